Background: an optimization exercise with open tools, aiming at small area, a short achievable clock period and few clock cycles per item. Do not read the settings as production practice. RTL that was checked went through simulation tests only; none was proved equivalent to the original. Runs are listed by start time; runs that overlapped did not see each other's results, and the first one shown may already differ from the original design. Some runs may be left out. An edit can pass the tests and still lose a function that they never use. Function not checked in runs 3 to 9, 11 to 16, 37 and 44: the RTL went through the layout flow alone. Power and IR drop assume default switching activity.

==> flow/design.v <==
package lsfws_pkg;
    localparam int WINDOW_SIZE = 5;
    localparam int MID_INDEX   = WINDOW_SIZE / 2;
    localparam int FILL_W      = $clog2(WINDOW_SIZE + 1);
    localparam int POS_W       = 32;
    localparam int SCORE_W     = 17;
    localparam int QUEUE_DEPTH = 2;
    localparam int QPTR_W      = (QUEUE_DEPTH > 1) ? $clog2(QUEUE_DEPTH) : 1;
    localparam int QCNT_W      = $clog2(QUEUE_DEPTH + 1);
    localparam int PADDR_W     = 3;
    localparam int PDATA_W     = 32;
    localparam logic [SCORE_W-1:0] THRESHOLD_RESET = 17'd64881;
    localparam logic FUNC_INSERT = 1'b0;
    localparam logic FUNC_FLUSH  = 1'b1;
    localparam logic [PADDR_W-3:0] REG_SCORE_THRESHOLD = '0;
    typedef logic [POS_W-1:0]   pos_t;
    typedef logic [SCORE_W-1:0] score_t;
    typedef struct packed {
        logic   func;
        pos_t   position;
        score_t score;
    } item_t;
    typedef struct packed {
        pos_t kept_position;
        logic last;
    } result_t;
    typedef struct packed {
        pos_t [WINDOW_SIZE-1:0] positions;
        logic [WINDOW_SIZE-1:0] mask;
    } job_t;
endpackage
module lsfws_queue
(
    input  logic clk,
    input  logic rst_n,
    input  logic push,
    input  lsfws_pkg::job_t push_job,
    output logic full,
    input  logic pop,
    output lsfws_pkg::job_t pop_job,
    output logic empty
);
    localparam int QUEUE_DEPTH = lsfws_pkg::QUEUE_DEPTH;
    localparam int QPTR_W = lsfws_pkg::QPTR_W;
    localparam int QCNT_W = lsfws_pkg::QCNT_W;
    localparam int JOB_W = lsfws_pkg::WINDOW_SIZE * lsfws_pkg::POS_W + lsfws_pkg::WINDOW_SIZE;
    logic [JOB_W-1:0]  mem [0:QUEUE_DEPTH-1];
    logic [QPTR_W-1:0] wr_ptr_reg;
    logic [QPTR_W-1:0] rd_ptr_reg;
    logic [QCNT_W-1:0] count_reg;
    function automatic logic [QPTR_W-1:0] ptr_inc(input logic [QPTR_W-1:0] p);
        if (p == QPTR_W'(QUEUE_DEPTH - 1))
            ptr_inc = {QPTR_W{1'b0}};
        else
            ptr_inc = p + 1'b1;
    endfunction
    always_ff @(posedge clk or negedge rst_n)
    begin
        if (!rst_n)
        begin
            wr_ptr_reg <= '0;
            rd_ptr_reg <= '0;
            count_reg  <= '0;
        end
        else
        begin
            if (push)
                wr_ptr_reg <= ptr_inc(wr_ptr_reg);
            if (pop)
                rd_ptr_reg <= ptr_inc(rd_ptr_reg);
            if (push && !pop)
                count_reg <= count_reg + 1'b1;
            else if (pop && !push)
                count_reg <= count_reg - 1'b1;
        end
    end
    always_ff @(posedge clk)
    begin
        if (push)
            mem[wr_ptr_reg] <= push_job;
    end
    assign pop_job = mem[rd_ptr_reg];
    assign full    = (count_reg == QCNT_W'(QUEUE_DEPTH));
    assign empty   = (count_reg == '0);
endmodule
module lsfws_front
(
    input  logic              clk,
    input  logic              rst_n,
    input  logic              accept,
    input  lsfws_pkg::item_t             item,
    input  lsfws_pkg::score_t            threshold,
    output logic              push,
    output lsfws_pkg::job_t              job,
    output logic [lsfws_pkg::FILL_W-1:0] fill
);
    localparam int WINDOW_SIZE = lsfws_pkg::WINDOW_SIZE;
    localparam int MID_INDEX = lsfws_pkg::MID_INDEX;
    localparam int FILL_W = lsfws_pkg::FILL_W;
    lsfws_pkg::pos_t [WINDOW_SIZE-1:0]                   pos_reg;
    lsfws_pkg::score_t [WINDOW_SIZE-1:0]                 score_reg;
    logic [WINDOW_SIZE-1:0] kept_reg;
    logic [FILL_W-1:0]      fill_reg;
    lsfws_pkg::pos_t [WINDOW_SIZE-1:0]                   pos_next;
    lsfws_pkg::score_t [WINDOW_SIZE-1:0]                 score_next;
    logic [WINDOW_SIZE-1:0] kept_next;
    logic [FILL_W-1:0]      fill_next;
    logic [WINDOW_SIZE-1:0] kept_ins;
    logic [WINDOW_SIZE-1:0] check;
    logic [WINDOW_SIZE-1:0] valid;
    logic [WINDOW_SIZE-1:0] below;
    logic [WINDOW_SIZE-1:0] mask;
    logic [FILL_W-1:0]      fill_valid;
    logic                   low;
    always_comb
    begin
        pos_next   = pos_reg;
        score_next = score_reg;
        kept_ins   = kept_reg;
        fill_next  = fill_reg;
        fill_valid = fill_reg;
        check      = '0;
        if (item.func == lsfws_pkg::FUNC_FLUSH)
        begin
            fill_next = '0;
            for (int i = 0; i < WINDOW_SIZE; i++)
            begin
                if (fill_reg < FILL_W'(WINDOW_SIZE))
                    check[i] = 1'b1;
                else
                    check[i] = (i > MID_INDEX);
            end
        end
        else if (fill_reg < FILL_W'(WINDOW_SIZE))
        begin
            for (int i = 0; i < WINDOW_SIZE; i++)
            begin
                if (FILL_W'(i) == fill_reg)
                begin
                    pos_next[i]   = item.position;
                    score_next[i] = item.score;
                    kept_ins[i]   = 1'b0;
                end
            end
            fill_next  = fill_reg + 1'b1;
            fill_valid = fill_next;
            if (fill_next == FILL_W'(WINDOW_SIZE))
            begin
                for (int i = 0; i < WINDOW_SIZE; i++)
                    check[i] = (i <= MID_INDEX);
            end
        end
        else
        begin
            for (int i = 0; i < WINDOW_SIZE - 1; i++)
            begin
                pos_next[i]   = pos_reg[i+1];
                score_next[i] = score_reg[i+1];
                kept_ins[i]   = kept_reg[i+1];
            end
            pos_next[WINDOW_SIZE-1]   = item.position;
            score_next[WINDOW_SIZE-1] = item.score;
            kept_ins[WINDOW_SIZE-1]   = 1'b0;
            check[MID_INDEX]          = 1'b1;
        end
        for (int i = 0; i < WINDOW_SIZE; i++)
        begin
            valid[i] = (FILL_W'(i) < fill_valid);
            below[i] = (score_next[i] < threshold);
        end
        low  = |(check & valid & below);
        mask = low ? (valid & ~kept_ins) : '0;
        if (item.func == lsfws_pkg::FUNC_FLUSH)
            kept_next = '0;
        else
            kept_next = kept_ins | mask;
    end
    always_ff @(posedge clk or negedge rst_n)
    begin
        if (!rst_n)
        begin
            kept_reg <= '0;
            fill_reg <= '0;
        end
        else if (accept)
        begin
            kept_reg <= kept_next;
            fill_reg <= fill_next;
        end
    end
    always_ff @(posedge clk)
    begin
        if (accept)
        begin
            pos_reg   <= pos_next;
            score_reg <= score_next;
        end
    end
    always_comb
    begin
        for (int i = 0; i < WINDOW_SIZE; i++)
            job.positions[i] = pos_next[i];
        job.mask = mask;
    end
    assign push = accept & (|mask);
    assign fill = fill_reg;
endmodule
module lsfws_back
(
    input  logic    clk,
    input  logic    rst_n,
    input  lsfws_pkg::job_t    q_job,
    input  logic    q_empty,
    output logic    q_pop,
    output logic    result_valid,
    input  logic    result_stall,
    output lsfws_pkg::result_t result
);
    localparam int WINDOW_SIZE = lsfws_pkg::WINDOW_SIZE;
    lsfws_pkg::pos_t [WINDOW_SIZE-1:0] pos_reg;
    logic [WINDOW_SIZE-1:0] mask_reg;
    logic [WINDOW_SIZE-1:0] mask_next;
    logic                   out_valid_reg;
    lsfws_pkg::result_t                out_reg;
    logic [WINDOW_SIZE-1:0] pick;
    logic                   load_out;
    lsfws_pkg::pos_t                   pick_pos;
    always_comb
    begin
        pick = '0;
        for (int i = WINDOW_SIZE - 1; i >= 0; i--)
        begin
            if (mask_reg[i])
            begin
                pick    = '0;
                pick[i] = 1'b1;
            end
        end
        pick_pos = '0;
        for (int i = 0; i < WINDOW_SIZE; i++)
        begin
            if (pick[i])
                pick_pos = pick_pos | pos_reg[i];
        end
    end
    assign load_out  = (|mask_reg) && (!out_valid_reg || !result_stall);
    assign mask_next = mask_reg & ~pick;
    assign q_pop     = (mask_reg == '0) && !q_empty;
    always_ff @(posedge clk or negedge rst_n)
    begin
        if (!rst_n)
        begin
            mask_reg      <= '0;
            out_valid_reg <= 1'b0;
        end
        else
        begin
            if (q_pop)
                mask_reg <= q_job.mask;
            else if (load_out)
                mask_reg <= mask_next;
            if (load_out)
                out_valid_reg <= 1'b1;
            else if (!result_stall)
                out_valid_reg <= 1'b0;
        end
    end
    always_ff @(posedge clk)
    begin
        if (q_pop)
            pos_reg <= q_job.positions;
        if (load_out)
        begin
            out_reg.kept_position <= pick_pos;
            out_reg.last          <= (mask_next == '0);
        end
    end
    assign result_valid = out_valid_reg;
    assign result       = out_reg;
endmodule
module low_score_flank_window_selector
(
    input  logic               clk,
    input  logic               rst_n,
    input  logic               psel,
    input  logic               penable,
    input  logic               pwrite,
    input  logic [lsfws_pkg::PADDR_W-1:0] paddr,
    input  logic [lsfws_pkg::PDATA_W-1:0] pwdata,
    output logic [lsfws_pkg::PDATA_W-1:0] prdata,
    output logic               pready,
    input  logic               item_valid,
    output logic               item_stall,
    input  lsfws_pkg::item_t              item,
    output logic               result_valid,
    input  logic               result_stall,
    output lsfws_pkg::result_t            result
);
    localparam int WINDOW_SIZE = lsfws_pkg::WINDOW_SIZE;
    localparam int FILL_W = lsfws_pkg::FILL_W;
    localparam int SCORE_W = lsfws_pkg::SCORE_W;
    localparam int PADDR_W = lsfws_pkg::PADDR_W;
    localparam int PDATA_W = lsfws_pkg::PDATA_W;
    lsfws_pkg::score_t            threshold_reg;
    logic              cfg_write;
    logic              accept;
    logic              q_push;
    logic              q_pop;
    logic              q_full;
    logic              q_empty;
    lsfws_pkg::job_t              push_job;
    lsfws_pkg::job_t              pop_job;
    logic [FILL_W-1:0] fill;
    assign pready    = 1'b1;
    assign cfg_write = psel && penable && pwrite && pready;
    always_ff @(posedge clk or negedge rst_n)
    begin
        if (!rst_n)
            threshold_reg <= lsfws_pkg::THRESHOLD_RESET;
        else if (cfg_write && (paddr[PADDR_W-1:2] == lsfws_pkg::REG_SCORE_THRESHOLD))
            threshold_reg <= pwdata[SCORE_W-1:0];
    end
    assign prdata = (paddr[PADDR_W-1:2] == lsfws_pkg::REG_SCORE_THRESHOLD)
                  ? PDATA_W'(threshold_reg) : '0;
    assign item_stall = q_full;
    assign accept     = item_valid && !item_stall;
    lsfws_front u_front (
        .clk       (clk),
        .rst_n     (rst_n),
        .accept    (accept),
        .item      (item),
        .threshold (threshold_reg),
        .push      (q_push),
        .job       (push_job),
        .fill      (fill)
    );
    lsfws_queue u_queue (
        .clk      (clk),
        .rst_n    (rst_n),
        .push     (q_push),
        .push_job (push_job),
        .full     (q_full),
        .pop      (q_pop),
        .pop_job  (pop_job),
        .empty    (q_empty)
    );
    lsfws_back u_back (
        .clk          (clk),
        .rst_n        (rst_n),
        .q_job        (pop_job),
        .q_empty      (q_empty),
        .q_pop        (q_pop),
        .result_valid (result_valid),
        .result_stall (result_stall),
        .result       (result)
    );
endmodule
==> flow/run.sh <==
#!/bin/bash
# synth_recipe.tcl (not shown) runs the flow's synth.tcl, then flattens the netlist and writes it again
# the make line also repeats each setting of config.mk as NAME=value (left out here)
make -C /OpenROAD-flow-scripts/flow DESIGN_CONFIG=/design/flow/config.mk WORK_HOME=/design/flow/orfs CLKGATE_MAP_FILE= SYNTH_SCRIPT=/design/flow/synth_recipe.tcl finish
==> flow/config.mk <==
export PLATFORM = sky130hd
export DESIGN_NAME = low_score_flank_window_selector
export DESIGN_NICKNAME = low_score_flank_window_selector
export VERILOG_FILES = /design/flow/design.v
export SDC_FILE = /design/flow/constraint.sdc
export NUM_CORES = 4
export LEC_CHECK = 0
export CAP_MARGIN = 20
export CORE_MARGIN = 2
export CORE_UTILIZATION = 40
export SLEW_MARGIN = 20
==> flow/constraint.sdc <==
create_clock -name core_clock -period 5.5 [get_ports {clk}]
set_input_delay 1.1000 -clock core_clock [delete_from_list [all_inputs] [get_ports {clk}]]
set_output_delay 1.1000 -clock core_clock [all_outputs]
set_load 0.01 [all_outputs]
==> impl_metrics.json, run 1 <==
{
  "multi_input_area_mm2": 0.009363,
  "fp.dieH_um": 295.0,
  "grt_setup_unrepaired": "false",
  "relSlewSlack_pct": 34.22,
  "num-fill-cells": 7338,
  "largest_register_ffs": 330,
  "post-place-ws_ns": 0.03936,
  "cts.sinks": 803,
  "endpoint_kind": "flop",
  "dieWidth_um": 295.0,
  "area_growth_syn_to_layout_pct": 17.04,
  "gp_congestion": 0.8683,
  "htree_levels": 3,
  "timing.fmax_ghz": 0.2056,
  "synth_seq_area_share_pct": 70.70,
  "via_count": 21079,
  "ir_drop_mv": 0.3754,
  "final_util_pct": 47.31,
  "antenna_left": 0,
  "regArea_mm2": 0.02396,
  "io_buffers": 126,
  "p_clk_share_pct": 22.2,
  "grt_overflow": 0,
  "tightest_slew_ns": 0.9867,
  "post_cts_buffers": 0,
  "fin_crit_sh_pct": 88.43,
  "ys.warnings.count": 4,
  "power_frac_comb_pct": 33.2,
  "switching_share_pct": 34.50,
  "cts_buffers": 85,
  "outcome": "no timing/DRC/antenna violations",
  "insertion_delay_ns": 0.65,
  "layout_common_cells": "edfxtp_1 (768), nand2_1 (395), nor2_1 (276)",
  "syn_inst": 2441,
  "power_switching_mw": 8.625,
  "clk_root_buffer_cell": "clkbuf_16",
  "grt_pass1_wl_mm": 127.6,
  "final_common_cell": "edfxtp_1",
  "synthFlopType": "edfxtp_1",
  "dr.pass1.iters": 5,
  "io_pins": 160,
  "final_max_slew_viol_count": 0,
  "hold_class": "flop to flop",
  "cp_max_fo": 35,
  "start_util_pct": 40.42,
  "avgRoutedWirePerCell_um": 22.18,
  "power_density_mw_per_mm2": 630.5,
  "crit_arrival_ns": 5.18,
  "cts_hold_buf": 0,
  "critPathKind": "primary input to flop",
  "wl_met3_mm": 4.272,
  "cap_violations": 0,
  "diodes": 0,
  "yosysUniqueCellTypes": 74,
  "first_global_vias": 21470,
  "dieArea_mm2": 0.08704,
  "syn_avg_cell_area_um2": 13.88,
  "dr_wl_met2_mm": 41.08,
  "clkTransAtPathRegs_ns": 0.06,
  "dr.max_layer_used": "met5",
  "drt_iter0_drc": 1884,
  "intPower_mw": 16.38,
  "final_nets": 2784,
  "drt-total-wl_mm": 84.53,
  "grt_max_degree": 129,
  "antenna_found_initial": 1,
  "drc_errors": 0,
  "required_ns": 5.82,
  "period_needed_ns": 4.864,
  "async_flop_share_pct": 4.359,
  "hold_viol": 0,
  "clk_path_buf_depth": 3,
  "hold_ws_ns": 0.4906,
  "p_leak_nw": 13.99,
  "start_kind": "primary input",
  "drive_gt1_share_pct": 16.03,
  "grt.total_usage_pct": 19.27,
  "fin_worst_skew_ns": 0.06031,
  "fin_setup_tns_ns": 0,
  "core_area_mm2": 0.08382,
  "cts_resized": 0,
  "rows": 106,
  "setup_viol": 0,
  "synth.cell_area_mm2": 0.03388,
  "seqPwrFrac_pct": 44.5,
  "synth-edff-count": 768,
  "cts_tree": "built",
  "wl_met1_mm": 36.69,
  "ys_ff_latch": 803,
  "dp_hpwl_mm": 48.75,
  "viasPerCell": 5.531,
  "layout_setup_ws_ns": 0.6364
}
worst max-delay path: stages:
cell and delay, ns:
clkdlybuf4s50_1 0.46, buf_4 0.19, nor2b_1 0.11, a21oi_1 0.59
buf_4 0.30, nand2_1 0.07, nand2_1 0.09, ha_1 0.24
a21o_1 0.17, a31oi_1 0.29, o2111ai_1 0.19, a211o_1 0.29
o21ai_1 0.29, o21ai_1 0.27, nand2_8 0.21, buf_12 0.26
layer usage:
layer | vias to the layer above | GRT usage [%]
met3 | 168 | 2.812
met5 | - | 0
met4 | 2 | 6.054
met2 | 665 | 32.43
li1 | 9546 | -
met1 | 10698 | 25.82
cells in the mapped netlist, types with 5 or more instances:
master	instances	area [um2]
o22ai_1	99	619.3
nand2_1	397	1490
a22oi_1	85	638.1
clkbuf_1	110	412.9
mux2_2	177	1993
nand2b_1	5	31.28
o21ai_1	20	100.1
edfxtp_1	768	23060
nand4_1	10	62.56
ha_1	86	1076
a31oi_1	41	256.5
nor2_1	279	1047
dfstp_2	11	289.0
a221o_1	32	320.3
buf_1	10	37.54
buf_4	17	127.6
a211oi_1	8	60.06
dfrtp_1	24	600.6
and3_1	16	100.1
nor2b_1	9	56.30
inv_1	27	101.4
nand3_1	6	30.03
a21oi_1	50	250.2
mux2i_1	5	50.05
a21o_1	7	52.55
o21ai_0	59	295.3
cell families after synthesis:
group,share of synthesized area [%]
flip-flops,70.70
AND/OR/NAND/NOR,9.089
AO/OA/AOI/OAI,8.730
multiplexers,6.031
buffers and inverters,2.153
adder cells (fa/ha/maj),3.176
XOR/XNOR,0.1034
other,0.02217
per-stage QoR:
| stage | cell area [um2] | cells | power, mW |
|---|---|---|---|
| 6_report | 39650 | 3811 | 25.00 |
| 5_1_grt | 39650 | 3811 | 26.37 |
| 4_1_cts | 39640 | 3810 | 25.14 |
| 2_1_floorplan | 33970 | 2455 | 16.34 |
| 3_3_place_gp | 36940 | 3652 | 19.20 |
| 3_5_place_dp | 36940 | 3652 | 19.54 |
cell type report:
cell class | instances | area share [%]
Inverter | 29 | 0.2966
Tap cell | 1134 | 3.578
Multi-Input combinational cell | 1480 | 23.61
Sequential cell | 803 | 60.42
Clock buffer | 104 | 5.598
Timing Repair Buffer | 207 | 5.289
Clock inverter | 54 | 1.205
worst paths after layout:
path | cells after the start | to | from | slack, ns
min reg2reg | 1 | u_queue.count_reg[1] | u_queue.count_reg[1] | 0.49
min in group asynchronous | 1 | u_back.out_valid_reg | rst_n | 0.61
max in group asynchronous | 1 | u_queue.rd_ptr_reg | rst_n | 4.16
max | 16 | u_queue.mem[0][113] | item[49] | 0.64
min | 1 | u_queue.count_reg[1] | u_queue.count_reg[1] | 0.49
max reg2reg | 15 | u_queue.mem[0][113] | u_front.fill_reg[0] | 0.68
power by group through the flow:
stage               sequential [mW]  combinational [mW]  clock [mW]
finish                         11.1                8.31        5.56
global route                   11.4                9.13        5.89
CTS                            11.1                8.35        5.66
detailed placement             11.2                8.30           0
global placement               11.1                8.06           0
floorplan                      11.2                5.15           0
Testbench counts, summed over its fixed seeds: cycles 15,841, items 12,000.
==> inputs of run 2 (changes only) <==
==> flow/design.v (replaced) <==
package lsfws_pkg;
    localparam int WINDOW_SIZE = 5;
    localparam int MID_INDEX   = WINDOW_SIZE / 2;
    localparam int FILL_W      = $clog2(WINDOW_SIZE + 1);
    localparam int POS_W       = 32;
    localparam int SCORE_W     = 17;
    localparam int QUEUE_DEPTH = 2;
    localparam int QPTR_W      = (QUEUE_DEPTH > 1) ? $clog2(QUEUE_DEPTH) : 1;
    localparam int QCNT_W      = $clog2(QUEUE_DEPTH + 1);
    localparam int PADDR_W     = 3;
    localparam int PDATA_W     = 32;
    localparam logic [SCORE_W-1:0] THRESHOLD_RESET = 17'd64881;
    localparam logic FUNC_INSERT = 1'b0;
    localparam logic FUNC_FLUSH  = 1'b1;
    localparam logic [PADDR_W-3:0] REG_SCORE_THRESHOLD = '0;
    typedef logic [POS_W-1:0]   pos_t;
    typedef logic [SCORE_W-1:0] score_t;
    typedef struct packed {
        logic   func;
        pos_t   position;
        score_t score;
    } item_t;
    typedef struct packed {
        pos_t kept_position;
        logic last;
    } result_t;
    typedef struct packed {
        pos_t [WINDOW_SIZE-1:0] positions;
        logic [WINDOW_SIZE-1:0] mask;
    } job_t;
endpackage
module low_score_flank_window_selector
(
    input  logic               clk,
    input  logic               rst_n,
    input  logic               psel,
    input  logic               penable,
    input  logic               pwrite,
    input  logic [lsfws_pkg::PADDR_W-1:0] paddr,
    input  logic [lsfws_pkg::PDATA_W-1:0] pwdata,
    output logic [lsfws_pkg::PDATA_W-1:0] prdata,
    output logic               pready,
    input  logic               item_valid,
    output logic               item_stall,
    input  lsfws_pkg::item_t              item,
    output logic               result_valid,
    input  logic               result_stall,
    output lsfws_pkg::result_t            result
);
    localparam int SLOTS   = 12;             
    localparam int NSCORE  = 4;              
    localparam int SCORE_W = lsfws_pkg::SCORE_W;
    localparam int POS_W   = lsfws_pkg::POS_W;
    localparam int PDATA_W = lsfws_pkg::PDATA_W;
    lsfws_pkg::score_t              threshold_reg;
    logic [SLOTS-1:0][POS_W-1:0]    pos_reg;
    logic [SLOTS-1:0]               pend_reg;
    logic [SLOTS-1:0]               last_reg;
    logic [4:0]                     kept_reg;
    logic [NSCORE-1:0][SCORE_W-1:0] score_reg;
    logic [2:0]                     fill_reg;
    logic                           out_valid_reg;
    lsfws_pkg::result_t             out_reg;
    assign pready = 1'b1;
    always_ff @(posedge clk or negedge rst_n)
    begin
        if (!rst_n)
            threshold_reg <= lsfws_pkg::THRESHOLD_RESET;
        else if (psel && penable && pwrite && !paddr[2])
            threshold_reg <= pwdata[SCORE_W-1:0];
    end
    assign prdata = paddr[2] ? '0 : PDATA_W'(threshold_reg);
    logic             accept;
    logic             insert;
    logic             flush;
    logic [NSCORE-1:0] below;
    logic             full;
    logic             low;
    logic [4:0]       win;         
    logic [4:0]       kept_sh;     
    logic [4:0]       newp;        
    assign item_stall = pend_reg[SLOTS-1];
    assign accept     = item_valid && !item_stall;
    assign insert     = accept && !item.func;
    assign flush      = accept && item.func;
    assign full       = (fill_reg == 3'd5);
    always_comb
    begin
        for (int i = 0; i < NSCORE; i++)
            below[i] = (score_reg[i] < threshold_reg);
        if (item.func)
        begin
            kept_sh = kept_reg;
            win     = 5'b00000;
            for (int i = 0; i < 5; i++)
                win[i] = (3'(i) < fill_reg);
            if (full)
                low = below[1] | below[0];
            else
                low = |(below & win[NSCORE-1:0]);
        end
        else
        begin
            kept_sh = {kept_reg[3:0], 1'b0};
            win     = 5'b00000;
            for (int i = 0; i < 5; i++)
                win[i] = (3'(i) <= fill_reg);
            if (full)
                low = below[1];                          
            else if (fill_reg == 3'd4)
                low = below[3] | below[2] | below[1];    
            else
                low = 1'b0;
        end
        newp = low ? (win & ~kept_sh) : 5'b00000;
    end
    logic [SLOTS-1:0] pick;        
    logic             any_pend;
    logic             load_out;
    logic [POS_W-1:0] pick_pos;
    logic             pick_last;
    always_comb
    begin
        pick = '0;
        for (int i = 0; i < SLOTS; i++)
            if (pend_reg[i])
            begin
                pick    = '0;
                pick[i] = 1'b1;
            end
        pick_pos  = '0;
        pick_last = 1'b0;
        for (int i = 0; i < SLOTS; i++)
        begin
            pick_pos  = pick_pos | (pick[i] ? pos_reg[i] : '0);
            pick_last = pick_last | (pick[i] & last_reg[i]);
        end
    end
    assign any_pend = |pend_reg;
    assign load_out = any_pend && (!out_valid_reg || !result_stall);
    logic [SLOTS-1:0] pend_left;
    assign pend_left = load_out ? (pend_reg & ~pick) : pend_reg;
    always_ff @(posedge clk or negedge rst_n)
    begin
        if (!rst_n)
        begin
            pend_reg      <= '0;
            fill_reg      <= '0;
            out_valid_reg <= 1'b0;
        end
        else
        begin
            if (insert)
            begin
                pend_reg <= {pend_left[SLOTS-2:0], 1'b0} | SLOTS'(newp);
                if (!full)
                    fill_reg <= fill_reg + 3'd1;
            end
            else if (flush)
            begin
                pend_reg <= pend_left | SLOTS'(newp);
                fill_reg <= '0;
            end
            else
                pend_reg <= pend_left;
            if (load_out)
                out_valid_reg <= 1'b1;
            else if (!result_stall)
                out_valid_reg <= 1'b0;
        end
    end
    always_ff @(posedge clk)
    begin
        if (insert)
        begin
            pos_reg   <= {pos_reg[SLOTS-2:0], item.position};
            last_reg  <= {last_reg[SLOTS-2:0], low};
            score_reg <= {score_reg[NSCORE-2:0], item.score};
            kept_reg  <= kept_sh | newp;
        end
        else if (flush)
        begin
            last_reg[0] <= last_reg[0] | newp[0];
            kept_reg    <= 5'b00000;
        end
        if (load_out)
            out_reg <= {pick_pos, pick_last};
    end
    assign result_valid = out_valid_reg;
    assign result       = out_reg;
endmodule
==> run 2 against run 1 <==
- first-iteration DRC count fell by 40%
- register-to-register slack better by 1.3 ns
- sequential share of layout area grew 4.8 points
- combinational power decreased by 86%
- wire length decreased by 49%
- final cell count shrank 45%
- global-route usage down 3.1 points
- clock skew down 0.032 ns
==> impl_metrics.json, run 2 <==
{
  "grt.total_usage_pct": 16.15,
  "final_common_cell": "edfxtp_1",
  "fin_crit_sh_pct": 66.32,
  "htree_levels": 2,
  "viasPerCell": 5.539,
  "p_total_mw": 9.651,
  "required_ns": 4.40,
  "ys.warnings.count": 1,
  "post_cts_buffers": 0,
  "drt_iter0_drc": 1130,
  "largest_register_ffs": 384,
  "netlist.area_leader.share_pct": 73.07,
  "cts.sinks": 535,
  "synthFlopType": "edfxtp_1",
  "synth-edff-count": 502,
  "gp_congestion": 0.7541,
  "layout_common_cells": "edfxtp_1 (502), clkdlybuf4s50_1 (126), a22oi_1 (68), ha_1 (68), o21ai_0 (59)",
  "dieWidth_um": 231.1,
  "drt-total-wl_mm": 43.32,
  "power_frac_comb_pct": 11.9,
  "crit_arrival_ns": 2.55,
  "cts_resized": 0,
  "synth_common_cells": "edfxtp_1 (502), a22oi_1 (68), ha_1 (68)",
  "syn_avg_cell_area_um2": 17.04,
  "synth_seq_area_share_pct": 77.14,
  "grt_max_degree": 109,
  "p_leak_nw": 8.336,
  "start_kind": "primary input",
  "dieArea_mm2": 0.05341,
  "ir_drop_mv": 0.2415,
  "period_needed_ns": 3.647,
  "yosysTopAreaCell": "edfxtp_1",
  "synth.cell_area_mm2": 0.02063,
  "yosysUniqueCellTypes": 56,
  "cts_tree": "built",
  "cp_max_fo": 18,
  "p_clk_share_pct": 36.8,
  "final_max_slew_viol_count": 0,
  "critPathKind": "primary input to output pin",
  "fin_setup_tns_ns": 0,
  "first_global_vias": 11391,
  "hold_class": "flop to flop",
  "fp.dieH_um": 231.1,
  "hold_viol": 0,
  "tightest_slew_ns": 1.089,
  "clkTransAtPathRegs_ns": 0.06,
  "syn_inst": 1211,
  "dr.pass1.iters": 8,
  "insertion_delay_ns": 0.62,
  "fin_worst_skew_ns": 0.02880,
  "endpoint_kind": "output pin",
  "switching_share_pct": 24.30,
  "ys_ff_latch": 535,
  "cts_hold_buf": 0,
  "timing.fmax_ghz": 0.2742,
  "ys_top_cells_by_area": "edfxtp_1 (73%), ha_1 (4.1%), dfrtp_1 (2.7%)",
  "async_flop_share_pct": 6.168,
  "grt_setup_unrepaired": "false",
  "grt_pass1_wl_mm": 66.81,
  "io_buffers": 126,
  "antenna_left": 0,
  "start_util_pct": 40.29,
  "outcome": "no timing/DRC/antenna violations",
  "cts_buffers": 54,
  "seqPwrFrac_pct": 51.2,
  "intPower_mw": 7.306,
  "dp_hpwl_mm": 24.79,
  "via_count": 11505,
  "final_nets": 1513,
  "drc_errors": 0,
  "core_area_mm2": 0.05120,
  "rows": 83,
  "drive_gt1_share_pct": 10.03,
  "clk_root_buffer_cell": "clkbuf_16",
  "power_density_mw_per_mm2": 395.7,
  "cap_violations": 0,
  "clk_path_buf_depth": 3,
  "power_switching_mw": 2.345,
  "antenna_found_initial": 2,
  "grt_overflow": 0,
  "avgRoutedWirePerCell_um": 20.86,
  "relSlewSlack_pct": 27.39,
  "area_growth_syn_to_layout_pct": 18.23,
  "setup_viol": 0,
  "synth_most_common_cell": "edfxtp_1",
  "io_pins": 160
}
run 2: cell count changes after synthesis, sizes merged, moves of 31 or more:
cell    change
nand2     -338
nand3      +37
a222oi     +33
mux2      -160
edfxtp    -266
a31oi      -32
o22ai      -98
clkbuf     -72
nor2      -243
a221oi     +31
run 2: logic make-up after synthesis:
family / synth area share [%]
simple gates: 4.233
other cells: 0.03640
fa+ha+maj: 4.124
buf+inv: 2.305
mux: 0.9765
compound gates: 11.18
flops: 77.14
run 2: cell type report:
| type | instances | area [um2] |
|---|---|---|
| fill | 4306 | 26810 |
| tap | 680 | 850.8 |
| sequential | 535 | 15920 |
| timing repair buffer | 143 | 1439 |
| antenna | 1 | 2.502 |
| clock buffer | 76 | 1505 |
| clock inverter | 23 | 216.5 |
| multi-input combinational | 589 | 4339 |
| inverter | 30 | 121.4 |
run 2: path summary, 6_finish.rpt:
| path | depth (start not counted) | slack (ns) | startpoint | end |
|---|---|---|---|---|
| worst max register to register | 8 | 1.98 | pend_reg[9] | pend_reg[4] |
| worst min-delay path | 0 | 0.44 | pos_reg[309] | pos_reg[341] |
| worst max-delay path | 3 | 1.85 | paddr[2] | prdata[8] |
| worst min register to register | 0 | 0.44 | pos_reg[309] | pos_reg[341] |
| min in group asynchronous | 2 | 0.90 | rst_n | threshold_reg[9] |
| max in group asynchronous | 2 | 4.23 | rst_n | pend_reg[11] |
run 2: power groups by stage:
| stage | logic, mW | registers, mW | clock network (mW) |
|---|---|---|---|
| 2_1_floorplan | 0.628 | 5.03 | 0 |
| 3_3_place_gp | 1.14 | 5.02 | 0 |
| 3_5_place_dp | 1.16 | 5.03 | 0 |
| 4_1_cts | 1.17 | 4.95 | 3.65 |
| 5_1_grt | 1.27 | 4.98 | 3.80 |
| 6_report | 1.15 | 4.94 | 3.56 |
run 2: worst max-delay path, cell delays in order:
cell and delay, ns:
clkdlybuf4s50_1 0.68, nor2_1 0.21, clkdlybuf4s50_1 0.55
run 2: per-layer routing:
metal | GRT usage, % | part of all wire, %
met1 | 23.17 | 45
met2 | 24.74 | 45
met5 | 0 | 0.037
met4 | 5.706 | 2.6
met3 | 3.014 | 6.5
run 2: through the flow:
step           utilization (%)  instance area, um2  hold WS, ns  std cells  setup slack (ns)
3_5_place_dp             44.27               22670       0.4259       1977             1.467
2_1_floorplan                -               20690       0.4168       1225             1.209
3_3_place_gp             44.27               22670       0.4253       1977             1.547
5_1_grt                  47.64               24390       0.4517       2077             1.679
6_report                 47.64               24390       0.4386       2077             1.853
4_1_cts                  47.63               24390       0.4379       2076             1.849
Testbench counts for the RTL of run 2, summed over its fixed seeds: cycles 12,983, items 12,000.
==> inputs of run 3 (changes only) <==
--- a/flow/design.v
+++ b/flow/design.v
@@ -49,3 +49,3 @@
 );
-    localparam int SLOTS   = 12;             
+    localparam int SLOTS   = 8;             
     localparam int NSCORE  = 4;              
==> run 3 against run 2 <==
- via count decreased by 23%
- total power shrank 11%
- global-route usage is 0.58 points lower
- largest power group unchanged
- maximum frequency is essentially flat
- critical endpoint is now prdata[0]
- synthesized cell count is 22% lower
- die area is 23% lower
==> impl_metrics.json, run 3 <==
{
  "io_buffers": 126,
  "viasPerCell": 5.373,
  "hold_start": "pos_reg[5]",
  "cp_max_fo": 18,
  "via_count": 8833,
  "hold_viol": 0,
  "reg2reg_from": "threshold_reg[4]",
  "required_ns": 4.40,
  "tightest_slew_ns": 1.029,
  "first_global_vias": 8884,
  "netlist.area_leader.share_pct": 69.92,
  "critPathKind": "primary input to output pin",
  "diodes": 0,
  "syn_inst": 949,
  "synth_most_common_cell": "edfxtp_1",
  "cts_buffers": 43,
  "largest_register_ffs": 256,
  "synth_common_cells": "edfxtp_1 (370), a221o_1 (101), ha_1 (68), nor2_1 (68), clkbuf_1 (35)",
  "antenna_found_initial": 1,
  "outcome": "no timing/DRC/antenna violations",
  "worst_hold_path.num_cells": 0,
  "seqPwrFrac_pct": 45.8,
  "hold_class": "flop to flop",
  "final_nets": 1246,
  "cts_tree": "built",
  "wl_met1_mm": 14.89,
  "final_max_slew_viol_count": 0,
  "drc_errors": 0,
  "yosysUniqueCellTypes": 58,
  "dieArea_mm2": 0.04134,
  "cts_resized": 0,
  "ir_drop_mv": 0.2079,
  "drt-total-wl_mm": 32.24,
  "ys.warnings.count": 1,
  "dr.pass1.iters": 5,
  "grt_overflow": 0,
  "power_frac_comb_pct": 22.3,
  "post_cts_buffers": 0,
  "synth_seq_area_share_pct": 74.57,
  "period_needed_ns": 3.646,
  "clk_root_buffer_cell": "clkbuf_16",
  "grt_pass1_wl_mm": 50.11,
  "grt.total_usage_pct": 15.57,
  "htree_levels": 2,
  "crit_arrival_ns": 2.55,
  "ff2ff_setup_slack_ns": 2.26,
  "avgRoutedWirePerCell_um": 19.61,
  "dr.max_layer_used": "met5",
  "fp.dieH_um": 203.3,
  "yosysTopAreaCell": "edfxtp_1",
  "synthFlopType": "edfxtp_1",
  "antenna_left": 0,
  "timing.fmax_ghz": 0.2743,
  "clkTransAtPathRegs_ns": 0.06,
  "cts_hold_buf": 0,
  "start_util_pct": 40.27,
  "core_area_mm2": 0.03946,
  "ys_ff_latch": 399,
  "drt_iter0_drc": 718,
  "intPower_mw": 6.250,
  "syn_avg_cell_area_um2": 16.75,
  "async_flop_share_pct": 7.268,
  "p_total_mw": 8.619,
  "r2r-end": "last_reg[0]",
  "drive_gt1_share_pct": 10.28,
  "power_switching_mw": 2.369,
  "wl_met3_mm": 1.407,
  "fin_worst_skew_ns": 0.02388,
  "p_clk_share_pct": 31.8,
  "grt_setup_unrepaired": "false",
  "cap_violations": 0,
  "io_pins": 160,
  "power_density_mw_per_mm2": 453.0,
  "hold_path_end": "pos_reg[37]",
  "relSlewSlack_pct": 31.25,
  "layout_common_cells": "edfxtp_1 (370), clkdlybuf4s50_1 (126), a221o_1 (101)",
  "synth-edff-count": 370,
  "fin_crit_sh_pct": 66.29,
  "num-fill-cells": 3373,
  "gp_congestion": 0.7827,
  "switching_share_pct": 27.49,
  "final_common_cell": "edfxtp_1",
  "dr_wl_met2_mm": 15.15,
  "ys_top_cells_by_area": "edfxtp_1 (70%), a221o_1 (6.4%), ha_1 (5.4%)",
  "cts.sinks": 399,
  "worst_r2r_path_depth": 10,
  "setup_viol": 0,
  "grt_max_degree": 126,
  "dieWidth_um": 203.3,
  "start_kind": "primary input",
  "fin_setup_tns_ns": 0,
  "area_growth_syn_to_layout_pct": 19.72,
  "insertion_delay_ns": 0.57,
  "endpoint_kind": "output pin",
  "dp_hpwl_mm": 18.86,
  "clk_path_buf_depth": 3,
  "synth.cell_area_mm2": 0.01589,
  "p_leak_nw": 6.725,
  "rows": 73
}
[run 3: layer usage]
layer | vias up | global-route usage (%)
met4 | 2 | 5.109
met5 | - | 0
met1 | 4484 | 21.50
li1 | 4099 | -
met3 | 51 | 3.500
met2 | 197 | 24.51
[run 3: stage by stage]
stage | hold WS, ns | instance area, um2 | cells | setup slack (ns) | utilization (%)
2_1_floorplan | 0.4168 | 15950 | 963 | 0.6053 | -
3_3_place_gp | 0.4271 | 17690 | 1565 | 1.459 | 44.84
3_5_place_dp | 0.4259 | 17690 | 1565 | 1.404 | 44.84
4_1_cts | 0.4420 | 19010 | 1643 | 1.854 | 48.19
5_1_grt | 0.4526 | 19020 | 1644 | 1.715 | 48.21
6_report | 0.4420 | 19020 | 1644 | 1.854 | 48.21
[run 3: power groups by stage]
| stage | Combinational [mW] | Sequential, mW | Clock (mW) |
|---|---|---|---|
| final | 1.92 | 3.95 | 2.74 |
| after global routing | 2.12 | 3.99 | 2.94 |
| after CTS | 1.95 | 3.95 | 2.84 |
| after detailed placement | 1.92 | 4.01 | 0 |
| after global placement | 1.92 | 4.00 | 0 |
| after floorplan | 1.14 | 4.04 | 0 |
[run 3: worst max-delay path by stage]
stage	start	to	slack [ns]	cells after the start
CTS	paddr[2]	prdata[13]	1.85	3
detailed placement	item_valid	pos_reg[101]	1.40	6
global route	paddr[2]	prdata[13]	1.71	3
finish	paddr[2]	prdata[0]	1.85	3
floorplan	item_valid	pend_reg[3]	0.61	8
global placement	item[49]	pos_reg[165]	1.46	5
[run 3: cell type report]
| cell class | instances | area [um2] | share of cell area (%) |
|---|---|---|---|
| multi-input cells | 476 | 3709 | 19.49 |
| repair buffers | 136 | 1365 | 7.175 |
| clock buffers | 53 | 1114 | 5.853 |
| inverters | 30 | 120.1 | 0.6314 |
| well taps | 525 | 656.9 | 3.453 |
| flip-flops and latches | 399 | 11850 | 62.30 |
| clock inverters | 25 | 207.7 | 1.092 |
[run 3: kinds of logic (layout without fill, tap and decap cells)]
logic type / after synthesis / after routing / share of synthesized area [%]
other: 2 / 16 / 0.04726
multiplexers: 18 / 18 / 1.275
AO/OA/AOI/OAI: 235 / 235 / 12.28
flip-flops: 399 / 399 / 74.57
adder cells (fa/ha/maj): 68 / 68 / 5.354
buffers and inverters: 88 / 244 / 2.535
AND/OR/NAND/NOR: 139 / 139 / 3.937
[run 3: critical path, cell delays in order]
cell	delay, ns
clkdlybuf4s50_1	0.68
nor2b_1	0.22
clkdlybuf4s50_1	0.55
==> inputs of run 4 (changes only) <==
--- a/flow/design.v
+++ b/flow/design.v
@@ -49,3 +49,3 @@
 );
-    localparam int SLOTS   = 8;             
+    localparam int SLOTS   = lsfws_pkg::WINDOW_SIZE;
     localparam int NSCORE  = 4;              
@@ -58,5 +58,6 @@
     logic [SLOTS-1:0]               last_reg;
-    logic [4:0]                     kept_reg;
+    logic [SLOTS-1:0]               kept_reg;
     logic [NSCORE-1:0][SCORE_W-1:0] score_reg;
     logic [2:0]                     fill_reg;
+    logic                           stall_reg;
     logic                           out_valid_reg;
@@ -72,13 +73,13 @@
     assign prdata = paddr[2] ? '0 : PDATA_W'(threshold_reg);
-    logic             accept;
-    logic             insert;
-    logic             flush;
+    logic              accept;
+    logic              insert;
+    logic              flush;
     logic [NSCORE-1:0] below;
-    logic             full;
-    logic             low;
-    logic [4:0]       win;         
-    logic [4:0]       kept_sh;     
-    logic [4:0]       newp;        
-    assign item_stall = pend_reg[SLOTS-1];
-    assign accept     = item_valid && !item_stall;
+    logic              full;
+    logic              low;
+    logic [SLOTS-1:0]  win;         
+    logic [SLOTS-1:0]  kept_sh;     
+    logic [SLOTS-1:0]  newp;        
+    assign item_stall = stall_reg;
+    assign accept     = item_valid && !stall_reg;
     assign insert     = accept && !item.func;
@@ -90,2 +91,3 @@
             below[i] = (score_reg[i] < threshold_reg);
+        win = '0;
         if (item.func)
@@ -93,4 +95,3 @@
             kept_sh = kept_reg;
-            win     = 5'b00000;
-            for (int i = 0; i < 5; i++)
+            for (int i = 0; i < SLOTS; i++)
                 win[i] = (3'(i) < fill_reg);
@@ -103,5 +104,4 @@
         begin
-            kept_sh = {kept_reg[3:0], 1'b0};
-            win     = 5'b00000;
-            for (int i = 0; i < 5; i++)
+            kept_sh = {kept_reg[SLOTS-2:0], 1'b0};
+            for (int i = 0; i < SLOTS; i++)
                 win[i] = (3'(i) <= fill_reg);
@@ -114,6 +114,5 @@
         end
-        newp = low ? (win & ~kept_sh) : 5'b00000;
+        newp = low ? (win & ~kept_sh) : '0;
     end
     logic [SLOTS-1:0] pick;        
-    logic             any_pend;
     logic             load_out;
@@ -138,6 +137,17 @@
     end
-    assign any_pend = |pend_reg;
-    assign load_out = any_pend && (!out_valid_reg || !result_stall);
+    assign load_out = (|pend_reg) && (!out_valid_reg || !result_stall);
     logic [SLOTS-1:0] pend_left;
+    logic [SLOTS-1:0] pend_next;
+    logic             out_valid_next;
     assign pend_left = load_out ? (pend_reg & ~pick) : pend_reg;
+    always_comb
+    begin
+        if (insert)
+            pend_next = {pend_left[SLOTS-2:0], 1'b0} | newp;
+        else if (flush)
+            pend_next = pend_left | newp;
+        else
+            pend_next = pend_left;
+        out_valid_next = load_out || (out_valid_reg && result_stall);
+    end
     always_ff @(posedge clk or negedge rst_n)
@@ -148,2 +158,3 @@
             fill_reg      <= '0;
+            stall_reg     <= 1'b0;
             out_valid_reg <= 1'b0;
@@ -152,19 +163,9 @@
         begin
-            if (insert)
-            begin
-                pend_reg <= {pend_left[SLOTS-2:0], 1'b0} | SLOTS'(newp);
-                if (!full)
-                    fill_reg <= fill_reg + 3'd1;
-            end
+            pend_reg <= pend_next;
+            if (insert && !full)
+                fill_reg <= fill_reg + 3'd1;
             else if (flush)
-            begin
-                pend_reg <= pend_left | SLOTS'(newp);
                 fill_reg <= '0;
-            end
-            else
-                pend_reg <= pend_left;
-            if (load_out)
-                out_valid_reg <= 1'b1;
-            else if (!result_stall)
-                out_valid_reg <= 1'b0;
+            stall_reg     <= pend_next[SLOTS-1] && out_valid_next;
+            out_valid_reg <= out_valid_next;
         end
@@ -183,3 +184,3 @@
             last_reg[0] <= last_reg[0] | newp[0];
-            kept_reg    <= 5'b00000;
+            kept_reg    <= '0;
         end
--- a/flow/config.mk
+++ b/flow/config.mk
@@ -10,2 +10,3 @@
 export CORE_UTILIZATION = 40
+export SETUP_SLACK_MARGIN = 0
 export SLEW_MARGIN = 20
==> run 4 against run 3 <==
- still clean on timing, DRC and antenna
- synthesized cell count shrank 17%
- global-route usage shrank 0.25 points
- first-iteration DRC count shrank 27%
- critical path depth is the same
- total power shrank 29%
- critical path type unchanged
- largest power group unchanged
==> impl_metrics.json, run 4 <==
{
  "final_common_cell": "edfxtp_1",
  "synth-edff-count": 271,
  "async_flop_share_pct": 9.060,
  "ys_ff_latch": 298,
  "via_count": 7020,
  "yosys.area_share.simple_pct": 5.192,
  "synth_most_common_cell": "edfxtp_1",
  "clk_root_buffer_cell": "clkbuf_16",
  "r2r-end": "pend_reg[4]",
  "endpoint_kind": "output pin",
  "layout_common_cells": "edfxtp_1 (271), clkdlybuf4s50_1 (126), ha_1 (67)",
  "dr.pass1.iters": 5,
  "setup_viol": 0,
  "p_leak_nw": 5.356,
  "final_nets": 1086,
  "clkTransAtPathRegs_ns": 0.06,
  "ff2ff_setup_slack_ns": 2.20,
  "worst_hold_path.num_cells": 0,
  "dp.cells": 1286,
  "area_growth_syn_to_layout_pct": 22.52,
  "cts_tree": "built",
  "synth_compound_area_share_pct": 11.63,
  "post_cts_buffers": 0,
  "p_total_mw": 6.154,
  "diodes": 0,
  "fin_cells": 1349,
  "dieArea_mm2": 0.03208,
  "avgRoutedWirePerCell_um": 18.09,
  "grt_max_degree": 110,
  "fp.dieH_um": 179.1,
  "synth.cell_area_mm2": 0.01227,
  "synthFlopType": "edfxtp_1",
  "drt-total-wl_mm": 24.40,
  "first_global_vias": 6992,
  "synth_adder_area_share_pct": 6.835,
  "cp_max_fo": 18,
  "relSlewSlack_pct": 33.20,
  "io_buffers": 126,
  "drc_errors": 0,
  "dpl_cell_area_mm2": 0.01397,
  "largest_register_ffs": 160,
  "grt_setup_unrepaired": "false",
  "hold_start": "pos_reg[90]",
  "dp_hpwl_mm": 14.99,
  "syn_inst": 786,
  "fin_crit_sh_pct": 67.99,
  "busiest_layer": "met2",
  "required_ns": 4.40,
  "cts_resized": 0,
  "cts_buffers": 34,
  "yosysTopAreaCell": "edfxtp_1",
  "start_kind": "primary input",
  "grt.total_usage_pct": 15.33,
  "grtUsageMet3_pct": 3.138,
  "hold_class": "flop to flop",
  "worst_r2r_path_depth": 10,
  "htree_levels": 2,
  "cts_hold_buf": 0,
  "viasPerCell": 5.204,
  "cts.sinks": 298,
  "netlist.area_leader.share_pct": 66.35,
  "power_density_mw_per_mm2": 409.5,
  "yosysUniqueCellTypes": 53,
  "ys_top_cells_by_area": "edfxtp_1 (66%), ha_1 (6.8%), dfrtp_1 (3.3%)",
  "grt_pass1_wl_mm": 38.21,
  "hold_path_end": "pos_reg[122]",
  "synth_common_cells": "edfxtp_1 (271), ha_1 (67), nand2_1 (51), o21ai_0 (51), nor2_1 (36)",
  "tightest_slew_ns": 0.9998,
  "synth_comb_area_leader": "compound AO/OA/AOI/OAI gates",
  "ys.warnings.count": 1,
  "synth_seq_area_share_pct": 71.97,
  "final_area_mm2": 0.01503,
  "fin_worst_skew_ns": 0.01310,
  "rows": 64,
  "critPathKind": "primary input to output pin",
  "period_needed_ns": 3.739,
  "insertion_delay_ns": 0.50,
  "reg2reg_from": "threshold_reg[15]",
  "grt_overflow": 0,
  "dieWidth_um": 179.1,
  "synthXorXnorAreaFrac_pct": 0,
  "hold_viol": 0,
  "outcome": "no timing/DRC/antenna violations",
  "drt_iter0_drc": 526,
  "start_util_pct": 40.31,
  "use_met2_pct": 24.04,
  "drive_gt1_share_pct": 10.60,
  "grt_util_met1_pct": 21.74,
  "core_area_mm2": 0.03043,
  "antenna_left": 0,
  "timing.fmax_ghz": 0.2674,
  "ir_drop_mv": 0.2493,
  "synth.mux.area_fraction_pct": 1.653,
  "syn_avg_cell_area_um2": 15.60,
  "antenna_found_initial": 0,
  "clk_path_buf_depth": 3,
  "io_pins": 160,
  "cap_violations": 0,
  "gp_congestion": 0.7859,
  "crit_arrival_ns": 2.64,
  "final_max_slew_viol_count": 0
}
run 4: cell count changes in the layout (fill, tap and decap cells not counted), moves of 7 or more:
cell,before,now
a221o_1,101,34
nand2_1,26,51
o21ai_0,17,51
nand3_1,9,2
edfxtp_1,370,271
clkbuf_16,43,34
nor2_1,68,33
run 4: kinds of logic (layout without fill, tap and decap cells):
group,after synthesis,after routing
simple gates,135,135
compound gates,197,197
flops,298,298
other cells,2,16
mux,18,18
buf+inv,69,222
fa+ha+maj,67,67
run 4: through the flow:
step / util [%] / setup WS, ns / TNS [ns] / hold slack [ns]
detailed placement: 45.90 / 1.717 / 0 / 0.4356
finish: 49.39 / 1.761 / 0 / 0.4427
floorplan: - / -0.08352 / -0.1702 / 0.4264
global route: 49.39 / 1.630 / 0 / 0.4536
global placement: 45.90 / 1.736 / 0 / 0.4305
CTS: 49.35 / 1.727 / 0 / 0.4453
run 4: power by group:
group | total [mW] | internal (mW) | switching [mW]
clock | 2.13 | 1.24 | 0.886
combinational | 1.15 | 0.529 | 0.621
sequential | 2.88 | 2.77 | 0.105
total | 6.15 | 4.54 | 1.61
run 4: final cells by class:
class / instances / area (um2)
tap: 396 / 495.5
timing repair buffer: 135 / 1358
clock inverter: 20 / 168.9
clock buffer: 42 / 880.8
multi-input combinational: 433 / 3203
sequential: 298 / 8828
inverter: 25 / 93.84
fill: 2616 / 15400
run 4: routing by layer:
layer / up-vias / share of wire (%) / wire, um
met5: - / 0 / 0
met4: 0 / 1.7 / 422
met3: 32 / 4.8 / 1178
met2: 153 / 47 / 11370
met1: 3485 / 47 / 11440
li1: 3350 / - / -
run 4: worst max path at each step:
stage                          start     endpoint  slack, ns  depth (start not counted)
after floorplan           item_valid    stall_reg      -0.08                          5
after global placement      item[49]  pos_reg[25]       1.74                          3
after detailed placement    item[49]  pos_reg[29]       1.72                          3
after CTS                   paddr[2]    prdata[0]       1.73                          3
after global routing        paddr[2]    prdata[9]       1.63                          3
final                       paddr[2]    prdata[3]       1.76                          3
run 4: worst max-delay path, stage by stage:
cell,delay (ns)
clkdlybuf4s50_1,0.75
nor2_1,0.23
clkdlybuf4s50_1,0.56
==> inputs of run 5 (changes only) <==
--- a/flow/config.mk
+++ b/flow/config.mk
@@ -10,3 +10,3 @@
 export CORE_UTILIZATION = 40
-export SETUP_SLACK_MARGIN = 0
+export SETUP_SLACK_MARGIN = 3
 export SLEW_MARGIN = 20
==> run 5 against run 4 <==
- still clean on timing, DRC and antenna
- via count grew 3.8%
- synthesized cell count stayed put
- clock skew grew 0.0059 ns
- critical endpoint is now last_reg[0]
==> impl_metrics.json, run 5 <==
{
  "fin_worst_skew_ns": 0.01902,
  "synth.cell_area_mm2": 0.01227,
  "clkTransAtPathRegs_ns": 0.06,
  "relSlewSlack_pct": 47.53,
  "netlist.area_leader.share_pct": 66.35,
  "fin_crit_sh_pct": 52.33,
  "final_max_slew_viol_count": 0,
  "area_growth_syn_to_layout_pct": 27.96,
  "ys_ff_latch": 298,
  "first_global_vias": 7213,
  "p_total_mw": 6.183,
  "dieArea_mm2": 0.03208,
  "reg2reg_from": "threshold_reg[6]",
  "antenna_left": 0,
  "final_area_mm2": 0.01570,
  "ir_drop_mv": 0.3001,
  "multi_input_area_mm2": 0.003565,
  "dp_hpwl_mm": 14.99,
  "insertion_delay_ns": 0.51,
  "num-fill-cells": 2559,
  "drive_gt1_share_pct": 19.94,
  "antenna_found_initial": 0,
  "hold_viol": 0,
  "final_util_pct": 51.58,
  "dieWidth_um": 179.1,
  "fp.dieH_um": 179.1,
  "async_flop_share_pct": 9.060,
  "cap_violations": 0,
  "start_kind": "flop",
  "power_density_mw_per_mm2": 394.0,
  "io_buffers": 126,
  "tightest_slew_ns": 0.7870,
  "timing.fmax_ghz": 0.3474,
  "crit_top_cell": "buf_6",
  "drt-total-wl_mm": 25.00,
  "layout_common_cells": "edfxtp_1 (271), clkdlybuf4s50_1 (73), ha_1 (58)",
  "yosysTopAreaCell": "edfxtp_1",
  "dpl_cell_area_mm2": 0.01408,
  "max_stage_delay_ns": 0.55,
  "grt_overflow": 0,
  "synthFlopType": "edfxtp_1",
  "avgRoutedWirePerCell_um": 18.13,
  "syn_inst": 786,
  "via_count": 7288,
  "grt_max_degree": 98,
  "grt_setup_unrepaired": "true",
  "cts.sinks": 298,
  "yosysUniqueCellTypes": 53,
  "drt_iter0_drc": 516,
  "hold_start": "pos_reg[82]",
  "viasPerCell": 5.285,
  "synth_common_cells": "edfxtp_1 (271), ha_1 (67), nand2_1 (51), o21ai_0 (51), nor2_1 (36)",
  "cts_hold_buf": 0,
  "dr.pass1.iters": 5,
  "grt_pass1_wl_mm": 38.70,
  "gp_congestion": 0.7807,
  "regArea_mm2": 0.008828,
  "crit_slowest_cell": "dfstp_2",
  "synth-edff-count": 271,
  "grt.total_usage_pct": 15.44,
  "clk_path_buf_depth": 3,
  "crit_arrival_ns": 3.13,
  "synth_seq_area_share_pct": 71.97,
  "critical_path.cell_chain": "clkinvlp_4, buf_6, ha_4, and4_4, a31oi_1, o211ai_1, buf_4, o21a_1, o32ai_4, buf_6, nor3_2, nor3_1",
  "cts_buffers": 34,
  "htree_levels": 2,
  "endpoint_kind": "flop",
  "setup_viol": 0,
  "hold_class": "flop to flop",
  "io_pins": 160,
  "core_area_mm2": 0.03043,
  "ys.warnings.count": 1,
  "cp-startpoint": "threshold_reg[6]",
  "p_leak_nw": 5.768,
  "start_util_pct": 40.31,
  "synth_most_common_cell": "edfxtp_1",
  "drc_errors": 0,
  "final_common_cell": "edfxtp_1",
  "cp_max_fo": 4,
  "critPathKind": "flop to flop",
  "ys_top_cells_by_area": "edfxtp_1 (66%), ha_1 (6.8%), dfrtp_1 (3.3%)",
  "required_ns": 5.75,
  "cts_tree": "built",
  "outcome": "no timing/DRC/antenna violations",
  "rows": 64,
  "period_needed_ns": 2.878,
  "clk_root_buffer_cell": "clkbuf_16",
  "syn_avg_cell_area_um2": 15.60,
  "final_nets": 1120,
  "diodes": 0,
  "largest_register_ffs": 160
}
run 5: worst paths after layout:
kind,end,slack [ns],depth (start not counted)
worst max-delay path,last_reg[0],2.62,12
worst min-delay path,pos_reg[114],0.45,0
worst max register to register,last_reg[0],2.62,12
worst min register to register,pos_reg[114],0.45,0
max in group asynchronous,threshold_reg[5],4.16,2
min in group asynchronous,stall_reg,0.99,2
run 5: timing repair:
item	in CTS	in global routing
setup buffers	17	13
gates resized for setup	145	44
gates cloned	0	1
setup endpoints to repair	309	61
pin swaps	23	25
run 5: logic make-up after synthesis:
| family | after synthesis | synth area share, % |
|---|---|---|
| AO/OA/AOI/OAI | 197 | 11.63 |
| adder cells (fa/ha/maj) | 67 | 6.835 |
| buffers and inverters | 69 | 2.663 |
| flip-flops | 298 | 71.97 |
| multiplexers | 18 | 1.653 |
| other | 2 | 0.06123 |
| AND/OR/NAND/NOR | 135 | 5.192 |
run 5: stage by stage:
stage	setup TNS (ns)	std cells	worst slack, ns	hold WS, ns
2_1_floorplan	-0.1702	800	-0.08352	0.4264
3_3_place_gp	0	1289	1.904	0.4296
3_5_place_dp	0	1290	1.890	0.4335
4_1_cts	0	1365	2.626	0.4339
5_1_grt	0	1379	2.509	0.4563
6_report	0	1379	2.622	0.4457
run 5: power breakdown:
group          total (mW)  internal [mW]  switching, mW
sequential           2.88           2.77          0.108
clock                2.03           1.17          0.857
combinational        1.27          0.588          0.685
total                6.18           4.53           1.65
run 5: critical path: cells and delay by family (launching register included):
| family | cells | cell delay (ns) |
|---|---|---|
| AO/OA/AOI/OAI | 4 | 0.76 |
| adder cells (fa/ha/maj) | 1 | 0.26 |
| buffers and inverters | 4 | 0.63 |
| flip-flops | 1 | 0.55 |
| AND/OR/NAND/NOR | 3 | 0.45 |
run 5: area by class of cell:
class / count / area share (%)
Timing Repair Buffer: 168 / 10.91
Clock inverter: 11 / 0.4145
Sequential cell: 298 / 56.25
Tap cell: 396 / 3.157
Multi-Input combinational cell: 434 / 22.71
Clock buffer: 47 / 5.867
Inverter: 25 / 0.6936
run 5: per-layer routing:
metal | up-vias | global-route usage (%) | share of wire (%)
met3 | 29 | 3.308 | 5.7
li1 | 3415 | - | -
met2 | 189 | 24.54 | 47
met4 | 0 | 3.663 | 1.5
met1 | 3655 | 21.77 | 45
met5 | - | 0 | 0
==> inputs of run 6 (changes only) <==
--- a/flow/design.v
+++ b/flow/design.v
@@ -60,2 +60,3 @@
     logic [NSCORE-1:0][SCORE_W-1:0] score_reg;
+    logic [NSCORE-1:0]              below_reg;    
     logic [2:0]                     fill_reg;
@@ -65,2 +66,6 @@
     assign pready = 1'b1;
+    logic              thr_write;
+    lsfws_pkg::score_t thr_next;
+    assign thr_write = psel && penable && pwrite && !paddr[2];
+    assign thr_next  = thr_write ? pwdata[SCORE_W-1:0] : threshold_reg;
     always_ff @(posedge clk or negedge rst_n)
@@ -69,4 +74,4 @@
             threshold_reg <= lsfws_pkg::THRESHOLD_RESET;
-        else if (psel && penable && pwrite && !paddr[2])
-            threshold_reg <= pwdata[SCORE_W-1:0];
+        else
+            threshold_reg <= thr_next;
     end
@@ -76,3 +81,4 @@
     logic              flush;
-    logic [NSCORE-1:0] below;
+    logic [NSCORE:0]   cmp;         
+    logic [NSCORE-1:0] below_next;
     logic              full;
@@ -82,4 +88,4 @@
     logic [SLOTS-1:0]  newp;        
-    assign item_stall = stall_reg;
-    assign accept     = item_valid && !stall_reg;
+    assign item_stall = stall_reg && result_stall;
+    assign accept     = item_valid && !item_stall;
     assign insert     = accept && !item.func;
@@ -89,4 +95,2 @@
     begin
-        for (int i = 0; i < NSCORE; i++)
-            below[i] = (score_reg[i] < threshold_reg);
         win = '0;
@@ -98,5 +102,5 @@
             if (full)
-                low = below[1] | below[0];
+                low = below_reg[1] | below_reg[0];
             else
-                low = |(below & win[NSCORE-1:0]);
+                low = |(below_reg & win[NSCORE-1:0]);
         end
@@ -108,5 +112,5 @@
             if (full)
-                low = below[1];                          
+                low = below_reg[1];                          
             else if (fill_reg == 3'd4)
-                low = below[3] | below[2] | below[1];    
+                low = below_reg[3] | below_reg[2] | below_reg[1];    
             else
@@ -115,2 +119,9 @@
         newp = low ? (win & ~kept_sh) : '0;
+    end
+    always_comb
+    begin
+        cmp[0] = (item.score < thr_next);
+        for (int i = 0; i < NSCORE; i++)
+            cmp[i+1] = (score_reg[i] < thr_next);
+        below_next = insert ? cmp[NSCORE-1:0] : cmp[NSCORE:1];
     end
@@ -186,2 +197,3 @@
         end
+        below_reg <= below_next;
         if (load_out)
==> run 6 against run 5 <==
- synthesized area rose by 3.5%
- sequential cell count rose by 4
- critical path type is now primary input to flop
- sequential share of layout area fell by 1.8 points
- clock skew rose by 0.00070 ns
- critical endpoint is now below_reg[2]
- clock power rose by 6%
- non-clock buffer count fell by 3
- still clean on timing, DRC and antenna
==> impl_metrics.json, run 6 <==
{
  "outcome": "no timing/DRC/antenna violations",
  "ys_top_cells_by_area": "edfxtp_1 (64%), ha_1 (7.3%), dfrtp_1 (3.2%)",
  "netlist.area_leader.share_pct": 64.12,
  "synth-edff-count": 271,
  "synth_most_common_cell": "edfxtp_1",
  "avgRoutedWirePerCell_um": 18.61,
  "endpoint_kind": "flop",
  "yosysTopAreaCell": "edfxtp_1",
  "start_kind": "primary input",
  "tightest_slew_ns": 0.9845,
  "drt-total-wl_mm": 26.82,
  "drt_iter0_drc": 551,
  "cap_violations": 0,
  "cts.sinks": 302,
  "grt_overflow": 0,
  "io_pins": 160,
  "clkTransAtPathRegs_ns": 0.05,
  "dieWidth_um": 182.1,
  "fin_worst_skew_ns": 0.01972,
  "dieArea_mm2": 0.03317,
  "relSlewSlack_pct": 34.23,
  "synth.cell_area_mm2": 0.01269,
  "dr.pass1.iters": 5,
  "synth_common_cells": "edfxtp_1 (271), ha_1 (74), nand2_1 (55)",
  "core_area_mm2": 0.03139,
  "cts_buffers": 35,
  "grt_pass1_wl_mm": 42.30,
  "syn_avg_cell_area_um2": 15.11,
  "final_max_slew_viol_count": 0,
  "syn_inst": 840,
  "hold_viol": 0,
  "p_leak_nw": 6.106,
  "antenna_left": 0,
  "drc_errors": 0,
  "htree_levels": 2,
  "cp_max_fo": 7,
  "viasPerCell": 5.266,
  "cts_tree": "built",
  "ir_drop_mv": 0.1839,
  "hold_class": "flop to flop",
  "grt.total_usage_pct": 16.15,
  "yosysUniqueCellTypes": 62,
  "synth_seq_area_share_pct": 70.18,
  "largest_register_ffs": 160,
  "cts_hold_buf": 0,
  "area_growth_syn_to_layout_pct": 29.02,
  "insertion_delay_ns": 0.51,
  "timing.fmax_ghz": 0.3213,
  "p_total_mw": 6.580,
  "grt_max_degree": 74,
  "fp.dieH_um": 182.1,
  "setup_viol": 0,
  "critPathKind": "primary input to flop",
  "antenna_found_initial": 0,
  "dp_hpwl_mm": 16.06,
  "required_ns": 5.89,
  "start_util_pct": 40.43,
  "grt_setup_unrepaired": "true",
  "via_count": 7588,
  "rows": 65,
  "gp_congestion": 0.7846,
  "clk_root_buffer_cell": "clkbuf_16",
  "final_nets": 1178,
  "crit_arrival_ns": 3.51,
  "fin_crit_sh_pct": 56.59,
  "period_needed_ns": 3.113,
  "fin_setup_tns_ns": 0,
  "layout_common_cells": "edfxtp_1 (271), clkdlybuf4s50_1 (80), ha_1 (62)",
  "ys.warnings.count": 1,
  "ys_ff_latch": 302,
  "drive_gt1_share_pct": 20.21,
  "clk_path_buf_depth": 3,
  "final_common_cell": "edfxtp_1",
  "synthFlopType": "edfxtp_1",
  "final_util_pct": 52.16,
  "power_density_mw_per_mm2": 401.8,
  "diodes": 0,
  "first_global_vias": 7837,
  "async_flop_share_pct": 8.940,
  "io_buffers": 126
}
run 6: layout make-up:
| type | instances | area [um2] |
|---|---|---|
| Fill cell | 2602 | 15020 |
| Sequential cell | 302 | 8912 |
| Multi-Input combinational cell | 475 | 4034 |
| Timing Repair Buffer | 165 | 1662 |
| Clock buffer | 53 | 1005 |
| Tap cell | 402 | 503.0 |
| Inverter | 32 | 176.4 |
| Clock inverter | 11 | 72.57 |
| Timing Repair inverter | 1 | 11.26 |
run 6: kinds of logic after synthesis:
kind of cell,count (synthesis),synth area share (%)
xor gates and xnor gates,4,0.2761
other,2,0.05917
buffers and inverters,79,2.869
DFF,302,70.18
adders and majority gates,76,7.453
and+or+nand+nor,145,5.836
AOI/OAI and AO/OA,212,11.54
muxes,20,1.784
run 6: what timing repair did:
item / in CTS / in global routing
pin swaps: 14 / 15
gates resized for setup: 184 / 35
gates cloned: 4 / 0
setup endpoints to repair: 356 / 238
setup buffers: 20 / 9
run 6: per-stage QoR:
stage,cell area [um2],hold WS [ns],worst slack (ns),std cells
finish,16380,0.4441,2.387,1441
global route,16380,0.4473,2.295,1441
CTS,16150,0.4383,2.352,1432
detailed placement,14540,0.4325,0.6516,1344
floorplan,12990,0.4268,2.055,854
global placement,14540,0.4278,0.6015,1344
run 6: per-layer routing:
layer  GRT usage [%]  part of all wire (%)  vias to the layer above
li1                -                     -                     3632
met1           22.14                    46                     3764
met2           27.07                    49                      164
met3           2.794                   4.0                       28
met4           3.677                   1.2                        0
met5               0                     0                        -
run 6: where the power goes:
| part | total [mW] | internal [mW] | leakage, nW | switching, mW |
|---|---|---|---|---|
| clock network | 2.15 | 1.27 | 0.526 | 0.880 |
| registers | 2.99 | 2.83 | 2.90 | 0.157 |
| logic | 1.44 | 0.679 | 2.68 | 0.761 |
run 6: worst paths after layout:
kind / startpoint / end / slack [ns] / cells after the start
worst max-delay path: paddr[2] / below_reg[2] / 2.39 / 10
max in group asynchronous: rst_n / pend_reg[3] / 4.14 / 2
min in group asynchronous: rst_n / threshold_reg[2] / 0.98 / 2
worst min register to register: pos_reg[87] / pos_reg[119] / 0.44 / 0
worst min-delay path: pos_reg[87] / pos_reg[119] / 0.44 / 0
worst max register to register: threshold_reg[6] / below_reg[2] / 3.04 / 9
run 6: worst max-delay path: stages:
cell      delay, ns
buf_12         0.11
nand4b_4       0.20
buf_12         0.18
mux2i_4        0.22
ha_4           0.29
and4_4         0.23
nand4_1        0.15
or4_1          0.52
o221a_1        0.24
mux2_4         0.25
==> inputs of run 7 (changes only) <==
--- a/flow/design.v
+++ b/flow/design.v
@@ -77,3 +77,6 @@
     end
-    assign prdata = paddr[2] ? '0 : PDATA_W'(threshold_reg);
+    logic [SCORE_W-1:0] prdata_reg;
+    always_ff @(posedge clk)
+        prdata_reg <= paddr[2] ? '0 : thr_next;
+    assign prdata = PDATA_W'(prdata_reg);
     logic              accept;
@@ -88,3 +91,3 @@
     logic [SLOTS-1:0]  newp;        
-    assign item_stall = stall_reg && result_stall;
+    assign item_stall = stall_reg;
     assign accept     = item_valid && !item_stall;
==> run 7 against run 6 <==
- clock skew rose by 0.00090 ns
- clock power is 9.8% higher
- global-route usage decreased by 0.25 points
- sequential share of layout area grew 0.46 points
- cell area up 2.9%
- hold slack lost 0.0096 ns
==> impl_metrics.json, run 7 <==
{
  "outcome": "no timing/DRC/antenna violations",
  "antenna_left": 0,
  "area_growth_syn_to_layout_pct": 29.62,
  "num-fill-cells": 2685,
  "fp.dieH_um": 184.3,
  "dp_hpwl_mm": 16.19,
  "synth_seq_area_share_pct": 71.13,
  "dieArea_mm2": 0.03396,
  "dp.cells": 1418,
  "yosys.area_share.simple_pct": 5.072,
  "rows": 66,
  "grt_pass1_wl_mm": 42.06,
  "endpoint_kind": "flop",
  "io_buffers": 126,
  "layout_setup_ws_ns": 2.109,
  "p_leak_nw": 6.354,
  "ys_top_cells_by_area": "edfxtp_1 (63%), ha_1 (7.1%), dfxtp_1 (3.2%)",
  "syn_inst": 862,
  "ys.warnings.count": 1,
  "start_kind": "primary input",
  "synth_most_common_cell": "edfxtp_1",
  "hold_viol": 0,
  "cp_max_fo": 5,
  "p_total_mw": 7.576,
  "synth-edff-count": 271,
  "ir_drop_mv": 0.2147,
  "critPathKind": "primary input to flop",
  "antenna_found_initial": 0,
  "fin_worst_skew_ns": 0.02062,
  "yosysUniqueCellTypes": 59,
  "setup_viol": 0,
  "fin_setup_tns_ns": 0,
  "synth_adder_area_share_pct": 7.276,
  "io_pins": 160,
  "synthFlopType": "edfxtp_1",
  "final_nets": 1223,
  "synthXorXnorAreaFrac_pct": 0.4716,
  "syn_avg_cell_area_um2": 15.08,
  "drt-total-wl_mm": 27.74,
  "final_max_slew_viol_count": 0,
  "power_density_mw_per_mm2": 449.6,
  "period_needed_ns": 3.391,
  "drt_iter0_drc": 497,
  "relSlewSlack_pct": 34.76,
  "clk_root_buffer_cell": "clkbuf_16",
  "yosysTopAreaCell": "edfxtp_1",
  "cts.sinks": 319,
  "tightest_slew_ns": 0.9765,
  "fin_crit_sh_pct": 61.65,
  "viasPerCell": 5.120,
  "cts_tree": "built",
  "clkTransAtPathRegs_ns": 0.06,
  "final_common_cell": "edfxtp_1",
  "drive_gt1_share_pct": 17.40,
  "layout_common_cells": "edfxtp_1 (271), clkdlybuf4s50_1 (83), ha_1 (65)",
  "dieWidth_um": 184.3,
  "final_util_pct": 52.19,
  "clk_path_buf_depth": 3,
  "via_count": 7823,
  "async_flop_share_pct": 8.464,
  "dr.pass1.iters": 4,
  "netlist.area_leader.share_pct": 62.59,
  "hold_class": "flop to flop",
  "synth.cell_area_mm2": 0.01300,
  "grt_overflow": 0,
  "multi_input_area_mm2": 0.003877,
  "synth_comb_area_leader": "compound AO/OA/AOI/OAI gates",
  "diodes": 0,
  "gp_congestion": 0.7933,
  "grt_setup_unrepaired": "true",
  "cts_hold_buf": 0,
  "required_ns": 5.91,
  "timing.fmax_ghz": 0.2949,
  "insertion_delay_ns": 0.52,
  "htree_levels": 2,
  "synth_compound_area_share_pct": 11.25,
  "start_util_pct": 40.27,
  "post-place-ws_ns": 0.7293,
  "first_global_vias": 7767,
  "crit_arrival_ns": 3.80,
  "grt.total_usage_pct": 15.91,
  "fin_cells": 1528,
  "drc_errors": 0,
  "ys_ff_latch": 319,
  "synth.mux.area_fraction_pct": 1.857,
  "cts_buffers": 37,
  "synth_common_cells": "edfxtp_1 (271), ha_1 (74), nand2_1 (66)",
  "largest_register_ffs": 160,
  "avgRoutedWirePerCell_um": 18.15,
  "grt_max_degree": 164,
  "core_area_mm2": 0.03229,
  "regArea_mm2": 0.009249,
  "cap_violations": 0
}
-- run 7: cell count changes after synthesis, moves of 5 or more --
cell	delta
nand2_1	+11
nand4_1	-9
and2b_1	-5
a21oi_1	+9
o22ai_1	-6
nor2_1	+11
a31oi_1	+5
nor2b_1	-12
dfxtp_1	+17
a21o_1	-11
-- run 7: timing repair --
item / in CTS / in global routing
cloned: 2 / 3
endpoints found under the setup margin: 320 / 302
pin swaps: 21 / 17
gates resized for setup: 72 / 55
setup buffers: 24 / 13
-- run 7: per-stage QoR --
stage | hold WS (ns) | cell area [um2]
after floorplan | 0.4269 | 13160
final | 0.4345 | 16850
after detailed placement | 0.4353 | 14880
after CTS | 0.4305 | 16470
after global placement | 0.4293 | 14880
after global routing | 0.4421 | 16850
-- run 7: logic make-up (layout without fill, tap and decap cells) --
kind of cell	after synthesis	after routing
muxes	22	22
xor gates and xnor gates	7	7
AOI/OAI and AO/OA	214	214
DFF	319	319
buffers and inverters	79	287
other	2	16
adders and majority gates	76	76
and+or+nand+nor	143	145
-- run 7: worst paths after layout --
| check | from | endpoint | slack, ns | cells past startpoint |
|---|---|---|---|---|
| min in group asynchronous | rst_n | threshold_reg[7] | 0.99 | 2 |
| setup reg to reg | threshold_reg[14] | below_reg[2] | 2.76 | 9 |
| max in group asynchronous | rst_n | threshold_reg[14] | 4.16 | 2 |
| hold reg to reg | pos_reg[99] | pos_reg[131] | 0.43 | 0 |
| setup / recovery | paddr[2] | below_reg[2] | 2.11 | 12 |
| hold / removal | pos_reg[99] | pos_reg[131] | 0.43 | 0 |
-- run 7: final cells by class --
cell class	count	share of cell area (%)
clock buffers	48	5.739
clock inverters	20	1.188
inverters	32	0.8984
multi-input cells	480	23.01
flip-flops and latches	319	54.88
well taps	442	3.282
repair buffers	185	10.84
repair inverters	2	0.1633
-- run 7: worst max-delay path, cell delays in order --
cell and delay, ns:
buf_6 0.09, nand4b_4 0.19, buf_12 0.16, buf_16 0.14, mux2i_4 0.20, buf_4 0.16
ha_4 0.26, nand2_1 0.07, or3_4 0.40, or4_4 0.51, o221a_1 0.23, mux2_4 0.26
-- run 7: report_power, final --
| group | switching [mW] | leakage [nW] | internal, mW |
|---|---|---|---|
| Sequential | 0.170 | 3.04 | 3.14 |
| Combinational | 1.08 | 2.75 | 0.833 |
| Clock | 0.960 | 0.568 | 1.40 |
-- run 7: layer usage --
layer / routed length (um) / track usage [%]
met5: 0 / 0
met4: 470 / 3.904
met3: 1185 / 2.964
met2: 13380 / 26.08
met1: 12700 / 21.96
==> inputs of run 8 (changes only) <==
--- a/flow/design.v
+++ b/flow/design.v
@@ -66,6 +66,5 @@
     assign pready = 1'b1;
-    logic              thr_write;
-    lsfws_pkg::score_t thr_next;
+    logic thr_write;
+    logic thr_fresh_reg;           
     assign thr_write = psel && penable && pwrite && !paddr[2];
-    assign thr_next  = thr_write ? pwdata[SCORE_W-1:0] : threshold_reg;
     always_ff @(posedge clk or negedge rst_n)
@@ -73,10 +72,26 @@
         if (!rst_n)
+        begin
             threshold_reg <= lsfws_pkg::THRESHOLD_RESET;
-        else
-            threshold_reg <= thr_next;
-    end
-    logic [SCORE_W-1:0] prdata_reg;
-    always_ff @(posedge clk)
-        prdata_reg <= paddr[2] ? '0 : thr_next;
-    assign prdata = PDATA_W'(prdata_reg);
+            thr_fresh_reg <= 1'b0;
+        end
+        else
+        begin
+            if (thr_write)
+                threshold_reg <= pwdata[SCORE_W-1:0];
+            thr_fresh_reg <= thr_write;
+        end
+    end
+    function automatic logic lt(input logic [SCORE_W-1:0] a, input logic [SCORE_W-1:0] b);
+        logic l;
+        logic e;
+        l = 1'b0;
+        e = 1'b1;
+        for (int i = SCORE_W - 1; i >= 0; i--)
+        begin
+            l = l | (e & ~a[i] & b[i]);
+            e = e & ~(a[i] ^ b[i]);
+        end
+        lt = l;
+    endfunction
+    assign prdata = paddr[2] ? '0 : PDATA_W'(threshold_reg);
     logic              accept;
@@ -91,3 +106,3 @@
     logic [SLOTS-1:0]  newp;        
-    assign item_stall = stall_reg;
+    assign item_stall = (stall_reg && result_stall) || thr_fresh_reg;
     assign accept     = item_valid && !item_stall;
@@ -125,5 +140,5 @@
     begin
-        cmp[0] = (item.score < thr_next);
+        cmp[0] = lt(item.score, threshold_reg);
         for (int i = 0; i < NSCORE; i++)
-            cmp[i+1] = (score_reg[i] < thr_next);
+            cmp[i+1] = lt(score_reg[i], threshold_reg);
         below_next = insert ? cmp[NSCORE-1:0] : cmp[NSCORE:1];
==> run 8 against run 7 <==
- highest routed layer is now met5
- wire length fell by 4.9%
- total power down 17%
- die area down 4.5%
- first-iteration DRC count increased by 34%
- final cell count fell by 5.8%
- count of clock-buffer cells in the layout down 1
==> impl_metrics.json, run 8 <==
{
  "p_total_mw": 6.303,
  "syn_inst": 868,
  "area_growth_syn_to_layout_pct": 26.32,
  "grt_overflow": 0,
  "cts_buffers": 34,
  "start_util_pct": 40.56,
  "dr.pass1.iters": 5,
  "p_leak_nw": 5.563,
  "cts_hold_buf": 0,
  "fin_setup_tns_ns": 0,
  "ir_drop_mv": 0.1995,
  "dp_hpwl_mm": 15.62,
  "io_buffers": 126,
  "yosysTopAreaCell": "edfxtp_1",
  "outcome": "no timing/DRC/antenna violations",
  "critPathBufInv": 3,
  "crit_top_cell": "buf_12",
  "antenna_left": 0,
  "regArea_mm2": 0.008934,
  "synth.cell_area_mm2": 0.01241,
  "hold_class": "flop to flop",
  "hold_viol": 0,
  "r2r-end": "below_reg[3]",
  "layout_common_cells": "edfxtp_1 (271), clkdlybuf4s50_1 (77), nand2_1 (74)",
  "synth_seq_area_share_pct": 72.00,
  "syn_avg_cell_area_um2": 14.29,
  "io_pins": 160,
  "power_switching_mw": 1.695,
  "grt.total_usage_pct": 16.08,
  "via_count": 7611,
  "synth_common_cells": "edfxtp_1 (271), nand2_1 (76), o21ai_0 (60)",
  "critPathKind": "primary input to output pin",
  "grt_max_degree": 121,
  "required_ns": 4.40,
  "clkTransAtPathRegs_ns": 0.06,
  "final_max_slew_viol_count": 0,
  "cp_top_family": "buffers and inverters",
  "netlist.area_leader.share_pct": 65.60,
  "drive_gt1_share_pct": 16.19,
  "avgRoutedWirePerCell_um": 18.32,
  "diodes": 0,
  "fin_cells": 1440,
  "layout_setup_ws_ns": 2.804,
  "num-fill-cells": 2542,
  "power_frac_comb_pct": 19.4,
  "multi_input_area_mm2": 0.003376,
  "grt_setup_unrepaired": "true",
  "seqPwrFrac_pct": 47.1,
  "yosysUniqueCellTypes": 62,
  "synth-edff-count": 271,
  "final_common_cell": "edfxtp_1",
  "hold_path_end": "score_reg[17]",
  "gp_congestion": 0.7954,
  "hold_start": "score_reg[0]",
  "relSlewSlack_pct": 51.08,
  "worst_r2r_path_depth": 7,
  "drt_iter0_drc": 664,
  "cap_violations": 0,
  "intPower_mw": 4.608,
  "power_density_mw_per_mm2": 402.2,
  "htree_levels": 2,
  "drt-total-wl_mm": 26.39,
  "dieArea_mm2": 0.03244,
  "grt_pass1_wl_mm": 42.01,
  "insertion_delay_ns": 0.51,
  "ys_top_cells_by_area": "edfxtp_1 (66%), dfrtp_1 (3.4%), a221o_1 (2.7%)",
  "crit_slowest_cell": "buf_12",
  "switching_share_pct": 26.89,
  "start_kind": "primary input",
  "crit_arrival_ns": 1.60,
  "p_clk_share_pct": 33.6,
  "viasPerCell": 5.285,
  "endpoint_kind": "output pin",
  "clk_root_buffer_cell": "clkbuf_16",
  "synth_most_common_cell": "edfxtp_1",
  "post-place-ws_ns": 1.900,
  "dp.cells": 1359,
  "core_area_mm2": 0.03059,
  "ys.warnings.count": 1,
  "final_nets": 1121,
  "timing.fmax_ghz": 0.3709,
  "first_global_vias": 7642,
  "cts.sinks": 303,
  "critical_path.cell_chain": "buf_12, buf_12, nor2b_1, buf_2",
  "rows": 64,
  "drc_errors": 0,
  "cts_tree": "built",
  "tightest_slew_ns": 0.7330,
  "max_stage_delay_ns": 0.14,
  "largest_register_ffs": 160,
  "period_needed_ns": 2.696,
  "async_flop_share_pct": 9.241,
  "fp.dieH_um": 180.1,
  "setup_viol": 0,
  "synthFlopType": "edfxtp_1",
  "dieWidth_um": 180.1,
  "ff2ff_setup_slack_ns": 3.14,
  "fin_worst_skew_ns": 0.01086,
  "reg2reg_from": "threshold_reg[4]",
  "cp_max_fo": 5,
  "antenna_found_initial": 1,
  "fin_crit_sh_pct": 49.02,
  "clk_path_buf_depth": 3,
  "ys_ff_latch": 303,
  "worst_hold_path.num_cells": 0
}
## run 8: cell types whose count changed in the layout (fill, tap and decap cells not counted), moves of 10 or more
cell	previous run	this run
maj3_1	2	18
buf_4	47	21
mux2i_4	11	0
a21oi_1	43	33
nor2b_1	1	11
nand2b_1	2	17
o21ai_0	48	58
nand2_1	63	74
ha_1	65	9
nor2_4	5	15
xnor2_1	2	12
dfxtp_1	21	4
## run 8: worst max path at each step
stage                            end  depth (start not counted)      from  slack (ns)
after floorplan           prdata[10]                          3  paddr[2]        2.86
after global placement    prdata[15]                          4  paddr[2]        1.90
after detailed placement  prdata[16]                          4  paddr[2]        1.90
after CTS                 prdata[15]                          4  paddr[2]        2.79
after global routing      prdata[16]                          4  paddr[2]        2.77
final                      prdata[0]                          4  paddr[2]        2.80
## run 8: per-stage QoR
stage          cell area (um2)  util, %  hold WS [ns]
5_1_grt                  15670    51.23        0.4496
3_3_place_gp             14170    46.31        0.4257
2_1_floorplan            12660        -        0.4168
6_report                 15670    51.23        0.4413
3_5_place_dp             14170    46.31        0.4269
4_1_cts                  15460    50.54        0.4402
## run 8: timing repair
| item | CTS | global route |
|---|---|---|
| cloned | 4 | 0 |
| gates resized for setup | 144 | 35 |
| endpoints found under the setup margin | 325 | 121 |
| pin swaps | 6 | 5 |
| setup buffers | 10 | 6 |
## run 8: cell type report
| class | instances | share of cell area [%] |
|---|---|---|
| Timing Repair Buffer | 153 | 10.33 |
| Timing Repair inverter | 1 | 0.1277 |
| Multi-Input combinational cell | 488 | 21.54 |
| Clock buffer | 47 | 5.932 |
| Sequential cell | 303 | 57.01 |
| Inverter | 39 | 1.253 |
| Clock inverter | 13 | 0.6467 |
| Tap cell | 396 | 3.162 |
## run 8: worst reg2reg max path: stages (launching register included)
cell,delay (ns)
dfstp_2,0.60
inv_2,0.13
o211a_1,0.25
maj3_2,0.31
maj3_2,0.31
a2111oi_1,0.44
o21ai_1,0.10
a22oi_1,0.15
## run 8: cells by family after synthesis
family          synth area share, %
flops                         72.00
other cells                 0.06054
mux                          0.1614
fa+ha+maj                     3.076
compound gates                12.68
simple gates                  6.959
xor+xnor                      1.694
buf+inv                       3.369
## run 8: power by group through the flow
| stage | registers (mW) | logic (mW) | clock network, mW |
|---|---|---|---|
| 2_1_floorplan | 3.01 | 0.665 | 0 |
| 3_3_place_gp | 3.02 | 1.13 | 0 |
| 3_5_place_dp | 3.03 | 1.14 | 0 |
| 4_1_cts | 2.97 | 1.20 | 2.16 |
| 5_1_grt | 3.00 | 1.34 | 2.26 |
| 6_report | 2.97 | 1.22 | 2.12 |
## run 8: layer usage
metal	wire length [um]	share of wire, %	vias to the layer above	track usage, %
li1	-	-	3616	-
met1	12000	45	3707	22.50
met2	12400	47	246	25.78
met3	1544	5.9	40	3.496
met4	432	1.6	2	3.839
met5	12	0.045	-	0
==> inputs of run 9 (changes only) <==
--- a/flow/design.v
+++ b/flow/design.v
@@ -50,3 +50,2 @@
     localparam int SLOTS   = lsfws_pkg::WINDOW_SIZE;
-    localparam int NSCORE  = 4;              
     localparam int SCORE_W = lsfws_pkg::SCORE_W;
@@ -54,31 +53,18 @@
     localparam int PDATA_W = lsfws_pkg::PDATA_W;
-    lsfws_pkg::score_t              threshold_reg;
-    logic [SLOTS-1:0][POS_W-1:0]    pos_reg;
-    logic [SLOTS-1:0]               pend_reg;
-    logic [SLOTS-1:0]               last_reg;
-    logic [SLOTS-1:0]               kept_reg;
-    logic [NSCORE-1:0][SCORE_W-1:0] score_reg;
-    logic [NSCORE-1:0]              below_reg;    
-    logic [2:0]                     fill_reg;
-    logic                           stall_reg;
-    logic                           out_valid_reg;
-    lsfws_pkg::result_t             out_reg;
-    assign pready = 1'b1;
-    logic thr_write;
-    logic thr_fresh_reg;           
-    assign thr_write = psel && penable && pwrite && !paddr[2];
-    always_ff @(posedge clk or negedge rst_n)
-    begin
-        if (!rst_n)
-        begin
-            threshold_reg <= lsfws_pkg::THRESHOLD_RESET;
-            thr_fresh_reg <= 1'b0;
-        end
-        else
-        begin
-            if (thr_write)
-                threshold_reg <= pwdata[SCORE_W-1:0];
-            thr_fresh_reg <= thr_write;
-        end
-    end
+    lsfws_pkg::score_t           threshold_reg;
+    logic                        thr_fresh_reg;   
+    logic [SLOTS-1:0][POS_W-1:0] pos_reg;
+    logic [SLOTS-1:0]            pend_reg;
+    logic [SLOTS-1:0]            last_reg;
+    logic [SLOTS-1:0]            kept_reg;
+    lsfws_pkg::score_t           s1_reg;          
+    lsfws_pkg::score_t           s2_reg;          
+    lsfws_pkg::score_t           m_reg;           
+    logic                        b1_reg;          
+    logic                        b2_reg;          
+    logic                        bm_reg;          
+    logic [2:0]                  fill_reg;
+    logic                        stall_reg;
+    logic                        out_valid_reg;
+    lsfws_pkg::result_t          out_reg;
     function automatic logic lt(input logic [SCORE_W-1:0] a, input logic [SCORE_W-1:0] b);
@@ -95,14 +81,32 @@
     endfunction
-    assign prdata = paddr[2] ? '0 : PDATA_W'(threshold_reg);
-    logic              accept;
-    logic              insert;
-    logic              flush;
-    logic [NSCORE:0]   cmp;         
-    logic [NSCORE-1:0] below_next;
-    logic              full;
-    logic              low;
-    logic [SLOTS-1:0]  win;         
-    logic [SLOTS-1:0]  kept_sh;     
-    logic [SLOTS-1:0]  newp;        
-    assign item_stall = (stall_reg && result_stall) || thr_fresh_reg;
+    logic thr_write;
+    assign pready    = 1'b1;
+    assign thr_write = psel && penable && pwrite && !paddr[2];
+    always_ff @(posedge clk or negedge rst_n)
+    begin
+        if (!rst_n)
+        begin
+            threshold_reg <= lsfws_pkg::THRESHOLD_RESET;
+            thr_fresh_reg <= 1'b0;
+        end
+        else
+        begin
+            if (thr_write)
+                threshold_reg <= pwdata[SCORE_W-1:0];
+            thr_fresh_reg <= thr_write;
+        end
+    end
+    logic [SCORE_W-1:0] prdata_reg;
+    always_ff @(posedge clk)
+        prdata_reg <= paddr[2] ? '0 : threshold_reg;
+    assign prdata = PDATA_W'(prdata_reg);
+    logic             accept;
+    logic             insert;
+    logic             flush;
+    logic             full;
+    logic             low;
+    logic [SLOTS-1:0] win;         
+    logic [SLOTS-1:0] kept_sh;     
+    logic [SLOTS-1:0] newp;        
+    assign item_stall = stall_reg || thr_fresh_reg;
     assign accept     = item_valid && !item_stall;
@@ -120,5 +124,7 @@
             if (full)
-                low = below_reg[1] | below_reg[0];
+                low = b1_reg | b2_reg;                   
             else
-                low = |(below_reg & win[NSCORE-1:0]);
+                low = (b1_reg && fill_reg >= 3'd1)
+                    | (b2_reg && fill_reg >= 3'd2)
+                    | (bm_reg && fill_reg >= 3'd3);      
         end
@@ -130,5 +136,5 @@
             if (full)
-                low = below_reg[1];                          
+                low = b2_reg;                            
             else if (fill_reg == 3'd4)
-                low = below_reg[3] | below_reg[2] | below_reg[1];    
+                low = bm_reg | b2_reg;                   
             else
@@ -138,9 +144,12 @@
     end
-    always_comb
-    begin
-        cmp[0] = lt(item.score, threshold_reg);
-        for (int i = 0; i < NSCORE; i++)
-            cmp[i+1] = lt(score_reg[i], threshold_reg);
-        below_next = insert ? cmp[NSCORE-1:0] : cmp[NSCORE:1];
-    end
+    logic c_item;
+    logic c_1;
+    logic c_2;
+    logic c_m;
+    logic s2_below_m;
+    assign c_item     = lt(item.score, threshold_reg);
+    assign c_1        = lt(s1_reg, threshold_reg);
+    assign c_2        = lt(s2_reg, threshold_reg);
+    assign c_m        = lt(m_reg, threshold_reg);
+    assign s2_below_m = lt(s2_reg, m_reg);
     logic [SLOTS-1:0] pick;        
@@ -205,13 +214,24 @@
         begin
-            pos_reg   <= {pos_reg[SLOTS-2:0], item.position};
-            last_reg  <= {last_reg[SLOTS-2:0], low};
-            score_reg <= {score_reg[NSCORE-2:0], item.score};
-            kept_reg  <= kept_sh | newp;
-        end
-        else if (flush)
-        begin
-            last_reg[0] <= last_reg[0] | newp[0];
-            kept_reg    <= '0;
-        end
-        below_reg <= below_next;
+            pos_reg  <= {pos_reg[SLOTS-2:0], item.position};
+            last_reg <= {last_reg[SLOTS-2:0], low};
+            kept_reg <= kept_sh | newp;
+            s1_reg   <= item.score;
+            s2_reg   <= s1_reg;
+            if (fill_reg == 3'd2 || s2_below_m)
+                m_reg <= s2_reg;
+            b1_reg   <= c_item;
+            b2_reg   <= c_1;
+            bm_reg   <= c_2 | (c_m && fill_reg != 3'd2);
+        end
+        else
+        begin
+            if (flush)
+            begin
+                last_reg[0] <= last_reg[0] | newp[0];
+                kept_reg    <= '0;
+            end
+            b1_reg <= c_1;
+            b2_reg <= c_2;
+            bm_reg <= c_m;
+        end
         if (load_out)
==> run 9 against run 8 <==
- sequential cell count down 1
- cell area decreased by 1.9%
- via count about the same
- critical path depth rose by 4
- hold slack is essentially flat
==> impl_metrics.json, run 9 <==
{
  "outcome": "no timing/DRC/antenna violations",
  "seqPwrFrac_pct": 47.5,
  "cap_violations": 0,
  "io_pins": 160,
  "cts_tree": "built",
  "first_global_vias": 7421,
  "clkTransAtPathRegs_ns": 0.06,
  "grt_pass1_wl_mm": 40.11,
  "dieWidth_um": 179.2,
  "ys.warnings.count": 1,
  "syn_inst": 884,
  "gp_congestion": 0.8016,
  "dp_hpwl_mm": 16.02,
  "post-place-ws_ns": 1.706,
  "clk_path_buf_depth": 3,
  "p_clk_share_pct": 33.6,
  "clk_root_buffer_cell": "clkbuf_16",
  "hold_viol": 0,
  "dr.pass1.iters": 5,
  "synth_adder_area_share_pct": 3.181,
  "layout_common_cells": "edfxtp_1 (254), clkdlybuf4s50_1 (92), nand2_1 (86)",
  "synth.mux.area_fraction_pct": 0.08156,
  "hold_start": "pos_reg[28]",
  "netlist.area_leader.share_pct": 62.15,
  "required_ns": 5.73,
  "relSlewSlack_pct": 54.15,
  "area_growth_syn_to_layout_pct": 25.24,
  "grt_setup_unrepaired": "true",
  "synth.cell_area_mm2": 0.01227,
  "power_frac_comb_pct": 18.9,
  "drt-total-wl_mm": 26.05,
  "start_util_pct": 40.33,
  "antenna_found_initial": 0,
  "start_kind": "flop",
  "layout_setup_ws_ns": 3.003,
  "hold_class": "flop to flop",
  "antenna_left": 0,
  "diodes": 0,
  "viasPerCell": 5.256,
  "cts.sinks": 302,
  "grt.total_usage_pct": 16.03,
  "fin_worst_skew_ns": 0.02082,
  "setup_viol": 0,
  "power_density_mw_per_mm2": 416.0,
  "drc_errors": 0,
  "final_nets": 1129,
  "intPower_mw": 4.654,
  "reg2reg_from": "s2_reg[2]",
  "yosysTopAreaCell": "edfxtp_1",
  "fin_crit_sh_pct": 45.39,
  "via_count": 7610,
  "yosysUniqueCellTypes": 61,
  "ir_drop_mv": 0.2175,
  "insertion_delay_ns": 0.51,
  "rows": 64,
  "cp-startpoint": "s2_reg[2]",
  "p_leak_nw": 5.547,
  "drive_gt1_share_pct": 12.93,
  "synthFlopType": "edfxtp_1",
  "synth_compound_area_share_pct": 12.61,
  "synth_most_common_cell": "edfxtp_1",
  "syn_avg_cell_area_um2": 13.88,
  "grt_max_degree": 71,
  "synth_seq_area_share_pct": 71.23,
  "yosys.area_share.simple_pct": 7.259,
  "power_switching_mw": 1.740,
  "fin_setup_tns_ns": 0,
  "crit_arrival_ns": 2.73,
  "synthXorXnorAreaFrac_pct": 1.713,
  "fp.dieH_um": 179.2,
  "ys_top_cells_by_area": "edfxtp_1 (62%), dfrtp_1 (3.5%), dfxtp_1 (3.3%)",
  "tightest_slew_ns": 0.6878,
  "avgRoutedWirePerCell_um": 17.99,
  "io_buffers": 126,
  "synth_comb_area_leader": "compound AO/OA/AOI/OAI gates",
  "largest_register_ffs": 160,
  "ys_ff_latch": 302,
  "endpoint_kind": "flop",
  "synth_common_cells": "edfxtp_1 (254), nand2_1 (88), o21ai_0 (55)",
  "htree_levels": 2,
  "core_area_mm2": 0.03043,
  "timing.fmax_ghz": 0.4005,
  "switching_share_pct": 27.21,
  "cts_buffers": 34,
  "dieArea_mm2": 0.03210,
  "final_max_slew_viol_count": 0,
  "num-fill-cells": 2657,
  "period_needed_ns": 2.497,
  "async_flop_share_pct": 9.272,
  "grt_overflow": 0,
  "synth-edff-count": 254,
  "drt_iter0_drc": 568,
  "final_common_cell": "edfxtp_1",
  "cp_max_fo": 7,
  "critPathKind": "flop to flop"
}
==> run 9: final cells by class <==
type | instances | area (um2) | share of cell area, %
Inverter | 52 | 205.2 | 1.335
Multi-Input combinational cell | 488 | 3299 | 21.47
Tap cell | 396 | 495.5 | 3.223
Clock inverter | 18 | 162.7 | 1.058
Timing Repair inverter | 1 | 7.507 | 0.04884
Clock buffer | 42 | 890.9 | 5.796
Timing Repair Buffer | 149 | 1565 | 10.18
Sequential cell | 302 | 8745 | 56.89
==> run 9: timing repair <==
action | 4_1_cts | 5_1_grt
endpoints found under the setup margin | 256 | 48
hold buffers | 0 | 0
resized for setup | 38 | 33
setup buffers | 7 | 4
cloned | 1 | 1
pin swaps | 6 | 10
==> run 9: logic make-up after synthesis <==
| group | Yosys count |
|---|---|
| simple gates | 191 |
| flops | 302 |
| mux | 1 |
| other cells | 2 |
| buf+inv | 108 |
| xor+xnor | 24 |
| compound gates | 220 |
| fa+ha+maj | 36 |
==> run 9: metal layers <==
metal  track usage [%]  vias to the layer above  part of all wire (%)
met5                 0                        -                     0
met4             4.200                        0                   1.8
met3             3.202                       35                   5.4
met2             25.38                      208                    47
met1             22.63                     3755                    46
li1                  -                     3612                     -
==> run 9: metrics by stage <==
step	util [%]	std cells	total power [mW]	hold WS, ns	instance area (um2)
3_3_place_gp	45.90	1374	4.266	0.4288	13970
6_report	50.51	1448	6.394	0.4410	15370
5_1_grt	50.51	1448	6.700	0.4495	15370
4_1_cts	49.91	1443	6.458	0.4385	15190
3_5_place_dp	46.00	1375	4.305	0.4340	14000
2_1_floorplan	-	898	3.734	0.4264	12400
==> run 9: power by group through the flow <==
stage | sequential [mW] | combinational [mW] | clock [mW]
floorplan | 3.08 | 0.654 | 0
global placement | 3.08 | 1.18 | 0
detailed placement | 3.08 | 1.22 | 0
CTS | 3.04 | 1.21 | 2.20
global route | 3.07 | 1.33 | 2.30
finish | 3.04 | 1.21 | 2.15
==> run 9: path summary, 6_finish.rpt <==
kind                                     to  slack, ns  depth (start not counted)
hold reg to reg                 pos_reg[60]       0.44                          0
hold / removal                  pos_reg[60]       0.44                          0
setup / recovery                  m_reg[13]       3.00                          8
max in group asynchronous  threshold_reg[5]       4.20                          2
min in group asynchronous  threshold_reg[3]       0.98                          2
setup reg to reg                  m_reg[13]       3.00                          8
==> run 9: critical path, stage by stage, from the launching register on <==
cell	delay (ns)
edfxtp_1	0.44
nand2b_4	0.17
maj3_1	0.35
o211ai_1	0.14
a221oi_2	0.12
a2111oi_4	0.33
o2111ai_2	0.20
a21oi_4	0.26
clkbuf_16	0.21
==> inputs of run 10 (changes only) <==
--- a/flow/design.v
+++ b/flow/design.v
@@ -98,6 +98,3 @@
     end
-    logic [SCORE_W-1:0] prdata_reg;
-    always_ff @(posedge clk)
-        prdata_reg <= paddr[2] ? '0 : threshold_reg;
-    assign prdata = PDATA_W'(prdata_reg);
+    assign prdata = paddr[2] ? '0 : PDATA_W'(threshold_reg);
     logic             accept;
@@ -110,3 +107,3 @@
     logic [SLOTS-1:0] newp;        
-    assign item_stall = stall_reg || thr_fresh_reg;
+    assign item_stall = (stall_reg && result_stall) || thr_fresh_reg;
     assign accept     = item_valid && !item_stall;
==> run 10 against run 9 <==
- still clean
- synthesized cell count is 2.1% lower
- wire length down 3.0%
- register-to-register slack better by 0.14 ns
- setup slack got worse by 0.19 ns
- via count decreased by 1.8%
- sequential share of layout area down 1.8 points
- final cell count decreased by 1.1%
- critical endpoint is now prdata[15]
- highest routed layer unchanged
==> impl_metrics.json, run 10 <==
{
  "worst_hold_path.num_cells": 0,
  "insertion_delay_ns": 0.57,
  "grt_overflow": 0,
  "final_nets": 1118,
  "layout_common_cells": "edfxtp_1 (254), nand2_1 (77), clkdlybuf4s50_1 (71)",
  "avgRoutedWirePerCell_um": 17.65,
  "timing.fmax_ghz": 0.3727,
  "p_leak_nw": 5.386,
  "post-place-ws_ns": 1.376,
  "via_count": 7474,
  "fin_setup_tns_ns": 0,
  "syn_inst": 865,
  "fin_crit_sh_pct": 48.79,
  "viasPerCell": 5.219,
  "drc_errors": 0,
  "syn_avg_cell_area_um2": 13.96,
  "synth_seq_area_share_pct": 69.56,
  "ys_ff_latch": 285,
  "hold_path_end": "pos_reg[127]",
  "netlist.area_leader.share_pct": 63.14,
  "ys.warnings.count": 1,
  "synth.mux.area_fraction_pct": 0.08287,
  "ff2ff_setup_slack_ns": 3.14,
  "synth-edff-count": 254,
  "synth_most_common_cell": "edfxtp_1",
  "setup_viol": 0,
  "clkTransAtPathRegs_ns": 0.06,
  "largest_register_ffs": 160,
  "endpoint_kind": "output pin",
  "layout_setup_ws_ns": 2.817,
  "grt.total_usage_pct": 15.87,
  "relSlewSlack_pct": 44.76,
  "dp.cells": 1348,
  "worst_r2r_path_depth": 7,
  "outcome": "no timing/DRC/antenna violations",
  "area_growth_syn_to_layout_pct": 26.35,
  "antenna_found_initial": 0,
  "cts.sinks": 285,
  "ys_top_cells_by_area": "edfxtp_1 (63%), dfrtp_1 (3.5%), a221o_1 (2.8%)",
  "gp_congestion": 0.7901,
  "yosysTopAreaCell": "edfxtp_1",
  "r2r-end": "m_reg[4]",
  "final_max_slew_viol_count": 0,
  "critPathKind": "primary input to output pin",
  "cts_buffers": 31,
  "core_area_mm2": 0.02972,
  "async_flop_share_pct": 9.825,
  "synth_adder_area_share_pct": 2.704,
  "yosys.area_share.simple_pct": 8.048,
  "fin_worst_skew_ns": 0.009743,
  "clk_path_buf_depth": 3,
  "io_buffers": 126,
  "cap_violations": 0,
  "synth.cell_area_mm2": 0.01208,
  "cts_tree": "built",
  "num-fill-cells": 2564,
  "dp_hpwl_mm": 15.33,
  "final_common_cell": "edfxtp_1",
  "dieWidth_um": 177.8,
  "htree_levels": 1,
  "rows": 63,
  "grt_pass1_wl_mm": 39.36,
  "start_kind": "primary input",
  "drt-total-wl_mm": 25.28,
  "hold_viol": 0,
  "drt_iter0_drc": 618,
  "diodes": 0,
  "grt_max_degree": 70,
  "dr.pass1.iters": 5,
  "synth_common_cells": "edfxtp_1 (254), nand2_1 (78), o21ai_0 (56)",
  "dieArea_mm2": 0.03160,
  "crit_arrival_ns": 1.58,
  "fin_cells": 1432,
  "synth_comb_area_leader": "compound AO/OA/AOI/OAI gates",
  "synthFlopType": "edfxtp_1",
  "fp.dieH_um": 177.8,
  "io_pins": 160,
  "hold_class": "flop to flop",
  "synthXorXnorAreaFrac_pct": 1.885,
  "start_util_pct": 40.65,
  "tightest_slew_ns": 0.8077,
  "required_ns": 4.40,
  "synth_compound_area_share_pct": 13.64,
  "hold_start": "pos_reg[95]",
  "ir_drop_mv": 0.2679,
  "grt_setup_unrepaired": "true",
  "yosysUniqueCellTypes": 70,
  "cp_max_fo": 5,
  "period_needed_ns": 2.683,
  "reg2reg_from": "s2_reg[0]",
  "clk_root_buffer_cell": "clkbuf_16",
  "drive_gt1_share_pct": 16.70,
  "first_global_vias": 7483,
  "power_density_mw_per_mm2": 422.7,
  "antenna_left": 0
}
[run 10: cell count changes in the layout (fill, tap and decap cells not counted), moves of 16 or more]
cell             previous run  this run
dfxtp_1                    20         3
dlymetal6s2s_1             16         0
dlygate4sd2_1              16        35
clkdlybuf4s50_1            92        71
buf_6                       0        18
[run 10: cell families (layout without fill, tap and decap cells)]
logic type      Yosys count  after routing
xor+xnor                 26             26
mux                       1              1
simple gates            194            194
flops                   285            285
buf+inv                 103            266
other cells               2             16
compound gates          224            224
fa+ha+maj                30             30
[run 10: repair_timing]
item	CTS	global route
setup endpoints to repair	316	40
gates resized for setup	159	18
pin swaps	6	5
hold buffers	0	0
setup buffers	8	11
cloned	6	1
[run 10: routing by layer]
| layer | GRT usage (%) | wire [um] | share of wire (%) | vias to the layer above |
|---|---|---|---|---|
| met3 | 3.042 | 1243 | 4.9 | 39 |
| li1 | - | - | - | 3589 |
| met4 | 3.928 | 525 | 2.1 | 0 |
| met5 | 0 | 0 | 0 | - |
| met1 | 21.60 | 11470 | 45 | 3668 |
| met2 | 26.24 | 12040 | 48 | 178 |
[run 10: per-stage QoR]
| stage | util [%] | instance area [um2] | power [mW] | hold WS (ns) |
|---|---|---|---|---|
| CTS | 50.73 | 15080 | 6.466 | 0.4399 |
| finish | 51.36 | 15260 | 6.451 | 0.4468 |
| global route | 51.36 | 15260 | 6.778 | 0.4394 |
| floorplan | - | 12340 | 3.850 | 0.4168 |
| detailed placement | 46.43 | 13800 | 4.464 | 0.4346 |
| global placement | 46.43 | 13800 | 4.442 | 0.4247 |
[run 10: worst max path at each step]
stage / from / cells after the start / slack [ns] / endpoint
after global routing: threshold_reg[6] / 3 / 2.79 / prdata[6]
after detailed placement: result_stall / 11 / 1.38 / stall_reg
after floorplan: result_stall / 9 / 2.39 / m_reg[0]
after CTS: paddr[2] / 4 / 2.81 / prdata[1]
final: paddr[2] / 4 / 2.82 / prdata[15]
after global placement: item[49] / 8 / 1.43 / stall_reg
[run 10: critical path: stages]
cell and delay (ns):
buf_12 0.12, buf_12 0.14, nor2b_4 0.11, buf_6 0.10
[run 10: cell type report]
class / instances / area, um2 / area share, %
Multi-Input combinational cell: 491 / 3461 / 22.68
Clock inverter: 25 / 235.2 / 1.541
Sequential cell: 285 / 8406 / 55.07
Clock buffer: 33 / 783.3 / 5.132
Timing Repair Buffer: 160 / 1670 / 10.94
Inverter: 46 / 201.4 / 1.320
Timing Repair inverter: 2 / 17.52 / 0.1148
Tap cell: 390 / 488.0 / 3.197
[run 10: power by group]
part | leakage (nW) | switching, mW | total (mW) | internal, mW
clock network | 0.485 | 0.859 | 2.04 | 1.18
logic | 2.15 | 0.829 | 1.49 | 0.665
registers | 2.75 | 0.170 | 2.92 | 2.75
Testbench counts for the RTL of run 10, summed over its fixed seeds: cycles 14,085, items 12,000.
==> inputs of run 11 (changes only) <==
--- a/flow/design.v
+++ b/flow/design.v
@@ -66,5 +66,2 @@
     logic [2:0]                  fill_reg;
-    logic                        stall_reg;
-    logic                        out_valid_reg;
-    lsfws_pkg::result_t          out_reg;
     function automatic logic lt(input logic [SCORE_W-1:0] a, input logic [SCORE_W-1:0] b);
@@ -107,3 +104,3 @@
     logic [SLOTS-1:0] newp;        
-    assign item_stall = (stall_reg && result_stall) || thr_fresh_reg;
+    assign item_stall = (pend_reg[SLOTS-1] && result_stall) || thr_fresh_reg;
     assign accept     = item_valid && !item_stall;
@@ -152,3 +149,3 @@
     logic [SLOTS-1:0] pick;        
-    logic             load_out;
+    logic             deliver;
     logic [POS_W-1:0] pick_pos;
@@ -172,7 +169,8 @@
     end
-    assign load_out = (|pend_reg) && (!out_valid_reg || !result_stall);
+    assign result_valid = |pend_reg;
+    assign result       = {pick_pos, pick_last};
+    assign deliver      = result_valid && !result_stall;
     logic [SLOTS-1:0] pend_left;
     logic [SLOTS-1:0] pend_next;
-    logic             out_valid_next;
-    assign pend_left = load_out ? (pend_reg & ~pick) : pend_reg;
+    assign pend_left = deliver ? (pend_reg & ~pick) : pend_reg;
     always_comb
@@ -185,3 +183,2 @@
             pend_next = pend_left;
-        out_valid_next = load_out || (out_valid_reg && result_stall);
     end
@@ -191,6 +188,4 @@
         begin
-            pend_reg      <= '0;
-            fill_reg      <= '0;
-            stall_reg     <= 1'b0;
-            out_valid_reg <= 1'b0;
+            pend_reg <= '0;
+            fill_reg <= '0;
         end
@@ -203,4 +198,2 @@
                 fill_reg <= '0;
-            stall_reg     <= pend_next[SLOTS-1] && out_valid_next;
-            out_valid_reg <= out_valid_next;
         end
@@ -233,7 +226,3 @@
         end
-        if (load_out)
-            out_reg <= {pick_pos, pick_last};
-    end
-    assign result_valid = out_valid_reg;
-    assign result       = out_reg;
+    end
 endmodule
==> run 11 against run 10 <==
- still clean
- combinational power down 23%
- hold slack worse by 0.0012 ns
- final cell count down 5.7%
- count of clock-buffer cells in the layout is 2 higher
- total power down 18%
- utilization up 2.3 points
- sequential share of layout area decreased by 3.7 points
- largest power group unchanged
- highest routed layer unchanged
==> impl_metrics.json, run 11 <==
{
  "outcome": "no timing/DRC/antenna violations",
  "grt_setup_unrepaired": "true",
  "hold_viol": 0,
  "drc_errors": 0,
  "yosysTopAreaCell": "edfxtp_1",
  "yosysUniqueCellTypes": 65,
  "dr.pass1.iters": 5,
  "layout_setup_ws_ns": 2.278,
  "grt_overflow": 0,
  "fin_worst_skew_ns": 0.008282,
  "fp.dieH_um": 168.5,
  "io_pins": 160,
  "required_ns": 4.40,
  "cts_tree": "built",
  "viasPerCell": 5.246,
  "endpoint_kind": "output pin",
  "async_flop_share_pct": 10.40,
  "synth-edff-count": 221,
  "via_count": 7087,
  "fin_crit_sh_pct": 58.57,
  "synth_seq_area_share_pct": 68.00,
  "final_nets": 1091,
  "final_max_slew_viol_count": 0,
  "insertion_delay_ns": 0.53,
  "layout_common_cells": "edfxtp_1 (221), nand2_1 (87), clkdlybuf4s50_1 (68)",
  "drt_iter0_drc": 553,
  "grt.total_usage_pct": 16.39,
  "ys_top_cells_by_area": "edfxtp_1 (61%), dfrtp_1 (3.5%), a221o_1 (3.1%)",
  "start_util_pct": 40.50,
  "drt-total-wl_mm": 24.33,
  "critPathKind": "flop to output pin",
  "final_util_pct": 53.64,
  "post-place-ws_ns": 1.614,
  "relSlewSlack_pct": 63.27,
  "timing.fmax_ghz": 0.3104,
  "area_growth_syn_to_layout_pct": 32.45,
  "clkTransAtPathRegs_ns": 0.06,
  "gp_congestion": 0.7571,
  "crit_slowest_cell": "dfrtp_4",
  "dp_hpwl_mm": 13.90,
  "io_buffers": 126,
  "rows": 60,
  "ys.warnings.count": 1,
  "synth_most_common_cell": "edfxtp_1",
  "synthFlopType": "edfxtp_1",
  "avgRoutedWirePerCell_um": 18.01,
  "clk_root_buffer_cell": "clkbuf_16",
  "htree_levels": 1,
  "hold_class": "flop to flop",
  "first_global_vias": 6941,
  "dpl_cell_area_mm2": 0.01254,
  "dieWidth_um": 168.5,
  "worst_r2r_path_depth": 11,
  "syn_inst": 819,
  "p_leak_nw": 5.171,
  "crit_arrival_ns": 2.12,
  "cp-startpoint": "pend_reg[4]",
  "synth.cell_area_mm2": 0.01082,
  "max_stage_delay_ns": 0.50,
  "setup_viol": 0,
  "cts.sinks": 250,
  "final_area_mm2": 0.01434,
  "drive_gt1_share_pct": 23.89,
  "ys_ff_latch": 250,
  "period_needed_ns": 3.222,
  "cts_buffers": 27,
  "largest_register_ffs": 160,
  "dieArea_mm2": 0.02839,
  "ir_drop_mv": 0.2274,
  "critPathCapture": "result[16]",
  "p_total_mw": 5.260,
  "critical_path.cell_chain": "nor4_4, and2_4, buf_8, clkbuf_16, a221o_1, buf_2",
  "start_kind": "flop",
  "clk_path_buf_depth": 3,
  "r2r-end": "m_reg[10]",
  "synth_common_cells": "edfxtp_1 (221), nand2_1 (89), o21ai_0 (61)",
  "grt_pass1_wl_mm": 37.17,
  "syn_avg_cell_area_um2": 13.22,
  "core_area_mm2": 0.02673,
  "antenna_left": 0,
  "grt_max_degree": 104,
  "fin_setup_tns_ns": 0,
  "cap_violations": 0,
  "power_density_mw_per_mm2": 366.9,
  "ff2ff_setup_slack_ns": 2.58,
  "reg2reg_from": "pend_reg[4]",
  "final_common_cell": "edfxtp_1",
  "antenna_found_initial": 0,
  "netlist.area_leader.share_pct": 61.31,
  "cp_max_fo": 5,
  "tightest_slew_ns": 0.5510
}
-- run 11: cell types whose count changed after synthesis, moves of 6 or more --
cell	previous run	this run
inv_1	39	51
nand2_1	78	89
buf_2	13	1
a21oi_1	18	24
nor2b_1	28	20
nand2b_1	17	11
clkbuf_1	23	35
edfxtp_1	254	221
maj3_1	18	27
-- run 11: timing repair --
action,in CTS,in global routing
cloned,8,3
resized for setup,334,56
pin swaps,40,17
hold buffers,0,0
endpoints found under the setup margin,296,180
setup buffers,33,5
-- run 11: worst min-delay path by stage --
| stage | start | endpoint | slack [ns] | depth (start not counted) |
|---|---|---|---|---|
| 4_1_cts | s2_reg[16] | m_reg[16] | 0.45 | 0 |
| 5_1_grt | pos_reg[68] | pos_reg[100] | 0.46 | 0 |
| 3_5_place_dp | pos_reg[59] | pos_reg[91] | 0.43 | 0 |
| 3_3_place_gp | pos_reg[101] | pos_reg[133] | 0.43 | 0 |
| 2_1_floorplan | s2_reg[16] | m_reg[16] | 0.43 | 0 |
| 6_report | s2_reg[16] | m_reg[16] | 0.45 | 0 |
-- run 11: per-layer routing --
layer  vias to the layer above  global-route usage (%)  wire length, um
met5                         -                       0                0
met3                        38                   3.577             1312
met2                       191                   27.14            11490
li1                       3422                       -                -
met4                         0                   3.486              473
met1                      3436                   22.37            11060
-- run 11: layout make-up --
class                           count  area [um2]
Antenna cell                        1       2.502
Clock buffer                       35       715.7
Tap cell                          341       426.7
Multi-Input combinational cell    476        3455
Timing Repair inverter              2       41.29
Sequential cell                   250        7371
Clock inverter                     13       145.1
Inverter                           53       236.5
Fill cell                        2242       12390
Timing Repair Buffer              180        1943
-- run 11: cell families (layout without fill, tap and decap cells) --
family / count (synthesis) / in the layout / share of synthesized area (%)
adders and majority gates: 38 / 38 / 3.745
AOI/OAI and AO/OA: 214 / 214 / 14.06
DFF: 250 / 250 / 68.00
xor gates and xnor gates: 24 / 24 / 1.942
buffers and inverters: 107 / 283 / 4.311
and+or+nand+nor: 182 / 182 / 7.687
other: 2 / 17 / 0.06938
muxes: 2 / 2 / 0.1850
-- run 11: worst max-delay path, delay by kind of cell, from the launching register on --
| family | cells | cell delay (ns) |
|---|---|---|
| AOI/OAI and AO/OA | 1 | 0.13 |
| DFF | 1 | 0.50 |
| and+or+nand+nor | 2 | 0.52 |
| buffers and inverters | 3 | 0.41 |
-- run 11: power breakdown --
part | total (mW) | switching [mW] | internal [mW]
Combinational | 1.15 | 0.573 | 0.578
Sequential | 2.33 | 0.116 | 2.22
Clock | 1.78 | 0.721 | 1.06
Total | 5.26 | 1.41 | 3.85
-- run 11: per-stage QoR --
step | instances | hold slack [ns]
finish | 1351 | 0.4456
global placement | 1253 | 0.4295
CTS | 1342 | 0.4482
detailed placement | 1253 | 0.4346
floorplan | 833 | 0.4264
global route | 1350 | 0.4587
==> inputs of run 12 (changes only) <==
--- a/flow/design.v
+++ b/flow/design.v
@@ -54,5 +54,5 @@
     lsfws_pkg::score_t           threshold_reg;
-    logic                        thr_fresh_reg;   
     logic [SLOTS-1:0][POS_W-1:0] pos_reg;
     logic [SLOTS-1:0]            pend_reg;
+    logic [SLOTS-1:0]            sel_reg;         
     logic [SLOTS-1:0]            last_reg;
@@ -62,5 +62,2 @@
     lsfws_pkg::score_t           m_reg;           
-    logic                        b1_reg;          
-    logic                        b2_reg;          
-    logic                        bm_reg;          
     logic [2:0]                  fill_reg;
@@ -78,5 +75,3 @@
     endfunction
-    logic thr_write;
-    assign pready    = 1'b1;
-    assign thr_write = psel && penable && pwrite && !paddr[2];
+    assign pready = 1'b1;
     always_ff @(posedge clk or negedge rst_n)
@@ -84,12 +79,5 @@
         if (!rst_n)
-        begin
             threshold_reg <= lsfws_pkg::THRESHOLD_RESET;
-            thr_fresh_reg <= 1'b0;
-        end
-        else
-        begin
-            if (thr_write)
-                threshold_reg <= pwdata[SCORE_W-1:0];
-            thr_fresh_reg <= thr_write;
-        end
+        else if (psel && penable && pwrite && !paddr[2])
+            threshold_reg <= pwdata[SCORE_W-1:0];
     end
@@ -100,2 +88,5 @@
     logic             full;
+    logic             b1;
+    logic             b2;
+    logic             bm;
     logic             low;
@@ -104,3 +95,3 @@
     logic [SLOTS-1:0] newp;        
-    assign item_stall = (pend_reg[SLOTS-1] && result_stall) || thr_fresh_reg;
+    assign item_stall = pend_reg[SLOTS-1] && result_stall;
     assign accept     = item_valid && !item_stall;
@@ -109,2 +100,5 @@
     assign full       = (fill_reg == 3'd5);
+    assign b1 = lt(s1_reg, threshold_reg);
+    assign b2 = lt(s2_reg, threshold_reg);
+    assign bm = lt(m_reg, threshold_reg);
     always_comb
@@ -118,7 +112,7 @@
             if (full)
-                low = b1_reg | b2_reg;                   
+                low = b1 | b2;                           
             else
-                low = (b1_reg && fill_reg >= 3'd1)
-                    | (b2_reg && fill_reg >= 3'd2)
-                    | (bm_reg && fill_reg >= 3'd3);      
+                low = (b1 && fill_reg >= 3'd1)
+                    | (b2 && fill_reg >= 3'd2)
+                    | (bm && fill_reg >= 3'd3);          
         end
@@ -130,5 +124,5 @@
             if (full)
-                low = b2_reg;                            
+                low = b2;                                
             else if (fill_reg == 3'd4)
-                low = bm_reg | b2_reg;                   
+                low = bm | b2;                           
             else
@@ -138,39 +132,15 @@
     end
-    logic c_item;
-    logic c_1;
-    logic c_2;
-    logic c_m;
-    logic s2_below_m;
-    assign c_item     = lt(item.score, threshold_reg);
-    assign c_1        = lt(s1_reg, threshold_reg);
-    assign c_2        = lt(s2_reg, threshold_reg);
-    assign c_m        = lt(m_reg, threshold_reg);
-    assign s2_below_m = lt(s2_reg, m_reg);
-    logic [SLOTS-1:0] pick;        
     logic             deliver;
-    logic [POS_W-1:0] pick_pos;
-    logic             pick_last;
+    logic [SLOTS-1:0] pend_left;
+    logic [SLOTS-1:0] pend_next;
+    logic [SLOTS-1:0] sel_next;
+    assign result_valid = |pend_reg;
+    assign deliver      = result_valid && !result_stall;
+    assign pend_left    = deliver ? (pend_reg & ~sel_reg) : pend_reg;
     always_comb
     begin
-        pick = '0;
+        result = '0;
         for (int i = 0; i < SLOTS; i++)
-            if (pend_reg[i])
-            begin
-                pick    = '0;
-                pick[i] = 1'b1;
-            end
-        pick_pos  = '0;
-        pick_last = 1'b0;
-        for (int i = 0; i < SLOTS; i++)
-        begin
-            pick_pos  = pick_pos | (pick[i] ? pos_reg[i] : '0);
-            pick_last = pick_last | (pick[i] & last_reg[i]);
-        end
+            result = result | (sel_reg[i] ? {pos_reg[i], last_reg[i]} : '0);
     end
-    assign result_valid = |pend_reg;
-    assign result       = {pick_pos, pick_last};
-    assign deliver      = result_valid && !result_stall;
-    logic [SLOTS-1:0] pend_left;
-    logic [SLOTS-1:0] pend_next;
-    assign pend_left = deliver ? (pend_reg & ~pick) : pend_reg;
     always_comb
@@ -183,2 +153,9 @@
             pend_next = pend_left;
+        sel_next = '0;
+        for (int i = 0; i < SLOTS; i++)
+            if (pend_next[i])
+            begin
+                sel_next    = '0;
+                sel_next[i] = 1'b1;
+            end
     end
@@ -189,2 +166,3 @@
             pend_reg <= '0;
+            sel_reg  <= '0;
             fill_reg <= '0;
@@ -194,2 +172,3 @@
             pend_reg <= pend_next;
+            sel_reg  <= sel_next;
             if (insert && !full)
@@ -209,18 +188,9 @@
             s2_reg   <= s1_reg;
-            if (fill_reg == 3'd2 || s2_below_m)
+            if (fill_reg == 3'd2 || lt(s2_reg, m_reg))
                 m_reg <= s2_reg;
-            b1_reg   <= c_item;
-            b2_reg   <= c_1;
-            bm_reg   <= c_2 | (c_m && fill_reg != 3'd2);
         end
-        else
+        else if (flush)
         begin
-            if (flush)
-            begin
-                last_reg[0] <= last_reg[0] | newp[0];
-                kept_reg    <= '0;
-            end
-            b1_reg <= c_1;
-            b2_reg <= c_2;
-            bm_reg <= c_m;
+            last_reg[0] <= last_reg[0] | newp[0];
+            kept_reg    <= '0;
         end
==> run 12 against run 11 <==
- final cell count is 5.1% lower
- combinational power increased by 41%
- non-clock buffer count is 14 higher
- clock power barely moved
- sequential share of layout area up 1.1 points
- setup slack better by 0.049 ns
- critical path depth up 4
- hold slack worse by 0.0052 ns
- sequential power is 4% higher
- maximum frequency increased by 1.6%
- clock skew up 0.0066 ns
==> impl_metrics.json, run 12 <==
{
  "hold_ws_ns": 0.4404,
  "outcome": "no timing/DRC/antenna violations",
  "cts_buffers": 28,
  "async_flop_share_pct": 11.60,
  "seqPwrFrac_pct": 41.7,
  "yosysTopAreaCell": "edfxtp_1",
  "largest_register_ffs": 160,
  "p_clk_share_pct": 30.3,
  "ir_drop_mv": 0.2759,
  "dieWidth_um": 165.8,
  "area_growth_syn_to_layout_pct": 34.36,
  "avgRoutedWirePerCell_um": 19.45,
  "drc_errors": 0,
  "endpoint_kind": "flop",
  "final_common_cell": "edfxtp_1",
  "intPower_mw": 4.081,
  "grt.total_usage_pct": 17.34,
  "cts.sinks": 250,
  "hold_class": "flop to flop",
  "fin_setup_tns_ns": 0,
  "synth.cell_area_mm2": 0.01047,
  "grt_setup_unrepaired": "true",
  "viasPerCell": 5.330,
  "cap_violations": 0,
  "antenna_left": 0,
  "yosysUniqueCellTypes": 61,
  "hold_viol": 0,
  "timing.fmax_ghz": 0.3152,
  "first_global_vias": 6889,
  "grt_pass1_wl_mm": 38.41,
  "synth_common_cells": "edfxtp_1 (221), nand2_1 (55), inv_1 (44)",
  "num-fill-cells": 2132,
  "syn_inst": 733,
  "p_leak_nw": 5.185,
  "required_ns": 5.79,
  "final_nets": 1027,
  "synth_seq_area_share_pct": 70.46,
  "fin_worst_skew_ns": 0.01484,
  "core_area_mm2": 0.02591,
  "drt_iter0_drc": 583,
  "clk_path_buf_depth": 3,
  "io_pins": 160,
  "relSlewSlack_pct": 57.22,
  "antenna_found_initial": 0,
  "critPathKind": "flop to flop",
  "power_density_mw_per_mm2": 411.9,
  "fp.dieH_um": 165.8,
  "ys_top_cells_by_area": "edfxtp_1 (63%), dfrtp_1 (4.3%), a222oi_1 (3.3%)",
  "switching_share_pct": 29.56,
  "dieArea_mm2": 0.02748,
  "grt_overflow": 0,
  "dp_hpwl_mm": 13.63,
  "syn_avg_cell_area_um2": 14.28,
  "clk_root_buffer_cell": "clkbuf_16",
  "synth_most_common_cell": "edfxtp_1",
  "final_max_slew_viol_count": 0,
  "cts_tree": "built",
  "synthFlopType": "edfxtp_1",
  "cp_max_fo": 8,
  "ys.warnings.count": 1,
  "start_util_pct": 40.40,
  "dpl_cell_area_mm2": 0.01221,
  "period_needed_ns": 3.172,
  "gp_congestion": 0.7898,
  "htree_levels": 1,
  "cts_hold_buf": 0,
  "final_util_pct": 54.29,
  "ys_ff_latch": 250,
  "dr.pass1.iters": 7,
  "tightest_slew_ns": 0.6417,
  "netlist.area_leader.share_pct": 63.39,
  "start_kind": "flop",
  "synth-edff-count": 221,
  "crit_arrival_ns": 3.47,
  "io_buffers": 126,
  "grt_max_degree": 91,
  "insertion_delay_ns": 0.55,
  "via_count": 6833,
  "layout_common_cells": "edfxtp_1 (221), clkdlybuf4s50_1 (71), nand2_1 (52)",
  "p_total_mw": 5.793,
  "drt-total-wl_mm": 24.93,
  "fin_crit_sh_pct": 57.68,
  "power_switching_mw": 1.713,
  "drive_gt1_share_pct": 29.57,
  "setup_viol": 0,
  "power_frac_comb_pct": 28.0,
  "clkTransAtPathRegs_ns": 0.06,
  "diodes": 0,
  "final_area_mm2": 0.01407,
  "rows": 59
}
[run 12: path summary, 6_finish.rpt]
path                              start                end  slack, ns  cells past startpoint
setup / recovery               m_reg[0]          m_reg[12]       2.33                     10
min in group asynchronous         rst_n  threshold_reg[16]       0.97                      2
setup reg to reg               m_reg[0]          m_reg[12]       2.33                     10
max in group asynchronous         rst_n   threshold_reg[6]       4.19                      2
hold / removal             pos_reg[122]       pos_reg[154]       0.44                      0
hold reg to reg            pos_reg[122]       pos_reg[154]       0.44                      0
[run 12: logic make-up after synthesis]
logic type | synth area share (%)
adders and majority gates | 2.844
DFF | 70.46
other | 0.07174
AOI/OAI and AO/OA | 11.72
and+or+nand+nor | 7.422
muxes | 1.924
buffers and inverters | 3.968
xor gates and xnor gates | 1.590
[run 12: metal layers]
metal  wire length, um  share of wire [%]  vias to the layer above  track usage (%)
li1                  -                  -                     3196                -
met1             10700                 43                     3362            23.80
met2             12170                 49                      234            29.24
met3              1444                5.8                       41            2.574
met4               609                2.4                        0            4.234
met5                 0                  0                        -                0
[run 12: power by group through the flow]
stage                     clock network, mW  logic (mW)  registers [mW]
final                                  1.75        1.62            2.42
after global routing                   1.88        1.76            2.44
after CTS                              1.80        1.54            2.41
after detailed placement                  0        1.30            2.48
after global placement                    0        1.29            2.48
after floorplan                           0       0.804            2.36
[run 12: cell type report]
cell class              instances  area (um2)  share of cell area (%)
inverters                      46       210.2                   1.494
well taps                     335       419.2                   2.980
multi-input cells             405        3187                   22.66
repair buffers                194        1989                   14.14
clock buffers                  39       742.0                   5.275
flip-flops and latches        250        7390                   52.54
clock inverters                11       111.4                  0.7917
repair inverters                2       17.52                  0.1245
[run 12: per-stage QoR]
| stage | std cells | worst slack [ns] |
|---|---|---|
| 2_1_floorplan | 747 | 2.042 |
| 3_3_place_gp | 1168 | 1.375 |
| 3_5_place_dp | 1168 | 1.326 |
| 4_1_cts | 1265 | 2.320 |
| 5_1_grt | 1282 | 2.234 |
| 6_report | 1282 | 2.328 |
[run 12: critical path, stage by stage, from the launching register on]
cell and delay [ns]:
edfxtp_1 0.37, nor2b_4 0.13, maj3_2 0.30, maj3_2 0.30
maj3_2 0.31, maj3_2 0.31, maj3_2 0.31, maj3_2 0.33
a21oi_4 0.17, o21ai_2 0.12, a21o_4 0.28
[run 12: what timing repair did]
item,CTS,global route
cloned,10,1
setup buffers,37,16
endpoints found under the setup margin,190,83
gates resized for setup,311,57
pin swaps,70,66
==> inputs of run 13 (changes only) <==
--- a/flow/config.mk
+++ b/flow/config.mk
@@ -7,2 +7,3 @@
 export LEC_CHECK = 0
+export ABC_AREA = 1
 export CAP_MARGIN = 20
==> run 13 against run 12 <==
- clock power about the same
- critical endpoint is now result[19]
- die area increased by 3.3%
- via count up 11%
- still clean on timing, DRC and antenna
==> impl_metrics.json, run 13 <==
{
  "outcome": "no timing/DRC/antenna violations",
  "syn_avg_cell_area_um2": 10.89,
  "drive_gt1_share_pct": 26.67,
  "synthFlopType": "edfxtp_1",
  "synth.mux.area_fraction_pct": 0.2775,
  "p_total_mw": 5.892,
  "cts_tree": "built",
  "max_stage_delay_ns": 0.58,
  "synth.cell_area_mm2": 0.01082,
  "rows": 60,
  "layout_setup_ws_ns": 2.508,
  "cp_max_fo": 8,
  "core_area_mm2": 0.02673,
  "layout_common_cells": "nand2_1 (274), edfxtp_1 (221), inv_1 (96)",
  "antenna_found_initial": 0,
  "dp_hpwl_mm": 14.71,
  "dr.max_layer_used": "met4",
  "required_ns": 4.40,
  "ys_top_cells_by_area": "edfxtp_1 (61%), nand2_1 (11%), dfrtp_1 (4.2%)",
  "synth_common_cells": "nand2_1 (320), edfxtp_1 (221), inv_1 (103)",
  "gp_congestion": 0.8256,
  "crit_arrival_ns": 1.89,
  "io_buffers": 126,
  "antenna_left": 0,
  "dieWidth_um": 168.5,
  "final_max_slew_viol_count": 0,
  "endpoint_kind": "output pin",
  "clk_path_buf_depth": 3,
  "netlist.area_leader.share_pct": 61.33,
  "worst_hold_path.num_cells": 0,
  "insertion_delay_ns": 0.53,
  "critPathKind": "flop to output pin",
  "switching_share_pct": 30.93,
  "yosys.area_share.simple_pct": 17.41,
  "ir_drop_mv": 0.2361,
  "ff2ff_setup_slack_ns": 2.87,
  "wl_met3_mm": 1.206,
  "dr_wl_met2_mm": 12.59,
  "syn_inst": 994,
  "first_global_vias": 7066,
  "final_common_cell": "nand2_1",
  "dr.pass1.iters": 5,
  "via_count": 7558,
  "cts.sinks": 250,
  "critPathBufInv": 3,
  "clk_root_buffer_cell": "clkbuf_16",
  "start_util_pct": 40.49,
  "yosysUniqueCellTypes": 41,
  "start_kind": "flop",
  "intPower_mw": 4.070,
  "yosysTopAreaCell": "edfxtp_1",
  "fin_setup_tns_ns": 0,
  "power_density_mw_per_mm2": 403.5,
  "synthXorXnorAreaFrac_pct": 0.1619,
  "seqPwrFrac_pct": 41.0,
  "grt.total_usage_pct": 17.06,
  "wl_met1_mm": 10.97,
  "drc_errors": 0,
  "power_frac_comb_pct": 29.1,
  "ys.warnings.count": 1,
  "viasPerCell": 4.901,
  "largest_register_ffs": 160,
  "synth_compound_area_share_pct": 7.030,
  "power_switching_mw": 1.823,
  "dieArea_mm2": 0.02839,
  "area_growth_syn_to_layout_pct": 34.94,
  "avgRoutedWirePerCell_um": 16.28,
  "p_leak_nw": 6.118,
  "relSlewSlack_pct": 65.01,
  "timing.fmax_ghz": 0.3343,
  "synth_comb_area_leader": "simple AND/OR/NAND/NOR gates",
  "ys_ff_latch": 250,
  "grt_pass1_wl_mm": 38.60,
  "fp.dieH_um": 168.5,
  "tightest_slew_ns": 0.5249,
  "drt_iter0_drc": 451,
  "htree_levels": 1,
  "fin_worst_skew_ns": 0.01249,
  "io_pins": 160,
  "fin_cells": 1542,
  "synth_seq_area_share_pct": 68.16,
  "grt_overflow": 0,
  "final_nets": 1278,
  "hold_ws_ns": 0.4402,
  "synth-edff-count": 221,
  "synth_adder_area_share_pct": 0.9250,
  "grt_setup_unrepaired": "true",
  "fin_crit_sh_pct": 54.40,
  "hold_viol": 0,
  "cap_violations": 0,
  "cp_num_cells": 7,
  "p_clk_share_pct": 30.0,
  "clkTransAtPathRegs_ns": 0.06,
  "hold_class": "flop to flop",
  "period_needed_ns": 2.992,
  "critical_path.cell_chain": "buf_12, buf_6, nand2_2, nand2_2, a221oi_2, nand2_1, buf_6",
  "cp_top_family": "flip-flops",
  "synth_most_common_cell": "nand2_1",
  "post-place-ws_ns": 1.661,
  "setup_viol": 0,
  "crit_slowest_cell": "dfrtp_4",
  "async_flop_share_pct": 11.60,
  "grt_max_degree": 104,
  "dp.cells": 1442,
  "worst_r2r_path_depth": 21,
  "drt-total-wl_mm": 25.10,
  "cts_buffers": 28
}
## run 13: cell count changes after synthesis, sizes merged, moves of 12 or more
cell / previous run / this run
a221oi: 3 / 35
a222oi: 35 / 0
a22oi: 38 / 0
inv: 46 / 110
maj3: 19 / 0
mux2: 17 / 0
nand2: 55 / 331
nand2b: 12 / 0
nand3: 5 / 21
nor2: 38 / 91
nor2b: 19 / 0
## run 13: worst reg2reg max path, delay by kind of cell, from the launching register on
| kind | cells | cell delay [ns] |
|---|---|---|
| buf+inv | 13 | 1.23 |
| flops | 1 | 0.53 |
| compound gates | 2 | 0.26 |
| simple gates | 6 | 0.52 |
## run 13: power by group through the flow
stage | Combinational [mW] | Clock (mW) | Sequential [mW]
finish | 1.71 | 1.77 | 2.42
global route | 1.88 | 1.89 | 2.44
CTS | 1.56 | 1.81 | 2.40
detailed placement | 1.36 | 0 | 2.49
global placement | 1.35 | 0 | 2.48
floorplan | 0.848 | 0 | 2.37
## run 13: area by class of cell
type | count | area [um2]
clock buffers | 41 | 822.0
repair buffers | 182 | 1967
fillers | 2277 | 12120
diodes | 1 | 2.502
multi-input cells | 606 | 3510
clock inverters | 11 | 56.30
flip-flops and latches | 250 | 7395
inverters | 110 | 424.2
well taps | 341 | 426.7
## run 13: final timing paths
kind	start	end
min	pos_reg[45]	pos_reg[77]
min reg2reg	pos_reg[45]	pos_reg[77]
min in group asynchronous	rst_n	threshold_reg[1]
max reg2reg	pend_reg[4]	sel_reg[0]
max	sel_reg[0]	result[19]
max in group asynchronous	rst_n	sel_reg[0]
## run 13: routing by layer
layer | GRT usage (%) | vias to the layer above
li1 | - | 3708
met2 | 29.07 | 170
met1 | 23.20 | 3652
met5 | 0 | -
met4 | 3.748 | 0
met3 | 2.712 | 28
## run 13: through the flow
stage,cell area (um2),util [%]
after floorplan,11040,-
after global placement,12550,46.95
after detailed placement,12550,46.95
after CTS,14060,52.60
after global routing,14600,54.63
final,14600,54.64
## run 13: cell families (layout without fill, tap and decap cells)
kind of cell	Yosys count	in the layout
DFF	250	250
AOI/OAI and AO/OA	116	116
and+or+nand+nor	460	461
xor gates and xnor gates	2	2
buffers and inverters	153	344
adders and majority gates	8	8
other	2	17
muxes	3	3
## run 13: repair_timing
action | 4_1_cts | 5_1_grt
endpoints found under the setup margin | 278 | 93
hold buffers | 0 | 0
resized for setup | 247 | 168
pin swaps | 23 | 52
setup buffers | 29 | 7
gates cloned | 6 | 5
==> inputs of run 14 (changes only) <==
--- a/flow/design.v
+++ b/flow/design.v
@@ -166,3 +166,2 @@
             pend_reg <= '0;
-            sel_reg  <= '0;
             fill_reg <= '0;
@@ -172,3 +171,2 @@
             pend_reg <= pend_next;
-            sel_reg  <= sel_next;
             if (insert && !full)
@@ -181,2 +179,3 @@
     begin
+        sel_reg <= sel_next;
         if (insert)
--- a/flow/config.mk
+++ b/flow/config.mk
@@ -7,3 +7,2 @@
 export LEC_CHECK = 0
-export ABC_AREA = 1
 export CAP_MARGIN = 20
==> run 14 against run 13 <==
- still clean
- synthesized cell count is 27% lower
- sequential cell count is 1 higher
- count of clock-buffer cells in the layout is 4 higher
- critical path type is now flop to flop
- largest cell class unchanged
- largest power group unchanged
==> impl_metrics.json, run 14 <==
{
  "ir_drop_mv": 0.2905,
  "fin_cells": 1280,
  "fin_worst_skew_ns": 0.01427,
  "period_needed_ns": 2.962,
  "netlist.area_leader.share_pct": 63.28,
  "ys_ff_latch": 251,
  "cts.sinks": 251,
  "rows": 59,
  "htree_levels": 1,
  "grt.total_usage_pct": 17.10,
  "relSlewSlack_pct": 52.43,
  "final_area_mm2": 0.01395,
  "outcome": "no timing/DRC/antenna violations",
  "endpoint_kind": "flop",
  "required_ns": 5.80,
  "synth_common_cells": "edfxtp_1 (221), nand2_1 (49), inv_1 (45)",
  "drt_iter0_drc": 567,
  "clkTransAtPathRegs_ns": 0.06,
  "hold_ws_ns": 0.4396,
  "critPathKind": "flop to flop",
  "cts_tree": "built",
  "hold_viol": 0,
  "final_nets": 1024,
  "clk_path_buf_depth": 3,
  "tightest_slew_ns": 0.6956,
  "cp-startpoint": "m_reg[0]",
  "ys.warnings.count": 1,
  "crit_arrival_ns": 3.26,
  "dp_hpwl_mm": 14.55,
  "drt-total-wl_mm": 24.34,
  "fp.dieH_um": 165.9,
  "synth-edff-count": 221,
  "setup_viol": 0,
  "largest_register_ffs": 160,
  "final_common_cell": "edfxtp_1",
  "area_growth_syn_to_layout_pct": 33.03,
  "r2r-end": "m_reg[13]",
  "p_total_mw": 6.158,
  "core_area_mm2": 0.02591,
  "avgRoutedWirePerCell_um": 19.01,
  "diodes": 0,
  "p_leak_nw": 5.113,
  "power_density_mw_per_mm2": 441.4,
  "grt_pass1_wl_mm": 37.83,
  "via_count": 6798,
  "clk_root_buffer_cell": "clkbuf_16",
  "synth_seq_area_share_pct": 70.33,
  "viasPerCell": 5.311,
  "dieArea_mm2": 0.02753,
  "grt_overflow": 0,
  "insertion_delay_ns": 0.54,
  "io_pins": 160,
  "cts_buffers": 27,
  "start_kind": "flop",
  "timing.fmax_ghz": 0.3377,
  "ff2ff_setup_slack_ns": 2.54,
  "hold_class": "flop to flop",
  "fin_crit_sh_pct": 53.85,
  "ys_top_cells_by_area": "edfxtp_1 (63%), a222oi_1 (3.3%), dfrtp_1 (3.3%)",
  "final_util_pct": 53.85,
  "antenna_found_initial": 0,
  "drive_gt1_share_pct": 29.42,
  "synthFlopType": "edfxtp_1",
  "antenna_left": 0,
  "dpl_cell_area_mm2": 0.01218,
  "dp.cells": 1163,
  "async_flop_share_pct": 9.960,
  "syn_inst": 723,
  "yosysUniqueCellTypes": 69,
  "grt_setup_unrepaired": "true",
  "worst_r2r_path_depth": 10,
  "critPathCapture": "m_reg[13]",
  "first_global_vias": 6658,
  "yosysTopAreaCell": "edfxtp_1",
  "cts_hold_buf": 0,
  "cap_violations": 0,
  "layout_common_cells": "edfxtp_1 (221), clkdlybuf4s50_1 (70), nand2_1 (48)",
  "layout_setup_ws_ns": 2.538,
  "reg2reg_from": "m_reg[0]",
  "io_buffers": 126,
  "fin_setup_tns_ns": 0,
  "final_max_slew_viol_count": 0,
  "grt_max_degree": 104,
  "start_util_pct": 40.48,
  "cp_max_fo": 8,
  "drc_errors": 0,
  "synth.cell_area_mm2": 0.01049,
  "gp_congestion": 0.8132,
  "dieWidth_um": 165.9,
  "dr.pass1.iters": 5,
  "syn_avg_cell_area_um2": 14.51,
  "post-place-ws_ns": 1.469,
  "synth_most_common_cell": "edfxtp_1"
}
run 14: power breakdown:
part | internal (mW) | switching, mW
registers | 2.34 | 0.204
logic | 0.892 | 0.945
clock network | 1.06 | 0.722
run 14: area by class of cell:
class / count / area [um2]
well taps: 335 / 419.2
clock inverters: 5 / 68.82
repair buffers: 203 / 2006
flip-flops and latches: 251 / 7395
fillers: 2128 / 11960
inverters: 47 / 216.5
multi-input cells: 394 / 3034
clock buffers: 45 / 813.3
run 14: how the worst min path moves through the flow:
stage	from	end	slack [ns]	depth (start not counted)
5_1_grt	pos_reg[119]	pos_reg[151]	0.45	0
3_5_place_dp	s1_reg[0]	s2_reg[0]	0.43	0
3_3_place_gp	pos_reg[89]	pos_reg[121]	0.43	0
4_1_cts	pos_reg[119]	pos_reg[151]	0.44	0
2_1_floorplan	s1_reg[0]	s2_reg[0]	0.42	0
6_report	pos_reg[91]	pos_reg[123]	0.44	0
run 14: critical path: stages (launching register included):
cell and delay [ns]:
edfxtp_1 0.38, nor2b_4 0.13, maj3_2 0.30, maj3_2 0.31
maj3_2 0.30, maj3_2 0.29, maj3_2 0.29, a221o_1 0.32
a21oi_2 0.15, nor3b_2 0.08, buf_6 0.16
run 14: cell families (layout without fill, tap and decap cells):
group | after synthesis | in the layout | synth area share (%)
compound gates | 169 | 170 | 12.40
xor+xnor | 19 | 19 | 1.587
fa+ha+maj | 28 | 28 | 2.959
buf+inv | 93 | 300 | 4.044
flops | 251 | 251 | 70.33
mux | 19 | 19 | 2.028
other cells | 2 | 16 | 0.07161
simple gates | 142 | 142 | 6.586
run 14: layer usage:
| metal | routed length, um | vias to the layer above | part of all wire [%] | GRT usage, % |
|---|---|---|---|---|
| li1 | - | 3192 | - | - |
| met1 | 11010 | 3376 | 45 | 23.59 |
| met2 | 11640 | 201 | 48 | 28.45 |
| met3 | 1287 | 29 | 5.3 | 2.908 |
| met4 | 397 | 0 | 1.6 | 4.083 |
| met5 | 0 | - | 0 | 0 |
run 14: timing repair:
action                     CTS  global route
gates resized for setup    308            46
pin swaps                   73            22
gates cloned                 7             1
setup endpoints to repair  299           192
setup buffers               42            17
==> inputs of run 15 (changes only) <==
--- a/flow/config.mk
+++ b/flow/config.mk
@@ -7,2 +7,3 @@
 export LEC_CHECK = 0
+export ABC_CLOCK_PERIOD_IN_PS = 2500
 export CAP_MARGIN = 20
==> run 15 against run 14 <==
- die area unchanged
- maximum frequency is the same
- global-route usage unchanged
- sequential cell count stayed put
- sequential share of layout area unchanged
- final cell count unchanged
- register-to-register slack about the same
- largest cell class unchanged
==> impl_metrics.json, run 15 <==
{
  "dpl_cell_area_mm2": 0.01218,
  "worst_r2r_path_depth": 10,
  "crit_slowest_cell": "edfxtp_1",
  "dr.pass1.iters": 5,
  "crit_top_cell": "maj3_2",
  "rows": 59,
  "critical_path.cell_chain": "nor2b_4, maj3_2, maj3_2, maj3_2, maj3_2, maj3_2, a221o_1, a21oi_2, nor3b_2, buf_6",
  "fin_setup_tns_ns": 0,
  "final_nets": 1024,
  "synthFlopType": "edfxtp_1",
  "syn_avg_cell_area_um2": 14.51,
  "grt_overflow": 0,
  "setup_viol": 0,
  "dieWidth_um": 165.9,
  "clk_root_buffer_cell": "clkbuf_16",
  "cp_max_fo": 8,
  "dp_hpwl_mm": 14.55,
  "layout_common_cells": "edfxtp_1 (221), clkdlybuf4s50_1 (70), nand2_1 (48)",
  "via_count": 6798,
  "period_needed_ns": 2.962,
  "first_global_vias": 6658,
  "power_density_mw_per_mm2": 441.4,
  "synth-edff-count": 221,
  "final_util_pct": 53.85,
  "fin_crit_sh_pct": 53.85,
  "critPathBufInv": 1,
  "antenna_found_initial": 0,
  "clk_path_buf_depth": 3,
  "cts_tree": "built",
  "p_leak_nw": 5.113,
  "start_kind": "flop",
  "syn_inst": 723,
  "fp.dieH_um": 165.9,
  "synth.cell_area_mm2": 0.01049,
  "diodes": 0,
  "gp_congestion": 0.8132,
  "max_stage_delay_ns": 0.38,
  "grt_setup_unrepaired": "true",
  "yosysUniqueCellTypes": 69,
  "crit_arrival_ns": 3.26,
  "tightest_slew_ns": 0.6956,
  "multi_input_area_mm2": 0.003034,
  "synth_seq_area_share_pct": 70.33,
  "antenna_left": 0,
  "final_max_slew_viol_count": 0,
  "io_pins": 160,
  "synth_most_common_cell": "edfxtp_1",
  "cts.sinks": 251,
  "drc_errors": 0,
  "cp_top_family": "adder cells",
  "start_util_pct": 40.48,
  "cp_num_cells": 10,
  "ys_ff_latch": 251,
  "worst_hold_path.num_cells": 0,
  "outcome": "no timing/DRC/antenna violations",
  "num-fill-cells": 2128,
  "clkTransAtPathRegs_ns": 0.06,
  "relSlewSlack_pct": 52.43,
  "avgRoutedWirePerCell_um": 19.01,
  "async_flop_share_pct": 9.960,
  "endpoint_kind": "flop",
  "io_buffers": 126,
  "hold_class": "flop to flop",
  "insertion_delay_ns": 0.54,
  "cap_violations": 0,
  "final_common_cell": "edfxtp_1",
  "dieArea_mm2": 0.02753,
  "netlist.area_leader.share_pct": 63.28,
  "hold_viol": 0,
  "viasPerCell": 5.311,
  "cts_buffers": 27,
  "largest_register_ffs": 160,
  "synth_common_cells": "edfxtp_1 (221), nand2_1 (49), inv_1 (45)",
  "regArea_mm2": 0.007395,
  "grt.total_usage_pct": 17.10,
  "critPathKind": "flop to flop",
  "post-place-ws_ns": 1.469,
  "required_ns": 5.80,
  "ys.warnings.count": 1,
  "yosysTopAreaCell": "edfxtp_1",
  "grt_max_degree": 104,
  "ys_top_cells_by_area": "edfxtp_1 (63%), a222oi_1 (3.3%), dfrtp_1 (3.3%)",
  "drive_gt1_share_pct": 29.42,
  "p_total_mw": 6.158,
  "htree_levels": 1,
  "layout_setup_ws_ns": 2.538,
  "area_growth_syn_to_layout_pct": 33.03,
  "drt-total-wl_mm": 24.34,
  "drt_iter0_drc": 567,
  "timing.fmax_ghz": 0.3377,
  "fin_worst_skew_ns": 0.01427,
  "core_area_mm2": 0.02591,
  "final_area_mm2": 0.01395,
  "grt_pass1_wl_mm": 37.83,
  "ir_drop_mv": 0.2905
}
[run 15: cell counts in the layout (fill, tap and decap cells not counted)]
No cell type changed its count.
[run 15: timing repair]
| item | CTS | global route |
|---|---|---|
| pin swaps | 73 | 22 |
| setup buffers | 42 | 17 |
| endpoints found under the setup margin | 299 | 192 |
| resized for setup | 308 | 46 |
| hold buffers | 0 | 0 |
| cloned | 7 | 1 |
[run 15: where the power goes]
group	internal [mW]	switching, mW
Combinational	0.892	0.945
Sequential	2.34	0.204
Clock	1.06	0.722
Total	4.29	1.87
[run 15: kinds of logic (layout without fill, tap and decap cells)]
family	Yosys count	count (layout)	share of synthesized area, %
flops	251	251	70.33
xor+xnor	19	19	1.587
mux	19	19	2.028
compound gates	169	170	12.40
buf+inv	93	300	4.044
simple gates	142	142	6.586
other cells	2	16	0.07161
fa+ha+maj	28	28	2.959
[run 15: through the flow]
stage                     hold WS, ns  std cells
after floorplan                0.4168        737
after CTS                      0.4440       1262
after global routing           0.4460       1280
after global placement         0.4289       1163
after detailed placement       0.4325       1163
final                          0.4396       1280
[run 15: metal layers]
layer  share of wire (%)  track usage, %  routed length [um]
met1                  45           23.59               11010
met2                  48           28.45               11640
met3                 5.3           2.908                1287
met4                 1.6           4.083                 397
met5                   0               0                   0
[run 15: final timing paths]
| check | slack [ns] | start | end |
|---|---|---|---|
| hold reg to reg | 0.44 | pos_reg[91] | pos_reg[123] |
| min in group asynchronous | 0.60 | rst_n | threshold_reg[3] |
| setup reg to reg | 2.54 | m_reg[0] | m_reg[13] |
| hold / removal | 0.44 | pos_reg[91] | pos_reg[123] |
| max in group asynchronous | 4.41 | rst_n | threshold_reg[2] |
| setup / recovery | 2.54 | m_reg[0] | m_reg[13] |
[run 15: final cells by class]
type | instances | share of cell area, %
Clock inverter | 5 | 0.4932
Timing Repair Buffer | 203 | 14.38
Tap cell | 335 | 3.004
Inverter | 47 | 1.551
Multi-Input combinational cell | 394 | 21.75
Clock buffer | 45 | 5.829
Sequential cell | 251 | 53.00
==> inputs of run 16 (changes only) <==
--- a/flow/design.v
+++ b/flow/design.v
@@ -64,12 +64,18 @@
     function automatic logic lt(input logic [SCORE_W-1:0] a, input logic [SCORE_W-1:0] b);
-        logic l;
-        logic e;
-        l = 1'b0;
-        e = 1'b1;
-        for (int i = SCORE_W - 1; i >= 0; i--)
-        begin
-            l = l | (e & ~a[i] & b[i]);
-            e = e & ~(a[i] ^ b[i]);
-        end
-        lt = l;
+        logic [31:0] l;
+        logic [31:0] e;
+        l = '0;
+        e = '1;
+        for (int i = 0; i < SCORE_W; i++)
+        begin
+            l[i] = ~a[i] & b[i];
+            e[i] = ~(a[i] ^ b[i]);
+        end
+        for (int w = 1; w < 32; w = w * 2)
+            for (int i = 0; i + w < 32; i = i + 2 * w)
+            begin
+                l[i] = l[i+w] | (e[i+w] & l[i]);
+                e[i] = e[i+w] & e[i];
+            end
+        lt = l[0];
     endfunction
--- a/flow/config.mk
+++ b/flow/config.mk
@@ -7,3 +7,2 @@
 export LEC_CHECK = 0
-export ABC_CLOCK_PERIOD_IN_PS = 2500
 export CAP_MARGIN = 20
==> run 16 against run 15 <==
- setup slack better by 0.084 ns
- still clean
- utilization is 0.67 points lower
- highest routed layer unchanged
- synthesized area rose by 3.3%
- via count rose by 0.28%
- die area is 3.3% higher
- largest power group unchanged
==> impl_metrics.json, run 16 <==
{
  "ys_top_cells_by_area": "edfxtp_1 (61%), ha_1 (7.9%), dfrtp_1 (3.2%)",
  "p_clk_share_pct": 33.4,
  "io_buffers": 126,
  "fp.dieH_um": 168.6,
  "final_common_cell": "edfxtp_1",
  "synth_common_cells": "edfxtp_1 (221), ha_1 (68), nand2_1 (60)",
  "regArea_mm2": 0.007398,
  "synth-edff-count": 221,
  "period_needed_ns": 2.878,
  "rows": 60,
  "async_flop_share_pct": 9.960,
  "viasPerCell": 5.244,
  "cts_hold_buf": 0,
  "critPathBufInv": 3,
  "grt_max_degree": 60,
  "dr.pass1.iters": 5,
  "drive_gt1_share_pct": 26.49,
  "synthFlopType": "edfxtp_1",
  "avgRoutedWirePerCell_um": 18.90,
  "drt-total-wl_mm": 24.57,
  "gp_congestion": 0.7769,
  "final_util_pct": 53.18,
  "cap_violations": 0,
  "ys.warnings.count": 1,
  "area_growth_syn_to_layout_pct": 31.51,
  "core_area_mm2": 0.02680,
  "cp_top_family": "buffers and inverters",
  "first_global_vias": 6811,
  "critPathKind": "flop to output pin",
  "grt_setup_unrepaired": "true",
  "fin_worst_skew_ns": 0.008243,
  "dieWidth_um": 168.6,
  "final_nets": 1098,
  "num-fill-cells": 2161,
  "synth_compound_area_share_pct": 11.66,
  "synth.mux.area_fraction_pct": 1.859,
  "crit_arrival_ns": 1.78,
  "yosysTopAreaCell": "edfxtp_1",
  "power_switching_mw": 1.422,
  "tightest_slew_ns": 0.6162,
  "relSlewSlack_pct": 58.80,
  "seqPwrFrac_pct": 44.9,
  "fin_cells": 1300,
  "insertion_delay_ns": 0.54,
  "start_kind": "flop",
  "dp.cells": 1185,
  "synth_adder_area_share_pct": 7.850,
  "outcome": "no timing/DRC/antenna violations",
  "layout_common_cells": "edfxtp_1 (221), clkdlybuf4s50_1 (70), ha_1 (65)",
  "ir_drop_mv": 0.2688,
  "start_util_pct": 40.44,
  "syn_inst": 745,
  "power_frac_comb_pct": 21.6,
  "p_total_mw": 5.198,
  "netlist.area_leader.share_pct": 61.23,
  "fin_setup_tns_ns": 0,
  "final_area_mm2": 0.01425,
  "clk_path_buf_depth": 3,
  "grt_overflow": 0,
  "required_ns": 4.40,
  "endpoint_kind": "output pin",
  "diodes": 0,
  "dpl_cell_area_mm2": 0.01251,
  "power_density_mw_per_mm2": 364.7,
  "largest_register_ffs": 160,
  "synth_seq_area_share_pct": 68.06,
  "clk_root_buffer_cell": "clkbuf_16",
  "timing.fmax_ghz": 0.3475,
  "intPower_mw": 3.776,
  "ys_ff_latch": 251,
  "synth.cell_area_mm2": 0.01084,
  "switching_share_pct": 27.35,
  "htree_levels": 1,
  "via_count": 6817,
  "fin_crit_sh_pct": 52.33,
  "crit_top_cell": "buf_4",
  "max_stage_delay_ns": 0.39,
  "antenna_left": 0,
  "dp_hpwl_mm": 14.13,
  "final_max_slew_viol_count": 0,
  "cts_tree": "built",
  "setup_viol": 0,
  "yosys.area_share.simple_pct": 6.465,
  "drt_iter0_drc": 593,
  "cp_max_fo": 6,
  "multi_input_area_mm2": 0.003423,
  "synth_comb_area_leader": "compound AO/OA/AOI/OAI gates",
  "clkTransAtPathRegs_ns": 0.06,
  "p_leak_nw": 5.562,
  "grt.total_usage_pct": 17.30,
  "cts.sinks": 251,
  "synthXorXnorAreaFrac_pct": 0,
  "synth_most_common_cell": "edfxtp_1",
  "antenna_found_initial": 0,
  "io_pins": 160,
  "yosysUniqueCellTypes": 57,
  "grt_pass1_wl_mm": 38.41,
  "dieArea_mm2": 0.02843,
  "hold_class": "flop to flop",
  "cts_buffers": 27,
  "drc_errors": 0,
  "crit_slowest_cell": "dfxtp_4",
  "critical_path.cell_chain": "buf_4, buf_4, a222oi_1, nand2_1, buf_2",
  "syn_avg_cell_area_um2": 14.55,
  "hold_viol": 0
}
run 16: changes by cell type in the layout (fill, tap and decap cells not counted), moves of 9 or more:
cell	delta
maj3_2	-10
maj3_1	-10
nand2_1	+10
nand2b_1	-9
inv_1	+20
ha_1	+58
xnor2_1	-15
nor2_4	-9
run 16: repair_timing:
item	CTS	global route
resized for setup	296	26
gates cloned	7	0
endpoints found under the setup margin	300	79
pin swaps	47	42
setup buffers	52	6
run 16: cell families (layout without fill, tap and decap cells):
| logic type | count (synthesis) | after routing |
|---|---|---|
| fa+ha+maj | 68 | 68 |
| compound gates | 163 | 163 |
| simple gates | 143 | 143 |
| buf+inv | 100 | 300 |
| flops | 251 | 251 |
| other cells | 2 | 16 |
| mux | 18 | 18 |
run 16: stage by stage:
stage / setup WS [ns] / hold slack (ns)
floorplan: 2.417 / 0.4166
global placement: 1.295 / 0.4254
detailed placement: 1.265 / 0.4331
CTS: 2.613 / 0.4410
global route: 2.519 / 0.4502
finish: 2.622 / 0.4416
run 16: worst paths after layout:
check	from	to	slack (ns)	depth (start not counted)
max in group asynchronous	rst_n	threshold_reg[15]	4.24	2
worst min-delay path	pos_reg[67]	pos_reg[99]	0.44	0
worst max-delay path	sel_reg[3]	result[28]	2.62	5
worst min register to register	pos_reg[67]	pos_reg[99]	0.44	0
min in group asynchronous	rst_n	threshold_reg[3]	0.95	2
worst max register to register	threshold_reg[5]	last_reg[0]	2.90	9
run 16: layout make-up:
class	count	share of cell area, %
Multi-Input combinational cell	408	24.02
Clock buffer	33	4.899
Timing Repair Buffer	190	13.26
Sequential cell	251	51.91
Timing Repair inverter	3	0.1844
Inverter	57	1.694
Tap cell	341	2.994
Clock inverter	17	1.036
run 16: power groups by stage:
stage	registers (mW)	logic [mW]	clock network, mW
2_1_floorplan	2.31	0.575	0
3_3_place_gp	2.44	0.889	0
4_1_cts	2.33	1.11	1.77
6_report	2.33	1.13	1.74
5_1_grt	2.35	1.24	1.85
3_5_place_dp	2.45	0.893	0
run 16: routing by layer:
metal / vias to the layer above / global-route usage (%) / routed length, um / share of wire (%)
met5: - / 0 / 0 / 0
met4: 0 / 4.610 / 483 / 2.0
met3: 35 / 2.151 / 1133 / 4.6
met2: 192 / 27.38 / 11450 / 47
met1: 3324 / 25.42 / 11500 / 47
li1: 3266 / - / - / -
==> inputs of run 17 (changes only) <==
--- a/flow/design.v
+++ b/flow/design.v
@@ -56,3 +56,2 @@
     logic [SLOTS-1:0]            pend_reg;
-    logic [SLOTS-1:0]            sel_reg;         
     logic [SLOTS-1:0]            last_reg;
@@ -63,2 +62,5 @@
     logic [2:0]                  fill_reg;
+    logic                        stall_reg;
+    logic                        out_valid_reg;
+    lsfws_pkg::result_t          out_reg;
     function automatic logic lt(input logic [SCORE_W-1:0] a, input logic [SCORE_W-1:0] b);
@@ -101,3 +103,3 @@
     logic [SLOTS-1:0] newp;        
-    assign item_stall = pend_reg[SLOTS-1] && result_stall;
+    assign item_stall = stall_reg && result_stall;
     assign accept     = item_valid && !item_stall;
@@ -138,15 +140,28 @@
     end
-    logic             deliver;
+    logic [SLOTS-1:0] pick;        
+    logic             load_out;
+    logic [POS_W-1:0] pick_pos;
+    logic             pick_last;
+    always_comb
+    begin
+        pick = '0;
+        for (int i = 0; i < SLOTS; i++)
+            if (pend_reg[i])
+            begin
+                pick    = '0;
+                pick[i] = 1'b1;
+            end
+        pick_pos  = '0;
+        pick_last = 1'b0;
+        for (int i = 0; i < SLOTS; i++)
+        begin
+            pick_pos  = pick_pos | (pick[i] ? pos_reg[i] : '0);
+            pick_last = pick_last | (pick[i] & last_reg[i]);
+        end
+    end
+    assign load_out = (|pend_reg) && (!out_valid_reg || !result_stall);
     logic [SLOTS-1:0] pend_left;
     logic [SLOTS-1:0] pend_next;
-    logic [SLOTS-1:0] sel_next;
-    assign result_valid = |pend_reg;
-    assign deliver      = result_valid && !result_stall;
-    assign pend_left    = deliver ? (pend_reg & ~sel_reg) : pend_reg;
-    always_comb
-    begin
-        result = '0;
-        for (int i = 0; i < SLOTS; i++)
-            result = result | (sel_reg[i] ? {pos_reg[i], last_reg[i]} : '0);
-    end
+    logic             out_valid_next;
+    assign pend_left = load_out ? (pend_reg & ~pick) : pend_reg;
     always_comb
@@ -159,9 +174,3 @@
             pend_next = pend_left;
-        sel_next = '0;
-        for (int i = 0; i < SLOTS; i++)
-            if (pend_next[i])
-            begin
-                sel_next    = '0;
-                sel_next[i] = 1'b1;
-            end
+        out_valid_next = load_out || (out_valid_reg && result_stall);
     end
@@ -171,4 +180,6 @@
         begin
-            pend_reg <= '0;
-            fill_reg <= '0;
+            pend_reg      <= '0;
+            fill_reg      <= '0;
+            stall_reg     <= 1'b0;
+            out_valid_reg <= 1'b0;
         end
@@ -181,2 +192,4 @@
                 fill_reg <= '0;
+            stall_reg     <= pend_next[SLOTS-1] && out_valid_next;
+            out_valid_reg <= out_valid_next;
         end
@@ -185,3 +198,2 @@
     begin
-        sel_reg <= sel_next;
         if (insert)
@@ -201,3 +213,7 @@
         end
-    end
+        if (load_out)
+            out_reg <= {pick_pos, pick_last};
+    end
+    assign result_valid = out_valid_reg;
+    assign result       = out_reg;
 endmodule
--- a/flow/config.mk
+++ b/flow/config.mk
@@ -9,3 +9,3 @@
 export CORE_MARGIN = 2
-export CORE_UTILIZATION = 40
+export CORE_UTILIZATION = 65
 export SETUP_SLACK_MARGIN = 3
==> run 17 against run 16 <==
- still clean on timing, DRC and antenna
- first-iteration DRC count fell by 7.6%
- count of clock-buffer cells in the layout is 1 lower
- hold slack improved by 0.0063 ns
- combinational power down 18%
- cell area rose by 2.8%
- largest cell class unchanged
==> impl_metrics.json, run 17 <==
{
  "io_buffers": 126,
  "final_common_cell": "edfxtp_1",
  "netlist.area_leader.share_pct": 63.97,
  "outcome": "no timing/DRC/antenna violations",
  "crit_slowest_cell": "buf_2",
  "syn_avg_cell_area_um2": 14.68,
  "fin_crit_sh_pct": 49.22,
  "grt_pass1_wl_mm": 41.32,
  "reg2reg_from": "threshold_reg[11]",
  "drt_iter0_drc": 548,
  "fin_setup_tns_ns": 0,
  "rows": 49,
  "synth_common_cells": "edfxtp_1 (254), ha_1 (68), nand2_1 (66)",
  "drt-total-wl_mm": 25.93,
  "num-fill-cells": 995,
  "r2r-end": "kept_reg[3]",
  "tightest_slew_ns": 0.9558,
  "final_max_slew_viol_count": 0,
  "endpoint_kind": "output pin",
  "first_global_vias": 7854,
  "worst_r2r_path_depth": 8,
  "antenna_left": 0,
  "async_flop_share_pct": 9.609,
  "core_area_mm2": 0.01796,
  "critPathKind": "primary input to output pin",
  "fin_worst_skew_ns": 0.01445,
  "synth_seq_area_share_pct": 69.75,
  "diodes": 0,
  "critical_path.cell_chain": "buf_12, buf_12, nor2b_1, buf_2",
  "drive_gt1_share_pct": 15.59,
  "syn_inst": 812,
  "ys_ff_latch": 281,
  "clk_root_buffer_cell": "clkbuf_16",
  "io_pins": 160,
  "ff2ff_setup_slack_ns": 3.09,
  "dieWidth_um": 139.4,
  "dp_hpwl_mm": 15.71,
  "yosysUniqueCellTypes": 55,
  "start_kind": "primary input",
  "dr.pass1.iters": 5,
  "insertion_delay_ns": 0.55,
  "antenna_found_initial": 0,
  "hold_viol": 0,
  "crit_top_cell": "buf_12",
  "drc_errors": 0,
  "setup_viol": 0,
  "viasPerCell": 6.119,
  "cap_violations": 0,
  "p_leak_nw": 5.563,
  "synth.cell_area_mm2": 0.01192,
  "required_ns": 4.40,
  "ys.warnings.count": 1,
  "max_stage_delay_ns": 0.14,
  "grt_setup_unrepaired": "true",
  "synth-edff-count": 254,
  "yosysTopAreaCell": "edfxtp_1",
  "period_needed_ns": 2.707,
  "clk_path_buf_depth": 3,
  "hold_path_end": "pos_reg[87]",
  "ir_drop_mv": 0.3384,
  "cts_tree": "built",
  "cts.sinks": 281,
  "grt.total_usage_pct": 26.69,
  "largest_register_ffs": 160,
  "dieArea_mm2": 0.01944,
  "gp_congestion": 0.8465,
  "final_nets": 1115,
  "power_density_mw_per_mm2": 374.1,
  "cts_buffers": 27,
  "worst_hold_path.num_cells": 0,
  "synthFlopType": "edfxtp_1",
  "via_count": 7367,
  "clkTransAtPathRegs_ns": 0.06,
  "htree_levels": 1,
  "grt_max_degree": 72,
  "multi_input_area_mm2": 0.003442,
  "hold_start": "pos_reg[55]",
  "ys_top_cells_by_area": "edfxtp_1 (64%), ha_1 (7.1%), dfrtp_1 (3.4%)",
  "layout_common_cells": "edfxtp_1 (254), clkdlybuf4s50_1 (71), ha_1 (68)",
  "start_util_pct": 66.38,
  "cp_max_fo": 5,
  "grt_overflow": 0,
  "p_total_mw": 5.480,
  "relSlewSlack_pct": 36.13,
  "avgRoutedWirePerCell_um": 21.54,
  "timing.fmax_ghz": 0.3694,
  "regArea_mm2": 0.008322,
  "fp.dieH_um": 139.4,
  "crit_arrival_ns": 1.61,
  "hold_class": "flop to flop",
  "synth_most_common_cell": "edfxtp_1",
  "area_growth_syn_to_layout_pct": 22.86
}
## run 17: repair_timing
| action | 4_1_cts | 5_1_grt |
|---|---|---|
| cloned | 4 | 0 |
| setup buffers | 8 | 1 |
| setup endpoints to repair | 271 | 69 |
| hold buffers | 0 | 0 |
| pin swaps | 0 | 2 |
| gates resized for setup | 152 | 22 |
| hold endpoints to repair | 0 | 0 |
## run 17: power by group
group | internal [mW] | switching [mW] | leakage [nW]
combinational | 0.422 | 0.507 | 2.42
sequential | 2.59 | 0.130 | 2.71
clock | 1.05 | 0.784 | 0.432
## run 17: routing by layer
layer / track usage [%] / vias to the layer above / share of wire, %
li1: - / 3365 / -
met1: 35.61 / 3646 / 40
met2: 45.82 / 303 / 51
met3: 4.164 / 53 / 6.1
met4: 8.293 / 0 / 2.5
met5: 0 / - / 0
## run 17: through the flow
step	instances	hold slack [ns]	utilization (%)	setup slack [ns]	instance area (um2)
finish	1204	0.4479	81.56	2.793	14650
detailed placement	1142	0.4346	75.22	1.802	13510
CTS	1203	0.4493	81.08	2.793	14570
global placement	1142	0.4316	75.22	1.888	13510
global route	1204	0.4572	81.56	2.776	14650
floorplan	826	0.4191	-	2.630	12200
## run 17: cell type report
class,instances,area share [%]
clock buffers,32,4.740
clock inverters,17,1.187
inverters,58,1.700
multi-input cells,442,23.49
flip-flops and latches,281,56.80
well taps,229,1.956
repair buffers,144,10.06
repair inverters,1,0.05978
## run 17: cell families after synthesis
| kind of cell | after synthesis | share of synthesized area, % |
|---|---|---|
| AOI/OAI and AO/OA | 194 | 11.48 |
| adders and majority gates | 68 | 7.135 |
| buffers and inverters | 103 | 3.903 |
| DFF | 281 | 69.75 |
| muxes | 22 | 2.036 |
| other | 2 | 0.06298 |
| and+or+nand+nor | 142 | 5.635 |
## run 17: critical path, delay by kind of cell
kind | cells | cell delay [ns]
buffers and inverters | 3 | 0.40
AND/OR/NAND/NOR | 1 | 0.10
## run 17: worst max-delay path by stage
stage	depth (start not counted)	startpoint	to
3_5_place_dp	5	item[49]	pos_reg[16]
4_1_cts	4	paddr[2]	prdata[2]
5_1_grt	4	paddr[2]	prdata[1]
2_1_floorplan	8	result_stall	m_reg[0]
6_report	4	paddr[2]	prdata[2]
3_3_place_gp	5	item[49]	pos_reg[16]
Testbench counts for the RTL of run 17, summed over its fixed seeds: cycles 14,112, items 12,000.
==> inputs of run 18 (changes only) <==
--- a/flow/config.mk
+++ b/flow/config.mk
@@ -9,3 +9,3 @@
 export CORE_MARGIN = 2
-export CORE_UTILIZATION = 65
+export CORE_UTILIZATION = 40
 export SETUP_SLACK_MARGIN = 3
==> run 18 against run 17 <==
- sequential share of layout area shrank 0.90 points
- synthesized area is the same
- wire length shrank 4.8%
- still clean on timing, DRC and antenna
- via count decreased by 3.9%
- die area is 61% higher
- register-to-register slack got worse by 0.04 ns
- combinational power decreased by 2.4%
==> impl_metrics.json, run 18 <==
{
  "outcome": "no timing/DRC/antenna violations",
  "grt_overflow": 0,
  "io_pins": 160,
  "power_frac_comb_pct": 16.3,
  "power_switching_mw": 1.431,
  "crit_arrival_ns": 1.60,
  "crit_top_cell": "buf_12",
  "layout_common_cells": "edfxtp_1 (254), clkdlybuf4s50_1 (71), ha_1 (68)",
  "final_common_cell": "edfxtp_1",
  "synth.cell_area_mm2": 0.01192,
  "cts_tree": "built",
  "dr.pass1.iters": 5,
  "diodes": 0,
  "ys_ff_latch": 281,
  "hold_ws_ns": 0.4396,
  "critical_path.cell_chain": "buf_12, buf_12, nor2b_1, buf_2",
  "final_util_pct": 50.48,
  "via_count": 7077,
  "p_clk_share_pct": 35.0,
  "ir_drop_mv": 0.2285,
  "num-fill-cells": 2565,
  "max_stage_delay_ns": 0.14,
  "syn_avg_cell_area_um2": 14.68,
  "post-place-ws_ns": 1.724,
  "dieArea_mm2": 0.03121,
  "synth_most_common_cell": "edfxtp_1",
  "fin_setup_tns_ns": 0,
  "switching_share_pct": 25.66,
  "hold_class": "flop to flop",
  "grt_setup_unrepaired": "true",
  "insertion_delay_ns": 0.56,
  "first_global_vias": 7157,
  "dpl_cell_area_mm2": 0.01373,
  "ys.warnings.count": 1,
  "layout_setup_ws_ns": 2.799,
  "largest_register_ffs": 160,
  "start_kind": "primary input",
  "intPower_mw": 4.145,
  "synth_common_cells": "edfxtp_1 (254), ha_1 (68), nand2_1 (66)",
  "cts_buffers": 30,
  "yosysTopAreaCell": "edfxtp_1",
  "ff2ff_setup_slack_ns": 3.05,
  "drc_errors": 0,
  "area_growth_syn_to_layout_pct": 24.80,
  "drt-total-wl_mm": 24.69,
  "yosysUniqueCellTypes": 55,
  "clk_root_buffer_cell": "clkbuf_16",
  "dieWidth_um": 176.7,
  "p_leak_nw": 5.549,
  "cts.sinks": 281,
  "fin_worst_skew_ns": 0.01150,
  "htree_levels": 1,
  "relSlewSlack_pct": 35.53,
  "hold_viol": 0,
  "clkTransAtPathRegs_ns": 0.06,
  "final_area_mm2": 0.01488,
  "start_util_pct": 40.45,
  "endpoint_kind": "output pin",
  "critPathKind": "primary input to output pin",
  "dp_hpwl_mm": 15.31,
  "netlist.area_leader.share_pct": 63.97,
  "io_buffers": 126,
  "timing.fmax_ghz": 0.3702,
  "tightest_slew_ns": 0.9648,
  "setup_viol": 0,
  "final_nets": 1118,
  "period_needed_ns": 2.701,
  "antenna_left": 0,
  "antenna_found_initial": 0,
  "async_flop_share_pct": 9.609,
  "grt.total_usage_pct": 16.16,
  "gp_congestion": 0.7913,
  "drive_gt1_share_pct": 15.09,
  "synth-edff-count": 254,
  "seqPwrFrac_pct": 48.8,
  "avgRoutedWirePerCell_um": 18.01,
  "required_ns": 4.40,
  "multi_input_area_mm2": 0.003407,
  "drt_iter0_drc": 472,
  "regArea_mm2": 0.008318,
  "core_area_mm2": 0.02948,
  "synthFlopType": "edfxtp_1",
  "rows": 63,
  "crit_slowest_cell": "buf_2",
  "final_max_slew_viol_count": 0,
  "clk_path_buf_depth": 3,
  "ys_top_cells_by_area": "edfxtp_1 (64%), ha_1 (7.1%), dfrtp_1 (3.4%)",
  "fin_crit_sh_pct": 49.12,
  "cap_violations": 0,
  "synth_seq_area_share_pct": 69.75,
  "fp.dieH_um": 176.7,
  "grt_pass1_wl_mm": 39.79,
  "power_density_mw_per_mm2": 374.7,
  "viasPerCell": 5.162,
  "grt_max_degree": 72,
  "cp_max_fo": 5,
  "syn_inst": 812
}
-- run 18: worst paths after layout --
check	startpoint	to	depth (start not counted)
worst min register to register	s1_reg[3]	s2_reg[3]	0
min in group asynchronous	rst_n	threshold_reg[1]	2
worst max register to register	threshold_reg[11]	kept_reg[3]	8
worst max-delay path	paddr[2]	prdata[5]	4
max in group asynchronous	rst_n	threshold_reg[8]	2
worst min-delay path	s1_reg[3]	s2_reg[3]	0
-- run 18: stage by stage --
stage / total power, mW / cells
after floorplan: 3.262 / 826
after global placement: 3.691 / 1305
after detailed placement: 3.706 / 1305
after CTS: 5.628 / 1370
after global routing: 5.847 / 1371
final: 5.576 / 1371
-- run 18: final cells by class --
class	count	area share [%]
Clock inverter	11	0.8661
Timing Repair Buffer	144	9.728
Sequential cell	281	55.90
Timing Repair inverter	1	0.05886
Inverter	58	1.673
Multi-Input combinational cell	442	22.90
Tap cell	390	3.279
Clock buffer	44	5.600
-- run 18: power groups by stage --
| stage | clock (mW) | combinational (mW) | sequential, mW |
|---|---|---|---|
| after floorplan | 0 | 0.504 | 2.76 |
| after global placement | 0 | 0.925 | 2.77 |
| after detailed placement | 0 | 0.939 | 2.77 |
| after CTS | 2.00 | 0.908 | 2.72 |
| after global routing | 2.09 | 1.01 | 2.74 |
| final | 1.95 | 0.907 | 2.72 |
-- run 18: timing repair --
item	in CTS	in global routing
hold buffers	0	0
setup endpoints to repair	245	78
resized for setup	151	12
cloned	4	0
pin swaps	1	5
setup buffers	6	1
-- run 18: logic make-up (layout without fill, tap and decap cells) --
kind of cell | Yosys count | count (layout) | share of synthesized area (%)
compound gates | 194 | 194 | 11.48
fa+ha+maj | 68 | 68 | 7.135
buf+inv | 103 | 258 | 3.903
flops | 281 | 281 | 69.75
mux | 22 | 22 | 2.036
other cells | 2 | 16 | 0.06298
simple gates | 142 | 142 | 5.635
-- run 18: worst max-delay path: cells and delay by family --
kind                   cells  cell delay (ns)
buffers and inverters      3             0.39
AND/OR/NAND/NOR            1             0.11
-- run 18: metal layers --
metal	global-route usage, %	vias up	share of wire (%)
li1	-	3390	-
met2	25.72	159	47
met3	2.556	39	4.9
met5	0	-	0
met1	23.25	3489	47
met4	4.098	0	1.9
==> inputs of run 19 (changes only) <==
--- a/flow/config.mk
+++ b/flow/config.mk
@@ -10,2 +10,4 @@
 export CORE_UTILIZATION = 40
+export CTS_BUF_LIST = sky130_fd_sc_hd__clkbuf_8
+export CTS_CLUSTER_SIZE = 24
 export SETUP_SLACK_MARGIN = 3
==> run 19 against run 18 <==
- die area did not move
- cell area down 0.41%
- largest cell class unchanged
- via count is 1.4% higher
- register-to-register slack improved by 0.05 ns
- critical endpoint unchanged
- count of clock-buffer cells in the layout up 5
- sequential cell count is the same
- still clean
- non-clock buffer count stayed put
- final cell count rose by 2.5%
- wire length rose by 0.74%
- largest power group unchanged
- clock skew is 0.0029 ns higher
==> impl_metrics.json, run 19 <==
{
  "outcome": "no timing/DRC/antenna violations",
  "grt_pass1_wl_mm": 39.85,
  "antenna_left": 0,
  "crit_top_cell": "buf_12",
  "drt_iter0_drc": 413,
  "power_density_mw_per_mm2": 361.5,
  "antenna_found_initial": 0,
  "diodes": 0,
  "io_pins": 160,
  "synth_common_cells": "edfxtp_1 (254), ha_1 (68), nand2_1 (66)",
  "drive_gt1_share_pct": 16.45,
  "synth_seq_area_share_pct": 69.75,
  "timing.fmax_ghz": 0.3702,
  "yosysTopAreaCell": "edfxtp_1",
  "dieArea_mm2": 0.03121,
  "ys_ff_latch": 281,
  "first_global_vias": 7287,
  "insertion_delay_ns": 0.56,
  "fp.dieH_um": 176.7,
  "hold_ws_ns": 0.4394,
  "yosysUniqueCellTypes": 55,
  "drt-total-wl_mm": 24.87,
  "hold_class": "flop to flop",
  "cts.sinks": 281,
  "cts_tree": "built",
  "dieWidth_um": 176.7,
  "p_leak_nw": 5.604,
  "p_total_mw": 5.357,
  "fin_worst_skew_ns": 0.01440,
  "io_buffers": 126,
  "area_growth_syn_to_layout_pct": 24.28,
  "tightest_slew_ns": 0.9572,
  "reg2reg_from": "threshold_reg[11]",
  "syn_avg_cell_area_um2": 14.68,
  "period_needed_ns": 2.701,
  "drc_errors": 0,
  "num-fill-cells": 2600,
  "synth-edff-count": 254,
  "cp-startpoint": "paddr[2]",
  "setup_viol": 0,
  "endpoint_kind": "output pin",
  "dp_hpwl_mm": 15.31,
  "required_ns": 4.40,
  "clk_root_buffer_cell": "clkbuf_8",
  "cp_top_family": "buffers and inverters",
  "start_util_pct": 40.45,
  "synthFlopType": "edfxtp_1",
  "fin_crit_sh_pct": 49.11,
  "ir_drop_mv": 0.2572,
  "grt.total_usage_pct": 16.30,
  "cts_buffers": 49,
  "crit_slowest_cell": "buf_2",
  "critPathKind": "primary input to output pin",
  "htree_levels": 2,
  "ys_top_cells_by_area": "edfxtp_1 (64%), ha_1 (7.1%), dfrtp_1 (3.4%)",
  "cp_max_fo": 5,
  "layout_common_cells": "edfxtp_1 (254), inv_1 (72), clkdlybuf4s50_1 (71)",
  "syn_inst": 812,
  "clkTransAtPathRegs_ns": 0.06,
  "hold_start": "s1_reg[0]",
  "grt_overflow": 0,
  "core_area_mm2": 0.02948,
  "final_max_slew_viol_count": 0,
  "final_nets": 1137,
  "max_stage_delay_ns": 0.14,
  "crit_arrival_ns": 1.60,
  "critical_path.cell_chain": "buf_12, buf_12, nor2b_1, buf_2",
  "start_kind": "primary input",
  "hold_viol": 0,
  "fin_setup_tns_ns": 0,
  "cap_violations": 0,
  "final_common_cell": "edfxtp_1",
  "netlist.area_leader.share_pct": 63.97,
  "grt_setup_unrepaired": "true",
  "cts_hold_buf": 0,
  "via_count": 7178,
  "largest_register_ffs": 160,
  "synth_most_common_cell": "edfxtp_1",
  "rows": 63,
  "critPathBufInv": 3,
  "synth.cell_area_mm2": 0.01192,
  "gp_congestion": 0.7913,
  "avgRoutedWirePerCell_um": 17.70,
  "relSlewSlack_pct": 36.03,
  "clk_path_buf_depth": 3,
  "grt_max_degree": 72,
  "dr.pass1.iters": 5,
  "async_flop_share_pct": 9.609,
  "ys.warnings.count": 1,
  "viasPerCell": 5.109
}
-- run 19: area by class of cell --
type                       instances  area (um2)  area share [%]
clock buffer                      49       674.4           4.551
clock inverter                    40       206.4           1.393
inverter                          58       249.0           1.680
multi-input combinational        442        3423           23.10
sequential                       281        8318           56.13
tap                              390       488.0           3.293
timing repair buffer             144        1451           9.794
timing repair inverter             1       8.758         0.05910
-- run 19: where the power goes --
part	internal (mW)	total [mW]	switching (mW)
sequential	2.59	2.72	0.128
clock	0.885	1.72	0.835
combinational	0.415	0.917	0.502
total	3.89	5.36	1.47
-- run 19: layer usage --
metal / global-route usage [%] / wire [um]
met4: 5.441 / 512
met1: 23.21 / 11770
met5: 0 / 0
met2: 25.36 / 11470
met3: 2.899 / 1124
-- run 19: stage by stage --
| stage | setup slack [ns] | util, % | cell area, um2 | instances |
|---|---|---|---|---|
| 2_1_floorplan | 2.630 | - | 12200 | 826 |
| 3_3_place_gp | 1.737 | 46.56 | 13730 | 1305 |
| 3_5_place_dp | 1.724 | 46.56 | 13730 | 1305 |
| 4_1_cts | 2.787 | 50.00 | 14740 | 1402 |
| 5_1_grt | 2.768 | 50.27 | 14820 | 1405 |
| 6_report | 2.799 | 50.27 | 14820 | 1405 |
-- run 19: final timing paths --
check / endpoint / slack (ns) / depth (start not counted)
min: s2_reg[0] / 0.44 / 0
min in group asynchronous: threshold_reg[1] / 0.93 / 2
max in group asynchronous: threshold_reg[8] / 4.23 / 2
max: prdata[5] / 2.80 / 4
min reg2reg: s2_reg[0] / 0.44 / 0
max reg2reg: kept_reg[3] / 3.10 / 8
-- run 19: cell families after synthesis --
group                    synth area share (%)
flip-flops                              69.75
AO/OA/AOI/OAI                           11.48
AND/OR/NAND/NOR                         5.635
buffers and inverters                   3.903
adder cells (fa/ha/maj)                 7.135
multiplexers                            2.036
other                                 0.06298
-- run 19: repair_timing --
item,in CTS,in global routing
setup endpoints to repair,244,78
setup buffers,4,2
gates cloned,4,0
pin swaps,0,7
gates resized for setup,151,16
==> inputs of run 20 (changes only) <==
--- a/flow/config.mk
+++ b/flow/config.mk
@@ -10,5 +10,5 @@
 export CORE_UTILIZATION = 40
-export CTS_BUF_LIST = sky130_fd_sc_hd__clkbuf_8
-export CTS_CLUSTER_SIZE = 24
-export SETUP_SLACK_MARGIN = 3
+export CTS_BUF_LIST = sky130_fd_sc_hd__clkbuf_4
+export CTS_CLUSTER_SIZE = 16
+export SETUP_SLACK_MARGIN = 2.8
 export SLEW_MARGIN = 20
==> run 20 against run 19 <==
- synthesized cell count unchanged
- first-iteration DRC count increased by 35%
- maximum frequency grew 3.2%
- setup slack better by 0.083 ns
- final cell count increased by 3.4%
- combinational power down 0.5%
- sequential cell count did not move
- critical path type is now flop to output pin
- largest cell class unchanged
- largest power group unchanged
==> impl_metrics.json, run 20 <==
{
  "start_kind": "flop",
  "rows": 63,
  "syn_inst": 812,
  "synth.cell_area_mm2": 0.01192,
  "start_util_pct": 40.45,
  "reg2reg_from": "s2_reg[9]",
  "drt-total-wl_mm": 24.61,
  "hold_start": "s1_reg[11]",
  "cts.sinks": 281,
  "insertion_delay_ns": 0.68,
  "critical_path.cell_chain": "clkdlybuf4s50_1",
  "synth_seq_area_share_pct": 69.75,
  "first_global_vias": 7513,
  "via_count": 7294,
  "dpl_cell_area_mm2": 0.01364,
  "clkTransAtPathRegs_ns": 0.06,
  "ir_drop_mv": 0.1606,
  "fin_crit_sh_pct": 47.60,
  "crit_slowest_cell": "clkdlybuf4s50_1",
  "power_switching_mw": 1.457,
  "yosysUniqueCellTypes": 55,
  "viasPerCell": 5.020,
  "grt_pass1_wl_mm": 39.59,
  "cp_num_cells": 1,
  "antenna_found_initial": 1,
  "ff2ff_setup_slack_ns": 2.95,
  "timing.fmax_ghz": 0.3819,
  "yosysTopAreaCell": "edfxtp_1",
  "fin_setup_tns_ns": 0,
  "dieArea_mm2": 0.03121,
  "multi_input_area_mm2": 0.003297,
  "cts_tree": "built",
  "clk_path_buf_depth": 3,
  "p_leak_nw": 5.589,
  "hold_class": "flop to flop",
  "grt_max_degree": 101,
  "critPathBufInv": 1,
  "endpoint_kind": "output pin",
  "setup_viol": 0,
  "dp_hpwl_mm": 15.41,
  "regArea_mm2": 0.008327,
  "drt_iter0_drc": 557,
  "critPathKind": "flop to output pin",
  "clk_root_buffer_cell": "clkbuf_4",
  "io_buffers": 126,
  "cts_buffers": 75,
  "power_frac_comb_pct": 16.7,
  "ys_ff_latch": 281,
  "htree_levels": 3,
  "switching_share_pct": 26.69,
  "cap_violations": 0,
  "final_nets": 1165,
  "synth_common_cells": "edfxtp_1 (254), ha_1 (68), nand2_1 (66)",
  "async_flop_share_pct": 9.609,
  "avgRoutedWirePerCell_um": 16.94,
  "drc_errors": 0,
  "dr.pass1.iters": 5,
  "intPower_mw": 4.002,
  "final_max_slew_viol_count": 0,
  "cp_top_family": "buffers and inverters",
  "max_stage_delay_ns": 0.54,
  "ys.warnings.count": 1,
  "synth-edff-count": 254,
  "tightest_slew_ns": 1.002,
  "hold_viol": 0,
  "num-fill-cells": 2622,
  "largest_register_ffs": 160,
  "grt_setup_unrepaired": "false",
  "outcome": "no timing/DRC/antenna violations",
  "dp.cells": 1303,
  "p_clk_share_pct": 34.0,
  "area_growth_syn_to_layout_pct": 23.10,
  "fp.dieH_um": 176.7,
  "synth_most_common_cell": "edfxtp_1",
  "synthFlopType": "edfxtp_1",
  "layout_common_cells": "edfxtp_1 (254), clkbuf_4 (109), clkdlybuf4s50_1 (73)",
  "core_area_mm2": 0.02948,
  "hold_path_end": "s2_reg[11]",
  "final_area_mm2": 0.01468,
  "io_pins": 160,
  "worst_r2r_path_depth": 9,
  "hold_ws_ns": 0.4354,
  "relSlewSlack_pct": 33.04,
  "ys_top_cells_by_area": "edfxtp_1 (64%), ha_1 (7.1%), dfrtp_1 (3.4%)",
  "grt_overflow": 0,
  "required_ns": 4.40,
  "crit_arrival_ns": 1.52,
  "netlist.area_leader.share_pct": 63.97,
  "antenna_left": 0,
  "fin_worst_skew_ns": 0.06624,
  "syn_avg_cell_area_um2": 14.68,
  "power_density_mw_per_mm2": 371.9,
  "cp_max_fo": 1,
  "worst_hold_path.num_cells": 0,
  "final_common_cell": "edfxtp_1",
  "fin_cells": 1453,
  "r2r-end": "m_reg[1]",
  "dieWidth_um": 176.7,
  "gp_congestion": 0.7752,
  "grt.total_usage_pct": 16.33,
  "period_needed_ns": 2.618,
  "drive_gt1_share_pct": 19.89,
  "seqPwrFrac_pct": 49.3
}
## run 20: cells by family (layout without fill, tap and decap cells)
logic type	after synthesis	in the layout	synth area share, %
AOI/OAI and AO/OA	194	194	11.48
adders and majority gates	68	68	7.135
buffers and inverters	103	338	3.903
DFF	281	281	69.75
muxes	22	22	2.036
other	2	18	0.06298
and+or+nand+nor	142	142	5.635
## run 20: what timing repair did
action,4_1_cts,5_1_grt
gates resized for setup,108,18
hold buffers,0,0
pin swaps,0,0
setup endpoints to repair,194,122
setup buffers,14,0
## run 20: layout make-up
type                       instances  share of cell area [%]
tap                              390                   3.325
sequential                       281                   56.73
antenna                            2                 0.03410
multi-input combinational        442                   22.46
clock inverter                    24                   1.108
timing repair buffer             147                   9.087
inverter                          58                   1.679
clock buffer                     109                   5.575
## run 20: power groups by stage
stage                     Clock [mW]  Combinational [mW]  Sequential (mW)
after global routing            2.05                1.02             2.71
final                           1.85               0.912             2.69
after global placement             0               0.904             2.77
after CTS                       1.93               0.926             2.69
after detailed placement           0               0.923             2.77
after floorplan                    0               0.484             2.76
## run 20: per-layer routing
layer | wire length (um) | vias up | GRT usage (%) | part of all wire [%]
met1 | 11260 | 3542 | 22.50 | 46
met3 | 1382 | 42 | 4.188 | 5.6
met2 | 11350 | 193 | 24.58 | 46
li1 | - | 3517 | - | -
met4 | 614 | 0 | 6.990 | 2.5
met5 | 0 | - | 0 | 0
## run 20: worst max-delay path by stage
stage | startpoint | to | slack [ns]
6_report | out_reg[4] | result[4] | 2.88
5_1_grt | out_reg[4] | result[4] | 2.81
4_1_cts | threshold_reg[14] | prdata[14] | 2.73
3_5_place_dp | item[49] | pos_reg[99] | 1.67
3_3_place_gp | item[49] | pos_reg[132] | 1.71
2_1_floorplan | result_stall | m_reg[0] | 2.63
## run 20: worst reg2reg max path, stage by stage, from the launching register on
cell and delay (ns):
edfxtp_1 0.41, inv_1 0.12, ha_1 0.26, a21o_1 0.17, a21o_1 0.17, a21oi_1 0.17, nor2_1 0.06, a2111oi_1 0.60
a21oi_4 0.13, buf_12 0.18
## run 20: per-stage QoR
stage                     util [%]  total power, mW  setup WS [ns]
final                        49.79            5.459          2.882
after global routing         49.79            5.789          2.809
after CTS                    49.82            5.549          2.731
after detailed placement     46.26            3.689          1.665
after global placement       46.26            3.670          1.715
after floorplan                  -            3.242          2.630
==> inputs of run 21 (changes only) <==
==> flow/flow/run.sh (new file) <==
#!/bin/bash
# The standard layout, with plain buf_1 cells as the port buffers (the
# standard flow picks a delay cell for them). Every tool's output goes to
# flow.log here and ORFS's own logs under orfs/logs.
set -euo pipefail
bash standard.sh "BUFFER_PORTS_ARGS=-buffer_cell sky130_fd_sc_hd__buf_1" finish > flow.log 2>&1
==> flow/standard.sh (new file) <==
#!/bin/bash
# synth_recipe.tcl (not shown) runs the flow's synth.tcl, then flattens the netlist and writes it again
# the make line also repeats each setting of config.mk as NAME=value (left out here)
make -C /OpenROAD-flow-scripts/flow DESIGN_CONFIG=/design/flow/config.mk WORK_HOME=/design/flow/orfs CLKGATE_MAP_FILE= SYNTH_SCRIPT=/design/flow/synth_recipe.tcl "${@:-finish}"
removed: flow/run.sh
==> run 21 against run 20 <==
- setup slack got worse by 0.051 ns
- wire length shrank 1.2%
- combinational power down 11%
- cell area shrank 4.9%
- utilization shrank 2.4 points
- final cell count is 0.34% lower
- synthesized area unchanged
- register-to-register slack got worse by 0.05 ns
- total power fell by 1.7%
- clock skew decreased by 0.027 ns
- via count is 0.73% lower
- sequential share of layout area grew 2.9 points
==> impl_metrics.json, run 21 <==
{
  "p_leak_nw": 5.172,
  "fin_cells": 1448,
  "drt-total-wl_mm": 24.31,
  "dieArea_mm2": 0.03121,
  "final_util_pct": 47.34,
  "start_kind": "primary input",
  "antenna_left": 0,
  "drc_errors": 0,
  "io_buffers": 126,
  "synth.mux.area_fraction_pct": 2.036,
  "synth.cell_area_mm2": 0.01192,
  "synth_common_cells": "edfxtp_1 (254), ha_1 (68), nand2_1 (66)",
  "critPathKind": "primary input to output pin",
  "synth_comb_area_leader": "compound AO/OA/AOI/OAI gates",
  "start_util_pct": 40.45,
  "drive_gt1_share_pct": 19.02,
  "synthXorXnorAreaFrac_pct": 0,
  "power_density_mw_per_mm2": 384.6,
  "avgRoutedWirePerCell_um": 16.79,
  "clkTransAtPathRegs_ns": 0.06,
  "grt.total_usage_pct": 15.83,
  "netlist.area_leader.share_pct": 63.97,
  "post-place-ws_ns": 2.097,
  "synth_most_common_cell": "edfxtp_1",
  "synth_compound_area_share_pct": 11.48,
  "final_max_slew_viol_count": 0,
  "dr.pass1.iters": 5,
  "final_common_cell": "edfxtp_1",
  "hold_ws_ns": 0.4186,
  "grt_util_met1_pct": 21.98,
  "viasPerCell": 5.001,
  "hold_viol": 0,
  "gp_congestion": 0.7751,
  "outcome": "no timing/DRC/antenna violations",
  "dieWidth_um": 176.7,
  "syn_inst": 812,
  "via_count": 7241,
  "async_flop_share_pct": 9.609,
  "busiest_layer": "met2",
  "fp.dieH_um": 176.7,
  "yosysUniqueCellTypes": 55,
  "fin_crit_sh_pct": 48.53,
  "area_growth_syn_to_layout_pct": 17.04,
  "clk_root_buffer_cell": "clkbuf_4",
  "relSlewSlack_pct": 34.40,
  "grt_pass1_wl_mm": 38.27,
  "p_total_mw": 5.367,
  "drt_iter0_drc": 504,
  "dpl_cell_area_mm2": 0.01285,
  "grt_overflow": 0,
  "grtUsageMet3_pct": 3.845,
  "antenna_found_initial": 2,
  "yosys.area_share.simple_pct": 5.635,
  "use_met2_pct": 23.70,
  "fin_worst_skew_ns": 0.03916,
  "layout_setup_ws_ns": 2.831,
  "cts_buffers": 75,
  "rows": 63,
  "synth_adder_area_share_pct": 7.135,
  "hold_class": "flop to flop",
  "critical_path.cell_chain": "buf_4, nor2b_1, buf_1",
  "cts_tree": "built",
  "fin_setup_tns_ns": 0,
  "layout_common_cells": "edfxtp_1 (254), clkbuf_4 (113), buf_1 (113)",
  "timing.fmax_ghz": 0.3747,
  "tightest_slew_ns": 0.9817,
  "final_nets": 1161,
  "synth-edff-count": 254,
  "cts_hold_buf": 0,
  "cts.sinks": 281,
  "max_stage_delay_ns": 0.18,
  "dp_hpwl_mm": 14.66,
  "dp.cells": 1303,
  "first_global_vias": 7168,
  "final_area_mm2": 0.01396,
  "crit_slowest_cell": "buf_4",
  "synth_seq_area_share_pct": 69.75,
  "num-fill-cells": 2723,
  "synthFlopType": "edfxtp_1",
  "cp_max_fo": 18,
  "crit_arrival_ns": 1.57,
  "period_needed_ns": 2.669,
  "core_area_mm2": 0.02948,
  "cap_violations": 0,
  "ys_top_cells_by_area": "edfxtp_1 (64%), ha_1 (7.1%), dfrtp_1 (3.4%)",
  "io_pins": 160,
  "clk_path_buf_depth": 3,
  "largest_register_ffs": 160,
  "yosysTopAreaCell": "edfxtp_1",
  "grt_setup_unrepaired": "true",
  "htree_levels": 3,
  "endpoint_kind": "output pin",
  "ys_ff_latch": 281,
  "ys.warnings.count": 1,
  "grt_max_degree": 118,
  "syn_avg_cell_area_um2": 14.68,
  "ir_drop_mv": 0.2171,
  "required_ns": 4.40,
  "setup_viol": 0,
  "insertion_delay_ns": 0.71
}
-- run 21: layout make-up --
class | instances | area [um2] | area share (%)
Antenna cell | 1 | 2.502 | 0.01793
Clock buffer | 113 | 848.3 | 6.079
Clock inverter | 20 | 130.1 | 0.9324
Inverter | 58 | 242.7 | 1.739
Multi-Input combinational cell | 442 | 3294 | 23.61
Sequential cell | 281 | 8319 | 59.61
Tap cell | 390 | 488.0 | 3.496
Timing Repair Buffer | 143 | 630.6 | 4.519
-- run 21: critical path: cells and delay by family --
kind                   cells  cell delay [ns]
buffers and inverters      2             0.34
AND/OR/NAND/NOR            1             0.13
-- run 21: logic make-up (layout without fill, tap and decap cells) --
| logic type | Yosys count | in the layout |
|---|---|---|
| AOI/OAI and AO/OA | 194 | 194 |
| adders and majority gates | 68 | 68 |
| buffers and inverters | 103 | 334 |
| DFF | 281 | 281 |
| muxes | 22 | 22 |
| other | 2 | 17 |
| and+or+nand+nor | 142 | 142 |
-- run 21: power by group --
group	switching, mW	internal, mW	total [mW]
combinational	0.504	0.311	0.815
sequential	0.108	2.59	2.70
clock	0.859	0.996	1.85
-- run 21: routing by layer --
metal,vias to the layer above,routed length [um],share of wire (%)
li1,3521,-,-
met1,3493,11250,46
met2,189,11270,46
met3,36,1282,5.3
met4,2,486,2.0
met5,-,13,0.053
-- run 21: worst paths after layout --
path / from / to / slack, ns / cells past startpoint
min in group asynchronous: rst_n / stall_reg / 0.43 / 2
worst min-delay path: pos_reg[21] / pos_reg[53] / 0.42 / 0
worst min register to register: pos_reg[21] / pos_reg[53] / 0.42 / 0
max in group asynchronous: rst_n / threshold_reg[0] / 4.74 / 2
worst max-delay path: paddr[2] / prdata[3] / 2.83 / 3
worst max register to register: threshold_reg[15] / kept_reg[3] / 2.90 / 9
-- run 21: what timing repair did --
action                     in CTS  in global routing
setup endpoints to repair      24                 77
setup buffers                   7                  3
resized for setup              10                 10
pin swaps                       0                  0
==> inputs of run 22 (changes only) <==
--- a/flow/design.v
+++ b/flow/design.v
@@ -57,3 +57,3 @@
     logic [SLOTS-1:0]            last_reg;
-    logic [SLOTS-1:0]            kept_reg;
+    logic [2:0]                  unkept_reg;      
     lsfws_pkg::score_t           s1_reg;          
@@ -100,4 +100,3 @@
     logic             low;
-    logic [SLOTS-1:0] win;         
-    logic [SLOTS-1:0] kept_sh;     
+    logic [2:0]       unkept_sh;   
     logic [SLOTS-1:0] newp;        
@@ -113,8 +112,5 @@
     begin
-        win = '0;
         if (item.func)
         begin
-            kept_sh = kept_reg;
-            for (int i = 0; i < SLOTS; i++)
-                win[i] = (3'(i) < fill_reg);
+            unkept_sh = unkept_reg;
             if (full)
@@ -128,5 +124,3 @@
         begin
-            kept_sh = {kept_reg[SLOTS-2:0], 1'b0};
-            for (int i = 0; i < SLOTS; i++)
-                win[i] = (3'(i) <= fill_reg);
+            unkept_sh = (unkept_reg == 3'd5) ? 3'd5 : unkept_reg + 3'd1;
             if (full)
@@ -138,3 +132,4 @@
         end
-        newp = low ? (win & ~kept_sh) : '0;
+        for (int i = 0; i < SLOTS; i++)
+            newp[i] = low && (3'(i) < unkept_sh);
     end
@@ -181,2 +176,3 @@
             pend_reg      <= '0;
+            unkept_reg    <= '0;
             fill_reg      <= '0;
@@ -188,2 +184,6 @@
             pend_reg <= pend_next;
+            if (flush || (insert && low))
+                unkept_reg <= '0;
+            else if (insert)
+                unkept_reg <= unkept_sh;
             if (insert && !full)
@@ -202,3 +202,2 @@
             last_reg <= {last_reg[SLOTS-2:0], low};
-            kept_reg <= kept_sh | newp;
             s1_reg   <= item.score;
@@ -209,6 +208,3 @@
         else if (flush)
-        begin
             last_reg[0] <= last_reg[0] | newp[0];
-            kept_reg    <= '0;
-        end
         if (load_out)
==> flow/flow/run.sh (replaced) <==
#!/bin/bash
# The standard layout, with plain buf_2 cells as the port buffers (the
# standard flow picks a delay cell for them). Every tool's output goes to
# flow.log here and ORFS's own logs under orfs/logs.
set -euo pipefail
bash standard.sh "BUFFER_PORTS_ARGS=-buffer_cell sky130_fd_sc_hd__buf_2" finish > flow.log 2>&1
==> run 22 against run 21 <==
- setup slack better by 0.00064 ns
- wire length is 1.8% lower
- clock skew is 0.0026 ns lower
- cell area is 0.22% higher
- maximum frequency hardly changed
==> impl_metrics.json, run 22 <==
{
  "fin_worst_skew_ns": 0.03655,
  "antenna_found_initial": 1,
  "yosysTopAreaCell": "edfxtp_1",
  "required_ns": 4.40,
  "dp_hpwl_mm": 14.55,
  "timing.fmax_ghz": 0.3748,
  "cp-startpoint": "paddr[2]",
  "drt_iter0_drc": 459,
  "syn_inst": 800,
  "final_nets": 1152,
  "synth.cell_area_mm2": 0.01183,
  "period_needed_ns": 2.668,
  "io_buffers": 126,
  "rows": 62,
  "grt_max_degree": 93,
  "synth_common_cells": "edfxtp_1 (249), ha_1 (69), inv_1 (60), nand2_1 (60), o21ai_0 (57)",
  "largest_register_ffs": 160,
  "synthFlopType": "edfxtp_1",
  "clk_path_buf_depth": 3,
  "ys_ff_latch": 279,
  "grt_setup_unrepaired": "false",
  "async_flop_share_pct": 10.75,
  "relSlewSlack_pct": 36.58,
  "viasPerCell": 4.980,
  "area_growth_syn_to_layout_pct": 18.27,
  "p_total_mw": 5.716,
  "cts_hold_buf": 0,
  "via_count": 7131,
  "ir_drop_mv": 0.2376,
  "final_max_slew_viol_count": 0,
  "fin_setup_tns_ns": 0,
  "netlist.area_leader.share_pct": 63.22,
  "fp.dieH_um": 175.9,
  "synth_seq_area_share_pct": 69.69,
  "cts.sinks": 279,
  "drive_gt1_share_pct": 30.47,
  "clk_root_buffer_cell": "clkbuf_4",
  "hold_viol": 0,
  "critPathKind": "primary input to output pin",
  "final_util_pct": 48.34,
  "yosysUniqueCellTypes": 60,
  "setup_viol": 0,
  "dpl_cell_area_mm2": 0.01289,
  "grt_overflow": 0,
  "hold_start": "s2_reg[2]",
  "grt.total_usage_pct": 15.52,
  "io_pins": 160,
  "drt-total-wl_mm": 23.88,
  "clkTransAtPathRegs_ns": 0.07,
  "cts_tree": "built",
  "ys.warnings.count": 1,
  "grt_pass1_wl_mm": 37.83,
  "endpoint_kind": "output pin",
  "avgRoutedWirePerCell_um": 16.67,
  "cp_max_fo": 18,
  "core_area_mm2": 0.02894,
  "final_area_mm2": 0.01399,
  "synth-edff-count": 249,
  "p_leak_nw": 5.505,
  "crit_arrival_ns": 1.57,
  "ys_top_cells_by_area": "edfxtp_1 (63%), ha_1 (7.3%), dfrtp_1 (4.0%)",
  "hold_class": "flop to flop",
  "cts_buffers": 76,
  "crit_slowest_cell": "buf_4",
  "synth_most_common_cell": "edfxtp_1",
  "first_global_vias": 7180,
  "fin_cells": 1432,
  "start_util_pct": 40.87,
  "outcome": "no timing/DRC/antenna violations",
  "final_common_cell": "edfxtp_1",
  "max_stage_delay_ns": 0.18,
  "dp.cells": 1286,
  "power_density_mw_per_mm2": 408.6,
  "tightest_slew_ns": 0.9513,
  "layout_common_cells": "edfxtp_1 (249), buf_2 (125), clkbuf_4 (113)",
  "dr.pass1.iters": 5,
  "start_kind": "primary input",
  "gp_congestion": 0.7616,
  "critical_path.cell_chain": "buf_4, nor2b_1, buf_2",
  "insertion_delay_ns": 0.65,
  "cap_violations": 0,
  "dieWidth_um": 175.9,
  "fin_crit_sh_pct": 48.52,
  "drc_errors": 0,
  "reg2reg_from": "threshold_reg[9]",
  "syn_avg_cell_area_um2": 14.78,
  "dieArea_mm2": 0.03096,
  "htree_levels": 3,
  "antenna_left": 0
}
==> run 22: path summary, 6_finish.rpt <==
kind	end	slack (ns)	cells after the start
max in group asynchronous	threshold_reg[9]	4.46	1
min reg2reg	m_reg[2]	0.42	0
min	m_reg[2]	0.42	0
max	prdata[16]	2.83	3
max reg2reg	last_reg[0]	2.92	8
min in group asynchronous	stall_reg	0.52	1
==> run 22: final cells by class <==
class / instances / area (um2)
multi-input cells: 430 / 3261
flip-flops and latches: 279 / 8245
diodes: 1 / 2.502
inverters: 61 / 256.5
well taps: 384 / 480.5
repair buffers: 143 / 764.5
clock buffers: 113 / 848.3
clock inverters: 21 / 128.9
fillers: 2553 / 14950
==> run 22: cell families after synthesis <==
kind of cell | count (synthesis) | synth area share (%)
DFF | 279 | 69.69
AOI/OAI and AO/OA | 194 | 11.67
and+or+nand+nor | 131 | 5.512
buffers and inverters | 106 | 3.989
adders and majority gates | 69 | 7.300
muxes | 18 | 1.703
other | 2 | 0.06350
xor gates and xnor gates | 1 | 0.07407
==> run 22: worst max-delay path, delay by kind of cell <==
kind,cells,cell delay (ns)
and+or+nand+nor,1,0.14
buffers and inverters,2,0.32
==> run 22: power by group <==
part           switching, mW  internal, mW
Sequential             0.148          2.65
Combinational          0.642         0.452
Clock                  0.834         0.993
==> run 22: metal layers <==
metal | part of all wire [%] | routed length (um) | global-route usage, %
met2 | 46 | 11050 | 23.75
met1 | 47 | 11250 | 21.73
met5 | 0 | 0 | 0
met3 | 5.4 | 1282 | 3.854
met4 | 1.2 | 288 | 5.269
==> run 22: what timing repair did <==
item | CTS | global route
cloned | 0 | 1
hold endpoints to repair | 0 | 0
setup buffers | 1 | 8
pin swaps | 1 | 4
gates resized for setup | 2 | 7
setup endpoints to repair | 33 | 31
==> run 22: per-stage QoR <==
| stage | hold WS [ns] | setup WS (ns) |
|---|---|---|
| after floorplan | 0.4166 | 2.359 |
| after global placement | 0.4300 | 2.086 |
| after detailed placement | 0.4333 | 2.030 |
| after CTS | 0.4196 | 2.809 |
| after global routing | 0.4386 | 2.801 |
| final | 0.4170 | 2.832 |
Testbench counts for the RTL of run 22, summed over its fixed seeds: cycles 14,112, items 12,000.
==> inputs of run 23 (changes only) <==
--- a/flow/config.mk
+++ b/flow/config.mk
@@ -12,3 +12,3 @@
 export CTS_CLUSTER_SIZE = 16
-export SETUP_SLACK_MARGIN = 2.8
+export SETUP_SLACK_MARGIN = 3.2
 export SLEW_MARGIN = 20
==> run 23 against run 22 <==
- clock power about the same
- still clean
- highest routed layer unchanged
- combinational power increased by 24%
- via count increased by 2.9%
- cell area increased by 6.1%
- maximum frequency increased by 4.0%
- global-route usage increased by 1.1 points
- critical endpoint is now prdata[12]
==> impl_metrics.json, run 23 <==
{
  "outcome": "no timing/DRC/antenna violations",
  "layout_setup_ws_ns": 2.935,
  "async_flop_share_pct": 10.75,
  "insertion_delay_ns": 0.67,
  "io_buffers": 126,
  "final_area_mm2": 0.01484,
  "critPathKind": "flop to output pin",
  "required_ns": 4.40,
  "worst_r2r_path_depth": 10,
  "synth_most_common_cell": "edfxtp_1",
  "largest_register_ffs": 160,
  "viasPerCell": 5.020,
  "synthFlopType": "edfxtp_1",
  "hold_class": "flop to flop",
  "hold_viol": 0,
  "endpoint_kind": "output pin",
  "ff2ff_setup_slack_ns": 3.03,
  "synth_adder_area_share_pct": 7.300,
  "drt_iter0_drc": 479,
  "area_growth_syn_to_layout_pct": 25.49,
  "cts_buffers": 75,
  "timing.fmax_ghz": 0.3898,
  "drt-total-wl_mm": 25.10,
  "worst_hold_path.num_cells": 0,
  "fin_worst_skew_ns": 0.03534,
  "synthXorXnorAreaFrac_pct": 0.07406,
  "num-fill-cells": 2466,
  "hold_path_end": "m_reg[6]",
  "dpl_cell_area_mm2": 0.01303,
  "cts.sinks": 279,
  "dieArea_mm2": 0.03096,
  "via_count": 7339,
  "yosysUniqueCellTypes": 60,
  "drc_errors": 0,
  "r2r-end": "last_reg[0]",
  "clk_root_buffer_cell": "clkbuf_4",
  "ys_top_cells_by_area": "edfxtp_1 (63%), ha_1 (7.3%), dfrtp_1 (4.0%)",
  "start_kind": "flop",
  "final_nets": 1179,
  "core_area_mm2": 0.02894,
  "start_util_pct": 40.87,
  "fin_crit_sh_pct": 46.64,
  "critical_path.cell_chain": "nor2b_4, buf_6",
  "syn_avg_cell_area_um2": 14.78,
  "synth_seq_area_share_pct": 69.69,
  "yosysTopAreaCell": "edfxtp_1",
  "netlist.area_leader.share_pct": 63.22,
  "ys_ff_latch": 279,
  "htree_levels": 3,
  "clkTransAtPathRegs_ns": 0.07,
  "grt_pass1_wl_mm": 40.10,
  "layout_common_cells": "edfxtp_1 (249), clkbuf_4 (113), buf_2 (104)",
  "synth_common_cells": "edfxtp_1 (249), ha_1 (69), inv_1 (60), nand2_1 (60), o21ai_0 (57)",
  "synth_compound_area_share_pct": 11.67,
  "hold_start": "s2_reg[6]",
  "drive_gt1_share_pct": 37.14,
  "dieWidth_um": 175.9,
  "power_density_mw_per_mm2": 402.8,
  "max_stage_delay_ns": 0.56,
  "final_common_cell": "edfxtp_1",
  "period_needed_ns": 2.565,
  "dp_hpwl_mm": 14.75,
  "syn_inst": 800,
  "first_global_vias": 7417,
  "p_leak_nw": 5.776,
  "cp_max_fo": 2,
  "fin_setup_tns_ns": 0,
  "fp.dieH_um": 175.9,
  "crit_slowest_cell": "dfstp_2",
  "ys.warnings.count": 1,
  "ir_drop_mv": 0.2463,
  "setup_viol": 0,
  "grt_overflow": 0,
  "synth-edff-count": 249,
  "rows": 62,
  "crit_arrival_ns": 1.47,
  "gp_congestion": 0.7759,
  "cts_tree": "built",
  "synth.cell_area_mm2": 0.01183,
  "tightest_slew_ns": 0.7614,
  "relSlewSlack_pct": 49.24,
  "reg2reg_from": "threshold_reg[13]",
  "final_max_slew_viol_count": 0,
  "post-place-ws_ns": 2.062,
  "dr.pass1.iters": 5,
  "clk_path_buf_depth": 3,
  "yosys.area_share.simple_pct": 5.512,
  "grt_max_degree": 80,
  "grt_setup_unrepaired": "true",
  "grt.total_usage_pct": 16.57,
  "synth_comb_area_leader": "compound AO/OA/AOI/OAI gates",
  "avgRoutedWirePerCell_um": 17.17,
  "antenna_found_initial": 1,
  "cap_violations": 0,
  "io_pins": 160,
  "synth.mux.area_fraction_pct": 1.703,
  "antenna_left": 0
}
## run 23: cell counts after synthesis
Identical to the previous run, type by type.
## run 23: worst max path at each step
stage            endpoint              start  cells after the start
2_1_floorplan    m_reg[0]           item[49]                      7
3_3_place_gp    stall_reg       result_stall                     10
3_5_place_dp    stall_reg       result_stall                     10
4_1_cts        prdata[12]  threshold_reg[12]                      2
5_1_grt        prdata[12]  threshold_reg[12]                      2
6_report       prdata[12]  threshold_reg[12]                      2
## run 23: worst max-delay path: cells and delay by family (launching register included)
kind | cells | cell delay, ns
and+or+nand+nor | 1 | 0.15
buffers and inverters | 1 | 0.10
DFF | 1 | 0.56
## run 23: layout make-up
type | count | area [um2] | area share (%)
Timing Repair Buffer | 170 | 1232 | 8.305
Inverter | 61 | 262.8 | 1.771
Sequential cell | 279 | 8252 | 55.60
Tap cell | 384 | 480.5 | 3.237
Antenna cell | 1 | 2.502 | 0.01686
Multi-Input combinational cell | 430 | 3620 | 24.39
Clock buffer | 113 | 848.3 | 5.716
Timing Repair inverter | 1 | 7.507 | 0.05059
Clock inverter | 23 | 135.1 | 0.9105
## run 23: what timing repair did
item                       4_1_cts  5_1_grt
gates resized for setup         74       32
gates cloned                     6        0
setup endpoints to repair      302      132
hold buffers                     0        0
setup buffers                   25        7
pin swaps                       23       21
## run 23: report_power, final
part | leakage, nW | switching (mW) | internal (mW)
registers | 2.70 | 0.127 | 2.65
logic | 2.50 | 0.742 | 0.605
clock network | 0.575 | 0.863 | 0.995
total | 5.78 | 1.73 | 4.24
## run 23: per-layer routing
| layer | vias up | global-route usage, % | routed length [um] |
|---|---|---|---|
| met1 | 3569 | 22.98 | 11600 |
| met5 | - | 0 | 0 |
| li1 | 3547 | - | - |
| met2 | 185 | 25.69 | 11830 |
| met4 | 0 | 5.303 | 345 |
| met3 | 38 | 4.264 | 1326 |
## run 23: cell families after synthesis
kind of cell,count (synthesis)
flops,279
mux,18
compound gates,194
fa+ha+maj,69
simple gates,131
xor+xnor,1
other cells,2
buf+inv,106
## run 23: metrics by stage
| step | power, mW | std cells | hold slack [ns] | utilization (%) |
|---|---|---|---|---|
| final | 5.977 | 1462 | 0.4274 | 51.29 |
| after floorplan | 3.503 | 814 | 0.4166 | - |
| after detailed placement | 3.910 | 1286 | 0.4342 | 45.04 |
| after global placement | 3.903 | 1286 | 0.4298 | 45.04 |
| after global routing | 6.339 | 1462 | 0.4233 | 51.29 |
| after CTS | 5.997 | 1453 | 0.4130 | 50.47 |
==> inputs of run 24 (changes only) <==
--- a/flow/design.v
+++ b/flow/design.v
@@ -57,3 +57,3 @@
     logic [SLOTS-1:0]            last_reg;
-    logic [2:0]                  unkept_reg;      
+    logic [SLOTS-1:0]            kept_reg;
     lsfws_pkg::score_t           s1_reg;          
@@ -100,3 +100,4 @@
     logic             low;
-    logic [2:0]       unkept_sh;   
+    logic [SLOTS-1:0] win;         
+    logic [SLOTS-1:0] kept_sh;     
     logic [SLOTS-1:0] newp;        
@@ -112,5 +113,8 @@
     begin
+        win = '0;
         if (item.func)
         begin
-            unkept_sh = unkept_reg;
+            kept_sh = kept_reg;
+            for (int i = 0; i < SLOTS; i++)
+                win[i] = (3'(i) < fill_reg);
             if (full)
@@ -124,3 +128,5 @@
         begin
-            unkept_sh = (unkept_reg == 3'd5) ? 3'd5 : unkept_reg + 3'd1;
+            kept_sh = {kept_reg[SLOTS-2:0], 1'b0};
+            for (int i = 0; i < SLOTS; i++)
+                win[i] = (3'(i) <= fill_reg);
             if (full)
@@ -132,4 +138,3 @@
         end
-        for (int i = 0; i < SLOTS; i++)
-            newp[i] = low && (3'(i) < unkept_sh);
+        newp = low ? (win & ~kept_sh) : '0;
     end
@@ -176,3 +181,2 @@
             pend_reg      <= '0;
-            unkept_reg    <= '0;
             fill_reg      <= '0;
@@ -184,6 +188,2 @@
             pend_reg <= pend_next;
-            if (flush || (insert && low))
-                unkept_reg <= '0;
-            else if (insert)
-                unkept_reg <= unkept_sh;
             if (insert && !full)
@@ -202,2 +202,3 @@
             last_reg <= {last_reg[SLOTS-2:0], low};
+            kept_reg <= kept_sh | newp;
             s1_reg   <= item.score;
@@ -208,3 +209,6 @@
         else if (flush)
+        begin
             last_reg[0] <= last_reg[0] | newp[0];
+            kept_reg    <= '0;
+        end
         if (load_out)
--- a/flow/config.mk
+++ b/flow/config.mk
@@ -12,3 +12,3 @@
 export CTS_CLUSTER_SIZE = 16
-export SETUP_SLACK_MARGIN = 3.2
+export SETUP_SLACK_MARGIN = 2.8
 export SLEW_MARGIN = 20
==> run 24 against run 23 <==
- setup slack lost 0.054 ns
- final cell count is 1.0% lower
- first-iteration DRC count is 12% higher
- die area up 0.81%
- largest power group unchanged
- highest routed layer is now met5
==> impl_metrics.json, run 24 <==
{
  "outcome": "no timing/DRC/antenna violations",
  "dr.pass1.iters": 4,
  "netlist.area_leader.share_pct": 63.97,
  "io_buffers": 126,
  "start_kind": "primary input",
  "ir_drop_mv": 0.2013,
  "ys.warnings.count": 1,
  "drt-total-wl_mm": 23.82,
  "synthFlopType": "edfxtp_1",
  "gp_congestion": 0.7886,
  "grt_max_degree": 89,
  "syn_avg_cell_area_um2": 14.68,
  "synth-edff-count": 254,
  "fin_worst_skew_ns": 0.04110,
  "relSlewSlack_pct": 32.19,
  "cp_max_fo": 3,
  "viasPerCell": 4.997,
  "final_max_slew_viol_count": 0,
  "fin_setup_tns_ns": 0,
  "critPathKind": "primary input to output pin",
  "layout_common_cells": "edfxtp_1 (254), buf_2 (125), clkbuf_4 (111)",
  "antenna_found_initial": 2,
  "cts_tree": "built",
  "p_leak_nw": 5.482,
  "synth.cell_area_mm2": 0.01192,
  "synth_common_cells": "edfxtp_1 (254), ha_1 (68), nand2_1 (66)",
  "async_flop_share_pct": 9.609,
  "io_pins": 160,
  "required_ns": 4.40,
  "power_density_mw_per_mm2": 383.2,
  "cts_hold_buf": 0,
  "antenna_left": 0,
  "clk_path_buf_depth": 3,
  "crit_arrival_ns": 1.52,
  "fin_crit_sh_pct": 47.63,
  "clkTransAtPathRegs_ns": 0.07,
  "drc_errors": 0,
  "ys_top_cells_by_area": "edfxtp_1 (64%), ha_1 (7.1%), dfrtp_1 (3.4%)",
  "timing.fmax_ghz": 0.3818,
  "p_total_mw": 5.391,
  "ys_ff_latch": 281,
  "yosysUniqueCellTypes": 55,
  "synth_most_common_cell": "edfxtp_1",
  "insertion_delay_ns": 0.68,
  "final_util_pct": 47.72,
  "drive_gt1_share_pct": 29.73,
  "hold_class": "flop to flop",
  "first_global_vias": 7244,
  "avgRoutedWirePerCell_um": 16.46,
  "via_count": 7230,
  "rows": 63,
  "final_nets": 1157,
  "start_util_pct": 40.45,
  "dieArea_mm2": 0.03121,
  "htree_levels": 3,
  "syn_inst": 812,
  "grt_pass1_wl_mm": 37.81,
  "hold_viol": 0,
  "yosysTopAreaCell": "edfxtp_1",
  "final_common_cell": "edfxtp_1",
  "synth_seq_area_share_pct": 69.75,
  "grt.total_usage_pct": 15.47,
  "dieWidth_um": 176.7,
  "fp.dieH_um": 176.7,
  "hold_ws_ns": 0.4068,
  "tightest_slew_ns": 1.012,
  "cts.sinks": 281,
  "endpoint_kind": "output pin",
  "area_growth_syn_to_layout_pct": 17.97,
  "cts_buffers": 75,
  "period_needed_ns": 2.619,
  "clk_root_buffer_cell": "clkbuf_4",
  "grt_setup_unrepaired": "false",
  "drt_iter0_drc": 537,
  "core_area_mm2": 0.02948,
  "cap_violations": 0,
  "dp_hpwl_mm": 14.38,
  "largest_register_ffs": 160,
  "setup_viol": 0,
  "grt_overflow": 0
}
-- run 24: changes by cell type after synthesis, moves of 5 or more --
cell	before	now
a21oi_1	24	30
o21ai_0	57	52
nand2_1	60	66
nor3_1	3	8
nand3_1	5	11
edfxtp_1	249	254
-- run 24: worst paths after layout --
check / endpoint / slack, ns / start / depth (start not counted)
min in group asynchronous: pend_reg[1] / 0.48 / rst_n / 1
worst max register to register: kept_reg[3] / 2.94 / threshold_reg[11] / 9
worst min-delay path: s2_reg[5] / 0.41 / s1_reg[5] / 0
max in group asynchronous: pend_reg[3] / 4.50 / rst_n / 1
worst max-delay path: item_stall / 2.88 / result_stall / 4
worst min register to register: s2_reg[5] / 0.41 / s1_reg[5] / 0
-- run 24: cell type report --
type,count,area (um2)
diodes,1,2.502
flip-flops and latches,281,8319
clock inverters,25,153.9
repair buffers,139,734.5
fillers,2640,15410
well taps,390,488.0
multi-input cells,442,3298
clock buffers,111,833.3
inverters,58,237.7
-- run 24: routing by layer --
| metal | track usage [%] | part of all wire (%) |
|---|---|---|
| met1 | 21.91 | 48 |
| met2 | 22.77 | 45 |
| met3 | 3.802 | 5.7 |
| met4 | 6.543 | 1.8 |
| met5 | 0 | 0.029 |
-- run 24: metrics by stage --
step / instance area, um2 / worst slack (ns) / cells
4_1_cts: 14010 / 2.803 / 1440
5_1_grt: 14070 / 2.801 / 1447
3_5_place_dp: 13000 / 2.242 / 1302
6_report: 14070 / 2.881 / 1447
2_1_floorplan: 12100 / 2.630 / 826
3_3_place_gp: 13000 / 2.285 / 1302
-- run 24: kinds of logic (layout without fill, tap and decap cells) --
kind of cell | count (synthesis) | in the layout | share of synthesized area (%)
other | 2 | 17 | 0.06298
AOI/OAI and AO/OA | 194 | 194 | 11.48
buffers and inverters | 103 | 333 | 3.903
and+or+nand+nor | 142 | 142 | 5.635
adders and majority gates | 68 | 68 | 7.135
muxes | 22 | 22 | 2.036
DFF | 281 | 281 | 69.75
-- run 24: timing repair --
| item | CTS | global route |
|---|---|---|
| gates resized for setup | 3 | 4 |
| setup endpoints to repair | 37 | 41 |
| hold endpoints to repair | 0 | 0 |
| setup buffers | 2 | 6 |
| pin swaps | 0 | 0 |
-- run 24: power breakdown --
group / internal, mW / switching (mW) / total (mW)
combinational: 0.336 / 0.493 / 0.829
sequential: 2.59 / 0.113 / 2.70
clock: 0.988 / 0.871 / 1.86
total: 3.91 / 1.48 / 5.39
-- run 24: worst max-delay path: stages --
cell and delay, ns:
buf_2 0.15, nand2_8 0.07, inv_1 0.07, buf_2 0.13
Testbench counts for the RTL of run 24, summed over its fixed seeds: cycles 14,112, items 12,000.
==> inputs of run 25 (changes only) <==
--- a/flow/design.v
+++ b/flow/design.v
@@ -57,3 +57,3 @@
     logic [SLOTS-1:0]            last_reg;
-    logic [SLOTS-1:0]            kept_reg;
+    logic [2:0]                  unkept_reg;      
     lsfws_pkg::score_t           s1_reg;          
@@ -100,4 +100,3 @@
     logic             low;
-    logic [SLOTS-1:0] win;         
-    logic [SLOTS-1:0] kept_sh;     
+    logic [2:0]       unkept_sh;   
     logic [SLOTS-1:0] newp;        
@@ -113,8 +112,5 @@
     begin
-        win = '0;
         if (item.func)
         begin
-            kept_sh = kept_reg;
-            for (int i = 0; i < SLOTS; i++)
-                win[i] = (3'(i) < fill_reg);
+            unkept_sh = unkept_reg;
             if (full)
@@ -128,5 +124,3 @@
         begin
-            kept_sh = {kept_reg[SLOTS-2:0], 1'b0};
-            for (int i = 0; i < SLOTS; i++)
-                win[i] = (3'(i) <= fill_reg);
+            unkept_sh = (unkept_reg == 3'd5) ? 3'd5 : unkept_reg + 3'd1;
             if (full)
@@ -138,3 +132,4 @@
         end
-        newp = low ? (win & ~kept_sh) : '0;
+        for (int i = 0; i < SLOTS; i++)
+            newp[i] = low && (3'(i) < unkept_sh);
     end
@@ -181,2 +176,3 @@
             pend_reg      <= '0;
+            unkept_reg    <= '0;
             fill_reg      <= '0;
@@ -188,2 +184,6 @@
             pend_reg <= pend_next;
+            if (flush || (insert && low))
+                unkept_reg <= '0;
+            else if (insert)
+                unkept_reg <= unkept_sh;
             if (insert && !full)
@@ -202,3 +202,2 @@
             last_reg <= {last_reg[SLOTS-2:0], low};
-            kept_reg <= kept_sh | newp;
             s1_reg   <= item.score;
@@ -209,6 +208,3 @@
         else if (flush)
-        begin
             last_reg[0] <= last_reg[0] | newp[0];
-            kept_reg    <= '0;
-        end
         if (load_out)
--- a/flow/config.mk
+++ b/flow/config.mk
@@ -7,2 +7,3 @@
 export LEC_CHECK = 0
+export ABC_AREA = 1
 export CAP_MARGIN = 20
==> run 25 against run 24 <==
- sequential share of layout area shrank 0.20 points
- cell area shrank 0.55%
- total power grew 11%
- count of clock-buffer cells in the layout shrank 8
- critical path depth shrank 1
- via count grew 4.0%
- clock skew grew 0.011 ns
==> impl_metrics.json, run 25 <==
{
  "grtUsageMet3_pct": 3.661,
  "tightest_slew_ns": 0.7861,
  "switching_share_pct": 31.01,
  "syn_avg_cell_area_um2": 12.86,
  "post-place-ws_ns": 2.013,
  "syn_inst": 923,
  "grt_util_met1_pct": 22.23,
  "busiest_layer": "met2",
  "multi_input_area_mm2": 0.003072,
  "power_frac_comb_pct": 22.7,
  "crit_arrival_ns": 1.55,
  "period_needed_ns": 2.650,
  "fin_worst_skew_ns": 0.05239,
  "hold_path_end": "pos_reg[117]",
  "ff2ff_setup_slack_ns": 3.04,
  "critPathKind": "primary input to output pin",
  "reg2reg_from": "m_reg[7]",
  "critical_path.cell_chain": "buf_4, nor2_1, buf_2",
  "synth-edff-count": 249,
  "layout_setup_ws_ns": 2.850,
  "hold_class": "flop to flop",
  "hold_start": "pos_reg[85]",
  "synthFlopType": "edfxtp_1",
  "largest_register_ffs": 160,
  "synth_most_common_cell": "edfxtp_1",
  "yosysUniqueCellTypes": 40,
  "drc_errors": 0,
  "hold_ws_ns": 0.4139,
  "required_ns": 4.40,
  "core_area_mm2": 0.02940,
  "first_global_vias": 7439,
  "drt-total-wl_mm": 24.38,
  "crit_slowest_cell": "buf_4",
  "fin_crit_sh_pct": 48.18,
  "dieArea_mm2": 0.03106,
  "clk_root_buffer_cell": "clkbuf_4",
  "grt.total_usage_pct": 15.86,
  "r2r-end": "m_reg[0]",
  "seqPwrFrac_pct": 47.3,
  "io_buffers": 126,
  "regArea_mm2": 0.008245,
  "intPower_mw": 4.123,
  "grt_setup_unrepaired": "false",
  "power_switching_mw": 1.853,
  "dieWidth_um": 176.2,
  "grt_overflow": 0,
  "insertion_delay_ns": 0.69,
  "cp_max_fo": 18,
  "grt_pass1_wl_mm": 38.70,
  "clkTransAtPathRegs_ns": 0.07,
  "antenna_found_initial": 1,
  "final_nets": 1275,
  "async_flop_share_pct": 10.75,
  "io_pins": 160,
  "max_stage_delay_ns": 0.17,
  "antenna_left": 0,
  "start_util_pct": 40.36,
  "relSlewSlack_pct": 47.59,
  "worst_hold_path.num_cells": 0,
  "rows": 63,
  "ys_top_cells_by_area": "edfxtp_1 (63%), ha_1 (7.3%), nand2_1 (4.6%)",
  "use_met2_pct": 23.99,
  "fp.dieH_um": 176.2,
  "dr.pass1.iters": 5,
  "cp_top_family": "buffers and inverters",
  "critPathBufInv": 2,
  "ir_drop_mv": 0.1864,
  "drive_gt1_share_pct": 25.37,
  "hold_viol": 0,
  "dp_hpwl_mm": 14.48,
  "timing.fmax_ghz": 0.3774,
  "p_leak_nw": 5.805,
  "yosysTopAreaCell": "edfxtp_1",
  "worst_r2r_path_depth": 9,
  "final_common_cell": "edfxtp_1",
  "power_density_mw_per_mm2": 427.2,
  "avgRoutedWirePerCell_um": 15.69,
  "synth_seq_area_share_pct": 69.45,
  "synth_common_cells": "edfxtp_1 (249), nand2_1 (144), inv_1 (108)",
  "p_clk_share_pct": 30.1,
  "fin_setup_tns_ns": 0,
  "cts_buffers": 71,
  "synth.cell_area_mm2": 0.01187,
  "num-fill-cells": 2672,
  "netlist.area_leader.share_pct": 63.01,
  "layout_common_cells": "edfxtp_1 (249), nand2_1 (142), buf_2 (125)",
  "cts_hold_buf": 0,
  "ys.warnings.count": 1,
  "drt_iter0_drc": 480,
  "start_kind": "primary input",
  "cts_tree": "built",
  "ys_ff_latch": 279,
  "via_count": 7521,
  "htree_levels": 3,
  "setup_viol": 0,
  "outcome": "no timing/DRC/antenna violations",
  "cts.sinks": 279,
  "gp_congestion": 0.7589,
  "grt_max_degree": 204,
  "endpoint_kind": "output pin",
  "cap_violations": 0,
  "viasPerCell": 4.840,
  "final_max_slew_viol_count": 0,
  "clk_path_buf_depth": 3,
  "area_growth_syn_to_layout_pct": 17.89
}
run 25: cell families after synthesis:
logic type	share of synthesized area, %
DFF	69.45
other	0.06329
buffers and inverters	5.515
AOI/OAI and AO/OA	6.105
xor gates and xnor gates	0.1371
adders and majority gates	7.275
and+or+nand+nor	11.45
run 25: layer usage:
metal	up-vias	routed length, um
met3	42	1286
met4	0	527
met5	-	0
met1	3591	11450
met2	206	11110
li1	3682	-
run 25: layout make-up:
cell class / instances / area share (%)
inverters: 114 / 3.095
multi-input cells: 503 / 21.96
clock buffers: 103 / 5.527
clock inverters: 19 / 1.055
diodes: 1 / 0.01789
well taps: 390 / 3.488
repair buffers: 145 / 5.921
flip-flops and latches: 279 / 58.94
run 25: power groups by stage:
stage	logic [mW]	registers [mW]	clock network (mW)
global route	1.54	2.86	1.98
global placement	1.30	2.89	0
finish	1.35	2.83	1.80
detailed placement	1.31	2.90	0
floorplan	0.785	2.92	0
CTS	1.35	2.84	1.87
run 25: stage by stage:
stage               instances  total power, mW  util, %  cell area, um2
floorplan                 937            3.701        -           11960
global placement         1418            4.186    43.93           12920
detailed placement       1418            4.207    43.93           12920
CTS                      1548            6.065    47.30           13910
global route             1554            6.376    47.58           13990
finish                   1554            5.976    47.58           13990
run 25: what timing repair did:
action | CTS | global route
endpoints found under the setup margin | 47 | 9
resized for setup | 4 | 1
cloned | 0 | 0
setup buffers | 8 | 4
run 25: worst max-delay path by stage:
stage | slack (ns) | cells after the start | end | startpoint
3_3_place_gp | 2.01 | 8 | pend_reg[1] | pend_reg[4]
3_5_place_dp | 2.01 | 7 | pend_reg[2] | pend_reg[4]
5_1_grt | 2.80 | 3 | prdata[13] | threshold_reg[13]
4_1_cts | 2.80 | 3 | prdata[8] | threshold_reg[8]
2_1_floorplan | 0.11 | 5 | m_reg[0] | result_stall
6_report | 2.85 | 3 | prdata[9] | paddr[2]
run 25: worst register-to-register path: cells and delay by family, from the launching register on:
kind | cells | cell delay (ns)
adder cells (fa/ha/maj) | 1 | 0.32
AND/OR/NAND/NOR | 4 | 0.27
buffers and inverters | 1 | 0.05
AO/OA/AOI/OAI | 3 | 0.98
flip-flops | 1 | 0.42
Testbench counts for the RTL of run 25, summed over its fixed seeds: cycles 14,112, items 12,000.
==> inputs of run 26 (changes only) <==
--- a/flow/config.mk
+++ b/flow/config.mk
@@ -7,3 +7,2 @@
 export LEC_CHECK = 0
-export ABC_AREA = 1
 export CAP_MARGIN = 20
@@ -11,4 +10,5 @@
 export CORE_UTILIZATION = 40
-export CTS_BUF_LIST = sky130_fd_sc_hd__clkbuf_4
-export CTS_CLUSTER_SIZE = 16
+export CTS_BUF_LIST = sky130_fd_sc_hd__clkbuf_8
+export CTS_CLUSTER_DIAMETER = 60
+export CTS_CLUSTER_SIZE = 30
 export SETUP_SLACK_MARGIN = 2.8
==> run 26 against run 25 <==
- still clean on timing, DRC and antenna
- total power fell by 13%
- wire length fell by 5.9%
- setup slack got worse by 0.018 ns
- cell area fell by 3.3%
- global-route usage fell by 1.0 points
- die area fell by 0.33%
- synthesized cell count fell by 13%
- first-iteration DRC count rose by 8.8%
- final cell count fell by 14%
- count of clock-buffer cells in the layout fell by 78
- hold slack improved by 0.032 ns
- highest routed layer unchanged
==> impl_metrics.json, run 26 <==
{
  "hold_viol": 0,
  "start_kind": "primary input",
  "core_area_mm2": 0.02894,
  "antenna_left": 0,
  "synth_common_cells": "edfxtp_1 (249), ha_1 (69), inv_1 (60), nand2_1 (60), o21ai_0 (57)",
  "drive_gt1_share_pct": 24.21,
  "reg2reg_from": "threshold_reg[9]",
  "power_density_mw_per_mm2": 384.2,
  "critPathCapture": "prdata[16]",
  "antenna_found_initial": 0,
  "critPathKind": "primary input to output pin",
  "final_area_mm2": 0.01353,
  "final_nets": 1093,
  "grt.total_usage_pct": 14.83,
  "fin_crit_sh_pct": 48.50,
  "clkTransAtPathRegs_ns": 0.12,
  "cp_num_cells": 3,
  "layout_setup_ws_ns": 2.832,
  "period_needed_ns": 2.668,
  "drc_errors": 0,
  "hold_class": "flop to flop",
  "required_ns": 4.40,
  "syn_avg_cell_area_um2": 14.78,
  "num-fill-cells": 2572,
  "netlist.area_leader.share_pct": 63.22,
  "drt_iter0_drc": 522,
  "r2r-end": "last_reg[0]",
  "ys_ff_latch": 279,
  "rows": 62,
  "dp_hpwl_mm": 14.55,
  "synth.cell_area_mm2": 0.01183,
  "cts.sinks": 279,
  "first_global_vias": 6693,
  "io_pins": 160,
  "gp_congestion": 0.7616,
  "synthFlopType": "edfxtp_1",
  "clk_root_buffer_cell": "clkbuf_8",
  "final_max_slew_viol_count": 0,
  "fin_setup_tns_ns": 0,
  "outcome": "no timing/DRC/antenna violations",
  "area_growth_syn_to_layout_pct": 14.38,
  "grt_overflow": 0,
  "critPathBufInv": 2,
  "start_util_pct": 40.87,
  "dr.pass1.iters": 5,
  "worst_r2r_path_depth": 8,
  "dpl_cell_area_mm2": 0.01289,
  "dieWidth_um": 175.9,
  "critical_path.cell_chain": "buf_4, nor2b_1, buf_2",
  "grt_pass1_wl_mm": 36.71,
  "timing.fmax_ghz": 0.3749,
  "via_count": 6762,
  "synth-edff-count": 249,
  "relSlewSlack_pct": 35.90,
  "final_common_cell": "edfxtp_1",
  "synth_seq_area_share_pct": 69.69,
  "ys_top_cells_by_area": "edfxtp_1 (63%), ha_1 (7.3%), dfrtp_1 (4.0%)",
  "cts_buffers": 24,
  "drt-total-wl_mm": 22.94,
  "cts_hold_buf": 0,
  "tightest_slew_ns": 0.9615,
  "post-place-ws_ns": 2.030,
  "insertion_delay_ns": 0.57,
  "viasPerCell": 5.069,
  "setup_viol": 0,
  "diodes": 0,
  "cts_tree": "built",
  "p_leak_nw": 5.177,
  "grt_setup_unrepaired": "true",
  "async_flop_share_pct": 10.75,
  "fp.dieH_um": 175.9,
  "ys.warnings.count": 1,
  "ff2ff_setup_slack_ns": 2.92,
  "cp_top_family": "buffers and inverters",
  "htree_levels": 1,
  "synth_most_common_cell": "edfxtp_1",
  "syn_inst": 800,
  "endpoint_kind": "output pin",
  "avgRoutedWirePerCell_um": 17.20,
  "cp-startpoint": "paddr[2]",
  "crit_slowest_cell": "buf_4",
  "largest_register_ffs": 160,
  "yosysTopAreaCell": "edfxtp_1",
  "yosysUniqueCellTypes": 60,
  "clk_path_buf_depth": 3,
  "grt_max_degree": 93,
  "cap_violations": 0,
  "max_stage_delay_ns": 0.18,
  "fin_worst_skew_ns": 0.03706,
  "layout_common_cells": "edfxtp_1 (249), buf_2 (125), ha_1 (69)",
  "hold_ws_ns": 0.4462,
  "dieArea_mm2": 0.03096,
  "cp_max_fo": 18,
  "ir_drop_mv": 0.2004,
  "crit_arrival_ns": 1.57,
  "io_buffers": 126
}
## run 26: logic make-up (layout without fill, tap and decap cells)
group | count (synthesis) | in the layout | synth area share, %
AO/OA/AOI/OAI | 194 | 194 | 11.67
XOR/XNOR | 1 | 1 | 0.07407
adder cells (fa/ha/maj) | 69 | 69 | 7.300
buffers and inverters | 106 | 241 | 3.989
flip-flops | 279 | 279 | 69.69
multiplexers | 18 | 18 | 1.703
other | 2 | 16 | 0.06350
AND/OR/NAND/NOR | 131 | 132 | 5.512
## run 26: cell type report
| cell class | count | area, um2 | area share (%) |
|---|---|---|---|
| clock buffer | 25 | 344.1 | 2.544 |
| clock inverter | 19 | 232.7 | 1.720 |
| inverter | 61 | 256.5 | 1.896 |
| multi-input combinational | 430 | 3253 | 24.05 |
| sequential | 279 | 8244 | 60.95 |
| tap | 384 | 480.5 | 3.552 |
| timing repair buffer | 136 | 715.7 | 5.291 |
## run 26: layer usage
layer | routed length (um) | up-vias | track usage, %
met5 | 0 | - | 0
met4 | 311 | 0 | 3.202
met3 | 1134 | 22 | 2.153
met2 | 10490 | 161 | 23.41
met1 | 11010 | 3279 | 21.94
li1 | - | 3300 | -
## run 26: how the worst min path moves through the flow
stage                   end  slack, ns  cells after the start    startpoint
2_1_floorplan     s2_reg[0]       0.42                      0     s1_reg[0]
3_3_place_gp   pos_reg[144]       0.43                      0  pos_reg[112]
3_5_place_dp   pos_reg[110]       0.43                      0   pos_reg[78]
4_1_cts         pos_reg[86]       0.45                      0   pos_reg[54]
5_1_grt         pos_reg[86]       0.46                      0   pos_reg[54]
6_report        pos_reg[86]       0.45                      0   pos_reg[54]
## run 26: worst register-to-register path, stage by stage (launching register included)
cell	delay (ns)
dfrtp_1	0.47
ha_1	0.34
a211oi_1	0.22
nor2_1	0.11
o41ai_2	0.35
a31oi_2	0.18
a221oi_2	0.34
o21a_4	0.21
o21ai_0	0.09
## run 26: repair_timing
action / in CTS / in global routing
setup buffers: 1 / 1
pin swaps: 1 / 2
endpoints found under the setup margin: 30 / 88
resized for setup: 2 / 4
cloned: 0 / 1
## run 26: per-stage QoR
stage                     cells  power [mW]  util (%)
after floorplan             814       3.474         -
after global placement     1286       3.881     44.55
after detailed placement   1286       3.896     44.55
after CTS                  1331       5.258     46.60
after global routing       1334       5.491     46.75
final                      1334       5.197     46.75
## run 26: power by group
group,internal (mW),switching [mW]
clock,0.541,0.798
sequential,2.64,0.154
combinational,0.437,0.626
total,3.62,1.58
==> inputs of run 27 (changes only) <==
--- a/flow/config.mk
+++ b/flow/config.mk
@@ -12,3 +12,3 @@
 export CTS_CLUSTER_DIAMETER = 60
-export CTS_CLUSTER_SIZE = 30
+export CTS_CLUSTER_SIZE = 20
 export SETUP_SLACK_MARGIN = 2.8
==> run 27 against run 26 <==
- total power decreased by 0.92%
- clock power fell by 4%
- sequential cell count unchanged
- still clean on timing, DRC and antenna
- wire length is 0.59% higher
- setup slack gained 0.0029 ns
- clock skew is 0.0074 ns higher
- count of clock-buffer cells in the layout up 1
- die area unchanged
- combinational power hardly changed
- maximum frequency rose by 0.11%
- sequential share of layout area is 0.090 points higher
==> impl_metrics.json, run 27 <==
{
  "tightest_slew_ns": 0.9799,
  "clk_path_buf_depth": 3,
  "fin_crit_sh_pct": 48.45,
  "worst_r2r_path_depth": 8,
  "synth_common_cells": "edfxtp_1 (249), ha_1 (69), inv_1 (60), nand2_1 (60), o21ai_0 (57)",
  "ir_drop_mv": 0.1980,
  "final_common_cell": "edfxtp_1",
  "syn_inst": 800,
  "power_frac_comb_pct": 20.6,
  "critPathBufInv": 2,
  "final_nets": 1093,
  "drt_iter0_drc": 494,
  "seqPwrFrac_pct": 54.3,
  "grt_max_degree": 93,
  "synth.mux.area_fraction_pct": 1.703,
  "cp_top_family": "buffers and inverters",
  "synth-edff-count": 249,
  "hold_viol": 0,
  "rows": 62,
  "ys.warnings.count": 1,
  "synth_adder_area_share_pct": 7.300,
  "p_total_mw": 5.149,
  "via_count": 6749,
  "final_max_slew_viol_count": 0,
  "cts.sinks": 279,
  "critical_path.cell_chain": "buf_4, nor2b_1, buf_2",
  "antenna_left": 0,
  "dr.pass1.iters": 5,
  "insertion_delay_ns": 0.57,
  "yosys.area_share.simple_pct": 5.512,
  "setup_viol": 0,
  "synth_seq_area_share_pct": 69.69,
  "io_buffers": 126,
  "outcome": "no timing/DRC/antenna violations",
  "relSlewSlack_pct": 34.67,
  "layout_setup_ws_ns": 2.835,
  "drc_errors": 0,
  "ys_top_cells_by_area": "edfxtp_1 (63%), ha_1 (7.3%), dfrtp_1 (4.0%)",
  "max_stage_delay_ns": 0.18,
  "synth.cell_area_mm2": 0.01183,
  "power_switching_mw": 1.539,
  "htree_levels": 1,
  "grt_setup_unrepaired": "true",
  "layout_common_cells": "edfxtp_1 (249), buf_2 (125), ha_1 (69)",
  "period_needed_ns": 2.665,
  "ys_ff_latch": 279,
  "async_flop_share_pct": 10.75,
  "switching_share_pct": 29.89,
  "cts_tree": "built",
  "hold_class": "flop to flop",
  "first_global_vias": 6691,
  "clkTransAtPathRegs_ns": 0.10,
  "cp_max_fo": 18,
  "grt_overflow": 0,
  "power_density_mw_per_mm2": 381.2,
  "start_util_pct": 40.87,
  "grt_pass1_wl_mm": 36.82,
  "clk_root_buffer_cell": "clkbuf_8",
  "area_growth_syn_to_layout_pct": 14.21,
  "synth_compound_area_share_pct": 11.67,
  "dp_hpwl_mm": 14.55,
  "avgRoutedWirePerCell_um": 17.30,
  "hold_ws_ns": 0.4485,
  "dieWidth_um": 175.9,
  "fp.dieH_um": 175.9,
  "final_area_mm2": 0.01351,
  "p_clk_share_pct": 25.1,
  "cap_violations": 0,
  "grt.total_usage_pct": 14.88,
  "syn_avg_cell_area_um2": 14.78,
  "endpoint_kind": "output pin",
  "synth_comb_area_leader": "compound AO/OA/AOI/OAI gates",
  "netlist.area_leader.share_pct": 63.22,
  "yosysTopAreaCell": "edfxtp_1",
  "required_ns": 4.40,
  "post-place-ws_ns": 2.030,
  "synthXorXnorAreaFrac_pct": 0.07406,
  "drt-total-wl_mm": 23.08,
  "antenna_found_initial": 0,
  "cp_num_cells": 3,
  "p_leak_nw": 5.181,
  "drive_gt1_share_pct": 24.11,
  "dpl_cell_area_mm2": 0.01289,
  "yosysUniqueCellTypes": 60,
  "diodes": 0,
  "worst_hold_path.num_cells": 0,
  "io_pins": 160,
  "dieArea_mm2": 0.03096,
  "crit_arrival_ns": 1.56,
  "core_area_mm2": 0.02894,
  "intPower_mw": 3.610,
  "gp_congestion": 0.7616,
  "crit_slowest_cell": "buf_4",
  "start_kind": "primary input",
  "critPathKind": "primary input to output pin",
  "timing.fmax_ghz": 0.3753,
  "viasPerCell": 5.059,
  "largest_register_ffs": 160,
  "fin_worst_skew_ns": 0.04442,
  "cts_buffers": 24,
  "synthFlopType": "edfxtp_1",
  "synth_most_common_cell": "edfxtp_1",
  "fin_setup_tns_ns": 0
}
## run 27: metal layers
metal	vias up	share of wire [%]	global-route usage, %
met3	24	4.7	2.153
met4	0	1.4	3.271
met2	155	46	23.41
met5	-	0	0
li1	3299	-	-
met1	3271	48	22.07
## run 27: layout make-up
cell class / count / area, um2
clock inverter: 18 / 198.9
multi-input combinational: 430 / 3253
clock buffer: 26 / 357.8
sequential: 279 / 8244
fill: 2570 / 15430
inverter: 61 / 256.5
timing repair buffer: 136 / 715.7
tap: 384 / 480.5
## run 27: logic make-up after synthesis
family          count (synthesis)
compound gates                194
xor+xnor                        1
fa+ha+maj                      69
buf+inv                       106
flops                         279
mux                            18
other cells                     2
simple gates                  131
## run 27: final timing paths
path                                  start          end  slack [ns]
max in group asynchronous             rst_n  pend_reg[3]        4.36
max reg2reg                threshold_reg[9]  last_reg[0]        2.92
max                                paddr[2]   prdata[16]        2.84
min reg2reg                      s2_reg[12]    m_reg[12]        0.45
min                              s2_reg[12]    m_reg[12]        0.45
min in group asynchronous             rst_n  pend_reg[1]        0.60
## run 27: repair_timing
item	CTS	global route
resized for setup	2	4
pin swaps	1	2
endpoints found under the setup margin	29	99
setup buffers	1	1
hold buffers	0	0
cloned	0	1
## run 27: metrics by stage
step           utilization (%)  std cells
2_1_floorplan                -        814
3_3_place_gp             44.55       1286
3_5_place_dp             44.55       1286
4_1_cts                  46.53       1331
5_1_grt                  46.68       1334
6_report                 46.68       1334
## run 27: power groups by stage
stage	sequential [mW]	clock, mW	combinational (mW)
after detailed placement	2.84	0	1.05
final	2.80	1.29	1.06
after floorplan	2.86	0	0.617
after global routing	2.83	1.42	1.19
after CTS	2.80	1.35	1.06
after global placement	2.84	0	1.04
==> inputs of run 28 (changes only) <==
--- a/flow/config.mk
+++ b/flow/config.mk
@@ -12,3 +12,3 @@
 export CTS_CLUSTER_DIAMETER = 60
-export CTS_CLUSTER_SIZE = 20
+export CTS_CLUSTER_SIZE = 24
 export SETUP_SLACK_MARGIN = 2.8
==> run 28 against run 27 <==
- largest cell class unchanged
- sequential cell count did not move
- still clean
- via count grew 0.19%
- critical path type unchanged
- highest routed layer unchanged
- total power up 0.93%
==> impl_metrics.json, run 28 <==
{
  "drive_gt1_share_pct": 24.21,
  "fin_worst_skew_ns": 0.03706,
  "layout_common_cells": "edfxtp_1 (249), buf_2 (125), ha_1 (69)",
  "p_total_mw": 5.197,
  "drc_errors": 0,
  "cp_top_family": "buffers and inverters",
  "start_util_pct": 40.87,
  "syn_inst": 800,
  "final_util_pct": 46.75,
  "area_growth_syn_to_layout_pct": 14.38,
  "outcome": "no timing/DRC/antenna violations",
  "hold_viol": 0,
  "syn_avg_cell_area_um2": 14.78,
  "insertion_delay_ns": 0.57,
  "max_stage_delay_ns": 0.18,
  "crit_slowest_cell": "buf_4",
  "final_nets": 1093,
  "crit_arrival_ns": 1.57,
  "period_needed_ns": 2.668,
  "power_density_mw_per_mm2": 384.2,
  "synth_most_common_cell": "edfxtp_1",
  "cts_hold_buf": 0,
  "antenna_found_initial": 0,
  "start_kind": "primary input",
  "r2r-end": "last_reg[0]",
  "cts_tree": "built",
  "worst_hold_path.num_cells": 0,
  "synth_common_cells": "edfxtp_1 (249), ha_1 (69), inv_1 (60), nand2_1 (60), o21ai_0 (57)",
  "critPathKind": "primary input to output pin",
  "final_common_cell": "edfxtp_1",
  "critical_path.cell_chain": "buf_4, nor2b_1, buf_2",
  "async_flop_share_pct": 10.75,
  "drt_iter0_drc": 522,
  "antenna_left": 0,
  "synth_seq_area_share_pct": 69.69,
  "drt-total-wl_mm": 22.94,
  "clkTransAtPathRegs_ns": 0.12,
  "core_area_mm2": 0.02894,
  "cap_violations": 0,
  "htree_levels": 1,
  "setup_viol": 0,
  "fin_cells": 1334,
  "diodes": 0,
  "largest_register_ffs": 160,
  "busiest_layer": "met2",
  "final_max_slew_viol_count": 0,
  "endpoint_kind": "output pin",
  "cts_buffers": 24,
  "use_met2_pct": 23.41,
  "dr.pass1.iters": 5,
  "synth-edff-count": 249,
  "avgRoutedWirePerCell_um": 17.20,
  "clk_path_buf_depth": 3,
  "synthFlopType": "edfxtp_1",
  "dp_hpwl_mm": 14.55,
  "timing.fmax_ghz": 0.3749,
  "num-fill-cells": 2572,
  "yosysUniqueCellTypes": 60,
  "rows": 62,
  "tightest_slew_ns": 0.9615,
  "clk_root_buffer_cell": "clkbuf_8",
  "grt_max_degree": 93,
  "dieArea_mm2": 0.03096,
  "critPathBufInv": 2,
  "grtUsageMet3_pct": 2.153,
  "relSlewSlack_pct": 35.90,
  "synth.cell_area_mm2": 0.01183,
  "fin_crit_sh_pct": 48.50,
  "grt_pass1_wl_mm": 36.71,
  "fp.dieH_um": 175.9,
  "ir_drop_mv": 0.2004,
  "gp_congestion": 0.7616,
  "viasPerCell": 5.069,
  "hold_path_end": "pos_reg[86]",
  "p_leak_nw": 5.177,
  "required_ns": 4.40,
  "worst_r2r_path_depth": 8,
  "dp.cells": 1286,
  "cts.sinks": 279,
  "fin_setup_tns_ns": 0,
  "first_global_vias": 6693,
  "grt_setup_unrepaired": "true",
  "grt.total_usage_pct": 14.83,
  "hold_ws_ns": 0.4462,
  "via_count": 6762,
  "netlist.area_leader.share_pct": 63.22,
  "ys_ff_latch": 279,
  "io_pins": 160,
  "dieWidth_um": 175.9,
  "ys.warnings.count": 1,
  "reg2reg_from": "threshold_reg[9]",
  "grt_overflow": 0,
  "ff2ff_setup_slack_ns": 2.92,
  "io_buffers": 126,
  "grt_util_met1_pct": 21.94,
  "ys_top_cells_by_area": "edfxtp_1 (63%), ha_1 (7.3%), dfrtp_1 (4.0%)",
  "cp_max_fo": 18,
  "yosysTopAreaCell": "edfxtp_1",
  "hold_class": "flop to flop",
  "hold_start": "pos_reg[54]"
}
-- run 28: cell count changes in the layout (fill, tap and decap cells not counted) --
cell / change
inv_1: -4
inv_6: +1
clkinv_8: -2
clkbuf_8: -1
clkinv_2: -1
clkinvlp_4: -1
inv_12: +4
clkinv_1: +3
clkinv_4: +1
-- run 28: logic make-up (layout without fill, tap and decap cells) --
logic type,after synthesis,count (layout),synth area share (%)
AOI/OAI and AO/OA,194,194,11.67
xor gates and xnor gates,1,1,0.07407
adders and majority gates,69,69,7.300
buffers and inverters,106,241,3.989
DFF,279,279,69.69
muxes,18,18,1.703
other,2,16,0.06350
and+or+nand+nor,131,132,5.512
-- run 28: how the worst max path moves through the flow --
stage,from,end,slack (ns),cells past startpoint
CTS,pend_reg[4],out_reg[11],2.84,4
global placement,result_stall,m_reg[1],2.09,9
detailed placement,result_stall,m_reg[1],2.03,9
global route,threshold_reg[9],last_reg[0],2.73,8
finish,paddr[2],prdata[16],2.83,3
floorplan,item[49],m_reg[0],2.36,7
-- run 28: power by group --
part | switching, mW | internal (mW) | leakage, nW
Clock | 0.798 | 0.541 | 0.279
Sequential | 0.154 | 2.64 | 2.70
Combinational | 0.626 | 0.437 | 2.19
Total | 1.58 | 3.62 | 5.18
-- run 28: worst reg2reg max path: cells and delay by family (launching register included) --
family | cells | cell delay [ns]
compound gates | 6 | 1.39
flops | 1 | 0.47
fa+ha+maj | 1 | 0.34
simple gates | 1 | 0.11
-- run 28: repair_timing --
| action | CTS | global route |
|---|---|---|
| pin swaps | 1 | 2 |
| resized for setup | 2 | 4 |
| endpoints found under the setup margin | 30 | 88 |
| setup buffers | 1 | 1 |
| gates cloned | 0 | 1 |
-- run 28: layout make-up --
| class | instances | area [um2] | area share, % |
|---|---|---|---|
| timing repair buffer | 136 | 715.7 | 5.291 |
| sequential | 279 | 8244 | 60.95 |
| clock buffer | 25 | 344.1 | 2.544 |
| tap | 384 | 480.5 | 3.552 |
| inverter | 61 | 256.5 | 1.896 |
| clock inverter | 19 | 232.7 | 1.720 |
| multi-input combinational | 430 | 3253 | 24.05 |
-- run 28: metal layers --
metal | vias up | wire length [um]
met5 | - | 0
met4 | 0 | 311
met3 | 22 | 1134
met2 | 161 | 10490
met1 | 3279 | 11010
li1 | 3300 | -
-- run 28: metrics by stage --
step           setup WS (ns)  cell area [um2]
2_1_floorplan          2.359            11980
3_3_place_gp           2.086            12890
3_5_place_dp           2.030            12890
4_1_cts                2.838            13480
5_1_grt                2.728            13530
6_report               2.832            13530
==> inputs of run 29 (changes only) <==
--- a/flow/config.mk
+++ b/flow/config.mk
@@ -10,5 +10,5 @@
 export CORE_UTILIZATION = 40
-export CTS_BUF_LIST = sky130_fd_sc_hd__clkbuf_8
+export CTS_BUF_LIST = sky130_fd_sc_hd__clkbuf_16
 export CTS_CLUSTER_DIAMETER = 60
-export CTS_CLUSTER_SIZE = 24
+export CTS_CLUSTER_SIZE = 30
 export SETUP_SLACK_MARGIN = 2.8
==> run 29 against run 28 <==
- largest cell class unchanged
- non-clock buffer count unchanged
- combinational power about the same
- highest routed layer unchanged
- register-to-register slack hardly changed
- critical path type unchanged
==> impl_metrics.json, run 29 <==
{
  "outcome": "no timing/DRC/antenna violations",
  "power_density_mw_per_mm2": 409.5,
  "layout_common_cells": "edfxtp_1 (249), buf_2 (125), ha_1 (69)",
  "yosysUniqueCellTypes": 60,
  "area_growth_syn_to_layout_pct": 16.86,
  "ir_drop_mv": 0.2174,
  "synth.cell_area_mm2": 0.01183,
  "fin_worst_skew_ns": 0.02164,
  "antenna_found_initial": 0,
  "yosysTopAreaCell": "edfxtp_1",
  "avgRoutedWirePerCell_um": 17.35,
  "drt-total-wl_mm": 23.15,
  "hold_ws_ns": 0.4382,
  "drive_gt1_share_pct": 24.53,
  "cp-startpoint": "paddr[2]",
  "largest_register_ffs": 160,
  "synth_most_common_cell": "edfxtp_1",
  "dieArea_mm2": 0.03096,
  "hold_viol": 0,
  "synth-edff-count": 249,
  "final_max_slew_viol_count": 0,
  "p_leak_nw": 5.307,
  "core_area_mm2": 0.02894,
  "critPathCapture": "prdata[16]",
  "multi_input_area_mm2": 0.003261,
  "antenna_left": 0,
  "fin_setup_tns_ns": 0,
  "ff2ff_setup_slack_ns": 2.91,
  "ys_top_cells_by_area": "edfxtp_1 (63%), ha_1 (7.3%), dfrtp_1 (4.0%)",
  "dp_hpwl_mm": 14.55,
  "cap_violations": 0,
  "regArea_mm2": 0.008245,
  "insertion_delay_ns": 0.53,
  "cts_hold_buf": 0,
  "required_ns": 4.40,
  "clk_root_buffer_cell": "clkbuf_16",
  "dr.pass1.iters": 5,
  "cts_buffers": 24,
  "timing.fmax_ghz": 0.3728,
  "io_pins": 160,
  "htree_levels": 1,
  "syn_inst": 800,
  "start_kind": "primary input",
  "final_nets": 1093,
  "dieWidth_um": 175.9,
  "cp_max_fo": 18,
  "critPathKind": "primary input to output pin",
  "diodes": 0,
  "relSlewSlack_pct": 35.15,
  "r2r-end": "last_reg[0]",
  "io_buffers": 126,
  "reg2reg_from": "threshold_reg[9]",
  "hold_class": "flop to flop",
  "endpoint_kind": "output pin",
  "start_util_pct": 40.87,
  "drc_errors": 0,
  "viasPerCell": 5.108,
  "crit_arrival_ns": 1.58,
  "cts.sinks": 279,
  "grt_pass1_wl_mm": 36.81,
  "grt_overflow": 0,
  "netlist.area_leader.share_pct": 63.22,
  "num-fill-cells": 2527,
  "via_count": 6814,
  "final_common_cell": "edfxtp_1",
  "fp.dieH_um": 175.9,
  "tightest_slew_ns": 0.9728,
  "first_global_vias": 6692,
  "async_flop_share_pct": 10.75,
  "ys_ff_latch": 279,
  "syn_avg_cell_area_um2": 14.78,
  "synthFlopType": "edfxtp_1",
  "synth_common_cells": "edfxtp_1 (249), ha_1 (69), inv_1 (60), nand2_1 (60), o21ai_0 (57)",
  "clk_path_buf_depth": 3,
  "drt_iter0_drc": 421,
  "worst_r2r_path_depth": 8,
  "grt_setup_unrepaired": "true",
  "clkTransAtPathRegs_ns": 0.08,
  "period_needed_ns": 2.683,
  "grt.total_usage_pct": 14.89,
  "grt_max_degree": 93,
  "gp_congestion": 0.7616,
  "ys.warnings.count": 1,
  "cts_tree": "built",
  "rows": 62,
  "fin_crit_sh_pct": 48.78,
  "setup_viol": 0,
  "synth_seq_area_share_pct": 69.69
}
-- run 29: worst min-delay path by stage --
stage                              end  slack [ns]  depth (start not counted)         start
after floorplan              s2_reg[0]        0.42                          0     s1_reg[0]
after global placement    pos_reg[144]        0.43                          0  pos_reg[112]
after detailed placement  pos_reg[110]        0.43                          0   pos_reg[78]
after CTS                  pos_reg[86]        0.45                          0   pos_reg[54]
after global routing       pos_reg[86]        0.45                          0   pos_reg[54]
final                      pos_reg[86]        0.44                          0   pos_reg[54]
-- run 29: routing by layer --
layer | vias up | GRT usage, % | wire [um]
met5 | - | 0 | 0
met4 | 0 | 3.271 | 343
met3 | 24 | 2.196 | 1097
met2 | 157 | 23.41 | 10580
met1 | 3319 | 22.08 | 11120
li1 | 3314 | - | -
-- run 29: repair_timing --
item,4_1_cts,5_1_grt
gates cloned,0,1
pin swaps,1,4
gates resized for setup,2,9
endpoints found under the setup margin,34,115
setup buffers,1,1
-- run 29: critical path, cell delays in order --
cell     delay, ns
buf_4         0.18
nor2b_1       0.15
buf_2         0.15
-- run 29: through the flow --
stage | worst slack, ns | total power [mW] | utilization [%] | instances | area [um2]
finish | 2.817 | 5.660 | 47.76 | 1334 | 13820
global route | 2.773 | 5.954 | 47.76 | 1334 | 13820
CTS | 2.811 | 5.712 | 47.57 | 1331 | 13760
detailed placement | 2.030 | 3.896 | 44.55 | 1286 | 12890
global placement | 2.086 | 3.881 | 44.55 | 1286 | 12890
floorplan | 2.359 | 3.474 | - | 814 | 11980
-- run 29: cells by family after synthesis --
| kind of cell | after synthesis | share of synthesized area, % |
|---|---|---|
| AOI/OAI and AO/OA | 194 | 11.67 |
| xor gates and xnor gates | 1 | 0.07407 |
| adders and majority gates | 69 | 7.300 |
| buffers and inverters | 106 | 3.989 |
| DFF | 279 | 69.69 |
| muxes | 18 | 1.703 |
| other | 2 | 0.06350 |
| and+or+nand+nor | 131 | 5.512 |
-- run 29: area by class of cell --
cell class	count	share of cell area [%]
Timing Repair Buffer	136	5.205
Multi-Input combinational cell	430	23.59
Clock buffer	25	4.527
Clock inverter	19	1.684
Sequential cell	279	59.66
Tap cell	384	3.476
Inverter	61	1.856
-- run 29: power breakdown --
| group | switching, mW | internal (mW) | total [mW] |
|---|---|---|---|
| Sequential | 0.155 | 2.64 | 2.80 |
| Combinational | 0.627 | 0.439 | 1.07 |
| Clock | 0.861 | 0.935 | 1.80 |
==> inputs of run 30 (changes only) <==
--- a/flow/config.mk
+++ b/flow/config.mk
@@ -10,5 +10,5 @@
 export CORE_UTILIZATION = 40
-export CTS_BUF_LIST = sky130_fd_sc_hd__clkbuf_16
-export CTS_CLUSTER_DIAMETER = 60
-export CTS_CLUSTER_SIZE = 30
+export CTS_BUF_LIST = sky130_fd_sc_hd__clkbuf_8 sky130_fd_sc_hd__clkbuf_16
+export CTS_CLUSTER_DIAMETER = 50
+export CTS_CLUSTER_SIZE = 16
 export SETUP_SLACK_MARGIN = 2.8
==> run 30 against run 29 <==
- still clean on timing, DRC and antenna
- total power up 4.7%
- synthesized area stayed put
- die area stayed put
- sequential power hardly changed
- combinational power hardly changed
- final cell count is 0.90% higher
- maximum frequency increased by 0.16%
- via count grew 0.87%
- utilization is 0.58 points higher
- non-clock buffer count shrank 1
- setup slack improved by 0.0042 ns
- sequential cell count is the same
- critical endpoint unchanged
- largest power group unchanged
- highest routed layer unchanged
==> impl_metrics.json, run 30 <==
{
  "avgRoutedWirePerCell_um": 17.34,
  "synth-edff-count": 249,
  "drive_gt1_share_pct": 25.05,
  "required_ns": 4.40,
  "max_stage_delay_ns": 0.18,
  "final_util_pct": 48.34,
  "grt.total_usage_pct": 15.03,
  "grt_max_degree": 93,
  "synth.mux.area_fraction_pct": 1.703,
  "synth_comb_area_leader": "compound AO/OA/AOI/OAI gates",
  "synthXorXnorAreaFrac_pct": 0.07406,
  "grt_pass1_wl_mm": 37.14,
  "p_total_mw": 5.926,
  "dp_hpwl_mm": 14.55,
  "timing.fmax_ghz": 0.3733,
  "hold_class": "flop to flop",
  "gp_congestion": 0.7616,
  "cts_buffers": 31,
  "synthFlopType": "edfxtp_1",
  "insertion_delay_ns": 0.56,
  "cp_max_fo": 18,
  "syn_inst": 800,
  "layout_common_cells": "edfxtp_1 (249), buf_2 (125), ha_1 (69)",
  "critPathBufInv": 2,
  "cts.sinks": 279,
  "final_area_mm2": 0.01399,
  "hold_viol": 0,
  "drt_iter0_drc": 430,
  "dp.cells": 1286,
  "syn_avg_cell_area_um2": 14.78,
  "cap_violations": 0,
  "ys_ff_latch": 279,
  "htree_levels": 1,
  "use_met2_pct": 23.72,
  "endpoint_kind": "output pin",
  "dieWidth_um": 175.9,
  "busiest_layer": "met2",
  "crit_arrival_ns": 1.58,
  "fin_worst_skew_ns": 0.01323,
  "start_kind": "primary input",
  "final_common_cell": "edfxtp_1",
  "critPathKind": "primary input to output pin",
  "num-fill-cells": 2538,
  "ir_drop_mv": 0.2680,
  "first_global_vias": 6784,
  "largest_register_ffs": 160,
  "synth_compound_area_share_pct": 11.67,
  "synth_most_common_cell": "edfxtp_1",
  "grt_setup_unrepaired": "true",
  "dieArea_mm2": 0.03096,
  "area_growth_syn_to_layout_pct": 18.27,
  "fin_cells": 1346,
  "drc_errors": 0,
  "grtUsageMet3_pct": 2.519,
  "yosys.area_share.simple_pct": 5.512,
  "ys.warnings.count": 1,
  "crit_slowest_cell": "buf_4",
  "p_leak_nw": 5.408,
  "final_nets": 1099,
  "dr.pass1.iters": 5,
  "start_util_pct": 40.87,
  "setup_viol": 0,
  "diodes": 0,
  "antenna_found_initial": 0,
  "synth_common_cells": "edfxtp_1 (249), ha_1 (69), inv_1 (60), nand2_1 (60), o21ai_0 (57)",
  "dpl_cell_area_mm2": 0.01289,
  "io_buffers": 126,
  "tightest_slew_ns": 0.9663,
  "io_pins": 160,
  "fp.dieH_um": 175.9,
  "fin_setup_tns_ns": 0,
  "clk_root_buffer_cell": "clkbuf_16",
  "clkTransAtPathRegs_ns": 0.07,
  "drt-total-wl_mm": 23.34,
  "yosysUniqueCellTypes": 60,
  "netlist.area_leader.share_pct": 63.22,
  "period_needed_ns": 2.679,
  "async_flop_share_pct": 10.75,
  "critical_path.cell_chain": "buf_4, nor2b_1, buf_2",
  "synth_seq_area_share_pct": 69.69,
  "grt_util_met1_pct": 22.00,
  "grt_overflow": 0,
  "via_count": 6873,
  "fin_crit_sh_pct": 48.70,
  "power_density_mw_per_mm2": 423.7,
  "rows": 62,
  "ys_top_cells_by_area": "edfxtp_1 (63%), ha_1 (7.3%), dfrtp_1 (4.0%)",
  "final_max_slew_viol_count": 0,
  "synth.cell_area_mm2": 0.01183,
  "outcome": "no timing/DRC/antenna violations",
  "cp_top_family": "buffers and inverters",
  "core_area_mm2": 0.02894,
  "synth_adder_area_share_pct": 7.300,
  "relSlewSlack_pct": 35.58,
  "yosysTopAreaCell": "edfxtp_1",
  "clk_path_buf_depth": 3,
  "viasPerCell": 5.106,
  "antenna_left": 0,
  "cts_tree": "built"
}
==> run 30: changes by cell type in the layout (fill, tap and decap cells not counted), moves of 2 or more <==
cell | before | now
clkbuf_16 | 25 | 31
inv_8 | 3 | 8
inv_12 | 4 | 0
inv_6 | 3 | 6
clkinv_2 | 0 | 2
inv_1 | 58 | 60
==> run 30: worst reg2reg max path, cell delays in order (launching register included) <==
cell and delay, ns:
dfrtp_1 0.45, ha_1 0.34, a211oi_1 0.22, nor2_1 0.11, o41ai_2 0.35, a31oi_2 0.19, a221oi_2 0.36, o21a_4 0.21
o21ai_0 0.09
==> run 30: cells by family (layout without fill, tap and decap cells) <==
logic type	after synthesis	in the layout
compound gates	194	194
flops	279	279
simple gates	131	132
mux	18	18
fa+ha+maj	69	69
buf+inv	106	253
other cells	2	16
xor+xnor	1	1
==> run 30: path summary, 6_finish.rpt <==
path	from	endpoint	slack (ns)	depth (start not counted)
worst max-delay path	paddr[2]	prdata[16]	2.82	3
worst min-delay path	pos_reg[107]	pos_reg[139]	0.44	0
worst max register to register	threshold_reg[9]	last_reg[0]	2.92	8
worst min register to register	pos_reg[107]	pos_reg[139]	0.44	0
max in group asynchronous	rst_n	pend_reg[3]	4.36	1
min in group asynchronous	rst_n	threshold_reg[1]	0.60	1
==> run 30: timing repair <==
item                       4_1_cts  5_1_grt
gates resized for setup          2        4
setup endpoints to repair       36       91
pin swaps                        1        0
gates cloned                     0        1
hold buffers                     0        0
setup buffers                    1        0
==> run 30: per-stage QoR <==
step | hold WS, ns | setup slack, ns
3_3_place_gp | 0.4300 | 2.086
2_1_floorplan | 0.4166 | 2.359
5_1_grt | 0.4523 | 2.748
3_5_place_dp | 0.4333 | 2.030
6_report | 0.4407 | 2.821
4_1_cts | 0.4428 | 2.836
==> run 30: layer usage <==
layer	vias up	share of wire (%)	wire length, um
li1	3328	-	-
met1	3335	48	11190
met2	182	45	10570
met3	28	5.2	1208
met4	0	1.6	376
met5	-	0	0
==> run 30: cell type report <==
class                      count  area [um2]  area share (%)
inverter                      61       256.5           1.834
sequential                   279        8244           58.94
timing repair buffer         135       708.2           5.063
tap                          384       480.5           3.435
multi-input combinational    430        3253           23.26
clock buffer                  32       789.5           5.644
clock inverter                25       255.2           1.825
==> run 30: where the power goes <==
part | total [mW] | internal (mW) | switching [mW]
registers | 2.80 | 2.65 | 0.154
logic | 1.06 | 0.433 | 0.628
clock network | 2.07 | 1.14 | 0.926
total | 5.93 | 4.22 | 1.71
==> inputs of run 31 (changes only) <==
--- a/flow/config.mk
+++ b/flow/config.mk
@@ -10,5 +10,5 @@
 export CORE_UTILIZATION = 40
-export CTS_BUF_LIST = sky130_fd_sc_hd__clkbuf_8 sky130_fd_sc_hd__clkbuf_16
-export CTS_CLUSTER_DIAMETER = 50
-export CTS_CLUSTER_SIZE = 16
+export CTS_BUF_LIST = sky130_fd_sc_hd__clkbuf_8
+export CTS_CLUSTER_DIAMETER = 40
+export CTS_CLUSTER_SIZE = 12
 export SETUP_SLACK_MARGIN = 2.8
==> run 31 against run 30 <==
- clock power shrank 14%
- first-iteration DRC count grew 6.7%
- die area is the same
- synthesized cell count is the same
- cell area shrank 1.1%
- sequential share of layout area grew 0.66 points
- critical path type unchanged
- maximum frequency is essentially flat
- critical endpoint unchanged
- critical path depth is the same
- synthesized area is the same
==> impl_metrics.json, run 31 <==
{
  "outcome": "no timing/DRC/antenna violations",
  "grt.total_usage_pct": 15.16,
  "clkTransAtPathRegs_ns": 0.08,
  "io_pins": 160,
  "dp.cells": 1286,
  "fp.dieH_um": 175.9,
  "setup_viol": 0,
  "num-fill-cells": 2556,
  "grt_max_degree": 93,
  "synth_common_cells": "edfxtp_1 (249), ha_1 (69), inv_1 (60), nand2_1 (60), o21ai_0 (57)",
  "fin_worst_skew_ns": 0.01348,
  "drc_errors": 0,
  "antenna_left": 0,
  "final_nets": 1109,
  "gp_congestion": 0.7616,
  "drt_iter0_drc": 459,
  "netlist.area_leader.share_pct": 63.22,
  "tightest_slew_ns": 1.039,
  "dp_hpwl_mm": 14.55,
  "start_util_pct": 40.87,
  "hold_viol": 0,
  "antenna_found_initial": 0,
  "drt-total-wl_mm": 23.51,
  "layout_common_cells": "edfxtp_1 (249), buf_2 (125), ha_1 (69)",
  "cts_tree": "built",
  "endpoint_kind": "output pin",
  "final_common_cell": "edfxtp_1",
  "yosysTopAreaCell": "edfxtp_1",
  "dieArea_mm2": 0.03096,
  "ys_top_cells_by_area": "edfxtp_1 (63%), ha_1 (7.3%), dfrtp_1 (4.0%)",
  "fin_crit_sh_pct": 48.69,
  "crit_arrival_ns": 1.58,
  "synth.cell_area_mm2": 0.01183,
  "regArea_mm2": 0.008245,
  "cts_buffers": 40,
  "area_growth_syn_to_layout_pct": 16.98,
  "rows": 62,
  "required_ns": 4.40,
  "syn_inst": 800,
  "p_leak_nw": 5.334,
  "core_area_mm2": 0.02894,
  "multi_input_area_mm2": 0.003256,
  "fin_setup_tns_ns": 0,
  "largest_register_ffs": 160,
  "first_global_vias": 6861,
  "cap_violations": 0,
  "clk_path_buf_depth": 3,
  "diodes": 0,
  "async_flop_share_pct": 10.75,
  "drive_gt1_share_pct": 26.15,
  "final_max_slew_viol_count": 0,
  "fin_cells": 1363,
  "grt_pass1_wl_mm": 37.16,
  "synth-edff-count": 249,
  "syn_avg_cell_area_um2": 14.78,
  "final_util_pct": 47.81,
  "relSlewSlack_pct": 30.68,
  "grt_setup_unrepaired": "true",
  "synthFlopType": "edfxtp_1",
  "ys.warnings.count": 1,
  "clk_root_buffer_cell": "clkbuf_8",
  "ys_ff_latch": 279,
  "timing.fmax_ghz": 0.3734,
  "via_count": 6898,
  "synth_seq_area_share_pct": 69.69,
  "cts.sinks": 279,
  "insertion_delay_ns": 0.54,
  "period_needed_ns": 2.678,
  "cp_max_fo": 18,
  "power_density_mw_per_mm2": 409.0,
  "dr.pass1.iters": 5,
  "worst_r2r_path_depth": 4,
  "synth_most_common_cell": "edfxtp_1",
  "io_buffers": 126,
  "start_kind": "primary input",
  "htree_levels": 2,
  "hold_class": "flop to flop",
  "viasPerCell": 5.061,
  "dieWidth_um": 175.9,
  "critPathKind": "primary input to output pin",
  "yosysUniqueCellTypes": 60,
  "worst_hold_path.num_cells": 0,
  "grt_overflow": 0,
  "avgRoutedWirePerCell_um": 17.25,
  "ir_drop_mv": 0.2289
}
[run 31: cell counts after synthesis]
No cell type changed its count.
[run 31: critical path, stage by stage]
cell	delay [ns]
buf_4	0.18
nor2b_1	0.15
buf_2	0.15
[run 31: worst paths after layout]
kind                               from                to  slack, ns
max                            paddr[2]        prdata[16]       2.82
min                        pos_reg[118]      pos_reg[150]       0.45
max reg2reg                 pend_reg[4]       out_reg[28]       2.86
min reg2reg                pos_reg[118]      pos_reg[150]       0.45
max in group asynchronous         rst_n       pend_reg[3]       4.35
min in group asynchronous         rst_n  threshold_reg[3]       0.63
[run 31: routing by layer]
metal / part of all wire [%] / GRT usage (%) / vias up
li1: - / - / 3341
met1: 48 / 21.87 / 3354
met2: 46 / 23.56 / 170
met3: 5.1 / 3.295 / 33
met4: 1.6 / 3.650 / 0
met5: 0 / 0 / -
[run 31: per-stage QoR]
step	setup slack (ns)	power (mW)	cell area, um2	hold slack (ns)
2_1_floorplan	2.359	3.474	11980	0.4166
3_3_place_gp	2.086	3.881	12890	0.4300
3_5_place_dp	2.030	3.896	12890	0.4333
4_1_cts	2.831	5.713	13790	0.4418
5_1_grt	2.778	5.965	13830	0.4545
6_report	2.822	5.659	13830	0.4475
[run 31: layout make-up]
type	count	share of cell area (%)
Sequential cell	279	59.60
Multi-Input combinational cell	430	23.53
Timing Repair Buffer	136	5.173
Clock buffer	40	3.979
Tap cell	384	3.473
Clock inverter	33	2.388
Inverter	61	1.854
[run 31: logic make-up (layout without fill, tap and decap cells)]
family / count (synthesis) / count (layout) / synth area share [%]
flip-flops: 279 / 279 / 69.69
AO/OA/AOI/OAI: 194 / 194 / 11.67
AND/OR/NAND/NOR: 131 / 132 / 5.512
buffers and inverters: 106 / 270 / 3.989
adder cells (fa/ha/maj): 69 / 69 / 7.300
multiplexers: 18 / 18 / 1.703
other: 2 / 16 / 0.06350
XOR/XNOR: 1 / 1 / 0.07407
[run 31: what timing repair did]
item | 4_1_cts | 5_1_grt
hold buffers | 0 | 0
cloned | 0 | 1
endpoints found under the setup margin | 38 | 82
gates resized for setup | 2 | 7
setup buffers | 1 | 1
pin swaps | 1 | 3
hold endpoints to repair | 0 | 0
[run 31: power by group]
part | switching (mW) | internal [mW]
clock | 0.840 | 0.951
sequential | 0.155 | 2.64
combinational | 0.629 | 0.439
==> inputs of run 32 (changes only) <==
--- a/flow/config.mk
+++ b/flow/config.mk
@@ -12,3 +12,3 @@
 export CTS_CLUSTER_DIAMETER = 40
-export CTS_CLUSTER_SIZE = 12
+export CTS_CLUSTER_SIZE = 16
 export SETUP_SLACK_MARGIN = 2.8
==> run 32 against run 31 <==
- die area stayed put
- largest cell class unchanged
- utilization is 0.29 points higher
- clock skew is 0.016 ns higher
- sequential cell count stayed put
- combinational power hardly changed
- via count is 0.29% lower
- register-to-register slack better by 0.06 ns
- sequential share of layout area is 0.35 points lower
- first-iteration DRC count is 3.5% higher
- critical endpoint unchanged
- total power is 2.5% higher
- count of clock-buffer cells in the layout stayed put
==> impl_metrics.json, run 32 <==
{
  "power_density_mw_per_mm2": 416.9,
  "worst_hold_path.num_cells": 0,
  "gp_congestion": 0.7616,
  "synth.mux.area_fraction_pct": 1.703,
  "start_util_pct": 40.87,
  "p_total_mw": 5.802,
  "synthFlopType": "edfxtp_1",
  "dp.cells": 1286,
  "fp.dieH_um": 175.9,
  "dpl_cell_area_mm2": 0.01289,
  "fin_worst_skew_ns": 0.02976,
  "synth-edff-count": 249,
  "via_count": 6878,
  "ys_ff_latch": 279,
  "period_needed_ns": 2.680,
  "hold_ws_ns": 0.4436,
  "crit_arrival_ns": 1.58,
  "grt_pass1_wl_mm": 37.17,
  "final_area_mm2": 0.01392,
  "ff2ff_setup_slack_ns": 2.92,
  "first_global_vias": 6888,
  "drt_iter0_drc": 475,
  "viasPerCell": 5.043,
  "antenna_found_initial": 0,
  "outcome": "no timing/DRC/antenna violations",
  "hold_class": "flop to flop",
  "relSlewSlack_pct": 35.17,
  "cts_tree": "built",
  "layout_common_cells": "edfxtp_1 (249), buf_2 (125), ha_1 (69)",
  "power_frac_comb_pct": 18.4,
  "dieWidth_um": 175.9,
  "ys_top_cells_by_area": "edfxtp_1 (63%), ha_1 (7.3%), dfrtp_1 (4.0%)",
  "grt_max_degree": 93,
  "synth_adder_area_share_pct": 7.300,
  "power_switching_mw": 1.659,
  "syn_avg_cell_area_um2": 14.78,
  "synth_most_common_cell": "edfxtp_1",
  "critical_path.cell_chain": "buf_4, nor2b_1, buf_2",
  "cp_max_fo": 18,
  "synth_common_cells": "edfxtp_1 (249), ha_1 (69), inv_1 (60), nand2_1 (60), o21ai_0 (57)",
  "final_common_cell": "edfxtp_1",
  "dp_hpwl_mm": 14.55,
  "max_stage_delay_ns": 0.18,
  "seqPwrFrac_pct": 48.2,
  "synth_compound_area_share_pct": 11.67,
  "io_buffers": 126,
  "fin_crit_sh_pct": 48.72,
  "clk_root_buffer_cell": "clkbuf_8",
  "fin_setup_tns_ns": 0,
  "p_clk_share_pct": 33.3,
  "final_nets": 1109,
  "cts_buffers": 40,
  "critPathKind": "primary input to output pin",
  "fin_cells": 1364,
  "clkTransAtPathRegs_ns": 0.08,
  "avgRoutedWirePerCell_um": 17.23,
  "timing.fmax_ghz": 0.3732,
  "start_kind": "primary input",
  "syn_inst": 800,
  "critPathBufInv": 2,
  "htree_levels": 2,
  "cap_violations": 0,
  "synthXorXnorAreaFrac_pct": 0.07406,
  "post-place-ws_ns": 2.030,
  "crit_slowest_cell": "buf_4",
  "synth_seq_area_share_pct": 69.69,
  "dr.pass1.iters": 5,
  "netlist.area_leader.share_pct": 63.22,
  "endpoint_kind": "output pin",
  "worst_r2r_path_depth": 8,
  "yosysTopAreaCell": "edfxtp_1",
  "final_util_pct": 48.10,
  "ys.warnings.count": 1,
  "p_leak_nw": 5.370,
  "area_growth_syn_to_layout_pct": 17.68,
  "layout_setup_ws_ns": 2.820,
  "synth.cell_area_mm2": 0.01183,
  "clk_path_buf_depth": 3,
  "hold_viol": 0,
  "diodes": 0,
  "grt_overflow": 0,
  "dieArea_mm2": 0.03096,
  "ir_drop_mv": 0.2329,
  "insertion_delay_ns": 0.56,
  "largest_register_ffs": 160,
  "switching_share_pct": 28.59,
  "final_max_slew_viol_count": 0,
  "synth_comb_area_leader": "compound AO/OA/AOI/OAI gates",
  "core_area_mm2": 0.02894,
  "async_flop_share_pct": 10.75,
  "required_ns": 4.40,
  "yosysUniqueCellTypes": 60,
  "cp_top_family": "buffers and inverters",
  "drive_gt1_share_pct": 26.63,
  "cts.sinks": 279,
  "drt-total-wl_mm": 23.50,
  "grt_setup_unrepaired": "true",
  "drc_errors": 0,
  "setup_viol": 0,
  "antenna_left": 0,
  "grt.total_usage_pct": 15.15,
  "intPower_mw": 4.143,
  "tightest_slew_ns": 0.9724,
  "yosys.area_share.simple_pct": 5.512,
  "cts_hold_buf": 0,
  "rows": 62,
  "cp_num_cells": 3,
  "io_pins": 160
}
run 32: kinds of logic (layout without fill, tap and decap cells):
family	after synthesis	count (layout)
AO/OA/AOI/OAI	194	194
buffers and inverters	106	271
XOR/XNOR	1	1
AND/OR/NAND/NOR	131	132
other	2	16
adder cells (fa/ha/maj)	69	69
flip-flops	279	279
multiplexers	18	18
run 32: worst reg2reg max path, stage by stage, from the launching register on:
cell	delay [ns]
dfrtp_2	0.45
ha_1	0.34
a211oi_2	0.19
nor2_1	0.10
o41ai_2	0.39
a31oi_2	0.19
a221oi_2	0.36
o21a_4	0.21
o21ai_0	0.09
run 32: power by group through the flow:
stage | combinational [mW] | clock [mW] | sequential, mW
after global routing | 1.20 | 2.08 | 2.83
after global placement | 1.04 | 0 | 2.84
after detailed placement | 1.05 | 0 | 2.84
after floorplan | 0.617 | 0 | 2.86
after CTS | 1.06 | 1.99 | 2.80
final | 1.07 | 1.93 | 2.80
run 32: path summary, 6_finish.rpt:
path | start | endpoint
worst max-delay path | paddr[2] | prdata[16]
worst min-delay path | pos_reg[8] | pos_reg[40]
worst max register to register | threshold_reg[9] | last_reg[0]
worst min register to register | pos_reg[8] | pos_reg[40]
max in group asynchronous | rst_n | pend_reg[3]
min in group asynchronous | rst_n | threshold_reg[3]
run 32: final cells by class:
type                       instances  area, um2
clock buffer                      40      550.5
clock inverter                    34      407.9
fill                            2534      15020
multi-input combinational        430       3261
tap                              384      480.5
timing repair buffer             136      715.7
sequential                       279       8245
inverter                          61      256.5
run 32: what timing repair did:
action | CTS | global route
resized for setup | 2 | 8
endpoints found under the setup margin | 36 | 86
cloned | 0 | 1
pin swaps | 1 | 3
setup buffers | 1 | 1
run 32: layer usage:
metal | part of all wire (%) | vias up | global-route usage (%)
met1 | 47 | 3340 | 21.84
met4 | 1.7 | 0 | 3.719
li1 | - | 3346 | -
met2 | 46 | 162 | 23.65
met5 | 0 | - | 0
met3 | 5.5 | 30 | 3.144
==> inputs of run 33 (changes only) <==
--- a/flow/config.mk
+++ b/flow/config.mk
@@ -9,6 +9,6 @@
 export CORE_MARGIN = 2
-export CORE_UTILIZATION = 40
+export CORE_UTILIZATION = 60
 export CTS_BUF_LIST = sky130_fd_sc_hd__clkbuf_8
-export CTS_CLUSTER_DIAMETER = 40
-export CTS_CLUSTER_SIZE = 16
+export CTS_CLUSTER_DIAMETER = 60
+export CTS_CLUSTER_SIZE = 20
 export SETUP_SLACK_MARGIN = 2.8
==> run 33 against run 32 <==
- still clean
- die area is 33% lower
- final cell count is 12% lower
- non-clock buffer count down 3
- setup slack improved by 0.030 ns
- clock skew barely moved
- sequential share of layout area is 3.2 points higher
- sequential power about the same
- clock power fell by 41%
- synthesized area is the same
- largest cell class unchanged
- highest routed layer is now met5
==> impl_metrics.json, run 33 <==
{
  "switching_share_pct": 29.69,
  "crit_slowest_cell": "dfstp_2",
  "dr_wl_met2_mm": 10.47,
  "synth.mux.area_fraction_pct": 1.703,
  "outcome": "no timing/DRC/antenna violations",
  "reg2reg_from": "threshold_reg[15]",
  "grt.total_usage_pct": 21.71,
  "hold_viol": 0,
  "cts.sinks": 279,
  "htree_levels": 1,
  "insertion_delay_ns": 0.56,
  "wl_met1_mm": 10.42,
  "dp_hpwl_mm": 14.36,
  "viasPerCell": 5.798,
  "ir_drop_mv": 0.2600,
  "yosysTopAreaCell": "edfxtp_1",
  "fin_crit_sh_pct": 48.18,
  "synthXorXnorAreaFrac_pct": 0.07406,
  "p_total_mw": 4.972,
  "fin_setup_tns_ns": 0,
  "max_stage_delay_ns": 0.59,
  "start_util_pct": 60.96,
  "antenna_found_initial": 1,
  "dr.pass1.iters": 5,
  "layout_common_cells": "edfxtp_1 (249), buf_2 (125), ha_1 (69)",
  "synth_most_common_cell": "edfxtp_1",
  "ys_ff_latch": 279,
  "critPathBufInv": 0,
  "drc_errors": 0,
  "ff2ff_setup_slack_ns": 2.85,
  "synth.cell_area_mm2": 0.01183,
  "dr.max_layer_used": "met5",
  "synth_adder_area_share_pct": 7.300,
  "drive_gt1_share_pct": 23.51,
  "critical_path.cell_chain": "ha_1, nand3_1, nor3_1, o31ai_1, a31oi_1, a221oi_2, o21a_4, o32ai_2",
  "fin_worst_skew_ns": 0.02980,
  "io_pins": 160,
  "diodes": 0,
  "timing.fmax_ghz": 0.3774,
  "r2r-end": "pend_reg[0]",
  "synth_common_cells": "edfxtp_1 (249), ha_1 (69), inv_1 (60), nand2_1 (60), o21ai_0 (57)",
  "cp_max_fo": 6,
  "synthFlopType": "edfxtp_1",
  "netlist.area_leader.share_pct": 63.22,
  "final_max_slew_viol_count": 0,
  "tightest_slew_ns": 0.9690,
  "clk_root_buffer_cell": "clkbuf_8",
  "avgRoutedWirePerCell_um": 18.86,
  "hold_class": "flop to flop",
  "clk_path_buf_depth": 3,
  "power_density_mw_per_mm2": 376.2,
  "synth_comb_area_leader": "compound AO/OA/AOI/OAI gates",
  "grt_pass1_wl_mm": 35.30,
  "async_flop_share_pct": 10.75,
  "ys_top_cells_by_area": "edfxtp_1 (63%), ha_1 (7.3%), dfrtp_1 (4.0%)",
  "p_clk_share_pct": 22.6,
  "power_frac_comb_pct": 21.4,
  "power_switching_mw": 1.476,
  "synth_compound_area_share_pct": 11.67,
  "grt_setup_unrepaired": "false",
  "area_growth_syn_to_layout_pct": 11.75,
  "critPathKind": "flop to flop",
  "yosys.area_share.simple_pct": 5.512,
  "cts_hold_buf": 0,
  "crit_arrival_ns": 3.12,
  "dieArea_mm2": 0.02085,
  "intPower_mw": 3.496,
  "synth-edff-count": 249,
  "antenna_left": 0,
  "syn_inst": 800,
  "grt_max_degree": 138,
  "p_leak_nw": 5.108,
  "required_ns": 5.97,
  "drt_iter0_drc": 581,
  "dieWidth_um": 144.4,
  "cap_violations": 0,
  "clkTransAtPathRegs_ns": 0.11,
  "start_kind": "flop",
  "drt-total-wl_mm": 22.73,
  "grt_overflow": 0,
  "hold_start": "pos_reg[70]",
  "hold_path_end": "pos_reg[102]",
  "core_area_mm2": 0.01940,
  "final_nets": 1086,
  "worst_r2r_path_depth": 8,
  "syn_avg_cell_area_um2": 14.78,
  "yosysUniqueCellTypes": 60,
  "final_util_pct": 68.13,
  "first_global_vias": 6910,
  "gp_congestion": 0.9051,
  "endpoint_kind": "flop",
  "final_common_cell": "edfxtp_1",
  "fp.dieH_um": 144.4,
  "seqPwrFrac_pct": 56.0,
  "relSlewSlack_pct": 35.25,
  "largest_register_ffs": 160,
  "synth_seq_area_share_pct": 69.69,
  "period_needed_ns": 2.650,
  "cts_tree": "built",
  "setup_viol": 0,
  "wl_met3_mm": 1.237,
  "worst_hold_path.num_cells": 0,
  "rows": 51,
  "cp_top_family": "compound AO/OA/AOI/OAI gates",
  "cts_buffers": 21,
  "via_count": 6987,
  "ys.warnings.count": 1,
  "io_buffers": 126
}
-- run 33: cell counts after synthesis --
No cell type changed its count.
-- run 33: cells by family after synthesis --
group                      after synthesis
DFF                                    279
xor gates and xnor gates                 1
other                                    2
adders and majority gates               69
muxes                                   18
and+or+nand+nor                        131
buffers and inverters                  106
AOI/OAI and AO/OA                      194
-- run 33: repair_timing --
item	4_1_cts	5_1_grt
setup buffers	0	1
endpoints found under the setup margin	137	34
gates cloned	0	0
resized for setup	6	5
pin swaps	0	1
-- run 33: worst reg2reg max path: cells and delay by family, from the launching register on --
family	cells	cell delay, ns
AO/OA/AOI/OAI	5	1.13
AND/OR/NAND/NOR	2	0.65
flip-flops	1	0.59
adder cells (fa/ha/maj)	1	0.19
-- run 33: final cells by class --
type	count	area, um2
inverter	61	266.5
multi-input combinational	429	3239
timing repair buffer	133	700.7
fill	1415	6182
sequential	279	8247
clock inverter	15	115.1
tap	265	331.6
clock buffer	23	316.6
-- run 33: power by group through the flow --
stage	registers [mW]	clock network, mW	logic, mW
2_1_floorplan	2.86	0	0.617
3_3_place_gp	2.82	0	1.02
3_5_place_dp	2.83	0	1.05
4_1_cts	2.78	1.16	1.07
5_1_grt	2.81	1.23	1.18
6_report	2.78	1.13	1.06
-- run 33: layer usage --
layer  up-vias  track usage [%]
met5         -                0
met4         2            6.490
met3        41            3.377
met2       214            34.15
met1      3442            31.80
li1       3288                -
-- run 33: worst max-delay path by stage --
| stage | from | end | cells past startpoint |
|---|---|---|---|
| floorplan | item[49] | m_reg[0] | 7 |
| global placement | result_stall | pos_reg[56] | 7 |
| detailed placement | result_stall | last_reg[2] | 7 |
| CTS | paddr[2] | prdata[16] | 3 |
| global route | threshold_reg[9] | last_reg[0] | 8 |
| finish | threshold_reg[15] | pend_reg[0] | 8 |
-- run 33: stage by stage --
| stage | hold WS (ns) | std cells | area, um2 | worst slack (ns) |
|---|---|---|---|---|
| after floorplan | 0.4166 | 814 | 11980 | 2.359 |
| after global placement | 0.4230 | 1165 | 12730 | 2.018 |
| after detailed placement | 0.4335 | 1165 | 12730 | 1.928 |
| after CTS | 0.4540 | 1203 | 13180 | 2.808 |
| after global routing | 0.4610 | 1205 | 13220 | 2.828 |
| final | 0.4581 | 1205 | 13220 | 2.850 |
==> inputs of run 34 (changes only) <==
--- a/flow/config.mk
+++ b/flow/config.mk
@@ -12,3 +12,3 @@
 export CTS_CLUSTER_DIAMETER = 60
-export CTS_CLUSTER_SIZE = 20
+export CTS_CLUSTER_SIZE = 16
 export SETUP_SLACK_MARGIN = 2.8
==> run 34 against run 33 <==
- die area unchanged
- final cell count increased by 0.33%
- sequential cell count unchanged
- first-iteration DRC count decreased by 5.2%
- largest power group unchanged
- critical endpoint unchanged
- setup slack improved by 0.025 ns
- maximum frequency increased by 0.95%
- register-to-register slack improved by 0.02 ns
- critical path type unchanged
- still clean on timing, DRC and antenna
==> impl_metrics.json, run 34 <==
{
  "io_buffers": 126,
  "cts.sinks": 279,
  "outcome": "no timing/DRC/antenna violations",
  "relSlewSlack_pct": 35.46,
  "start_kind": "flop",
  "yosysTopAreaCell": "edfxtp_1",
  "avgRoutedWirePerCell_um": 18.90,
  "synth_most_common_cell": "edfxtp_1",
  "synth.mux.area_fraction_pct": 1.703,
  "largest_register_ffs": 160,
  "grt_max_degree": 138,
  "drt_iter0_drc": 551,
  "crit_slowest_cell": "dfstp_2",
  "fp.dieH_um": 144.4,
  "hold_ws_ns": 0.4541,
  "via_count": 7003,
  "synth.cell_area_mm2": 0.01183,
  "insertion_delay_ns": 0.57,
  "max_stage_delay_ns": 0.59,
  "grt_setup_unrepaired": "false",
  "dp.cells": 1165,
  "p_total_mw": 5.034,
  "grt_pass1_wl_mm": 35.47,
  "fin_crit_sh_pct": 47.73,
  "setup_viol": 0,
  "ys_top_cells_by_area": "edfxtp_1 (63%), ha_1 (7.3%), dfrtp_1 (4.0%)",
  "core_area_mm2": 0.01940,
  "ys_ff_latch": 279,
  "layout_common_cells": "edfxtp_1 (249), buf_2 (125), ha_1 (69)",
  "crit_arrival_ns": 3.11,
  "io_pins": 160,
  "synth-edff-count": 249,
  "async_flop_share_pct": 10.75,
  "critPathKind": "flop to flop",
  "antenna_found_initial": 1,
  "cts_buffers": 23,
  "timing.fmax_ghz": 0.3810,
  "yosysUniqueCellTypes": 60,
  "synth_comb_area_leader": "compound AO/OA/AOI/OAI gates",
  "synthFlopType": "edfxtp_1",
  "clk_root_buffer_cell": "clkbuf_8",
  "viasPerCell": 5.792,
  "cap_violations": 0,
  "tightest_slew_ns": 0.9661,
  "start_util_pct": 60.96,
  "diodes": 0,
  "cts_hold_buf": 0,
  "final_nets": 1088,
  "fin_setup_tns_ns": 0,
  "endpoint_kind": "flop",
  "drive_gt1_share_pct": 23.09,
  "gp_congestion": 0.9051,
  "cp_max_fo": 6,
  "ys.warnings.count": 1,
  "yosys.area_share.simple_pct": 5.512,
  "period_needed_ns": 2.625,
  "ir_drop_mv": 0.2086,
  "p_leak_nw": 5.151,
  "fin_worst_skew_ns": 0.02579,
  "critical_path.cell_chain": "ha_1, nand3_1, nor3_1, o31ai_1, a31oi_1, a221oi_2, o21a_4, o32ai_2",
  "synth_common_cells": "edfxtp_1 (249), ha_1 (69), inv_1 (60), nand2_1 (60), o21ai_0 (57)",
  "synth_compound_area_share_pct": 11.67,
  "fin_cells": 1209,
  "syn_avg_cell_area_um2": 14.78,
  "clk_path_buf_depth": 3,
  "synthXorXnorAreaFrac_pct": 0.07406,
  "synth_seq_area_share_pct": 69.69,
  "final_max_slew_viol_count": 0,
  "clkTransAtPathRegs_ns": 0.10,
  "drt-total-wl_mm": 22.85,
  "grt_overflow": 0,
  "netlist.area_leader.share_pct": 63.22,
  "synth_adder_area_share_pct": 7.300,
  "hold_class": "flop to flop",
  "num-fill-cells": 1420,
  "dieWidth_um": 144.4,
  "dp_hpwl_mm": 14.36,
  "dr.pass1.iters": 5,
  "required_ns": 5.98,
  "htree_levels": 1,
  "antenna_left": 0,
  "final_common_cell": "edfxtp_1",
  "grt.total_usage_pct": 21.74,
  "syn_inst": 800,
  "rows": 51,
  "drc_errors": 0,
  "area_growth_syn_to_layout_pct": 12.09,
  "cts_tree": "built",
  "power_density_mw_per_mm2": 379.7,
  "first_global_vias": 6984,
  "dieArea_mm2": 0.02085,
  "hold_viol": 0
}
[run 34: cell counts after synthesis]
No cell type changed its count.
[run 34: timing repair]
item / CTS / global route
gates resized for setup: 5 / 6
setup buffers: 0 / 1
setup endpoints to repair: 137 / 34
pin swaps: 0 / 1
[run 34: critical path, delay by kind of cell, from the launching register on]
kind,cells,cell delay [ns]
simple gates,2,0.65
fa+ha+maj,1,0.19
compound gates,5,1.12
flops,1,0.59
[run 34: report_power, final]
part	total [mW]	switching [mW]	internal, mW	leakage (nW)
Combinational	1.07	0.630	0.436	2.17
Clock	1.19	0.684	0.501	0.273
Sequential	2.78	0.142	2.64	2.70
[run 34: logic make-up after synthesis]
family,after synthesis
flip-flops,279
AND/OR/NAND/NOR,131
multiplexers,18
other,2
buffers and inverters,106
XOR/XNOR,1
adder cells (fa/ha/maj),69
AO/OA/AOI/OAI,194
[run 34: layout make-up]
cell class | instances | area, um2 | area share [%]
sequential | 279 | 8247 | 62.21
multi-input combinational | 429 | 3239 | 24.44
timing repair buffer | 133 | 700.7 | 5.285
tap | 265 | 331.6 | 2.501
clock buffer | 23 | 316.6 | 2.388
inverter | 61 | 266.5 | 2.010
clock inverter | 19 | 155.1 | 1.170
[run 34: worst paths after layout]
kind	startpoint	to	slack, ns	cells past startpoint
worst min register to register	last_reg[3]	last_reg[4]	0.45	0
worst max-delay path	threshold_reg[15]	pend_reg[0]	2.88	8
max in group asynchronous	rst_n	pend_reg[3]	4.30	1
min in group asynchronous	rst_n	threshold_reg[3]	0.60	1
worst max register to register	threshold_reg[15]	pend_reg[0]	2.88	8
worst min-delay path	last_reg[3]	last_reg[4]	0.45	0
[run 34: routing by layer]
layer	track usage [%]	wire length, um	up-vias
met4	7.460	599	2
met2	33.87	10300	253
met5	0	13	-
met3	3.576	1566	51
li1	-	-	3282
met1	31.57	10360	3415
[run 34: stage by stage]
step | util (%) | cell area (um2) | setup WS, ns
after floorplan | - | 11980 | 2.359
after global placement | 65.63 | 12730 | 2.018
after detailed placement | 65.63 | 12730 | 1.928
after CTS | 68.15 | 13220 | 2.806
after global routing | 68.34 | 13260 | 2.829
final | 68.34 | 13260 | 2.875
==> inputs of run 35 (changes only) <==
--- a/flow/config.mk
+++ b/flow/config.mk
@@ -13,3 +13,3 @@
 export CTS_CLUSTER_SIZE = 16
-export SETUP_SLACK_MARGIN = 2.8
+export SETUP_SLACK_MARGIN = 2.6
 export SLEW_MARGIN = 20
==> run 35 against run 34 <==
- combinational power about the same
- synthesized cell count unchanged
- non-clock buffer count down 1
- die area unchanged
- sequential power about the same
- highest routed layer unchanged
==> impl_metrics.json, run 35 <==
{
  "worst_hold_path.num_cells": 0,
  "clk_root_buffer_cell": "clkbuf_8",
  "via_count": 6971,
  "cts.sinks": 279,
  "start_util_pct": 60.96,
  "power_density_mw_per_mm2": 380.0,
  "core_area_mm2": 0.01940,
  "antenna_left": 0,
  "htree_levels": 1,
  "fin_setup_tns_ns": 0,
  "synth_most_common_cell": "edfxtp_1",
  "cts_tree": "built",
  "grt_setup_unrepaired": "false",
  "worst_r2r_path_depth": 8,
  "seqPwrFrac_pct": 55.4,
  "synthFlopType": "edfxtp_1",
  "dpl_cell_area_mm2": 0.01273,
  "hold_viol": 0,
  "cts_resized": 2,
  "num-fill-cells": 1422,
  "fp.dieH_um": 144.4,
  "clk_path_buf_depth": 3,
  "cts_hold_buf": 0,
  "final_area_mm2": 0.01323,
  "dieWidth_um": 144.4,
  "diodes": 0,
  "setup_viol": 0,
  "ys_ff_latch": 279,
  "endpoint_kind": "output pin",
  "post-place-ws_ns": 1.928,
  "io_buffers": 126,
  "io_pins": 160,
  "required_ns": 4.40,
  "cts_buffers": 23,
  "p_clk_share_pct": 23.6,
  "ir_drop_mv": 0.2068,
  "first_global_vias": 6971,
  "yosysUniqueCellTypes": 60,
  "outcome": "no timing/DRC/antenna violations",
  "timing.fmax_ghz": 0.3578,
  "drt-total-wl_mm": 22.77,
  "largest_register_ffs": 160,
  "period_needed_ns": 2.795,
  "cap_violations": 0,
  "switching_share_pct": 28.85,
  "avgRoutedWirePerCell_um": 18.85,
  "grt_pass1_wl_mm": 35.45,
  "p_leak_nw": 5.143,
  "grt.total_usage_pct": 21.73,
  "area_growth_syn_to_layout_pct": 11.84,
  "dp_hpwl_mm": 14.36,
  "antenna_found_initial": 1,
  "hold_class": "flop to flop",
  "grt_overflow": 0,
  "final_nets": 1087,
  "viasPerCell": 5.771,
  "synth.cell_area_mm2": 0.01183,
  "tightest_slew_ns": 0.9607,
  "p_total_mw": 5.026,
  "start_kind": "primary input",
  "clkTransAtPathRegs_ns": 0.09,
  "layout_common_cells": "edfxtp_1 (249), buf_2 (126), ha_1 (69)",
  "layout_setup_ws_ns": 2.705,
  "busiest_layer": "met2",
  "syn_inst": 800,
  "power_switching_mw": 1.450,
  "drive_gt1_share_pct": 22.80,
  "synth-edff-count": 249,
  "gp_congestion": 0.9051,
  "insertion_delay_ns": 0.57,
  "grt_max_degree": 138,
  "crit_arrival_ns": 1.69,
  "final_common_cell": "edfxtp_1",
  "async_flop_share_pct": 10.75,
  "final_max_slew_viol_count": 0,
  "intPower_mw": 3.575,
  "drt_iter0_drc": 539,
  "grtUsageMet3_pct": 3.510,
  "synth_common_cells": "edfxtp_1 (249), ha_1 (69), inv_1 (60), nand2_1 (60), o21ai_0 (57)",
  "netlist.area_leader.share_pct": 63.22,
  "synth_seq_area_share_pct": 69.69,
  "fin_worst_skew_ns": 0.02435,
  "syn_avg_cell_area_um2": 14.78,
  "cp_max_fo": 18,
  "post_cts_buffers": 0,
  "use_met2_pct": 34.20,
  "power_frac_comb_pct": 21.1,
  "fin_crit_sh_pct": 50.81,
  "grt_util_met1_pct": 31.50,
  "drc_errors": 0,
  "final_util_pct": 68.18,
  "dr.pass1.iters": 5,
  "ys_top_cells_by_area": "edfxtp_1 (63%), ha_1 (7.3%), dfrtp_1 (4.0%)",
  "dieArea_mm2": 0.02085,
  "relSlewSlack_pct": 35.80,
  "ys.warnings.count": 1,
  "rows": 51,
  "yosysTopAreaCell": "edfxtp_1",
  "critPathKind": "primary input to output pin"
}
==> run 35: cell counts after synthesis <==
No cell type changed its count.
==> run 35: power by group through the flow <==
stage / sequential (mW) / clock [mW] / combinational (mW)
global placement: 2.82 / 0 / 1.02
floorplan: 2.86 / 0 / 0.617
finish: 2.78 / 1.18 / 1.06
CTS: 2.79 / 1.22 / 1.06
detailed placement: 2.83 / 0 / 1.05
global route: 2.81 / 1.29 / 1.18
==> run 35: through the flow <==
step | hold slack [ns] | instances
finish | 0.4564 | 1208
global route | 0.4679 | 1208
CTS | 0.4564 | 1207
detailed placement | 0.4335 | 1165
global placement | 0.4230 | 1165
floorplan | 0.4166 | 814
==> run 35: worst paths after layout <==
path	startpoint	to	slack [ns]
max	paddr[2]	prdata[16]	2.71
min	last_reg[3]	last_reg[4]	0.46
max reg2reg	threshold_reg[15]	pend_reg[0]	2.85
min reg2reg	last_reg[3]	last_reg[4]	0.46
max in group asynchronous	rst_n	pend_reg[3]	4.34
min in group asynchronous	rst_n	threshold_reg[3]	0.60
==> run 35: logic make-up (layout without fill, tap and decap cells) <==
group | Yosys count | in the layout | synth area share, %
other | 2 | 16 | 0.06350
multiplexers | 18 | 18 | 1.703
buffers and inverters | 106 | 235 | 3.989
AO/OA/AOI/OAI | 194 | 194 | 11.67
adder cells (fa/ha/maj) | 69 | 69 | 7.300
XOR/XNOR | 1 | 1 | 0.07407
flip-flops | 279 | 279 | 69.69
AND/OR/NAND/NOR | 131 | 131 | 5.512
==> run 35: worst max-delay path, cell delays in order <==
cell     delay, ns
buf_2         0.33
nor2b_1       0.10
buf_2         0.15
==> run 35: cell type report <==
class,count,area (um2),share of cell area (%)
multi-input cells,429,3232,24.43
flip-flops and latches,279,8244,62.33
inverters,61,264.0,1.996
clock buffers,23,316.6,2.393
clock inverters,19,155.1,1.173
repair buffers,132,683.2,5.165
well taps,265,331.6,2.507
==> run 35: routing by layer <==
layer,up-vias,routed length [um]
met5,-,13
met4,2,517
met3,47,1311
met2,215,10410
met1,3428,10520
li1,3279,-
==> inputs of run 36 (changes only) <==
--- a/flow/config.mk
+++ b/flow/config.mk
@@ -13,3 +13,3 @@
 export CTS_CLUSTER_SIZE = 16
-export SETUP_SLACK_MARGIN = 2.6
+export SETUP_SLACK_MARGIN = 3.0
 export SLEW_MARGIN = 20
==> run 36 against run 35 <==
- non-clock buffer count is 22 higher
- largest power group unchanged
- combinational power is 12% higher
- count of clock-buffer cells in the layout stayed put
- critical path type unchanged
- global-route usage is 1.3 points higher
- maximum frequency is 9.1% higher
- register-to-register slack better by 0.15 ns
- sequential share of layout area is 2.5 points lower
- highest routed layer is now met4
- still clean
- largest cell class unchanged
- final cell count is 1.9% higher
- clock power is 5% lower
==> impl_metrics.json, run 36 <==
{
  "switching_share_pct": 29.10,
  "start_kind": "primary input",
  "synthFlopType": "edfxtp_1",
  "power_switching_mw": 1.486,
  "fp.dieH_um": 144.4,
  "grt_pass1_wl_mm": 36.96,
  "clk_path_buf_depth": 3,
  "power_frac_comb_pct": 23.3,
  "largest_register_ffs": 160,
  "endpoint_kind": "output pin",
  "final_nets": 1110,
  "gp_congestion": 0.8972,
  "via_count": 7188,
  "cts_buffers": 23,
  "clkTransAtPathRegs_ns": 0.09,
  "final_util_pct": 71.03,
  "diodes": 0,
  "insertion_delay_ns": 0.55,
  "power_density_mw_per_mm2": 370.6,
  "timing.fmax_ghz": 0.3903,
  "io_pins": 160,
  "fin_crit_sh_pct": 46.59,
  "synth_common_cells": "edfxtp_1 (249), ha_1 (69), inv_1 (60), nand2_1 (60), o21ai_0 (57)",
  "first_global_vias": 7050,
  "avgRoutedWirePerCell_um": 19.63,
  "p_total_mw": 5.107,
  "seqPwrFrac_pct": 54.7,
  "num-fill-cells": 1299,
  "yosysUniqueCellTypes": 60,
  "drt_iter0_drc": 562,
  "crit_arrival_ns": 1.46,
  "dieArea_mm2": 0.02085,
  "synth-edff-count": 249,
  "cp_max_fo": 5,
  "syn_avg_cell_area_um2": 14.78,
  "dp_hpwl_mm": 14.79,
  "final_common_cell": "edfxtp_1",
  "viasPerCell": 5.839,
  "dr.pass1.iters": 5,
  "drc_errors": 0,
  "grt.total_usage_pct": 22.98,
  "setup_viol": 0,
  "relSlewSlack_pct": 33.71,
  "drt-total-wl_mm": 24.17,
  "hold_class": "flop to flop",
  "syn_inst": 800,
  "htree_levels": 1,
  "outcome": "no timing/DRC/antenna violations",
  "intPower_mw": 3.621,
  "yosysTopAreaCell": "edfxtp_1",
  "antenna_left": 0,
  "ir_drop_mv": 0.2099,
  "start_util_pct": 60.96,
  "fin_setup_tns_ns": 0,
  "synth.cell_area_mm2": 0.01183,
  "period_needed_ns": 2.562,
  "netlist.area_leader.share_pct": 63.22,
  "critPathKind": "primary input to output pin",
  "grt_setup_unrepaired": "true",
  "rows": 51,
  "ys.warnings.count": 1,
  "required_ns": 4.40,
  "hold_viol": 0,
  "synth_seq_area_share_pct": 69.69,
  "dieWidth_um": 144.4,
  "tightest_slew_ns": 0.9922,
  "grt_overflow": 0,
  "area_growth_syn_to_layout_pct": 16.52,
  "cts_tree": "built",
  "ys_top_cells_by_area": "edfxtp_1 (63%), ha_1 (7.3%), dfrtp_1 (4.0%)",
  "p_leak_nw": 5.361,
  "synth_most_common_cell": "edfxtp_1",
  "core_area_mm2": 0.01940,
  "cap_violations": 0,
  "ys_ff_latch": 279,
  "fin_worst_skew_ns": 0.03320,
  "antenna_found_initial": 0,
  "layout_common_cells": "edfxtp_1 (249), buf_2 (110), inv_1 (67), ha_1 (67), nand2_1 (59)",
  "cts.sinks": 279,
  "p_clk_share_pct": 22.0,
  "async_flop_share_pct": 10.75,
  "io_buffers": 126,
  "clk_root_buffer_cell": "clkbuf_8",
  "drive_gt1_share_pct": 27.74,
  "grt_max_degree": 143,
  "final_max_slew_viol_count": 0
}
[run 36: kinds of logic (layout without fill, tap and decap cells)]
logic type / count (synthesis) / count (layout) / share of synthesized area [%]
flip-flops: 279 / 279 / 69.69
AO/OA/AOI/OAI: 194 / 194 / 11.67
AND/OR/NAND/NOR: 131 / 132 / 5.512
buffers and inverters: 106 / 257 / 3.989
adder cells (fa/ha/maj): 69 / 69 / 7.300
multiplexers: 18 / 18 / 1.703
other: 2 / 16 / 0.06350
XOR/XNOR: 1 / 1 / 0.07407
[run 36: per-stage QoR]
| step | worst slack, ns | hold slack (ns) | std cells | cell area [um2] |
|---|---|---|---|---|
| finish | 2.938 | 0.4479 | 1231 | 13780 |
| global placement | 2.088 | 0.4239 | 1165 | 12810 |
| CTS | 2.917 | 0.4471 | 1220 | 13540 |
| global route | 2.908 | 0.4522 | 1231 | 13780 |
| floorplan | 2.359 | 0.4166 | 814 | 12080 |
| detailed placement | 1.958 | 0.4246 | 1165 | 12810 |
[run 36: critical path, stage by stage]
cell and delay [ns]:
buf_16 0.13, nor2b_1 0.10, buf_2 0.13
[run 36: area by class of cell]
class | instances | area, um2 | share of cell area (%)
sequential | 279 | 8250 | 59.87
multi-input combinational | 430 | 3430 | 24.89
timing repair buffer | 154 | 1052 | 7.636
tap | 265 | 331.6 | 2.406
clock buffer | 23 | 316.6 | 2.297
inverter | 61 | 276.5 | 2.007
clock inverter | 19 | 122.6 | 0.8899
[run 36: worst paths after layout]
path / startpoint / end / slack [ns] / cells past startpoint
min: s1_reg[0] / s2_reg[0] / 0.45 / 0
min in group asynchronous: rst_n / threshold_reg[2] / 0.63 / 1
max in group asynchronous: rst_n / pend_reg[3] / 4.25 / 1
max: paddr[2] / prdata[0] / 2.94 / 3
min reg2reg: s1_reg[0] / s2_reg[0] / 0.45 / 0
max reg2reg: threshold_reg[5] / last_reg[0] / 3.00 / 9
[run 36: what timing repair did]
| action | in CTS | in global routing |
|---|---|---|
| setup endpoints to repair | 189 | 141 |
| pin swaps | 3 | 15 |
| gates cloned | 3 | 1 |
| resized for setup | 33 | 30 |
| hold buffers | 0 | 0 |
| setup buffers | 10 | 9 |
[run 36: power by group through the flow]
stage               clock (mW)  combinational [mW]  sequential, mW
floorplan                    0               0.633            2.86
global placement             0                1.02            2.84
detailed placement           0                1.05            2.85
CTS                       1.16                1.12            2.80
global route              1.23                1.31            2.82
finish                    1.12                1.19            2.79
[run 36: per-layer routing]
layer  wire (um)  GRT usage [%]
met1       10780          33.43
met2       11290          36.29
met3        1570          4.238
met4         528          5.979
met5           0              0
==> inputs of run 37 (changes only) <==
--- a/flow/design.v
+++ b/flow/design.v
@@ -62,5 +62,3 @@
     logic [2:0]                  fill_reg;
-    logic                        stall_reg;
-    logic                        out_valid_reg;
-    lsfws_pkg::result_t          out_reg;
+    logic [SLOTS-1:0]            sel_reg;         
     function automatic logic lt(input logic [SCORE_W-1:0] a, input logic [SCORE_W-1:0] b);
@@ -102,3 +100,3 @@
     logic [SLOTS-1:0] newp;        
-    assign item_stall = stall_reg && result_stall;
+    assign item_stall = pend_reg[SLOTS-1] && result_stall;
     assign accept     = item_valid && !item_stall;
@@ -135,28 +133,15 @@
     end
-    logic [SLOTS-1:0] pick;        
-    logic             load_out;
-    logic [POS_W-1:0] pick_pos;
-    logic             pick_last;
+    logic             deliver;
+    logic [SLOTS-1:0] pend_left;
+    logic [SLOTS-1:0] pend_next;
+    logic [SLOTS-1:0] sel_next;
+    assign result_valid = |pend_reg;
+    assign deliver      = result_valid && !result_stall;
+    assign pend_left    = deliver ? (pend_reg & ~sel_reg) : pend_reg;
     always_comb
     begin
-        pick = '0;
+        result = '0;
         for (int i = 0; i < SLOTS; i++)
-            if (pend_reg[i])
-            begin
-                pick    = '0;
-                pick[i] = 1'b1;
-            end
-        pick_pos  = '0;
-        pick_last = 1'b0;
-        for (int i = 0; i < SLOTS; i++)
-        begin
-            pick_pos  = pick_pos | (pick[i] ? pos_reg[i] : '0);
-            pick_last = pick_last | (pick[i] & last_reg[i]);
-        end
+            result = result | (sel_reg[i] ? {pos_reg[i], last_reg[i]} : '0);
     end
-    assign load_out = (|pend_reg) && (!out_valid_reg || !result_stall);
-    logic [SLOTS-1:0] pend_left;
-    logic [SLOTS-1:0] pend_next;
-    logic             out_valid_next;
-    assign pend_left = load_out ? (pend_reg & ~pick) : pend_reg;
     always_comb
@@ -169,3 +154,9 @@
             pend_next = pend_left;
-        out_valid_next = load_out || (out_valid_reg && result_stall);
+        sel_next = '0;
+        for (int i = 0; i < SLOTS; i++)
+            if (pend_next[i])
+            begin
+                sel_next    = '0;
+                sel_next[i] = 1'b1;
+            end
     end
@@ -175,7 +166,5 @@
         begin
-            pend_reg      <= '0;
-            unkept_reg    <= '0;
-            fill_reg      <= '0;
-            stall_reg     <= 1'b0;
-            out_valid_reg <= 1'b0;
+            pend_reg   <= '0;
+            unkept_reg <= '0;
+            fill_reg   <= '0;
         end
@@ -192,4 +181,2 @@
                 fill_reg <= '0;
-            stall_reg     <= pend_next[SLOTS-1] && out_valid_next;
-            out_valid_reg <= out_valid_next;
         end
@@ -198,2 +185,3 @@
     begin
+        sel_reg <= sel_next;
         if (insert)
@@ -209,7 +197,3 @@
             last_reg[0] <= last_reg[0] | newp[0];
-        if (load_out)
-            out_reg <= {pick_pos, pick_last};
     end
-    assign result_valid = out_valid_reg;
-    assign result       = out_reg;
 endmodule
--- a/flow/config.mk
+++ b/flow/config.mk
@@ -13,3 +13,3 @@
 export CTS_CLUSTER_SIZE = 16
-export SETUP_SLACK_MARGIN = 3.0
+export SETUP_SLACK_MARGIN = 2.8
 export SLEW_MARGIN = 20
==> run 37 against run 36 <==
- wire length decreased by 5.8%
- cell area fell by 9.9%
- maximum frequency fell by 8.7%
- count of clock-buffer cells in the layout is 3 lower
- sequential power shrank 9.0%
- die area is 8.9% lower
- critical endpoint is now result[31]
- largest cell class unchanged
- highest routed layer is now met5
==> impl_metrics.json, run 37 <==
{
  "outcome": "no timing/DRC/antenna violations",
  "cts_buffers": 20,
  "start_util_pct": 61.72,
  "synth.mux.area_fraction_pct": 1.874,
  "required_ns": 4.40,
  "cp_max_fo": 7,
  "antenna_left": 0,
  "p_clk_share_pct": 18.5,
  "syn_avg_cell_area_um2": 14.51,
  "io_pins": 160,
  "fin_crit_sh_pct": 51.05,
  "final_util_pct": 71.26,
  "cp_top_family": "flip-flops",
  "synth_adder_area_share_pct": 8.031,
  "synth_most_common_cell": "edfxtp_1",
  "ys.warnings.count": 1,
  "grt_overflow": 0,
  "cap_violations": 0,
  "cts.sinks": 249,
  "synth_comb_area_leader": "compound AO/OA/AOI/OAI gates",
  "switching_share_pct": 33.31,
  "drive_gt1_share_pct": 27.24,
  "grt.total_usage_pct": 24.09,
  "fp.dieH_um": 137.9,
  "yosysTopAreaCell": "edfxtp_1",
  "hold_start": "pos_reg[51]",
  "crit_arrival_ns": 1.71,
  "netlist.area_leader.share_pct": 60.34,
  "via_count": 6774,
  "critical_path.cell_chain": "clkbuf_16, a222oi_1, nand2_1, buf_2",
  "dieArea_mm2": 0.01900,
  "grt_pass1_wl_mm": 35.02,
  "final_common_cell": "edfxtp_1",
  "insertion_delay_ns": 0.53,
  "max_stage_delay_ns": 0.42,
  "gp_congestion": 0.8480,
  "power_density_mw_per_mm2": 410.6,
  "grt_max_degree": 102,
  "synthXorXnorAreaFrac_pct": 0,
  "start_kind": "flop",
  "critPathBufInv": 2,
  "critPathKind": "flop to output pin",
  "dp_hpwl_mm": 14.09,
  "fin_worst_skew_ns": 0.02878,
  "final_max_slew_viol_count": 0,
  "synth-edff-count": 216,
  "synth_compound_area_share_pct": 11.70,
  "power_switching_mw": 1.698,
  "power_frac_comb_pct": 31.6,
  "clk_root_buffer_cell": "clkbuf_8",
  "fin_setup_tns_ns": 0,
  "syn_inst": 741,
  "htree_levels": 1,
  "reg2reg_from": "threshold_reg[15]",
  "seqPwrFrac_pct": 49.9,
  "relSlewSlack_pct": 54.68,
  "core_area_mm2": 0.01742,
  "ys_ff_latch": 249,
  "dieWidth_um": 137.9,
  "grt_setup_unrepaired": "true",
  "p_leak_nw": 5.052,
  "synth_common_cells": "edfxtp_1 (216), ha_1 (69), inv_1 (60)",
  "cts_tree": "built",
  "hold_viol": 0,
  "largest_register_ffs": 160,
  "yosysUniqueCellTypes": 64,
  "dr.pass1.iters": 5,
  "drt-total-wl_mm": 22.78,
  "layout_common_cells": "edfxtp_1 (216), buf_2 (125), inv_1 (71)",
  "drc_errors": 0,
  "area_growth_syn_to_layout_pct": 15.45,
  "ir_drop_mv": 0.2889,
  "clkTransAtPathRegs_ns": 0.10,
  "endpoint_kind": "output pin",
  "clk_path_buf_depth": 3,
  "async_flop_share_pct": 11.24,
  "rows": 48,
  "antenna_found_initial": 2,
  "tightest_slew_ns": 0.6799,
  "period_needed_ns": 2.807,
  "ys_top_cells_by_area": "edfxtp_1 (60%), ha_1 (8.0%), dfrtp_1 (4.0%)",
  "avgRoutedWirePerCell_um": 20.18,
  "synth_seq_area_share_pct": 67.91,
  "setup_viol": 0,
  "final_nets": 1050,
  "hold_class": "flop to flop",
  "io_buffers": 126,
  "yosys.area_share.simple_pct": 6.238,
  "intPower_mw": 3.398,
  "cp-startpoint": "sel_reg[3]",
  "first_global_vias": 6764,
  "timing.fmax_ghz": 0.3562,
  "num-fill-cells": 1193,
  "drt_iter0_drc": 579,
  "viasPerCell": 6.000,
  "synth.cell_area_mm2": 0.01075,
  "synthFlopType": "edfxtp_1",
  "crit_slowest_cell": "dfxtp_4",
  "cts_hold_buf": 0
}
-- run 37: cell types whose count changed after synthesis, moves of 5 or more --
cell      change
a221o_1      -33
a222oi_1     +33
dfxtp_1       +5
edfxtp_1     -33
nand4_1       -7
nor2_1        +6
nor3_1        +5
o21ai_0      -37
-- run 37: through the flow --
stage	hold slack, ns	instances	power (mW)	cell area [um2]	setup slack [ns]
after floorplan	0.4183	755	3.408	10850	0.3247
after global placement	0.4280	1066	3.862	11570	2.095
after detailed placement	0.4340	1066	3.926	11570	1.983
after CTS	0.4505	1121	5.057	12300	2.680
after global routing	0.4542	1129	5.380	12410	2.593
final	0.4515	1129	5.096	12410	2.693
-- run 37: per-layer routing --
layer,GRT usage (%),share of wire [%],routed length (um)
met1,33.29,42,9595
met2,39.00,48,10840
met3,4.678,7.5,1709
met4,7.653,2.8,631
met5,0,0.031,7
-- run 37: kinds of logic (layout without fill, tap and decap cells) --
logic type,Yosys count,in the layout
adder cells (fa/ha/maj),69,69
other,2,17
AND/OR/NAND/NOR,136,136
AO/OA/AOI/OAI,164,164
multiplexers,18,18
flip-flops,249,249
buffers and inverters,103,251
-- run 37: layout make-up --
type / count / area [um2] / area share, %
multi-input cells: 403 / 3197 / 25.76
repair buffers: 154 / 1016 / 8.186
diodes: 1 / 2.502 / 0.02016
well taps: 225 / 281.5 / 2.268
clock inverters: 16 / 81.33 / 0.6553
inverters: 61 / 235.2 / 1.895
clock buffers: 20 / 275.3 / 2.218
flip-flops and latches: 249 / 7322 / 59.00
-- run 37: path summary, 6_finish.rpt --
kind / endpoint / slack [ns] / depth (start not counted)
setup / recovery: result[31] / 2.69 / 4
hold / removal: pos_reg[83] / 0.45 / 0
setup reg to reg: sel_reg[0] / 2.69 / 10
hold reg to reg: pos_reg[83] / 0.45 / 0
max in group asynchronous: threshold_reg[7] / 4.43 / 1
min in group asynchronous: fill_reg[2] / 0.60 / 1
-- run 37: power groups by stage --
stage	Clock [mW]	Combinational, mW	Sequential [mW]
after CTS	0.973	1.55	2.53
final	0.943	1.61	2.54
after detailed placement	0	1.30	2.63
after global placement	0	1.25	2.61
after global routing	1.04	1.77	2.57
after floorplan	0	0.985	2.42
-- run 37: repair_timing --
action,4_1_cts,5_1_grt
pin swaps,26,29
cloned,2,2
setup buffers,17,4
setup endpoints to repair,74,61
resized for setup,34,9
-- run 37: worst reg2reg max path, stage by stage (launching register included) --
cell and delay [ns]:
dfstp_2 0.57, buf_6 0.11, ha_4 0.19, and3_4 0.17
and3_4 0.18, a2111oi_4 0.28, a31o_2 0.26, o311ai_4 0.15
a21o_1 0.20, a211o_1 0.29, nor4b_2 0.28
==> inputs of run 38 (changes only) <==
--- a/flow/design.v
+++ b/flow/design.v
@@ -146,17 +146,21 @@
     end
+    logic [SLOTS-1:0] pend_sh;     
+    logic [SLOTS-1:0] sel_sh;      
+    logic [SLOTS-1:0] sel_new;     
     always_comb
     begin
-        if (insert)
-            pend_next = {pend_left[SLOTS-2:0], 1'b0} | newp;
-        else if (flush)
-            pend_next = pend_left | newp;
-        else
-            pend_next = pend_left;
-        sel_next = '0;
+        pend_sh = insert ? {pend_left[SLOTS-2:0], 1'b0} : pend_left;
+        pend_next = pend_sh | (accept ? newp : '0);
+        sel_sh  = '0;
+        sel_new = '0;
         for (int i = 0; i < SLOTS; i++)
-            if (pend_next[i])
+        begin
+            if (pend_sh[i])
             begin
-                sel_next    = '0;
-                sel_next[i] = 1'b1;
+                sel_sh    = '0;
+                sel_sh[i] = 1'b1;
             end
+            sel_new[i] = (3'(i + 1) == unkept_sh);
+        end
+        sel_next = (|pend_sh) ? sel_sh : ((accept && low) ? sel_new : '0);
     end
==> run 38 against run 37 <==
- utilization shrank 2.3 points
- still clean on timing, DRC and antenna
- critical path type unchanged
- critical endpoint is now result[10]
- final cell count barely moved
- critical path depth is the same
==> impl_metrics.json, run 38 <==
{
  "outcome": "no timing/DRC/antenna violations",
  "grt_setup_unrepaired": "true",
  "critical_path.cell_chain": "buf_12, a222oi_1, nand2_1, buf_2",
  "final_nets": 1045,
  "num-fill-cells": 1270,
  "core_area_mm2": 0.01784,
  "gp_congestion": 0.9329,
  "reg2reg_from": "threshold_reg[15]",
  "largest_register_ffs": 160,
  "viasPerCell": 5.964,
  "synthFlopType": "edfxtp_1",
  "p_total_mw": 5.163,
  "final_area_mm2": 0.01230,
  "power_density_mw_per_mm2": 419.9,
  "relSlewSlack_pct": 31.85,
  "grt_max_degree": 102,
  "yosysTopAreaCell": "edfxtp_1",
  "clk_root_buffer_cell": "clkbuf_8",
  "antenna_left": 0,
  "io_buffers": 126,
  "async_flop_share_pct": 11.24,
  "period_needed_ns": 2.749,
  "timing.fmax_ghz": 0.3638,
  "critPathBufInv": 2,
  "cts.sinks": 249,
  "synth.cell_area_mm2": 0.01082,
  "ir_drop_mv": 0.2842,
  "netlist.area_leader.share_pct": 59.94,
  "hold_start": "pos_reg[28]",
  "hold_viol": 0,
  "first_global_vias": 6875,
  "diodes": 0,
  "grt_pass1_wl_mm": 35.33,
  "fin_worst_skew_ns": 0.01824,
  "insertion_delay_ns": 0.53,
  "max_stage_delay_ns": 0.38,
  "via_count": 6727,
  "synth_common_cells": "edfxtp_1 (216), ha_1 (69), inv_1 (61)",
  "cts_tree": "built",
  "htree_levels": 1,
  "rows": 49,
  "cap_violations": 0,
  "fp.dieH_um": 138.3,
  "cp_max_fo": 9,
  "drive_gt1_share_pct": 25.58,
  "dr.pass1.iters": 8,
  "endpoint_kind": "output pin",
  "synth-edff-count": 216,
  "dpl_cell_area_mm2": 0.01162,
  "required_ns": 4.40,
  "clkTransAtPathRegs_ns": 0.11,
  "cp-startpoint": "sel_reg[3]",
  "io_pins": 160,
  "final_max_slew_viol_count": 0,
  "grt.total_usage_pct": 22.71,
  "clk_path_buf_depth": 3,
  "critPathKind": "flop to output pin",
  "ys_top_cells_by_area": "edfxtp_1 (60%), ha_1 (8.0%), dfrtp_1 (3.9%)",
  "hold_class": "flop to flop",
  "avgRoutedWirePerCell_um": 19.45,
  "drt-total-wl_mm": 21.94,
  "layout_common_cells": "edfxtp_1 (216), buf_2 (124), inv_1 (69), ha_1 (69), nand2_1 (49)",
  "setup_viol": 0,
  "dieArea_mm2": 0.01913,
  "crit_slowest_cell": "dfxtp_4",
  "start_util_pct": 60.66,
  "ys_ff_latch": 249,
  "drt_iter0_drc": 589,
  "start_kind": "flop",
  "drc_errors": 0,
  "grt_overflow": 0,
  "dp_hpwl_mm": 13.64,
  "cts_buffers": 21,
  "p_leak_nw": 5.035,
  "fin_setup_tns_ns": 0,
  "synth_most_common_cell": "edfxtp_1",
  "cp_top_family": "flip-flops",
  "yosysUniqueCellTypes": 62,
  "final_common_cell": "edfxtp_1",
  "tightest_slew_ns": 1.017,
  "ys.warnings.count": 1,
  "synth_seq_area_share_pct": 67.46,
  "crit_arrival_ns": 1.65,
  "syn_inst": 743,
  "area_growth_syn_to_layout_pct": 13.63,
  "antenna_found_initial": 0,
  "fin_crit_sh_pct": 49.98,
  "syn_avg_cell_area_um2": 14.56,
  "dieWidth_um": 138.3
}
run 38: worst register-to-register path: stages, from the launching register on:
cell     delay (ns)
dfstp_2        0.60
ha_1           0.21
nand4_1        0.13
nor3_1         0.29
o21ai_1        0.14
and3_1         0.24
o311a_4        0.38
a31oi_4        0.17
buf_12         0.15
a41o_1         0.21
run 38: power breakdown:
| part | leakage [nW] | internal [mW] | switching, mW |
|---|---|---|---|
| Sequential | 2.39 | 2.30 | 0.176 |
| Clock | 0.231 | 0.419 | 0.607 |
| Combinational | 2.41 | 0.712 | 0.945 |
| Total | 5.04 | 3.43 | 1.73 |
run 38: layout make-up:
type	instances	area, um2	area share, %
timing repair buffer	145	854.6	6.950
multi-input combinational	400	3136	25.50
clock inverter	17	115.1	0.9361
tap	229	286.5	2.330
clock buffer	21	289.0	2.350
inverter	64	269.0	2.188
sequential	249	7318	59.51
timing repair inverter	3	28.78	0.2340
run 38: what timing repair did:
item	in CTS	in global routing
hold buffers	0	0
resized for setup	25	8
endpoints found under the setup margin	78	47
gates cloned	2	1
pin swaps	28	19
setup buffers	6	8
hold endpoints to repair	0	0
run 38: final timing paths:
kind / slack, ns / to / cells past startpoint
setup reg to reg: 2.92 / pend_reg[4] / 9
min in group asynchronous: 0.60 / threshold_reg[16] / 1
hold reg to reg: 0.44 / pos_reg[60] / 0
hold / removal: 0.44 / pos_reg[60] / 0
setup / recovery: 2.75 / result[10] / 4
max in group asynchronous: 4.41 / threshold_reg[7] / 1
run 38: metal layers:
metal  wire, um  up-vias  track usage (%)
met1       9458     3321            30.65
met3       1246       48            3.637
met2      10680      242            38.51
li1           -     3116                -
met5          0        -                0
met4        548        0            6.874
run 38: metrics by stage:
step / hold slack (ns) / utilization, % / setup slack, ns / cells
floorplan: 0.4166 / - / 2.455 / 757
global placement: 0.4300 / 65.12 / 1.975 / 1073
detailed placement: 0.4324 / 65.12 / 1.875 / 1073
CTS: 0.4402 / 68.28 / 2.694 / 1119
global route: 0.4543 / 68.92 / 2.625 / 1128
finish: 0.4394 / 68.92 / 2.751 / 1128
run 38: cells by family after synthesis:
| group | Yosys count | synth area share (%) |
|---|---|---|
| flip-flops | 249 | 67.46 |
| AO/OA/AOI/OAI | 166 | 11.77 |
| AND/OR/NAND/NOR | 125 | 5.862 |
| buffers and inverters | 108 | 4.405 |
| adder cells (fa/ha/maj) | 69 | 7.978 |
| multiplexers | 22 | 2.289 |
| other | 2 | 0.06940 |
| XOR/XNOR | 2 | 0.1619 |
Testbench counts for the RTL of run 38, summed over its fixed seeds: cycles 14,225, items 12,000.
==> inputs of run 39 (changes only) <==
--- a/flow/config.mk
+++ b/flow/config.mk
@@ -13,3 +13,3 @@
 export CTS_CLUSTER_SIZE = 16
-export SETUP_SLACK_MARGIN = 2.8
+export SETUP_SLACK_MARGIN = 3.0
 export SLEW_MARGIN = 20
==> run 39 against run 38 <==
- total power is 3.6% higher
- final cell count up 1.6%
- sequential share of layout area decreased by 2.6 points
- via count is 1.7% higher
- combinational power is 9% higher
- clock skew increased by 0.030 ns
- highest routed layer unchanged
==> impl_metrics.json, run 39 <==
{
  "timing.fmax_ghz": 0.3544,
  "p_leak_nw": 5.277,
  "ys_ff_latch": 249,
  "drt-total-wl_mm": 23.76,
  "wl_met1_mm": 10.01,
  "via_count": 6842,
  "clk_path_buf_depth": 3,
  "ir_drop_mv": 0.3094,
  "cts_buffers": 21,
  "p_total_mw": 5.347,
  "dp.cells": 1073,
  "layout_common_cells": "edfxtp_1 (216), buf_2 (108), inv_1 (69)",
  "fin_setup_tns_ns": 0,
  "clk_root_buffer_cell": "clkbuf_8",
  "netlist.area_leader.share_pct": 59.94,
  "ys_top_cells_by_area": "edfxtp_1 (60%), ha_1 (8.0%), dfrtp_1 (3.9%)",
  "synth_seq_area_share_pct": 67.46,
  "cts.sinks": 249,
  "area_growth_syn_to_layout_pct": 18.74,
  "cts_tree": "built",
  "grt_setup_unrepaired": "true",
  "num-fill-cells": 1221,
  "fin_cells": 1146,
  "period_needed_ns": 2.822,
  "io_buffers": 126,
  "r2r-end": "last_reg[0]",
  "grt.total_usage_pct": 23.82,
  "start_kind": "flop",
  "layout_setup_ws_ns": 2.678,
  "async_flop_share_pct": 11.24,
  "wl_met3_mm": 1.328,
  "synth.cell_area_mm2": 0.01082,
  "antenna_found_initial": 0,
  "first_global_vias": 6938,
  "synth-edff-count": 216,
  "worst_r2r_path_depth": 9,
  "avgRoutedWirePerCell_um": 20.73,
  "outcome": "no timing/DRC/antenna violations",
  "final_nets": 1063,
  "synth_most_common_cell": "edfxtp_1",
  "final_max_slew_viol_count": 0,
  "hold_start": "s1_reg[16]",
  "dr_wl_met2_mm": 11.98,
  "yosysTopAreaCell": "edfxtp_1",
  "fp.dieH_um": 138.3,
  "final_common_cell": "edfxtp_1",
  "cap_violations": 0,
  "antenna_left": 0,
  "grt_overflow": 0,
  "synthFlopType": "edfxtp_1",
  "synth_common_cells": "edfxtp_1 (216), ha_1 (69), inv_1 (61)",
  "max_stage_delay_ns": 0.39,
  "drc_errors": 0,
  "critical_path.cell_chain": "clkbuf_16, a222oi_1, nand2_1, buf_2",
  "htree_levels": 1,
  "hold_ws_ns": 0.4046,
  "hold_path_end": "s2_reg[16]",
  "reg2reg_from": "threshold_reg[11]",
  "yosysUniqueCellTypes": 62,
  "gp_congestion": 0.8553,
  "diodes": 0,
  "cp_max_fo": 11,
  "dr.max_layer_used": "met4",
  "syn_avg_cell_area_um2": 14.56,
  "largest_register_ffs": 160,
  "grt_pass1_wl_mm": 36.56,
  "dieWidth_um": 138.3,
  "clkTransAtPathRegs_ns": 0.11,
  "hold_class": "flop to flop",
  "critPathKind": "flop to output pin",
  "ys.warnings.count": 1,
  "relSlewSlack_pct": 48.04,
  "syn_inst": 743,
  "required_ns": 4.40,
  "worst_hold_path.num_cells": 0,
  "post-place-ws_ns": 1.865,
  "io_pins": 160,
  "insertion_delay_ns": 0.57,
  "drive_gt1_share_pct": 29.12,
  "rows": 49,
  "cts_hold_buf": 0,
  "ff2ff_setup_slack_ns": 2.94,
  "power_density_mw_per_mm2": 416.1,
  "dieArea_mm2": 0.01913,
  "core_area_mm2": 0.01784,
  "crit_arrival_ns": 1.72,
  "fin_crit_sh_pct": 51.31,
  "endpoint_kind": "output pin",
  "grt_max_degree": 102,
  "dp_hpwl_mm": 13.84,
  "tightest_slew_ns": 0.7794,
  "viasPerCell": 5.970,
  "setup_viol": 0,
  "fin_worst_skew_ns": 0.04857,
  "hold_viol": 0,
  "start_util_pct": 60.66,
  "crit_slowest_cell": "dfxtp_4",
  "drt_iter0_drc": 607,
  "dr.pass1.iters": 8
}
[run 39: worst max-delay path, delay by kind of cell, from the launching register on]
kind            cells  cell delay (ns)
flops               1             0.39
compound gates      1             0.34
buf+inv             2             0.33
simple gates        1             0.10
[run 39: timing repair]
action                                  4_1_cts  5_1_grt
resized for setup                            48       30
endpoints found under the setup margin       98      162
pin swaps                                    40       32
setup buffers                                17        7
cloned                                        7        3
[run 39: final cells by class]
class / instances / area [um2] / area share (%)
Multi-Input combinational cell: 400 / 3307 / 25.74
Tap cell: 229 / 286.5 / 2.230
Clock buffer: 23 / 316.6 / 2.463
Sequential cell: 249 / 7308 / 56.87
Inverter: 64 / 264.0 / 2.055
Clock inverter: 15 / 107.6 / 0.8374
Timing Repair inverter: 4 / 37.54 / 0.2921
Timing Repair Buffer: 162 / 1222 / 9.513
[run 39: routing by layer]
| metal | track usage (%) | vias up |
|---|---|---|
| met2 | 41.92 | 255 |
| met1 | 31.04 | 3394 |
| met3 | 3.845 | 35 |
| met4 | 6.498 | 0 |
| met5 | 0 | - |
| li1 | - | 3158 |
[run 39: report_power, final]
| group | switching (mW) | internal, mW | total (mW) |
|---|---|---|---|
| Clock | 0.625 | 0.448 | 1.07 |
| Combinational | 1.01 | 0.803 | 1.81 |
| Sequential | 0.165 | 2.30 | 2.46 |
| Total | 1.80 | 3.55 | 5.35 |
[run 39: how the worst max path moves through the flow]
stage | depth (start not counted) | from | slack [ns] | to
3_3_place_gp | 10 | result_stall | 1.94 | sel_reg[1]
4_1_cts | 4 | sel_reg[3] | 2.67 | result[25]
5_1_grt | 4 | sel_reg[3] | 2.59 | result[4]
6_report | 4 | sel_reg[3] | 2.68 | result[6]
2_1_floorplan | 9 | item_valid | 2.45 | sel_reg[1]
3_5_place_dp | 10 | result_stall | 1.86 | sel_reg[3]
[run 39: logic make-up after synthesis]
group           share of synthesized area [%]
other cells                           0.06940
mux                                     2.289
compound gates                          11.77
fa+ha+maj                               7.978
simple gates                            5.862
xor+xnor                               0.1619
flops                                   67.46
buf+inv                                 4.405
[run 39: per-stage QoR]
stage / util, % / cell area, um2
after floorplan: - / 10990
after global placement: 65.54 / 11690
after detailed placement: 65.54 / 11690
after CTS: 70.53 / 12580
after global routing: 72.02 / 12850
final: 72.02 / 12850
==> inputs of run 40 (changes only) <==
==> flow/flow/run.sh (replaced) <==
#!/bin/bash
# The standard layout, with plain buf_1 cells as the port buffers (the
# standard flow picks a delay cell for them). Every tool's output goes to
# flow.log here and ORFS's own logs under orfs/logs.
set -euo pipefail
bash standard.sh "BUFFER_PORTS_ARGS=-buffer_cell sky130_fd_sc_hd__buf_1" finish > flow.log 2>&1
--- a/flow/config.mk
+++ b/flow/config.mk
@@ -13,3 +13,3 @@
 export CTS_CLUSTER_SIZE = 16
-export SETUP_SLACK_MARGIN = 3.0
+export SETUP_SLACK_MARGIN = 2.8
 export SLEW_MARGIN = 20
==> run 40 against run 39 <==
- non-clock buffer count shrank 12
- global-route usage shrank 1.2 points
- utilization shrank 3.7 points
- final cell count shrank 1.3%
- sequential power is essentially flat
- maximum frequency grew 1.3%
- critical path depth is the same
- first-iteration DRC count shrank 4.6%
==> impl_metrics.json, run 40 <==
{
  "critPathKind": "flop to output pin",
  "grt.total_usage_pct": 22.66,
  "gp_congestion": 0.9059,
  "diodes": 0,
  "cts.sinks": 249,
  "critical_path.cell_chain": "buf_12, a222oi_1, nand2_1, buf_1",
  "drc_errors": 0,
  "fin_worst_skew_ns": 0.02968,
  "final_nets": 1049,
  "viasPerCell": 5.878,
  "dieWidth_um": 138.3,
  "seqPwrFrac_pct": 48.2,
  "cts_buffers": 20,
  "drt-total-wl_mm": 21.99,
  "post-place-ws_ns": 1.790,
  "dpl_cell_area_mm2": 0.01147,
  "cp_max_fo": 21,
  "io_pins": 160,
  "area_growth_syn_to_layout_pct": 12.61,
  "start_kind": "flop",
  "synthXorXnorAreaFrac_pct": 0.1619,
  "fin_setup_tns_ns": 0,
  "dr.pass1.iters": 5,
  "dp.cells": 1074,
  "antenna_left": 0,
  "p_total_mw": 5.120,
  "synth_compound_area_share_pct": 11.77,
  "dp_hpwl_mm": 13.80,
  "grt_max_degree": 102,
  "period_needed_ns": 2.787,
  "drt_iter0_drc": 579,
  "required_ns": 4.40,
  "final_common_cell": "edfxtp_1",
  "synth_common_cells": "edfxtp_1 (216), ha_1 (69), inv_1 (61)",
  "cp_top_family": "flip-flops",
  "clk_path_buf_depth": 3,
  "setup_viol": 0,
  "clkTransAtPathRegs_ns": 0.10,
  "hold_class": "flop to flop",
  "ff2ff_setup_slack_ns": 2.90,
  "tightest_slew_ns": 0.9948,
  "layout_setup_ws_ns": 2.713,
  "relSlewSlack_pct": 33.33,
  "final_util_pct": 68.31,
  "grt_setup_unrepaired": "true",
  "syn_inst": 743,
  "ir_drop_mv": 0.3906,
  "ys_ff_latch": 249,
  "final_area_mm2": 0.01219,
  "yosysTopAreaCell": "edfxtp_1",
  "first_global_vias": 6743,
  "insertion_delay_ns": 0.55,
  "hold_ws_ns": 0.4463,
  "avgRoutedWirePerCell_um": 19.44,
  "synth_most_common_cell": "edfxtp_1",
  "hold_viol": 0,
  "fin_cells": 1131,
  "clk_root_buffer_cell": "clkbuf_8",
  "htree_levels": 1,
  "ys_top_cells_by_area": "edfxtp_1 (60%), ha_1 (8.0%), dfrtp_1 (3.9%)",
  "outcome": "no timing/DRC/antenna violations",
  "critPathBufInv": 2,
  "core_area_mm2": 0.01784,
  "synth.cell_area_mm2": 0.01082,
  "crit_slowest_cell": "dfxtp_4",
  "power_frac_comb_pct": 32.1,
  "io_buffers": 126,
  "crit_arrival_ns": 1.69,
  "synth_comb_area_leader": "compound AO/OA/AOI/OAI gates",
  "grt_pass1_wl_mm": 35.33,
  "power_density_mw_per_mm2": 420.2,
  "switching_share_pct": 33.92,
  "synth.mux.area_fraction_pct": 2.289,
  "grt_overflow": 0,
  "p_leak_nw": 4.755,
  "netlist.area_leader.share_pct": 59.94,
  "syn_avg_cell_area_um2": 14.56,
  "final_max_slew_viol_count": 0,
  "cap_violations": 0,
  "layout_common_cells": "edfxtp_1 (216), buf_1 (102), inv_1 (71)",
  "intPower_mw": 3.384,
  "antenna_found_initial": 0,
  "drive_gt1_share_pct": 14.41,
  "fin_crit_sh_pct": 50.67,
  "via_count": 6648,
  "synth-edff-count": 216,
  "synth_adder_area_share_pct": 7.978,
  "cts_tree": "built",
  "rows": 49,
  "fp.dieH_um": 138.3,
  "async_flop_share_pct": 11.24,
  "power_switching_mw": 1.737,
  "synthFlopType": "edfxtp_1",
  "start_util_pct": 60.66,
  "ys.warnings.count": 1,
  "synth_seq_area_share_pct": 67.46,
  "max_stage_delay_ns": 0.38,
  "yosys.area_share.simple_pct": 5.862,
  "timing.fmax_ghz": 0.3588,
  "endpoint_kind": "output pin",
  "p_clk_share_pct": 19.7,
  "dieArea_mm2": 0.01913,
  "largest_register_ffs": 160,
  "yosysUniqueCellTypes": 62
}
[run 40: cell counts after synthesis]
Identical to the previous run, type by type.
[run 40: worst register-to-register path: stages, from the launching register on]
cell and delay (ns):
dfstp_2 0.60, ha_1 0.19, nand4_1 0.13, nor3_1 0.31, o21ai_1 0.14, and3_1 0.25, o311a_4 0.41, a31oi_4 0.18
buf_12 0.15, a41o_1 0.19
[run 40: metal layers]
| metal | vias up | global-route usage (%) | wire length (um) |
|---|---|---|---|
| met5 | - | 0 | 0 |
| met3 | 36 | 3.914 | 1101 |
| met4 | 0 | 5.854 | 513 |
| met2 | 201 | 38.12 | 10770 |
| met1 | 3285 | 31.15 | 9601 |
| li1 | 3126 | - | - |
[run 40: area by class of cell]
type,instances,area [um2]
clock buffers,20,275.3
clock inverters,16,103.9
fillers,1278,5654
inverters,64,269.0
multi-input cells,400,3137
flip-flops and latches,249,7320
well taps,229,286.5
repair buffers,150,767.0
repair inverters,3,28.78
[run 40: cell families after synthesis]
| logic type | Yosys count |
|---|---|
| multiplexers | 22 |
| other | 2 |
| buffers and inverters | 108 |
| AND/OR/NAND/NOR | 125 |
| adder cells (fa/ha/maj) | 69 |
| flip-flops | 249 |
| AO/OA/AOI/OAI | 166 |
| XOR/XNOR | 2 |
[run 40: worst paths after layout]
check / start / depth (start not counted) / end
worst max-delay path: sel_reg[4] / 4 / result[31]
worst min-delay path: s1_reg[11] / 0 / s2_reg[11]
worst max register to register: threshold_reg[15] / 9 / pend_reg[0]
min in group asynchronous: rst_n / 2 / fill_reg[2]
worst min register to register: s1_reg[11] / 0 / s2_reg[11]
max in group asynchronous: rst_n / 2 / threshold_reg[15]
[run 40: timing repair]
action                     in CTS  in global routing
setup endpoints to repair      79                 54
pin swaps                      17                 20
gates cloned                    2                  1
hold buffers                    0                  0
setup buffers                   9                  9
resized for setup              38                 22
[run 40: power by group through the flow]
stage	Sequential, mW	Combinational (mW)	Clock, mW
6_report	2.47	1.64	1.01
5_1_grt	2.50	1.82	1.11
4_1_cts	2.47	1.60	1.04
3_5_place_dp	2.57	1.40	0
3_3_place_gp	2.56	1.37	0
2_1_floorplan	2.42	1.04	0
==> inputs of run 41 (changes only) <==
==> flow/flow/run.sh (replaced) <==
#!/bin/bash
# The standard layout, with plain buf_2 cells as the port buffers (the
# standard flow picks a delay cell for them). Every tool's output goes to
# flow.log here and ORFS's own logs under orfs/logs.
set -euo pipefail
bash standard.sh "BUFFER_PORTS_ARGS=-buffer_cell sky130_fd_sc_hd__buf_2" finish > flow.log 2>&1
--- a/flow/config.mk
+++ b/flow/config.mk
@@ -9,3 +9,3 @@
 export CORE_MARGIN = 2
-export CORE_UTILIZATION = 60
+export CORE_UTILIZATION = 70
 export CTS_BUF_LIST = sky130_fd_sc_hd__clkbuf_8
==> run 41 against run 40 <==
- synthesized cell count unchanged
- clock power decreased by 5%
- non-clock buffer count shrank 6
- global-route usage increased by 3.7 points
- maximum frequency down 0.85%
- sequential share of layout area up 0.15 points
- first-iteration DRC count increased by 5.5%
- utilization is 12 points higher
- cell area fell by 0.30%
- combinational power is essentially flat
==> impl_metrics.json, run 41 <==
{
  "hold_viol": 0,
  "required_ns": 4.40,
  "drt-total-wl_mm": 21.99,
  "fp.dieH_um": 128.3,
  "insertion_delay_ns": 0.53,
  "cts_buffers": 19,
  "ys_ff_latch": 249,
  "largest_register_ffs": 160,
  "fin_setup_tns_ns": 0,
  "yosys.area_share.simple_pct": 5.862,
  "dieArea_mm2": 0.01647,
  "cts_tree": "built",
  "fin_worst_skew_ns": 0.01805,
  "fin_crit_sh_pct": 51.11,
  "viasPerCell": 6.299,
  "drt_iter0_drc": 611,
  "power_density_mw_per_mm2": 416.7,
  "crit_arrival_ns": 1.71,
  "async_flop_share_pct": 11.24,
  "post-place-ws_ns": 1.882,
  "setup_viol": 0,
  "seqPwrFrac_pct": 48.7,
  "tightest_slew_ns": 0.8817,
  "grt_util_met1_pct": 33.13,
  "synth_compound_area_share_pct": 11.77,
  "synth_comb_area_leader": "compound AO/OA/AOI/OAI gates",
  "r2r-end": "last_reg[0]",
  "critPathKind": "flop to output pin",
  "period_needed_ns": 2.811,
  "timing.fmax_ghz": 0.3558,
  "syn_avg_cell_area_um2": 14.56,
  "diodes": 0,
  "synth_adder_area_share_pct": 7.978,
  "critPathCapture": "result[6]",
  "layout_common_cells": "edfxtp_1 (216), buf_2 (124), inv_1 (73)",
  "synthFlopType": "edfxtp_1",
  "switching_share_pct": 33.29,
  "grt.total_usage_pct": 26.37,
  "ir_drop_mv": 0.2996,
  "start_util_pct": 71.45,
  "drive_gt1_share_pct": 24.27,
  "crit_slowest_cell": "a222oi_1",
  "grt_setup_unrepaired": "true",
  "clkTransAtPathRegs_ns": 0.11,
  "io_pins": 160,
  "cp-startpoint": "sel_reg[3]",
  "ff2ff_setup_slack_ns": 2.84,
  "synth_common_cells": "edfxtp_1 (216), ha_1 (69), inv_1 (61)",
  "intPower_mw": 3.378,
  "syn_inst": 743,
  "busiest_layer": "met2",
  "rows": 45,
  "final_max_slew_viol_count": 0,
  "final_nets": 1042,
  "outcome": "no timing/DRC/antenna violations",
  "num-fill-cells": 815,
  "clk_root_buffer_cell": "clkbuf_8",
  "grt_pass1_wl_mm": 33.53,
  "synthXorXnorAreaFrac_pct": 0.1619,
  "ys_top_cells_by_area": "edfxtp_1 (60%), ha_1 (8.0%), dfrtp_1 (3.9%)",
  "reg2reg_from": "threshold_reg[7]",
  "final_common_cell": "edfxtp_1",
  "drc_errors": 0,
  "start_kind": "flop",
  "antenna_left": 0,
  "hold_class": "flop to flop",
  "synth.mux.area_fraction_pct": 2.289,
  "p_clk_share_pct": 18.9,
  "synth.cell_area_mm2": 0.01082,
  "htree_levels": 1,
  "dieWidth_um": 128.3,
  "synth_seq_area_share_pct": 67.46,
  "max_stage_delay_ns": 0.38,
  "cp_top_family": "compound AO/OA/AOI/OAI gates",
  "final_util_pct": 80.22,
  "first_global_vias": 6716,
  "synth_most_common_cell": "edfxtp_1",
  "grtUsageMet3_pct": 4.200,
  "use_met2_pct": 46.53,
  "antenna_found_initial": 0,
  "io_buffers": 126,
  "grt_max_degree": 102,
  "avgRoutedWirePerCell_um": 20.32,
  "via_count": 6816,
  "critPathBufInv": 2,
  "cts.sinks": 249,
  "power_frac_comb_pct": 32.4,
  "p_total_mw": 5.063,
  "cp_num_cells": 4,
  "netlist.area_leader.share_pct": 59.94,
  "relSlewSlack_pct": 41.22,
  "dr.pass1.iters": 6,
  "clk_path_buf_depth": 3,
  "dp_hpwl_mm": 14.22,
  "power_switching_mw": 1.686,
  "p_leak_nw": 5.013,
  "area_growth_syn_to_layout_pct": 12.28,
  "core_area_mm2": 0.01515,
  "synth-edff-count": 216,
  "cp_max_fo": 10,
  "grt_overflow": 0,
  "gp_congestion": 0.8728,
  "worst_r2r_path_depth": 9,
  "endpoint_kind": "output pin",
  "ys.warnings.count": 1,
  "yosysUniqueCellTypes": 62,
  "layout_setup_ws_ns": 2.689,
  "yosysTopAreaCell": "edfxtp_1",
  "cap_violations": 0,
  "cts_hold_buf": 0,
  "critical_path.cell_chain": "buf_4, a222oi_1, nand2_1, buf_2"
}
-- run 41: cell counts after synthesis --
No cell type changed its count.
-- run 41: timing repair --
action	CTS	global route
gates cloned	2	1
resized for setup	20	3
pin swaps	19	23
setup buffers	7	5
endpoints found under the setup margin	78	46
-- run 41: power groups by stage --
| stage | combinational, mW | sequential, mW | clock, mW |
|---|---|---|---|
| 5_1_grt | 1.79 | 2.49 | 1.04 |
| 6_report | 1.64 | 2.46 | 0.959 |
| 3_5_place_dp | 1.48 | 2.54 | 0 |
| 4_1_cts | 1.62 | 2.46 | 0.984 |
| 3_3_place_gp | 1.44 | 2.53 | 0 |
| 2_1_floorplan | 1.04 | 2.42 | 0 |
-- run 41: worst register-to-register path, cell delays in order, from the launching register on --
cell,delay (ns)
dfrtp_1,0.46
ha_1,0.36
nand4_1,0.13
a221oi_1,0.37
o21ai_1,0.12
and3_1,0.24
o311a_4,0.41
a31oi_4,0.19
buf_12,0.16
a22o_1,0.12
-- run 41: layer usage --
layer / up-vias / share of wire (%) / routed length (um)
met5: - / 0 / 0
met4: 0 / 3.2 / 701
met3: 59 / 6.8 / 1500
met2: 339 / 50 / 11090
met1: 3310 / 40 / 8695
li1: 3108 / - / -
-- run 41: final cells by class --
cell class                 instances  area [um2]  area share (%)
clock buffer                      20       275.3           2.265
inverter                          64       269.0           2.214
timing repair inverter             3       28.78          0.2368
clock inverter                    14       82.58          0.6796
multi-input combinational        400        3120           25.68
timing repair buffer             144       823.3           6.776
tap                              188       235.2           1.936
sequential                       249        7316           60.21
-- run 41: cell families after synthesis --
logic type                 count (synthesis)
AOI/OAI and AO/OA                        166
xor gates and xnor gates                   2
adders and majority gates                 69
buffers and inverters                    108
DFF                                      249
muxes                                     22
other                                      2
and+or+nand+nor                          125
-- run 41: worst min-delay path by stage --
stage	startpoint	endpoint	slack, ns	depth (start not counted)
finish	pos_reg[109]	pos_reg[141]	0.45	0
global route	pos_reg[49]	pos_reg[81]	0.47	0
CTS	s2_reg[11]	m_reg[11]	0.46	0
detailed placement	s2_reg[11]	m_reg[11]	0.43	0
global placement	s2_reg[8]	m_reg[8]	0.43	0
floorplan	s1_reg[0]	s2_reg[0]	0.42	0
-- run 41: stage by stage --
step / instances / area (um2) / hold WS [ns]
after detailed placement: 1032 / 11570 / 0.4338
after global routing: 1082 / 12150 / 0.4656
final: 1082 / 12150 / 0.4495
after global placement: 1032 / 11570 / 0.4298
after CTS: 1075 / 12060 / 0.4578
after floorplan: 757 / 10890 / 0.4166
==> inputs of run 42 (changes only) <==
--- a/flow/config.mk
+++ b/flow/config.mk
@@ -9,3 +9,3 @@
 export CORE_MARGIN = 2
-export CORE_UTILIZATION = 70
+export CORE_UTILIZATION = 60
 export CTS_BUF_LIST = sky130_fd_sc_hd__clkbuf_8
@@ -13,2 +13,4 @@
 export CTS_CLUSTER_SIZE = 16
+export GPL_ROUTABILITY_DRIVEN = 0
+export GPL_TIMING_DRIVEN = 0
 export SETUP_SLACK_MARGIN = 2.8
==> run 42 against run 41 <==
- sequential power hardly changed
- register-to-register slack better by 0.08 ns
- cell area is 3.6% higher
- total power is 4.0% higher
- via count is 0.48% higher
- combinational power is 9.8% higher
- hold slack better by 0.0018 ns
- utilization is 9.7 points lower
- count of clock-buffer cells in the layout is 1 higher
- sequential cell count stayed put
==> impl_metrics.json, run 42 <==
{
  "start_kind": "flop",
  "drc_errors": 0,
  "fin_worst_skew_ns": 0.02053,
  "rows": 49,
  "required_ns": 4.40,
  "yosysTopAreaCell": "edfxtp_1",
  "dr.max_layer_used": "met4",
  "fin_cells": 1160,
  "synth_most_common_cell": "edfxtp_1",
  "synth-edff-count": 216,
  "clk_path_buf_depth": 3,
  "fp.dieH_um": 138.3,
  "worst_r2r_path_depth": 9,
  "final_util_pct": 70.57,
  "timing.fmax_ghz": 0.3476,
  "critPathCapture": "result[32]",
  "layout_setup_ws_ns": 2.623,
  "start_util_pct": 60.66,
  "cap_violations": 0,
  "fin_setup_tns_ns": 0,
  "core_area_mm2": 0.01784,
  "hold_class": "flop to flop",
  "grt_max_degree": 102,
  "layout_common_cells": "edfxtp_1 (216), buf_2 (122), inv_1 (70)",
  "cp_max_fo": 7,
  "p_leak_nw": 5.221,
  "dp_hpwl_mm": 14.37,
  "setup_viol": 0,
  "avgRoutedWirePerCell_um": 19.17,
  "num-fill-cells": 1284,
  "ir_drop_mv": 0.2532,
  "area_growth_syn_to_layout_pct": 16.34,
  "wl_met3_mm": 1.224,
  "final_common_cell": "edfxtp_1",
  "multi_input_area_mm2": 0.003139,
  "period_needed_ns": 2.877,
  "io_pins": 160,
  "cts.sinks": 249,
  "ff2ff_setup_slack_ns": 2.92,
  "yosysUniqueCellTypes": 62,
  "hold_viol": 0,
  "drive_gt1_share_pct": 26.80,
  "drt-total-wl_mm": 22.23,
  "dr.pass1.iters": 8,
  "tightest_slew_ns": 0.8963,
  "insertion_delay_ns": 0.53,
  "cts_buffers": 21,
  "clk_root_buffer_cell": "clkbuf_8",
  "htree_levels": 1,
  "grt_pass1_wl_mm": 35.84,
  "wl_met1_mm": 9.228,
  "synth_common_cells": "edfxtp_1 (216), ha_1 (69), inv_1 (61)",
  "synth_seq_area_share_pct": 67.46,
  "grt.total_usage_pct": 23.07,
  "ys.warnings.count": 1,
  "grt_setup_unrepaired": "true",
  "ys_top_cells_by_area": "edfxtp_1 (60%), ha_1 (8.0%), dfrtp_1 (3.9%)",
  "post-place-ws_ns": 1.947,
  "power_density_mw_per_mm2": 418.4,
  "final_max_slew_viol_count": 0,
  "largest_register_ffs": 160,
  "viasPerCell": 5.904,
  "antenna_found_initial": 2,
  "netlist.area_leader.share_pct": 59.94,
  "first_global_vias": 7093,
  "regArea_mm2": 0.007302,
  "via_count": 6849,
  "endpoint_kind": "output pin",
  "dp.cells": 1111,
  "drt_iter0_drc": 544,
  "syn_avg_cell_area_um2": 14.56,
  "r2r-end": "last_reg[0]",
  "hold_ws_ns": 0.4513,
  "outcome": "no timing/DRC/antenna violations",
  "crit_arrival_ns": 1.78,
  "synthFlopType": "edfxtp_1",
  "syn_inst": 743,
  "worst_hold_path.num_cells": 0,
  "dr_wl_met2_mm": 11.21,
  "cp-startpoint": "sel_reg[3]",
  "dieWidth_um": 138.3,
  "relSlewSlack_pct": 40.20,
  "clkTransAtPathRegs_ns": 0.10,
  "dieArea_mm2": 0.01913,
  "fin_crit_sh_pct": 52.31,
  "io_buffers": 125,
  "synth.cell_area_mm2": 0.01082,
  "async_flop_share_pct": 11.24,
  "critPathKind": "flop to output pin",
  "antenna_left": 0,
  "reg2reg_from": "threshold_reg[11]",
  "final_nets": 1076,
  "ys_ff_latch": 249,
  "grt_overflow": 0,
  "cts_tree": "built"
}
run 42: worst min path at each step:
stage            startpoint           end
4_1_cts          s2_reg[15]     m_reg[15]
3_3_place_gp   pos_reg[118]  pos_reg[150]
5_1_grt         pos_reg[52]   pos_reg[84]
6_report          s1_reg[6]     s2_reg[6]
3_5_place_dp     s2_reg[11]     m_reg[11]
2_1_floorplan     s1_reg[0]     s2_reg[0]
run 42: cell type report:
class | instances | share of cell area (%)
well taps | 229 | 2.276
plain buffers | 44 | 3.468
clock buffers | 21 | 2.296
diodes | 2 | 0.03975
repair inverters | 2 | 0.1391
repair buffers | 133 | 5.933
multi-input cells | 400 | 24.94
flip-flops and latches | 249 | 58.00
inverters | 64 | 2.057
clock inverters | 16 | 0.8547
run 42: metrics by stage:
stage | power (mW) | instance area (um2)
2_1_floorplan | 3.459 | 10890
3_3_place_gp | 4.006 | 11810
3_5_place_dp | 4.060 | 11810
4_1_cts | 5.253 | 12490
5_1_grt | 5.560 | 12590
6_report | 5.267 | 12590
run 42: where the power goes:
group	total (mW)	internal [mW]	switching (mW)
Clock	1.03	0.418	0.615
Sequential	2.44	2.30	0.139
Combinational	1.80	0.800	0.999
run 42: cells by family (layout without fill, tap and decap cells):
logic type / Yosys count / count (layout) / share of synthesized area, %
AO/OA/AOI/OAI: 166 / 166 / 11.77
XOR/XNOR: 2 / 2 / 0.1619
adder cells (fa/ha/maj): 69 / 69 / 7.978
buffers and inverters: 108 / 280 / 4.405
flip-flops: 249 / 249 / 67.46
multiplexers: 22 / 22 / 2.289
other: 2 / 18 / 0.06940
AND/OR/NAND/NOR: 125 / 125 / 5.862
run 42: repair_timing:
item,4_1_cts,5_1_grt
setup buffers,3,2
pin swaps,20,15
cloned,5,0
resized for setup,60,28
setup endpoints to repair,65,58
hold buffers,0,0
run 42: critical path, stage by stage, from the launching register on:
cell and delay [ns]:
dfxtp_2 0.34, buf_8 0.14, buf_6 0.12, a222oi_1 0.35, nand2_1 0.13, buf_2 0.16
run 42: metal layers:
metal	up-vias	track usage [%]
met5	-	0
met4	0	8.647
met3	45	3.395
met2	253	38.87
met1	3366	30.84
li1	3185	-
==> inputs of run 43 (changes only) <==
--- a/flow/config.mk
+++ b/flow/config.mk
@@ -13,4 +13,3 @@
 export CTS_CLUSTER_SIZE = 16
-export GPL_ROUTABILITY_DRIVEN = 0
-export GPL_TIMING_DRIVEN = 0
+export PLACE_DENSITY = 0.8
 export SETUP_SLACK_MARGIN = 2.8
==> run 43 against run 42 <==
- non-clock buffer count fell by 40
- maximum frequency fell by 0.61%
- sequential power rose by 7%
- combinational power fell by 17%
- register-to-register slack barely moved
- wire length fell by 1.3%
- setup slack got worse by 0.018 ns
- synthesized cell count did not move
- cell area fell by 3.1%
- critical path type unchanged
- via count fell by 3.1%
- final cell count fell by 3.4%
==> impl_metrics.json, run 43 <==
{
  "outcome": "no timing/DRC/antenna violations",
  "gp_congestion": 0.8494,
  "cts_buffers": 21,
  "hold_ws_ns": 0.4358,
  "cts.sinks": 249,
  "cp_max_fo": 9,
  "critical_path.cell_chain": "buf_12, a222oi_1, nand2_1, buf_2",
  "insertion_delay_ns": 0.54,
  "synth-edff-count": 216,
  "layout_common_cells": "edfxtp_1 (216), buf_2 (124), inv_1 (70)",
  "fin_setup_tns_ns": 0,
  "yosysUniqueCellTypes": 62,
  "cts_tree": "built",
  "core_area_mm2": 0.01784,
  "final_nets": 1037,
  "tightest_slew_ns": 0.8849,
  "first_global_vias": 6491,
  "antenna_left": 0,
  "final_common_cell": "edfxtp_1",
  "synthFlopType": "edfxtp_1",
  "io_buffers": 126,
  "htree_levels": 1,
  "endpoint_kind": "output pin",
  "grt_max_degree": 102,
  "fin_cells": 1120,
  "p_total_mw": 5.101,
  "ys_ff_latch": 249,
  "area_growth_syn_to_layout_pct": 12.75,
  "dp.cells": 1069,
  "via_count": 6640,
  "dieWidth_um": 138.3,
  "start_kind": "flop",
  "p_leak_nw": 4.978,
  "crit_slowest_cell": "a222oi_1",
  "grt_overflow": 0,
  "cap_violations": 0,
  "syn_inst": 743,
  "antenna_found_initial": 0,
  "hold_class": "flop to flop",
  "syn_avg_cell_area_um2": 14.56,
  "required_ns": 4.40,
  "relSlewSlack_pct": 41.01,
  "critPathKind": "flop to output pin",
  "synth_most_common_cell": "edfxtp_1",
  "ys_top_cells_by_area": "edfxtp_1 (60%), ha_1 (8.0%), dfrtp_1 (3.9%)",
  "async_flop_share_pct": 11.24,
  "yosysTopAreaCell": "edfxtp_1",
  "grt.total_usage_pct": 21.32,
  "drive_gt1_share_pct": 24.35,
  "crit_arrival_ns": 1.79,
  "grt_pass1_wl_mm": 33.19,
  "num-fill-cells": 1227,
  "regArea_mm2": 0.007320,
  "drt-total-wl_mm": 21.93,
  "final_max_slew_viol_count": 0,
  "rows": 49,
  "power_density_mw_per_mm2": 418.0,
  "dieArea_mm2": 0.01913,
  "start_util_pct": 60.66,
  "cp_top_family": "compound AO/OA/AOI/OAI gates",
  "timing.fmax_ghz": 0.3455,
  "synth.cell_area_mm2": 0.01082,
  "fin_worst_skew_ns": 0.04140,
  "io_pins": 160,
  "synth_common_cells": "edfxtp_1 (216), ha_1 (69), inv_1 (61)",
  "avgRoutedWirePerCell_um": 19.58,
  "fp.dieH_um": 138.3,
  "hold_start": "pos_reg[47]",
  "cp-startpoint": "sel_reg[3]",
  "fin_crit_sh_pct": 52.63,
  "period_needed_ns": 2.894,
  "viasPerCell": 5.929,
  "largest_register_ffs": 160,
  "diodes": 0,
  "ys.warnings.count": 1,
  "hold_viol": 0,
  "grt_setup_unrepaired": "true",
  "drt_iter0_drc": 546,
  "netlist.area_leader.share_pct": 59.94,
  "ir_drop_mv": 0.3873,
  "synth_seq_area_share_pct": 67.46,
  "max_stage_delay_ns": 0.40,
  "dp_hpwl_mm": 13.03,
  "drc_errors": 0,
  "clk_root_buffer_cell": "clkbuf_8",
  "clk_path_buf_depth": 3,
  "multi_input_area_mm2": 0.003126,
  "reg2reg_from": "threshold_reg[14]",
  "clkTransAtPathRegs_ns": 0.10,
  "setup_viol": 0,
  "critPathBufInv": 2,
  "dr.pass1.iters": 6
}
run 43: stage by stage:
stage	setup slack [ns]	util [%]	area, um2
after global routing	2.572	68.39	12200
after global placement	1.905	64.98	11590
after floorplan	2.455	-	10890
after detailed placement	1.856	64.98	11590
final	2.606	68.39	12200
after CTS	2.628	67.42	12030
run 43: worst register-to-register path: cells and delay by family, from the launching register on:
| family | cells | cell delay, ns |
|---|---|---|
| AO/OA/AOI/OAI | 7 | 1.14 |
| buffers and inverters | 2 | 0.35 |
| adder cells (fa/ha/maj) | 1 | 0.26 |
| flip-flops | 1 | 0.58 |
run 43: timing repair:
action | CTS | global route
endpoints found under the hold margin | 0 | 0
hold buffers | 0 | 0
endpoints found under the setup margin | 78 | 45
resized for setup | 9 | 9
setup buffers | 0 | 7
cloned | 2 | 3
pin swaps | 16 | 27
run 43: worst paths after layout:
kind	endpoint	slack [ns]	cells past startpoint
max	result[19]	2.61	4
min	pos_reg[79]	0.44	0
max reg2reg	last_reg[0]	2.93	10
min reg2reg	pos_reg[79]	0.44	0
max in group asynchronous	unkept_reg[1]	4.39	1
min in group asynchronous	pend_reg[4]	0.62	1
run 43: metal layers:
layer  GRT usage [%]  vias up  routed length [um]
met5               0        -                   0
met4           5.102        0                 329
met3           4.053       35                1596
met2           34.71      281               10600
met1           30.34     3221                9406
li1                -     3103                   -
run 43: kinds of logic (layout without fill, tap and decap cells):
| group | Yosys count | count (layout) | synth area share (%) |
|---|---|---|---|
| XOR/XNOR | 2 | 2 | 0.1619 |
| buffers and inverters | 108 | 242 | 4.405 |
| other | 2 | 16 | 0.06940 |
| AND/OR/NAND/NOR | 125 | 125 | 5.862 |
| adder cells (fa/ha/maj) | 69 | 69 | 7.978 |
| flip-flops | 249 | 249 | 67.46 |
| AO/OA/AOI/OAI | 166 | 166 | 11.77 |
| multiplexers | 22 | 22 | 2.289 |
run 43: area by class of cell:
type	instances	share of cell area, %
tap	229	2.348
inverter	64	2.205
sequential	249	59.99
clock buffer	21	2.369
multi-input combinational	400	25.62
timing repair inverter	3	0.2358
clock inverter	17	0.7691
timing repair buffer	137	6.470
run 43: where the power goes:
part | leakage [nW] | switching [mW] | internal [mW]
sequential | 2.40 | 0.316 | 2.31
clock | 0.215 | 0.609 | 0.374
combinational | 2.37 | 0.821 | 0.674
==> inputs of run 44 (changes only) <==
--- a/flow/design.v
+++ b/flow/design.v
@@ -63,2 +63,3 @@
     logic [SLOTS-1:0]            sel_reg;         
+    logic [SLOTS-1:0]            sel_lo_reg;      
     function automatic logic lt(input logic [SCORE_W-1:0] a, input logic [SCORE_W-1:0] b);
@@ -144,3 +145,6 @@
         for (int i = 0; i < SLOTS; i++)
-            result = result | (sel_reg[i] ? {pos_reg[i], last_reg[i]} : '0);
+        begin
+            result[32:17] = result[32:17] | (sel_reg[i] ? pos_reg[i][31:16] : '0);
+            result[16:0]  = result[16:0] | (sel_lo_reg[i] ? {pos_reg[i][15:0], last_reg[i]} : '0);
+        end
     end
@@ -149,2 +153,3 @@
     logic [SLOTS-1:0] sel_new;     
+    logic [SLOTS-1:0] sel_lo_next;
     always_comb
@@ -165,2 +170,9 @@
         sel_next = (|pend_sh) ? sel_sh : ((accept && low) ? sel_new : '0);
+        for (int i = 0; i < SLOTS; i++)
+            if (i == SLOTS - 1)
+                sel_lo_next[i] = pend_sh[i]
+                               || (pend_sh == '0 && accept && low && unkept_sh == 3'(SLOTS));
+            else
+                sel_lo_next[i] = (pend_sh[i] && (pend_sh >> (i + 1)) == '0)
+                               || (pend_sh == '0 && accept && low && unkept_sh == 3'(i + 1));
     end
@@ -189,3 +201,4 @@
     begin
-        sel_reg <= sel_next;
+        sel_reg    <= sel_next;
+        sel_lo_reg <= sel_lo_next;
         if (insert)
--- a/flow/config.mk
+++ b/flow/config.mk
@@ -13,3 +13,2 @@
 export CTS_CLUSTER_SIZE = 16
-export PLACE_DENSITY = 0.8
 export SETUP_SLACK_MARGIN = 2.8
==> run 44 against run 43 <==
- still clean
- hold slack better by 0.012 ns
- global-route usage is 1.6 points higher
- die area is 1.5% higher
- via count is 2.5% higher
- sequential share of layout area is 0.38 points lower
- combinational power is 3% lower
- first-iteration DRC count is 13% higher
- total power is 0.93% higher
==> impl_metrics.json, run 44 <==
{
  "outcome": "no timing/DRC/antenna violations",
  "diodes": 0,
  "p_leak_nw": 5.083,
  "cp_max_fo": 15,
  "hold_start": "s2_reg[8]",
  "ys_ff_latch": 254,
  "grt_max_degree": 104,
  "r2r-end": "sel_lo_reg[4]",
  "regArea_mm2": 0.007431,
  "insertion_delay_ns": 0.53,
  "grt.total_usage_pct": 22.89,
  "start_util_pct": 61.16,
  "dp.cells": 1085,
  "largest_register_ffs": 160,
  "crit_arrival_ns": 1.66,
  "cap_violations": 0,
  "syn_inst": 758,
  "final_util_pct": 69.40,
  "grt_overflow": 0,
  "gp_congestion": 0.8793,
  "relSlewSlack_pct": 37.90,
  "netlist.area_leader.share_pct": 59.04,
  "p_clk_share_pct": 19.0,
  "synth.cell_area_mm2": 0.01099,
  "synth_most_common_cell": "edfxtp_1",
  "required_ns": 4.40,
  "worst_hold_path.num_cells": 0,
  "tightest_slew_ns": 0.9315,
  "synth_common_cells": "edfxtp_1 (216), ha_1 (69), inv_1 (59)",
  "yosysTopAreaCell": "edfxtp_1",
  "final_nets": 1055,
  "hold_class": "flop to flop",
  "drc_errors": 0,
  "post-place-ws_ns": 2.157,
  "power_frac_comb_pct": 28.2,
  "clk_root_buffer_cell": "clkbuf_8",
  "final_common_cell": "edfxtp_1",
  "final_area_mm2": 0.01247,
  "ys.warnings.count": 1,
  "grt_pass1_wl_mm": 35.87,
  "ys_top_cells_by_area": "edfxtp_1 (59%), ha_1 (7.9%), dfrtp_1 (3.9%)",
  "antenna_found_initial": 1,
  "drt_iter0_drc": 617,
  "dieArea_mm2": 0.01941,
  "p_total_mw": 5.148,
  "first_global_vias": 6882,
  "synth_seq_area_share_pct": 67.36,
  "avgRoutedWirePerCell_um": 19.84,
  "power_density_mw_per_mm2": 412.9,
  "viasPerCell": 5.989,
  "hold_ws_ns": 0.4477,
  "rows": 49,
  "clkTransAtPathRegs_ns": 0.10,
  "hold_path_end": "m_reg[8]",
  "grt_setup_unrepaired": "true",
  "layout_setup_ws_ns": 2.744,
  "seqPwrFrac_pct": 52.8,
  "hold_viol": 0,
  "multi_input_area_mm2": 0.003358,
  "cts.sinks": 254,
  "fin_crit_sh_pct": 50.10,
  "switching_share_pct": 33.88,
  "dpl_cell_area_mm2": 0.01177,
  "period_needed_ns": 2.756,
  "htree_levels": 1,
  "area_growth_syn_to_layout_pct": 13.47,
  "antenna_left": 0,
  "dr.pass1.iters": 8,
  "final_max_slew_viol_count": 0,
  "drive_gt1_share_pct": 26.65,
  "core_area_mm2": 0.01796,
  "cts_hold_buf": 0,
  "dieWidth_um": 139.3,
  "cts_buffers": 20,
  "setup_viol": 0,
  "fin_worst_skew_ns": 0.02609,
  "fp.dieH_um": 139.3,
  "critPathKind": "flop to output pin",
  "io_buffers": 126,
  "ir_drop_mv": 0.2606,
  "cts_tree": "built",
  "synthFlopType": "edfxtp_1",
  "async_flop_share_pct": 11.02,
  "io_pins": 160,
  "fin_cells": 1137,
  "power_switching_mw": 1.744,
  "dp_hpwl_mm": 14.10,
  "fin_setup_tns_ns": 0,
  "reg2reg_from": "threshold_reg[15]",
  "layout_common_cells": "edfxtp_1 (216), buf_2 (125), inv_1 (71)",
  "start_kind": "flop",
  "synth-edff-count": 216,
  "yosysUniqueCellTypes": 64,
  "num-fill-cells": 1275,
  "drt-total-wl_mm": 22.56,
  "timing.fmax_ghz": 0.3629,
  "worst_r2r_path_depth": 9,
  "endpoint_kind": "output pin",
  "intPower_mw": 3.404,
  "ff2ff_setup_slack_ns": 2.75,
  "syn_avg_cell_area_um2": 14.49,
  "clk_path_buf_depth": 3,
  "via_count": 6809
}
-- run 44: cell count changes after synthesis, sizes merged, moves of 6 or more --
cell / previous run / this run
a21o: 7 / 13
nor2: 20 / 26
a41o: 6 / 0
nand3: 2 / 10
a21oi: 26 / 15
-- run 44: timing repair --
action                                  CTS  global route
resized for setup                        22            36
gates cloned                              1             0
pin swaps                                 4            24
endpoints found under the setup margin   81            56
setup buffers                             3            11
-- run 44: area by class of cell --
type                       instances  area share (%)
timing repair inverter             1         0.07025
timing repair buffer             141           6.132
clock inverter                    14          0.5018
clock buffer                      22           2.429
sequential                       254           59.60
inverter                          61           2.027
tap                              229           2.298
multi-input combinational        415           26.94
-- run 44: layer usage --
layer  track usage (%)  part of all wire, %  routed length (um)  up-vias
li1                  -                    -                   -     3166
met1             33.20                   44               10010     3360
met2             36.92                   48               10900      263
met3             3.682                  6.1                1379       20
met4             5.529                  1.2                 279        0
met5                 0                    0                   0        -
-- run 44: worst max-delay path by stage --
stage | start | to | cells past startpoint
2_1_floorplan | item_valid | m_reg[0] | 5
3_3_place_gp | item[49] | sel_lo_reg[4] | 9
3_5_place_dp | item[49] | sel_lo_reg[4] | 9
4_1_cts | sel_reg[3] | result[20] | 3
5_1_grt | threshold_reg[15] | sel_lo_reg[4] | 9
6_report | sel_lo_reg[3] | result[5] | 4
-- run 44: cells by family after synthesis --
| logic type | share of synthesized area (%) |
|---|---|
| compound gates | 11.94 |
| mux | 2.016 |
| fa+ha+maj | 7.858 |
| xor+xnor | 0.07973 |
| buf+inv | 4.214 |
| simple gates | 6.469 |
| other cells | 0.06835 |
| flops | 67.36 |
-- run 44: critical path, cell delays in order, from the launching register on --
cell,delay [ns]
dfxtp_4,0.43
buf_4,0.16
a222oi_1,0.30
nand2_1,0.08
buf_2,0.15
-- run 44: power groups by stage --
stage / clock network, mW / registers [mW] / logic (mW)
after global routing: 1.08 / 2.75 / 1.62
final: 0.976 / 2.72 / 1.45
after detailed placement: 0 / 2.74 / 1.32
after global placement: 0 / 2.73 / 1.27
after floorplan: 0 / 2.48 / 1.05
after CTS: 1.01 / 2.72 / 1.35
==> inputs of run 45 (changes only) <==
--- a/flow/design.v
+++ b/flow/design.v
@@ -63,3 +63,2 @@
     logic [SLOTS-1:0]            sel_reg;         
-    logic [SLOTS-1:0]            sel_lo_reg;      
     function automatic logic lt(input logic [SCORE_W-1:0] a, input logic [SCORE_W-1:0] b);
@@ -145,6 +144,3 @@
         for (int i = 0; i < SLOTS; i++)
-        begin
-            result[32:17] = result[32:17] | (sel_reg[i] ? pos_reg[i][31:16] : '0);
-            result[16:0]  = result[16:0] | (sel_lo_reg[i] ? {pos_reg[i][15:0], last_reg[i]} : '0);
-        end
+            result = result | (sel_reg[i] ? {pos_reg[i], last_reg[i]} : '0);
     end
@@ -153,3 +149,2 @@
     logic [SLOTS-1:0] sel_new;     
-    logic [SLOTS-1:0] sel_lo_next;
     always_comb
@@ -170,9 +165,2 @@
         sel_next = (|pend_sh) ? sel_sh : ((accept && low) ? sel_new : '0);
-        for (int i = 0; i < SLOTS; i++)
-            if (i == SLOTS - 1)
-                sel_lo_next[i] = pend_sh[i]
-                               || (pend_sh == '0 && accept && low && unkept_sh == 3'(SLOTS));
-            else
-                sel_lo_next[i] = (pend_sh[i] && (pend_sh >> (i + 1)) == '0)
-                               || (pend_sh == '0 && accept && low && unkept_sh == 3'(i + 1));
     end
@@ -201,4 +189,3 @@
     begin
-        sel_reg    <= sel_next;
-        sel_lo_reg <= sel_lo_next;
+        sel_reg <= sel_next;
         if (insert)
--- a/flow/config.mk
+++ b/flow/config.mk
@@ -13,3 +13,3 @@
 export CTS_CLUSTER_SIZE = 16
-export SETUP_SLACK_MARGIN = 2.8
+export SETUP_SLACK_MARGIN = 2.9
 export SLEW_MARGIN = 20
==> run 45 against run 44 <==
- non-clock buffer count grew 8
- clock skew shrank 0.0079 ns
- final cell count shrank 0.35%
- via count shrank 1.4%
- global-route usage shrank 0.18 points
- maximum frequency shrank 0.44%
- utilization grew 0.58 points
- total power grew 1.2%
- register-to-register slack gained 0.26 ns
- die area shrank 1.5%
- hold slack lost 0.0084 ns
==> impl_metrics.json, run 45 <==
{
  "relSlewSlack_pct": 32.81,
  "fin_setup_tns_ns": 0,
  "synth_seq_area_share_pct": 67.46,
  "intPower_mw": 3.466,
  "setup_viol": 0,
  "dr.pass1.iters": 7,
  "antenna_found_initial": 0,
  "clk_path_buf_depth": 3,
  "reg2reg_from": "threshold_reg[15]",
  "ys_ff_latch": 249,
  "use_met2_pct": 38.69,
  "hold_path_end": "pos_reg[60]",
  "r2r-end": "pend_reg[4]",
  "fin_crit_sh_pct": 50.32,
  "ir_drop_mv": 0.2855,
  "synth.mux.area_fraction_pct": 2.289,
  "ys.warnings.count": 1,
  "switching_share_pct": 33.43,
  "gp_congestion": 0.9329,
  "dieArea_mm2": 0.01913,
  "worst_hold_path.num_cells": 0,
  "avgRoutedWirePerCell_um": 19.65,
  "tightest_slew_ns": 1.003,
  "diodes": 0,
  "clkTransAtPathRegs_ns": 0.10,
  "max_stage_delay_ns": 0.38,
  "critical_path.cell_chain": "buf_6, a222oi_1, nand2_1, buf_2",
  "rows": 49,
  "grt_overflow": 0,
  "largest_register_ffs": 160,
  "htree_levels": 1,
  "dieWidth_um": 138.3,
  "hold_start": "pos_reg[28]",
  "synth_common_cells": "edfxtp_1 (216), ha_1 (69), inv_1 (61)",
  "cts.sinks": 249,
  "final_common_cell": "edfxtp_1",
  "crit_arrival_ns": 1.67,
  "ff2ff_setup_slack_ns": 3.01,
  "grt_setup_unrepaired": "true",
  "insertion_delay_ns": 0.53,
  "grtUsageMet3_pct": 3.602,
  "area_growth_syn_to_layout_pct": 15.37,
  "worst_r2r_path_depth": 9,
  "async_flop_share_pct": 11.24,
  "power_switching_mw": 1.741,
  "syn_avg_cell_area_um2": 14.56,
  "yosysUniqueCellTypes": 62,
  "antenna_left": 0,
  "p_clk_share_pct": 19.7,
  "synthXorXnorAreaFrac_pct": 0.1619,
  "hold_viol": 0,
  "outcome": "no timing/DRC/antenna violations",
  "dp_hpwl_mm": 13.64,
  "synth_adder_area_share_pct": 7.978,
  "layout_common_cells": "edfxtp_1 (216), buf_2 (124), inv_1 (69)",
  "io_buffers": 126,
  "yosysTopAreaCell": "edfxtp_1",
  "grt_pass1_wl_mm": 35.33,
  "synth_comb_area_leader": "compound AO/OA/AOI/OAI gates",
  "final_area_mm2": 0.01248,
  "start_util_pct": 60.66,
  "syn_inst": 743,
  "netlist.area_leader.share_pct": 59.94,
  "grt.total_usage_pct": 22.71,
  "hold_class": "flop to flop",
  "fp.dieH_um": 138.3,
  "clk_root_buffer_cell": "clkbuf_8",
  "critPathKind": "flop to output pin",
  "final_max_slew_viol_count": 0,
  "p_total_mw": 5.208,
  "grt_util_met1_pct": 30.69,
  "first_global_vias": 6852,
  "power_frac_comb_pct": 32.6,
  "synth.cell_area_mm2": 0.01082,
  "synth_compound_area_share_pct": 11.77,
  "timing.fmax_ghz": 0.3613,
  "period_needed_ns": 2.768,
  "power_density_mw_per_mm2": 417.1,
  "dpl_cell_area_mm2": 0.01162,
  "drc_errors": 0,
  "required_ns": 4.40,
  "drt_iter0_drc": 590,
  "p_leak_nw": 5.107,
  "viasPerCell": 5.925,
  "io_pins": 160,
  "cap_violations": 0,
  "ys_top_cells_by_area": "edfxtp_1 (60%), ha_1 (8.0%), dfrtp_1 (3.9%)",
  "cts_tree": "built",
  "start_kind": "flop",
  "endpoint_kind": "output pin",
  "synthFlopType": "edfxtp_1",
  "via_count": 6713,
  "grt_max_degree": 102,
  "drt-total-wl_mm": 22.26,
  "busiest_layer": "met2",
  "fin_worst_skew_ns": 0.01822,
  "synth-edff-count": 216,
  "seqPwrFrac_pct": 47.7,
  "final_nets": 1050,
  "drive_gt1_share_pct": 27.54,
  "yosys.area_share.simple_pct": 5.862,
  "core_area_mm2": 0.01784,
  "cp_max_fo": 10,
  "synth_most_common_cell": "edfxtp_1",
  "crit_slowest_cell": "dfxtp_4",
  "cts_buffers": 21
}
run 45: cell count changes in the layout (fill, tap and decap cells not counted), moves of 5 or more:
cell,change
nor2_1,-6
buf_12,+6
o21ai_2,-6
a41o_1,+6
nand3_1,-8
a21o_1,-6
a21oi_1,+11
nor2b_1,-5
run 45: logic make-up after synthesis:
kind of cell / count (synthesis)
AND/OR/NAND/NOR: 125
adder cells (fa/ha/maj): 69
multiplexers: 22
buffers and inverters: 108
AO/OA/AOI/OAI: 166
flip-flops: 249
XOR/XNOR: 2
other: 2
run 45: timing repair:
item                       CTS  global route
hold buffers                 0             0
setup endpoints to repair   79            51
setup buffers                8             9
pin swaps                   19            32
gates resized for setup     34            21
cloned                       3             2
run 45: worst max-delay path by stage:
stage,start,end,slack (ns),depth (start not counted)
floorplan,item_valid,sel_reg[1],2.45,9
global placement,result_stall,sel_reg[1],1.98,10
detailed placement,result_stall,sel_reg[1],1.87,10
CTS,sel_reg[4],result[10],2.69,4
global route,sel_reg[3],result[10],2.62,4
finish,sel_reg[3],result[28],2.73,4
run 45: through the flow:
step	std cells	setup WS [ns]	util, %	hold WS [ns]
after floorplan	757	2.455	-	0.4166
after global placement	1073	1.975	65.12	0.4300
after detailed placement	1073	1.875	65.12	0.4324
after CTS	1122	2.694	68.71	0.4402
after global routing	1133	2.623	69.98	0.4543
final	1133	2.732	69.98	0.4393
run 45: power groups by stage:
stage	Sequential [mW]	Clock (mW)	Combinational, mW
5_1_grt	2.51	1.13	1.86
3_5_place_dp	2.56	0	1.46
3_3_place_gp	2.55	0	1.43
4_1_cts	2.49	1.06	1.65
2_1_floorplan	2.42	0	1.04
6_report	2.48	1.03	1.70
run 45: per-layer routing:
layer  wire length (um)  vias to the layer above  share of wire [%]
met5                  0                        -                  0
met4                482                        0                2.2
met3               1243                       40                5.6
met2              10910                      225                 49
met1               9621                     3323                 43
li1                   -                     3125                  -
run 45: layout make-up:
cell class | instances | area, um2
clock buffer | 21 | 289.0
multi-input combinational | 400 | 3222
clock inverter | 17 | 115.1
sequential | 249 | 7320
timing repair buffer | 149 | 943.4
timing repair inverter | 4 | 37.54
fill | 1248 | 5356
inverter | 64 | 271.5
tap | 229 | 286.5
run 45: critical path, delay by kind of cell (launching register included):
family                 cells  cell delay (ns)
and+or+nand+nor            1             0.11
buffers and inverters      2             0.32
DFF                        1             0.38
AOI/OAI and AO/OA          1             0.34
Testbench counts for the RTL of run 45, summed over its fixed seeds: cycles 14,225, items 12,000.
==> inputs of run 46 (changes only) <==
--- a/flow/config.mk
+++ b/flow/config.mk
@@ -13,3 +13,3 @@
 export CTS_CLUSTER_SIZE = 16
-export SETUP_SLACK_MARGIN = 2.9
+export SETUP_SLACK_MARGIN = 2.7
 export SLEW_MARGIN = 20
==> run 46 against run 45 <==
- still clean
- hold slack gained 0.0044 ns
- wire length fell by 3.0%
- critical path depth did not move
- sequential cell count did not move
- critical endpoint is now result[21]
==> impl_metrics.json, run 46 <==
{
  "avgRoutedWirePerCell_um": 19.28,
  "dp_hpwl_mm": 13.64,
  "start_util_pct": 60.66,
  "setup_viol": 0,
  "rows": 49,
  "drive_gt1_share_pct": 24.24,
  "largest_register_ffs": 160,
  "crit_slowest_cell": "dfxtp_4",
  "num-fill-cells": 1274,
  "ir_drop_mv": 0.3015,
  "layout_common_cells": "edfxtp_1 (216), buf_2 (125), inv_1 (69), ha_1 (69), nand2_1 (49)",
  "timing.fmax_ghz": 0.3625,
  "grt.total_usage_pct": 22.36,
  "dieWidth_um": 138.3,
  "core_area_mm2": 0.01784,
  "io_buffers": 126,
  "viasPerCell": 5.984,
  "cts.sinks": 249,
  "synth-edff-count": 216,
  "required_ns": 4.40,
  "synth_common_cells": "edfxtp_1 (216), ha_1 (69), inv_1 (61)",
  "max_stage_delay_ns": 0.37,
  "grt_overflow": 0,
  "outcome": "no timing/DRC/antenna violations",
  "fin_crit_sh_pct": 50.16,
  "ys_ff_latch": 249,
  "first_global_vias": 6786,
  "antenna_found_initial": 0,
  "netlist.area_leader.share_pct": 59.94,
  "clkTransAtPathRegs_ns": 0.10,
  "critPathKind": "flop to output pin",
  "diodes": 0,
  "drc_errors": 0,
  "final_common_cell": "edfxtp_1",
  "cts_tree": "built",
  "htree_levels": 1,
  "critical_path.cell_chain": "buf_12, a222oi_1, nand2_1, buf_2",
  "via_count": 6702,
  "syn_inst": 743,
  "fin_worst_skew_ns": 0.01781,
  "io_pins": 160,
  "area_growth_syn_to_layout_pct": 12.85,
  "ys_top_cells_by_area": "edfxtp_1 (60%), ha_1 (8.0%), dfrtp_1 (3.9%)",
  "relSlewSlack_pct": 31.81,
  "gp_congestion": 0.9329,
  "dr.pass1.iters": 6,
  "critPathBufInv": 2,
  "tightest_slew_ns": 1.017,
  "grt_max_degree": 103,
  "p_leak_nw": 4.994,
  "endpoint_kind": "output pin",
  "grt_pass1_wl_mm": 34.90,
  "async_flop_share_pct": 11.24,
  "cts_hold_buf": 0,
  "insertion_delay_ns": 0.54,
  "cp_top_family": "flip-flops",
  "synthFlopType": "edfxtp_1",
  "grt_setup_unrepaired": "true",
  "dieArea_mm2": 0.01913,
  "yosysTopAreaCell": "edfxtp_1",
  "ys.warnings.count": 1,
  "fin_setup_tns_ns": 0,
  "synth.cell_area_mm2": 0.01082,
  "final_nets": 1037,
  "fp.dieH_um": 138.3,
  "period_needed_ns": 2.759,
  "drt-total-wl_mm": 21.60,
  "hold_viol": 0,
  "clk_path_buf_depth": 3,
  "synth_seq_area_share_pct": 67.46,
  "final_max_slew_viol_count": 0,
  "cap_violations": 0,
  "syn_avg_cell_area_um2": 14.56,
  "drt_iter0_drc": 583,
  "cts_buffers": 21,
  "yosysUniqueCellTypes": 62,
  "synth_most_common_cell": "edfxtp_1",
  "p_total_mw": 5.134,
  "hold_class": "flop to flop",
  "clk_root_buffer_cell": "clkbuf_8",
  "antenna_left": 0,
  "power_density_mw_per_mm2": 420.4,
  "start_kind": "flop",
  "cp_max_fo": 19,
  "crit_arrival_ns": 1.66
}
run 46: cell counts after synthesis:
Identical to the previous run, type by type.
run 46: power by group:
part	switching, mW	internal (mW)
logic	0.922	0.696
registers	0.186	2.31
clock network	0.605	0.419
run 46: cell families (layout without fill, tap and decap cells):
kind of cell	count (synthesis)	after routing	synth area share [%]
compound gates	166	166	11.77
xor+xnor	2	2	0.1619
fa+ha+maj	69	69	7.978
buf+inv	108	242	4.405
flops	249	249	67.46
mux	22	22	2.289
other cells	2	16	0.06940
simple gates	125	125	5.862
run 46: path summary, 6_finish.rpt:
kind	startpoint	end	slack [ns]	cells after the start
max	sel_reg[4]	result[21]	2.74	4
min	pos_reg[28]	pos_reg[60]	0.44	0
max reg2reg	threshold_reg[7]	pend_reg[4]	2.85	9
min reg2reg	pos_reg[28]	pos_reg[60]	0.44	0
max in group asynchronous	rst_n	pend_reg[4]	4.45	1
min in group asynchronous	rst_n	pend_reg[1]	0.60	1
run 46: cell type report:
| class | count | area [um2] | share of cell area [%] |
|---|---|---|---|
| multi-input cells | 400 | 3113 | 25.49 |
| well taps | 229 | 286.5 | 2.346 |
| flip-flops and latches | 249 | 7320 | 59.94 |
| repair buffers | 138 | 799.5 | 6.547 |
| clock buffers | 21 | 289.0 | 2.367 |
| repair inverters | 2 | 20.02 | 0.1639 |
| inverters | 64 | 269.0 | 2.203 |
| clock inverters | 17 | 115.1 | 0.9426 |
run 46: metal layers:
metal,vias up,GRT usage (%),share of wire (%)
li1,3100,-,-
met1,3331,30.43,43
met2,234,37.94,48
met3,37,3.498,6.2
met4,0,6.284,2.4
met5,-,0,0
run 46: through the flow:
step / hold slack [ns] / setup slack (ns) / util [%] / std cells / area, um2
3_5_place_dp: 0.4324 / 1.875 / 65.12 / 1073 / 11620
5_1_grt: 0.4543 / 2.623 / 68.45 / 1120 / 12210
3_3_place_gp: 0.4300 / 1.975 / 65.12 / 1073 / 11620
2_1_floorplan: 0.4166 / 2.455 / - / 757 / 10890
4_1_cts: 0.4402 / 2.694 / 68.17 / 1118 / 12160
6_report: 0.4437 / 2.741 / 68.45 / 1120 / 12210
run 46: what timing repair did:
item / 4_1_cts / 5_1_grt
gates cloned: 1 / 1
endpoints found under the setup margin: 59 / 38
pin swaps: 6 / 17
setup buffers: 6 / 1
resized for setup: 22 / 4

-- afterwards: timing with drivers on the ports --
The flow's constraints put no driver on any port. The routed layouts listed below were extracted and timed again, unchanged, in two steps. Step 1 (the two cells are an assumption about what drives the block):
set clk [get_ports {clk}]
set_driving_cell -lib_cell sky130_fd_sc_hd__clkbuf_16 $clk
set_driving_cell -lib_cell sky130_fd_sc_hd__buf_2 [delete_from_list [all_inputs] $clk]
Step 2 moves the port delays by t, midway between the first and last clock arrival at a register: inputs arrive t later, outputs are due t later. That takes back most of the time a late clock gives input paths. Three values: no drivers, after step 1, after step 2; two values: the first two.
run	t (ns)	setup slack, ns	hold WS [ns]
run 1	0.687	0.636 / 0.672 / -0.015	0.491 / 0.491 / 0.491
run 2	0.661	1.853 / 1.831 / 1.437	0.439 / 0.439 / 0.439
run 3	0.605	1.854 / 1.830 / 1.358	0.442 / 0.442 / 0.442
run 4	0.548	1.761 / 1.740 / 1.677	0.443 / 0.443 / 0.443
run 5	0.552	2.622 / 2.622 / 2.346	0.446 / 0.446 / 0.446
run 6	0.546	2.387 / 2.388 / 1.842	0.444 / 0.444 / 0.444
run 7	0.555	2.109 / 2.119 / 1.564	0.434 / 0.434 / 0.434
run 8	0.552	2.804 / 2.753 / 2.525	0.441 / 0.441 / 0.441
run 9	0.554	3.003 / 2.996 / 2.478	0.441 / 0.441 / 0.441
run 10	0.606	2.817 / 2.769 / 2.505	0.447 / 0.447 / 0.447
run 11	0.572	2.278 / 2.235 / 2.070	0.446 / 0.446 / 0.446
run 12	0.585	2.328 / 2.328 / 1.894	0.440 / 0.440 / 0.440
run 13	0.577	2.508 / 2.458 / 2.378	0.440 / 0.440 / 0.440
run 14	0.583	2.538 / 2.532 / 2.276	0.440 / 0.440 / 0.440
run 15	0.583	2.538 / 2.532 / 2.276	0.440 / 0.440 / 0.440
run 16	0.582	2.622 / 2.577 / 2.441	0.442 / 0.442 / 0.442
run 17	0.589	2.793 / 2.739 / 2.528	0.448 / 0.448 / 0.448
run 18	0.605	2.799 / 2.751 / 2.507	0.440 / 0.440 / 0.440
run 19	0.605	2.799 / 2.752 / 2.503	0.439 / 0.439 / 0.439
run 20	0.695	2.882 / 2.840 / 2.184	0.435 / 0.435 / 0.435
run 21	0.730	2.831 / 2.770 / 2.276	0.419 / 0.414 / 0.419
run 22	0.680	2.832 / 2.806 / 2.229	0.417 / 0.417 / 0.417
run 23	0.700	2.935 / 2.715 / 2.552	0.427 / 0.427 / 0.427
run 24	0.707	2.881 / 2.817 / 2.298	0.407 / 0.407 / 0.407
run 25	0.701	2.850 / 2.822 / 2.521	0.414 / 0.414 / 0.414
run 26	0.597	2.832 / 2.807 / 2.348	0.446 / 0.446 / 0.446
run 27	0.592	2.835 / 2.814 / 2.345	0.448 / 0.448 / 0.448
run 28	0.597	2.832 / 2.807 / 2.348	0.446 / 0.446 / 0.446
run 29	0.571	2.817 / 2.796 / 2.439	0.438 / 0.438 / 0.438
run 30	0.599	2.821 / 2.800 / 2.336	0.441 / 0.441 / 0.441
run 31	0.579	2.822 / 2.801 / 2.345	0.448 / 0.448 / 0.448
run 32	0.585	2.820 / 2.799 / 2.334	0.444 / 0.444 / 0.444
run 33	0.593	2.850 / 2.824 / 2.364	0.458 / 0.458 / 0.458
run 34	0.600	2.875 / 2.818 / 2.343	0.454 / 0.454 / 0.454
run 35	0.599	2.705 / 2.682 / 2.313	0.456 / 0.456 / 0.456
run 36	0.581	2.938 / 2.678 / 2.565	0.448 / 0.448 / 0.448
run 37	0.563	2.693 / 2.649 / 2.364	0.452 / 0.452 / 0.452
run 38	0.565	2.751 / 2.712 / 2.340	0.439 / 0.439 / 0.439
run 39	0.586	2.678 / 2.636 / 2.348	0.405 / 0.405 / 0.405
run 40	0.576	2.713 / 2.674 / 2.392	0.446 / 0.446 / 0.446
run 41	0.566	2.689 / 2.647 / 2.360	0.449 / 0.449 / 0.449
run 42	0.565	2.623 / 2.580 / 2.355	0.451 / 0.451 / 0.451
run 43	0.566	2.606 / 2.564 / 2.308	0.436 / 0.436 / 0.436
run 44	0.562	2.744 / 2.704 / 2.279	0.448 / 0.448 / 0.448
run 45	0.566	2.732 / 2.693 / 2.450	0.439 / 0.439 / 0.439
run 46	0.569	2.741 / 2.702 / 2.295	0.444 / 0.444 / 0.444
With both steps, setup timing fails in run 1, where it was met with ideal ports. The setup slack of run 20, which loses most, moves by -0.042 ns with the drivers and by -0.698 ns with both steps.
